What follows belongs to an exercise in optimizing a design on an open flow for small area; a production flow would make more cautious choices. At most, simulation tests tie the RTL to the original design; equivalence was not proved. Runs are listed by start time; runs that overlapped did not see each other's results, and the first one shown may already differ from the original design. The series may have gaps, and a smaller design here may also do less where the tests do not look. Only the layout flow was run in runs 1, 14 to 17, 31 and 32; the RTL was not checked for function there. The clock port is modelled as an ideal driver; clocking choices that lean on that would not hold on a real chip. Power and IR drop assume default switching activity.

--- design.v ---
package sccb_pkg;
    typedef enum logic [3:0] {
        S_IDLE     = 4'd0,
        S_ID       = 4'd1,
        S_ID_ACK   = 4'd2,
        S_SUB      = 4'd3,
        S_SUB_ACK  = 4'd4,
        S_DATA     = 4'd5,
        S_DATA_ACK = 4'd6,
        S_RD       = 4'd7,
        S_RD_NA    = 4'd8,
        S_IGNORE   = 4'd9
    } state_t;
    localparam logic [6:0] DEV_ID_DEFAULT = 7'h21;
    localparam int         ACK_BIT        = 8;
    localparam int         CNT_W          = 4;
    localparam logic [CNT_W-1:0] CNT_ACK = CNT_W'(ACK_BIT);
    localparam logic [CNT_W-1:0] CNT_END = CNT_W'(ACK_BIT + 1);
endpackage
module sccb_sync_edge (
    input  logic clk,
    input  logic reset,
    input  logic din,
    output logic sync,
    output logic rise,
    output logic fall
);
    logic meta_r;
    logic sync_r;
    logic prev_r;
    always_ff @(posedge clk) begin
        if (reset) begin
            meta_r <= 1'b1;
            sync_r <= 1'b1;
            prev_r <= 1'b1;
        end else begin
            meta_r <= din;
            sync_r <= meta_r;
            prev_r <= sync_r;
        end
    end
    assign sync = sync_r;
    assign rise = sync_r & ~prev_r;
    assign fall = ~sync_r & prev_r;
endmodule
module sccb_responder #(
    parameter logic [6:0] DEV_ID = sccb_pkg::DEV_ID_DEFAULT
) (
    input  logic       sccb_clk,
    input  logic       sccb_reset,
    input  logic       sio_c_in,
    input  logic       sio_d_in,
    output logic       sio_d_oe,
    output logic       sio_d_out,
    output logic       wr_strobe,
    output logic [7:0] wr_addr,
    output logic [7:0] wr_data,
    output logic       busy
);
    logic scl_s, scl_rise_s, scl_fall_s;
    logic sda_s, sda_rise_s, sda_fall_s;
    logic start_s, stop_s;
    sccb_sync_edge u_sync_c (
        .clk   (sccb_clk),
        .reset (sccb_reset),
        .din   (sio_c_in),
        .sync  (scl_s),
        .rise  (scl_rise_s),
        .fall  (scl_fall_s)
    );
    sccb_sync_edge u_sync_d (
        .clk   (sccb_clk),
        .reset (sccb_reset),
        .din   (sio_d_in),
        .sync  (sda_s),
        .rise  (sda_rise_s),
        .fall  (sda_fall_s)
    );
    assign start_s = sda_fall_s & scl_s;
    assign stop_s  = sda_rise_s & scl_s;
    sccb_pkg::state_t state_r, state_s;
    logic [sccb_pkg::CNT_W-1:0] cnt_r, cnt_s;
    logic [7:0]       sh_r, sh_s;
    logic [7:0]       sub_r, sub_s;
    logic             rw_r, rw_s;
    logic [6:0]       tx_r, tx_s;
    logic             oe_r, oe_s;
    logic             out_r, out_s;
    logic             busy_r, busy_s;
    logic             we_s;
    logic [7:0]       wdata_s;
    logic             wr_strobe_r;
    logic [7:0]       wr_addr_r, wr_data_r;
    logic [7:0]       rd_q_r;
    logic [7:0]       mem [256];
    assign wdata_s = {sh_r[6:0], sda_s};
    always_comb begin
        state_s = state_r;
        cnt_s   = cnt_r;
        sh_s    = sh_r;
        sub_s   = sub_r;
        rw_s    = rw_r;
        tx_s    = tx_r;
        oe_s    = oe_r;
        out_s   = out_r;
        busy_s  = busy_r;
        we_s    = 1'b0;
        if (stop_s) begin
            state_s = sccb_pkg::S_IDLE;
            cnt_s   = '0;
            oe_s    = 1'b0;
            out_s   = 1'b1;
            busy_s  = 1'b0;
        end else if (start_s) begin
            state_s = sccb_pkg::S_ID;
            cnt_s   = '0;
            oe_s    = 1'b0;
            out_s   = 1'b1;
        end else begin
            case (state_r)
                sccb_pkg::S_ID, sccb_pkg::S_SUB, sccb_pkg::S_DATA: begin
                    if (scl_rise_s && (cnt_r < sccb_pkg::CNT_ACK)) begin
                        sh_s  = wdata_s;
                        cnt_s = cnt_r + sccb_pkg::CNT_W'(1);
                        if ((state_r == sccb_pkg::S_SUB) && (cnt_r == sccb_pkg::CNT_ACK - sccb_pkg::CNT_W'(1))) begin
                            sub_s = wdata_s;
                        end else begin
                            sub_s = sub_r;
                        end
                        we_s = (state_r == sccb_pkg::S_DATA) && (cnt_r == sccb_pkg::CNT_ACK - sccb_pkg::CNT_W'(1));
                    end else if (scl_fall_s && (cnt_r == sccb_pkg::CNT_ACK)) begin
                        oe_s  = 1'b1;
                        out_s = 1'b0;
                        if (state_r == sccb_pkg::S_SUB) begin
                            state_s = sccb_pkg::S_SUB_ACK;
                        end else if (state_r == sccb_pkg::S_DATA) begin
                            state_s = sccb_pkg::S_DATA_ACK;
                        end else if (sh_r[7:1] == DEV_ID) begin
                            state_s = sccb_pkg::S_ID_ACK;
                            rw_s    = sh_r[0];
                            busy_s  = 1'b1;
                        end else begin
                            state_s = sccb_pkg::S_IGNORE;
                            oe_s    = 1'b0;
                            out_s   = 1'b1;
                            busy_s  = 1'b0;
                        end
                    end else begin
                        cnt_s = cnt_r;
                    end
                end
                sccb_pkg::S_ID_ACK, sccb_pkg::S_SUB_ACK, sccb_pkg::S_DATA_ACK, sccb_pkg::S_RD_NA: begin
                    if (scl_rise_s && (cnt_r == sccb_pkg::CNT_ACK)) begin
                        cnt_s = sccb_pkg::CNT_END;
                    end else if (scl_fall_s && (cnt_r == sccb_pkg::CNT_END)) begin
                        cnt_s = '0;
                        oe_s  = 1'b0;
                        out_s = 1'b1;
                        case (state_r)
                            sccb_pkg::S_ID_ACK: begin
                                if (rw_r) begin
                                    state_s = sccb_pkg::S_RD;
                                    oe_s    = 1'b1;
                                    out_s   = rd_q_r[7];
                                    tx_s    = rd_q_r[6:0];
                                end else begin
                                    state_s = sccb_pkg::S_SUB;
                                end
                            end
                            sccb_pkg::S_SUB_ACK: state_s = sccb_pkg::S_DATA;
                            default:   state_s = sccb_pkg::S_IGNORE;
                        endcase
                    end else begin
                        cnt_s = cnt_r;
                    end
                end
                sccb_pkg::S_RD: begin
                    if (scl_rise_s && (cnt_r < sccb_pkg::CNT_ACK)) begin
                        cnt_s = cnt_r + sccb_pkg::CNT_W'(1);
                    end else if (scl_fall_s && (cnt_r == sccb_pkg::CNT_ACK)) begin
                        state_s = sccb_pkg::S_RD_NA;
                        oe_s    = 1'b0;
                        out_s   = 1'b1;
                    end else if (scl_fall_s && (cnt_r != '0)) begin
                        out_s = tx_r[6];
                        tx_s  = {tx_r[5:0], 1'b0};
                    end else begin
                        cnt_s = cnt_r;
                    end
                end
                sccb_pkg::S_IDLE, sccb_pkg::S_IGNORE: begin
                    oe_s = 1'b0;
                end
                default: begin
                    state_s = sccb_pkg::S_IDLE;
                    oe_s    = 1'b0;
                    out_s   = 1'b1;
                end
            endcase
        end
    end
    always_ff @(posedge sccb_clk) begin
        if (sccb_reset) begin
            state_r     <= sccb_pkg::S_IDLE;
            cnt_r       <= '0;
            sh_r        <= 8'h00;
            sub_r       <= 8'h00;
            rw_r        <= 1'b0;
            tx_r        <= 7'h00;
            oe_r        <= 1'b0;
            out_r       <= 1'b1;
            busy_r      <= 1'b0;
            wr_strobe_r <= 1'b0;
            wr_addr_r   <= 8'h00;
            wr_data_r   <= 8'h00;
        end else begin
            state_r     <= state_s;
            cnt_r       <= cnt_s;
            sh_r        <= sh_s;
            sub_r       <= sub_s;
            rw_r        <= rw_s;
            tx_r        <= tx_s;
            oe_r        <= oe_s;
            out_r       <= out_s;
            busy_r      <= busy_s;
            wr_strobe_r <= we_s;
            if (we_s) begin
                wr_addr_r <= sub_r;
                wr_data_r <= wdata_s;
            end else begin
                wr_addr_r <= wr_addr_r;
                wr_data_r <= wr_data_r;
            end
        end
    end
    always_ff @(posedge sccb_clk) begin
        if (we_s && !sccb_reset) begin
            mem[sub_r] <= wdata_s;
        end
        rd_q_r <= mem[sub_r];
    end
    assign sio_d_oe  = oe_r;
    assign sio_d_out = out_r;
    assign wr_strobe = wr_strobe_r;
    assign wr_addr   = wr_addr_r;
    assign wr_data   = wr_data_r;
    assign busy      = busy_r;
endmodule
--- run.sh ---
#!/bin/bash
# synth_recipe.tcl (not shown) runs the flow's synth.tcl, then flattens the netlist and writes it again
# the make line also repeats each setting of config.mk as NAME=value (left out here)
make -C /OpenROAD-flow-scripts/flow DESIGN_CONFIG=/design/flow/config.mk WORK_HOME=/design/flow/orfs CLKGATE_MAP_FILE= SYNTH_SCRIPT=/design/flow/synth_recipe.tcl finish
--- config.mk ---
export PLATFORM = sky130hd
export DESIGN_NAME = sccb_responder
export DESIGN_NICKNAME = sccb_responder
export VERILOG_FILES = /design/flow/design.v
export SDC_FILE = /design/flow/constraint.sdc
export NUM_CORES = 4
export LEC_CHECK = 0
export CAP_MARGIN = 20
export CORE_MARGIN = 2
export CORE_UTILIZATION = 40
export SLEW_MARGIN = 20
--- constraint.sdc ---
create_clock -name core_clock -period 10.0 [get_ports {sccb_clk}]
set_input_delay 2.0000 -clock core_clock [delete_from_list [all_inputs] [get_ports {sccb_clk}]]
set_output_delay 2.0000 -clock core_clock [all_outputs]
set_load 0.01 [all_outputs]
==> metrics.md, run 1 <==
| Metric | Value |
|---|---|
| Hold Crit Class | `register to register` |
| Final instance area | `91100 µm²` |
| PostCTS Resize Cnt | `0` |
| Clock Tree Buf Depth | `3` |
| Yosys top cell by area | `edfxtp_1` |
| Nets | `3889` |
| Core area | `202000 µm²` |
| Die W | `454 µm` |
| Critical Path Sink Type | `register` |
| Clk latency of the worst-skew pair | `0.84 ns` |
| GR Util met3 | `3.20%` |
| DRT iter0 DRCs | `5035` |
| Count leader, synth | `edfxtp_1` |
| Syn Area/Cell | `21.2 µm²` |
| Port Buffers | `23` |
| Setup Fix Bufs, Post-CTS | `0` |
| Row cnt | `165` |
| Fin crit period | `4.94 ns` |
| WS Path Type | `register to register` |
| Crit start category | `register` |
| Mapped Nets | `3831` |
| Number of enable flip-flop cells after synthesis | `2048` |
| Seq/Total Area, Yosys | `77.5%` |
| Slowest stage cell on the critical path | `nor2_1` |
| Skew final | `0.0300 ns` |
| Post-synthesis cell count | `3824` |
| Synth async-reset ratio | `0%` |
| First-pass GRT wire length | `286 mm` |
| Tot GR Track Use | `19.2%` |
| Hpwl dp | `112 mm` |
| Gr busiest metal | `met2` |
| Routed wire length | `199 mm` |
| Initial Util | `40.2%` |
| Status | `complete, no violations` |
| Placed Area | `84300 µm²` |
| RSZ-0062 raised after global routing | `false` |
| DR pass1 iterations | `5` |
| DR WL/cell | `29.5 µm` |
| CTS tree | `done` |
| Area grow syn2layout | `12.4%` |
| Vias in the first global route | `39032` |
| Die Y | `454 µm` |
| FMAX | `202 MHz` |
| Avg Vias per Cell | `5.80` |
| IO Pins | `24` |
| Largest net degree at the start of global routing | `191` |
| Root buf cell | `clkbuf_16` |
| Finish-stage setup viols | `0` |
| H-tree Lvls | `4` |
| # Max-Cap Violations | `0` |
| Yosys reg bits | `2114` |
| Finished Core Util | `45.2%` |
| Crit-path max FO | `22` |
| Relative slew slack | `16.4%` |
| Hold buffer count at cts | `0` |
| Die Area | `206000 µm²` |
| Met2 Use GR | `30.2%` |
| CP Cell Sequence | `nand2b_1 > nor3_2 > and4_1 > buf_4 > and4b_1 > nand3_1 > nor2_1` |
| Crit path required time | `10.48 ns` |
| Share of layout cells above drive strength 1 | `23.4%` |
| Clock sink count | `2114` |
| Post-synth top cells | `edfxtp_1, mux4_2, nor2_1, a22oi_1, clkbuf_1` |
| Ys flop type | `edfxtp_1` |
| Final hold violation count | `0` |
| Post-synth top area share | `75.9%` |
| Gpl congestion | `0.792` |
| Post-route ant nets | `0` |
| Met1 GRT Util | `27.7%` |
| Setup tns final | `0 ns` |
| Via count | `39053` |
| Arr. time, crit path | `5.42 ns` |
| Initial antenna violation count | `12` |
| Post-synth cell types | `56` |
| CTS buffer count | `202` |
| Slew @ Worst Pin | `1.25 ns` |
| Mapped cell area | `81100 µm²` |
| Total gr overflow | `0` |
| Clk slew on worst S/H paths | `0.06 ns` |
| Synth area leaders | `edfxtp_1, mux4_2, a22oi_1` |
| Largest stage delay, worst path | `0.87 ns` |
| Max-slew violations | `0` |
| Yosys Warn Count | `2` |
| Number of remaining DRC errors | `0` |
| Final period util | `49.4%` |
## critical path, delay by kind of cell, from the launching register on
kind | cells | cell delay [ns]
buffers and inverters | 1 | 0.34
DFF | 1 | 0.68
and+or+nand+nor | 6 | 3.53
## cells in the final DEF (no fill, tap or decap), types with 4 or more instances in the layout
cell and n:
clkbuf_1 26, o41ai_2 6, mux4_2 512, buf_4 64, clkinvlp_4 8, clkinv_2 38, a21oi_1 136, or2_2 9
nand2_2 13, clkinv_8 4, o21ai_0 9, nand3_1 5, buf_12 8, inv_6 8, a22oi_1 257, clkdlybuf4s50_1 22
nor2_1 314, edfxtp_1 2048, bufinv_16 28, nand2b_1 10, inv_1 5, clkbuf_16 203, o22ai_1 9, nor3_1 4
mux2_2 6, nor4_1 17, nor2b_1 6, nand3b_1 11, dfxtp_4 10, clkinv_1 52, o41ai_1 10, and3_1 4
nand2_1 22, mux2i_1 44, dfxtp_1 56
## logic make-up after synthesis
| logic type | after synthesis | share of synthesized area, % |
|---|---|---|
| XOR/XNOR | 1 | 0.0108 |
| AO/OA/AOI/OAI | 450 | 3.75 |
| flip-flops | 2114 | 77.5 |
| adder cells (fa/ha/maj) | 3 | 0.0463 |
| buffers and inverters | 249 | 1.42 |
| AND/OR/NAND/NOR | 445 | 2.41 |
| multiplexers | 562 | 14.9 |
## state kept, by name, indices dropped and copies added (netlist names), 4 cells and up
register and cells:
rd_q_r 8, sh_r 8, cnt_r 4, state_r 4
tx_r 7, wr_addr_r 8, wr_data_r 8, sub_r 8
mem 2048
## final timing paths
path	from	slack, ns	cells after the start	end
worst max-delay path	state_r[0]$_SDFFE_PP0P_	5.06	7	mem[251][5]$_DFFE_PP_
worst min-delay path	u_sync_c.meta_r$_SDFF_PP1_	0.41	1	u_sync_c.sync_r$_SDFF_PP1_
worst max register to register	state_r[0]$_SDFFE_PP0P_	5.06	7	mem[251][5]$_DFFE_PP_
worst min register to register	u_sync_c.meta_r$_SDFF_PP1_	0.41	1	u_sync_c.sync_r$_SDFF_PP1_
## per-layer routing
layer,wire length (µm),up-vias,share of wire [%]
li1,-,16181,-
met1,83200,20882,42
met2,94700,1690,48
met3,15500,292,7.8
met4,5280,8,2.7
met5,58,-,0.029
## through the flow
stage | instances | worst slack, ns | hold slack [ns]
floorplan | 3824 | 4.33 | 0.389
global placement | 6345 | 4.67 | 0.400
detailed placement | 6349 | 4.62 | 0.400
CTS | 6725 | 5.17 | 0.413
global route | 6727 | 4.82 | 0.438
finish | 6728 | 5.06 | 0.410
## cell type report
| type | count | area [µm²] |
|---|---|---|
| clock buffers | 232 | 5220 |
| repair buffers | 98 | 910 |
| diodes | 2 | 5.00 |
| fillers | 16588 | 111000 |
| flip-flops and latches | 2114 | 62900 |
| well taps | 2672 | 3340 |
| inverters | 5 | 18.8 |
| multi-input cells | 1461 | 17200 |
| clock inverters | 144 | 1530 |
Power of run 1 is not shown: the default activity estimate is doubtful for this run.
==> run 2: changes to the inputs <==
--- a/design.v
+++ b/design.v
@@ -17,4 +17,6 @@
     localparam logic [CNT_W-1:0] CNT_ACK = CNT_W'(ACK_BIT);
     localparam logic [CNT_W-1:0] CNT_END = CNT_W'(ACK_BIT + 1);
+    localparam int RINGS = 4;
+    localparam int DEPTH = 64;
 endpackage
 module sccb_sync_edge (
@@ -83,27 +85,35 @@
     logic [7:0]       sh_r, sh_s;
     logic [7:0]       sub_r, sub_s;
+    logic             sub0_r;         
     logic             rw_r, rw_s;
-    logic [6:0]       tx_r, tx_s;
+    logic             idok_r, idok_s;
     logic             oe_r, oe_s;
     logic             out_r, out_s;
     logic             busy_r, busy_s;
     logic             we_s;
+    logic             sub_ld_s;
+    logic             rd_load_s;      
     logic [7:0]       wdata_s;
     logic             wr_strobe_r;
     logic [7:0]       wr_addr_r, wr_data_r;
     logic [7:0]       rd_q_r;
-    logic [7:0]       mem [256];
+    logic             pend_r;         
+    logic [5:0]       ptr_r;
+    logic [7:0]       sub_e;
     assign wdata_s = {sh_r[6:0], sda_s};
+    assign sub_e   = sub0_r ? 8'h00 : sub_r;
     always_comb begin
-        state_s = state_r;
-        cnt_s   = cnt_r;
-        sh_s    = sh_r;
-        sub_s   = sub_r;
-        rw_s    = rw_r;
-        tx_s    = tx_r;
-        oe_s    = oe_r;
-        out_s   = out_r;
-        busy_s  = busy_r;
-        we_s    = 1'b0;
+        state_s   = state_r;
+        cnt_s     = cnt_r;
+        sh_s      = sh_r;
+        sub_s     = sub_r;
+        rw_s      = rw_r;
+        idok_s    = idok_r;
+        oe_s      = oe_r;
+        out_s     = out_r;
+        busy_s    = busy_r;
+        we_s      = 1'b0;
+        sub_ld_s  = 1'b0;
+        rd_load_s = 1'b0;
         if (stop_s) begin
             state_s = sccb_pkg::S_IDLE;
@@ -121,10 +131,18 @@
                 sccb_pkg::S_ID, sccb_pkg::S_SUB, sccb_pkg::S_DATA: begin
                     if (scl_rise_s && (cnt_r < sccb_pkg::CNT_ACK)) begin
-                        sh_s  = wdata_s;
                         cnt_s = cnt_r + sccb_pkg::CNT_W'(1);
+                        if (state_r == sccb_pkg::S_ID) begin
+                            if (cnt_r == sccb_pkg::CNT_ACK - sccb_pkg::CNT_W'(1)) begin
+                                rw_s = sda_s;
+                            end else begin
+                                idok_s = ((cnt_r == '0) | idok_r) &
+                                         (sda_s == DEV_ID[3'd6 - cnt_r[2:0]]);
+                            end
+                        end else begin
+                            sh_s = wdata_s;
+                        end
                         if ((state_r == sccb_pkg::S_SUB) && (cnt_r == sccb_pkg::CNT_ACK - sccb_pkg::CNT_W'(1))) begin
-                            sub_s = wdata_s;
-                        end else begin
-                            sub_s = sub_r;
+                            sub_s    = wdata_s;
+                            sub_ld_s = 1'b1;
                         end
                         we_s = (state_r == sccb_pkg::S_DATA) && (cnt_r == sccb_pkg::CNT_ACK - sccb_pkg::CNT_W'(1));
@@ -136,7 +154,6 @@
                         end else if (state_r == sccb_pkg::S_DATA) begin
                             state_s = sccb_pkg::S_DATA_ACK;
-                        end else if (sh_r[7:1] == DEV_ID) begin
+                        end else if (idok_r) begin
                             state_s = sccb_pkg::S_ID_ACK;
-                            rw_s    = sh_r[0];
                             busy_s  = 1'b1;
                         end else begin
@@ -146,6 +163,4 @@
                             busy_s  = 1'b0;
                         end
-                    end else begin
-                        cnt_s = cnt_r;
                     end
                 end
@@ -160,8 +175,8 @@
                             sccb_pkg::S_ID_ACK: begin
                                 if (rw_r) begin
-                                    state_s = sccb_pkg::S_RD;
-                                    oe_s    = 1'b1;
-                                    out_s   = rd_q_r[7];
-                                    tx_s    = rd_q_r[6:0];
+                                    state_s   = sccb_pkg::S_RD;
+                                    oe_s      = 1'b1;
+                                    out_s     = rd_q_r[7];
+                                    rd_load_s = 1'b1;
                                 end else begin
                                     state_s = sccb_pkg::S_SUB;
@@ -171,6 +186,4 @@
                             default:   state_s = sccb_pkg::S_IGNORE;
                         endcase
-                    end else begin
-                        cnt_s = cnt_r;
                     end
                 end
@@ -183,8 +196,6 @@
                         out_s   = 1'b1;
                     end else if (scl_fall_s && (cnt_r != '0)) begin
-                        out_s = tx_r[6];
-                        tx_s  = {tx_r[5:0], 1'b0};
-                    end else begin
-                        cnt_s = cnt_r;
+                        out_s     = rd_q_r[7];
+                        rd_load_s = 1'b1;
                     end
                 end
@@ -204,8 +215,5 @@
             state_r     <= sccb_pkg::S_IDLE;
             cnt_r       <= '0;
-            sh_r        <= 8'h00;
-            sub_r       <= 8'h00;
-            rw_r        <= 1'b0;
-            tx_r        <= 7'h00;
+            sub0_r      <= 1'b1;
             oe_r        <= 1'b0;
             out_r       <= 1'b1;
@@ -217,8 +225,5 @@
             state_r     <= state_s;
             cnt_r       <= cnt_s;
-            sh_r        <= sh_s;
-            sub_r       <= sub_s;
-            rw_r        <= rw_s;
-            tx_r        <= tx_s;
+            sub0_r      <= sub0_r & ~sub_ld_s;
             oe_r        <= oe_s;
             out_r       <= out_s;
@@ -228,15 +233,43 @@
                 wr_addr_r <= sub_r;
                 wr_data_r <= wdata_s;
+            end
+        end
+    end
+    always_ff @(posedge sccb_clk) begin
+        if (!sccb_reset) begin
+            sh_r   <= sh_s;
+            sub_r  <= sub_s;
+            rw_r   <= rw_s;
+            idok_r <= idok_s;
+        end
+    end
+    logic [8*sccb_pkg::DEPTH-1:0] ring_r [sccb_pkg::RINGS];
+    logic [7:0] ring_in [sccb_pkg::RINGS];
+    logic       hit_s;
+    assign hit_s = (ptr_r == sub_r[7:2]);
+    always_comb begin
+        for (int r = 0; r < sccb_pkg::RINGS; r++) begin
+            if (pend_r && hit_s && (sub_r[1:0] == 2'(r))) begin
+                ring_in[r] = sh_r;
             end else begin
-                wr_addr_r <= wr_addr_r;
-                wr_data_r <= wr_data_r;
+                ring_in[r] = ring_r[r][7:0];
             end
         end
     end
     always_ff @(posedge sccb_clk) begin
+        ptr_r <= ptr_r + 6'd1;
+        for (int r = 0; r < sccb_pkg::RINGS; r++) begin
+            ring_r[r] <= {ring_in[r], ring_r[r][8*sccb_pkg::DEPTH-1:8]};
+        end
         if (we_s && !sccb_reset) begin
-            mem[sub_r] <= wdata_s;
-        end
-        rd_q_r <= mem[sub_r];
+            pend_r <= 1'b1;
+        end else if (hit_s) begin
+            pend_r <= 1'b0;
+        end
+        if (rd_load_s) begin
+            rd_q_r <= {rd_q_r[6:0], 1'b0};
+        end else if ((ptr_r == sub_e[7:2]) && (state_r != sccb_pkg::S_RD)) begin
+            rd_q_r <= ring_in[sub_e[1:0]];
+        end
     end
     assign sio_d_oe  = oe_r;
==> run 2 against run 1 <==
Flip-flop and latch count is 2 higher. Core utilization up 2.7 points. Fmax up 34%.
==> metrics.md, run 2 <==
| Metric | Value |
|---|---|
| Mapped Nets | `2455 (was 3831)` |
| Slew @ Worst Pin | `1.11 ns (was 1.25 ns)` |
| Finish-stage setup viols | `0 (unchanged)` |
| DRT iter0 DRCs | `1082 (was 5035)` |
| Crit start category | `register (unchanged)` |
| Skew final | `0.0543 ns (was 0.0300 ns)` |
| Mapped cell area | `44900 µm² (was 81100 µm²)` |
| First-pass GRT wire length | `88.4 mm (was 286 mm)` |
| Hold buffer count at cts | `0 (unchanged)` |
| Hpwl dp | `27.3 mm (was 112 mm)` |
| Die Area | `115000 µm² (was 206000 µm²)` |
| Initial antenna violation count | `2 (was 12)` |
| Ys flop type | `dfxtp_1 (was edfxtp_1)` |
| N_diodes | `0 (was 2)` |
| Count leader, synth | `dfxtp_1 (was edfxtp_1)` |
| Routed length on met2 | `20.5 mm (was 94.7 mm)` |
| Arr. time, crit path | `1.69 ns (was 5.42 ns)` |
| IO Pins | `24 (unchanged)` |
| Critical Path Sink | `sio_d_oe (was mem[251][5]$_DFFE_PP_)` |
| Max reg flops | `2048 (unchanged)` |
| Relative slew slack | `26.3% (was 16.4%)` |
| Crit-path max FO | `2 (was 22)` |
| Tot GR Track Use | `9.43% (was 19.2%)` |
| Nets | `2636 (was 3889)` |
| Status | `complete, no violations (unchanged)` |
| Largest net degree at the start of global routing | `29 (was 191)` |
| Die W | `339 µm (was 454 µm)` |
| Post-synth cell types | `64 (was 56)` |
| Number of remaining DRC errors | `0 (unchanged)` |
| DR pass1 iterations | `6 (was 5)` |
| Root buf cell | `clkbuf_16 (unchanged)` |
| Share of layout cells above drive strength 1 | `12.0% (was 23.4%)` |
| Syn Area/Cell | `18.4 µm² (was 21.2 µm²)` |
| Cell family contributing the most delay on the critical path | `buffers and inverters (was simple AND/OR/NAND/NOR gates)` |
| FF-to-FF Start | `cnt_r[1]$_SDFFE_PP0P_ (was state_r[0]$_SDFFE_PP0P_)` |
| Avg Vias per Cell | `3.85 (was 5.80)` |
| Area grow syn2layout | `18.1% (was 12.4%)` |
| Vias in the first global route | `16957 (was 39032)` |
| Clk latency of the worst-skew pair | `0.75 ns (was 0.84 ns)` |
| WS Path Type | `register to output pin (was register to register)` |
| DR WL/cell | `12.5 µm (was 29.5 µm)` |
| Worst setup startpoint | `oe_r$_SDFFE_PP0P_ (was state_r[0]$_SDFFE_PP0P_)` |
| Critical Path Sink Type | `output pin (was register)` |
| CP Cell Sequence | `clkdlybuf4s50_1 (was nand2b_1 > nor3_2 > and4_1 > buf_4 > and4b_1 > nand3_1 > nor2_1)` |
| Setup Fix Bufs, Post-CTS | `0 (unchanged)` |
| R2R cell count | `7 (unchanged)` |
| Via count | `16374 (was 39053)` |
| Max-slew violations | `0 (unchanged)` |
| Crit path required time | `8.00 ns (was 10.48 ns)` |
| Top sig layer | `met4 (was met5)` |
| Setup tns final | `0 ns (unchanged)` |
| Placed Cells | `3938 (was 6349)` |
| Largest stage delay, worst path | `0.61 ns (was 0.87 ns)` |
| Slowest stage cell on the critical path | `clkdlybuf4s50_1 (was nor2_1)` |
| Final hold violation count | `0 (unchanged)` |
| Seq/Total Area, Yosys | `94.8% (was 77.5%)` |
| Clock Tree Buf Depth | `3 (unchanged)` |
| Reg2reg end | `rd_q_r[5]$_DFFE_PP_ (was mem[251][5]$_DFFE_PP_)` |
| Fin cells | `4255 (was 6728)` |
| Yosys top cell by area | `dfxtp_1 (was edfxtp_1)` |
| Core area | `111000 µm² (was 202000 µm²)` |
| Fin crit period | `3.69 ns (was 4.94 ns)` |
| Commonest non-fill, non-tap cell in the layout | `dfxtp_1 (was edfxtp_1)` |
| Final period util | `36.9% (was 49.4%)` |
| Post-synthesis cell count | `2445 (was 3824)` |
| M1 wire length | `28.0 mm (was 83.2 mm)` |
| Metal3 WL | `3.05 mm (was 15.5 mm)` |
| Number of enable flip-flop cells after synthesis | `25 (was 2048)` |
| CTS buffer count | `174 (was 202)` |
| Synth async-reset ratio | `0% (unchanged)` |
| Post-synth top area share | `93.2% (was 75.9%)` |
| Initial Util | `40.5% (was 40.2%)` |
| Routed wire length | `53.1 mm (was 199 mm)` |
| Clk slew on worst S/H paths | `0.07 ns (was 0.06 ns)` |
| Largest Register | `ring_r (was mem)` |
| H-tree Lvls | `4 (unchanged)` |
| Clock sink count | `2116 (was 2114)` |
| # Max-Cap Violations | `0 (unchanged)` |
| Total gr overflow | `0 (unchanged)` |
| Yosys Warn Count | `4 (was 2)` |
| Yosys reg bits | `2116 (was 2114)` |
| Synth area leaders | `dfxtp_1, edfxtp_1, mux2i_1 (was edfxtp_1, mux4_2, a22oi_1)` |
| R2r setup slk | `7.08 ns (was 5.06 ns)` |
| PostCTS Resize Cnt | `0 (unchanged)` |
| Port Buffers | `23 (unchanged)` |
| Hold Crit Class | `register to register (unchanged)` |
| FMAX | `271 MHz (was 202 MHz)` |
| Post-synth top cells | `dfxtp_1, nor2_1, mux2i_1, edfxtp_1, nand2_1 (was edfxtp_1, mux4_2, nor2_1, a22oi_1, clkbuf_1)` |
| RSZ-0062 raised after global routing | `false (unchanged)` |
| Number of cells on the critical path | `1 (was 7)` |
| CTS tree | `done (unchanged)` |
| Post-route ant nets | `0 (unchanged)` |
| Most frequent cells in the layout | `dfxtp_1, clkbuf_16, nor2_1, clkbuf_8, clkinv_2 (was edfxtp_1, mux4_2, nor2_1, a22oi_1, clkbuf_16)` |
| Die Y | `339 µm (was 454 µm)` |
| Gpl congestion | `0.796 (was 0.792)` |
| Buf/Inv on CP | `1 (unchanged)` |
| Row cnt | `122 (was 165)` |
==> run 2: changes by cell type after synthesis, sizes merged, moves of 15 or more <==
cell    previous run  this run
clkbuf           143        14
nor2             315        55
a21oi            136        13
mux4             512         0
a22oi            257         1
a211oi             1        16
buf              101         6
nor4              17         2
dfxtp             66      2091
mux2               6        32
edfxtp          2048        25
mux2i             44        28
==> run 2: worst min-delay path by stage <==
stage	start	end	slack (ns)	cells past startpoint
after floorplan	ring_r[0][8]$_DFF_P_	ring_r[0][0]$_DFF_P_	0.31	0
after global routing	ring_r[0][336]$_DFF_P_	ring_r[0][328]$_DFF_P_	0.31	0
after global placement	ring_r[2][407]$_DFF_P_	ring_r[2][399]$_DFF_P_	0.31	0
after detailed placement	ring_r[0][25]$_DFF_P_	ring_r[0][17]$_DFF_P_	0.31	0
final	ring_r[0][423]$_DFF_P_	ring_r[0][415]$_DFF_P_	0.30	0
after CTS	ring_r[0][423]$_DFF_P_	ring_r[0][415]$_DFF_P_	0.29	0
==> run 2: final cells by class <==
class / count / area [µm²]
fill: 9137 / 57900
clock inverter: 69 / 983
clock buffer: 248 / 5140
tap: 1488 / 1860
sequential: 2116 / 42600
multi-input combinational: 298 / 2190
timing repair buffer: 25 / 245
inverter: 11 / 41.3
==> run 2: cell families after synthesis <==
kind of cell,count (synthesis),synth area share [%]
xor+xnor,11,0.214
simple gates,153,1.86
buf+inv,31,0.281
mux,60,1.43
flops,2116,94.8
fa+ha+maj,7,0.189
compound gates,67,1.18
==> run 2: stage by stage <==
step	setup WS [ns]	cell area (µm²)	utilization (%)	hold slack, ns
detailed placement	5.83	46900	42.3	0.312
floorplan	6.68	44900	-	0.310
global route	6.18	53100	47.8	0.311
CTS	6.22	53100	47.8	0.294
finish	6.31	53100	47.8	0.299
global placement	5.87	46900	42.3	0.310
==> run 2: per-layer routing <==
metal | track usage, % | up-vias
met5 | 0 | -
met4 | 4.38 | 0
met3 | 2.87 | 145
met2 | 12.5 | 364
met1 | 13.9 | 7734
li1 | - | 8131
Power of run 2 is not shown: the default activity estimate is doubtful for this run.
==> run 3: changes to the inputs <==
--- a/config.mk
+++ b/config.mk
@@ -9,3 +9,5 @@
 export CORE_MARGIN = 2
 export CORE_UTILIZATION = 40
+export CTS_CLUSTER_DIAMETER = 60
+export CTS_CLUSTER_SIZE = 30
 export SLEW_MARGIN = 20
==> run 3 against run 2 <==
Non-clock buffer count unchanged. Area after synthesis unchanged. Count of clock-buffer cells in the layout is 154 lower. Global-route usage fell by 0.61 points. Clock skew decreased by 0.018 ns. Sequential share of layout area up 5.7 points. Fmax rose by 1.5%. First-iteration DRC count increased by 3.4%. Core utilization is 3.1 points lower. Register-to-register slack worse by 0.02 ns. Critical path depth did not move.
==> metrics.md, run 3 <==
| Metric | Value |
|---|---|
| Placed Area | `46900 µm² (unchanged)` |
| First-pass GRT wire length | `83.1 mm (was 88.4 mm)` |
| Multi-input gate area | `2190 µm² (unchanged)` |
| Placed Cells | `3938 (unchanged)` |
| # Max-Cap Violations | `0 (unchanged)` |
| DR WL/cell | `12.4 µm (was 12.5 µm)` |
| Final hold violation count | `0 (unchanged)` |
| Number of enable flip-flop cells after synthesis | `25 (unchanged)` |
| Mapped cell area | `44900 µm² (unchanged)` |
| Share of layout cells above drive strength 1 | `6.04% (was 12.0%)` |
| Row cnt | `122 (unchanged)` |
| Clock sink count | `2116 (unchanged)` |
| Simple-gate share of the synthesized area | `1.86% (unchanged)` |
| Multiplexer area fraction after synthesis | `1.43% (unchanged)` |
| Post-synth top cells | `dfxtp_1, nor2_1, mux2i_1, edfxtp_1, nand2_1 (unchanged)` |
| CP Cell Sequence | `clkdlybuf4s50_1 (unchanged)` |
| Adder-Cell Fraction of Synth Area | `0.189% (unchanged)` |
| DR pass1 iterations | `8 (was 6)` |
| GR Util met3 | `2.03% (was 2.87%)` |
| Area grow syn2layout | `10.4% (was 18.1%)` |
| Synth area leaders | `dfxtp_1, edfxtp_1, mux2i_1 (unchanged)` |
| Max reg flops | `2048 (unchanged)` |
| Setup Fix Bufs, Post-CTS | `0 (unchanged)` |
| Yosys Warn Count | `4 (unchanged)` |
| Clk latency of the worst-skew pair | `0.66 ns (was 0.75 ns)` |
| Gr busiest metal | `met1 (unchanged)` |
| Avg Vias per Cell | `3.86 (was 3.85)` |
| Post-synthesis cell count | `2445 (unchanged)` |
| Crit-path max FO | `2 (unchanged)` |
| Max-slew violations | `0 (unchanged)` |
| Largest net degree at the start of global routing | `32 (was 29)` |
| Relative slew slack | `26.4% (was 26.3%)` |
| Finish-stage setup viols | `0 (unchanged)` |
| Clock Tree Buf Depth | `3 (unchanged)` |
| Status | `complete, no violations (unchanged)` |
| Number of remaining DRC errors | `0 (unchanged)` |
| Synth async-reset ratio | `0% (unchanged)` |
| Vias in the first global route | `15715 (was 16957)` |
| Fin crit period | `3.64 ns (was 3.69 ns)` |
| Arr. time, crit path | `1.64 ns (was 1.69 ns)` |
| Skew final | `0.0360 ns (was 0.0543 ns)` |
| Root buf cell | `clkbuf_16 (unchanged)` |
| CTS buffer count | `87 (was 174)` |
| Setup tns final | `0 ns (unchanged)` |
| CTS tree | `done (unchanged)` |
| Fin cells | `4056 (was 4255)` |
| Die Area | `115000 µm² (unchanged)` |
| Clk slew on worst S/H paths | `0.10 ns (was 0.07 ns)` |
| Cell family contributing the most delay on the critical path | `buffers and inverters (unchanged)` |
| N_diodes | `0 (unchanged)` |
| Xor/xnor share of the synthesized area | `0.214% (unchanged)` |
| Buf/Inv on CP | `1 (unchanged)` |
| Yosys top cell by area | `dfxtp_1 (unchanged)` |
| Slew @ Worst Pin | `1.10 ns (was 1.11 ns)` |
| Crit path required time | `8.00 ns (about the same)` |
| Gpl congestion | `0.796 (unchanged)` |
| Fill count | `9414 (was 9137)` |
| Hold_ws | `0.316 ns (was 0.299 ns)` |
| Initial antenna violation count | `2 (unchanged)` |
| Most frequent cells in the layout | `dfxtp_1, clkbuf_16, nor2_1, mux2i_1, edfxtp_1 (was dfxtp_1, clkbuf_16, nor2_1, clkbuf_8, clkinv_2)` |
| Nets | `2549 (was 2636)` |
| Ys flop type | `dfxtp_1 (unchanged)` |
| Die Y | `339 µm (unchanged)` |
| RSZ-0062 raised after global routing | `false (unchanged)` |
| Post-synth cell types | `64 (unchanged)` |
| WS Path Type | `register to output pin (unchanged)` |
| FMAX | `275 MHz (was 271 MHz)` |
| Slowest stage cell on the critical path | `clkdlybuf4s50_1 (unchanged)` |
| Total gr overflow | `0 (unchanged)` |
| Post-route ant nets | `0 (unchanged)` |
| Via count | `15639 (was 16374)` |
| Routed wire length | `50.3 mm (was 53.1 mm)` |
| PostCTS Resize Cnt | `0 (unchanged)` |
| Met2 Use GR | `11.8% (was 12.5%)` |
| H-tree Lvls | `3 (was 4)` |
| DRT iter0 DRCs | `1119 (was 1082)` |
| Yosys reg bits | `2116 (unchanged)` |
| Seq/Total Area, Yosys | `94.8% (unchanged)` |
| Compound-cell area share of the yosys netlist | `1.18% (unchanged)` |
| Mapped Nets | `2455 (unchanged)` |
| Largest family of logic cells by synthesized area | `simple AND/OR/NAND/NOR gates (unchanged)` |
| Final instance area | `49600 µm² (was 53100 µm²)` |
| Die W | `339 µm (unchanged)` |
| Initial Util | `40.5% (unchanged)` |
| Hpwl dp | `27.3 mm (unchanged)` |
| Port Buffers | `23 (unchanged)` |
| Largest stage delay, worst path | `0.61 ns (about the same)` |
| Commonest non-fill, non-tap cell in the layout | `dfxtp_1 (unchanged)` |
| Tot GR Track Use | `8.82% (was 9.43%)` |
| IO Pins | `24 (unchanged)` |
| Final period util | `36.4% (was 36.9%)` |
| Core area | `111000 µm² (unchanged)` |
| Syn Area/Cell | `18.4 µm² (unchanged)` |
| Hold Crit Class | `register to register (unchanged)` |
| Count leader, synth | `dfxtp_1 (unchanged)` |
| Crit start category | `register (unchanged)` |
| Hold buffer count at cts | `0 (unchanged)` |
| Met1 GRT Util | `13.6% (was 13.9%)` |
| Reg area | `42600 µm² (unchanged)` |
| Largest Register | `ring_r (unchanged)` |
| Critical Path Sink Type | `output pin (unchanged)` |
| Post-synth top area share | `93.2% (unchanged)` |
run 3: cell counts after synthesis:
Identical to the previous run, type by type.
run 3: final timing paths:
check                                            start                      to  slack [ns]  cells after the start
worst max-delay path                 oe_r$_SDFFE_PP0P_                sio_d_oe        6.36                      1
worst min-delay path            ring_r[1][289]$_DFF_P_  ring_r[1][281]$_DFF_P_        0.32                      0
worst max register to register   cnt_r[1]$_SDFFE_PP0P_     rd_q_r[4]$_DFFE_PP_        7.06                      7
worst min register to register  ring_r[1][289]$_DFF_P_  ring_r[1][281]$_DFF_P_        0.32                      0
run 3: per-stage QoR:
step           setup WS, ns  util [%]
4_1_cts                6.29      44.7
6_report               6.36      44.7
3_3_place_gp           5.87      42.3
5_1_grt                6.24      44.7
3_5_place_dp           5.83      42.3
2_1_floorplan          6.68         -
run 3: logic make-up (layout without fill, tap and decap cells):
group           after synthesis  in the layout
buf+inv                      31            154
compound gates               67             67
mux                          60             60
fa+ha+maj                     7              7
xor+xnor                     11             11
flops                      2116           2116
simple gates                153            153
run 3: area by class of cell:
type	instances	area share, %
tap	1488	3.76
clock buffer	94	4.59
multi-input combinational	298	4.41
timing repair buffer	25	0.495
clock inverter	24	0.717
sequential	2116	85.9
inverter	11	0.0833
run 3: per-layer routing:
| metal | part of all wire [%] | vias to the layer above |
|---|---|---|
| met2 | 38 | 275 |
| met4 | 3.1 | 0 |
| met5 | 0 | - |
| met1 | 55 | 7386 |
| li1 | - | 7857 |
| met3 | 4.4 | 121 |
Power of run 3 is not shown: the default activity estimate is doubtful for this run.
==> run 4: changes to the inputs <==
==> flow/run.sh (new file) <==
#!/bin/bash
# Standard layout, with the clock tree built without dummy loads.
set -euo pipefail
export CTS_ARGS="-sink_clustering_enable -repair_clock_nets -dont_use_dummy_load -sink_clustering_size 30 -sink_clustering_max_diameter 60"
bash standard.sh finish > make_finish.log 2>&1
==> standard.sh (new file) <==
#!/bin/bash
# synth_recipe.tcl (not shown) runs the flow's synth.tcl, then flattens the netlist and writes it again
# the make line also repeats each setting of config.mk as NAME=value (left out here)
make -C /OpenROAD-flow-scripts/flow DESIGN_CONFIG=/design/flow/config.mk WORK_HOME=/design/flow/orfs CLKGATE_MAP_FILE= SYNTH_SCRIPT=/design/flow/synth_recipe.tcl "${@:-finish}"
--- a/config.mk
+++ b/config.mk
@@ -9,5 +9,3 @@
 export CORE_MARGIN = 2
 export CORE_UTILIZATION = 40
-export CTS_CLUSTER_DIAMETER = 60
-export CTS_CLUSTER_SIZE = 30
 export SLEW_MARGIN = 20
removed: run.sh
==> run 4 against run 3 <==
Final cell count fell by 0.74%. Register-to-register slack barely moved. Hold slack worse by 0.040 ns. Critical path depth is the same. Via count down 0.56%. Sequential share of layout area grew 0.79 points. Final area decreased by 0.91%. Core utilization decreased by 0.41 points. Area after synthesis unchanged. Global-route usage hardly changed. Count of clock-buffer cells in the layout decreased by 7. Critical path type unchanged. Largest cell class unchanged.
==> metrics.md, run 4 <==
| Metric | Value |
|---|---|
| Area grow syn2layout | `9.35% (was 10.4%)` |
| Worst setup margin | `6.38 ns (was 6.36 ns)` |
| R2r setup slk | `7.06 ns (about the same)` |
| Hold EP | `ring_r[2][295]$_DFF_P_ (was ring_r[1][281]$_DFF_P_)` |
| Post-synth cell types | `64 (unchanged)` |
| Slowest stage cell on the critical path | `clkdlybuf4s50_1 (unchanged)` |
| Seq/Total Area, Yosys | `94.8% (unchanged)` |
| Clock Tree Buf Depth | `3 (unchanged)` |
| Reg2reg end | `rd_q_r[5]$_DFFE_PP_ (was rd_q_r[4]$_DFFE_PP_)` |
| Routed wire length | `50.3 mm (about the same)` |
| Yosys reg bits | `2116 (unchanged)` |
| FF-to-FF Start | `cnt_r[1]$_SDFFE_PP0P_ (unchanged)` |
| Arr. time, crit path | `1.62 ns (was 1.64 ns)` |
| DR WL/cell | `12.5 µm (was 12.4 µm)` |
| Total gr overflow | `0 (unchanged)` |
| First-pass GRT wire length | `82.9 mm (was 83.1 mm)` |
| Synth async-reset ratio | `0% (unchanged)` |
| Buf/Inv on CP | `1 (unchanged)` |
| Critical Path Sink Type | `output pin (unchanged)` |
| Nets | `2549 (unchanged)` |
| Synth area leaders | `dfxtp_1, edfxtp_1, mux2i_1 (unchanged)` |
| Max-slew violations | `0 (unchanged)` |
| Largest net degree at the start of global routing | `31 (was 32)` |
| Reg area | `42600 µm² (unchanged)` |
| Finish-stage setup viols | `0 (unchanged)` |
| DR pass1 iterations | `6 (was 8)` |
| Yosys Warn Count | `4 (unchanged)` |
| Tot GR Track Use | `8.79% (was 8.82%)` |
| Hpwl dp | `27.3 mm (unchanged)` |
| Status | `complete, no violations (unchanged)` |
| Crit-path max FO | `2 (unchanged)` |
| Row cnt | `122 (unchanged)` |
| Vias in the first global route | `15688 (was 15715)` |
| Multi-input gate area | `2190 µm² (unchanged)` |
| Hold Crit Class | `register to register (unchanged)` |
| Max reg flops | `2048 (unchanged)` |
| Hold Crit Depth | `0 (unchanged)` |
| RSZ-0062 raised after global routing | `false (unchanged)` |
| Initial Util | `40.5% (unchanged)` |
| Placed Area | `46900 µm² (unchanged)` |
| Yosys top cell by area | `dfxtp_1 (unchanged)` |
| Via count | `15552 (was 15639)` |
| H-tree Lvls | `3 (unchanged)` |
| FMAX | `276 MHz (was 275 MHz)` |
| Port Buffers | `23 (unchanged)` |
| Hold_ws | `0.276 ns (was 0.316 ns)` |
| # Max-Cap Violations | `0 (unchanged)` |
| Setup Fix Bufs, Post-CTS | `0 (unchanged)` |
| Gpl congestion | `0.796 (unchanged)` |
| R2R cell count | `7 (unchanged)` |
| Final instance area | `49100 µm² (was 49600 µm²)` |
| Setup tns final | `0 ns (unchanged)` |
| Slew @ Worst Pin | `1.10 ns (about the same)` |
| IO Pins | `24 (unchanged)` |
| Clock sink count | `2116 (unchanged)` |
| Clk latency of the worst-skew pair | `0.65 ns (was 0.66 ns)` |
| Root buf cell | `clkbuf_16 (unchanged)` |
| Fin crit period | `3.62 ns (was 3.64 ns)` |
| Post-synth top cells | `dfxtp_1, nor2_1, mux2i_1, edfxtp_1, nand2_1 (unchanged)` |
| Post-route ant nets | `0 (unchanged)` |
| Crit path required time | `8.00 ns (about the same)` |
| Largest stage delay, worst path | `0.61 ns (about the same)` |
| Relative slew slack | `26.4% (about the same)` |
| Most frequent cells in the layout | `dfxtp_1, clkbuf_16, nor2_1, mux2i_1, edfxtp_1 (unchanged)` |
| Count leader, synth | `dfxtp_1 (unchanged)` |
| Post-synthesis cell count | `2445 (unchanged)` |
| Syn Area/Cell | `18.4 µm² (unchanged)` |
| Cell family contributing the most delay on the critical path | `buffers and inverters (unchanged)` |
| Pre-CTS setup slack | `5.83 ns (unchanged)` |
| Post-synth top area share | `93.2% (unchanged)` |
| CTS buffer count | `87 (unchanged)` |
| Number of remaining DRC errors | `0 (unchanged)` |
| Avg Vias per Cell | `3.86 (about the same)` |
| Clk slew on worst S/H paths | `0.10 ns (about the same)` |
| PostCTS Resize Cnt | `0 (unchanged)` |
| Number of enable flip-flop cells after synthesis | `25 (unchanged)` |
| CP Cell Sequence | `clkdlybuf4s50_1 (unchanged)` |
| Ys flop type | `dfxtp_1 (unchanged)` |
| DRT iter0 DRCs | `1124 (was 1119)` |
| Mapped cell area | `44900 µm² (unchanged)` |
| Die Area | `115000 µm² (unchanged)` |
| Crit start category | `register (unchanged)` |
| Initial antenna violation count | `2 (unchanged)` |
| Skew final | `0.0796 ns (was 0.0360 ns)` |
| WS Path Type | `register to output pin (unchanged)` |
| Commonest non-fill, non-tap cell in the layout | `dfxtp_1 (unchanged)` |
| Worst hold start | `ring_r[2][303]$_DFF_P_ (was ring_r[1][289]$_DFF_P_)` |
| Die Y | `339 µm (unchanged)` |
| Largest Register | `ring_r (unchanged)` |
| CTS tree | `done (unchanged)` |
| Core area | `111000 µm² (unchanged)` |
| Fill count | `9466 (was 9414)` |
| Die W | `339 µm (unchanged)` |
| Final period util | `36.2% (was 36.4%)` |
| Share of layout cells above drive strength 1 | `5.01% (was 6.04%)` |
| Mapped Nets | `2455 (unchanged)` |
| Final hold violation count | `0 (unchanged)` |
| Hold buffer count at cts | `0 (unchanged)` |
==> run 4: cell families after synthesis <==
logic type	Yosys count	share of synthesized area (%)
mux	60	1.43
buf+inv	31	0.281
xor+xnor	11	0.214
fa+ha+maj	7	0.189
simple gates	153	1.86
flops	2116	94.8
compound gates	67	1.18
==> run 4: cell type report <==
cell class,instances,share of cell area (%)
Antenna cell,1,0.00509
Multi-Input combinational cell,298,4.45
Timing Repair Buffer,25,0.499
Clock buffer,87,4.43
Inverter,11,0.0840
Tap cell,1488,3.79
Sequential cell,2116,86.7
==> run 4: worst max path at each step <==
stage | start | endpoint | depth (start not counted)
floorplan | sccb_reset | sub_r[0]$_DFFE_PP_ | 5
global placement | sccb_reset | sub_r[3]$_DFFE_PP_ | 5
detailed placement | sccb_reset | sub_r[3]$_DFFE_PP_ | 5
CTS | out_r$_SDFFE_PP1P_ | sio_d_out | 1
global route | out_r$_SDFFE_PP1P_ | sio_d_out | 1
finish | oe_r$_SDFFE_PP0P_ | sio_d_oe | 1
==> run 4: metal layers <==
layer / vias to the layer above / global-route usage [%] / part of all wire [%] / routed length [µm]
met2: 258 / 11.8 / 38 / 19000
met5: - / 0 / 0 / 0
met1: 7353 / 13.5 / 55 / 27600
met4: 0 / 3.44 / 3.1 / 1570
met3: 124 / 2.07 / 4.2 / 2120
li1: 7817 / - / - / -
==> run 4: metrics by stage <==
step / std cells / utilization (%)
after floorplan: 2445 / -
after global placement: 3938 / 42.3
after detailed placement: 3938 / 42.3
after CTS: 4025 / 44.3
after global routing: 4025 / 44.3
final: 4026 / 44.3
Power of run 4 is not shown: the default activity estimate is doubtful for this run.
==> run 5: changes to the inputs <==
==> run.sh (new file) <==
#!/bin/bash
# synth_recipe.tcl (not shown) runs the flow's synth.tcl, then flattens the netlist and writes it again
# the make line also repeats each setting of config.mk as NAME=value (left out here)
make -C /OpenROAD-flow-scripts/flow DESIGN_CONFIG=/design/flow/config.mk WORK_HOME=/design/flow/orfs CLKGATE_MAP_FILE= SYNTH_SCRIPT=/design/flow/synth_recipe.tcl finish
--- a/config.mk
+++ b/config.mk
@@ -9,3 +9,5 @@
 export CORE_MARGIN = 2
 export CORE_UTILIZATION = 40
+export CTS_CLUSTER_DIAMETER = 45
+export CTS_CLUSTER_SIZE = 36
 export SLEW_MARGIN = 20
removed: flow/run.sh
removed: standard.sh
==> run 5 against run 4 <==
Clock skew decreased by 0.057 ns. Critical endpoint unchanged. Non-clock buffer count unchanged. Setup slack got worse by 0.055 ns.
==> metrics.md, run 5 <==
| Metric | Value |
|---|---|
| Avg Vias per Cell | `3.83 (was 3.86)` |
| Clk latency of the worst-skew pair | `0.71 ns (was 0.65 ns)` |
| Port Buffers | `23 (unchanged)` |
| Die Area | `115000 µm² (unchanged)` |
| Post-synth top area share | `93.2% (unchanged)` |
| DR pass1 iterations | `5 (was 6)` |
| FMAX | `272 MHz (was 276 MHz)` |
| Slew @ Worst Pin | `1.09 ns (was 1.10 ns)` |
| Yosys top cell by area | `dfxtp_1 (unchanged)` |
| Simple-gate share of the synthesized area | `1.86% (unchanged)` |
| Ys flop type | `dfxtp_1 (unchanged)` |
| Yosys reg bits | `2116 (unchanged)` |
| Seq/Total Area, Yosys | `94.8% (unchanged)` |
| CTS buffer count | `119 (was 87)` |
| Share of layout cells above drive strength 1 | `9.87% (was 5.01%)` |
| Status | `complete, no violations (unchanged)` |
| CP Cell Sequence | `clkdlybuf4s50_1 (unchanged)` |
| DR WL/cell | `12.3 µm (was 12.5 µm)` |
| Crit-path max FO | `2 (unchanged)` |
| Number of enable flip-flop cells after synthesis | `25 (unchanged)` |
| Vias in the first global route | `16038 (was 15688)` |
| Fin crit period | `3.68 ns (was 3.62 ns)` |
| Hold_ws | `0.312 ns (was 0.276 ns)` |
| Hold buffer count at cts | `0 (unchanged)` |
| Hpwl dp | `27.3 mm (unchanged)` |
| Top sig layer | `met4 (unchanged)` |
| Metal3 WL | `2.68 mm (was 2.12 mm)` |
| Max-slew violations | `0 (unchanged)` |
| Die W | `339 µm (unchanged)` |
| Syn Area/Cell | `18.4 µm² (unchanged)` |
| Nets | `2581 (was 2549)` |
| Row cnt | `122 (unchanged)` |
| Adder-Cell Fraction of Synth Area | `0.189% (unchanged)` |
| Critical Path Sink Type | `output pin (unchanged)` |
| Largest net degree at the start of global routing | `33 (was 31)` |
| Setup Fix Bufs, Post-CTS | `0 (unchanged)` |
| Number of remaining DRC errors | `0 (unchanged)` |
| Initial Util | `40.5% (unchanged)` |
| Largest stage delay, worst path | `0.62 ns (was 0.61 ns)` |
| Post-synth cell types | `64 (unchanged)` |
| Xor/xnor share of the synthesized area | `0.214% (unchanged)` |
| Hold Crit Class | `register to register (unchanged)` |
| Skew final | `0.0229 ns (was 0.0796 ns)` |
| Compound-cell area share of the yosys netlist | `1.18% (unchanged)` |
| Tot GR Track Use | `9.00% (was 8.79%)` |
| Crit start category | `register (unchanged)` |
| First-pass GRT wire length | `84.8 mm (was 82.9 mm)` |
| Crit path required time | `8.00 ns (about the same)` |
| Largest Register | `ring_r (unchanged)` |
| Synth area leaders | `dfxtp_1, edfxtp_1, mux2i_1 (unchanged)` |
| Multiplexer area fraction after synthesis | `1.43% (unchanged)` |
| Arr. time, crit path | `1.68 ns (was 1.62 ns)` |
| Commonest non-fill, non-tap cell in the layout | `dfxtp_1 (unchanged)` |
| # Max-Cap Violations | `0 (unchanged)` |
| Synth async-reset ratio | `0% (unchanged)` |
| Final period util | `36.8% (was 36.2%)` |
| WS Path Type | `register to output pin (unchanged)` |
| Clk slew on worst S/H paths | `0.10 ns (about the same)` |
| Yosys Warn Count | `4 (unchanged)` |
| Cell family contributing the most delay on the critical path | `buffers and inverters (unchanged)` |
| Core area | `111000 µm² (unchanged)` |
| Number of cells on the critical path | `1 (unchanged)` |
| R2R cell count | `7 (unchanged)` |
| H-tree Lvls | `3 (unchanged)` |
| M1 wire length | `27.7 mm (was 27.6 mm)` |
| Routed wire length | `51.0 mm (was 50.3 mm)` |
| RSZ-0062 raised after global routing | `false (unchanged)` |
| Final hold violation count | `0 (unchanged)` |
| Max reg flops | `2048 (unchanged)` |
| Largest family of logic cells by synthesized area | `simple AND/OR/NAND/NOR gates (unchanged)` |
| Routed length on met2 | `19.2 mm (was 19.0 mm)` |
| Via count | `15971 (was 15552)` |
| Finish-stage setup viols | `0 (unchanged)` |
| Total gr overflow | `0 (unchanged)` |
| IO Pins | `24 (unchanged)` |
| Post-synthesis cell count | `2445 (unchanged)` |
| Initial antenna violation count | `2 (unchanged)` |
| Mapped Nets | `2455 (unchanged)` |
| Clock Tree Buf Depth | `3 (unchanged)` |
| Slowest stage cell on the critical path | `clkdlybuf4s50_1 (unchanged)` |
| Root buf cell | `clkbuf_16 (unchanged)` |
| Buf/Inv on CP | `1 (unchanged)` |
| Relative slew slack | `27.3% (was 26.4%)` |
| Count leader, synth | `dfxtp_1 (unchanged)` |
| PostCTS Resize Cnt | `0 (unchanged)` |
| Gpl congestion | `0.796 (unchanged)` |
| Clock sink count | `2116 (unchanged)` |
| Post-synth top cells | `dfxtp_1, nor2_1, mux2i_1, edfxtp_1, nand2_1 (unchanged)` |
| CTS tree | `done (unchanged)` |
| Area grow syn2layout | `14.7% (was 9.35%)` |
| Mapped cell area | `44900 µm² (unchanged)` |
| Die Y | `339 µm (unchanged)` |
| Hold Crit Depth | `0 (unchanged)` |
| Most frequent cells in the layout | `dfxtp_1, clkbuf_16, nor2_1, mux2i_1, edfxtp_1 (unchanged)` |
| Setup tns final | `0 ns (unchanged)` |
| Post-route ant nets | `0 (unchanged)` |
| DRT iter0 DRCs | `998 (was 1124)` |
run 5: cell counts after synthesis:
Identical to the previous run, type by type.
run 5: layout make-up:
| type | instances | area [µm²] |
|---|---|---|
| tap | 1488 | 1860 |
| multi-input combinational | 298 | 2190 |
| sequential | 2116 | 42600 |
| timing repair buffer | 25 | 245 |
| clock buffer | 129 | 3130 |
| clock inverter | 97 | 1440 |
| fill | 9268 | 59500 |
| inverter | 11 | 41.3 |
| antenna | 1 | 2.50 |
run 5: metrics by stage:
step                      util [%]  area (µm²)  cells  worst slack (ns)
after CTS                     46.4       51500   4164              6.26
after global routing          46.4       51500   4164              6.21
after global placement        42.3       46900   3938              5.87
after floorplan                  -       44900   2445              6.68
after detailed placement      42.3       46900   3938              5.83
final                         46.4       51500   4165              6.32
run 5: final timing paths:
check,startpoint,end,slack (ns)
worst max-delay path,oe_r$_SDFFE_PP0P_,sio_d_oe,6.32
worst max register to register,cnt_r[1]$_SDFFE_PP0P_,rd_q_r[6]$_DFFE_PP_,7.09
worst min-delay path,ring_r[1][223]$_DFF_P_,ring_r[1][215]$_DFF_P_,0.31
worst min register to register,ring_r[1][223]$_DFF_P_,ring_r[1][215]$_DFF_P_,0.31
run 5: kinds of logic (layout without fill, tap and decap cells):
family / count (synthesis) / after routing
flops: 2116 / 2116
simple gates: 153 / 153
compound gates: 67 / 67
mux: 60 / 60
buf+inv: 31 / 262
xor+xnor: 11 / 11
fa+ha+maj: 7 / 7
other cells: 0 / 1
run 5: routing by layer:
layer  up-vias  global-route usage (%)
met4         0                    3.11
met2       291                    11.9
li1       8016                       -
met3       135                    2.62
met5         -                       0
met1      7529                    13.8
Power of run 5 is not shown: the default activity estimate is doubtful for this run.
==> run 6: changes to the inputs <==
==> design.v (replaced) <==
package sccb_pkg;
    typedef enum logic [2:0] {
        S_IDLE     = 3'b000,    
        S_ID       = 3'b001,
        S_SUB      = 3'b010,
        S_DATA     = 3'b011,
        S_RD       = 3'b100,
        S_ID_ACK   = 3'b101,
        S_SUB_ACK  = 3'b110,
        S_DATA_ACK = 3'b111
    } state_t;
    localparam logic [6:0] DEV_ID_DEFAULT = 7'h21;
endpackage
module sccb_sync_edge (
    input  logic clk,
    input  logic reset,
    input  logic din,
    output logic sync,
    output logic rise,
    output logic fall
);
    logic meta_r;
    logic sync_r;
    logic prev_r;
    always_ff @(posedge clk) begin
        if (reset) begin
            meta_r <= 1'b1;
            sync_r <= 1'b1;
            prev_r <= 1'b1;
        end else begin
            meta_r <= din;
            sync_r <= meta_r;
            prev_r <= sync_r;
        end
    end
    assign sync = sync_r;
    assign rise = sync_r & ~prev_r;
    assign fall = ~sync_r & prev_r;
endmodule
module sccb_responder #(
    parameter logic [6:0] DEV_ID = sccb_pkg::DEV_ID_DEFAULT
) (
    input  logic       sccb_clk,
    input  logic       sccb_reset,
    input  logic       sio_c_in,
    input  logic       sio_d_in,
    output logic       sio_d_oe,
    output logic       sio_d_out,
    output logic       wr_strobe,
    output logic [7:0] wr_addr,
    output logic [7:0] wr_data,
    output logic       busy
);
    logic scl_s, scl_rise_s, scl_fall_s;
    logic sda_s, sda_rise_s, sda_fall_s;
    logic start_s, stop_s;
    sccb_sync_edge u_sync_c (
        .clk   (sccb_clk),
        .reset (sccb_reset),
        .din   (sio_c_in),
        .sync  (scl_s),
        .rise  (scl_rise_s),
        .fall  (scl_fall_s)
    );
    sccb_sync_edge u_sync_d (
        .clk   (sccb_clk),
        .reset (sccb_reset),
        .din   (sio_d_in),
        .sync  (sda_s),
        .rise  (sda_rise_s),
        .fall  (sda_fall_s)
    );
    assign start_s = sda_fall_s & scl_s;
    assign stop_s  = sda_rise_s & scl_s;
    sccb_pkg::state_t state_r, state_s;
    logic [3:0]       cnt_r, cnt_s;       
    logic [7:0]       sh_r;
    logic [7:0]       sub_r;
    logic             sub0_r;             
    logic             rw_r;
    logic             idok_r;             
    logic             busy_r, busy_s;
    logic             wr_strobe_r;
    logic [7:0]       wr_addr_r, wr_data_r;
    logic [7:0]       rd_q_r;
    logic             pend_r;             
    logic [5:0]       ptr_r;
    logic [7:0]       wdata_s;
    logic             bit_s, we_s, in_rd, last_s;
    assign wdata_s = {sh_r[6:0], sda_s};
    assign in_rd   = (state_r == sccb_pkg::S_RD);
    assign bit_s   = scl_rise_s & ~cnt_r[3] & ~start_s & ~stop_s;
    assign last_s  = (cnt_r[2:0] == 3'd7);
    assign we_s    = bit_s & last_s & (state_r == sccb_pkg::S_DATA);
    always_comb begin
        state_s = state_r;
        cnt_s   = cnt_r;
        busy_s  = busy_r;
        if (stop_s) begin
            state_s = sccb_pkg::S_IDLE;
            busy_s  = 1'b0;
        end else if (start_s) begin
            state_s = sccb_pkg::S_ID;
            cnt_s   = '0;
        end else if (state_r != sccb_pkg::S_IDLE) begin
            if (scl_rise_s && !cnt_r[3]) begin
                cnt_s = cnt_r + 4'd1;
            end
            if (scl_fall_s) begin
                cnt_s = '0;
                case (state_r)
                    sccb_pkg::S_ID: begin
                        if (cnt_r[3]) begin
                            state_s = idok_r ? sccb_pkg::S_ID_ACK : sccb_pkg::S_IDLE;
                            busy_s  = idok_r;
                        end
                        cnt_s = cnt_r;
                    end
                    sccb_pkg::S_SUB: begin
                        if (cnt_r[3]) state_s = sccb_pkg::S_SUB_ACK;
                        cnt_s = cnt_r;
                    end
                    sccb_pkg::S_DATA: begin
                        if (cnt_r[3]) state_s = sccb_pkg::S_DATA_ACK;
                        cnt_s = cnt_r;
                    end
                    sccb_pkg::S_RD: begin
                        if (cnt_r[3]) state_s = sccb_pkg::S_IDLE;
                        cnt_s = cnt_r;
                    end
                    sccb_pkg::S_ID_ACK:   state_s = rw_r ? sccb_pkg::S_RD : sccb_pkg::S_SUB;
                    sccb_pkg::S_SUB_ACK:  state_s = sccb_pkg::S_DATA;
                    default:              state_s = sccb_pkg::S_IDLE;
                endcase
            end
        end
    end
    always_ff @(posedge sccb_clk) begin
        if (sccb_reset) begin
            state_r     <= sccb_pkg::S_IDLE;
            sub0_r      <= 1'b1;
            busy_r      <= 1'b0;
            wr_strobe_r <= 1'b0;
            wr_addr_r   <= 8'h00;
            wr_data_r   <= 8'h00;
        end else begin
            state_r     <= state_s;
            busy_r      <= busy_s;
            wr_strobe_r <= we_s;
            if (bit_s && last_s && (state_r == sccb_pkg::S_SUB)) begin
                sub0_r <= 1'b0;
            end
            if (we_s) begin
                wr_addr_r <= sub_r;
                wr_data_r <= wdata_s;
            end
        end
    end
    always_ff @(posedge sccb_clk) begin
        cnt_r <= cnt_s;
        if (bit_s) begin
            case (state_r)
                sccb_pkg::S_ID: begin
                    if (last_s) rw_r <= sda_s;
                    else idok_r <= ((cnt_r[2:0] == 3'd0) | idok_r) &
                                   (sda_s == DEV_ID[3'd6 - cnt_r[2:0]]);
                end
                sccb_pkg::S_SUB, sccb_pkg::S_DATA: sh_r <= wdata_s;
                default: ;
            endcase
            if (last_s && (state_r == sccb_pkg::S_SUB)) begin
                sub_r <= wdata_s;
            end
        end
    end
    logic [8*64-1:0] ring_r [4];
    logic [7:0]      ring_in [4];
    logic            hit_w, hit_r;
    logic [1:0]      rsel;
    assign hit_w = (ptr_r == sub_r[7:2]);
    assign hit_r = sub0_r ? (ptr_r == 6'd0) : hit_w;
    assign rsel  = sub0_r ? 2'd0 : sub_r[1:0];
    always_comb begin
        for (int r = 0; r < 4; r++) begin
            if (pend_r && hit_w && (sub_r[1:0] == 2'(r))) begin
                ring_in[r] = sh_r;
            end else begin
                ring_in[r] = ring_r[r][7:0];
            end
        end
    end
    always_ff @(posedge sccb_clk) begin
        ptr_r <= ptr_r + 6'd1;
        for (int r = 0; r < 4; r++) begin
            ring_r[r] <= {ring_in[r], ring_r[r][8*64-1:8]};
        end
        if (we_s && !sccb_reset) begin
            pend_r <= 1'b1;
        end else if (hit_w) begin
            pend_r <= 1'b0;
        end
        if (in_rd) begin
            if (scl_fall_s) rd_q_r <= {rd_q_r[6:0], 1'b0};
        end else if (hit_r) begin
            rd_q_r <= ring_in[rsel];
        end
    end
    assign sio_d_oe  = state_r[2];
    assign sio_d_out = ~state_r[2] | (in_rd & rd_q_r[7]);
    assign wr_strobe = wr_strobe_r;
    assign wr_addr   = wr_addr_r;
    assign wr_data   = wr_data_r;
    assign busy      = busy_r;
endmodule
==> flow/run.sh (new file) <==
#!/bin/bash
# Standard layout, with the clock tree built without dummy loads.
set -euo pipefail
export CTS_ARGS="-sink_clustering_enable -repair_clock_nets -dont_use_dummy_load -sink_clustering_size 40 -sink_clustering_max_diameter 60"
bash standard.sh finish > make_finish.log 2>&1
==> standard.sh (new file) <==
#!/bin/bash
# synth_recipe.tcl (not shown) runs the flow's synth.tcl, then flattens the netlist and writes it again
# the make line also repeats each setting of config.mk as NAME=value (left out here)
make -C /OpenROAD-flow-scripts/flow DESIGN_CONFIG=/design/flow/config.mk WORK_HOME=/design/flow/orfs CLKGATE_MAP_FILE= SYNTH_SCRIPT=/design/flow/synth_recipe.tcl "${@:-finish}"
--- a/config.mk
+++ b/config.mk
@@ -9,5 +9,3 @@
 export CORE_MARGIN = 2
 export CORE_UTILIZATION = 40
-export CTS_CLUSTER_DIAMETER = 45
-export CTS_CLUSTER_SIZE = 36
 export SLEW_MARGIN = 20
removed: run.sh
==> run 6 against run 5 <==
Area after synthesis shrank 0.94%. Still clean on timing, DRC and antenna. Sequential share of layout area grew 4.2 points. Via count shrank 5.7%. Highest routed layer unchanged. Critical path type unchanged.
==> metrics.md, run 6 <==
| Metric | Value |
|---|---|
| WS Path Type | `register to output pin (unchanged)` |
| Most frequent cells in the layout | `dfxtp_1, clkbuf_16, nor2_1, mux2_2, edfxtp_1 (was dfxtp_1, clkbuf_16, nor2_1, mux2i_1, edfxtp_1)` |
| Status | `complete, no violations (unchanged)` |
| Slew @ Worst Pin | `0.800 ns (was 1.09 ns)` |
| Worst hold start | `ring_r[1][137]$_DFF_P_ (was ring_r[1][223]$_DFF_P_)` |
| Final hold violation count | `0 (unchanged)` |
| Post-synthesis cell count | `2377 (was 2445)` |
| Clock Tree Buf Depth | `3 (unchanged)` |
| Routed wire length | `47.8 mm (was 51.0 mm)` |
| PostCTS Resize Cnt | `0 (unchanged)` |
| Placed Area | `46500 µm² (was 46900 µm²)` |
| DRT iter0 DRCs | `702 (was 998)` |
| Clk slew on worst S/H paths | `0.12 ns (was 0.10 ns)` |
| Hold_ws | `0.264 ns (was 0.312 ns)` |
| Mapped cell area | `44500 µm² (was 44900 µm²)` |
| Initial antenna violation count | `4 (was 2)` |
| Hold EP | `ring_r[1][129]$_DFF_P_ (was ring_r[1][215]$_DFF_P_)` |
| Fin crit period | `4.18 ns (was 3.68 ns)` |
| Port Buffers | `23 (unchanged)` |
| Reg2reg end | `rd_q_r[6]$_DFFE_PP_ (unchanged)` |
| Critical Path Sink Type | `output pin (unchanged)` |
| Nets | `2495 (was 2581)` |
| Die W | `338 µm (was 339 µm)` |
| Seq/Total Area, Yosys | `95.7% (was 94.8%)` |
| FMAX | `239 MHz (was 272 MHz)` |
| Max-slew violations | `0 (unchanged)` |
| Crit start category | `register (unchanged)` |
| Die Y | `338 µm (was 339 µm)` |
| DR WL/cell | `12.0 µm (was 12.3 µm)` |
| Mapped Nets | `2388 (was 2455)` |
| Vias in the first global route | `15338 (was 16038)` |
| Yosys reg bits | `2113 (was 2116)` |
| Post-synth top area share | `93.7% (was 93.2%)` |
| Skew final | `0.0672 ns (was 0.0229 ns)` |
| FF-to-FF Start | `sub_r[6]$_DFFE_PP_ (was cnt_r[1]$_SDFFE_PP0P_)` |
| Hold Crit Depth | `0 (unchanged)` |
| Worst setup margin | `5.82 ns (was 6.32 ns)` |
| Number of remaining DRC errors | `0 (unchanged)` |
| Core area | `111000 µm² (about the same)` |
| Number of enable flip-flop cells after synthesis | `30 (was 25)` |
| Clock sink count | `2113 (was 2116)` |
| Avg Vias per Cell | `3.79 (was 3.83)` |
| Setup tns final | `0 ns (unchanged)` |
| RSZ-0062 raised after global routing | `false (unchanged)` |
| First-pass GRT wire length | `79.9 mm (was 84.8 mm)` |
| Area grow syn2layout | `10.1% (was 14.7%)` |
| Post-route ant nets | `0 (unchanged)` |
| Die Area | `114000 µm² (was 115000 µm²)` |
| Largest Register | `ring_r (unchanged)` |
| CTS tree | `done (unchanged)` |
| Share of layout cells above drive strength 1 | `6.12% (was 9.87%)` |
| Ys flop type | `dfxtp_1 (unchanged)` |
| H-tree Lvls | `3 (unchanged)` |
| R2r setup slk | `7.13 ns (was 7.09 ns)` |
| Final period util | `41.8% (was 36.8%)` |
| Relative slew slack | `46.6% (was 27.3%)` |
| Clk latency of the worst-skew pair | `0.69 ns (was 0.71 ns)` |
| Crit path required time | `8.00 ns (about the same)` |
| Pre-CTS setup slack | `6.52 ns (was 5.83 ns)` |
| Count leader, synth | `dfxtp_1 (unchanged)` |
| DR pass1 iterations | `5 (unchanged)` |
| Post-synth cell types | `44 (was 64)` |
| Gpl congestion | `0.795 (was 0.796)` |
| Synth area leaders | `dfxtp_1, edfxtp_1, mux2_2 (was dfxtp_1, edfxtp_1, mux2i_1)` |
| Synth async-reset ratio | `0% (unchanged)` |
| Max reg flops | `2048 (unchanged)` |
| Final instance area | `49000 µm² (was 51500 µm²)` |
| Via count | `15056 (was 15971)` |
| Hold buffer count at cts | `0 (unchanged)` |
| Initial Util | `40.3% (was 40.5%)` |
| # Max-Cap Violations | `0 (unchanged)` |
| Largest net degree at the start of global routing | `40 (was 33)` |
| IO Pins | `24 (unchanged)` |
| Row cnt | `122 (unchanged)` |
| Yosys top cell by area | `dfxtp_1 (unchanged)` |
| Yosys Warn Count | `4 (unchanged)` |
| Crit-path max FO | `12 (was 2)` |
| Hpwl dp | `25.6 mm (was 27.3 mm)` |
| Tot GR Track Use | `8.64% (was 9.00%)` |
| Post-synth top cells | `dfxtp_1, nor2_1, mux2_2, edfxtp_1, mux2i_1 (was dfxtp_1, nor2_1, mux2i_1, edfxtp_1, nand2_1)` |
| Arr. time, crit path | `2.18 ns (was 1.68 ns)` |
| Root buf cell | `clkbuf_16 (unchanged)` |
| CTS buffer count | `99 (was 119)` |
| Total gr overflow | `0 (unchanged)` |
| Setup Fix Bufs, Post-CTS | `0 (unchanged)` |
| Hold Crit Class | `register to register (unchanged)` |
| Syn Area/Cell | `18.7 µm² (was 18.4 µm²)` |
| Finish-stage setup viols | `0 (unchanged)` |
| Commonest non-fill, non-tap cell in the layout | `dfxtp_1 (unchanged)` |
| R2R cell count | `6 (was 7)` |
-- run 6: routing by layer --
| layer | global-route usage [%] | routed length (µm) | up-vias | share of wire [%] |
|---|---|---|---|---|
| met1 | 13.0 | 25700 | 7105 | 54 |
| met5 | 0 | 0 | - | 0 |
| met2 | 11.7 | 18300 | 265 | 38 |
| met3 | 2.01 | 2320 | 118 | 4.9 |
| li1 | - | - | 7568 | - |
| met4 | 3.69 | 1430 | 0 | 3.0 |
-- run 6: metrics by stage --
step / utilization (%) / std cells
final: 44.4 / 3971
after global routing: 44.3 / 3970
after CTS: 44.3 / 3970
after detailed placement: 42.1 / 3871
after global placement: 42.1 / 3871
after floorplan: - / 2377
-- run 6: cell families after synthesis --
| kind of cell | count (synthesis) | share of synthesized area (%) |
|---|---|---|
| buffers and inverters | 36 | 0.335 |
| DFF | 2113 | 95.7 |
| muxes | 62 | 1.50 |
| and+or+nand+nor | 99 | 1.18 |
| AOI/OAI and AO/OA | 47 | 0.742 |
| xor gates and xnor gates | 13 | 0.323 |
| adders and majority gates | 7 | 0.197 |
-- run 6: final cells by class --
class,count,area [µm²]
Sequential cell,2113,42600
Clock buffer,99,2480
Inverter,17,63.8
Timing Repair Buffer,25,245
Multi-Input combinational cell,228,1760
Fill cell,9366,61500
Antenna cell,1,2.50
Tap cell,1488,1860
-- run 6: how the worst max path moves through the flow --
stage | from | endpoint | slack (ns) | cells past startpoint
global route | state_r[1]$_SDFFE_PP0P_ | sio_d_out | 5.68 | 4
global placement | state_r[1]$_SDFFE_PP0P_ | sio_d_out | 6.57 | 4
detailed placement | state_r[1]$_SDFFE_PP0P_ | sio_d_out | 6.52 | 4
floorplan | state_r[0]$_SDFFE_PP0P_ | sio_d_out | 7.19 | 4
CTS | state_r[1]$_SDFFE_PP0P_ | sio_d_out | 5.74 | 4
finish | state_r[1]$_SDFFE_PP0P_ | sio_d_out | 5.82 | 4
-- run 6: worst max-delay path, stage by stage (launching register included) --
cell and delay [ns]:
dfxtp_1 0.43, nor2_1 0.27, nand2_1 0.10, nand2_1 0.14, clkdlybuf4s50_1 0.56
Power of run 6 is not shown: the default activity estimate is doubtful for this run.
==> run 7: changes to the inputs <==
==> flow/run.sh (replaced) <==
#!/bin/bash
# Standard layout, with the clock tree built without dummy loads.
set -euo pipefail
export CTS_ARGS="-sink_clustering_enable -repair_clock_nets -dont_use_dummy_load -sink_clustering_size 30 -sink_clustering_max_diameter 50"
bash standard.sh finish > make_finish.log 2>&1
--- a/config.mk
+++ b/config.mk
@@ -8,4 +8,5 @@
 export CAP_MARGIN = 20
 export CORE_MARGIN = 2
-export CORE_UTILIZATION = 40
+export CORE_UTILIZATION = 60
+export PLACE_DENSITY = 0.7
 export SLEW_MARGIN = 20
==> run 7 against run 6 <==
Largest cell class unchanged. Sequential share of layout area increased by 0.48 points. Critical path depth unchanged. Final area decreased by 0.55%. Core utilization increased by 22 points. Still clean. Setup slack improved by 0.15 ns. Die area decreased by 33%.
==> metrics.md, run 7 <==
| Metric | Value |
|---|---|
| Status | `complete, no violations (unchanged)` |
| H-tree Lvls | `3 (unchanged)` |
| Critical Path Sink Type | `output pin (unchanged)` |
| Root buf cell | `clkbuf_16 (unchanged)` |
| CTS buffer count | `115 (was 99)` |
| Post-route ant nets | `0 (unchanged)` |
| Synth area leaders | `dfxtp_1, edfxtp_1, mux2_2 (unchanged)` |
| Routed wire length | `49.3 mm (was 47.8 mm)` |
| Yosys Warn Count | `4 (unchanged)` |
| Die Area | `76400 µm² (was 114000 µm²)` |
| Yosys top cell by area | `dfxtp_1 (unchanged)` |
| Syn Area/Cell | `18.7 µm² (unchanged)` |
| IO Pins | `24 (unchanged)` |
| Clock sink count | `2113 (unchanged)` |
| Max reg flops | `2048 (unchanged)` |
| Commonest non-fill, non-tap cell in the layout | `dfxtp_1 (unchanged)` |
| Seq/Total Area, Yosys | `95.7% (unchanged)` |
| Slew @ Worst Pin | `0.799 ns (was 0.800 ns)` |
| Skew final | `0.0845 ns (was 0.0672 ns)` |
| Crit-path max FO | `12 (unchanged)` |
| CP Cell Sequence | `nor2_1 > nand2_1 > nand2_1 > clkdlybuf4s50_1 (unchanged)` |
| Avg Vias per Cell | `4.36 (was 3.79)` |
| PostCTS Resize Cnt | `0 (unchanged)` |
| CP most frequent cell | `nand2_1 (unchanged)` |
| Initial Util | `60.8% (was 40.3%)` |
| Largest net degree at the start of global routing | `31 (was 40)` |
| Tot GR Track Use | `13.3% (was 8.64%)` |
| Setup tns final | `0 ns (unchanged)` |
| Row cnt | `99 (was 122)` |
| RSZ-0062 raised after global routing | `false (unchanged)` |
| Fin crit period | `4.03 ns (was 4.18 ns)` |
| Clock Tree Buf Depth | `3 (unchanged)` |
| Arr. time, crit path | `2.03 ns (was 2.18 ns)` |
| DR pass1 iterations | `5 (unchanged)` |
| Max-slew violations | `0 (unchanged)` |
| Hpwl dp | `25.5 mm (was 25.6 mm)` |
| Total gr overflow | `0 (unchanged)` |
| Clk latency of the worst-skew pair | `0.68 ns (was 0.69 ns)` |
| Largest stage delay, worst path | `0.55 ns (was 0.56 ns)` |
| Port Buffers | `23 (unchanged)` |
| Setup Fix Bufs, Post-CTS | `0 (unchanged)` |
| Number of remaining DRC errors | `0 (unchanged)` |
| Core area | `73200 µm² (was 111000 µm²)` |
| Hold Crit Depth | `0 (unchanged)` |
| First-pass GRT wire length | `81.5 mm (was 79.9 mm)` |
| Die W | `276 µm (was 338 µm)` |
| Vias in the first global route | `15560 (was 15338)` |
| Post-synthesis cell count | `2377 (unchanged)` |
| Mapped cell area | `44500 µm² (unchanged)` |
| Via count | `15064 (was 15056)` |
| Die Y | `276 µm (was 338 µm)` |
| Initial antenna violation count | `2 (was 4)` |
| Post-synth cell types | `44 (unchanged)` |
| Synth async-reset ratio | `0% (unchanged)` |
| Relative slew slack | `46.7% (was 46.6%)` |
| Nets | `2511 (was 2495)` |
| Area grow syn2layout | `9.54% (was 10.1%)` |
| CTS tree | `done (unchanged)` |
| Most frequent cells in the layout | `dfxtp_1, clkbuf_16, nor2_1, mux2_2, edfxtp_1 (unchanged)` |
| Hold buffer count at cts | `0 (unchanged)` |
| N_diodes | `0 (was 1)` |
| Clk slew on worst S/H paths | `0.08 ns (was 0.12 ns)` |
| DR WL/cell | `14.2 µm (was 12.0 µm)` |
| Ys flop type | `dfxtp_1 (unchanged)` |
| Gpl congestion | `0.867 (was 0.795)` |
| Slowest stage cell on the critical path | `clkdlybuf4s50_1 (unchanged)` |
| Final hold violation count | `0 (unchanged)` |
| Count leader, synth | `dfxtp_1 (unchanged)` |
| Finish-stage setup viols | `0 (unchanged)` |
| Share of layout cells above drive strength 1 | `6.73% (was 6.12%)` |
| Hold Crit Class | `register to register (unchanged)` |
| Largest Register | `ring_r (unchanged)` |
| R2R cell count | `7 (was 6)` |
| Mapped Nets | `2388 (unchanged)` |
| DRT iter0 DRCs | `824 (was 702)` |
| # Max-Cap Violations | `0 (unchanged)` |
| Final period util | `40.3% (was 41.8%)` |
| Post-synth top area share | `93.7% (unchanged)` |
| Number of enable flip-flop cells after synthesis | `30 (unchanged)` |
| Yosys reg bits | `2113 (unchanged)` |
| Crit path required time | `8.00 ns (about the same)` |
| WS Path Type | `register to output pin (unchanged)` |
| Post-synth top cells | `dfxtp_1, nor2_1, mux2_2, edfxtp_1, mux2i_1 (unchanged)` |
| FMAX | `248 MHz (was 239 MHz)` |
| Crit start category | `register (unchanged)` |
==> run 7: cell families (layout without fill, tap and decap cells) <==
family	Yosys count	count (layout)	synth area share, %
buf+inv	36	157	0.335
simple gates	99	99	1.18
fa+ha+maj	7	7	0.197
compound gates	47	47	0.742
xor+xnor	13	13	0.323
mux	62	62	1.50
flops	2113	2113	95.7
==> run 7: worst max-delay path: cells and delay by family, from the launching register on <==
| kind | cells | cell delay (ns) |
|---|---|---|
| buffers and inverters | 1 | 0.55 |
| flip-flops | 1 | 0.41 |
| AND/OR/NAND/NOR | 3 | 0.47 |
==> run 7: final timing paths <==
kind	startpoint	to	slack (ns)
worst max-delay path	state_r[1]$_SDFFE_PP0P_	sio_d_out	5.97
worst min-delay path	ring_r[3][494]$_DFF_P_	ring_r[3][486]$_DFF_P_	0.25
worst max register to register	sub_r[6]$_DFFE_PP_	rd_q_r[3]$_DFFE_PP_	7.30
worst min register to register	ring_r[3][494]$_DFF_P_	ring_r[3][486]$_DFF_P_	0.25
==> run 7: area by class of cell <==
cell class / instances / area (µm²)
Fill cell: 4731 / 24500
Inverter: 17 / 63.8
Multi-Input combinational cell: 228 / 1760
Sequential cell: 2113 / 42600
Timing Repair Buffer: 25 / 244
Tap cell: 959 / 1200
Clock buffer: 115 / 2880
==> run 7: metal layers <==
metal  track usage (%)  vias up  share of wire [%]
met5                 0        -                  0
met4              5.84        0                3.7
met3              2.70      137                3.6
met2              18.8      252                 40
met1              19.8     7075                 53
li1                  -     7600                  -
==> run 7: metrics by stage <==
| step | util [%] | cell area, µm² | cells | hold slack (ns) | setup WS [ns] |
|---|---|---|---|---|---|
| after global routing | 66.6 | 48700 | 3457 | 0.239 | 5.90 |
| final | 66.6 | 48700 | 3457 | 0.251 | 5.97 |
| after detailed placement | 62.7 | 45900 | 3342 | 0.312 | 6.28 |
| after floorplan | - | 44500 | 2377 | 0.310 | 7.19 |
| after CTS | 66.6 | 48800 | 3457 | 0.239 | 5.95 |
| after global placement | 62.6 | 45900 | 3341 | 0.310 | 6.33 |
Power of run 7 is not shown: the default activity estimate is doubtful for this run.
==> run 8: changes to the inputs <==
==> flow/run.sh (replaced) <==
#!/bin/bash
# Standard layout, with the clock tree built without dummy loads.
set -euo pipefail
export CTS_ARGS="-sink_clustering_enable -repair_clock_nets -dont_use_dummy_load -sink_clustering_size 18 -sink_clustering_max_diameter 40 -buf_list sky130_fd_sc_hd__clkbuf_8"
bash standard.sh finish > make_finish.log 2>&1
--- a/config.mk
+++ b/config.mk
@@ -8,5 +8,4 @@
 export CAP_MARGIN = 20
 export CORE_MARGIN = 2
-export CORE_UTILIZATION = 60
-export PLACE_DENSITY = 0.7
+export CORE_UTILIZATION = 40
 export SLEW_MARGIN = 20
==> run 8 against run 7 <==
Count of clock-buffer cells in the layout rose by 50. Die area rose by 49%. Critical endpoint unchanged. Flip-flop and latch count did not move. Core utilization fell by 22 points. Via count rose by 2.1%. Wire length fell by 1.6%. Global-route usage fell by 4.4 points. Synthesized cell count did not move. Register-to-register slack got worse by 0.20 ns.
==> metrics.md, run 8 <==
| Metric | Value |
|---|---|
| Hold Crit Class | `register to register (unchanged)` |
| Clock Tree Buf Depth | `3 (unchanged)` |
| Cell family contributing the most delay on the critical path | `buffers and inverters (unchanged)` |
| Clock sink count | `2113 (unchanged)` |
| Initial antenna violation count | `7 (was 2)` |
| WS Path Type | `register to output pin (unchanged)` |
| Finished Core Util | `44.2% (was 66.6%)` |
| Avg Vias per Cell | `3.81 (was 4.36)` |
| Crit path required time | `8.00 ns (about the same)` |
| Fin crit period | `4.27 ns (was 4.03 ns)` |
| Max reg flops | `2048 (unchanged)` |
| Die Y | `338 µm (was 276 µm)` |
| Multi-input gate area | `1760 µm² (about the same)` |
| Tot GR Track Use | `8.87% (was 13.3%)` |
| Number of enable flip-flop cells after synthesis | `30 (unchanged)` |
| Pre-CTS setup slack | `6.52 ns (was 6.28 ns)` |
| Ys flop type | `dfxtp_1 (unchanged)` |
| Crit-path max FO | `10 (was 12)` |
| Worst setup margin | `5.73 ns (was 5.97 ns)` |
| Gpl congestion | `0.795 (was 0.867)` |
| Post-route ant nets | `0 (unchanged)` |
| Finish-stage setup viols | `0 (unchanged)` |
| Post-synth cell types | `44 (unchanged)` |
| Vias in the first global route | `15874 (was 15560)` |
| Synth async-reset ratio | `0% (unchanged)` |
| Root buf cell | `clkbuf_8 (was clkbuf_16)` |
| Synth area leaders | `dfxtp_1, edfxtp_1, mux2_2 (unchanged)` |
| Mapped cell area | `44500 µm² (unchanged)` |
| Row cnt | `122 (was 99)` |
| Most frequent cells in the layout | `dfxtp_1, clkbuf_8, nor2_1, mux2_2, edfxtp_1 (was dfxtp_1, clkbuf_16, nor2_1, mux2_2, edfxtp_1)` |
| Largest Register | `ring_r (unchanged)` |
| Initial Util | `40.3% (was 60.8%)` |
| Fill count | `9420 (was 4731)` |
| Seq/Total Area, Yosys | `95.7% (unchanged)` |
| Die W | `338 µm (was 276 µm)` |
| Hpwl dp | `25.6 mm (was 25.5 mm)` |
| Relative slew slack | `45.1% (was 46.7%)` |
| First-pass GRT wire length | `81.1 mm (was 81.5 mm)` |
| Arr. time, crit path | `2.27 ns (was 2.03 ns)` |
| DR WL/cell | `12.0 µm (was 14.2 µm)` |
| Final instance area | `48800 µm² (was 48700 µm²)` |
| Status | `complete, no violations (unchanged)` |
| Yosys Warn Count | `4 (unchanged)` |
| H-tree Lvls | `4 (was 3)` |
| CP most frequent cell | `nand2_1 (unchanged)` |
| Largest net degree at the start of global routing | `28 (was 31)` |
| Reg area | `42600 µm² (unchanged)` |
| Number of remaining DRC errors | `0 (unchanged)` |
| Critical Path Sink Type | `output pin (unchanged)` |
| CP Cell Sequence | `nor2_1 > nand2_1 > nand2_1 > clkdlybuf4s50_1 (unchanged)` |
| Clk slew on worst S/H paths | `0.10 ns (was 0.08 ns)` |
| Max-slew violations | `0 (unchanged)` |
| Slowest stage cell on the critical path | `clkdlybuf4s50_1 (unchanged)` |
| Core area | `111000 µm² (was 73200 µm²)` |
| Post-synth top cells | `dfxtp_1, nor2_1, mux2_2, edfxtp_1, mux2i_1 (unchanged)` |
| Total gr overflow | `0 (unchanged)` |
| Largest stage delay, worst path | `0.56 ns (was 0.55 ns)` |
| Yosys top cell by area | `dfxtp_1 (unchanged)` |
| Routed wire length | `48.5 mm (was 49.3 mm)` |
| Slew @ Worst Pin | `0.822 ns (was 0.799 ns)` |
| CTS buffer count | `165 (was 115)` |
| Crit start category | `register (unchanged)` |
| Setup tns final | `0 ns (unchanged)` |
| Hold buffer count at cts | `0 (unchanged)` |
| Via count | `15380 (was 15064)` |
| Placed Area | `46500 µm² (was 45900 µm²)` |
| Commonest non-fill, non-tap cell in the layout | `dfxtp_1 (unchanged)` |
| Mapped Nets | `2388 (unchanged)` |
| Post-synthesis cell count | `2377 (unchanged)` |
| Buf/Inv on CP | `1 (unchanged)` |
| Port Buffers | `23 (unchanged)` |
| Area grow syn2layout | `9.70% (was 9.54%)` |
| Count leader, synth | `dfxtp_1 (unchanged)` |
| RSZ-0062 raised after global routing | `false (unchanged)` |
| Die Area | `114000 µm² (was 76400 µm²)` |
| Share of layout cells above drive strength 1 | `8.56% (was 6.73%)` |
| Final hold violation count | `0 (unchanged)` |
| DRT iter0 DRCs | `708 (was 824)` |
| Post-synth top area share | `93.7% (unchanged)` |
| PostCTS Resize Cnt | `0 (unchanged)` |
| FMAX | `234 MHz (was 248 MHz)` |
| CTS tree | `done (unchanged)` |
| IO Pins | `24 (unchanged)` |
| Skew final | `0.0958 ns (was 0.0845 ns)` |
| Yosys reg bits | `2113 (unchanged)` |
| # Max-Cap Violations | `0 (unchanged)` |
| Setup Fix Bufs, Post-CTS | `0 (unchanged)` |
| DR pass1 iterations | `5 (unchanged)` |
| Final period util | `42.7% (was 40.3%)` |
| Syn Area/Cell | `18.7 µm² (unchanged)` |
| Clk latency of the worst-skew pair | `0.83 ns (was 0.68 ns)` |
| Nets | `2561 (was 2511)` |
run 8: routing by layer:
layer / share of wire [%] / global-route usage [%]
met1: 53 / 12.9
met5: 0 / 0
met2: 37 / 11.7
met3: 5.9 / 2.80
met4: 3.6 / 4.72
run 8: worst paths after layout:
| path | from | endpoint | slack (ns) | depth (start not counted) |
|---|---|---|---|---|
| max | state_r[0]$_SDFFE_PP0P_ | sio_d_out | 5.73 | 4 |
| min | ring_r[1][22]$_DFF_P_ | ring_r[1][14]$_DFF_P_ | 0.23 | 0 |
| max reg2reg | sub_r[6]$_DFFE_PP_ | rd_q_r[6]$_DFFE_PP_ | 7.10 | 6 |
| min reg2reg | ring_r[1][22]$_DFF_P_ | ring_r[1][14]$_DFF_P_ | 0.23 | 0 |
run 8: cell families (layout without fill, tap and decap cells):
group | Yosys count | in the layout | share of synthesized area, %
AO/OA/AOI/OAI | 47 | 47 | 0.742
XOR/XNOR | 13 | 13 | 0.323
adder cells (fa/ha/maj) | 7 | 7 | 0.197
buffers and inverters | 36 | 207 | 0.335
flip-flops | 2113 | 2113 | 95.7
multiplexers | 62 | 62 | 1.50
other | 0 | 5 | 0
AND/OR/NAND/NOR | 99 | 99 | 1.18
run 8: worst register-to-register path: stages, from the launching register on:
cell and delay (ns):
edfxtp_1 0.43, xnor2_1 0.23, nand3_1 0.32, nor2_2 0.74, mux2_2 0.42, a311oi_1 0.28, a221oi_1 0.14
run 8: final cells by class:
class | instances | share of cell area (%)
Sequential cell | 2113 | 87.3
Clock buffer | 165 | 4.65
Tap cell | 1488 | 3.81
Multi-Input combinational cell | 228 | 3.61
Timing Repair Buffer | 25 | 0.502
Inverter | 17 | 0.131
Antenna cell | 5 | 0.0256
run 8: through the flow:
| stage | hold slack (ns) | cells |
|---|---|---|
| 5_1_grt | 0.227 | 4040 |
| 3_5_place_dp | 0.312 | 3871 |
| 6_report | 0.233 | 4041 |
| 3_3_place_gp | 0.310 | 3871 |
| 4_1_cts | 0.222 | 4036 |
| 2_1_floorplan | 0.310 | 2377 |
Power of run 8 is not shown: the default activity estimate is doubtful for this run.
==> run 9: changes to the inputs <==
==> flow/run.sh (replaced) <==
#!/bin/bash
# Standard layout, with the clock tree built without dummy loads.
set -euo pipefail
export CTS_ARGS="-sink_clustering_enable -repair_clock_nets -dont_use_dummy_load -sink_clustering_size 36 -sink_clustering_max_diameter 70"
bash standard.sh finish > make_finish.log 2>&1
==> run 9 against run 8 <==
Setup slack better by 0.14 ns. First-iteration DRC count is 12% higher. Final area down 0.77%. Wire length decreased by 2.1%. Die area unchanged. Non-clock buffer count is the same. Sequential share of layout area grew 0.68 points. Via count decreased by 2.7%. Area after synthesis stayed put. Fmax up 3.4%. Highest routed layer unchanged.
==> metrics.md, run 9 <==
| Metric | Value |
|---|---|
| Clock sink count | `2113 (unchanged)` |
| Die Y | `338 µm (unchanged)` |
| Synth async-reset ratio | `0% (unchanged)` |
| IO Pins | `24 (unchanged)` |
| CTS tree | `done (unchanged)` |
| Number of enable flip-flop cells after synthesis | `30 (unchanged)` |
| Mapped cell area | `44500 µm² (unchanged)` |
| Gpl congestion | `0.795 (unchanged)` |
| Setup Fix Bufs, Post-CTS | `0 (unchanged)` |
| Clk slew on worst S/H paths | `0.12 ns (was 0.10 ns)` |
| Max reg flops | `2048 (unchanged)` |
| Initial Util | `40.3% (unchanged)` |
| Yosys Warn Count | `4 (unchanged)` |
| Max-slew violations | `0 (unchanged)` |
| DR pass1 iterations | `5 (unchanged)` |
| Post-synth top area share | `93.7% (unchanged)` |
| Status | `complete, no violations (unchanged)` |
| Final period util | `41.3% (was 42.7%)` |
| Fin crit period | `4.13 ns (was 4.27 ns)` |
| Synth area leaders | `dfxtp_1, edfxtp_1, mux2_2 (unchanged)` |
| Seq/Total Area, Yosys | `95.7% (unchanged)` |
| Mapped Nets | `2388 (unchanged)` |
| Crit-path max FO | `10 (unchanged)` |
| Share of layout cells above drive strength 1 | `5.25% (was 8.56%)` |
| Number of remaining DRC errors | `0 (unchanged)` |
| Yosys top cell by area | `dfxtp_1 (unchanged)` |
| Skew final | `0.0885 ns (was 0.0958 ns)` |
| Crit path required time | `8.00 ns (about the same)` |
| Post-synth top cells | `dfxtp_1, nor2_1, mux2_2, edfxtp_1, mux2i_1 (unchanged)` |
| Total gr overflow | `0 (unchanged)` |
| Largest Register | `ring_r (unchanged)` |
| Avg Vias per Cell | `3.79 (was 3.81)` |
| Port Buffers | `23 (unchanged)` |
| RSZ-0062 raised after global routing | `false (unchanged)` |
| Hold buffer count at cts | `0 (unchanged)` |
| Syn Area/Cell | `18.7 µm² (unchanged)` |
| Post-synth cell types | `44 (unchanged)` |
| Core area | `111000 µm² (unchanged)` |
| PostCTS Resize Cnt | `0 (unchanged)` |
| Nets | `2472 (was 2561)` |
| Commonest non-fill, non-tap cell in the layout | `dfxtp_1 (unchanged)` |
| Slew @ Worst Pin | `0.810 ns (was 0.822 ns)` |
| Largest net degree at the start of global routing | `37 (was 28)` |
| Tot GR Track Use | `8.53% (was 8.87%)` |
| Final hold violation count | `0 (unchanged)` |
| Most frequent cells in the layout | `dfxtp_1, clkbuf_16, nor2_1, mux2_2, edfxtp_1 (was dfxtp_1, clkbuf_8, nor2_1, mux2_2, edfxtp_1)` |
| Clk latency of the worst-skew pair | `0.65 ns (was 0.83 ns)` |
| CTS buffer count | `76 (was 165)` |
| Die Area | `114000 µm² (unchanged)` |
| Post-route ant nets | `0 (unchanged)` |
| Routed wire length | `47.4 mm (was 48.5 mm)` |
| Relative slew slack | `45.9% (was 45.1%)` |
| Arr. time, crit path | `2.13 ns (was 2.27 ns)` |
| Post-synthesis cell count | `2377 (unchanged)` |
| Critical Path Sink Type | `output pin (unchanged)` |
| First-pass GRT wire length | `78.7 mm (was 81.1 mm)` |
| DR WL/cell | `12.0 µm (about the same)` |
| Hpwl dp | `25.6 mm (unchanged)` |
| Count leader, synth | `dfxtp_1 (unchanged)` |
| # Max-Cap Violations | `0 (unchanged)` |
| Area grow syn2layout | `8.85% (was 9.70%)` |
| Yosys reg bits | `2113 (unchanged)` |
| Setup tns final | `0 ns (unchanged)` |
| Hold Crit Class | `register to register (unchanged)` |
| Initial antenna violation count | `7 (unchanged)` |
| Root buf cell | `clkbuf_16 (was clkbuf_8)` |
| Vias in the first global route | `14979 (was 15874)` |
| Ys flop type | `dfxtp_1 (unchanged)` |
| DRT iter0 DRCs | `795 (was 708)` |
| Via count | `14966 (was 15380)` |
| FMAX | `242 MHz (was 234 MHz)` |
| WS Path Type | `register to output pin (unchanged)` |
| Row cnt | `122 (unchanged)` |
| H-tree Lvls | `3 (was 4)` |
| Crit start category | `register (unchanged)` |
| Clock Tree Buf Depth | `3 (unchanged)` |
| Die W | `338 µm (unchanged)` |
| Finish-stage setup viols | `0 (unchanged)` |
[run 9: cell families after synthesis]
group / count (synthesis) / share of synthesized area (%)
xor+xnor: 13 / 0.323
simple gates: 99 / 1.18
flops: 2113 / 95.7
fa+ha+maj: 7 / 0.197
buf+inv: 36 / 0.335
compound gates: 47 / 0.742
mux: 62 / 1.50
[run 9: stage by stage]
stage / std cells / util, % / hold WS, ns / area (µm²) / setup WS [ns]
final: 3949 / 43.8 / 0.239 / 48400 / 5.87
after global routing: 3947 / 43.8 / 0.237 / 48400 / 5.72
after CTS: 3947 / 43.8 / 0.239 / 48400 / 5.78
after detailed placement: 3871 / 42.1 / 0.312 / 46500 / 6.52
after global placement: 3871 / 42.1 / 0.310 / 46500 / 6.57
after floorplan: 2377 / - / 0.310 / 44500 / 7.19
[run 9: final timing paths]
kind | depth (start not counted) | slack, ns | startpoint | end
setup / recovery | 4 | 5.87 | state_r[0]$_SDFFE_PP0P_ | sio_d_out
hold / removal | 0 | 0.24 | ring_r[1][259]$_DFF_P_ | ring_r[1][251]$_DFF_P_
setup reg to reg | 6 | 7.17 | sub_r[6]$_DFFE_PP_ | rd_q_r[6]$_DFFE_PP_
hold reg to reg | 0 | 0.24 | ring_r[1][259]$_DFF_P_ | ring_r[1][251]$_DFF_P_
[run 9: area by class of cell]
type | count | area, µm²
clock buffer | 76 | 1900
inverter | 17 | 63.8
fill | 9437 | 62100
tap | 1488 | 1860
multi-input combinational | 228 | 1760
timing repair buffer | 25 | 245
antenna | 2 | 5.00
sequential | 2113 | 42600
[run 9: critical path, cell delays in order (launching register included)]
cell	delay (ns)
dfxtp_1	0.42
nor2_1	0.28
nand2_1	0.10
nand2_1	0.14
clkdlybuf4s50_1	0.56
[run 9: routing by layer]
layer | vias up | GRT usage, % | share of wire (%)
li1 | 7517 | - | -
met1 | 7106 | 13.0 | 54
met2 | 245 | 11.5 | 38
met3 | 98 | 2.08 | 5.3
met4 | 0 | 3.47 | 2.8
met5 | - | 0 | 0
Power of run 9 is not shown: the default activity estimate is doubtful for this run.
==> run 10: changes to the inputs <==
==> flow/run.sh (replaced) <==
#!/bin/bash
# Standard layout, with the clock tree built without dummy loads.
set -euo pipefail
export CTS_ARGS="-sink_clustering_enable -repair_clock_nets -dont_use_dummy_load -sink_clustering_size 10 -sink_clustering_max_diameter 30 -sink_clustering_buffer sky130_fd_sc_hd__clkbuf_4"
bash standard.sh finish > make_finish.log 2>&1
==> run 10 against run 9 <==
Final cell count is 5.8% higher. Clock skew decreased by 0.034 ns. Still clean. Register-to-register slack better by 0.11 ns. Critical path type unchanged. Non-clock buffer count did not move. Wire length is 5.1% higher. Global-route usage grew 0.72 points. Synthesized cell count is the same. Sequential share of layout area is 2.2 points lower. Fmax is 3.3% lower. Via count increased by 8.3%. Die area stayed put.
==> metrics.md, run 10 <==
| Metric | Value |
|---|---|
| Setup tns final | `0 ns (unchanged)` |
| Avg Vias per Cell | `3.88 (was 3.79)` |
| Met2 Use GR | `12.0% (was 11.5%)` |
| Most frequent cells in the layout | `dfxtp_1, clkbuf_4, clkbuf_16, nor2_1, mux2_2 (was dfxtp_1, clkbuf_16, nor2_1, mux2_2, edfxtp_1)` |
| Clock sink count | `2113 (unchanged)` |
| Tot GR Track Use | `9.26% (was 8.53%)` |
| Clock Tree Buf Depth | `4 (was 3)` |
| Clk slew on worst S/H paths | `0.10 ns (was 0.12 ns)` |
| Critical Path Sink Type | `output pin (unchanged)` |
| Fin crit period | `4.28 ns (was 4.13 ns)` |
| Relative slew slack | `47.1% (was 45.9%)` |
| Hold_ws | `0.273 ns (was 0.239 ns)` |
| WS Path Type | `register to output pin (unchanged)` |
| Hold Crit Class | `register to register (unchanged)` |
| Die Y | `338 µm (unchanged)` |
| Commonest non-fill, non-tap cell in the layout | `dfxtp_1 (unchanged)` |
| Ys flop type | `dfxtp_1 (unchanged)` |
| CTS buffer count | `305 (was 76)` |
| Mapped cell area | `44500 µm² (unchanged)` |
| Routed wire length | `49.8 mm (was 47.4 mm)` |
| Largest net degree at the start of global routing | `28 (was 37)` |
| Mapped Nets | `2388 (unchanged)` |
| Setup Fix Bufs, Post-CTS | `0 (unchanged)` |
| Root buf cell | `clkbuf_16 (unchanged)` |
| Number of remaining DRC errors | `0 (unchanged)` |
| Crit start category | `register (unchanged)` |
| Initial Util | `40.3% (unchanged)` |
| Synth area leaders | `dfxtp_1, edfxtp_1, mux2_2 (unchanged)` |
| Nets | `2701 (was 2472)` |
| Syn Area/Cell | `18.7 µm² (unchanged)` |
| Arr. time, crit path | `2.28 ns (was 2.13 ns)` |
| Gpl congestion | `0.795 (unchanged)` |
| Seq/Total Area, Yosys | `95.7% (unchanged)` |
| Final hold violation count | `0 (unchanged)` |
| DR pass1 iterations | `5 (unchanged)` |
| First-pass GRT wire length | `84.7 mm (was 78.7 mm)` |
| PostCTS Resize Cnt | `0 (unchanged)` |
| Die Area | `114000 µm² (unchanged)` |
| Yosys reg bits | `2113 (unchanged)` |
| Total gr overflow | `0 (unchanged)` |
| Largest Register | `ring_r (unchanged)` |
| Area grow syn2layout | `11.7% (was 8.85%)` |
| Gr busiest metal | `met1 (unchanged)` |
| Max reg flops | `2048 (unchanged)` |
| Finish-stage setup viols | `0 (unchanged)` |
| Vias in the first global route | `17195 (was 14979)` |
| Hold buffer count at cts | `0 (unchanged)` |
| Core area | `111000 µm² (unchanged)` |
| Yosys top cell by area | `dfxtp_1 (unchanged)` |
| Via count | `16207 (was 14966)` |
| DRT iter0 DRCs | `676 (was 795)` |
| Crit path required time | `8.00 ns (about the same)` |
| Met1 GRT Util | `12.8% (was 13.0%)` |
| IO Pins | `24 (unchanged)` |
| Port Buffers | `23 (unchanged)` |
| Post-synth cell types | `44 (unchanged)` |
| CTS tree | `done (unchanged)` |
| Post-synth top area share | `93.7% (unchanged)` |
| Initial antenna violation count | `8 (was 7)` |
| Clk latency of the worst-skew pair | `0.81 ns (was 0.65 ns)` |
| Post-synth top cells | `dfxtp_1, nor2_1, mux2_2, edfxtp_1, mux2i_1 (unchanged)` |
| Final period util | `42.8% (was 41.3%)` |
| # Max-Cap Violations | `0 (unchanged)` |
| Post-route ant nets | `0 (unchanged)` |
| RSZ-0062 raised after global routing | `false (unchanged)` |
| Row cnt | `122 (unchanged)` |
| R2R cell count | `6 (unchanged)` |
| DR WL/cell | `11.9 µm (was 12.0 µm)` |
| Crit-path max FO | `12 (was 10)` |
| Post-synthesis cell count | `2377 (unchanged)` |
| Synth async-reset ratio | `0% (unchanged)` |
| Die W | `338 µm (unchanged)` |
| H-tree Lvls | `5 (was 3)` |
| Slew @ Worst Pin | `0.788 ns (was 0.810 ns)` |
| Hpwl dp | `25.6 mm (unchanged)` |
| Yosys Warn Count | `4 (unchanged)` |
| Count leader, synth | `dfxtp_1 (unchanged)` |
| Skew final | `0.0545 ns (was 0.0885 ns)` |
| GR Util met3 | `3.73% (was 2.08%)` |
| FMAX | `234 MHz (was 242 MHz)` |
| Hold Crit Depth | `0 (unchanged)` |
| Number of enable flip-flop cells after synthesis | `30 (unchanged)` |
| Share of layout cells above drive strength 1 | `13.3% (was 5.25%)` |
| Max-slew violations | `0 (unchanged)` |
| Status | `complete, no violations (unchanged)` |
==> run 10: cell counts after synthesis <==
No cell type changed its count.
==> run 10: path summary, 6_finish.rpt <==
check	startpoint	to	slack [ns]
worst min-delay path	ring_r[3][352]$_DFF_P_	ring_r[3][344]$_DFF_P_	0.27
worst max register to register	sub_r[6]$_DFFE_PP_	rd_q_r[6]$_DFFE_PP_	7.28
worst min register to register	ring_r[3][352]$_DFF_P_	ring_r[3][344]$_DFF_P_	0.27
worst max-delay path	state_r[1]$_SDFFE_PP0P_	sio_d_out	5.72
==> run 10: layout make-up <==
class / instances / area, µm²
antenna: 2 / 5.00
timing repair buffer: 25 / 245
inverter: 17 / 63.8
multi-input combinational: 228 / 1760
clock buffer: 305 / 3150
tap: 1488 / 1860
sequential: 2113 / 42600
fill: 9400 / 60800
==> run 10: metal layers <==
| layer | vias up | routed length [µm] |
|---|---|---|
| met5 | - | 0 |
| met4 | 0 | 1410 |
| met3 | 131 | 3440 |
| met2 | 432 | 19300 |
| met1 | 7570 | 25700 |
| li1 | 8074 | - |
==> run 10: through the flow <==
| step | cells | instance area, µm² | util, % | setup WS (ns) |
|---|---|---|---|---|
| after detailed placement | 3871 | 46500 | 42.1 | 6.52 |
| final | 4178 | 49700 | 45.0 | 5.72 |
| after CTS | 4176 | 49700 | 44.9 | 5.63 |
| after floorplan | 2377 | 44500 | - | 7.19 |
| after global placement | 3871 | 46500 | 42.1 | 6.57 |
| after global routing | 4176 | 49700 | 45.0 | 5.57 |
==> run 10: worst max-delay path: stages, from the launching register on <==
cell and delay, ns:
dfxtp_1 0.43, nor2_1 0.27, nand2_1 0.09, nand2_1 0.14, clkdlybuf4s50_1 0.56
==> run 10: cells by family (layout without fill, tap and decap cells) <==
logic type	after synthesis	count (layout)	share of synthesized area, %
flops	2113	2113	95.7
buf+inv	36	347	0.335
mux	62	62	1.50
compound gates	47	47	0.742
xor+xnor	13	13	0.323
simple gates	99	99	1.18
fa+ha+maj	7	7	0.197
other cells	0	2	0
Power of run 10 is not shown: the default activity estimate is doubtful for this run.
==> run 11: changes to the inputs <==
==> flow/run.sh (replaced) <==
#!/bin/bash
# Standard layout, with small port buffers and the clock tree built without
# dummy loads.
set -euo pipefail
export BUFFER_PORTS_ARGS="-buffer_cell sky130_fd_sc_hd__buf_1"
export CTS_ARGS="-sink_clustering_enable -repair_clock_nets -dont_use_dummy_load -sink_clustering_size 18 -sink_clustering_max_diameter 40 -buf_list sky130_fd_sc_hd__clkbuf_8"
bash standard.sh finish > make_finish.log 2>&1
==> run 11 against run 10 <==
Clock skew increased by 0.033 ns. Critical path type unchanged. Final area decreased by 2.2%. Highest routed layer unchanged. Largest cell class unchanged. Via count decreased by 4.9%. Final cell count decreased by 3.4%. Non-clock buffer count unchanged. Sequential share of layout area increased by 1.9 points. Die area unchanged. Critical path depth unchanged. Wire length decreased by 2.3%. Setup slack improved by 0.40 ns.
==> metrics.md, run 11 <==
| Metric | Value |
|---|---|
| Die Y | `338 µm (unchanged)` |
| Clock sink count | `2113 (unchanged)` |
| Status | `complete, no violations (unchanged)` |
| Most frequent cells in the layout | `dfxtp_1, clkbuf_8, nor2_1, mux2_2, edfxtp_1 (was dfxtp_1, clkbuf_4, clkbuf_16, nor2_1, mux2_2)` |
| Die Area | `114000 µm² (unchanged)` |
| Total gr overflow | `0 (unchanged)` |
| CTS buffer count | `159 (was 305)` |
| Slew @ Worst Pin | `0.804 ns (was 0.788 ns)` |
| Final hold violation count | `0 (unchanged)` |
| Die W | `338 µm (unchanged)` |
| Port Buffers | `23 (unchanged)` |
| Setup Fix Bufs, Post-CTS | `0 (unchanged)` |
| Nets | `2555 (was 2701)` |
| Area grow syn2layout | `9.19% (was 11.7%)` |
| DRT iter0 DRCs | `831 (was 676)` |
| Cell family contributing the most delay on the critical path | `simple AND/OR/NAND/NOR gates (was buffers and inverters)` |
| Largest Register | `ring_r (unchanged)` |
| Skew final | `0.0875 ns (was 0.0545 ns)` |
| Hold Crit Depth | `0 (unchanged)` |
| Synth area leaders | `dfxtp_1, edfxtp_1, mux2_2 (unchanged)` |
| Post-synth top cells | `dfxtp_1, nor2_1, mux2_2, edfxtp_1, mux2i_1 (unchanged)` |
| DR pass1 iterations | `5 (unchanged)` |
| Yosys top cell by area | `dfxtp_1 (unchanged)` |
| Via count | `15412 (was 16207)` |
| Root buf cell | `clkbuf_8 (was clkbuf_16)` |
| CP most frequent cell | `nand2_1 (unchanged)` |
| Finish-stage setup viols | `0 (unchanged)` |
| Clk slew on worst S/H paths | `0.09 ns (was 0.10 ns)` |
| Post-synth top area share | `93.7% (unchanged)` |
| Max reg flops | `2048 (unchanged)` |
| Share of layout cells above drive strength 1 | `8.34% (was 13.3%)` |
| FMAX | `258 MHz (was 234 MHz)` |
| Fin cells | `4035 (was 4178)` |
| Relative slew slack | `46.3% (was 47.1%)` |
| Synth async-reset ratio | `0% (unchanged)` |
| DR WL/cell | `12.1 µm (was 11.9 µm)` |
| R2R cell count | `6 (unchanged)` |
| Final period util | `38.7% (was 42.8%)` |
| Largest stage delay, worst path | `0.40 ns (was 0.56 ns)` |
| Max-slew violations | `0 (unchanged)` |
| Arr. time, crit path | `1.87 ns (was 2.28 ns)` |
| Syn Area/Cell | `18.7 µm² (unchanged)` |
| Core area | `111000 µm² (unchanged)` |
| Clk latency of the worst-skew pair | `0.81 ns (about the same)` |
| Commonest non-fill, non-tap cell in the layout | `dfxtp_1 (unchanged)` |
| Initial antenna violation count | `2 (was 8)` |
| Setup tns final | `0 ns (unchanged)` |
| Hpwl dp | `25.5 mm (was 25.6 mm)` |
| Number of enable flip-flop cells after synthesis | `30 (unchanged)` |
| Tot GR Track Use | `8.80% (was 9.26%)` |
| Seq/Total Area, Yosys | `95.7% (unchanged)` |
| Vias in the first global route | `15930 (was 17195)` |
| Post-route ant nets | `0 (unchanged)` |
| Hold Crit Class | `register to register (unchanged)` |
| Final instance area | `48600 µm² (was 49700 µm²)` |
| Yosys reg bits | `2113 (unchanged)` |
| Crit path required time | `8.00 ns (about the same)` |
| RSZ-0062 raised after global routing | `false (unchanged)` |
| Clock Tree Buf Depth | `3 (was 4)` |
| Pre-CTS setup slack | `6.91 ns (was 6.52 ns)` |
| Mapped cell area | `44500 µm² (unchanged)` |
| PostCTS Resize Cnt | `0 (unchanged)` |
| Avg Vias per Cell | `3.82 (was 3.88)` |
| Mapped Nets | `2388 (unchanged)` |
| CP Cell Sequence | `nor2_1 > nand2_1 > nand2_1 > buf_1 (was nor2_1 > nand2_1 > nand2_1 > clkdlybuf4s50_1)` |
| Worst setup margin | `6.13 ns (was 5.72 ns)` |
| Routed wire length | `48.7 mm (was 49.8 mm)` |
| # Max-Cap Violations | `0 (unchanged)` |
| Row cnt | `122 (unchanged)` |
| Placed Area | `46400 µm² (was 46500 µm²)` |
| Number of remaining DRC errors | `0 (unchanged)` |
| IO Pins | `24 (unchanged)` |
| Crit start category | `register (unchanged)` |
| Post-synthesis cell count | `2377 (unchanged)` |
| Gpl congestion | `0.837 (was 0.795)` |
| Number of cells on the critical path | `4 (unchanged)` |
| First-pass GRT wire length | `80.7 mm (was 84.7 mm)` |
| Hold buffer count at cts | `0 (unchanged)` |
| WS Path Type | `register to output pin (unchanged)` |
| R2r setup slk | `7.16 ns (was 7.28 ns)` |
| Initial Util | `40.3% (unchanged)` |
| Fin crit period | `3.87 ns (was 4.28 ns)` |
| Crit-path max FO | `10 (was 12)` |
| Buf/Inv on CP | `1 (unchanged)` |
| Ys flop type | `dfxtp_1 (unchanged)` |
| Largest net degree at the start of global routing | `28 (unchanged)` |
| Count leader, synth | `dfxtp_1 (unchanged)` |
| H-tree Lvls | `4 (was 5)` |
| Critical Path Sink Type | `output pin (unchanged)` |
| Slowest stage cell on the critical path | `dfxtp_1 (was clkdlybuf4s50_1)` |
| Yosys Warn Count | `4 (unchanged)` |
| Post-synth cell types | `44 (unchanged)` |
| CTS tree | `done (unchanged)` |
| Placed Cells | `3871 (unchanged)` |
-- run 11: stage by stage --
stage | hold slack (ns) | util (%)
5_1_grt | 0.260 | 44.0
3_5_place_dp | 0.312 | 42.0
6_report | 0.258 | 44.0
4_1_cts | 0.251 | 43.9
2_1_floorplan | 0.310 | -
3_3_place_gp | 0.310 | 42.0
-- run 11: final cells by class --
type / instances / area (µm²)
Multi-Input combinational cell: 228 / 1760
Sequential cell: 2113 / 42600
Fill cell: 9486 / 61900
Inverter: 17 / 63.8
Clock buffer: 159 / 2190
Antenna cell: 5 / 12.5
Timing Repair Buffer: 25 / 101
Tap cell: 1488 / 1860
-- run 11: cells by family after synthesis --
logic type | after synthesis | share of synthesized area, %
AOI/OAI and AO/OA | 47 | 0.742
DFF | 2113 | 95.7
muxes | 62 | 1.50
adders and majority gates | 7 | 0.197
xor gates and xnor gates | 13 | 0.323
and+or+nand+nor | 99 | 1.18
buffers and inverters | 36 | 0.335
-- run 11: worst paths after layout --
check,to,start
worst max register to register,rd_q_r[6]$_DFFE_PP_,sub_r[6]$_DFFE_PP_
worst min register to register,ring_r[0][399]$_DFF_P_,ring_r[0][407]$_DFF_P_
worst min-delay path,ring_r[0][399]$_DFF_P_,ring_r[0][407]$_DFF_P_
worst max-delay path,sio_d_out,state_r[0]$_SDFFE_PP0P_
-- run 11: layer usage --
metal  part of all wire, %  GRT usage [%]  up-vias
met3                   5.5           2.86      152
met5                     0              0        -
met1                    54           12.9     7277
met4                   3.2           4.35        0
li1                      -              -     7676
met2                    38           11.6      307
Power of run 11 is not shown: the default activity estimate is doubtful for this run.
==> run 12: changes to the inputs <==
==> flow/run.sh (replaced) <==
#!/bin/bash
# Standard layout, with small port buffers and the clock tree built without
# dummy loads.
set -euo pipefail
export BUFFER_PORTS_ARGS="-buffer_cell sky130_fd_sc_hd__buf_1"
export CTS_ARGS="-sink_clustering_enable -repair_clock_nets -dont_use_dummy_load -sink_clustering_size 36 -sink_clustering_max_diameter 70"
bash standard.sh finish > make_finish.log 2>&1
==> run 12 against run 11 <==
Clock skew down 0.0070 ns. Critical path depth unchanged. Flip-flop and latch count unchanged. Final cell count down 2.1%. Fmax up 4.0%. Count of clock-buffer cells in the layout down 83. First-iteration DRC count up 6.3%. Non-clock buffer count unchanged. Global-route usage down 0.40 points. Critical endpoint unchanged.
==> metrics.md, run 12 <==
| Metric | Value |
|---|---|
| Share of layout cells above drive strength 1 | `5.25% (was 8.34%)` |
| Clock Tree Buf Depth | `3 (unchanged)` |
| Cell family contributing the most delay on the critical path | `simple AND/OR/NAND/NOR gates (unchanged)` |
| Worst setup margin | `6.28 ns (was 6.13 ns)` |
| Crit start category | `register (unchanged)` |
| Max reg flops | `2048 (unchanged)` |
| Arr. time, crit path | `1.72 ns (was 1.87 ns)` |
| Most frequent cells in the layout | `dfxtp_1, clkbuf_16, nor2_1, mux2_2, edfxtp_1 (was dfxtp_1, clkbuf_8, nor2_1, mux2_2, edfxtp_1)` |
| FMAX | `269 MHz (was 258 MHz)` |
| Gpl congestion | `0.837 (unchanged)` |
| Critical Path Sink Type | `output pin (unchanged)` |
| Commonest non-fill, non-tap cell in the layout | `dfxtp_1 (unchanged)` |
| Post-route ant nets | `0 (unchanged)` |
| GR Util met3 | `2.06% (was 2.86%)` |
| Routed wire length | `47.8 mm (was 48.7 mm)` |
| PostCTS Resize Cnt | `0 (unchanged)` |
| Finish-stage setup viols | `0 (unchanged)` |
| Number of remaining DRC errors | `0 (unchanged)` |
| DR pass1 iterations | `5 (unchanged)` |
| Adder-Cell Fraction of Synth Area | `0.197% (unchanged)` |
| Via count | `14988 (was 15412)` |
| R2r setup slk | `7.11 ns (was 7.16 ns)` |
| Seq/Total Area, Yosys | `95.7% (unchanged)` |
| Skew final | `0.0805 ns (was 0.0875 ns)` |
| Nets | `2472 (was 2555)` |
| Hpwl dp | `25.5 mm (unchanged)` |
| Final hold violation count | `0 (unchanged)` |
| Fin crit period | `3.72 ns (was 3.87 ns)` |
| DRT iter0 DRCs | `883 (was 831)` |
| Final instance area | `48300 µm² (was 48600 µm²)` |
| Met1 GRT Util | `12.7% (was 12.9%)` |
| Compound-cell area share of the yosys netlist | `0.742% (unchanged)` |
| Gr busiest metal | `met1 (unchanged)` |
| CTS buffer count | `76 (was 159)` |
| Setup tns final | `0 ns (unchanged)` |
| Slowest stage cell on the critical path | `dfxtp_1 (unchanged)` |
| Row cnt | `122 (unchanged)` |
| Met2 Use GR | `11.5% (was 11.6%)` |
| Vias in the first global route | `15093 (was 15930)` |
| Largest stage delay, worst path | `0.42 ns (was 0.40 ns)` |
| # Max-Cap Violations | `0 (unchanged)` |
| Multi-input gate area | `1760 µm² (unchanged)` |
| Die W | `338 µm (unchanged)` |
| DR WL/cell | `12.1 µm (about the same)` |
| Largest Register | `ring_r (unchanged)` |
| Die Area | `114000 µm² (unchanged)` |
| RSZ-0062 raised after global routing | `false (unchanged)` |
| Mapped cell area | `44500 µm² (unchanged)` |
| Xor/xnor share of the synthesized area | `0.323% (unchanged)` |
| Yosys top cell by area | `dfxtp_1 (unchanged)` |
| Port Buffers | `23 (unchanged)` |
| Buf/Inv on CP | `1 (unchanged)` |
| Fin cells | `3950 (was 4035)` |
| Post-synth top area share | `93.7% (unchanged)` |
| Root buf cell | `clkbuf_16 (was clkbuf_8)` |
| Crit-path max FO | `10 (unchanged)` |
| Syn Area/Cell | `18.7 µm² (unchanged)` |
| Post-synth top cells | `dfxtp_1, nor2_1, mux2_2, edfxtp_1, mux2i_1 (unchanged)` |
| Synth area leaders | `dfxtp_1, edfxtp_1, mux2_2 (unchanged)` |
| CTS tree | `done (unchanged)` |
| Largest net degree at the start of global routing | `37 (was 28)` |
| Number of enable flip-flop cells after synthesis | `30 (unchanged)` |
| Die Y | `338 µm (unchanged)` |
| Multiplexer area fraction after synthesis | `1.50% (unchanged)` |
| Max-slew violations | `0 (unchanged)` |
| Final period util | `37.2% (was 38.7%)` |
| Simple-gate share of the synthesized area | `1.18% (unchanged)` |
| WS Path Type | `register to output pin (unchanged)` |
| IO Pins | `24 (unchanged)` |
| Yosys reg bits | `2113 (unchanged)` |
| Tot GR Track Use | `8.41% (was 8.80%)` |
| Core area | `111000 µm² (unchanged)` |
| Crit path required time | `8.00 ns (about the same)` |
| Placed Cells | `3871 (unchanged)` |
| Area grow syn2layout | `8.54% (was 9.19%)` |
| Setup Fix Bufs, Post-CTS | `0 (unchanged)` |
| Mapped Nets | `2388 (unchanged)` |
| Hold Crit Class | `register to register (unchanged)` |
| Reg area | `42600 µm² (unchanged)` |
| H-tree Lvls | `3 (was 4)` |
| Hold buffer count at cts | `0 (unchanged)` |
| Count leader, synth | `dfxtp_1 (unchanged)` |
| Synth async-reset ratio | `0% (unchanged)` |
| First-pass GRT wire length | `77.7 mm (was 80.7 mm)` |
| CP most frequent cell | `nand2_1 (unchanged)` |
| Initial Util | `40.3% (unchanged)` |
| Pre-CTS setup slack | `6.91 ns (unchanged)` |
| Clk latency of the worst-skew pair | `0.66 ns (was 0.81 ns)` |
| Relative slew slack | `43.1% (was 46.3%)` |
| Yosys Warn Count | `4 (unchanged)` |
| Placed Area | `46400 µm² (unchanged)` |
| Post-synthesis cell count | `2377 (unchanged)` |
| Ys flop type | `dfxtp_1 (unchanged)` |
| Slew @ Worst Pin | `0.853 ns (was 0.804 ns)` |
| Clk slew on worst S/H paths | `0.12 ns (was 0.09 ns)` |
| Status | `complete, no violations (unchanged)` |
| Fill count | `9484 (was 9486)` |
| Clock sink count | `2113 (unchanged)` |
| Post-synth cell types | `44 (unchanged)` |
| Total gr overflow | `0 (unchanged)` |
| Avg Vias per Cell | `3.79 (was 3.82)` |
| Largest family of logic cells by synthesized area | `multiplexers (unchanged)` |
| Initial antenna violation count | `3 (was 2)` |
| CP Cell Sequence | `nor2_1 > nand2_1 > nand2_1 > buf_1 (unchanged)` |
==> run 12: cell count changes in the layout (fill, tap and decap cells not counted), sizes merged <==
cell / before / now
clkbuf: 159 / 76
diode: 5 / 3
==> run 12: final timing paths <==
check | from | cells after the start | endpoint
max | state_r[0]$_SDFFE_PP0P_ | 4 | sio_d_out
min | ring_r[1][349]$_DFF_P_ | 0 | ring_r[1][341]$_DFF_P_
max reg2reg | sub_r[4]$_DFFE_PP_ | 6 | rd_q_r[6]$_DFFE_PP_
min reg2reg | ring_r[1][349]$_DFF_P_ | 0 | ring_r[1][341]$_DFF_P_
==> run 12: through the flow <==
step	hold WS (ns)	util (%)
finish	0.242	43.7
global route	0.237	43.7
CTS	0.242	43.7
detailed placement	0.312	42.0
global placement	0.310	42.0
floorplan	0.310	-
==> run 12: area by class of cell <==
cell class | count | share of cell area [%]
diodes | 3 | 0.0155
clock buffers | 76 | 3.94
inverters | 17 | 0.132
multi-input cells | 228 | 3.65
flip-flops and latches | 2113 | 88.2
well taps | 1488 | 3.85
repair buffers | 25 | 0.210
==> run 12: cell families (layout without fill, tap and decap cells) <==
group,after synthesis,in the layout
adder cells (fa/ha/maj),7,7
XOR/XNOR,13,13
buffers and inverters,36,118
other,0,3
AO/OA/AOI/OAI,47,47
flip-flops,2113,2113
AND/OR/NAND/NOR,99,99
multiplexers,62,62
==> run 12: per-layer routing <==
layer | vias up | part of all wire [%]
met5 | - | 0.027
met4 | 2 | 3.3
met3 | 117 | 4.7
met2 | 255 | 38
met1 | 7097 | 54
li1 | 7517 | -
Power of run 12 is not shown: the default activity estimate is doubtful for this run.
==> run 13: changes to the inputs <==
==> flow/run.sh (replaced) <==
#!/bin/bash
# Standard layout, with small port buffers and the clock tree built without
# dummy loads.
set -euo pipefail
export BUFFER_PORTS_ARGS="-buffer_cell sky130_fd_sc_hd__buf_1"
export CTS_ARGS="-sink_clustering_enable -repair_clock_nets -dont_use_dummy_load -sink_clustering_size 40 -sink_clustering_max_diameter 50"
bash standard.sh finish > make_finish.log 2>&1
--- a/config.mk
+++ b/config.mk
@@ -9,3 +9,4 @@
 export CORE_MARGIN = 2
 export CORE_UTILIZATION = 40
+export PLACE_DENSITY = 0.85
 export SLEW_MARGIN = 20
==> run 13 against run 12 <==
Still clean on timing, DRC and antenna. Count of clock-buffer cells in the layout up 25. Final cell count increased by 0.56%. Synthesized cell count did not move. Flip-flop and latch count unchanged. Critical path depth unchanged. Final area grew 1.3%. Via count grew 3.3%. Die area did not move. Sequential share of layout area decreased by 1.1 points.
==> metrics.md, run 13 <==
| Metric | Value |
|---|---|
| Post-route ant nets | `0 (unchanged)` |
| Hpwl dp | `33.1 mm (was 25.5 mm)` |
| Most frequent cells in the layout | `dfxtp_1, clkbuf_16, nor2_1, mux2_2, edfxtp_1 (unchanged)` |
| Reg2reg end | `rd_q_r[5]$_DFFE_PP_ (was rd_q_r[6]$_DFFE_PP_)` |
| FF-to-FF Start | `sub_r[6]$_DFFE_PP_ (was sub_r[4]$_DFFE_PP_)` |
| Post-synthesis cell count | `2377 (unchanged)` |
| Synth area leaders | `dfxtp_1, edfxtp_1, mux2_2 (unchanged)` |
| Core area | `111000 µm² (unchanged)` |
| Clk latency of the worst-skew pair | `0.70 ns (was 0.66 ns)` |
| Largest stage delay, worst path | `0.42 ns (about the same)` |
| Final hold violation count | `0 (unchanged)` |
| IO Pins | `24 (unchanged)` |
| Row cnt | `122 (unchanged)` |
| Mapped Nets | `2388 (unchanged)` |
| Tot GR Track Use | `11.0% (was 8.41%)` |
| PostCTS Resize Cnt | `0 (unchanged)` |
| Synth async-reset ratio | `0% (unchanged)` |
| Critical Path Sink Type | `output pin (unchanged)` |
| Avg Vias per Cell | `3.90 (was 3.79)` |
| DR WL/cell | `15.8 µm (was 12.1 µm)` |
| Syn Area/Cell | `18.7 µm² (unchanged)` |
| Yosys reg bits | `2113 (unchanged)` |
| Vias in the first global route | `16594 (was 15093)` |
| Setup Fix Bufs, Post-CTS | `0 (unchanged)` |
| CP most frequent cell | `nand2_1 (unchanged)` |
| Area grow syn2layout | `9.93% (was 8.54%)` |
| Gpl congestion | `0.818 (was 0.837)` |
| First-pass GRT wire length | `95.6 mm (was 77.7 mm)` |
| Cell family contributing the most delay on the critical path | `simple AND/OR/NAND/NOR gates (unchanged)` |
| Largest net degree at the start of global routing | `38 (was 37)` |
| Die Area | `114000 µm² (unchanged)` |
| CTS tree | `done (unchanged)` |
| Port Buffers | `23 (unchanged)` |
| Final period util | `38.4% (was 37.2%)` |
| DRT iter0 DRCs | `1065 (was 883)` |
| Slowest stage cell on the critical path | `dfxtp_1 (unchanged)` |
| Post-synth top cells | `dfxtp_1, nor2_1, mux2_2, edfxtp_1, mux2i_1 (unchanged)` |
| N_diodes | `0 (was 3)` |
| Clock Tree Buf Depth | `3 (unchanged)` |
| Die W | `338 µm (unchanged)` |
| Arr. time, crit path | `1.84 ns (was 1.72 ns)` |
| CTS buffer count | `101 (was 76)` |
| Hold EP | `ring_r[1][18]$_DFF_P_ (was ring_r[1][341]$_DFF_P_)` |
| Status | `complete, no violations (unchanged)` |
| Crit-path max FO | `12 (was 10)` |
| Number of remaining DRC errors | `0 (unchanged)` |
| Root buf cell | `clkbuf_16 (unchanged)` |
| FMAX | `260 MHz (was 269 MHz)` |
| Buf/Inv on CP | `1 (unchanged)` |
| Share of layout cells above drive strength 1 | `6.20% (was 5.25%)` |
| Crit start category | `register (unchanged)` |
| Yosys top cell by area | `dfxtp_1 (unchanged)` |
| Max reg flops | `2048 (unchanged)` |
| Finish-stage setup viols | `0 (unchanged)` |
| Clock sink count | `2113 (unchanged)` |
| Initial antenna violation count | `7 (was 3)` |
| Seq/Total Area, Yosys | `95.7% (unchanged)` |
| R2r setup slk | `7.10 ns (was 7.11 ns)` |
| # Max-Cap Violations | `0 (unchanged)` |
| Post-synth cell types | `44 (unchanged)` |
| R2R cell count | `6 (unchanged)` |
| Ys flop type | `dfxtp_1 (unchanged)` |
| WS Path Type | `register to output pin (unchanged)` |
| Fin crit period | `3.84 ns (was 3.72 ns)` |
| Nets | `2497 (was 2472)` |
| Hold Crit Depth | `0 (unchanged)` |
| Total gr overflow | `0 (unchanged)` |
| Via count | `15487 (was 14988)` |
| Worst hold start | `ring_r[1][26]$_DFF_P_ (was ring_r[1][349]$_DFF_P_)` |
| Hold buffer count at cts | `0 (unchanged)` |
| H-tree Lvls | `3 (unchanged)` |
| Routed wire length | `62.6 mm (was 47.8 mm)` |
| Post-synth top area share | `93.7% (unchanged)` |
| Largest Register | `ring_r (unchanged)` |
| Count leader, synth | `dfxtp_1 (unchanged)` |
| Die Y | `338 µm (unchanged)` |
| RSZ-0062 raised after global routing | `false (unchanged)` |
| Skew final | `0.150 ns (was 0.0805 ns)` |
| Clk slew on worst S/H paths | `0.10 ns (was 0.12 ns)` |
| Initial Util | `40.3% (unchanged)` |
| Number of enable flip-flop cells after synthesis | `30 (unchanged)` |
| Setup tns final | `0 ns (unchanged)` |
| Hold Crit Class | `register to register (unchanged)` |
| DR pass1 iterations | `5 (unchanged)` |
| Mapped cell area | `44500 µm² (unchanged)` |
| CP Cell Sequence | `nor2_1 > nand2_1 > nand2_1 > buf_1 (unchanged)` |
| Slew @ Worst Pin | `0.853 ns (about the same)` |
| Commonest non-fill, non-tap cell in the layout | `dfxtp_1 (unchanged)` |
| Relative slew slack | `43.1% (about the same)` |
| Yosys Warn Count | `4 (unchanged)` |
| Crit path required time | `8.00 ns (about the same)` |
| Max-slew violations | `0 (unchanged)` |
-- run 13: worst max-delay path by stage --
stage,from,end,slack (ns),cells past startpoint
2_1_floorplan,state_r[0]$_SDFFE_PP0P_,sio_d_out,7.19,4
3_3_place_gp,state_r[1]$_SDFFE_PP0P_,sio_d_out,7.04,4
3_5_place_dp,state_r[1]$_SDFFE_PP0P_,sio_d_out,6.98,4
4_1_cts,state_r[1]$_SDFFE_PP0P_,sio_d_out,6.18,4
5_1_grt,state_r[1]$_SDFFE_PP0P_,sio_d_out,6.06,4
6_report,state_r[1]$_SDFFE_PP0P_,sio_d_out,6.16,4
-- run 13: per-stage QoR --
step / instance area (µm²) / util [%] / instances / hold WS (ns) / setup slack (ns)
after floorplan: 44500 / - / 2377 / 0.310 / 7.19
after global placement: 46400 / 42.0 / 3870 / 0.310 / 7.04
after detailed placement: 46400 / 42.0 / 3870 / 0.312 / 6.98
after CTS: 48900 / 44.2 / 3971 / 0.241 / 6.18
after global routing: 48900 / 44.3 / 3972 / 0.239 / 6.06
final: 48900 / 44.3 / 3972 / 0.244 / 6.16
-- run 13: cell families after synthesis --
family                   count (synthesis)  synth area share (%)
flip-flops                            2113                  95.7
AND/OR/NAND/NOR                         99                  1.18
AO/OA/AOI/OAI                           47                 0.742
XOR/XNOR                                13                 0.323
multiplexers                            62                  1.50
buffers and inverters                   36                 0.335
adder cells (fa/ha/maj)                  7                 0.197
-- run 13: routing by layer --
layer / vias up / global-route usage, % / part of all wire, %
met4: 2 / 3.96 / 3.4
met3: 162 / 2.59 / 4.6
met5: - / 0 / 0.021
met2: 405 / 19.0 / 48
met1: 7343 / 13.3 / 44
li1: 7575 / - / -
-- run 13: cell type report --
type / instances / area, µm²
Clock buffer: 101 / 2530
Timing Repair Buffer: 25 / 105
Inverter: 17 / 63.8
Multi-Input combinational cell: 228 / 1760
Tap cell: 1488 / 1860
Sequential cell: 2113 / 42600
Fill cell: 8949 / 61600
Power of run 13 is not shown: the default activity estimate is doubtful for this run.
==> run 14: changes to the inputs <==
--- a/design.v
+++ b/design.v
@@ -88,4 +88,6 @@
     logic [7:0]       wdata_s;
     logic             bit_s, we_s, in_rd, last_s;
+    localparam logic [7:0] ID_BITS = {1'b0, DEV_ID[0], DEV_ID[1], DEV_ID[2],
+                                      DEV_ID[3], DEV_ID[4], DEV_ID[5], DEV_ID[6]};
     assign wdata_s = {sh_r[6:0], sda_s};
     assign in_rd   = (state_r == sccb_pkg::S_RD);
@@ -164,5 +166,5 @@
                     if (last_s) rw_r <= sda_s;
                     else idok_r <= ((cnt_r[2:0] == 3'd0) | idok_r) &
-                                   (sda_s == DEV_ID[3'd6 - cnt_r[2:0]]);
+                                   (sda_s == ID_BITS[cnt_r[2:0]]);
                 end
                 sccb_pkg::S_SUB, sccb_pkg::S_DATA: sh_r <= wdata_s;
@@ -178,4 +180,5 @@
     logic            hit_w, hit_r;
     logic [1:0]      rsel;
+    logic            cap_r;      
     assign hit_w = (ptr_r == sub_r[7:2]);
     assign hit_r = sub0_r ? (ptr_r == 6'd0) : hit_w;
@@ -191,5 +194,5 @@
     end
     always_ff @(posedge sccb_clk) begin
-        ptr_r <= ptr_r + 6'd1;
+        ptr_r <= {ptr_r[4:0], ptr_r[5] ^ ptr_r[4] ^ (ptr_r[4:0] == 5'd0)};
         for (int r = 0; r < 4; r++) begin
             ring_r[r] <= {ring_in[r], ring_r[r][8*64-1:8]};
@@ -202,7 +205,8 @@
         if (in_rd) begin
             if (scl_fall_s) rd_q_r <= {rd_q_r[6:0], 1'b0};
-        end else if (hit_r) begin
-            rd_q_r <= ring_in[rsel];
-        end
+        end else if (cap_r) begin
+            rd_q_r <= ring_r[rsel][8*64-1:8*63];
+        end
+        cap_r <= hit_r;
     end
     assign sio_d_oe  = state_r[2];
==> flow/run.sh (replaced) <==
#!/bin/bash
# Standard layout, with small port buffers and the clock tree built without
# dummy loads.
set -euo pipefail
export BUFFER_PORTS_ARGS="-buffer_cell sky130_fd_sc_hd__buf_1"
export CTS_ARGS="-sink_clustering_enable -repair_clock_nets -dont_use_dummy_load -sink_clustering_size 34 -sink_clustering_max_diameter 65"
bash standard.sh finish > make_finish.log 2>&1
--- a/config.mk
+++ b/config.mk
@@ -9,4 +9,3 @@
 export CORE_MARGIN = 2
 export CORE_UTILIZATION = 40
-export PLACE_DENSITY = 0.85
 export SLEW_MARGIN = 20
==> run 14 against run 13 <==
Still clean. Die area fell by 0.42%. Clock skew is 0.076 ns lower. Setup slack better by 0.020 ns. Synthesized cell count is 0.84% lower. Hold slack worse by 0.00086 ns. Wire length decreased by 23%. First-iteration DRC count shrank 15%. Non-clock buffer count did not move. Critical endpoint unchanged.
==> metrics.md, run 14 <==
| Metric | Value |
|---|---|
| Status | `complete, no violations (unchanged)` |
| Syn Area/Cell | `18.8 µm² (was 18.7 µm²)` |
| Finish-stage setup viols | `0 (unchanged)` |
| Post-synth top area share | `94.2% (was 93.7%)` |
| Largest Register | `ring_r (unchanged)` |
| Max-slew violations | `0 (unchanged)` |
| Clk slew on worst S/H paths | `0.11 ns (was 0.10 ns)` |
| IO Pins | `24 (unchanged)` |
| Nets | `2459 (was 2497)` |
| Die Y | `337 µm (was 338 µm)` |
| Post-synth top cells | `dfxtp_1, mux2_2, nor2_1, edfxtp_1, mux2i_1 (was dfxtp_1, nor2_1, mux2_2, edfxtp_1, mux2i_1)` |
| Crit path required time | `8.00 ns (about the same)` |
| Synth area leaders | `dfxtp_1, edfxtp_1, mux2_2 (unchanged)` |
| DR WL/cell | `12.2 µm (was 15.8 µm)` |
| Setup Fix Bufs, Post-CTS | `0 (unchanged)` |
| Relative slew slack | `31.9% (was 43.1%)` |
| Die W | `337 µm (was 338 µm)` |
| Hold buffer count at cts | `0 (unchanged)` |
| Reg2reg end | `sub_r[2]$_DFFE_PP_ (was rd_q_r[5]$_DFFE_PP_)` |
| Number of enable flip-flop cells after synthesis | `30 (unchanged)` |
| Clock Tree Buf Depth | `3 (unchanged)` |
| Tot GR Track Use | `8.59% (was 11.0%)` |
| WS Path Type | `register to output pin (unchanged)` |
| Gpl congestion | `0.834 (was 0.818)` |
| Largest net degree at the start of global routing | `35 (was 38)` |
| Count leader, synth | `dfxtp_1 (unchanged)` |
| Synth async-reset ratio | `0% (unchanged)` |
| Post-synth cell types | `45 (was 44)` |
| Hold EP | `ring_r[2][234]$_DFF_P_ (was ring_r[1][18]$_DFF_P_)` |
| Via count | `14926 (was 15487)` |
| Max reg flops | `2048 (unchanged)` |
| FMAX | `262 MHz (was 260 MHz)` |
| Avg Vias per Cell | `3.79 (was 3.90)` |
| Fin crit period | `3.82 ns (was 3.84 ns)` |
| Hpwl dp | `25.9 mm (was 33.1 mm)` |
| Setup tns final | `0 ns (unchanged)` |
| Mapped Nets | `2367 (was 2388)` |
| First-pass GRT wire length | `78.8 mm (was 95.6 mm)` |
| CTS tree | `done (unchanged)` |
| CTS buffer count | `80 (was 101)` |
| Number of remaining DRC errors | `0 (unchanged)` |
| Ys flop type | `dfxtp_1 (unchanged)` |
| FF-to-FF Start | `cnt_r[3]$_SDFFCE_PN0P_ (was sub_r[6]$_DFFE_PP_)` |
| Die Area | `113000 µm² (was 114000 µm²)` |
| Share of layout cells above drive strength 1 | `5.27% (was 6.20%)` |
| Port Buffers | `23 (unchanged)` |
| Worst hold start | `ring_r[2][242]$_DFF_P_ (was ring_r[1][26]$_DFF_P_)` |
| DRT iter0 DRCs | `903 (was 1065)` |
| Yosys reg bits | `2114 (was 2113)` |
| Most frequent cells in the layout | `dfxtp_1, clkbuf_16, mux2_2, nor2_1, edfxtp_1 (was dfxtp_1, clkbuf_16, nor2_1, mux2_2, edfxtp_1)` |
| Hold Crit Depth | `0 (unchanged)` |
| R2r setup slk | `7.23 ns (was 7.10 ns)` |
| Core area | `110000 µm² (was 111000 µm²)` |
| DR pass1 iterations | `5 (unchanged)` |
| Initial antenna violation count | `4 (was 7)` |
| R2R cell count | `3 (was 6)` |
| Skew final | `0.0738 ns (was 0.150 ns)` |
| Row cnt | `122 (unchanged)` |
| Seq/Total Area, Yosys | `96.2% (was 95.7%)` |
| Hold Crit Class | `register to register (unchanged)` |
| Area grow syn2layout | `8.77% (was 9.93%)` |
| Yosys Warn Count | `4 (unchanged)` |
| H-tree Lvls | `3 (unchanged)` |
| RSZ-0062 raised after global routing | `false (unchanged)` |
| Post-synthesis cell count | `2357 (was 2377)` |
| Final period util | `38.2% (was 38.4%)` |
| Crit-path max FO | `11 (was 12)` |
| Total gr overflow | `0 (unchanged)` |
| Vias in the first global route | `14787 (was 16594)` |
| Root buf cell | `clkbuf_16 (unchanged)` |
| Crit start category | `register (unchanged)` |
| PostCTS Resize Cnt | `0 (unchanged)` |
| Commonest non-fill, non-tap cell in the layout | `dfxtp_1 (unchanged)` |
| # Max-Cap Violations | `0 (unchanged)` |
| Pre-CTS setup slack | `6.88 ns (was 6.98 ns)` |
| Yosys top cell by area | `dfxtp_1 (unchanged)` |
| Arr. time, crit path | `1.82 ns (was 1.84 ns)` |
| Post-route ant nets | `0 (unchanged)` |
| Hold_ws | `0.243 ns (was 0.244 ns)` |
| Clk latency of the worst-skew pair | `0.65 ns (was 0.70 ns)` |
| Fill count | `9578 (was 8949)` |
| Routed wire length | `48.0 mm (was 62.6 mm)` |
| Critical Path Sink Type | `output pin (unchanged)` |
| Final hold violation count | `0 (unchanged)` |
| Slew @ Worst Pin | `1.02 ns (was 0.853 ns)` |
| Clock sink count | `2114 (was 2113)` |
| Initial Util | `40.2% (was 40.3%)` |
| Worst setup margin | `6.18 ns (was 6.16 ns)` |
| Mapped cell area | `44300 µm² (was 44500 µm²)` |
## run 14: cell types whose count changed in the layout (fill, tap and decap cells not counted), moves of 6 or more
cell,before,now
nor2_1,40,31
nor2b_1,8,1
nand2b_1,1,8
nand2_1,10,24
inv_1,17,10
o21ai_0,8,18
a21oi_1,7,14
a22oi_1,6,0
clkbuf_16,101,80
and2_1,10,3
## run 14: cell type report
type,count,area [µm²],share of cell area [%]
Antenna cell,2,5.00,0.0104
Clock buffer,80,2000,4.15
Inverter,10,37.5,0.0779
Multi-Input combinational cell,218,1570,3.26
Sequential cell,2114,42600,88.4
Tap cell,1488,1860,3.86
Timing Repair Buffer,25,101,0.210
## run 14: through the flow
step,instance area (µm²),utilization (%),cells
2_1_floorplan,44300,-,2357
3_3_place_gp,46200,41.9,3855
3_5_place_dp,46200,41.9,3855
4_1_cts,48200,43.7,3935
5_1_grt,48200,43.7,3935
6_report,48200,43.7,3937
## run 14: worst max path at each step
stage	from	endpoint	slack, ns	cells past startpoint
floorplan	state_r[0]$_SDFFE_PP0P_	sio_d_out	7.16	4
global placement	state_r[0]$_SDFFE_PP0P_	sio_d_out	6.98	4
detailed placement	state_r[0]$_SDFFE_PP0P_	sio_d_out	6.88	4
CTS	state_r[0]$_SDFFE_PP0P_	sio_d_out	6.17	4
global route	state_r[0]$_SDFFE_PP0P_	sio_d_out	6.08	4
finish	state_r[0]$_SDFFE_PP0P_	sio_d_out	6.18	4
## run 14: layer usage
| metal | GRT usage (%) | vias up | wire length [µm] |
|---|---|---|---|
| met2 | 10.9 | 221 | 16900 |
| met3 | 2.12 | 105 | 2280 |
| li1 | - | 7462 | - |
| met1 | 13.7 | 7136 | 27400 |
| met5 | 0 | - | 10 |
| met4 | 3.23 | 2 | 1460 |
## run 14: worst max-delay path: stages, from the launching register on
cell and delay, ns:
dfxtp_1 0.41, nor2_1 0.37, nand2_1 0.10, nand2_1 0.14, buf_1 0.17
## run 14: kinds of logic (layout without fill, tap and decap cells)
group / after synthesis / count (layout) / share of synthesized area [%]
flip-flops: 2114 / 2114 / 96.2
AND/OR/NAND/NOR: 101 / 101 / 1.20
multiplexers: 59 / 59 / 1.42
AO/OA/AOI/OAI: 44 / 44 / 0.573
buffers and inverters: 25 / 115 / 0.288
XOR/XNOR: 8 / 8 / 0.158
adder cells (fa/ha/maj): 6 / 6 / 0.169
other: 0 / 2 / 0
Power of run 14 is not shown: the default activity estimate is doubtful for this run.
==> run 15: changes to the inputs <==
==> flow/run.sh (replaced) <==
#!/bin/bash
# Standard layout, with small port buffers and the clock tree built without
# dummy loads.
set -euo pipefail
export BUFFER_PORTS_ARGS="-buffer_cell sky130_fd_sc_hd__buf_1"
export CTS_ARGS="-sink_clustering_enable -repair_clock_nets -dont_use_dummy_load -sink_clustering_size 32 -sink_clustering_max_diameter 60"
bash standard.sh finish > make_finish.log 2>&1
==> run 15 against run 14 <==
Clock skew grew 0.017 ns. Count of clock-buffer cells in the layout grew 11. Critical path type unchanged. Area after synthesis is the same. Core utilization grew 0.25 points. Flip-flop and latch count is the same. Non-clock buffer count is the same. Via count grew 0.47%.
==> metrics.md, run 15 <==
| Metric | Value |
|---|---|
| Post-synth top cells | `dfxtp_1, mux2_2, nor2_1, edfxtp_1, mux2i_1 (unchanged)` |
| WS Path Type | `register to output pin (unchanged)` |
| Post-synthesis cell count | `2357 (unchanged)` |
| Multi-input gate area | `1570 µm² (unchanged)` |
| Setup Fix Bufs, Post-CTS | `0 (unchanged)` |
| Routed wire length | `48.1 mm (was 48.0 mm)` |
| Most frequent cells in the layout | `dfxtp_1, clkbuf_16, mux2_2, nor2_1, edfxtp_1 (unchanged)` |
| Reg area | `42600 µm² (unchanged)` |
| CTS buffer count | `91 (was 80)` |
| Row cnt | `122 (unchanged)` |
| Hold Crit Class | `register to register (unchanged)` |
| Synth area leaders | `dfxtp_1, edfxtp_1, mux2_2 (unchanged)` |
| Share of layout cells above drive strength 1 | `5.70% (was 5.27%)` |
| Hold buffer count at cts | `0 (unchanged)` |
| Mapped cell area | `44300 µm² (unchanged)` |
| Clock Tree Buf Depth | `3 (unchanged)` |
| Final hold violation count | `0 (unchanged)` |
| Count leader, synth | `dfxtp_1 (unchanged)` |
| Syn Area/Cell | `18.8 µm² (unchanged)` |
| First-pass GRT wire length | `79.2 mm (was 78.8 mm)` |
| Port Buffers | `23 (unchanged)` |
| DR pass1 iterations | `5 (unchanged)` |
| Fill count | `9558 (was 9578)` |
| Finish-stage setup viols | `0 (unchanged)` |
| Number of enable flip-flop cells after synthesis | `30 (unchanged)` |
| DRT iter0 DRCs | `818 (was 903)` |
| RSZ-0062 raised after global routing | `false (unchanged)` |
| Final period util | `38.2% (about the same)` |
| Die Area | `113000 µm² (unchanged)` |
| PostCTS Resize Cnt | `0 (unchanged)` |
| Area grow syn2layout | `9.39% (was 8.77%)` |
| Gpl congestion | `0.834 (unchanged)` |
| Initial antenna violation count | `4 (unchanged)` |
| # Max-Cap Violations | `0 (unchanged)` |
| Skew final | `0.0904 ns (was 0.0738 ns)` |
| H-tree Lvls | `3 (unchanged)` |
| Hpwl dp | `25.9 mm (unchanged)` |
| Clk latency of the worst-skew pair | `0.67 ns (was 0.65 ns)` |
| FMAX | `262 MHz (about the same)` |
| Die Y | `337 µm (unchanged)` |
| Clock sink count | `2114 (unchanged)` |
| Mapped Nets | `2367 (unchanged)` |
| Setup tns final | `0 ns (unchanged)` |
| CTS tree | `done (unchanged)` |
| Commonest non-fill, non-tap cell in the layout | `dfxtp_1 (unchanged)` |
| Relative slew slack | `32.9% (was 31.9%)` |
| Core area | `110000 µm² (unchanged)` |
| Slew @ Worst Pin | `0.998 ns (was 1.02 ns)` |
| Die W | `337 µm (unchanged)` |
| Arr. time, crit path | `1.82 ns (about the same)` |
| DR WL/cell | `12.2 µm (about the same)` |
| Via count | `14996 (was 14926)` |
| Yosys Warn Count | `4 (unchanged)` |
| Crit start category | `register (unchanged)` |
| Synth async-reset ratio | `0% (unchanged)` |
| Largest Register | `ring_r (unchanged)` |
| Clk slew on worst S/H paths | `0.11 ns (about the same)` |
| Root buf cell | `clkbuf_16 (unchanged)` |
| Seq/Total Area, Yosys | `96.2% (unchanged)` |
| Tot GR Track Use | `8.67% (was 8.59%)` |
| Largest net degree at the start of global routing | `33 (was 35)` |
| Number of remaining DRC errors | `0 (unchanged)` |
| Post-synth cell types | `45 (unchanged)` |
| Fin crit period | `3.82 ns (about the same)` |
| Max reg flops | `2048 (unchanged)` |
| Critical Path Sink Type | `output pin (unchanged)` |
| Yosys top cell by area | `dfxtp_1 (unchanged)` |
| Total gr overflow | `0 (unchanged)` |
| Vias in the first global route | `14917 (was 14787)` |
| Crit path required time | `8.00 ns (about the same)` |
| Post-synth top area share | `94.2% (unchanged)` |
| Avg Vias per Cell | `3.80 (was 3.79)` |
| Nets | `2470 (was 2459)` |
| Initial Util | `40.2% (unchanged)` |
| Yosys reg bits | `2114 (unchanged)` |
| Status | `complete, no violations (unchanged)` |
| Crit-path max FO | `11 (unchanged)` |
| IO Pins | `24 (unchanged)` |
| Post-route ant nets | `0 (unchanged)` |
| Ys flop type | `dfxtp_1 (unchanged)` |
| Max-slew violations | `0 (unchanged)` |
## run 15: worst paths after layout
kind                           start                endpoint  slack, ns  cells past startpoint
min reg2reg   ring_r[1][254]$_DFF_P_  ring_r[1][246]$_DFF_P_       0.25                      0
max reg2reg   cnt_r[3]$_SDFFCE_PN0P_      sub_r[3]$_DFFE_PP_       7.22                      3
max          state_r[0]$_SDFFE_PP0P_               sio_d_out       6.18                      4
min           ring_r[1][254]$_DFF_P_  ring_r[1][246]$_DFF_P_       0.25                      0
## run 15: cell families (layout without fill, tap and decap cells)
family / after synthesis / after routing / synth area share, %
AOI/OAI and AO/OA: 44 / 44 / 0.573
DFF: 2114 / 2114 / 96.2
and+or+nand+nor: 101 / 101 / 1.20
other: 0 / 1 / 0
muxes: 59 / 59 / 1.42
xor gates and xnor gates: 8 / 8 / 0.158
buffers and inverters: 25 / 126 / 0.288
adders and majority gates: 6 / 6 / 0.169
## run 15: final cells by class
cell class                 instances  area share [%]
antenna                            1         0.00516
clock buffer                      91            4.70
inverter                          10          0.0774
multi-input combinational        218            3.24
sequential                      2114            87.9
tap                             1488            3.84
timing repair buffer              25           0.209
## run 15: critical path: stages (launching register included)
cell,delay [ns]
dfxtp_1,0.41
nor2_1,0.34
nand2_1,0.11
nand2_1,0.13
buf_1,0.17
## run 15: stage by stage
stage / instance area, µm² / util (%) / setup WS [ns] / hold slack [ns] / cells
after floorplan: 44300 / - / 7.16 / 0.310 / 2357
after global placement: 46200 / 41.9 / 6.98 / 0.310 / 3855
after detailed placement: 46200 / 41.9 / 6.88 / 0.312 / 3855
after CTS: 48500 / 44.0 / 6.13 / 0.256 / 3946
after global routing: 48500 / 44.0 / 6.03 / 0.262 / 3946
final: 48500 / 44.0 / 6.18 / 0.254 / 3947
## run 15: routing by layer
layer | vias up | share of wire [%] | GRT usage (%)
met3 | 107 | 4.8 | 2.36
met2 | 236 | 35 | 11.0
met4 | 4 | 2.9 | 2.98
met1 | 7162 | 57 | 13.8
met5 | - | 0.056 | 0
li1 | 7487 | - | -
Power of run 15 is not shown: the default activity estimate is doubtful for this run.
==> run 16: changes to the inputs <==
==> flow/run.sh (replaced) <==
#!/bin/bash
# Standard layout, with small port buffers and the clock tree built without
# dummy loads.
set -euo pipefail
export BUFFER_PORTS_ARGS="-buffer_cell sky130_fd_sc_hd__buf_1"
export CTS_ARGS="-sink_clustering_enable -repair_clock_nets -dont_use_dummy_load -sink_clustering_size 32 -sink_clustering_max_diameter 60 -buf_list sky130_fd_sc_hd__buf_12"
bash standard.sh finish > make_finish.log 2>&1
==> run 16 against run 15 <==
Count of clock-buffer cells in the layout unchanged. Critical path type unchanged. Hold slack worse by 0.0011 ns. Highest routed layer unchanged. First-iteration DRC count up 10%. Via count down 0.43%. Sequential share of layout area up 0.84 points. Critical path depth unchanged. Clock skew up 0.0094 ns. Core utilization down 0.42 points.
==> metrics.md, run 16 <==
| Metric | Value |
|---|---|
| Die Area | `113000 µm² (unchanged)` |
| CTS buffer count | `91 (unchanged)` |
| FF-to-FF Start | `cnt_r[3]$_SDFFCE_PN0P_ (unchanged)` |
| Critical Path Sink Type | `output pin (unchanged)` |
| Worst setup startpoint | `state_r[1]$_SDFFE_PP0P_ (was state_r[0]$_SDFFE_PP0P_)` |
| Routed wire length | `48.1 mm (about the same)` |
| CTS tree | `done (unchanged)` |
| Fill count | `9611 (was 9558)` |
| Finished Core Util | `43.6% (was 44.0%)` |
| Post-synth top cells | `dfxtp_1, mux2_2, nor2_1, edfxtp_1, mux2i_1 (unchanged)` |
| WS Path Type | `register to output pin (unchanged)` |
| Largest net degree at the start of global routing | `33 (unchanged)` |
| Ys flop type | `dfxtp_1 (unchanged)` |
| Clock Tree Buf Depth | `3 (unchanged)` |
| Root buf cell | `buf_12 (was clkbuf_16)` |
| Post-synth cell types | `45 (unchanged)` |
| Max-slew violations | `0 (unchanged)` |
| Via count | `14932 (was 14996)` |
| Max reg flops | `2048 (unchanged)` |
| Fin crit period | `3.79 ns (was 3.82 ns)` |
| Yosys top cell by area | `dfxtp_1 (unchanged)` |
| Setup tns final | `0 ns (unchanged)` |
| Synth async-reset ratio | `0% (unchanged)` |
| Metal3 WL | `2.43 mm (was 2.30 mm)` |
| Number of remaining DRC errors | `0 (unchanged)` |
| Skew final | `0.0999 ns (was 0.0904 ns)` |
| PostCTS Resize Cnt | `0 (unchanged)` |
| Hold Crit Class | `register to register (unchanged)` |
| Synth area leaders | `dfxtp_1, edfxtp_1, mux2_2 (unchanged)` |
| Hold buffer count at cts | `0 (unchanged)` |
| Relative slew slack | `32.9% (about the same)` |
| Hold Crit Depth | `0 (unchanged)` |
| Initial antenna violation count | `4 (unchanged)` |
| N_diodes | `0 (was 1)` |
| Mapped cell area | `44300 µm² (unchanged)` |
| Nets | `2470 (unchanged)` |
| Die Y | `337 µm (unchanged)` |
| Syn Area/Cell | `18.8 µm² (unchanged)` |
| Mapped Nets | `2367 (unchanged)` |
| H-tree Lvls | `3 (unchanged)` |
| Yosys reg bits | `2114 (unchanged)` |
| Final hold violation count | `0 (unchanged)` |
| Total gr overflow | `0 (unchanged)` |
| Crit path required time | `8.00 ns (about the same)` |
| Clk latency of the worst-skew pair | `0.63 ns (was 0.67 ns)` |
| Reg area | `42600 µm² (unchanged)` |
| Most frequent cells in the layout | `dfxtp_1, buf_12, mux2_2, nor2_1, edfxtp_1 (was dfxtp_1, clkbuf_16, mux2_2, nor2_1, edfxtp_1)` |
| Share of layout cells above drive strength 1 | `5.70% (unchanged)` |
| Setup Fix Bufs, Post-CTS | `0 (unchanged)` |
| M1 wire length | `27.2 mm (was 27.4 mm)` |
| Count leader, synth | `dfxtp_1 (unchanged)` |
| Post-route ant nets | `0 (unchanged)` |
| IO Pins | `24 (unchanged)` |
| Hpwl dp | `25.9 mm (unchanged)` |
| DR pass1 iterations | `5 (unchanged)` |
| Multi-input gate area | `1570 µm² (unchanged)` |
| Status | `complete, no violations (unchanged)` |
| Arr. time, crit path | `1.79 ns (was 1.82 ns)` |
| Core area | `110000 µm² (unchanged)` |
| DR WL/cell | `12.2 µm (about the same)` |
| Crit start category | `register (unchanged)` |
| RSZ-0062 raised after global routing | `false (unchanged)` |
| Gpl congestion | `0.834 (unchanged)` |
| Critical Path Sink | `sio_d_out (unchanged)` |
| Post-synthesis cell count | `2357 (unchanged)` |
| Tot GR Track Use | `8.67% (about the same)` |
| Clk slew on worst S/H paths | `0.11 ns (about the same)` |
| Initial Util | `40.2% (unchanged)` |
| Post-synth top area share | `94.2% (unchanged)` |
| Seq/Total Area, Yosys | `96.2% (unchanged)` |
| Yosys Warn Count | `4 (unchanged)` |
| First-pass GRT wire length | `79.2 mm (about the same)` |
| Vias in the first global route | `14938 (was 14917)` |
| Crit-path max FO | `10 (was 11)` |
| FMAX | `264 MHz (was 262 MHz)` |
| Clock sink count | `2114 (unchanged)` |
| Avg Vias per Cell | `3.78 (was 3.80)` |
| DRT iter0 DRCs | `902 (was 818)` |
| Number of enable flip-flop cells after synthesis | `30 (unchanged)` |
| # Max-Cap Violations | `0 (unchanged)` |
| Routed length on met2 | `17.0 mm (was 17.1 mm)` |
| Port Buffers | `23 (unchanged)` |
| Top sig layer | `met5 (unchanged)` |
| Final period util | `37.9% (was 38.2%)` |
| R2R cell count | `3 (unchanged)` |
| Area grow syn2layout | `8.35% (was 9.39%)` |
| Slew @ Worst Pin | `0.999 ns (was 0.998 ns)` |
| Finish-stage setup viols | `0 (unchanged)` |
| Row cnt | `122 (unchanged)` |
| R2r setup slk | `7.21 ns (was 7.22 ns)` |
| Largest Register | `ring_r (unchanged)` |
| Commonest non-fill, non-tap cell in the layout | `dfxtp_1 (unchanged)` |
| Reg2reg end | `sub_r[3]$_DFFE_PP_ (unchanged)` |
| Die W | `337 µm (unchanged)` |
[run 16: cell counts after synthesis]
Identical to the previous run, type by type.
[run 16: cell families after synthesis]
kind of cell	after synthesis	synth area share (%)
AND/OR/NAND/NOR	101	1.20
buffers and inverters	25	0.288
AO/OA/AOI/OAI	44	0.573
flip-flops	2114	96.2
adder cells (fa/ha/maj)	6	0.169
XOR/XNOR	8	0.158
multiplexers	59	1.42
[run 16: metal layers]
layer	vias up	GRT usage (%)
li1	7485	-
met1	7095	13.8
met2	236	11.0
met3	112	2.36
met4	4	3.02
met5	-	0
[run 16: area by class of cell]
type / count / share of cell area, %
timing repair buffer: 25 / 0.211
sequential: 2114 / 88.8
tap: 1488 / 3.88
clock buffer: 91 / 3.79
multi-input combinational: 218 / 3.27
inverter: 10 / 0.0782
[run 16: worst max-delay path, stage by stage (launching register included)]
cell and delay [ns]:
dfxtp_1 0.42, nor2_1 0.34, nand2_1 0.11, nand2_1 0.14, buf_1 0.17
[run 16: worst min path at each step]
stage | startpoint | endpoint
2_1_floorplan | ring_r[0][8]$_DFF_P_ | ring_r[0][0]$_DFF_P_
3_3_place_gp | ring_r[1][324]$_DFF_P_ | ring_r[1][316]$_DFF_P_
3_5_place_dp | ring_r[0][114]$_DFF_P_ | ring_r[0][106]$_DFF_P_
4_1_cts | ring_r[2][242]$_DFF_P_ | ring_r[2][234]$_DFF_P_
5_1_grt | ring_r[2][242]$_DFF_P_ | ring_r[2][234]$_DFF_P_
6_report | ring_r[2][242]$_DFF_P_ | ring_r[2][234]$_DFF_P_
[run 16: through the flow]
step	cells	setup WS, ns	cell area [µm²]	hold slack, ns
final	3946	6.21	48000	0.252
after floorplan	2357	7.16	44300	0.310
after detailed placement	3855	6.88	46200	0.312
after CTS	3946	6.16	48000	0.248
after global routing	3946	6.07	48000	0.253
after global placement	3855	6.98	46200	0.310
Power of run 16 is not shown: the default activity estimate is doubtful for this run.
==> run 17: changes to the inputs <==
==> flow/run.sh (replaced) <==
#!/bin/bash
# Standard layout, with small port buffers and the clock tree built without
# dummy loads.
set -euo pipefail
export BUFFER_PORTS_ARGS="-buffer_cell sky130_fd_sc_hd__buf_1"
export CTS_ARGS="-sink_clustering_enable -repair_clock_nets -dont_use_dummy_load -sink_clustering_size 28 -sink_clustering_max_diameter 55 -buf_list sky130_fd_sc_hd__buf_12"
bash standard.sh finish > make_finish.log 2>&1
==> run 17 against run 16 <==
Still clean. Hold slack got worse by 0.017 ns. Register-to-register slack improved by 0.03 ns. First-iteration DRC count fell by 12%. Fmax barely moved. Setup slack improved by 0.0038 ns. Via count rose by 1.3%. Non-clock buffer count did not move. Global-route usage rose by 0.073 points. Critical path depth did not move. Highest routed layer unchanged.
==> metrics.md, run 17 <==
| Metric | Value |
|---|---|
| Post-route ant nets | `0 (unchanged)` |
| Post-synthesis cell count | `2357 (unchanged)` |
| Die W | `337 µm (unchanged)` |
| Crit path required time | `8.00 ns (about the same)` |
| Syn Area/Cell | `18.8 µm² (unchanged)` |
| Synth area leaders | `dfxtp_1, edfxtp_1, mux2_2 (unchanged)` |
| Die Area | `113000 µm² (unchanged)` |
| Multi-input gate area | `1570 µm² (unchanged)` |
| Final hold violation count | `0 (unchanged)` |
| Nets | `2487 (was 2470)` |
| Setup Fix Bufs, Post-CTS | `0 (unchanged)` |
| Vias in the first global route | `15154 (was 14938)` |
| Seq/Total Area, Yosys | `96.2% (unchanged)` |
| Largest net degree at the start of global routing | `29 (was 33)` |
| Via count | `15121 (was 14932)` |
| CTS buffer count | `108 (was 91)` |
| Mapped cell area | `44300 µm² (unchanged)` |
| Hold buffer count at cts | `0 (unchanged)` |
| DR WL/cell | `12.2 µm (about the same)` |
| Post-synth top cells | `dfxtp_1, mux2_2, nor2_1, edfxtp_1, mux2i_1 (unchanged)` |
| Relative slew slack | `32.3% (was 32.9%)` |
| Finish-stage setup viols | `0 (unchanged)` |
| Post-synth top area share | `94.2% (unchanged)` |
| Area grow syn2layout | `9.13% (was 8.35%)` |
| Pre-CTS setup slack | `6.88 ns (unchanged)` |
| Crit start category | `register (unchanged)` |
| RSZ-0062 raised after global routing | `false (unchanged)` |
| First-pass GRT wire length | `80.0 mm (was 79.2 mm)` |
| Hold Crit Class | `register to register (unchanged)` |
| Count leader, synth | `dfxtp_1 (unchanged)` |
| Initial antenna violation count | `5 (was 4)` |
| Status | `complete, no violations (unchanged)` |
| Yosys top cell by area | `dfxtp_1 (unchanged)` |
| PostCTS Resize Cnt | `0 (unchanged)` |
| Gpl congestion | `0.834 (unchanged)` |
| Commonest non-fill, non-tap cell in the layout | `dfxtp_1 (unchanged)` |
| # Max-Cap Violations | `0 (unchanged)` |
| Final period util | `37.9% (about the same)` |
| Routed wire length | `48.3 mm (was 48.1 mm)` |
| Critical Path Sink Type | `output pin (unchanged)` |
| IO Pins | `24 (unchanged)` |
| Number of enable flip-flop cells after synthesis | `30 (unchanged)` |
| Core area | `110000 µm² (unchanged)` |
| Clk latency of the worst-skew pair | `0.64 ns (was 0.63 ns)` |
| Port Buffers | `23 (unchanged)` |
| Clock Tree Buf Depth | `3 (unchanged)` |
| Fill count | `9563 (was 9611)` |
| Mapped Nets | `2367 (unchanged)` |
| Max-slew violations | `0 (unchanged)` |
| CTS tree | `done (unchanged)` |
| Avg Vias per Cell | `3.81 (was 3.78)` |
| FMAX | `264 MHz (about the same)` |
| Setup tns final | `0 ns (unchanged)` |
| Post-synth cell types | `45 (unchanged)` |
| Initial Util | `40.2% (unchanged)` |
| Reg area | `42600 µm² (unchanged)` |
| Fin crit period | `3.79 ns (about the same)` |
| Yosys Warn Count | `4 (unchanged)` |
| Clock sink count | `2114 (unchanged)` |
| WS Path Type | `register to output pin (unchanged)` |
| DR pass1 iterations | `5 (unchanged)` |
| Max reg flops | `2048 (unchanged)` |
| DRT iter0 DRCs | `790 (was 902)` |
| Synth async-reset ratio | `0% (unchanged)` |
| Skew final | `0.111 ns (was 0.0999 ns)` |
| Clk slew on worst S/H paths | `0.10 ns (was 0.11 ns)` |
| Arr. time, crit path | `1.79 ns (about the same)` |
| Ys flop type | `dfxtp_1 (unchanged)` |
| Number of remaining DRC errors | `0 (unchanged)` |
| Slew @ Worst Pin | `1.01 ns (was 0.999 ns)` |
| Root buf cell | `buf_12 (unchanged)` |
| Largest Register | `ring_r (unchanged)` |
| Crit-path max FO | `11 (was 10)` |
| Yosys reg bits | `2114 (unchanged)` |
| Most frequent cells in the layout | `dfxtp_1, buf_12, mux2_2, nor2_1, edfxtp_1 (unchanged)` |
| Row cnt | `122 (unchanged)` |
| H-tree Lvls | `3 (unchanged)` |
| Tot GR Track Use | `8.74% (was 8.67%)` |
| Worst setup margin | `6.21 ns (about the same)` |
| Hpwl dp | `25.9 mm (unchanged)` |
| Die Y | `337 µm (unchanged)` |
| Total gr overflow | `0 (unchanged)` |
| Share of layout cells above drive strength 1 | `6.34% (was 5.70%)` |
-- run 17: area by class of cell --
type / instances / area share, %
Multi-Input combinational cell: 218 / 3.24
Tap cell: 1488 / 3.85
Inverter: 10 / 0.0776
Antenna cell: 2 / 0.0103
Sequential cell: 2114 / 88.1
Clock buffer: 108 / 4.47
Timing Repair Buffer: 25 / 0.210
-- run 17: logic make-up (layout without fill, tap and decap cells) --
group / count (synthesis) / count (layout) / synth area share [%]
buffers and inverters: 25 / 143 / 0.288
and+or+nand+nor: 101 / 101 / 1.20
other: 0 / 2 / 0
AOI/OAI and AO/OA: 44 / 44 / 0.573
adders and majority gates: 6 / 6 / 0.169
DFF: 2114 / 2114 / 96.2
xor gates and xnor gates: 8 / 8 / 0.158
muxes: 59 / 59 / 1.42
-- run 17: worst paths after layout --
path,start,endpoint,slack (ns),cells after the start
hold / removal,ring_r[2][194]$_DFF_P_,ring_r[2][186]$_DFF_P_,0.24,0
setup / recovery,state_r[0]$_SDFFE_PP0P_,sio_d_out,6.21,4
hold reg to reg,ring_r[2][194]$_DFF_P_,ring_r[2][186]$_DFF_P_,0.24,0
setup reg to reg,cnt_r[3]$_SDFFCE_PN0P_,sub_r[5]$_DFFE_PP_,7.24,3
-- run 17: critical path, stage by stage, from the launching register on --
cell and delay, ns:
dfxtp_1 0.40, nor2_1 0.34, nand2_1 0.10, nand2_1 0.15, buf_1 0.18
-- run 17: per-stage QoR --
stage / util (%) / instances / cell area, µm² / hold WS [ns]
global placement: 41.9 / 3855 / 46200 / 0.310
global route: 43.9 / 3963 / 48400 / 0.244
floorplan: - / 2357 / 44300 / 0.310
finish: 43.9 / 3965 / 48400 / 0.236
detailed placement: 41.9 / 3855 / 46200 / 0.312
CTS: 43.9 / 3963 / 48400 / 0.254
-- run 17: layer usage --
| layer | vias up | wire length (µm) | track usage [%] |
|---|---|---|---|
| li1 | 7532 | - | - |
| met1 | 7200 | 27000 | 13.8 |
| met2 | 259 | 17300 | 11.1 |
| met3 | 128 | 2490 | 2.43 |
| met4 | 2 | 1510 | 3.24 |
| met5 | - | 13 | 0 |
Power of run 17 is not shown: the default activity estimate is doubtful for this run.
==> run 18: changes to the inputs <==
--- a/design.v
+++ b/design.v
@@ -78,5 +78,4 @@
     logic [7:0]       sub_r;
     logic             sub0_r;             
-    logic             rw_r;
     logic             idok_r;             
     logic             busy_r, busy_s;
@@ -131,5 +130,5 @@
                         cnt_s = cnt_r;
                     end
-                    sccb_pkg::S_ID_ACK:   state_s = rw_r ? sccb_pkg::S_RD : sccb_pkg::S_SUB;
+                    sccb_pkg::S_ID_ACK:   state_s = idok_r ? sccb_pkg::S_RD : sccb_pkg::S_SUB;
                     sccb_pkg::S_SUB_ACK:  state_s = sccb_pkg::S_DATA;
                     default:              state_s = sccb_pkg::S_IDLE;
@@ -161,10 +160,12 @@
     always_ff @(posedge sccb_clk) begin
         cnt_r <= cnt_s;
+        if (scl_fall_s && cnt_r[3] && (state_r == sccb_pkg::S_ID)) begin
+            idok_r <= sda_s;
+        end
         if (bit_s) begin
             case (state_r)
                 sccb_pkg::S_ID: begin
-                    if (last_s) rw_r <= sda_s;
-                    else idok_r <= ((cnt_r[2:0] == 3'd0) | idok_r) &
-                                   (sda_s == ID_BITS[cnt_r[2:0]]);
+                    if (!last_s) idok_r <= ((cnt_r[2:0] == 3'd0) | idok_r) &
+                                           (sda_s == ID_BITS[cnt_r[2:0]]);
                 end
                 sccb_pkg::S_SUB, sccb_pkg::S_DATA: sh_r <= wdata_s;
==> flow/run.sh (replaced) <==
#!/bin/bash
# Standard layout, with small port buffers and the clock tree built without
# dummy loads.
set -euo pipefail
export BUFFER_PORTS_ARGS="-buffer_cell sky130_fd_sc_hd__buf_1"
export CTS_ARGS="-sink_clustering_enable -repair_clock_nets -dont_use_dummy_load -sink_clustering_size 34 -sink_clustering_max_diameter 65 -buf_list sky130_fd_sc_hd__buf_12"
bash standard.sh finish > make_finish.log 2>&1
==> run 18 against run 17 <==
Still clean on timing, DRC and antenna. Fmax increased by 4.1%. Core utilization decreased by 0.56 points. Synthesized cell count decreased by 0.34%. Sequential share of layout area increased by 1.0 points. Register-to-register slack improved by 0.47 ns. Setup slack improved by 0.15 ns. Flip-flop and latch count decreased by 1. Count of clock-buffer cells in the layout decreased by 30. Critical endpoint unchanged.
==> metrics.md, run 18 <==
| Metric | Value |
|---|---|
| Status | `complete, no violations (unchanged)` |
| Post-route ant nets | `0 (unchanged)` |
| IO Pins | `24 (unchanged)` |
| Post-synth cell types | `44 (was 45)` |
| Core area | `110000 µm² (unchanged)` |
| Routed wire length | `47.4 mm (was 48.3 mm)` |
| Mapped Nets | `2359 (was 2367)` |
| Slew @ Worst Pin | `0.773 ns (was 1.01 ns)` |
| Syn Area/Cell | `18.9 µm² (was 18.8 µm²)` |
| Yosys top cell by area | `dfxtp_1 (unchanged)` |
| Root buf cell | `buf_12 (unchanged)` |
| Crit-path max FO | `10 (was 11)` |
| Skew final | `0.0924 ns (was 0.111 ns)` |
| Total gr overflow | `0 (unchanged)` |
| Reg area | `42600 µm² (about the same)` |
| Seq/Total Area, Yosys | `96.2% (about the same)` |
| Final hold violation count | `0 (unchanged)` |
| Post-synthesis cell count | `2349 (was 2357)` |
| Largest Register | `ring_r (unchanged)` |
| Largest net degree at the start of global routing | `35 (was 29)` |
| DRT iter0 DRCs | `817 (was 790)` |
| Share of layout cells above drive strength 1 | `5.20% (was 6.34%)` |
| Hold Crit Class | `register to register (unchanged)` |
| RSZ-0062 raised after global routing | `false (unchanged)` |
| Ys flop type | `dfxtp_1 (unchanged)` |
| Via count | `14703 (was 15121)` |
| Area grow syn2layout | `7.82% (was 9.13%)` |
| First-pass GRT wire length | `77.8 mm (was 80.0 mm)` |
| FMAX | `275 MHz (was 264 MHz)` |
| Initial antenna violation count | `5 (unchanged)` |
| Crit path required time | `8.00 ns (about the same)` |
| DR pass1 iterations | `5 (unchanged)` |
| Die Y | `337 µm (about the same)` |
| WS Path Type | `register to output pin (unchanged)` |
| Clock Tree Buf Depth | `3 (unchanged)` |
| N_diodes | `0 (was 2)` |
| Tot GR Track Use | `8.49% (was 8.74%)` |
| Most frequent cells in the layout | `dfxtp_1, buf_12, mux2_2, nor2_1, mux2i_1 (was dfxtp_1, buf_12, mux2_2, nor2_1, edfxtp_1)` |
| Post-synth top cells | `dfxtp_1, mux2_2, mux2i_1, nor2_1, edfxtp_1 (was dfxtp_1, mux2_2, nor2_1, edfxtp_1, mux2i_1)` |
| Number of remaining DRC errors | `0 (unchanged)` |
| Commonest non-fill, non-tap cell in the layout | `dfxtp_1 (unchanged)` |
| Row cnt | `122 (unchanged)` |
| Max-slew violations | `0 (unchanged)` |
| Gpl congestion | `0.794 (was 0.834)` |
| Number of enable flip-flop cells after synthesis | `28 (was 30)` |
| Vias in the first global route | `14629 (was 15154)` |
| Setup tns final | `0 ns (unchanged)` |
| Relative slew slack | `48.5% (was 32.3%)` |
| Max reg flops | `2048 (unchanged)` |
| Clk latency of the worst-skew pair | `0.61 ns (was 0.64 ns)` |
| Hold_ws | `0.245 ns (was 0.236 ns)` |
| Mapped cell area | `44300 µm² (about the same)` |
| Post-synth top area share | `94.3% (was 94.2%)` |
| Multi-input gate area | `1600 µm² (was 1570 µm²)` |
| Yosys Warn Count | `4 (unchanged)` |
| CTS tree | `done (unchanged)` |
| Initial Util | `40.2% (about the same)` |
| Crit start category | `register (unchanged)` |
| CTS buffer count | `78 (was 108)` |
| Setup Fix Bufs, Post-CTS | `0 (unchanged)` |
| Hold buffer count at cts | `0 (unchanged)` |
| Final period util | `36.4% (was 37.9%)` |
| Die W | `337 µm (about the same)` |
| PostCTS Resize Cnt | `0 (unchanged)` |
| Port Buffers | `23 (unchanged)` |
| Synth async-reset ratio | `0% (unchanged)` |
| Fill count | `9559 (was 9563)` |
| # Max-Cap Violations | `0 (unchanged)` |
| Yosys reg bits | `2113 (was 2114)` |
| Fin crit period | `3.64 ns (was 3.79 ns)` |
| H-tree Lvls | `3 (unchanged)` |
| Synth area leaders | `dfxtp_1, edfxtp_1, mux2_2 (unchanged)` |
| DR WL/cell | `12.1 µm (was 12.2 µm)` |
| Clk slew on worst S/H paths | `0.12 ns (was 0.10 ns)` |
| Die Area | `113000 µm² (about the same)` |
| Critical Path Sink Type | `output pin (unchanged)` |
| Arr. time, crit path | `1.64 ns (was 1.79 ns)` |
| Clock sink count | `2113 (was 2114)` |
| Finish-stage setup viols | `0 (unchanged)` |
| Hpwl dp | `25.7 mm (was 25.9 mm)` |
| Avg Vias per Cell | `3.74 (was 3.81)` |
| Nets | `2452 (was 2487)` |
| Count leader, synth | `dfxtp_1 (unchanged)` |
[run 18: changes by cell type in the layout (fill, tap and decap cells not counted), moves of 3 or more]
cell / change
or2b_1: +4
mux2i_1: +3
nand2b_1: -3
buf_12: -30
a21oi_1: -4
[run 18: critical path, cell delays in order, from the launching register on]
cell,delay [ns]
dfxtp_1,0.42
nor2_1,0.26
nand2_1,0.10
nand2_1,0.09
buf_1,0.18
[run 18: cell families after synthesis]
| group | after synthesis | share of synthesized area (%) |
|---|---|---|
| and+or+nand+nor | 99 | 1.24 |
| adders and majority gates | 6 | 0.170 |
| DFF | 2113 | 96.2 |
| buffers and inverters | 21 | 0.220 |
| muxes | 62 | 1.49 |
| AOI/OAI and AO/OA | 40 | 0.562 |
| xor gates and xnor gates | 8 | 0.158 |
[run 18: worst paths after layout]
| check | startpoint | end | slack (ns) | cells after the start |
|---|---|---|---|---|
| setup / recovery | state_r[0]$_SDFFE_PP0P_ | sio_d_out | 6.36 | 4 |
| hold / removal | ring_r[0][260]$_DFF_P_ | ring_r[0][252]$_DFF_P_ | 0.24 | 0 |
| setup reg to reg | sub_r[1]$_DFFE_PP_ | ring_r[2][505]$_DFF_P_ | 7.71 | 4 |
| hold reg to reg | ring_r[0][260]$_DFF_P_ | ring_r[0][252]$_DFF_P_ | 0.24 | 0 |
[run 18: metal layers]
| layer | routed length (µm) | vias to the layer above | global-route usage, % | share of wire [%] |
|---|---|---|---|---|
| met5 | 0 | - | 0 | 0 |
| met4 | 1410 | 0 | 3.23 | 3.0 |
| met3 | 2420 | 105 | 1.83 | 5.1 |
| met2 | 16400 | 201 | 10.5 | 35 |
| met1 | 27100 | 6962 | 13.9 | 57 |
| li1 | - | 7435 | - | - |
[run 18: stage by stage]
stage / setup slack [ns] / instances / utilization [%] / cell area, µm²
after detailed placement: 7.01 / 3850 / 41.9 / 46200
after CTS: 6.32 / 3928 / 43.3 / 47700
after global routing: 6.20 / 3928 / 43.3 / 47700
after global placement: 7.08 / 3850 / 41.9 / 46200
after floorplan: 7.19 / 2349 / - / 44300
final: 6.36 / 3928 / 43.3 / 47700
[run 18: cell type report]
class                      count  area share, %
multi-input combinational    215           3.36
inverter                       8         0.0629
tap                         1488           3.90
timing repair buffer          26          0.228
sequential                  2113           89.2
clock buffer                  78           3.27
Power of run 18 is not shown: the default activity estimate is doubtful for this run.
==> run 19: changes to the inputs <==
--- a/design.v
+++ b/design.v
@@ -160,13 +160,14 @@
     always_ff @(posedge sccb_clk) begin
         cnt_r <= cnt_s;
-        if (scl_fall_s && cnt_r[3] && (state_r == sccb_pkg::S_ID)) begin
+        if (start_s) begin
+            idok_r <= 1'b1;
+        end else if (scl_fall_s && cnt_r[3] && (state_r == sccb_pkg::S_ID)) begin
             idok_r <= sda_s;
+        end else if (bit_s && !last_s && (state_r == sccb_pkg::S_ID) &&
+                     (sda_s != ID_BITS[cnt_r[2:0]])) begin
+            idok_r <= 1'b0;
         end
         if (bit_s) begin
             case (state_r)
-                sccb_pkg::S_ID: begin
-                    if (!last_s) idok_r <= ((cnt_r[2:0] == 3'd0) | idok_r) &
-                                           (sda_s == ID_BITS[cnt_r[2:0]]);
-                end
                 sccb_pkg::S_SUB, sccb_pkg::S_DATA: sh_r <= wdata_s;
                 default: ;
==> flow/run.sh (replaced) <==
#!/bin/bash
# Standard layout, with small port buffers, a clock tree built without dummy
# loads, and clock leaf nets split after CTS where their slew is too high.
set -euo pipefail
export BUFFER_PORTS_ARGS="-buffer_cell sky130_fd_sc_hd__buf_1"
export CTS_ARGS="-sink_clustering_enable -repair_clock_nets -dont_use_dummy_load -sink_clustering_size 36 -sink_clustering_max_diameter 70 -buf_list sky130_fd_sc_hd__buf_12"
export POST_CTS_TCL="$PWD/flow/post_cts.tcl"
export CLK_SLEW_TARGET_NS=0.117
bash standard.sh finish > make_finish.log 2>&1
==> flow/post_cts.tcl (new file) <==
# After clock tree synthesis: split any clock leaf net whose estimated slew at
# a flip-flop clock pin exceeds the target, by moving the half of its sinks on
# one side to a new buffer of the same type, driven from the same parent net.
# Repeats until every clock pin meets the target.
set slew_target [expr {[info exists ::env(CLK_SLEW_TARGET_NS)] ? $::env(CLK_SLEW_TARGET_NS) : 0.115}]
set block [ord::get_db_block]
set db [ord::get_db]

proc clk_worst_pins {target} {
  set bad {}
  foreach pin [get_pins -hierarchical */CLK] {
    set s [get_property $pin slew_max]
    if {$s > $target} { lappend bad [list $s $pin] }
  }
  return [lsort -real -decreasing -index 0 $bad]
}

proc iterm_xy {it} {
  set box [[$it getInst] getBBox]
  return [list [expr {([$box xMin] + [$box xMax]) / 2}] [expr {([$box yMin] + [$box yMax]) / 2}]]
}

set split_count 0
for {set iter 0} {$iter < 40} {incr iter} {
  estimate_parasitics -placement
  set bad [clk_worst_pins $slew_target]
  if {[llength $bad] == 0} { break }
  set pin [lindex [lindex $bad 0] 1]
  puts "post_cts: worst clock pin slew [lindex [lindex $bad 0] 0] at [get_full_name $pin]"
  set it [sta::sta_to_db_pin $pin]
  set net [$it getNet]
  set drv ""
  set sinks {}
  foreach t [$net getITerms] {
    if {[$t isOutputSignal]} { set drv $t } else { lappend sinks $t }
  }
  if {$drv eq "" || [llength $sinks] < 2} { puts "post_cts: cannot split [$net getName]"; break }
  set dinst [$drv getInst]
  set master [$dinst getMaster]
  set parent ""
  foreach t [$dinst getITerms] {
    if {[$t isInputSignal]} { set parent [$t getNet] }
  }
  if {$parent eq ""} { puts "post_cts: no parent for [$dinst getName]"; break }
  # split along the wider spread, at the median
  set xs {}; set ys {}
  foreach t $sinks { lassign [iterm_xy $t] x y; lappend xs $x; lappend ys $y }
  set dx [expr {[tcl::mathfunc::max {*}$xs] - [tcl::mathfunc::min {*}$xs]}]
  set dy [expr {[tcl::mathfunc::max {*}$ys] - [tcl::mathfunc::min {*}$ys]}]
  set idx [expr {$dx >= $dy ? 0 : 1}]
  set keyed {}
  foreach t $sinks { lappend keyed [list [lindex [iterm_xy $t] $idx] $t] }
  set keyed [lsort -integer -index 0 $keyed]
  set half [expr {[llength $keyed] / 2}]
  set moved [lrange $keyed $half end]
  set name "clkfix_buf_$split_count"
  set nname "clkfix_net_$split_count"
  incr split_count
  set ninst [odb::dbInst_create $block $master $name]
  set nnet [odb::dbNet_create $block $nname]
  $nnet setSigType CLOCK
  set sx 0; set sy 0
  foreach k $moved {
    set t [lindex $k 1]
    lassign [iterm_xy $t] x y
    set sx [expr {$sx + $x}]; set sy [expr {$sy + $y}]
    $t disconnect
    $t connect $nnet
  }
  set n [llength $moved]
  $ninst setLocation [expr {$sx / $n}] [expr {$sy / $n}]
  $ninst setPlacementStatus PLACED
  foreach t [$ninst getITerms] {
    if {[$t isInputSignal]} { $t connect $parent }
    if {[$t isOutputSignal]} { $t connect $nnet }
  }
  puts "post_cts: split [$net getName] ([llength $sinks] sinks), moved $n to $name"
}
if {$split_count > 0} {
  detailed_placement
  estimate_parasitics -placement
  set bad [clk_worst_pins $slew_target]
  puts "post_cts: $split_count splits, [llength $bad] clock pins still over $slew_target"
}
==> run 19 against run 18 <==
Still clean on timing, DRC and antenna. Wire length is 1.1% higher. Synthesized cell count barely moved. Fmax rose by 0.75%. Critical path depth unchanged. Critical endpoint unchanged.
==> metrics.md, run 19 <==
| Metric | Value |
|---|---|
| Gpl congestion | `0.765 (was 0.794)` |
| Number of enable flip-flop cells after synthesis | `28 (unchanged)` |
| Nets | `2482 (was 2452)` |
| CTS tree | `done (unchanged)` |
| Total gr overflow | `0 (unchanged)` |
| Largest Register | `ring_r (unchanged)` |
| First-pass GRT wire length | `79.5 mm (was 77.8 mm)` |
| R2r setup slk | `7.43 ns (was 7.71 ns)` |
| Yosys reg bits | `2113 (unchanged)` |
| Max-slew violations | `0 (unchanged)` |
| WS Path Type | `register to output pin (unchanged)` |
| Clock sink count | `2113 (unchanged)` |
| Reg area | `42600 µm² (unchanged)` |
| Synth async-reset ratio | `0% (unchanged)` |
| Core area | `110000 µm² (unchanged)` |
| Clk latency of the worst-skew pair | `0.67 ns (was 0.61 ns)` |
| Fin crit period | `3.61 ns (was 3.64 ns)` |
| Clk slew on worst S/H paths | `0.12 ns (about the same)` |
| Crit path required time | `8.00 ns (about the same)` |
| Initial Util | `40.1% (was 40.2%)` |
| # Max-Cap Violations | `0 (unchanged)` |
| FMAX | `277 MHz (was 275 MHz)` |
| Row cnt | `122 (unchanged)` |
| Number of remaining DRC errors | `0 (unchanged)` |
| Slowest stage cell on the critical path | `dfxtp_1 (unchanged)` |
| Relative slew slack | `41.0% (was 48.5%)` |
| Crit-path max FO | `10 (unchanged)` |
| Mapped Nets | `2356 (was 2359)` |
| Mapped cell area | `44200 µm² (was 44300 µm²)` |
| Commonest non-fill, non-tap cell in the layout | `dfxtp_1 (unchanged)` |
| Seq/Total Area, Yosys | `96.2% (about the same)` |
| Tot GR Track Use | `8.68% (was 8.49%)` |
| Crit start category | `register (unchanged)` |
| IO Pins | `24 (unchanged)` |
| Routed wire length | `47.9 mm (was 47.4 mm)` |
| Skew final | `0.121 ns (was 0.0924 ns)` |
| Post-synthesis cell count | `2347 (was 2349)` |
| CP Cell Sequence | `nor2_1 > nand2_1 > nand2_1 > buf_1 (unchanged)` |
| Post-synth top area share | `94.3% (about the same)` |
| Finish-stage setup viols | `0 (unchanged)` |
| Port Buffers | `23 (unchanged)` |
| Max reg flops | `2048 (unchanged)` |
| Initial antenna violation count | `4 (was 5)` |
| RSZ-0062 raised after global routing | `false (unchanged)` |
| Largest stage delay, worst path | `0.42 ns (about the same)` |
| Die Y | `337 µm (about the same)` |
| Yosys top cell by area | `dfxtp_1 (unchanged)` |
| Hpwl dp | `25.7 mm (about the same)` |
| Slew @ Worst Pin | `0.876 ns (was 0.773 ns)` |
| Buf/Inv on CP | `1 (unchanged)` |
| Area grow syn2layout | `9.30% (was 7.82%)` |
| Status | `complete, no violations (unchanged)` |
| Cell family contributing the most delay on the critical path | `simple AND/OR/NAND/NOR gates (unchanged)` |
| Ys flop type | `dfxtp_1 (unchanged)` |
| CP most frequent cell | `nand2_1 (unchanged)` |
| Die Area | `113000 µm² (about the same)` |
| Via count | `14982 (was 14703)` |
| Most frequent cells in the layout | `dfxtp_1, buf_12, mux2_2, nor2_1, edfxtp_1 (was dfxtp_1, buf_12, mux2_2, nor2_1, mux2i_1)` |
| Hold Crit Class | `register to register (unchanged)` |
| Post-route ant nets | `0 (unchanged)` |
| Die W | `337 µm (about the same)` |
| Largest net degree at the start of global routing | `37 (was 35)` |
| DR pass1 iterations | `5 (unchanged)` |
| Synth area leaders | `dfxtp_1, edfxtp_1, mux2_2 (unchanged)` |
| Arr. time, crit path | `1.61 ns (was 1.64 ns)` |
| Placed Area | `46200 µm² (about the same)` |
| Setup tns final | `0 ns (unchanged)` |
| Post-synth cell types | `42 (was 44)` |
| Syn Area/Cell | `18.9 µm² (about the same)` |
| Critical Path Sink Type | `output pin (unchanged)` |
| Final period util | `36.1% (was 36.4%)` |
| Final hold violation count | `0 (unchanged)` |
| Share of layout cells above drive strength 1 | `6.64% (was 5.20%)` |
| Vias in the first global route | `15154 (was 14629)` |
| Post-synth top cells | `dfxtp_1, mux2_2, nor2_1, edfxtp_1, mux2i_1 (was dfxtp_1, mux2_2, mux2i_1, nor2_1, edfxtp_1)` |
| DR WL/cell | `12.1 µm (about the same)` |
| Avg Vias per Cell | `3.78 (was 3.74)` |
| Yosys Warn Count | `4 (unchanged)` |
| Count leader, synth | `dfxtp_1 (unchanged)` |
| DRT iter0 DRCs | `839 (was 817)` |
| Fill count | `9460 (was 9559)` |
| Final instance area | `48400 µm² (was 47700 µm²)` |
| Multi-input gate area | `1570 µm² (was 1600 µm²)` |
-- run 19: cell types whose count changed after synthesis, sizes merged, moves of 3 or more --
| cell | before | now |
|---|---|---|
| clkbuf | 9 | 6 |
| mux2i | 30 | 27 |
| nand2b | 5 | 9 |
| or2b | 5 | 0 |
-- run 19: layout make-up, clock buffers not listed --
| type | count | share of cell area [%] |
|---|---|---|
| Buffer | 40 | 1.66 |
| Sequential cell | 2113 | 88.1 |
| Multi-Input combinational cell | 214 | 3.25 |
| Inverter | 8 | 0.0621 |
| Timing Repair Buffer | 26 | 0.225 |
| Tap cell | 1488 | 3.85 |
| Antenna cell | 1 | 0.00517 |
-- run 19: per-stage QoR --
| stage | setup WS [ns] | hold slack (ns) | utilization [%] | std cells |
|---|---|---|---|---|
| final | 6.39 | 0.226 | 43.9 | 3960 |
| after detailed placement | 7.02 | 0.312 | 41.9 | 3849 |
| after global placement | 7.10 | 0.311 | 41.9 | 3849 |
| after global routing | 6.24 | 0.223 | 43.9 | 3959 |
| after floorplan | 7.21 | 0.310 | - | 2347 |
-- run 19: kinds of logic after synthesis --
logic type	count (synthesis)	synth area share, %
and+or+nand+nor	99	1.21
buffers and inverters	20	0.215
muxes	59	1.43
DFF	2113	96.2
xor gates and xnor gates	8	0.158
adders and majority gates	5	0.141
AOI/OAI and AO/OA	43	0.608
-- run 19: per-layer routing --
layer	GRT usage [%]	share of wire, %	vias to the layer above
met5	0	0	-
met4	3.43	2.9	0
met1	14.0	56	7124
li1	-	-	7496
met3	1.90	5.0	115
met2	11.0	36	247
-- run 19: worst paths after layout --
kind / start / endpoint / cells after the start
hold / removal: ring_r[2][498]$_DFF_P_ / ring_r[2][490]$_DFF_P_ / 0
setup / recovery: state_r[0]$_SDFFE_PP0P_ / sio_d_out / 4
hold reg to reg: ring_r[2][498]$_DFF_P_ / ring_r[2][490]$_DFF_P_ / 0
setup reg to reg: sub_r[1]$_DFFE_PP_ / rd_q_r[7]$_DFFE_PP_ / 4
Power of run 19 is not shown: the default activity estimate is doubtful for this run.
==> run 20: changes to the inputs <==
==> flow/run.sh (replaced) <==
#!/bin/bash
# Standard layout, with small port buffers, a clock tree built without dummy
# loads, and clock leaf nets rebalanced after CTS where their slew is too high.
set -euo pipefail
export BUFFER_PORTS_ARGS="-buffer_cell sky130_fd_sc_hd__buf_1"
export CTS_ARGS="-sink_clustering_enable -repair_clock_nets -dont_use_dummy_load -sink_clustering_size 40 -sink_clustering_max_diameter 80 -buf_list sky130_fd_sc_hd__buf_12"
export POST_CTS_TCL="$PWD/flow/post_cts.tcl"
export CLK_SLEW_TARGET_NS=0.122
bash standard.sh finish > make_finish.log 2>&1
==> flow/post_cts.tcl (replaced) <==
# After clock tree synthesis: rebalance the clock leaf nets so that no
# flip-flop clock pin's estimated slew exceeds the target. A leaf net over the
# target hands its sink farthest from its buffer to the nearest other leaf
# buffer that has slew to spare; a leaf with no such neighbour is split in two
# with a new buffer of the same type, driven from the same parent net.
set slew_target [expr {[info exists ::env(CLK_SLEW_TARGET_NS)] ? $::env(CLK_SLEW_TARGET_NS) : 0.120}]
set spare 0.006
set block [ord::get_db_block]

proc inst_xy {inst} {
  set box [$inst getBBox]
  return [list [expr {([$box xMin] + [$box xMax]) / 2}] [expr {([$box yMin] + [$box yMax]) / 2}]]
}

# Leaf nets: clock nets driven by a buffer whose loads are all clock pins.
proc leaf_info {} {
  global block
  set leaves {}
  foreach net [$block getNets] {
    if {[$net getSigType] ne "CLOCK"} { continue }
    set drv ""; set n 0; set ok 1
    foreach t [$net getITerms] {
      if {[$t isOutputSignal]} { set drv $t; continue }
      if {[[$t getMTerm] getName] ne "CLK"} { set ok 0; break }
      incr n
    }
    if {$ok && $drv ne "" && $n > 0} { lappend leaves $net }
  }
  return $leaves
}

proc net_worst {net} {
  set w 0
  foreach t [$net getITerms] {
    if {[$t isOutputSignal]} { continue }
    set pin [sta::db_pin_to_sta $t]
    set s [get_property $pin slew_max]
    if {$s > $w} { set w $s }
  }
  return $w
}

proc net_driver {net} {
  foreach t [$net getITerms] { if {[$t isOutputSignal]} { return [$t getInst] } }
  return ""
}

set moves 0
set splits 0
for {set iter 0} {$iter < 400} {incr iter} {
  estimate_parasitics -placement
  set leaves [leaf_info]
  set worst_net ""; set worst 0
  set slews [dict create]
  foreach net $leaves {
    set w [net_worst $net]
    dict set slews [$net getName] $w
    if {$w > $worst} { set worst $w; set worst_net $net }
  }
  if {$worst <= $slew_target} { break }
  set dinst [net_driver $worst_net]
  lassign [inst_xy $dinst] dx dy
  # the sink farthest from its buffer
  set far ""; set fd -1
  foreach t [$worst_net getITerms] {
    if {[$t isOutputSignal]} { continue }
    lassign [inst_xy [$t getInst]] x y
    set d [expr {abs($x - $dx) + abs($y - $dy)}]
    if {$d > $fd} { set fd $d; set far $t }
  }
  lassign [inst_xy [$far getInst]] fx fy
  # nearest other leaf buffer with slew to spare
  set best ""; set bd -1
  foreach net $leaves {
    if {$net eq $worst_net} { continue }
    if {[dict get $slews [$net getName]] > $slew_target - $spare} { continue }
    lassign [inst_xy [net_driver $net]] x y
    set d [expr {abs($x - $fx) + abs($y - $fy)}]
    if {$bd < 0 || $d < $bd} { set bd $d; set best $net }
  }
  if {$best ne "" && $bd <= 2 * $fd + 20000} {
    $far disconnect
    $far connect $best
    incr moves
    continue
  }
  # split: move the half of the sinks on one side to a new buffer
  set sinks {}
  foreach t [$worst_net getITerms] { if {![$t isOutputSignal]} { lappend sinks $t } }
  set xs {}; set ys {}
  foreach t $sinks { lassign [inst_xy [$t getInst]] x y; lappend xs $x; lappend ys $y }
  set ddx [expr {[tcl::mathfunc::max {*}$xs] - [tcl::mathfunc::min {*}$xs]}]
  set ddy [expr {[tcl::mathfunc::max {*}$ys] - [tcl::mathfunc::min {*}$ys]}]
  set idx [expr {$ddx >= $ddy ? 0 : 1}]
  set keyed {}
  foreach t $sinks { lappend keyed [list [lindex [inst_xy [$t getInst]] $idx] $t] }
  set keyed [lsort -integer -index 0 $keyed]
  set moved [lrange $keyed [expr {[llength $keyed] / 2}] end]
  set parent ""
  foreach t [$dinst getITerms] { if {[$t isInputSignal]} { set parent [$t getNet] } }
  set ninst [odb::dbInst_create $block [$dinst getMaster] "clkfix_buf_$splits"]
  set nnet [odb::dbNet_create $block "clkfix_net_$splits"]
  incr splits
  $nnet setSigType CLOCK
  set sx 0; set sy 0
  foreach k $moved {
    set t [lindex $k 1]
    lassign [inst_xy [$t getInst]] x y
    set sx [expr {$sx + $x}]; set sy [expr {$sy + $y}]
    $t disconnect
    $t connect $nnet
  }
  set n [llength $moved]
  $ninst setLocation [expr {$sx / $n}] [expr {$sy / $n}]
  $ninst setPlacementStatus PLACED
  foreach t [$ninst getITerms] {
    if {[$t isInputSignal]} { $t connect $parent }
    if {[$t isOutputSignal]} { $t connect $nnet }
  }
}
puts "post_cts: $moves sinks moved, $splits leaf buffers added, worst leaf slew $worst after $iter rounds"
if {$splits > 0} { detailed_placement }
estimate_parasitics -placement
==> run 20 against run 19 <==
The run now fails in clock tree synthesis (4_1_cts). Synthesized cell count is the same. Area after synthesis is the same.
==> metrics.md, run 20 <==
| Metric | Value |
|---|---|
| Status | `did not finish (was complete, no violations)` |
| Row cnt | `122 (unchanged)` |
| Gpl congestion | `0.765 (unchanged)` |
| Yosys reg bits | `2113 (unchanged)` |
| Post-synth top area share | `94.3% (unchanged)` |
| Hpwl dp | `25.7 mm (unchanged)` |
| Post-synth cell types | `42 (unchanged)` |
| IO Pins | `24 (unchanged)` |
| Mapped Nets | `2356 (unchanged)` |
| Seq/Total Area, Yosys | `96.2% (unchanged)` |
| Port Buffers | `23 (unchanged)` |
| Die Y | `337 µm (unchanged)` |
| Stopped at | `clock tree synthesis (4_1_cts)` |
| Yosys Warn Count | `4 (unchanged)` |
| Synth async-reset ratio | `0% (unchanged)` |
| Tool Error | `Error: cts.tcl, 90 can't read "block": no such variable` |
| Ys flop type | `dfxtp_1 (unchanged)` |
| Post-synth top cells | `dfxtp_1, mux2_2, nor2_1, edfxtp_1, mux2i_1 (unchanged)` |
| Number of enable flip-flop cells after synthesis | `28 (unchanged)` |
| Syn Area/Cell | `18.9 µm² (unchanged)` |
| Yosys top cell by area | `dfxtp_1 (unchanged)` |
| Post-synthesis cell count | `2347 (unchanged)` |
| Die W | `337 µm (unchanged)` |
| Synth area leaders | `dfxtp_1, edfxtp_1, mux2_2 (unchanged)` |
| Count leader, synth | `dfxtp_1 (unchanged)` |
| Initial Util | `40.1% (unchanged)` |
| Mapped cell area | `44200 µm² (unchanged)` |
| Clock sink count | `2113 (unchanged)` |
| Pre-CTS setup slack | `7.02 ns (unchanged)` |
==> run 20: stage by stage <==
stage          instances  area, µm²
2_1_floorplan       2347      44200
3_5_place_dp        3849      46200
3_3_place_gp        3849      46200
==> run 20: cells by family after synthesis <==
family	Yosys count	synth area share (%)
AOI/OAI and AO/OA	43	0.608
xor gates and xnor gates	8	0.158
adders and majority gates	5	0.141
buffers and inverters	20	0.215
DFF	2113	96.2
muxes	59	1.43
and+or+nand+nor	99	1.21
==> run 20: power groups by stage <==
stage	combinational, mW	clock [mW]	sequential [mW]
detailed placement	0.0113	0	8.62
global placement	0.0101	0	8.62
floorplan	0.00842	0	8.62
==> run 20: how the worst min path moves through the flow <==
stage,start,cells past startpoint,endpoint,slack [ns]
after detailed placement,ring_r[0][171]$_DFF_P_,0,ring_r[0][163]$_DFF_P_,0.31
after global placement,ring_r[2][491]$_DFF_P_,0,ring_r[2][483]$_DFF_P_,0.31
after floorplan,ring_r[0][8]$_DFF_P_,0,ring_r[0][0]$_DFF_P_,0.31
==> run 21: changes to the inputs <==
==> flow/run.sh (replaced) <==
#!/bin/bash
# Standard layout, with small port buffers, a clock tree built without dummy
# loads, and clock leaf nets rebalanced after CTS where their slew is too high.
set -euo pipefail
export BUFFER_PORTS_ARGS="-buffer_cell sky130_fd_sc_hd__buf_1"
export CTS_ARGS="-sink_clustering_enable -repair_clock_nets -dont_use_dummy_load -sink_clustering_size 36 -sink_clustering_max_diameter 70 -buf_list sky130_fd_sc_hd__buf_12"
export POST_CTS_TCL="$PWD/flow/post_cts.tcl"
export CLK_SLEW_TARGET_NS=0.122
bash standard.sh finish > make_finish.log 2>&1
==> run 21 against run 20 <==
The run again fails in clock tree synthesis (4_1_cts). Area after synthesis unchanged. Synthesized cell count unchanged.
==> metrics.md, run 21 <==
| Metric | Value |
|---|---|
| Tool Error | `Error: cts.tcl, 90 can't read "block": no such variable (unchanged)` |
| Post-synth top area share | `94.3% (unchanged)` |
| Row cnt | `122 (unchanged)` |
| Synth area leaders | `dfxtp_1, edfxtp_1, mux2_2 (unchanged)` |
| Mapped Nets | `2356 (unchanged)` |
| Port Buffers | `23 (unchanged)` |
| Yosys reg bits | `2113 (unchanged)` |
| Die Y | `337 µm (unchanged)` |
| Mapped cell area | `44200 µm² (unchanged)` |
| Ys flop type | `dfxtp_1 (unchanged)` |
| Stopped at | `clock tree synthesis (4_1_cts) (unchanged)` |
| Status | `did not finish (unchanged)` |
| Clock sink count | `2113 (unchanged)` |
| Post-synth cell types | `42 (unchanged)` |
| Die W | `337 µm (unchanged)` |
| Count leader, synth | `dfxtp_1 (unchanged)` |
| Syn Area/Cell | `18.9 µm² (unchanged)` |
| Yosys top cell by area | `dfxtp_1 (unchanged)` |
| Gpl congestion | `0.765 (unchanged)` |
| Synth async-reset ratio | `0% (unchanged)` |
| Seq/Total Area, Yosys | `96.2% (unchanged)` |
| Number of enable flip-flop cells after synthesis | `28 (unchanged)` |
| IO Pins | `24 (unchanged)` |
| Post-synthesis cell count | `2347 (unchanged)` |
| Placed Area | `46200 µm² (unchanged)` |
| Hpwl dp | `25.7 mm (unchanged)` |
| Post-synth top cells | `dfxtp_1, mux2_2, nor2_1, edfxtp_1, mux2i_1 (unchanged)` |
| Yosys Warn Count | `4 (unchanged)` |
| Initial Util | `40.1% (unchanged)` |
==> run 21: cell counts after synthesis <==
Identical to the previous run, type by type.
==> run 21: per-stage QoR <==
step,setup WS [ns],instances
after floorplan,7.21,2347
after global placement,7.10,3849
after detailed placement,7.02,3849
==> run 21: cell families after synthesis <==
kind of cell	count (synthesis)	synth area share, %
AO/OA/AOI/OAI	43	0.608
XOR/XNOR	8	0.158
adder cells (fa/ha/maj)	5	0.141
buffers and inverters	20	0.215
flip-flops	2113	96.2
multiplexers	59	1.43
AND/OR/NAND/NOR	99	1.21
==> run 21: worst max-delay path by stage <==
stage	start	endpoint	slack, ns
after floorplan	state_r[2]$_SDFFE_PP0P_	sio_d_out	7.21
after global placement	sccb_reset	state_r[2]$_SDFFE_PP0P_	7.10
after detailed placement	sccb_reset	state_r[1]$_SDFFE_PP0P_	7.02
==> run 21: power by group through the flow <==
| stage | sequential, mW | clock, mW | combinational, mW |
|---|---|---|---|
| 2_1_floorplan | 8.62 | 0 | 0.00842 |
| 3_3_place_gp | 8.62 | 0 | 0.0101 |
| 3_5_place_dp | 8.62 | 0 | 0.0113 |
==> run 22: changes to the inputs <==
==> flow/run.sh (replaced) <==
#!/bin/bash
# Standard layout, with small port buffers, a clock tree built without dummy
# loads, and clock leaf nets rebalanced after CTS where their slew is too high.
set -euo pipefail
export BUFFER_PORTS_ARGS="-buffer_cell sky130_fd_sc_hd__buf_1"
export CTS_ARGS="-sink_clustering_enable -repair_clock_nets -dont_use_dummy_load -sink_clustering_size 38 -sink_clustering_max_diameter 70 -buf_list sky130_fd_sc_hd__buf_12"
export POST_CTS_TCL="$PWD/flow/post_cts.tcl"
export CLK_SLEW_TARGET_NS=0.123
bash standard.sh finish > make_finish.log 2>&1
--- a/flow/post_cts.tcl
+++ b/flow/post_cts.tcl
@@ -5,6 +5,6 @@
 # with a new buffer of the same type, driven from the same parent net.
 set slew_target [expr {[info exists ::env(CLK_SLEW_TARGET_NS)] ? $::env(CLK_SLEW_TARGET_NS) : 0.120}]
-set spare 0.006
-set block [ord::get_db_block]
+set ::pc_spare 0.006
+set ::pc_block [ord::get_db_block]
 
 proc inst_xy {inst} {
@@ -15,7 +15,6 @@
 # Leaf nets: clock nets driven by a buffer whose loads are all clock pins.
 proc leaf_info {} {
-  global block
   set leaves {}
-  foreach net [$block getNets] {
+  foreach net [$::pc_block getNets] {
     if {[$net getSigType] ne "CLOCK"} { continue }
     set drv ""; set n 0; set ok 1
@@ -30,13 +29,13 @@
 }
 
-proc net_worst {net} {
-  set w 0
-  foreach t [$net getITerms] {
-    if {[$t isOutputSignal]} { continue }
-    set pin [sta::db_pin_to_sta $t]
+# Worst clock pin slew per net name.
+proc net_slews {} {
+  set d [dict create]
+  foreach pin [get_pins -hierarchical */CLK] {
     set s [get_property $pin slew_max]
-    if {$s > $w} { set w $s }
+    set name [[[sta::sta_to_db_pin $pin] getNet] getName]
+    if {![dict exists $d $name] || [dict get $d $name] < $s} { dict set d $name $s }
   }
-  return $w
+  return $d
 }
 
@@ -52,8 +51,7 @@
   set leaves [leaf_info]
   set worst_net ""; set worst 0
-  set slews [dict create]
+  set slews [net_slews]
   foreach net $leaves {
-    set w [net_worst $net]
-    dict set slews [$net getName] $w
+    set w [dict get $slews [$net getName]]
     if {$w > $worst} { set worst $w; set worst_net $net }
   }
@@ -74,5 +72,5 @@
   foreach net $leaves {
     if {$net eq $worst_net} { continue }
-    if {[dict get $slews [$net getName]] > $slew_target - $spare} { continue }
+    if {[dict get $slews [$net getName]] > $slew_target - $::pc_spare} { continue }
     lassign [inst_xy [net_driver $net]] x y
     set d [expr {abs($x - $fx) + abs($y - $fy)}]
@@ -99,6 +97,6 @@
   set parent ""
   foreach t [$dinst getITerms] { if {[$t isInputSignal]} { set parent [$t getNet] } }
-  set ninst [odb::dbInst_create $block [$dinst getMaster] "clkfix_buf_$splits"]
-  set nnet [odb::dbNet_create $block "clkfix_net_$splits"]
+  set ninst [odb::dbInst_create $::pc_block [$dinst getMaster] "clkfix_buf_$splits"]
+  set nnet [odb::dbNet_create $::pc_block "clkfix_net_$splits"]
   incr splits
   $nnet setSigType CLOCK
--- a/config.mk
+++ b/config.mk
@@ -9,3 +9,4 @@
 export CORE_MARGIN = 2
 export CORE_UTILIZATION = 40
+export PLACE_DENSITY = 0.7
 export SLEW_MARGIN = 20
==> run 22 against run 21 <==
Now clean on timing, DRC and antenna. Synthesized cell count did not move. Area after synthesis did not move.
==> metrics.md, run 22 <==
| Metric | Value |
|---|---|
| Synth async-reset ratio | `0% (unchanged)` |
| Relative slew slack | `50.3%` |
| Yosys top cell by area | `dfxtp_1 (unchanged)` |
| Synth area leaders | `dfxtp_1, edfxtp_1, mux2_2 (unchanged)` |
| First-pass GRT wire length | `75.8 mm` |
| Arr. time, crit path | `1.70 ns` |
| Post-synthesis cell count | `2347 (unchanged)` |
| Clk slew on worst S/H paths | `0.12 ns` |
| Setup tns final | `0 ns` |
| DR WL/cell | `12.2 µm` |
| Die Y | `337 µm (unchanged)` |
| R2r setup slk | `7.77 ns` |
| Largest net degree at the start of global routing | `38` |
| DRT iter0 DRCs | `900` |
| Nets | `2447` |
| Total gr overflow | `0` |
| Met2 Use GR | `11.3%` |
| Seq/Total Area, Yosys | `96.2% (unchanged)` |
| Largest Register | `ring_r` |
| Avg Vias per Cell | `3.68` |
| Initial antenna violation count | `2` |
| Ys flop type | `dfxtp_1 (unchanged)` |
| Mapped Nets | `2356 (unchanged)` |
| Area grow syn2layout | `7.73%` |
| CP Cell Sequence | `nor2_1 > nand2_1 > nand2_1 > buf_1` |
| FMAX | `271 MHz` |
| GR Util met3 | `1.86%` |
| Gpl congestion | `0.751 (was 0.765)` |
| Hold Crit Depth | `0` |
| Fill count | `9464` |
| Count leader, synth | `dfxtp_1 (unchanged)` |
| Tot GR Track Use | `8.41%` |
| Post-synth cell types | `42 (unchanged)` |
| Max-slew violations | `0` |
| Clk latency of the worst-skew pair | `0.64 ns` |
| Cell family contributing the most delay on the critical path | `simple AND/OR/NAND/NOR gates` |
| Row cnt | `122 (unchanged)` |
| Clock sink count | `2113 (unchanged)` |
| Share of layout cells above drive strength 1 | `5.25%` |
| Hpwl dp | `25.1 mm (was 25.7 mm)` |
| Die Area | `113000 µm²` |
| Critical Path Sink Type | `output pin` |
| RSZ-0062 raised after global routing | `false` |
| Via count | `14441` |
| Finished Core Util | `43.2%` |
| Slowest stage cell on the critical path | `dfxtp_1` |
| Core area | `110000 µm²` |
| Post-route ant nets | `0` |
| Gr busiest metal | `met1` |
| Fin crit period | `3.70 ns` |
| Crit-path max FO | `10` |
| Final hold violation count | `0` |
| Post-synth top cells | `dfxtp_1, mux2_2, nor2_1, edfxtp_1, mux2i_1 (unchanged)` |
| Number of enable flip-flop cells after synthesis | `28 (unchanged)` |
| CP most frequent cell | `nand2_1` |
| IO Pins | `24 (unchanged)` |
| Multi-input gate area | `1570 µm²` |
| Buf/Inv on CP | `1` |
| Max reg flops | `2048` |
| Reg area | `42600 µm²` |
| Hold Crit Class | `register to register` |
| DR pass1 iterations | `4` |
| R2R cell count | `4` |
| WS Path Type | `register to output pin` |
| Met1 GRT Util | `13.3%` |
| Post-synth top area share | `94.3% (unchanged)` |
| Crit path required time | `8.00 ns` |
| Syn Area/Cell | `18.9 µm² (unchanged)` |
| # Max-Cap Violations | `0` |
| Commonest non-fill, non-tap cell in the layout | `dfxtp_1` |
| Final period util | `37.0%` |
| Routed wire length | `47.9 mm` |
| Fin cells | `3929` |
| Number of cells on the critical path | `4` |
| Yosys Warn Count | `4 (unchanged)` |
| Skew final | `0.155 ns` |
| Initial Util | `40.1% (unchanged)` |
| Port Buffers | `23 (unchanged)` |
| Finish-stage setup viols | `0` |
| Crit start category | `register` |
| Yosys reg bits | `2113 (unchanged)` |
| Largest stage delay, worst path | `0.42 ns` |
| Most frequent cells in the layout | `dfxtp_1, buf_12, nor2_1, mux2_2, edfxtp_1` |
| Mapped cell area | `44200 µm² (unchanged)` |
| Status | `complete, no violations (was did not finish)` |
| CTS tree | `done` |
| Placed Cells | `3849 (unchanged)` |
| Vias in the first global route | `14038` |
| Die W | `337 µm (unchanged)` |
| Slew @ Worst Pin | `0.743 ns` |
| Number of remaining DRC errors | `0` |
[run 22: cell counts after synthesis]
Identical to the previous run, type by type.
[run 22: path summary, 6_finish.rpt]
| path | startpoint | end |
|---|---|---|
| setup / recovery | state_r[0]$_SDFFE_PP0P_ | sio_d_out |
| hold reg to reg | ring_r[2][201]$_DFF_P_ | ring_r[2][193]$_DFF_P_ |
| hold / removal | ring_r[2][201]$_DFF_P_ | ring_r[2][193]$_DFF_P_ |
| setup reg to reg | cnt_r[3]$_SDFFCE_PN0P_ | wr_data_r[0]$_SDFFE_PP0P_ |
[run 22: final cells by class, clock buffers not listed]
type / count / share of cell area, %
flip-flops and latches: 2113 / 89.3
well taps: 1488 / 3.91
plain buffers: 7 / 0.294
diodes: 5 / 0.0263
repair buffers: 26 / 0.228
multi-input cells: 214 / 3.29
inverters: 8 / 0.0630
[run 22: cell families (layout without fill, tap and decap cells)]
logic type      count (synthesis)  count (layout)  synth area share [%]
xor+xnor                        8               8                 0.158
buf+inv                        20             109                 0.215
fa+ha+maj                       5               5                 0.141
flops                        2113            2113                  96.2
compound gates                 43              43                 0.608
other cells                     0               5                     0
mux                            59              59                  1.43
simple gates                   99              99                  1.21
[run 22: through the flow]
step                      area (µm²)  hold slack [ns]  setup WS [ns]
after floorplan                44200            0.310           7.21
after global placement         46200            0.310           6.99
after detailed placement       46200            0.312           6.94
after global routing           47700            0.207           6.12
final                          47700            0.202           6.30
[run 22: routing by layer]
metal  wire, µm  vias to the layer above  share of wire [%]
li1           -                     7432                  -
met1      27400                     6757                 57
met2      17300                      166                 36
met3       2010                       86                4.2
met4       1130                        0                2.4
met5          0                        -                  0
Power of run 22 is not shown: the default activity estimate is doubtful for this run.
==> run 23: changes to the inputs <==
==> flow/run.sh (replaced) <==
#!/bin/bash
# Standard layout, with small port buffers, a clock tree built without dummy
# loads, and clock leaf nets rebalanced after CTS where their slew is too high.
set -euo pipefail
export BUFFER_PORTS_ARGS="-buffer_cell sky130_fd_sc_hd__buf_1"
export CTS_ARGS="-sink_clustering_enable -repair_clock_nets -dont_use_dummy_load -sink_clustering_size 34 -sink_clustering_max_diameter 65 -buf_list sky130_fd_sc_hd__buf_12"
export POST_CTS_TCL="$PWD/flow/post_cts.tcl"
export CLK_SLEW_TARGET_NS=0.123
bash standard.sh finish > make_finish.log 2>&1
==> run 23 against run 22 <==
Fmax is 2.0% higher. Area after synthesis stayed put. Largest cell class unchanged. Setup slack better by 0.073 ns. First-iteration DRC count is 3.3% lower. Hold slack better by 0.041 ns. Synthesized cell count stayed put. Wire length is 2.8% lower.
==> metrics.md, run 23 <==
| Metric | Value |
|---|---|
| Status | `complete, no violations (unchanged)` |
| Die Area | `113000 µm² (unchanged)` |
| Final period util | `36.2% (was 37.0%)` |
| Largest Register | `ring_r (unchanged)` |
| First-pass GRT wire length | `74.4 mm (was 75.8 mm)` |
| Crit start category | `register (unchanged)` |
| Share of layout cells above drive strength 1 | `5.25% (unchanged)` |
| Yosys reg bits | `2113 (unchanged)` |
| FMAX | `276 MHz (was 271 MHz)` |
| Post-synthesis cell count | `2347 (unchanged)` |
| Clock sink count | `2113 (unchanged)` |
| Final hold violation count | `0 (unchanged)` |
| Avg Vias per Cell | `3.67 (was 3.68)` |
| IO Pins | `24 (unchanged)` |
| Synth area leaders | `dfxtp_1, edfxtp_1, mux2_2 (unchanged)` |
| Crit path required time | `8.00 ns (about the same)` |
| Most frequent cells in the layout | `dfxtp_1, buf_12, nor2_1, mux2_2, edfxtp_1 (unchanged)` |
| Arr. time, crit path | `1.62 ns (was 1.70 ns)` |
| Initial antenna violation count | `4 (was 2)` |
| CTS tree | `done (unchanged)` |
| Ys flop type | `dfxtp_1 (unchanged)` |
| Post-synth top cells | `dfxtp_1, mux2_2, nor2_1, edfxtp_1, mux2i_1 (unchanged)` |
| Fin crit period | `3.62 ns (was 3.70 ns)` |
| Core area | `110000 µm² (unchanged)` |
| Commonest non-fill, non-tap cell in the layout | `dfxtp_1 (unchanged)` |
| DR WL/cell | `11.8 µm (was 12.2 µm)` |
| Fill count | `9468 (was 9464)` |
| Max-slew violations | `0 (unchanged)` |
| Largest net degree at the start of global routing | `36 (was 38)` |
| Clk latency of the worst-skew pair | `0.62 ns (was 0.64 ns)` |
| Area grow syn2layout | `7.75% (was 7.73%)` |
| Vias in the first global route | `13861 (was 14038)` |
| Finish-stage setup viols | `0 (unchanged)` |
| Row cnt | `122 (unchanged)` |
| DR pass1 iterations | `5 (was 4)` |
| Critical Path Sink Type | `output pin (unchanged)` |
| Initial Util | `40.1% (unchanged)` |
| Clk slew on worst S/H paths | `0.12 ns (about the same)` |
| Hpwl dp | `25.1 mm (unchanged)` |
| WS Path Type | `register to output pin (unchanged)` |
| Mapped cell area | `44200 µm² (unchanged)` |
| Die Y | `337 µm (unchanged)` |
| Nets | `2447 (unchanged)` |
| Via count | `14424 (was 14441)` |
| Skew final | `0.117 ns (was 0.155 ns)` |
| Count leader, synth | `dfxtp_1 (unchanged)` |
| Tot GR Track Use | `8.19% (was 8.41%)` |
| Mapped Nets | `2356 (unchanged)` |
| Multi-input gate area | `1570 µm² (unchanged)` |
| Routed wire length | `46.5 mm (was 47.9 mm)` |
| DRT iter0 DRCs | `870 (was 900)` |
| Slew @ Worst Pin | `0.774 ns (was 0.743 ns)` |
| Die W | `337 µm (unchanged)` |
| Syn Area/Cell | `18.9 µm² (unchanged)` |
| Max reg flops | `2048 (unchanged)` |
| Total gr overflow | `0 (unchanged)` |
| # Max-Cap Violations | `0 (unchanged)` |
| Relative slew slack | `48.2% (was 50.3%)` |
| Hold Crit Depth | `0 (unchanged)` |
| Hold Crit Class | `register to register (unchanged)` |
| Synth async-reset ratio | `0% (unchanged)` |
| Yosys top cell by area | `dfxtp_1 (unchanged)` |
| Port Buffers | `23 (unchanged)` |
| Seq/Total Area, Yosys | `96.2% (unchanged)` |
| Number of enable flip-flop cells after synthesis | `28 (unchanged)` |
| Setup tns final | `0 ns (unchanged)` |
| Gpl congestion | `0.751 (unchanged)` |
| R2R cell count | `4 (unchanged)` |
| Post-synth top area share | `94.3% (unchanged)` |
| Post-route ant nets | `0 (unchanged)` |
| Crit-path max FO | `10 (unchanged)` |
| RSZ-0062 raised after global routing | `false (unchanged)` |
| Number of remaining DRC errors | `0 (unchanged)` |
| Post-synth cell types | `42 (unchanged)` |
| Yosys Warn Count | `4 (unchanged)` |
| Reg area | `42600 µm² (unchanged)` |
## run 23: cell counts after synthesis
No cell type changed its count.
## run 23: worst paths after layout
check	startpoint	endpoint	slack (ns)
max	state_r[0]$_SDFFE_PP0P_	sio_d_out	6.38
min	ring_r[2][337]$_DFF_P_	ring_r[2][329]$_DFF_P_	0.24
max reg2reg	cnt_r[3]$_SDFFCE_PN0P_	wr_data_r[0]$_SDFFE_PP0P_	7.81
min reg2reg	ring_r[2][337]$_DFF_P_	ring_r[2][329]$_DFF_P_	0.24
## run 23: final cells by class, clock buffers not listed
class / count / share of cell area [%]
inverter: 8 / 0.0630
timing repair buffer: 26 / 0.228
tap: 1488 / 3.91
sequential: 2113 / 89.3
multi-input combinational: 214 / 3.29
antenna: 8 / 0.0420
## run 23: stage by stage
step | cells | hold slack (ns) | util (%) | instance area, µm² | setup WS, ns
after floorplan | 2347 | 0.310 | - | 44200 | 7.21
after global placement | 3849 | 0.310 | 41.9 | 46200 | 6.99
after global routing | 3924 | 0.241 | 43.2 | 47700 | 6.19
after detailed placement | 3849 | 0.312 | 41.9 | 46200 | 6.94
final | 3932 | 0.243 | 43.3 | 47700 | 6.38
## run 23: layer usage
metal / global-route usage (%) / wire [µm]
met2: 10.5 / 16200
met5: 0 / 0
met4: 2.64 / 1190
met1: 13.2 / 27300
met3: 1.87 / 1910
## run 23: cell families after synthesis
logic type / synth area share, %
flip-flops: 96.2
AND/OR/NAND/NOR: 1.21
multiplexers: 1.43
AO/OA/AOI/OAI: 0.608
buffers and inverters: 0.215
XOR/XNOR: 0.158
adder cells (fa/ha/maj): 0.141
## run 23: worst max-delay path, stage by stage, from the launching register on
cell and delay (ns):
dfxtp_1 0.41, nor2_1 0.23, nand2_1 0.08, nand2_1 0.15, buf_1 0.17
Power of run 23 is not shown: the default activity estimate is doubtful for this run.
==> run 24: changes to the inputs <==
==> flow/run.sh (replaced) <==
#!/bin/bash
# Standard layout, with small port buffers, a clock tree built without dummy
# loads, and clock leaf nets rebalanced after CTS where their slew is too high.
set -euo pipefail
export BUFFER_PORTS_ARGS="-buffer_cell sky130_fd_sc_hd__buf_1"
export CTS_ARGS="-sink_clustering_enable -repair_clock_nets -dont_use_dummy_load -sink_clustering_size 14 -sink_clustering_max_diameter 35 -sink_clustering_buffer sky130_fd_sc_hd__buf_4 -buf_list sky130_fd_sc_hd__buf_12"
export POST_CTS_TCL="$PWD/flow/post_cts.tcl"
export CLK_SLEW_TARGET_NS=0.122
bash standard.sh finish > make_finish.log 2>&1
==> run 24 against run 23 <==
Critical path depth did not move. Global-route usage rose by 0.28 points. Hold slack got worse by 0.0090 ns. Via count rose by 3.4%. Synthesized cell count did not move. Clock skew fell by 0.024 ns. Wire length rose by 0.71%. Largest cell class unchanged. Final area rose by 0.13%. Fmax fell by 2.0%.
==> metrics.md, run 24 <==
| Metric | Value |
|---|---|
| Count leader, synth | `dfxtp_1 (unchanged)` |
| R2R cell count | `4 (unchanged)` |
| Final instance area | `47700 µm² (about the same)` |
| Row cnt | `122 (unchanged)` |
| Clock sink count | `2113 (unchanged)` |
| Port Buffers | `23 (unchanged)` |
| Fin crit period | `3.70 ns (was 3.62 ns)` |
| Via count | `14919 (was 14424)` |
| Hold EP | `ring_r[0][306]$_DFF_P_ (was ring_r[2][329]$_DFF_P_)` |
| Largest Register | `ring_r (unchanged)` |
| Number of enable flip-flop cells after synthesis | `28 (unchanged)` |
| Finished Core Util | `43.3% (about the same)` |
| Post-synth cell types | `42 (unchanged)` |
| Largest family of logic cells by synthesized area | `multiplexers (unchanged)` |
| Die W | `337 µm (unchanged)` |
| Final period util | `37.0% (was 36.2%)` |
| Mapped Nets | `2356 (unchanged)` |
| Tot GR Track Use | `8.47% (was 8.19%)` |
| Hpwl dp | `25.1 mm (unchanged)` |
| Synth async-reset ratio | `0% (unchanged)` |
| Routed wire length | `46.9 mm (was 46.5 mm)` |
| Status | `complete, no violations (unchanged)` |
| Ys flop type | `dfxtp_1 (unchanged)` |
| WS Path Type | `register to output pin (unchanged)` |
| IO Pins | `24 (unchanged)` |
| Post-synth top cells | `dfxtp_1, mux2_2, nor2_1, edfxtp_1, mux2i_1 (unchanged)` |
| Compound-cell area share of the yosys netlist | `0.608% (unchanged)` |
| DR WL/cell | `11.6 µm (was 11.8 µm)` |
| Gpl congestion | `0.751 (unchanged)` |
| # Max-Cap Violations | `0 (unchanged)` |
| Critical Path Sink Type | `output pin (unchanged)` |
| Arr. time, crit path | `1.70 ns (was 1.62 ns)` |
| Seq/Total Area, Yosys | `96.2% (unchanged)` |
| Worst setup startpoint | `state_r[0]$_SDFFE_PP0P_ (unchanged)` |
| Adder-Cell Fraction of Synth Area | `0.141% (unchanged)` |
| CTS tree | `done (unchanged)` |
| Xor/xnor share of the synthesized area | `0.158% (unchanged)` |
| Max reg flops | `2048 (unchanged)` |
| Multiplexer area fraction after synthesis | `1.43% (unchanged)` |
| Die Area | `113000 µm² (unchanged)` |
| Finish-stage setup viols | `0 (unchanged)` |
| Simple-gate share of the synthesized area | `1.21% (unchanged)` |
| Crit-path max FO | `10 (unchanged)` |
| Largest net degree at the start of global routing | `26 (was 36)` |
| Crit path required time | `8.00 ns (about the same)` |
| DRT iter0 DRCs | `696 (was 870)` |
| Yosys Warn Count | `4 (unchanged)` |
| Die Y | `337 µm (unchanged)` |
| Hold Crit Class | `register to register (unchanged)` |
| Max-slew violations | `0 (unchanged)` |
| Total gr overflow | `0 (unchanged)` |
| Worst hold start | `ring_r[0][314]$_DFF_P_ (was ring_r[2][337]$_DFF_P_)` |
| Clk slew on worst S/H paths | `0.12 ns (about the same)` |
| FF-to-FF Start | `cnt_r[3]$_SDFFCE_PN0P_ (unchanged)` |
| Skew final | `0.0930 ns (was 0.117 ns)` |
| Worst setup margin | `6.30 ns (was 6.38 ns)` |
| Mapped cell area | `44200 µm² (unchanged)` |
| Relative slew slack | `49.1% (was 48.2%)` |
| R2r setup slk | `7.85 ns (was 7.81 ns)` |
| Post-synth top area share | `94.3% (unchanged)` |
| Yosys top cell by area | `dfxtp_1 (unchanged)` |
| Share of layout cells above drive strength 1 | `9.21% (was 5.25%)` |
| Initial antenna violation count | `3 (was 4)` |
| Nets | `2553 (was 2447)` |
| First-pass GRT wire length | `76.2 mm (was 74.4 mm)` |
| Core area | `110000 µm² (unchanged)` |
| RSZ-0062 raised after global routing | `false (unchanged)` |
| Avg Vias per Cell | `3.70 (was 3.67)` |
| Slew @ Worst Pin | `0.761 ns (was 0.774 ns)` |
| Setup tns final | `0 ns (unchanged)` |
| DR pass1 iterations | `4 (was 5)` |
| Synth area leaders | `dfxtp_1, edfxtp_1, mux2_2 (unchanged)` |
| Crit start category | `register (unchanged)` |
| Placed Area | `46200 µm² (unchanged)` |
| Number of remaining DRC errors | `0 (unchanged)` |
| Initial Util | `40.1% (unchanged)` |
| Hold Crit Depth | `0 (unchanged)` |
| Pre-CTS setup slack | `6.94 ns (unchanged)` |
| Clk latency of the worst-skew pair | `0.66 ns (was 0.62 ns)` |
| Most frequent cells in the layout | `dfxtp_1, buf_4, nor2_1, mux2_2, edfxtp_1 (was dfxtp_1, buf_12, nor2_1, mux2_2, edfxtp_1)` |
| Final hold violation count | `0 (unchanged)` |
| Post-route ant nets | `0 (unchanged)` |
| Reg2reg end | `wr_data_r[0]$_SDFFE_PP0P_ (unchanged)` |
| Commonest non-fill, non-tap cell in the layout | `dfxtp_1 (unchanged)` |
| FMAX | `271 MHz (was 276 MHz)` |
| Yosys reg bits | `2113 (unchanged)` |
| Post-synthesis cell count | `2347 (unchanged)` |
| Vias in the first global route | `14785 (was 13861)` |
| Syn Area/Cell | `18.9 µm² (unchanged)` |
| Area grow syn2layout | `7.89% (was 7.75%)` |
-- run 24: changes by cell type in the layout (fill, tap and decap cells not counted) --
cell / delta
diode_2: -3
buf_12: -58
buf_4: +164
-- run 24: cell families after synthesis --
group,Yosys count
AOI/OAI and AO/OA,43
xor gates and xnor gates,8
DFF,2113
adders and majority gates,5
muxes,59
and+or+nand+nor,99
buffers and inverters,20
-- run 24: worst max-delay path: stages (launching register included) --
cell     delay, ns
dfxtp_1       0.41
nor2_1        0.23
nand2_1       0.08
nand2_1       0.16
buf_1         0.17
-- run 24: worst max path at each step --
stage,to,slack (ns)
2_1_floorplan,sio_d_out,7.21
3_3_place_gp,sio_d_out,6.99
3_5_place_dp,sio_d_out,6.94
5_1_grt,sio_d_out,6.14
6_report,sio_d_out,6.30
-- run 24: routing by layer --
metal	vias to the layer above	routed length, µm	track usage [%]
li1	7619	-	-
met3	114	2830	2.62
met5	-	0	0
met4	0	1240	4.18
met2	265	16500	10.4
met1	6921	26300	13.1
-- run 24: final cells by class, clock buffers not listed --
class                      instances  area [µm²]
fill                            9529       62500
inverter                           8        30.0
timing repair buffer              26         109
sequential                      2113       42600
multi-input combinational        214        1570
antenna                            5        12.5
tap                             1488        1860
-- run 24: stage by stage --
step	hold slack, ns	std cells
2_1_floorplan	0.310	2347
6_report	0.234	4035
3_3_place_gp	0.310	3849
3_5_place_dp	0.312	3849
5_1_grt	0.221	4030
Power of run 24 is not shown: the default activity estimate is doubtful for this run.
==> run 25: changes to the inputs <==
==> flow/run.sh (replaced) <==
#!/bin/bash
# Standard layout, with small port buffers, a clock tree built without dummy
# loads, and clock leaf nets rebalanced after CTS where their slew is too high.
set -euo pipefail
export BUFFER_PORTS_ARGS="-buffer_cell sky130_fd_sc_hd__buf_1"
export CTS_ARGS="-sink_clustering_enable -repair_clock_nets -dont_use_dummy_load -sink_clustering_size 20 -sink_clustering_max_diameter 45 -sink_clustering_buffer sky130_fd_sc_hd__buf_6 -buf_list sky130_fd_sc_hd__buf_12"
export POST_CTS_TCL="$PWD/flow/post_cts.tcl"
export CLK_SLEW_TARGET_NS=0.122
bash standard.sh finish > make_finish.log 2>&1
==> run 25 against run 24 <==
Clock skew is 0.0094 ns lower. Global-route usage is 0.16 points lower. Fmax is 0.52% higher. Core utilization is 0.093 points higher. Area after synthesis stayed put. Critical path type unchanged. Critical endpoint unchanged.
==> metrics.md, run 25 <==
| Metric | Value |
|---|---|
| Yosys top cell by area | `dfxtp_1 (unchanged)` |
| Setup tns final | `0 ns (unchanged)` |
| Post-synth cell types | `42 (unchanged)` |
| Clk latency of the worst-skew pair | `0.62 ns (was 0.66 ns)` |
| Seq/Total Area, Yosys | `96.2% (unchanged)` |
| Die Y | `337 µm (unchanged)` |
| Area grow syn2layout | `8.12% (was 7.89%)` |
| WS Path Type | `register to output pin (unchanged)` |
| Crit-path max FO | `10 (unchanged)` |
| Placed Cells | `3849 (unchanged)` |
| Hpwl dp | `25.1 mm (unchanged)` |
| Gpl congestion | `0.751 (unchanged)` |
| Post-route ant nets | `0 (unchanged)` |
| Crit path required time | `8.00 ns (about the same)` |
| Post-synth top area share | `94.3% (unchanged)` |
| R2R cell count | `4 (unchanged)` |
| First-pass GRT wire length | `74.7 mm (was 76.2 mm)` |
| FMAX | `272 MHz (was 271 MHz)` |
| Fin cells | `3991 (was 4035)` |
| Relative slew slack | `48.9% (was 49.1%)` |
| Via count | `14780 (was 14919)` |
| Vias in the first global route | `14329 (was 14785)` |
| Clk slew on worst S/H paths | `0.12 ns (about the same)` |
| Nets | `2507 (was 2553)` |
| DRT iter0 DRCs | `746 (was 696)` |
| Hold Crit Depth | `0 (unchanged)` |
| Die Area | `113000 µm² (unchanged)` |
| Routed wire length | `46.6 mm (was 46.9 mm)` |
| Avg Vias per Cell | `3.70 (about the same)` |
| Total gr overflow | `0 (unchanged)` |
| IO Pins | `24 (unchanged)` |
| Finished Core Util | `43.4% (was 43.3%)` |
| Largest family of logic cells by synthesized area | `multiplexers (unchanged)` |
| Mapped Nets | `2356 (unchanged)` |
| DR pass1 iterations | `5 (was 4)` |
| Arr. time, crit path | `1.68 ns (was 1.70 ns)` |
| Tot GR Track Use | `8.31% (was 8.47%)` |
| Number of remaining DRC errors | `0 (unchanged)` |
| Xor/xnor share of the synthesized area | `0.158% (unchanged)` |
| Post-synth top cells | `dfxtp_1, mux2_2, nor2_1, edfxtp_1, mux2i_1 (unchanged)` |
| Critical Path Sink Type | `output pin (unchanged)` |
| Initial Util | `40.1% (unchanged)` |
| Synth async-reset ratio | `0% (unchanged)` |
| Core area | `110000 µm² (unchanged)` |
| Adder-Cell Fraction of Synth Area | `0.141% (unchanged)` |
| Count leader, synth | `dfxtp_1 (unchanged)` |
| Hold Crit Class | `register to register (unchanged)` |
| Placed Area | `46200 µm² (unchanged)` |
| Initial antenna violation count | `3 (unchanged)` |
| Compound-cell area share of the yosys netlist | `0.608% (unchanged)` |
| Skew final | `0.0837 ns (was 0.0930 ns)` |
| Crit start category | `register (unchanged)` |
| Post-synthesis cell count | `2347 (unchanged)` |
| Final period util | `36.8% (was 37.0%)` |
| Ys flop type | `dfxtp_1 (unchanged)` |
| Clock sink count | `2113 (unchanged)` |
| CTS tree | `done (unchanged)` |
| Multiplexer area fraction after synthesis | `1.43% (unchanged)` |
| Status | `complete, no violations (unchanged)` |
| Share of layout cells above drive strength 1 | `7.53% (was 9.21%)` |
| Max-slew violations | `0 (unchanged)` |
| Largest net degree at the start of global routing | `26 (unchanged)` |
| Row cnt | `122 (unchanged)` |
| Final instance area | `47800 µm² (was 47700 µm²)` |
| Yosys reg bits | `2113 (unchanged)` |
| Final hold violation count | `0 (unchanged)` |
| Fin crit period | `3.68 ns (was 3.70 ns)` |
| Largest Register | `ring_r (unchanged)` |
| Yosys Warn Count | `4 (unchanged)` |
| Synth area leaders | `dfxtp_1, edfxtp_1, mux2_2 (unchanged)` |
| # Max-Cap Violations | `0 (unchanged)` |
| Commonest non-fill, non-tap cell in the layout | `dfxtp_1 (unchanged)` |
| Syn Area/Cell | `18.9 µm² (unchanged)` |
| Port Buffers | `23 (unchanged)` |
| Die W | `337 µm (unchanged)` |
| Most frequent cells in the layout | `dfxtp_1, buf_6, nor2_1, mux2_2, edfxtp_1 (was dfxtp_1, buf_4, nor2_1, mux2_2, edfxtp_1)` |
| Number of enable flip-flop cells after synthesis | `28 (unchanged)` |
| Max reg flops | `2048 (unchanged)` |
| DR WL/cell | `11.7 µm (was 11.6 µm)` |
| Simple-gate share of the synthesized area | `1.21% (unchanged)` |
| Slew @ Worst Pin | `0.764 ns (was 0.761 ns)` |
| RSZ-0062 raised after global routing | `false (unchanged)` |
| Finish-stage setup viols | `0 (unchanged)` |
| Mapped cell area | `44200 µm² (unchanged)` |
## run 25: cell count changes in the layout (fill, tap and decap cells not counted), sizes merged
| cell | before | now |
|---|---|---|
| diode | 5 | 7 |
| buf | 207 | 161 |
## run 25: kinds of logic (layout without fill, tap and decap cells)
group / count (synthesis) / in the layout
flip-flops: 2113 / 2113
AND/OR/NAND/NOR: 99 / 99
multiplexers: 59 / 59
AO/OA/AOI/OAI: 43 / 43
buffers and inverters: 20 / 169
XOR/XNOR: 8 / 8
adder cells (fa/ha/maj): 5 / 5
other: 0 / 7
## run 25: final cells by class, clock buffers not listed
cell class / count / area [µm²]
inverter: 8 / 30.0
sequential: 2113 / 42600
timing repair buffer: 26 / 109
multi-input combinational: 214 / 1570
antenna: 7 / 17.5
tap: 1488 / 1860
fill: 9502 / 62400
## run 25: final timing paths
check                           from  slack [ns]                        end
max          state_r[0]$_SDFFE_PP0P_        6.32                  sio_d_out
min           ring_r[0][314]$_DFF_P_        0.23     ring_r[0][306]$_DFF_P_
min reg2reg   ring_r[0][314]$_DFF_P_        0.23     ring_r[0][306]$_DFF_P_
max reg2reg   cnt_r[3]$_SDFFCE_PN0P_        7.89  wr_data_r[1]$_SDFFE_PP0P_
## run 25: routing by layer
layer  GRT usage [%]  vias to the layer above  wire length, µm
met2            10.1                      225            16000
li1                -                     7568                -
met4            3.77                        0             1220
met1            13.2                     6874            27300
met5               0                        -                0
met3            2.31                      113             2120
## run 25: through the flow
stage | setup WS [ns] | hold slack, ns
finish | 6.32 | 0.227
global route | 6.15 | 0.219
detailed placement | 6.94 | 0.312
global placement | 6.99 | 0.310
floorplan | 7.21 | 0.310
## run 25: worst max-delay path: stages, from the launching register on
cell     delay (ns)
dfxtp_1        0.41
nor2_1         0.23
nand2_1        0.08
nand2_1        0.16
buf_1          0.17
Power of run 25 is not shown: the default activity estimate is doubtful for this run.
==> run 26: changes to the inputs <==
==> flow/run.sh (replaced) <==
#!/bin/bash
# Standard layout, with small port buffers, a clock tree built without dummy
# loads, and clock leaf nets rebalanced after CTS where their slew is too high.
set -euo pipefail
export BUFFER_PORTS_ARGS="-buffer_cell sky130_fd_sc_hd__buf_1"
export CTS_ARGS="-sink_clustering_enable -repair_clock_nets -dont_use_dummy_load -sink_clustering_size 36 -sink_clustering_max_diameter 60 -buf_list sky130_fd_sc_hd__buf_12"
export POST_CTS_TCL="$PWD/flow/post_cts.tcl"
export CLK_SLEW_TARGET_NS=0.122
bash standard.sh finish > make_finish.log 2>&1
--- a/config.mk
+++ b/config.mk
@@ -8,5 +8,5 @@
 export CAP_MARGIN = 20
 export CORE_MARGIN = 2
-export CORE_UTILIZATION = 40
-export PLACE_DENSITY = 0.7
+export CORE_UTILIZATION = 50
+export PLACE_DENSITY = 0.75
 export SLEW_MARGIN = 20
==> run 26 against run 25 <==
Global-route usage up 3.1 points. Hold slack improved by 0.067 ns. Register-to-register slack got worse by 0.07 ns. Fmax decreased by 3.6%. Still clean. Wire length rose by 9.6%.
==> metrics.md, run 26 <==
| Metric | Value |
|---|---|
| Status | `complete, no violations (unchanged)` |
| CTS tree | `done (unchanged)` |
| Clock sink count | `2113 (unchanged)` |
| Post-route ant nets | `0 (unchanged)` |
| Max-slew violations | `0 (unchanged)` |
| Final hold violation count | `0 (unchanged)` |
| DRT iter0 DRCs | `862 (was 746)` |
| Fill count | `6612 (was 9502)` |
| Post-synth top cells | `dfxtp_1, mux2_2, nor2_1, edfxtp_1, mux2i_1 (unchanged)` |
| Setup tns final | `0 ns (unchanged)` |
| Ys flop type | `dfxtp_1 (unchanged)` |
| Slew @ Worst Pin | `0.746 ns (was 0.764 ns)` |
| Crit start category | `register (unchanged)` |
| Hold Crit Class | `register to register (unchanged)` |
| Number of remaining DRC errors | `0 (unchanged)` |
| Crit-path max FO | `10 (unchanged)` |
| Initial antenna violation count | `6 (was 3)` |
| Row cnt | `109 (was 122)` |
| FMAX | `262 MHz (was 272 MHz)` |
| Die Area | `90900 µm² (was 113000 µm²)` |
| Slowest stage cell on the critical path | `dfxtp_1 (unchanged)` |
| Initial Util | `50.2% (was 40.1%)` |
| Vias in the first global route | `15179 (was 14329)` |
| Post-synth top area share | `94.3% (unchanged)` |
| Synth area leaders | `dfxtp_1, edfxtp_1, mux2_2 (unchanged)` |
| Post-synthesis cell count | `2347 (unchanged)` |
| Mapped Nets | `2356 (unchanged)` |
| Tot GR Track Use | `11.4% (was 8.31%)` |
| Hpwl dp | `26.4 mm (was 25.1 mm)` |
| Number of enable flip-flop cells after synthesis | `28 (unchanged)` |
| Buf/Inv on CP | `1 (unchanged)` |
| # Max-Cap Violations | `0 (unchanged)` |
| Commonest non-fill, non-tap cell in the layout | `dfxtp_1 (unchanged)` |
| Count leader, synth | `dfxtp_1 (unchanged)` |
| First-pass GRT wire length | `82.3 mm (was 74.7 mm)` |
| Synth async-reset ratio | `0% (unchanged)` |
| Nets | `2444 (was 2507)` |
| Share of layout cells above drive strength 1 | `5.14% (was 7.53%)` |
| DR WL/cell | `14.2 µm (was 11.7 µm)` |
| Syn Area/Cell | `18.9 µm² (unchanged)` |
| Most frequent cells in the layout | `dfxtp_1, buf_12, nor2_1, mux2_2, edfxtp_1 (was dfxtp_1, buf_6, nor2_1, mux2_2, edfxtp_1)` |
| Post-synth cell types | `42 (unchanged)` |
| Worst setup startpoint | `state_r[0]$_SDFFE_PP0P_ (unchanged)` |
| Clk slew on worst S/H paths | `0.12 ns (about the same)` |
| Routed wire length | `51.0 mm (was 46.6 mm)` |
| Avg Vias per Cell | `4.07 (was 3.70)` |
| Xor/xnor share of the synthesized area | `0.158% (unchanged)` |
| Multiplexer area fraction after synthesis | `1.43% (unchanged)` |
| RSZ-0062 raised after global routing | `false (unchanged)` |
| FF-to-FF Start | `sub_r[1]$_DFFE_PP_ (was cnt_r[3]$_SDFFCE_PN0P_)` |
| Via count | `14641 (was 14780)` |
| Final period util | `38.1% (was 36.8%)` |
| Max reg flops | `2048 (unchanged)` |
| Finish-stage setup viols | `0 (unchanged)` |
| CP most frequent cell | `nand2_1 (unchanged)` |
| Mapped cell area | `44200 µm² (unchanged)` |
| Largest family of logic cells by synthesized area | `multiplexers (unchanged)` |
| Simple-gate share of the synthesized area | `1.21% (unchanged)` |
| Area grow syn2layout | `6.69% (was 8.12%)` |
| Gpl congestion | `0.765 (was 0.751)` |
| Total gr overflow | `0 (unchanged)` |
| Cell family contributing the most delay on the critical path | `simple AND/OR/NAND/NOR gates (unchanged)` |
| Yosys top cell by area | `dfxtp_1 (unchanged)` |
| Yosys Warn Count | `4 (unchanged)` |
| Crit path required time | `8.00 ns (about the same)` |
| Adder-Cell Fraction of Synth Area | `0.141% (unchanged)` |
| Clk latency of the worst-skew pair | `0.61 ns (was 0.62 ns)` |
| Skew final | `0.0560 ns (was 0.0837 ns)` |
| DR pass1 iterations | `5 (unchanged)` |
| Largest net degree at the start of global routing | `37 (was 26)` |
| Arr. time, crit path | `1.81 ns (was 1.68 ns)` |
| Critical Path Sink Type | `output pin (unchanged)` |
| Largest stage delay, worst path | `0.42 ns (was 0.41 ns)` |
| Largest Register | `ring_r (unchanged)` |
| CP Cell Sequence | `nor2_1 > nand2_1 > nand2_1 > buf_1 (unchanged)` |
| Yosys reg bits | `2113 (unchanged)` |
| Compound-cell area share of the yosys netlist | `0.608% (unchanged)` |
| Worst hold start | `ring_r[2][227]$_DFF_P_ (was ring_r[0][314]$_DFF_P_)` |
| Die Y | `301 µm (was 337 µm)` |
| Die W | `301 µm (was 337 µm)` |
| Seq/Total Area, Yosys | `96.2% (unchanged)` |
| Port Buffers | `23 (unchanged)` |
| WS Path Type | `register to output pin (unchanged)` |
| Fin crit period | `3.81 ns (was 3.68 ns)` |
| Core area | `88100 µm² (was 110000 µm²)` |
| IO Pins | `24 (unchanged)` |
| Relative slew slack | `49.9% (was 48.9%)` |
[run 26: cell types whose count changed in the layout (fill, tap and decap cells not counted)]
cell and change:
diode_2 -6, buf_6 -118, buf_12 +56, buf_4 -1
[run 26: final timing paths]
path,end,slack (ns),cells after the start
min,ring_r[2][219]$_DFF_P_,0.29,0
min reg2reg,ring_r[2][219]$_DFF_P_,0.29,0
max reg2reg,ring_r[2][506]$_DFF_P_,7.82,4
max,sio_d_out,6.19,4
[run 26: worst reg2reg max path: cells and delay by family (launching register included)]
family / cells / cell delay, ns
muxes: 1 / 0.36
DFF: 1 / 0.85
and+or+nand+nor: 3 / 0.87
[run 26: cell families after synthesis]
kind of cell               Yosys count
buffers and inverters               20
xor gates and xnor gates             8
and+or+nand+nor                     99
DFF                               2113
muxes                               59
adders and majority gates            5
AOI/OAI and AO/OA                   43
[run 26: area by class of cell, clock buffers not listed]
cell class                      instances  area [µm²]  share of cell area (%)
Sequential cell                      2113       42600                    90.2
Multi-Input combinational cell        214        1570                    3.32
Tap cell                             1165        1460                    3.09
Timing Repair Buffer                   25         101                   0.215
Buffer                                  2        40.0                  0.0848
Inverter                                8        30.0                  0.0636
Antenna cell                            1        2.50                 0.00530
[run 26: metrics by stage]
step / std cells / util, % / instance area [µm²] / worst slack [ns] / hold WS [ns]
floorplan: 2347 / - / 44200 / 7.21 / 0.310
global placement: 3525 / 51.9 / 45700 / 6.92 / 0.310
detailed placement: 3525 / 51.9 / 45700 / 6.81 / 0.312
global route: 3598 / 53.6 / 47200 / 6.06 / 0.291
finish: 3599 / 53.6 / 47200 / 6.19 / 0.294
[run 26: layer usage]
metal	up-vias	wire, µm	global-route usage (%)
met5	-	0	0
met4	0	1340	3.48
met3	106	1920	2.31
met2	231	20300	16.3
met1	6886	27500	17.6
li1	7418	-	-
Power of run 26 is not shown: the default activity estimate is doubtful for this run.
==> run 27: changes to the inputs <==
--- a/flow/run.sh
+++ b/flow/run.sh
@@ -6,4 +6,4 @@
 export CTS_ARGS="-sink_clustering_enable -repair_clock_nets -dont_use_dummy_load -sink_clustering_size 36 -sink_clustering_max_diameter 60 -buf_list sky130_fd_sc_hd__buf_12"
 export POST_CTS_TCL="$PWD/flow/post_cts.tcl"
-export CLK_SLEW_TARGET_NS=0.122
+export CLK_SLEW_TARGET_NS=0.119
 bash standard.sh finish > make_finish.log 2>&1
==> run 27 against run 26 <==
Via count up 0.52%. Core utilization is 0.091 points higher. Hold slack worse by 0.0081 ns. Sequential share of layout area fell by 0.15 points. Final area is 0.17% higher. Die area stayed put. First-iteration DRC count is 5.7% lower. Synthesized cell count did not move. Setup slack got worse by 0.018 ns. Critical path depth unchanged. Critical endpoint unchanged.
==> metrics.md, run 27 <==
| Metric | Value |
|---|---|
| Status | `complete, no violations (unchanged)` |
| Vias in the first global route | `15249 (was 15179)` |
| Commonest non-fill, non-tap cell in the layout | `dfxtp_1 (unchanged)` |
| Most frequent cells in the layout | `dfxtp_1, buf_12, nor2_1, mux2_2, edfxtp_1 (unchanged)` |
| Count leader, synth | `dfxtp_1 (unchanged)` |
| Number of remaining DRC errors | `0 (unchanged)` |
| Final period util | `38.3% (was 38.1%)` |
| Clock sink count | `2113 (unchanged)` |
| RSZ-0062 raised after global routing | `false (unchanged)` |
| FF-to-FF Start | `sub_r[1]$_DFFE_PP_ (unchanged)` |
| # Max-Cap Violations | `0 (unchanged)` |
| DRT iter0 DRCs | `813 (was 862)` |
| Crit-path max FO | `10 (unchanged)` |
| Max reg flops | `2048 (unchanged)` |
| CTS tree | `done (unchanged)` |
| Setup tns final | `0 ns (unchanged)` |
| Die Y | `301 µm (unchanged)` |
| Via count | `14717 (was 14641)` |
| DR WL/cell | `14.5 µm (was 14.2 µm)` |
| Yosys Warn Count | `4 (unchanged)` |
| Nets | `2448 (was 2444)` |
| Critical Path Sink | `sio_d_out (unchanged)` |
| Slew @ Worst Pin | `0.759 ns (was 0.746 ns)` |
| Crit start category | `register (unchanged)` |
| Hpwl dp | `26.4 mm (unchanged)` |
| Fin crit period | `3.83 ns (was 3.81 ns)` |
| R2R cell count | `4 (unchanged)` |
| Syn Area/Cell | `18.9 µm² (unchanged)` |
| IO Pins | `24 (unchanged)` |
| Number of enable flip-flop cells after synthesis | `28 (unchanged)` |
| Total gr overflow | `0 (unchanged)` |
| Seq/Total Area, Yosys | `96.2% (unchanged)` |
| Mapped cell area | `44200 µm² (unchanged)` |
| Clk latency of the worst-skew pair | `0.61 ns (about the same)` |
| Synth area leaders | `dfxtp_1, edfxtp_1, mux2_2 (unchanged)` |
| Row cnt | `109 (unchanged)` |
| Largest net degree at the start of global routing | `37 (unchanged)` |
| Mapped Nets | `2356 (unchanged)` |
| Tot GR Track Use | `11.7% (was 11.4%)` |
| Avg Vias per Cell | `4.08 (was 4.07)` |
| Initial Util | `50.2% (unchanged)` |
| Routed wire length | `52.2 mm (was 51.0 mm)` |
| Max-slew violations | `0 (unchanged)` |
| Post-synth top area share | `94.3% (unchanged)` |
| Area grow syn2layout | `6.87% (was 6.69%)` |
| Placed Cells | `3525 (unchanged)` |
| Post-synth cell types | `42 (unchanged)` |
| Largest Register | `ring_r (unchanged)` |
| Ys flop type | `dfxtp_1 (unchanged)` |
| Post-synth top cells | `dfxtp_1, mux2_2, nor2_1, edfxtp_1, mux2i_1 (unchanged)` |
| Yosys reg bits | `2113 (unchanged)` |
| Arr. time, crit path | `1.83 ns (was 1.81 ns)` |
| Skew final | `0.0452 ns (was 0.0560 ns)` |
| WS Path Type | `register to output pin (unchanged)` |
| Yosys top cell by area | `dfxtp_1 (unchanged)` |
| Final hold violation count | `0 (unchanged)` |
| Crit path required time | `8.00 ns (about the same)` |
| Reg2reg end | `ring_r[2][506]$_DFF_P_ (unchanged)` |
| Fin cells | `3603 (was 3599)` |
| Relative slew slack | `49.4% (was 49.9%)` |
| Die Area | `90900 µm² (unchanged)` |
| Synth async-reset ratio | `0% (unchanged)` |
| Worst setup startpoint | `state_r[0]$_SDFFE_PP0P_ (unchanged)` |
| FMAX | `261 MHz (was 262 MHz)` |
| Hold Crit Class | `register to register (unchanged)` |
| Post-synthesis cell count | `2347 (unchanged)` |
| Clk slew on worst S/H paths | `0.12 ns (about the same)` |
| Finish-stage setup viols | `0 (unchanged)` |
| First-pass GRT wire length | `83.6 mm (was 82.3 mm)` |
| Port Buffers | `23 (unchanged)` |
| Gpl congestion | `0.765 (unchanged)` |
| Post-route ant nets | `0 (unchanged)` |
| Initial antenna violation count | `7 (was 6)` |
| Critical Path Sink Type | `output pin (unchanged)` |
| R2r setup slk | `7.81 ns (was 7.82 ns)` |
| DR pass1 iterations | `5 (unchanged)` |
| Share of layout cells above drive strength 1 | `5.29% (was 5.14%)` |
| Core area | `88100 µm² (unchanged)` |
| Die W | `301 µm (unchanged)` |
==> run 27: cell counts after synthesis <==
No cell type changed its count.
==> run 27: logic make-up (layout without fill, tap and decap cells) <==
| group | count (synthesis) | in the layout | share of synthesized area, % |
|---|---|---|---|
| DFF | 2113 | 2113 | 96.2 |
| AOI/OAI and AO/OA | 43 | 43 | 0.608 |
| and+or+nand+nor | 99 | 99 | 1.21 |
| buffers and inverters | 20 | 110 | 0.215 |
| xor gates and xnor gates | 8 | 8 | 0.158 |
| other | 0 | 1 | 0 |
| adders and majority gates | 5 | 5 | 0.141 |
| muxes | 59 | 59 | 1.43 |
==> run 27: worst max-delay path, stage by stage, from the launching register on <==
cell and delay, ns:
dfxtp_1 0.42, nor2_1 0.28, nand2_1 0.12, nand2_1 0.22, buf_1 0.21
==> run 27: per-layer routing <==
layer / track usage, % / wire [µm] / part of all wire, % / vias up
li1: - / - / - / 7429
met1: 18.0 / 27800 / 53 / 6942
met2: 16.8 / 21000 / 40 / 248
met3: 2.38 / 2160 / 4.1 / 98
met4: 3.44 / 1250 / 2.4 / 0
met5: 0 / 0 / 0 / -
==> run 27: stage by stage <==
| step | util [%] | setup slack [ns] | hold slack [ns] | instance area (µm²) |
|---|---|---|---|---|
| after floorplan | - | 7.21 | 0.310 | 44200 |
| after global placement | 51.9 | 6.92 | 0.310 | 45700 |
| after detailed placement | 51.9 | 6.81 | 0.312 | 45700 |
| after global routing | 53.7 | 6.04 | 0.273 | 47300 |
| final | 53.7 | 6.17 | 0.286 | 47300 |
==> run 27: worst min path at each step <==
stage          cells past startpoint  slack, ns                    from                endpoint
2_1_floorplan                      0       0.31    ring_r[0][8]$_DFF_P_    ring_r[0][0]$_DFF_P_
3_3_place_gp                       0       0.31  ring_r[2][193]$_DFF_P_  ring_r[2][185]$_DFF_P_
5_1_grt                            0       0.27  ring_r[1][283]$_DFF_P_  ring_r[1][275]$_DFF_P_
6_report                           0       0.29  ring_r[1][131]$_DFF_P_  ring_r[1][123]$_DFF_P_
3_5_place_dp                       0       0.31  ring_r[0][191]$_DFF_P_  ring_r[0][183]$_DFF_P_
==> run 27: area by class of cell, clock buffers not listed <==
class	instances	area, µm²
antenna	1	2.50
timing repair buffer	25	101
inverter	8	30.0
tap	1165	1460
buffer	6	120
sequential	2113	42600
fill	6600	40800
multi-input combinational	214	1570
Power of run 27 is not shown: the default activity estimate is doubtful for this run.
==> run 28: changes to the inputs <==
==> flow/run.sh (replaced) <==
#!/bin/bash
# Standard layout, with small port buffers, a clock tree built without dummy
# loads, and clock leaf nets rebalanced after CTS where their slew is too high.
set -euo pipefail
export BUFFER_PORTS_ARGS="-buffer_cell sky130_fd_sc_hd__buf_1"
export CTS_ARGS="-sink_clustering_enable -repair_clock_nets -dont_use_dummy_load -sink_clustering_size 34 -sink_clustering_max_diameter 60 -buf_list sky130_fd_sc_hd__buf_12"
export POST_CTS_TCL="$PWD/flow/post_cts.tcl"
export CLK_SLEW_TARGET_NS=0.120
bash standard.sh finish > make_finish.log 2>&1
--- a/config.mk
+++ b/config.mk
@@ -8,5 +8,5 @@
 export CAP_MARGIN = 20
 export CORE_MARGIN = 2
-export CORE_UTILIZATION = 50
-export PLACE_DENSITY = 0.75
+export CORE_UTILIZATION = 55
+export PLACE_DENSITY = 0.7
 export SLEW_MARGIN = 20
==> run 28 against run 27 <==
Still clean on timing, DRC and antenna. Register-to-register slack lost 0.07 ns. Area after synthesis unchanged. Die area decreased by 9.0%. Largest cell class unchanged.
==> metrics.md, run 28 <==
| Metric | Value |
|---|---|
| Row cnt | `104 (was 109)` |
| First-pass GRT wire length | `79.1 mm (was 83.6 mm)` |
| Most frequent cells in the layout | `dfxtp_1, buf_12, nor2_1, mux2_2, edfxtp_1 (unchanged)` |
| Port Buffers | `23 (unchanged)` |
| Clk latency of the worst-skew pair | `0.60 ns (was 0.61 ns)` |
| Top sig layer | `met4 (unchanged)` |
| Seq/Total Area, Yosys | `96.2% (unchanged)` |
| Number of remaining DRC errors | `0 (unchanged)` |
| Post-synthesis cell count | `2347 (unchanged)` |
| IO Pins | `24 (unchanged)` |
| Final period util | `36.2% (was 38.3%)` |
| CP Cell Sequence | `nor2_1 > nand2_1 > nand2_1 > buf_1 (unchanged)` |
| Status | `complete, no violations (unchanged)` |
| Yosys reg bits | `2113 (unchanged)` |
| # Max-Cap Violations | `0 (unchanged)` |
| Via count | `14704 (was 14717)` |
| Total gr overflow | `0 (unchanged)` |
| Hpwl dp | `25.2 mm (was 26.4 mm)` |
| DRT iter0 DRCs | `731 (was 813)` |
| Core area | `80000 µm² (was 88100 µm²)` |
| Initial antenna violation count | `2 (was 7)` |
| Pre-CTS setup slack | `6.96 ns (was 6.81 ns)` |
| DR WL/cell | `13.8 µm (was 14.5 µm)` |
| Nets | `2454 (was 2448)` |
| FMAX | `277 MHz (was 261 MHz)` |
| Post-synth cell types | `42 (unchanged)` |
| Avg Vias per Cell | `4.20 (was 4.08)` |
| R2R cell count | `4 (unchanged)` |
| Yosys top cell by area | `dfxtp_1 (unchanged)` |
| Crit start category | `register (unchanged)` |
| Die Area | `82700 µm² (was 90900 µm²)` |
| Multi-input gate area | `1570 µm² (unchanged)` |
| Clock sink count | `2113 (unchanged)` |
| Critical Path Sink Type | `output pin (unchanged)` |
| Count leader, synth | `dfxtp_1 (unchanged)` |
| Post-route ant nets | `0 (unchanged)` |
| Synth area leaders | `dfxtp_1, edfxtp_1, mux2_2 (unchanged)` |
| Post-synth top area share | `94.3% (unchanged)` |
| Die Y | `288 µm (was 301 µm)` |
| Area grow syn2layout | `6.82% (was 6.87%)` |
| Mapped Nets | `2356 (unchanged)` |
| Post-synth top cells | `dfxtp_1, mux2_2, nor2_1, edfxtp_1, mux2i_1 (unchanged)` |
| Crit path required time | `8.00 ns (about the same)` |
| Die W | `288 µm (was 301 µm)` |
| DR pass1 iterations | `5 (unchanged)` |
| Clk slew on worst S/H paths | `0.12 ns (about the same)` |
| Fill count | `5705 (was 6600)` |
| M1 wire length | `26.6 mm (was 27.8 mm)` |
| Hold Crit Class | `register to register (unchanged)` |
| Commonest non-fill, non-tap cell in the layout | `dfxtp_1 (unchanged)` |
| Number of cells on the critical path | `4 (unchanged)` |
| Worst setup margin | `6.38 ns (was 6.17 ns)` |
| Synth async-reset ratio | `0% (unchanged)` |
| Crit-path max FO | `10 (unchanged)` |
| Slew @ Worst Pin | `0.808 ns (was 0.759 ns)` |
| Reg area | `42600 µm² (unchanged)` |
| Max reg flops | `2048 (unchanged)` |
| Mapped cell area | `44200 µm² (unchanged)` |
| WS Path Type | `register to output pin (unchanged)` |
| Arr. time, crit path | `1.62 ns (was 1.83 ns)` |
| Skew final | `0.0832 ns (was 0.0452 ns)` |
| Metal3 WL | `1.90 mm (was 2.16 mm)` |
| Finish-stage setup viols | `0 (unchanged)` |
| Largest net degree at the start of global routing | `35 (was 37)` |
| Initial Util | `55.3% (was 50.2%)` |
| CP most frequent cell | `nand2_1 (unchanged)` |
| Gpl congestion | `0.769 (was 0.765)` |
| Final hold violation count | `0 (unchanged)` |
| Hold Crit Depth | `0 (unchanged)` |
| Vias in the first global route | `14838 (was 15249)` |
| Largest Register | `ring_r (unchanged)` |
| CTS tree | `done (unchanged)` |
| Tot GR Track Use | `12.0% (was 11.7%)` |
| Max-slew violations | `0 (unchanged)` |
| Largest stage delay, worst path | `0.43 ns (was 0.42 ns)` |
| Buf/Inv on CP | `1 (unchanged)` |
| Slowest stage cell on the critical path | `dfxtp_1 (unchanged)` |
| Setup tns final | `0 ns (unchanged)` |
| Routed length on met2 | `18.3 mm (was 21.0 mm)` |
| Share of layout cells above drive strength 1 | `5.53% (was 5.29%)` |
| Number of enable flip-flop cells after synthesis | `28 (unchanged)` |
| RSZ-0062 raised after global routing | `false (unchanged)` |
| Cell family contributing the most delay on the critical path | `flip-flops (was simple AND/OR/NAND/NOR gates)` |
| Yosys Warn Count | `4 (unchanged)` |
| Ys flop type | `dfxtp_1 (unchanged)` |
| R2r setup slk | `7.74 ns (was 7.81 ns)` |
| Routed wire length | `48.3 mm (was 52.2 mm)` |
| Fin crit period | `3.62 ns (was 3.83 ns)` |
| Relative slew slack | `45.9% (was 49.4%)` |
| Syn Area/Cell | `18.9 µm² (unchanged)` |
## run 28: kinds of logic after synthesis
logic type / synth area share, %
flip-flops: 96.2
AND/OR/NAND/NOR: 1.21
multiplexers: 1.43
AO/OA/AOI/OAI: 0.608
buffers and inverters: 0.215
XOR/XNOR: 0.158
adder cells (fa/ha/maj): 0.141
## run 28: final timing paths
kind	start	endpoint
max	state_r[1]$_SDFFE_PP0P_	sio_d_out
min	ring_r[2][241]$_DFF_P_	ring_r[2][233]$_DFF_P_
max reg2reg	cnt_r[3]$_SDFFCE_PN0P_	wr_data_r[1]$_SDFFE_PP0P_
min reg2reg	ring_r[2][241]$_DFF_P_	ring_r[2][233]$_DFF_P_
## run 28: cell type report, clock buffers not listed
cell class | count | area share [%]
inverters | 8 | 0.0635
diodes | 2 | 0.0106
flip-flops and latches | 2113 | 90.1
repair buffers | 26 | 0.230
well taps | 1060 | 2.81
multi-input cells | 214 | 3.32
## run 28: per-layer routing
metal	GRT usage, %	up-vias
met3	2.65	103
li1	-	7448
met5	0	-
met4	4.35	0
met1	18.8	6933
met2	16.3	220
## run 28: metrics by stage
step | instances | utilization [%] | hold WS, ns | instance area, µm²
after floorplan | 2347 | - | 0.310 | 44200
after detailed placement | 3421 | 57.0 | 0.312 | 45600
after global routing | 3503 | 59.1 | 0.261 | 47300
final | 3505 | 59.1 | 0.265 | 47300
after global placement | 3421 | 57.0 | 0.310 | 45600
Power of run 28 is not shown: the default activity estimate is doubtful for this run.
==> run 29: changes to the inputs <==
==> flow/run.sh (replaced) <==
#!/bin/bash
# The standard layout with four changes:
#  - after the standard synthesis, the combinational logic is re-mapped for
#    area (flow/reopt.tcl, flow/area.abc); every flip-flop keeps its instance,
#    name and cell type;
#  - port buffers are the smallest buffer;
#  - the clock tree is built without dummy loads, with buf_12 clusters;
#  - after CTS, clock leaf nets whose slew is too high are rebalanced
#    (flow/post_cts.tcl).
# Each tool's output goes to a log file of its own in this folder.
set -euo pipefail
export BUFFER_PORTS_ARGS="-buffer_cell sky130_fd_sc_hd__buf_1"
export CTS_ARGS="-sink_clustering_enable -repair_clock_nets -dont_use_dummy_load -sink_clustering_size 34 -sink_clustering_max_diameter 65 -buf_list sky130_fd_sc_hd__buf_12"
export POST_CTS_TCL="$PWD/flow/post_cts.tcl"
export CLK_SLEW_TARGET_NS=0.122
RES="$PWD/orfs/results/$FLOW_PLATFORM/sccb_responder/base"
LOGS="$PWD/orfs/logs/$FLOW_PLATFORM/sccb_responder/base"

bash standard.sh synth > make_synth.log 2>&1

cp "$RES/1_2_yosys.v" "$PWD/standard_1_2_yosys.v"
export REOPT_LIB="$FLOW_HOME/platforms/$FLOW_PLATFORM/lib/sky130_fd_sc_hd__tt_025C_1v80.lib"
export REOPT_IN="$PWD/standard_1_2_yosys.v"
export REOPT_OUT="$PWD/reopt_1_2_yosys.v"
export REOPT_TOP="$FLOW_TOP"
export REOPT_SCRIPT="$PWD/flow/area.abc"
export REOPT_STAT="$PWD/reopt_stat.txt"
export REOPT_DONT_USE="$(grep -o -- '-dont_use [^ ]*' "$LOGS/1_2_yosys.log" | sort -u | tr '\n' ' ')"
test -n "$REOPT_DONT_USE"
yosys -c flow/reopt.tcl > yosys_reopt.log 2>&1
cp "$REOPT_OUT" "$RES/1_2_yosys.v"
rm -f "$RES/1_synth.odb" "$RES/1_synth.sdc"
bash standard.sh synth > make_synth_reopt.log 2>&1

bash standard.sh finish > make_finish.log 2>&1
==> flow/area.abc (new file) <==
strash
dch
map -a
topo
dnsize -c
==> flow/reopt.tcl (new file) <==
# Re-map the combinational logic of a synthesized netlist for area, keeping
# every flip-flop and tie cell instance (and its name) as it is.
yosys -import
set lib $::env(REOPT_LIB)
read_liberty -ignore_miss_func $lib
read_verilog $::env(REOPT_IN)
hierarchy -top $::env(REOPT_TOP)
setattr -mod -set blackbox 1 sky130_fd_sc_hd__df* sky130_fd_sc_hd__edf* sky130_fd_sc_hd__sdf* sky130_fd_sc_hd__conb*
flatten
opt -purge
abc -liberty $lib -script $::env(REOPT_SCRIPT) {*}$::env(REOPT_DONT_USE)
opt_clean -purge
hilomap -singleton -hicell sky130_fd_sc_hd__conb_1 HI -locell sky130_fd_sc_hd__conb_1 LO
opt_clean -purge
yosys rename -enumerate -pattern _ro%_ w:\$abc* c:\$abc* w:\$auto* c:\$auto*
yosys rename -hide w:*.*
opt_clean -purge
yosys select -module $::env(REOPT_TOP)
tee -o $::env(REOPT_STAT) stat -liberty $lib
write_verilog -noattr -nohex -nodec -selected $::env(REOPT_OUT)
--- a/config.mk
+++ b/config.mk
@@ -8,5 +8,5 @@
 export CAP_MARGIN = 20
 export CORE_MARGIN = 2
-export CORE_UTILIZATION = 55
+export CORE_UTILIZATION = 40
 export PLACE_DENSITY = 0.7
 export SLEW_MARGIN = 20
==> run 29 against run 28 <==
Still clean. Sequential share of layout area is 0.24 points lower. Final cell count is 12% higher. Critical path depth stayed put. Global-route usage is 3.6 points lower. Via count is 0.71% higher. Final area is 0.26% higher. Clock skew is 0.00067 ns higher. Fmax is 1.0% lower. First-iteration DRC count is 9.4% higher. Die area is 36% higher. Synthesized cell count is 2.3% higher. Core utilization is 16 points lower. Critical endpoint unchanged. Largest cell class unchanged. Highest routed layer is now met5.
==> metrics.md, run 29 <==
| Metric | Value |
|---|---|
| Status | `complete, no violations (unchanged)` |
| Arr. time, crit path | `1.65 ns (was 1.62 ns)` |
| Clock sink count | `2113 (unchanged)` |
| Post-route ant nets | `0 (unchanged)` |
| Share of layout cells above drive strength 1 | `3.51% (was 5.53%)` |
| Most frequent cells in the layout | `dfxtp_1, buf_12, nand2_1, o21ai_0, clkinv_1 (was dfxtp_1, buf_12, nor2_1, mux2_2, edfxtp_1)` |
| DRT iter0 DRCs | `800 (was 731)` |
| Max-slew violations | `0 (unchanged)` |
| Yosys Warn Count | `4 (unchanged)` |
| Final instance area | `47400 µm² (was 47300 µm²)` |
| Gpl congestion | `0.758 (was 0.769)` |
| Final hold violation count | `0 (unchanged)` |
| Cell family contributing the most delay on the critical path | `simple AND/OR/NAND/NOR gates (was flip-flops)` |
| Skew final | `0.0838 ns (was 0.0832 ns)` |
| CTS tree | `done (unchanged)` |
| CP Cell Sequence | `nor2_1 > nand2_1 > nand2_1 > buf_1 (unchanged)` |
| Mapped Nets | `2405 (was 2356)` |
| Fin crit period | `3.65 ns (was 3.62 ns)` |
| Hpwl dp | `26.1 mm (was 25.2 mm)` |
| Die Y | `335 µm (was 288 µm)` |
| Number of remaining DRC errors | `0 (unchanged)` |
| Via count | `14809 (was 14704)` |
| Final period util | `36.5% (was 36.2%)` |
| Initial antenna violation count | `4 (was 2)` |
| Port Buffers | `23 (unchanged)` |
| WS Path Type | `register to output pin (unchanged)` |
| Die Area | `112000 µm² (was 82700 µm²)` |
| Initial Util | `40.4% (was 55.3%)` |
| Routed wire length | `47.3 mm (was 48.3 mm)` |
| DR pass1 iterations | `4 (was 5)` |
| Largest stage delay, worst path | `0.43 ns (about the same)` |
| Max reg flops | `2048 (unchanged)` |
| Finished Core Util | `43.5% (was 59.1%)` |
| First-pass GRT wire length | `76.0 mm (was 79.1 mm)` |
| Largest net degree at the start of global routing | `35 (unchanged)` |
| Nets | `2510 (was 2454)` |
| Post-synthesis cell count | `2401 (was 2347)` |
| Total gr overflow | `0 (unchanged)` |
| RSZ-0062 raised after global routing | `false (unchanged)` |
| Vias in the first global route | `14288 (was 14838)` |
| Largest Register | `ring_r (unchanged)` |
| Placed Area | `45800 µm² (was 45600 µm²)` |
| Avg Vias per Cell | `3.78 (was 4.20)` |
| Finish-stage setup viols | `0 (unchanged)` |
| Hold Crit Class | `register to register (unchanged)` |
| Clk latency of the worst-skew pair | `0.59 ns (was 0.60 ns)` |
| Die W | `335 µm (was 288 µm)` |
| Commonest non-fill, non-tap cell in the layout | `dfxtp_1 (unchanged)` |
| Setup tns final | `0 ns (unchanged)` |
| # Max-Cap Violations | `0 (unchanged)` |
| DR WL/cell | `12.1 µm (was 13.8 µm)` |
| Buf/Inv on CP | `1 (unchanged)` |
| IO Pins | `24 (unchanged)` |
| Core area | `109000 µm² (was 80000 µm²)` |
| Row cnt | `121 (was 104)` |
| Slowest stage cell on the critical path | `dfxtp_1 (unchanged)` |
| Relative slew slack | `30.4% (was 45.9%)` |
| Syn Area/Cell | `18.3 µm² (was 18.9 µm²)` |
| Clk slew on worst S/H paths | `0.12 ns (about the same)` |
| Tot GR Track Use | `8.45% (was 12.0%)` |
| CP most frequent cell | `nand2_1 (unchanged)` |
| Area grow syn2layout | `7.86% (was 6.82%)` |
| Crit start category | `register (unchanged)` |
| Crit path required time | `8.00 ns (about the same)` |
| Crit-path max FO | `9 (was 10)` |
| Slew @ Worst Pin | `1.04 ns (was 0.808 ns)` |
| Mapped cell area | `43900 µm² (was 44200 µm²)` |
| FMAX | `274 MHz (was 277 MHz)` |
| Critical Path Sink Type | `output pin (unchanged)` |
run 29: worst paths after layout:
check | cells after the start | slack [ns] | startpoint | endpoint
min | 0 | 0.24 | ring_r[0][242]$_DFF_P_ | ring_r[0][234]$_DFF_P_
max | 4 | 6.35 | state_r[0]$_SDFFE_PP0P_ | sio_d_out
max reg2reg | 4 | 7.54 | state_r[0]$_SDFFE_PP0P_ | rd_q_r[3]$_DFFE_PP_
min reg2reg | 0 | 0.24 | ring_r[0][242]$_DFF_P_ | ring_r[0][234]$_DFF_P_
run 29: metrics by stage:
step	setup slack [ns]	hold WS, ns	cells
3_3_place_gp	6.65	0.310	3840
6_report	6.35	0.236	3920
2_1_floorplan	7.31	0.310	2401
3_5_place_dp	6.58	0.312	3840
5_1_grt	6.21	0.230	3918
run 29: routing by layer:
layer	vias to the layer above	share of wire [%]	global-route usage [%]
met5	-	0.027	0
met3	100	4.8	2.31
met4	2	3.0	2.86
met1	6878	56	13.2
li1	7622	-	-
met2	207	36	11.1
run 29: final cells by class, clock buffers not listed:
| class | instances | area [µm²] |
|---|---|---|
| Antenna cell | 2 | 5.00 |
| Fill cell | 9273 | 61500 |
| Inverter | 44 | 165 |
| Multi-Input combinational cell | 244 | 1200 |
| Sequential cell | 2113 | 42600 |
| Tap cell | 1414 | 1770 |
| Timing Repair Buffer | 25 | 101 |
Power of run 29 is not shown: the default activity estimate is doubtful for this run.
==> run 30: changes to the inputs <==
--- a/flow/run.sh
+++ b/flow/run.sh
@@ -3,5 +3,7 @@
 #  - after the standard synthesis, the combinational logic is re-mapped for
 #    area (flow/reopt.tcl, flow/area.abc); every flip-flop keeps its instance,
-#    name and cell type;
+#    name and cell type. The re-mapped netlist is used only if it is proven
+#    equivalent to the standard one (flow/equiv.tcl) and uses only the
+#    platform's cells (flow/mapped.tcl);
 #  - port buffers are the smallest buffer;
 #  - the clock tree is built without dummy loads, with buf_12 clusters;
@@ -27,9 +29,15 @@
 export REOPT_STAT="$PWD/reopt_stat.txt"
 export REOPT_DONT_USE="$(grep -o -- '-dont_use [^ ]*' "$LOGS/1_2_yosys.log" | sort -u | tr '\n' ' ')"
-test -n "$REOPT_DONT_USE"
-yosys -c flow/reopt.tcl > yosys_reopt.log 2>&1
-cp "$REOPT_OUT" "$RES/1_2_yosys.v"
-rm -f "$RES/1_synth.odb" "$RES/1_synth.sdc"
-bash standard.sh synth > make_synth_reopt.log 2>&1
+if [[ -n "$REOPT_DONT_USE" ]] \
+   && yosys -c flow/reopt.tcl > yosys_reopt.log 2>&1 \
+   && yosys -c flow/mapped.tcl > yosys_mapped.log 2>&1 \
+   && yosys -c flow/equiv.tcl > yosys_equiv.log 2>&1; then
+  echo "using the re-mapped netlist" > reopt_result.txt
+  cp "$REOPT_OUT" "$RES/1_2_yosys.v"
+  rm -f "$RES/1_synth.odb" "$RES/1_synth.sdc"
+  bash standard.sh synth > make_synth_reopt.log 2>&1
+else
+  echo "re-mapping failed; using the standard netlist" > reopt_result.txt
+fi
 
 bash standard.sh finish > make_finish.log 2>&1
==> flow/equiv.tcl (new file) <==
# Prove the re-mapped netlist equivalent to the standard one (flip-flops
# paired by instance name); exits with an error if it is not.
yosys -import
read_liberty -ignore_miss_func $::env(REOPT_LIB)
read_verilog $::env(REOPT_IN)
yosys rename $::env(REOPT_TOP) gold
read_verilog $::env(REOPT_OUT)
yosys rename $::env(REOPT_TOP) gate
flatten
opt_clean
equiv_make gold gate eq
hierarchy -top eq
equiv_simple -seq 2
equiv_induct
equiv_status -assert
==> flow/mapped.tcl (new file) <==
# The re-mapped netlist must use only the platform's cells.
yosys -import
read_liberty -lib $::env(REOPT_LIB)
read_verilog $::env(REOPT_OUT)
hierarchy -check -top $::env(REOPT_TOP)
check -assert -mapped
==> run 30 against run 29 <==
Still clean on timing, DRC and antenna. Wire length is the same. Clock skew is the same. Setup slack is the same. Fmax is the same. Flip-flop and latch count is the same. Hold slack is the same. Critical path type unchanged. Highest routed layer unchanged.
==> metrics.md, run 30 <==
| Metric | Value |
|---|---|
| Die W | `335 µm (unchanged)` |
| Finish-stage setup viols | `0 (unchanged)` |
| FMAX | `274 MHz (unchanged)` |
| Initial antenna violation count | `4 (unchanged)` |
| Met2 Use GR | `11.1% (unchanged)` |
| Critical Path Sink Type | `output pin (unchanged)` |
| Worst setup startpoint | `state_r[0]$_SDFFE_PP0P_ (unchanged)` |
| Largest net degree at the start of global routing | `35 (unchanged)` |
| Critical Path Sink | `sio_d_out (unchanged)` |
| Gr busiest metal | `met1 (unchanged)` |
| Crit start category | `register (unchanged)` |
| Setup tns final | `0 ns (unchanged)` |
| Max-slew violations | `0 (unchanged)` |
| DR pass1 iterations | `4 (unchanged)` |
| Slew @ Worst Pin | `1.04 ns (unchanged)` |
| WS Path Type | `register to output pin (unchanged)` |
| Hpwl dp | `26.1 mm (unchanged)` |
| Die Area | `112000 µm² (unchanged)` |
| Clk latency of the worst-skew pair | `0.59 ns (about the same)` |
| Largest Register | `ring_r (unchanged)` |
| Fin crit period | `3.65 ns (unchanged)` |
| GR Util met3 | `2.31% (unchanged)` |
| R2R cell count | `4 (unchanged)` |
| RSZ-0062 raised after global routing | `false (unchanged)` |
| Post-synthesis cell count | `2401 (unchanged)` |
| Gpl congestion | `0.758 (unchanged)` |
| Final hold violation count | `0 (unchanged)` |
| DRT iter0 DRCs | `800 (unchanged)` |
| Initial Util | `40.4% (unchanged)` |
| Share of layout cells above drive strength 1 | `3.51% (unchanged)` |
| Vias in the first global route | `14288 (unchanged)` |
| # Max-Cap Violations | `0 (unchanged)` |
| Relative slew slack | `30.4% (unchanged)` |
| Reg2reg end | `rd_q_r[3]$_DFFE_PP_ (unchanged)` |
| Status | `complete, no violations (unchanged)` |
| Met1 GRT Util | `13.2% (unchanged)` |
| Row cnt | `121 (unchanged)` |
| Syn Area/Cell | `18.3 µm² (unchanged)` |
| Arr. time, crit path | `1.65 ns (about the same)` |
| DR WL/cell | `12.1 µm (unchanged)` |
| Routed wire length | `47.3 mm (unchanged)` |
| Mapped cell area | `43900 µm² (unchanged)` |
| Total gr overflow | `0 (unchanged)` |
| CTS tree | `done (unchanged)` |
| Avg Vias per Cell | `3.78 (unchanged)` |
| Number of remaining DRC errors | `0 (unchanged)` |
| Clk slew on worst S/H paths | `0.12 ns (about the same)` |
| Core area | `109000 µm² (unchanged)` |
| R2r setup slk | `7.54 ns (about the same)` |
| Commonest non-fill, non-tap cell in the layout | `dfxtp_1 (unchanged)` |
| Crit-path max FO | `9 (unchanged)` |
| FF-to-FF Start | `state_r[0]$_SDFFE_PP0P_ (unchanged)` |
| Tot GR Track Use | `8.45% (unchanged)` |
| Max reg flops | `2048 (unchanged)` |
| Skew final | `0.0838 ns (unchanged)` |
| Hold Crit Class | `register to register (unchanged)` |
| Most frequent cells in the layout | `dfxtp_1, buf_12, nand2_1, o21ai_0, clkinv_1 (unchanged)` |
| Mapped Nets | `2405 (unchanged)` |
| Via count | `14809 (unchanged)` |
| Clock sink count | `2113 (unchanged)` |
| Final period util | `36.5% (unchanged)` |
| Fill count | `9273 (unchanged)` |
| Area grow syn2layout | `7.86% (unchanged)` |
| IO Pins | `24 (unchanged)` |
| Die Y | `335 µm (unchanged)` |
| Nets | `2510 (unchanged)` |
| Post-route ant nets | `0 (unchanged)` |
| Crit path required time | `8.00 ns (about the same)` |
| Yosys Warn Count | `4 (unchanged)` |
| Worst hold start | `ring_r[0][242]$_DFF_P_ (unchanged)` |
| First-pass GRT wire length | `76.0 mm (unchanged)` |
| Port Buffers | `23 (unchanged)` |
## run 30: worst min-delay path by stage
stage                                        end  slack (ns)  cells past startpoint
after floorplan             ring_r[0][0]$_DFF_P_        0.31                      0
after global placement    ring_r[2][438]$_DFF_P_        0.31                      0
after detailed placement  ring_r[0][298]$_DFF_P_        0.31                      0
after global routing      ring_r[0][316]$_DFF_P_        0.23                      0
final                     ring_r[0][234]$_DFF_P_        0.24                      0
## run 30: metrics by stage
stage               std cells  hold slack [ns]  setup slack [ns]  cell area, µm²  utilization (%)
floorplan                2401            0.310              7.31           43900                -
global placement         3840            0.310              6.65           45800             42.1
detailed placement       3840            0.312              6.58           45800             42.1
global route             3918            0.230              6.21           47400             43.5
finish                   3920            0.236              6.35           47400             43.5
## run 30: per-layer routing
layer	vias up	part of all wire [%]
li1	7622	-
met1	6878	56
met2	207	36
met3	100	4.8
met4	2	3.0
met5	-	0.027
## run 30: worst max-delay path, stage by stage (launching register included)
cell     delay (ns)
dfxtp_1        0.43
nor2_1         0.24
nand2_1        0.08
nand2_1        0.12
buf_1          0.16
## run 30: final cells by class, clock buffers not listed
| type | count | area, µm² | area share (%) |
|---|---|---|---|
| inverter | 44 | 165 | 0.349 |
| multi-input combinational | 244 | 1200 | 2.54 |
| tap | 1414 | 1770 | 3.73 |
| antenna | 2 | 5.00 | 0.0106 |
| timing repair buffer | 25 | 101 | 0.214 |
| sequential | 2113 | 42600 | 89.9 |
Power of run 30 is not shown: the default activity estimate is doubtful for this run.
==> run 31: changes to the inputs <==
--- a/design.v
+++ b/design.v
@@ -94,8 +94,16 @@
     assign last_s  = (cnt_r[2:0] == 3'd7);
     assign we_s    = bit_s & last_s & (state_r == sccb_pkg::S_DATA);
+    logic ack_end;
+    assign ack_end = scl_fall_s & state_r[2] & (state_r[1:0] != 2'b00);
     always_comb begin
         state_s = state_r;
-        cnt_s   = cnt_r;
         busy_s  = busy_r;
+        if (start_s || ack_end) begin
+            cnt_s = '0;
+        end else if (scl_rise_s && !cnt_r[3]) begin
+            cnt_s = cnt_r + 4'd1;
+        end else begin
+            cnt_s = cnt_r;
+        end
         if (stop_s) begin
             state_s = sccb_pkg::S_IDLE;
@@ -103,36 +111,20 @@
         end else if (start_s) begin
             state_s = sccb_pkg::S_ID;
-            cnt_s   = '0;
-        end else if (state_r != sccb_pkg::S_IDLE) begin
-            if (scl_rise_s && !cnt_r[3]) begin
-                cnt_s = cnt_r + 4'd1;
-            end
-            if (scl_fall_s) begin
-                cnt_s = '0;
-                case (state_r)
-                    sccb_pkg::S_ID: begin
-                        if (cnt_r[3]) begin
-                            state_s = idok_r ? sccb_pkg::S_ID_ACK : sccb_pkg::S_IDLE;
-                            busy_s  = idok_r;
-                        end
-                        cnt_s = cnt_r;
+        end else if (scl_fall_s) begin
+            case (state_r)
+                sccb_pkg::S_ID: begin
+                    if (cnt_r[3]) begin
+                        state_s = idok_r ? sccb_pkg::S_ID_ACK : sccb_pkg::S_IDLE;
+                        busy_s  = idok_r;
                     end
-                    sccb_pkg::S_SUB: begin
-                        if (cnt_r[3]) state_s = sccb_pkg::S_SUB_ACK;
-                        cnt_s = cnt_r;
-                    end
-                    sccb_pkg::S_DATA: begin
-                        if (cnt_r[3]) state_s = sccb_pkg::S_DATA_ACK;
-                        cnt_s = cnt_r;
-                    end
-                    sccb_pkg::S_RD: begin
-                        if (cnt_r[3]) state_s = sccb_pkg::S_IDLE;
-                        cnt_s = cnt_r;
-                    end
-                    sccb_pkg::S_ID_ACK:   state_s = idok_r ? sccb_pkg::S_RD : sccb_pkg::S_SUB;
-                    sccb_pkg::S_SUB_ACK:  state_s = sccb_pkg::S_DATA;
-                    default:              state_s = sccb_pkg::S_IDLE;
-                endcase
-            end
+                end
+                sccb_pkg::S_SUB:      if (cnt_r[3]) state_s = sccb_pkg::S_SUB_ACK;
+                sccb_pkg::S_DATA:     if (cnt_r[3]) state_s = sccb_pkg::S_DATA_ACK;
+                sccb_pkg::S_RD:       if (cnt_r[3]) state_s = sccb_pkg::S_IDLE;
+                sccb_pkg::S_ID_ACK:   state_s = idok_r ? sccb_pkg::S_RD : sccb_pkg::S_SUB;
+                sccb_pkg::S_SUB_ACK:  state_s = sccb_pkg::S_DATA;
+                sccb_pkg::S_DATA_ACK: state_s = sccb_pkg::S_IDLE;
+                default: ;
+            endcase
         end
     end
==> run 31 against run 30 <==
Area after synthesis is essentially flat. Hold slack gained 0.051 ns. Critical path depth is the same. Clock skew shrank 0.020 ns. Die area is essentially flat.
==> metrics.md, run 31 <==
| Metric | Value |
|---|---|
| Hold Crit Class | `register to register (unchanged)` |
| Clock sink count | `2113 (unchanged)` |
| Mapped Nets | `2411 (was 2405)` |
| Placed Area | `45800 µm² (about the same)` |
| Crit-path max FO | `7 (was 9)` |
| Most frequent cells in the layout | `dfxtp_1, buf_12, nor2_1, nand2_1, o21ai_0 (was dfxtp_1, buf_12, nand2_1, o21ai_0, clkinv_1)` |
| Avg Vias per Cell | `3.78 (about the same)` |
| R2r setup slk | `7.13 ns (was 7.54 ns)` |
| FMAX | `284 MHz (was 274 MHz)` |
| Critical Path Sink | `sio_d_out (unchanged)` |
| Clk latency of the worst-skew pair | `0.60 ns (was 0.59 ns)` |
| Tot GR Track Use | `8.25% (was 8.45%)` |
| Max-slew violations | `0 (unchanged)` |
| Relative slew slack | `32.0% (was 30.4%)` |
| Final instance area | `47300 µm² (was 47400 µm²)` |
| Die Y | `335 µm (about the same)` |
| Post-route ant nets | `0 (unchanged)` |
| Largest Register | `ring_r (unchanged)` |
| Slew @ Worst Pin | `1.02 ns (was 1.04 ns)` |
| Yosys Warn Count | `4 (unchanged)` |
| Initial antenna violation count | `6 (was 4)` |
| Max reg flops | `2048 (unchanged)` |
| Post-synthesis cell count | `2407 (was 2401)` |
| # Max-Cap Violations | `0 (unchanged)` |
| Share of layout cells above drive strength 1 | `3.31% (was 3.51%)` |
| Total gr overflow | `0 (unchanged)` |
| Skew final | `0.0639 ns (was 0.0838 ns)` |
| Via count | `14818 (was 14809)` |
| Port Buffers | `23 (unchanged)` |
| Critical Path Sink Type | `output pin (unchanged)` |
| Die W | `335 µm (about the same)` |
| Row cnt | `121 (unchanged)` |
| Crit path required time | `8.00 ns (about the same)` |
| Status | `complete, no violations (unchanged)` |
| DR WL/cell | `11.8 µm (was 12.1 µm)` |
| Area grow syn2layout | `7.65% (was 7.86%)` |
| FF-to-FF Start | `u_sync_c.sync_r$_SDFF_PP1_ (was state_r[0]$_SDFFE_PP0P_)` |
| Vias in the first global route | `14157 (was 14288)` |
| DR pass1 iterations | `5 (was 4)` |
| First-pass GRT wire length | `74.3 mm (was 76.0 mm)` |
| Nets | `2512 (was 2510)` |
| Finish-stage setup viols | `0 (unchanged)` |
| WS Path Type | `register to output pin (unchanged)` |
| R2R cell count | `7 (was 4)` |
| Arr. time, crit path | `1.52 ns (was 1.65 ns)` |
| Mapped cell area | `43900 µm² (about the same)` |
| Die Area | `112000 µm² (about the same)` |
| DRT iter0 DRCs | `805 (was 800)` |
| Largest net degree at the start of global routing | `35 (unchanged)` |
| CTS tree | `done (unchanged)` |
| RSZ-0062 raised after global routing | `false (unchanged)` |
| Number of remaining DRC errors | `0 (unchanged)` |
| Gpl congestion | `0.778 (was 0.758)` |
| Fin crit period | `3.52 ns (was 3.65 ns)` |
| Final period util | `35.2% (was 36.5%)` |
| Crit start category | `register (unchanged)` |
| Commonest non-fill, non-tap cell in the layout | `dfxtp_1 (unchanged)` |
| Clk slew on worst S/H paths | `0.12 ns (about the same)` |
| Initial Util | `40.3% (was 40.4%)` |
| Worst setup startpoint | `state_r[0]$_SDFFE_PP0P_ (unchanged)` |
| Reg2reg end | `wr_addr_r[0]$_SDFFE_PP0P_ (was rd_q_r[3]$_DFFE_PP_)` |
| IO Pins | `24 (unchanged)` |
| Core area | `109000 µm² (unchanged)` |
| Hpwl dp | `25.3 mm (was 26.1 mm)` |
| Routed wire length | `46.4 mm (was 47.3 mm)` |
| Setup tns final | `0 ns (unchanged)` |
| Syn Area/Cell | `18.2 µm² (was 18.3 µm²)` |
| Final hold violation count | `0 (unchanged)` |
==> run 31: area by class of cell, clock buffers not listed <==
type	instances	area, µm²
buffer	1	20.0
multi-input combinational	252	1220
antenna	2	5.00
sequential	2113	42500
inverter	42	158
tap	1414	1770
timing repair buffer	26	109
fill	9242	61600
==> run 31: how the worst min path moves through the flow <==
stage,from,endpoint,slack [ns],depth (start not counted)
after floorplan,ring_r[0][8]$_DFF_P_,ring_r[0][0]$_DFF_P_,0.31,0
after global placement,ring_r[0][161]$_DFF_P_,ring_r[0][153]$_DFF_P_,0.31,0
after detailed placement,ring_r[0][439]$_DFF_P_,ring_r[0][431]$_DFF_P_,0.31,0
after global routing,ring_r[0][236]$_DFF_P_,ring_r[0][228]$_DFF_P_,0.29,0
final,ring_r[0][412]$_DFF_P_,ring_r[0][404]$_DFF_P_,0.29,0
==> run 31: routing by layer <==
metal / GRT usage [%] / wire length, µm / up-vias
met5: 0 / 0 / -
met4: 2.49 / 1040 / 0
met3: 2.21 / 2150 / 81
met2: 9.91 / 15400 / 201
met1: 13.8 / 27800 / 6919
li1: - / - / 7617
==> run 31: worst max-delay path, cell delays in order (launching register included) <==
cell     delay (ns)
dfxtp_1        0.38
nor2_1         0.24
nand2_1        0.09
nand2_1        0.10
buf_1          0.17
==> run 31: per-stage QoR <==
step                hold WS [ns]  util (%)  instances  setup slack [ns]
floorplan                  0.310         -       2407              6.64
global placement           0.310      42.1       3847              6.64
detailed placement         0.312      42.1       3847              6.62
global route               0.294      43.4       3920              6.33
finish                     0.287      43.4       3922              6.48
Power of run 31 is not shown: the default activity estimate is doubtful for this run.
==> run 32: changes to the inputs <==
--- a/flow/run.sh
+++ b/flow/run.sh
@@ -13,7 +13,7 @@
 set -euo pipefail
 export BUFFER_PORTS_ARGS="-buffer_cell sky130_fd_sc_hd__buf_1"
-export CTS_ARGS="-sink_clustering_enable -repair_clock_nets -dont_use_dummy_load -sink_clustering_size 34 -sink_clustering_max_diameter 65 -buf_list sky130_fd_sc_hd__buf_12"
+export CTS_ARGS="-sink_clustering_enable -repair_clock_nets -dont_use_dummy_load -sink_clustering_size 36 -sink_clustering_max_diameter 65 -buf_list sky130_fd_sc_hd__buf_12"
 export POST_CTS_TCL="$PWD/flow/post_cts.tcl"
-export CLK_SLEW_TARGET_NS=0.122
+export CLK_SLEW_TARGET_NS=0.121
 RES="$PWD/orfs/results/$FLOW_PLATFORM/sccb_responder/base"
 LOGS="$PWD/orfs/logs/$FLOW_PLATFORM/sccb_responder/base"
--- a/config.mk
+++ b/config.mk
@@ -9,4 +9,4 @@
 export CORE_MARGIN = 2
 export CORE_UTILIZATION = 40
-export PLACE_DENSITY = 0.7
+export PLACE_DENSITY = 0.65
 export SLEW_MARGIN = 20
==> run 32 against run 31 <==
Still clean on timing, DRC and antenna. Clock skew rose by 0.0055 ns. Setup slack worse by 0.072 ns. Sequential share of layout area down 0.14 points. Core utilization increased by 0.069 points. First-iteration DRC count fell by 2.6%. Flip-flop and latch count is the same. Via count grew 0.82%. Global-route usage increased by 0.28 points. Final area increased by 0.16%. Highest routed layer unchanged.
==> metrics.md, run 32 <==
| Metric | Value |
|---|---|
| Status | `complete, no violations (unchanged)` |
| Buf/Inv on CP | `1 (unchanged)` |
| DR WL/cell | `12.0 µm (was 11.8 µm)` |
| Post-route ant nets | `0 (unchanged)` |
| Fin crit period | `3.59 ns (was 3.52 ns)` |
| Die Area | `112000 µm² (unchanged)` |
| R2r setup slk | `7.15 ns (was 7.13 ns)` |
| Die W | `335 µm (unchanged)` |
| CP most frequent cell | `nand2_1 (unchanged)` |
| Vias in the first global route | `14203 (was 14157)` |
| Relative slew slack | `31.0% (was 32.0%)` |
| FF-to-FF Start | `u_sync_c.sync_r$_SDFF_PP1_ (unchanged)` |
| Nets | `2516 (was 2512)` |
| Crit-path max FO | `7 (unchanged)` |
| Critical Path Sink | `sio_d_out (unchanged)` |
| R2R cell count | `7 (unchanged)` |
| FMAX | `278 MHz (was 284 MHz)` |
| Setup tns final | `0 ns (unchanged)` |
| Post-synthesis cell count | `2407 (unchanged)` |
| Mapped cell area | `43900 µm² (unchanged)` |
| Share of layout cells above drive strength 1 | `3.47% (was 3.31%)` |
| Tot GR Track Use | `8.53% (was 8.25%)` |
| Commonest non-fill, non-tap cell in the layout | `dfxtp_1 (unchanged)` |
| Worst setup startpoint | `state_r[1]$_SDFFE_PP0P_ (was state_r[0]$_SDFFE_PP0P_)` |
| Port Buffers | `23 (unchanged)` |
| Crit path required time | `8.00 ns (about the same)` |
| Largest stage delay, worst path | `0.39 ns (was 0.38 ns)` |
| DRT iter0 DRCs | `784 (was 805)` |
| Gpl congestion | `0.794 (was 0.778)` |
| Hold Crit Class | `register to register (unchanged)` |
| Mapped Nets | `2411 (unchanged)` |
| Core area | `109000 µm² (unchanged)` |
| Finish-stage setup viols | `0 (unchanged)` |
| Syn Area/Cell | `18.2 µm² (unchanged)` |
| Routed wire length | `47.3 mm (was 46.4 mm)` |
| N_diodes | `0 (was 2)` |
| Initial antenna violation count | `3 (was 6)` |
| Clock sink count | `2113 (unchanged)` |
| Via count | `14940 (was 14818)` |
| # Max-Cap Violations | `0 (unchanged)` |
| Area grow syn2layout | `7.82% (was 7.65%)` |
| CTS tree | `done (unchanged)` |
| Initial Util | `40.3% (unchanged)` |
| Max reg flops | `2048 (unchanged)` |
| RSZ-0062 raised after global routing | `false (unchanged)` |
| Skew final | `0.0693 ns (was 0.0639 ns)` |
| Yosys Warn Count | `4 (unchanged)` |
| Crit start category | `register (unchanged)` |
| Total gr overflow | `0 (unchanged)` |
| Number of remaining DRC errors | `0 (unchanged)` |
| Final hold violation count | `0 (unchanged)` |
| Reg2reg end | `wr_addr_r[0]$_SDFFE_PP0P_ (unchanged)` |
| Avg Vias per Cell | `3.81 (was 3.78)` |
| IO Pins | `24 (unchanged)` |
| Slowest stage cell on the critical path | `dfxtp_1 (unchanged)` |
| DR pass1 iterations | `6 (was 5)` |
| Row cnt | `121 (unchanged)` |
| Final period util | `35.9% (was 35.2%)` |
| First-pass GRT wire length | `76.1 mm (was 74.3 mm)` |
| Die Y | `335 µm (unchanged)` |
| Max-slew violations | `0 (unchanged)` |
| Cell family contributing the most delay on the critical path | `simple AND/OR/NAND/NOR gates (unchanged)` |
| Arr. time, crit path | `1.59 ns (was 1.52 ns)` |
| Largest net degree at the start of global routing | `37 (was 35)` |
| Largest Register | `ring_r (unchanged)` |
| Number of cells on the critical path | `4 (unchanged)` |
| Slew @ Worst Pin | `1.03 ns (was 1.02 ns)` |
| CP Cell Sequence | `nor2_1 > nand2_1 > nand2_1 > buf_1 (unchanged)` |
| Most frequent cells in the layout | `dfxtp_1, buf_12, nor2_1, nand2_1, o21ai_0 (unchanged)` |
| Clk latency of the worst-skew pair | `0.62 ns (was 0.60 ns)` |
| Critical Path Sink Type | `output pin (unchanged)` |
| Hpwl dp | `25.2 mm (was 25.3 mm)` |
| WS Path Type | `register to output pin (unchanged)` |
| Clk slew on worst S/H paths | `0.12 ns (about the same)` |
run 32: how the worst min path moves through the flow:
stage,from,to,slack [ns],depth (start not counted)
after global placement,ring_r[3][475]$_DFF_P_,ring_r[3][467]$_DFF_P_,0.31,0
after global routing,ring_r[2][371]$_DFF_P_,ring_r[2][363]$_DFF_P_,0.26,0
after detailed placement,ring_r[0][256]$_DFF_P_,ring_r[0][248]$_DFF_P_,0.31,0
after floorplan,ring_r[0][8]$_DFF_P_,ring_r[0][0]$_DFF_P_,0.31,0
final,ring_r[2][371]$_DFF_P_,ring_r[2][363]$_DFF_P_,0.27,0
run 32: worst reg2reg max path, cell delays in order, from the launching register on:
cell and delay (ns):
dfxtp_1 0.35, clkinv_1 0.10, nor3_1 0.36, nand3_1 0.24
nor2_1 0.83, nand3_1 0.60, nor2_1 0.23, nor2_1 0.07
run 32: through the flow:
step,instances,util [%],instance area (µm²),setup slack [ns],hold slack [ns]
after floorplan,2407,-,43900,6.64,0.310
after global placement,3847,42.1,45800,6.65,0.310
after detailed placement,3847,42.1,45800,6.62,0.312
after global routing,3924,43.5,47300,6.24,0.261
final,3924,43.5,47300,6.41,0.267
run 32: area by class of cell, clock buffers not listed:
class	instances	area, µm²
Timing Repair Buffer	26	109
Fill cell	9380	61500
Tap cell	1414	1770
Inverter	42	158
Sequential cell	2113	42500
Buffer	7	140
Multi-Input combinational cell	252	1220
run 32: layer usage:
layer | routed length, µm | GRT usage (%) | vias to the layer above
li1 | - | - | 7631
met1 | 27900 | 14.1 | 7011
met2 | 15900 | 10.4 | 210
met3 | 2220 | 2.13 | 88
met5 | 0 | 0 | -
met4 | 1250 | 2.98 | 0
Power of run 32 is not shown: the default activity estimate is doubtful for this run.

[what the ideal ports hide]
In the flow no input, the clock included, has a driving cell. The finished layouts below were timed again as built, in two steps. Step 1 assumes that a clkbuf_16 drives the clock port and a buf_2 every other input. Step 2 times the ports against the registers' clock, not the clock port: input delays grow and output delays shrink by t, the midpoint of the rising clock arrivals with the driver on. a / b / c = no drivers / after step 1 / after step 2; a / b = the first two.
run	shift t [ns]	setup slack, ns	worst data-port slew with drivers (ns)
run 1	0.911	5.062 / 5.062 / 4.494	0.04
run 2	0.793	6.307 / 6.244 / 5.784	0.03
run 3	0.712	6.363 / 6.299 / 5.797	0.03
run 4	0.686	6.376 / 6.313 / 5.791	0.03
run 5	0.754	6.321 / 6.260 / 5.780	0.03
run 6	0.711	5.818 / 5.757 / 6.468	0.03
run 7	0.702	5.966 / 5.906 / 6.607	0.03
run 8	0.827	5.726 / 5.664 / 6.491	0.03
run 9	0.678	5.865 / 5.803 / 6.481	0.03
run 10	0.835	5.724 / 5.662 / 6.497	0.03
run 11	0.825	6.128 / 6.067 / 6.891	0.03
run 12	0.673	6.278 / 6.212 / 6.885	0.03
run 13	0.686	6.159 / 6.100 / 6.786	0.03
run 14	0.686	6.179 / 6.115 / 6.801	0.03
run 15	0.692	6.177 / 6.112 / 6.803	0.03
run 16	0.648	6.207 / 6.141 / 6.789	0.03
run 17	0.658	6.211 / 6.144 / 6.802	0.03
run 18	0.639	6.361 / 6.292 / 6.932	0.03
run 19	0.680	6.388 / 6.321 / 6.981	0.03
run 22	0.623	6.304 / 6.244 / 6.868	0.03
run 23	0.615	6.378 / 6.316 / 6.932	0.03
run 24	0.677	6.305 / 6.243 / 6.920	0.03
run 25	0.660	6.324 / 6.265 / 6.925	0.03
run 26	0.639	6.188 / 6.122 / 6.760	0.03
run 27	0.643	6.170 / 6.104 / 6.746	0.03
run 28	0.627	6.384 / 6.324 / 6.925	0.03
run 29	0.620	6.347 / 6.285 / 6.652	0.03
run 30	0.620	6.347 / 6.285 / 6.652	0.03
run 31	0.633	6.478 / 6.415 / 6.533	0.03
run 32	0.644	6.406 / 6.343 / 6.558	0.03
After both steps setup and hold are still met in every run listed. For run 4, which loses most, drivers alone change the setup slack by -0.063 ns; drivers and shift together by -0.585 ns.
